This design comes from an exercise in tuning for small area, a short achievable clock period and few clock cycles per item on the open sky130 flow, not from production work. At most, simulation tests tie the RTL to the original design; equivalence was not proved. Runs are listed by start time; runs that overlapped did not see each other's results, and the first one shown may already differ from the original design. Some runs may be left out. An edit can pass the tests and still lose a function that they never use. Function not checked in runs 12 to 16, 21 to 23, 28 and 31: the RTL went through the layout flow alone. Power figures rest on the tool's default switching activity, not on a simulated workload.

### design/flow/design.v
module muldiv_engine #(
  parameter int WIDTH      = 32,
  parameter int MUL_STAGES = 2
) (
  input  logic             clock,
  input  logic             reset,
  input  logic             flush,
  input  logic [WIDTH-1:0] in_src0,
  input  logic [WIDTH-1:0] in_src1,
  input  logic [1:0]       in_op,
  input  logic             in_sign,
  input  logic             in_valid,
  output logic             in_ready,
  output logic             out_valid,
  input  logic             out_ready,
  output logic [WIDTH-1:0] out_res0,
  output logic [WIDTH-1:0] out_res1,
  output logic             busy
);
  localparam int CW = $clog2(WIDTH + 1);
  localparam logic [1:0] IDLE = 2'd0;
  localparam logic [1:0] MUL  = 2'd1;
  localparam logic [1:0] DIV  = 2'd2;
  localparam logic [1:0] DONE = 2'd3;
  localparam logic [1:0] OP_MUL = 2'd1;
  localparam logic [1:0] OP_DIV = 2'd2;
  localparam logic [WIDTH-1:0] MOST_NEG = {1'b1, {(WIDTH-1){1'b0}}};
  logic [1:0]       state;
  logic [CW-1:0]    cnt;        
  logic [WIDTH-1:0] res0, res1;
  logic [WIDTH-1:0] op0, op1;
  logic             sign_q;
  logic             q_neg, r_neg;
  logic             div_dz, div_ovf;
  logic [WIDTH-1:0] quo;        
  logic [WIDTH-1:0] rem;
  logic [WIDTH-1:0] dvs;
  logic accept;
  assign in_ready  = (state == IDLE) && !flush;
  assign accept    = in_valid && in_ready;
  assign out_valid = (state == DONE);
  assign busy      = (state != IDLE);
  assign out_res0  = res0;
  assign out_res1  = res1;
  logic             src0_neg, src1_neg;
  logic [WIDTH-1:0] mag0, mag1, div_init;
  logic [CW-1:0]    div_steps;
  assign src0_neg = in_sign & in_src0[WIDTH-1];
  assign src1_neg = in_sign & in_src1[WIDTH-1];
  assign mag0     = src0_neg ? -in_src0 : in_src0;
  assign mag1     = src1_neg ? -in_src1 : in_src1;
  assign div_steps = CW'(WIDTH);
  assign div_init  = mag0;
  logic [WIDTH:0] rem_sh, trial;
  logic           ge;
  assign rem_sh = {rem, quo[WIDTH-1]};
  assign trial  = rem_sh - {1'b0, dvs};
  assign ge     = rem_sh[WIDTH] | ~trial[WIDTH];
  logic [2*WIDTH-1:0] ext0, ext1, prod;
  assign ext0 = {{WIDTH{sign_q & op0[WIDTH-1]}}, op0};
  assign ext1 = {{WIDTH{sign_q & op1[WIDTH-1]}}, op1};
  assign prod = ext0 * ext1;
  always_ff @(posedge clock) begin
    if (reset) begin
      state <= IDLE;
      cnt   <= '0;
      res0  <= '0;
      res1  <= '0;
    end else if (flush) begin
      state <= IDLE;
    end else begin
      case (state)
        IDLE: begin
          if (accept) begin
            case (in_op)
              OP_MUL: begin
                state <= MUL;
                cnt   <= CW'(MUL_STAGES - 1);
              end
              OP_DIV: begin
                state <= DIV;
                cnt   <= div_steps;
              end
              default: ;   
            endcase
          end
        end
        MUL: begin
          if (cnt == '0) begin
            state        <= DONE;
            {res1, res0} <= prod;
          end else begin
            cnt <= cnt - CW'(1);
          end
        end
        DIV: begin
          if (div_dz) begin
            state <= DONE;
            res0  <= '1;
            res1  <= op0;
          end else if (div_ovf) begin
            state <= DONE;
            res0  <= op0;
            res1  <= '0;
          end else if (cnt != '0) begin
            cnt <= cnt - CW'(1);
          end else begin
            state <= DONE;
            res0  <= q_neg ? -quo : quo;
            res1  <= r_neg ? -rem : rem;
          end
        end
        DONE: begin
          if (out_ready) state <= IDLE;
        end
        default: state <= IDLE;
      endcase
    end
  end
  always_ff @(posedge clock) begin
    if (accept) begin
      op0     <= in_src0;
      op1     <= in_src1;
      sign_q  <= in_sign;
      q_neg   <= src0_neg ^ src1_neg;
      r_neg   <= src0_neg;
      div_dz  <= (in_src1 == '0);
      div_ovf <= in_sign && (in_src0 == MOST_NEG) && (&in_src1);
      quo     <= div_init;
      rem     <= '0;
      dvs     <= mag1;
    end else if (state == DIV && cnt != '0) begin
      quo <= {quo[WIDTH-2:0], ge};
      rem <= ge ? trial[WIDTH-1:0] : rem_sh[WIDTH-1:0];
    end
  end
endmodule
### design/flow/run.sh
#!/bin/bash
# synth_recipe.tcl (not shown) runs the flow's synth.tcl, then flattens the netlist and writes it again
# the make line also repeats each setting of config.mk as NAME=value (left out here)
make -C /OpenROAD-flow-scripts/flow DESIGN_CONFIG=/design/flow/config.mk WORK_HOME=/design/flow/orfs CLKGATE_MAP_FILE= SYNTH_SCRIPT=/design/flow/synth_recipe.tcl finish
### design/flow/config.mk
export PLATFORM = sky130hd
export DESIGN_NAME = muldiv_engine
export DESIGN_NICKNAME = muldiv_engine
export VERILOG_FILES = /design/flow/design.v
export SDC_FILE = /design/flow/constraint.sdc
export NUM_CORES = 4
export LEC_CHECK = 0
export CAP_MARGIN = 20
export CORE_MARGIN = 2
export CORE_UTILIZATION = 40
export SLEW_MARGIN = 20
### design/flow/constraint.sdc
create_clock -name core_clock -period 11.0 [get_ports {clock}]
set_input_delay 2.2000 -clock core_clock [delete_from_list [all_inputs] [get_ports {clock}]]
set_output_delay 2.2000 -clock core_clock [all_outputs]
set_load 0.01 [all_outputs]
==> results of run 1 <==
## through the flow
stage / util / setup slack (ns) / cell area (um^2) / hold slack, ns
2_1_floorplan: - / 3.033 / 51860 / 0.4443
6_report: 0.4316 / 1.793 / 55740 / 0.4528
3_3_place_gp: 0.4243 / 1.934 / 54800 / 0.4418
3_5_place_dp: 0.4243 / 1.884 / 54800 / 0.4482
5_1_grt: 0.4315 / 1.214 / 55730 / 0.4758
4_1_cts: 0.4315 / 1.867 / 55730 / 0.4581
## kinds of logic (layout without fill, tap and decap cells)
family,after synthesis,in the layout,share of synthesized area
compound gates,696,696,0.08485
xor+xnor,213,213,0.03597
fa+ha+maj,1381,1381,0.4962
buf+inv,1507,1457,0.1105
flops,236,236,0.1166
mux,21,21,0.004343
other cells,0,4,0
simple gates,1674,1674,0.1515
## worst max-delay path, delay by kind of cell, from the launching register on
| kind | cells | cell delay (ns) |
|---|---|---|
| adders and majority gates | 9 | 4.64 |
| and+or+nand+nor | 2 | 0.88 |
| DFF | 1 | 0.32 |
| buffers and inverters | 8 | 1.34 |
| AOI/OAI and AO/OA | 10 | 1.90 |
## per-layer routing
metal  up-vias  wire length [um]  track usage  part of all wire
li1      17360                 -            -                 -
met1     20130             65070       0.3204              0.42
met2      1223             74750       0.4055              0.49
met3       220              8584      0.02329             0.056
met4         0              5517      0.07560             0.036
met5         -                 0            0                 0
## how the worst min path moves through the flow
stage / start / end / depth (start not counted)
6_report: res0[1] / res0[1] / 2
5_1_grt: res0[1] / res0[1] / 2
4_1_cts: res0[1] / res0[1] / 2
3_5_place_dp: res0[16] / res0[16] / 2
3_3_place_gp: res0[16] / res0[16] / 2
2_1_floorplan: cnt[5] / cnt[5] / 2
## registers in the layout, indices dropped and copies added, names as in the netlist, 2 cells and up
| register | cells |
|---|---|
| cnt | 6 |
| op1 | 32 |
| quo | 32 |
| state | 2 |
| res1 | 32 |
| res0 | 32 |
| dvs | 31 |
| op0 | 32 |
| rem | 32 |
## cells in the mapped netlist (all sizes together) (47+ instances only)
library cell	number
nor3	47
ha	255
fa	1126
a21oi	209
clkbuf	324
xnor2	123
inv	1173
nor2	165
a21o	50
edfxtp	132
xor2	90
o21ai	186
nand2	889
and2	367
dfxtp	104
## final cells by class
| type | count | area share |
|---|---|---|
| flip-flops and latches | 236 | 0.1085 |
| clock inverters | 4 | 0.0008306 |
| inverters | 1175 | 0.07917 |
| repair buffers | 230 | 0.03708 |
| diodes | 4 | 0.0001796 |
| clock buffers | 48 | 0.01574 |
| multi-input cells | 3985 | 0.7194 |
| well taps | 1742 | 0.03910 |
==> flow_summary_export.csv, run 1 <==
group,metric,value,unit
status,status,"complete, no violations",
synth,dominantRegCellSynth,"edfxtp_1",
critical_path,path_class,"reg -> reg",
timing,tightest_slew,1.116,ns
final_layout,drive_above_1_share,0.03346,
placement,gp_congestion,0.9236,
clock_tree,clkSinkCount,236,
final_layout,final_nets,7109,
drt,wl_per_cell,20.73,um
final_layout,fin_cells,7424,
critical_path,slowest_stage,"fa_1",
synth,synthTopCellsByArea,"fa_1, inv_1, edfxtp_1, nand2_1, ha_1",
synth,synth_top_area_frac,0.4347,
clock_tree,cts-root-buf,"clkbuf_16",
flow_run,maxCapViolCount,0,
synth,synth.cell_area,51860,um^2
timing,fin_crit_sh,0.8370,
global_routing,grt_pass1_wl,244.3,mm
synth,ys_ff_latch,236,
global_routing,grt_max_degree,86,
floorplanning,placementRows,132,
critical_path,rrSetupSlack,1.79,ns
placement,placedCellCount,7368,
critical_path,max_stage_delay,0.86,ns
clock_tree,cts_buffers,28,
critical_path,critPathMaxFanout,21,
final_layout,area_growth,7.477,%
clock_tree,cts_max_level,1,
timing,slew_viol_final,0,
synth,yosys_warnings,1,
timing,fin_tns_setup,0,ns
critical_path,crit_arrival,9.66,ns
drt,num_vias,38930,
critical_path,cp_common_cell,"fa_1",
critical_path,rr_worst_depth,29,
floorplanning,die_area,132500,um^2
critical_path,r2r-start,"sign_q",
final_layout,final_cell_mix,"inv_1, fa_1, nand2_1, and2_1, ha_1",
global_routing,grt-ovfl-total,0,
clock_tree,path_clk_slew,0.07,ns
synth,ys_seq_area_frac,0.1166,
timing,relSlewSlack,0.2562,
hold_path,hp-class,"reg -> reg",
clock_tree,cts_tree,"done",
synth,synth.avg_cell_area,9.054,um^2
timing,skew,0.02173,ns
clock_tree,cts_hold_buf,0,
drt,via_per_inst,5.244,
final_layout,multi_input_area,40100,um^2
drt,ant_nets,0,
timing,setup_viol,0,
timing,report.final.hold_viol_count,0,
timing,rsz0062_at_grt,"no",
critical_path,cp-startpoint,"sign_q",
floorplanning,die_h,364.1,um
floorplanning,start_util,0.4015,
global_routing,grt_use_total,0.2383,
drt,drtIter0Drc,2842,
clock_tree,postCtsSetupBuffers,0,
final_layout,fillers,12920,
clock_tree,clock_latency,0.58,ns
critical_path,critPathLaunchType,"flop",
drt,remaining_drc_errors,0,
drt,drt_pass1_iterations,6,
synth,synth_top_area_cell,"fa_1",
timing,max_freq,108.6,MHz
synth,synth_nets,7181,
clock_tree,cts_resized,0,
synth,synth-edff-count,132,
global_routing,grt_antenna_before_repair,5,
placement,dp_hpwl,125.0,mm
drt,wl,153.9,mm
timing,fin_crit,9.207,ns
global_routing,grt_pass1_vias,41230,
final_layout,layout_commonest_cell,"inv_1",
critical_path,reg2reg_to,"res1[29]",
synth,yosysUniqueCellTypes,79,
synth,async_reset_ff_frac,0,
floorplanning,ios,139,
synth,synthCells,5728,
critical_path,end_kind,"flop",
floorplanning,die_x,364.1,um
clock_tree,clk_path_buf_depth,3,
critical_path,endpoint,"res1[29]",
critical_path,crit_required,11.46,ns
final_layout,seq_area,6046,um^2
placement,portBuffers,138,
floorplanning,coreArea,129200,um^2
Testbench counts, summed over its fixed seeds: cycles 61,501, items 3,200.
Power of run 1 is left out: the tool's default activity adds up to more than one toggle a clock period on the data nets, which glitch-free logic cannot reach.
==> run 2, diff against run 1 <==
==> design/flow/design.v (replaced) <==
module muldiv_engine #(
  parameter int WIDTH      = 32,
  parameter int MUL_STAGES = 2
) (
  input  logic             clock,
  input  logic             reset,
  input  logic             flush,
  input  logic [WIDTH-1:0] in_src0,
  input  logic [WIDTH-1:0] in_src1,
  input  logic [1:0]       in_op,
  input  logic             in_sign,
  input  logic             in_valid,
  output logic             in_ready,
  output logic             out_valid,
  input  logic             out_ready,
  output logic [WIDTH-1:0] out_res0,
  output logic [WIDTH-1:0] out_res1,
  output logic             busy
);
  localparam logic [2:0] IDLE = 3'd0;
  localparam logic [2:0] MUL  = 3'd1;
  localparam logic [2:0] NORM = 3'd2;
  localparam logic [2:0] DIV  = 3'd3;
  localparam logic [2:0] DONE = 3'd4;
  localparam logic [1:0] OP_MUL = 2'd1;
  localparam logic [1:0] OP_DIV = 2'd2;
  logic [2:0]  state;
  logic [4:0]  cnt;      
  logic [63:0] P;        
  logic [33:0] A;        
  logic [32:0] B;        
  logic        qneg, rneg;
  logic accept;
  assign in_ready  = (state == IDLE) && !flush;
  assign accept    = in_valid && in_ready;
  assign out_valid = (state == DONE);
  assign busy      = (state != IDLE);
  assign out_res0 = (P[31:0]  ^ {32{qneg}}) + {31'd0, qneg};
  assign out_res1 = (P[63:32] ^ {32{rneg}}) + {31'd0, rneg};
  function automatic logic [5:0] bitlen(input logic [31:0] v);
    bitlen = 6'd0;
    for (int i = 0; i < 32; i++)
      if (v[i]) bitlen = i + 1;
  endfunction
  logic        nega, negb, dz, swap;
  logic [31:0] ya, yb, absa, absb, mcand, mplier;
  logic [5:0]  la, lb, lmin;
  logic [6:0]  diff;
  assign nega   = in_sign & in_src0[31];
  assign negb   = in_sign & in_src1[31];
  assign ya     = in_src0 ^ {32{nega}};
  assign yb     = in_src1 ^ {32{negb}};
  assign la     = bitlen(ya);
  assign lb     = bitlen(yb);
  assign absa   = ya + {31'd0, nega};
  assign absb   = yb + {31'd0, negb};
  assign dz     = (in_src1 == 32'd0);
  assign swap   = lb > la;
  assign lmin   = swap ? la : lb;
  assign mcand  = swap ? in_src1 : in_src0;
  assign mplier = swap ? in_src0 : in_src1;
  assign diff   = {1'b0, la} + {6'd0, nega} - {1'b0, lb};
  logic [37:0] bx;
  logic [4:0]  win;
  logic        n1, o1, t1b, n0, o0, t0b;
  logic [34:0] a35, s1, s0, pp1, pp0;
  logic [63:0] mul_next;
  assign bx  = {{4{B[32]}}, B, 1'b0};
  assign win = bx[{cnt[3:0], 2'b00} +: 5];
  assign n1  = win[4] & ~(win[3] & win[2]);
  assign o1  = win[3] ^ win[2];
  assign t1b = (win[4] & ~win[3] & ~win[2]) | (~win[4] & win[3] & win[2]);
  assign n0  = win[2] & ~(win[1] & win[0]);
  assign o0  = win[1] ^ win[0];
  assign t0b = (win[2] & ~win[1] & ~win[0]) | (~win[2] & win[1] & win[0]);
  assign a35 = {A[33], A};
  assign s1  = ({35{o1}} & a35) | ({35{t1b}} & {A, 1'b0});
  assign s0  = ({35{o0}} & a35) | ({35{t0b}} & {A, 1'b0});
  assign pp1 = s1 ^ {35{n1}};
  assign pp0 = s0 ^ {35{n0}};
  assign mul_next = {P[59:0], 1'b0, n1, 1'b0, n0}
                  + {{27{pp1[34]}}, pp1, 2'b00}
                  + {{29{pp0[34]}}, pp0};
  logic [34:0] d1, d2;
  logic        ge1, ge2;
  logic [31:0] r1, r2;
  assign d1  = {3'b000, P[63:32]} - {1'b0, A};
  assign ge1 = ~d1[34];
  assign r1  = ge1 ? d1[31:0] : P[63:32];
  assign d2  = {3'b000, r1} - {2'b00, A[33:1]};
  assign ge2 = ~d2[34];
  assign r2  = ge2 ? d2[31:0] : r1;
  always_ff @(posedge clock) begin
    if (reset) begin
      state <= IDLE;
    end else if (flush) begin
      state <= IDLE;
    end else begin
      case (state)
        IDLE: begin
          if (accept) begin
            if (in_op == OP_MUL) state <= MUL;
            else if (in_op == OP_DIV) state <= (dz || diff[6]) ? DONE : NORM;
          end
        end
        MUL:  if (cnt == 5'd0) state <= DONE;
        NORM: state <= DIV;
        DIV:  if (cnt == 5'd0) state <= DONE;
        DONE: if (out_ready) state <= IDLE;
        default: state <= IDLE;
      endcase
    end
  end
  always_ff @(posedge clock) begin
    case (state)
      IDLE: begin
        if (accept) begin
          if (in_op == OP_DIV) begin
            A    <= {2'b00, absb};
            P    <= {absa, {32{dz}}};
            cnt  <= diff[5:1];
            qneg <= (nega ^ negb) & ~dz;
            rneg <= nega;
          end else begin
            A    <= {{2{in_sign & mcand[31]}}, mcand};
            B    <= {in_sign & mplier[31], mplier};
            P    <= 64'd0;
            cnt  <= {1'b0, lmin[5:2]};
            qneg <= 1'b0;
            rneg <= 1'b0;
          end
        end
      end
      MUL: begin
        P   <= mul_next;
        cnt <= cnt - 5'd1;
      end
      NORM: begin
        A <= A << {cnt, 1'b1};
      end
      DIV: begin
        P   <= {r2, P[29:0], ge1, ge2};
        A   <= A >> 2;
        cnt <= cnt - 5'd1;
      end
      default: ;
    endcase
  end
endmodule
--- a/design/flow/config.mk
+++ b/design/flow/config.mk
@@ -10,2 +10,3 @@
 export CORE_UTILIZATION = 40
+export SETUP_SLACK_MARGIN = 5
 export SLEW_MARGIN = 20
==> flow_summary_export.csv, run 2 <==
group,metric,value,unit
status,status,"complete, no violations",
final_layout,seq_area,4205,um^2
timing,finalWorstSetupSlack,4.581,ns
critical_path,critPathLaunchType,"flop",
synth,yosys_warnings,1,
timing,fin_crit,6.419,ns
critical_path,rr_worst_depth,27,
floorplanning,placementRows,91,
power_and_ir_drop,intPower,4.374,mW
synth,netlist_top_cells_count,"nand2_1, a21oi_1, inv_1, o21ai_0, nor2_1",
critical_path,r2r-start,"cnt[0]",
power_and_ir_drop,p_sw_frac,0.5080,
clock_tree,cts-root-buf,"clkbuf_16",
timing,tightest_slew,1.062,ns
global_routing,grt_antenna_before_repair,1,
power_and_ir_drop,peakVddDrop,0.1603,mV
placement,dpl_worst_slack,1.992,ns
synth,synth_nets,3672,
power_and_ir_drop,p_seq_frac,0.083,
clock_tree,cts_max_level,4,
synth,async_reset_ff_frac,0,
clock_tree,path_clk_slew,0.07,ns
floorplanning,start_util,0.4046,
global_routing,grt_pass1_vias,25330,
synth,dominantRegCellSynth,"edfxtp_1",
drt,wl_per_cell,24.20,um
final_layout,drive_above_1_share,0.2549,
critical_path,end_kind,"flop",
floorplanning,die_x,253.6,um
critical_path,cp_common_cell,"buf_6",
global_routing,grt-ovfl-total,0,
synth,synth.avg_cell_area,7.367,um^2
placement,portBuffers,138,
floorplanning,coreArea,61600,um^2
placement,placedCellCount,4142,
critical_path,max_stage_delay,0.56,ns
synth,ys_ff_latch,141,
power_and_ir_drop,clockPowerShare,0.068,
drt,drt_pass1_iterations,10,
final_layout,fillers,5620,
critical_path,path_delay_family,"compound AO/OA/AOI/OAI gates",
final_layout,fin_area,33760,um^2
timing,fin_tns_setup,0,ns
drt,ant_nets,0,
hold_path,hp-class,"reg -> reg",
synth,yosysUniqueCellTypes,88,
synth,yosysMostFrequentCell,"nand2_1",
power_and_ir_drop,pwr-share-comb,0.848,
hold_path,hold-path-endpoint,"state[2]",
clock_tree,clk_path_buf_depth,2,
critical_path,crit_required,11.21,ns
drt,drtIter0Drc,3555,
synth,synthTopCellsByArea,"edfxtp_1, xnor2_1, ha_1, a21oi_1, o21ai_0",
drt,wl,108.7,mm
timing,report.final.hold_viol_count,0,
drt,num_vias,28030,
drt,via_per_inst,6.238,
critical_path,critPathMaxFanout,8,
timing,setup_viol,0,
final_layout,final_nets,3932,
global_routing,grt_use_total,0.3221,
timing,slew_viol_final,0,
synth,synth.cell_area,24920,um^2
critical_path,reg2reg_to,"P[52]",
floorplanning,die_h,253.6,um
critical_path,crit_arrival,6.63,ns
timing,rsz0062_at_grt,"yes",
critical_path,rrSetupSlack,4.58,ns
power_and_ir_drop,power.switching,4.517,mW
final_layout,antenna_cells,0,
power_and_ir_drop,p_total,8.891,mW
critical_path,slowest_stage,"mux4_2",
synth,synthCells,3383,
drt,remaining_drc_errors,0,
floorplanning,die_area,64320,um^2
critical_path,path_buf_inv,6,
placement,placed_area,26990,um^2
placement,gp_congestion,0.9600,
timing,fin_crit_sh,0.5835,
synth,synth-edff-count,138,
final_layout,regMostFlops,"P",
synth,ys_seq_area_frac,0.1687,
power_and_ir_drop,leakagePower,13.72,nW
flow_run,maxCapViolCount,0,
final_layout,largestRegisters,"P (64), A (34), B (33)",
final_layout,area_growth,35.48,%
final_layout,layout_commonest_cell,"nand2_1",
global_routing,grt_max_degree,65,
placement,dp_hpwl,72.34,mm
power_and_ir_drop,power_density,263.3,nW/um^2
clock_tree,clock_latency,0.51,ns
final_layout,largest_register_ffs,64,
clock_tree,cts_tree,"done",
clock_tree,cts_buffers,17,
final_layout,fin_cells,4493,
synth,synth_top_area_frac,0.1663,
final_layout,multi_input_area,21700,um^2
timing,relSlewSlack,0.2923,
global_routing,grt_pass1_wl,157.6,mm
timing,skew,0.02382,ns
timing,max_freq,155.8,MHz
floorplanning,ios,139,
hold_path,hp-start,"state[0]",
critical_path,path_class,"reg -> reg",
hold_path,holdPathStages,2,
final_layout,final_cell_mix,"nand2_1, inv_1, buf_4, a21oi_1, xnor2_1",
clock_tree,clkSinkCount,141,
synth,synth_top_area_cell,"edfxtp_1",
## run 2: cell count changes in the layout (fill, tap and decap cells not counted), sizes merged, moves of 55 or more
cell and delta:
nor2 +71, fa -1064, a21o +55, nand2 -576, xnor2 +109, buf +246
o21ai +113, ha -100, dfxtp -101, a21oi +96, a22oi +80, inv -869
and2 -356
## run 2: power by group through the flow
stage / Combinational [mW] / Clock (mW) / Sequential, mW
after floorplan: 3.95 / 0 / 0.706
after global placement: 5.15 / 0 / 0.763
after detailed placement: 5.14 / 0 / 0.764
after CTS: 6.42 / 0.607 / 0.737
after global routing: 8.08 / 0.622 / 0.746
final: 7.54 / 0.605 / 0.742
## run 2: kinds of logic (layout without fill, tap and decap cells)
group,count (synthesis),count (layout),share of synthesized area
xor gates and xnor gates,325,325,0.1145
AOI/OAI and AO/OA,1137,1137,0.2890
adders and majority gates,217,217,0.1276
and+or+nand+nor,918,927,0.1718
muxes,93,93,0.04448
buffers and inverters,552,816,0.08389
DFF,141,141,0.1687
## run 2: tightest hold or removal path: cells and delay by family (launching register included)
kind	cells	cell delay [ns]
flip-flops	1	0.36
AO/OA/AOI/OAI	2	0.25
## run 2: worst max-delay path by stage
stage,startpoint,end,depth (start not counted)
6_report,cnt[0],P[52],27
3_3_place_gp,in_sign,A[10],29
2_1_floorplan,in_src0[31],cnt[3],34
3_5_place_dp,in_sign,A[14],29
4_1_cts,in_sign,state[1],29
5_1_grt,in_sign,A[25],32
## run 2: routing by layer
layer | GRT usage | wire, um | share of wire
met1 | 0.4364 | 44020 | 0.40
met4 | 0.1675 | 6751 | 0.062
met5 | 0 | 0 | 0
met2 | 0.4893 | 46880 | 0.43
met3 | 0.05613 | 11090 | 0.10
## run 2: per-stage QoR
step           hold WS [ns]    util
6_report             0.6613  0.5481
5_1_grt              0.7109  0.5481
4_1_cts              0.6374  0.5119
3_5_place_dp         0.6493  0.4382
3_3_place_gp         0.6312  0.4382
2_1_floorplan        0.5775       -
## run 2: timing repair
action / in CTS / in global routing
setup buffers: 174 / 105
pin swaps: 200 / 191
hold buffers: 0 / 0
endpoints found under the setup margin: 153 / 126
gates cloned: 31 / 9
gates resized for setup: 593 / 324
## run 2: layout make-up
type | instances | area share
Clock buffer | 19 | 0.01282
Clock inverter | 13 | 0.003780
Inverter | 302 | 0.03543
Multi-Input combinational cell | 2699 | 0.6427
Sequential cell | 141 | 0.1246
Tap cell | 837 | 0.03102
Timing Repair Buffer | 477 | 0.1480
Timing Repair inverter | 5 | 0.001705
Testbench counts for the RTL of run 2, summed over its fixed seeds: cycles 19,131, items 3,200.
==> run 3, diff against run 2 <==
--- a/design/flow/config.mk
+++ b/design/flow/config.mk
@@ -10,3 +10,2 @@
 export CORE_UTILIZATION = 40
-export SETUP_SLACK_MARGIN = 5
 export SLEW_MARGIN = 20
==> flow_summary_export.csv, run 3 <==
group,metric,value,unit
critical_path,cp_common_cell,"o21ai_0",
timing,fin_tns_setup,0,ns
final_layout,largestRegisters,"P (64), A (34), B (33)",
final_layout,regMostFlops,"P",
timing,max_freq,118.2,MHz
drt,drtIter0Drc,2999,
drt,ant_nets,0,
final_layout,final_nets,3615,
synth,synth_top_area_frac,0.1663,
final_layout,largest_register_ffs,64,
flow_run,maxCapViolCount,0,
final_layout,final_cell_mix,"nand2_1, a21oi_1, inv_1, o21ai_0, xnor2_1",
synth,netlist_top_cells_count,"nand2_1, a21oi_1, inv_1, o21ai_0, nor2_1",
clock_tree,cts_hold_buf,0,
placement,dpl_worst_slack,2.109,ns
hold_path,hp-class,"reg -> reg",
final_layout,fillers,6266,
final_layout,antenna_cells,0,
critical_path,path_class,"in -> reg",
hold_path,holdPathStages,2,
placement,placed_area,26790,um^2
floorplanning,ios,139,
synth,ys_seq_area_frac,0.1687,
global_routing,grt-ovfl-total,0,
timing,relSlewSlack,0.2625,
synth,dominantRegCellSynth,"edfxtp_1",
clock_tree,clkSinkCount,141,
drt,wl,93.28,mm
floorplanning,die_x,253.6,um
synth,synth_top_area_cell,"edfxtp_1",
hold_path,hp-start,"state[0]",
final_layout,drive_above_1_share,0.04223,
clock_tree,cts_tree,"done",
critical_path,rrSetupSlack,2.62,ns
critical_path,end_kind,"flop",
status,status,"complete, no violations",
drt,num_vias,25410,
synth,synth_nets,3672,
clock_tree,clock_latency,0.51,ns
synth,synth-edff-count,138,
power_and_ir_drop,peakVddDrop,0.1288,mV
global_routing,grt_pass1_wl,140.4,mm
synth,async_reset_ff_frac,0,
placement,gp_congestion,0.9778,
floorplanning,coreArea,61600,um^2
critical_path,r2r-start,"cnt[0]",
final_layout,area_growth,9.841,%
power_and_ir_drop,pwr-share-comb,0.793,
timing,tightest_slew,1.102,ns
placement,portBuffers,138,
global_routing,grt_max_degree,65,
floorplanning,start_util,0.4046,
drt,remaining_drc_errors,0,
final_layout,utilization,0.4444,
critical_path,critPathLaunchType,"input port",
critical_path,critPathMaxFanout,45,
clock_tree,cts_buffers,17,
power_and_ir_drop,power_density,241.4,nW/um^2
timing,finalWorstSetupSlack,2.539,ns
clock_tree,postCtsSetupBuffers,0,
clock_tree,cts-root-buf,"clkbuf_16",
drt,drt_pass1_iterations,8,
critical_path,crit_arrival,8.69,ns
synth,ys_ff_latch,141,
drt,via_per_inst,6.085,
power_and_ir_drop,intPower,2.997,mW
synth,synthCells,3383,
clock_tree,cts_max_level,4,
power_and_ir_drop,p_total,6.607,mW
clock_tree,clk_path_buf_depth,2,
synth,yosysMostFrequentCell,"nand2_1",
final_layout,fin_area,27370,um^2
floorplanning,die_h,253.6,um
global_routing,grt_use_total,0.2859,
synth,synth.avg_cell_area,7.367,um^2
clock_tree,cts_resized,0,
critical_path,reg2reg_to,"P[61]",
timing,slew_viol_final,0,
timing,fin_crit,8.461,ns
synth,yosysUniqueCellTypes,88,
critical_path,max_stage_delay,0.72,ns
drt,wl_per_cell,22.34,um
critical_path,rr_worst_depth,25,
floorplanning,die_area,64320,um^2
power_and_ir_drop,power.switching,3.609,mW
clock_tree,path_clk_slew,0.07,ns
power_and_ir_drop,clockPowerShare,0.093,
critical_path,slowest_stage,"nand2_1",
power_and_ir_drop,p_sw_frac,0.5463,
global_routing,grt_pass1_vias,22730,
critical_path,crit_required,11.23,ns
timing,report.final.hold_viol_count,0,
global_routing,grt_antenna_before_repair,2,
timing,setup_viol,0,
placement,dp_hpwl,72.22,mm
power_and_ir_drop,p_seq_frac,0.114,
power_and_ir_drop,leakagePower,11.20,nW
timing,rsz0062_at_grt,"no",
timing,skew,0.02009,ns
timing,fin_crit_sh,0.7692,
synth,synthTopCellsByArea,"edfxtp_1, xnor2_1, ha_1, a21oi_1, o21ai_0",
floorplanning,placementRows,91,
synth,yosys_warnings,1,
synth,synth.cell_area,24920,um^2
hold_path,hold-path-endpoint,"state[2]",
==> run 3: cells by family after synthesis <==
| kind of cell | after synthesis | share of synthesized area |
|---|---|---|
| compound gates | 1137 | 0.2890 |
| buf+inv | 552 | 0.08389 |
| fa+ha+maj | 217 | 0.1276 |
| simple gates | 918 | 0.1718 |
| xor+xnor | 325 | 0.1145 |
| mux | 93 | 0.04448 |
| flops | 141 | 0.1687 |
==> run 3: final cells by class <==
type                       count  area, um^2  share of cell area
tap                          837        1047             0.03826
inverter                     302        1134             0.04141
multi-input combinational   2690       18740              0.6846
clock buffer                  17       425.4             0.01554
sequential                   141        4205              0.1536
timing repair buffer         174        1672             0.06107
clock inverter                15       151.4            0.005531
==> run 3: through the flow <==
stage | cells | hold WS, ns
3_3_place_gp | 4143 | 0.6490
6_report | 4176 | 0.6428
5_1_grt | 4176 | 0.7109
3_5_place_dp | 4144 | 0.6424
4_1_cts | 4176 | 0.6525
2_1_floorplan | 3383 | 0.5775
==> run 3: power by group through the flow <==
stage | clock [mW] | sequential [mW] | combinational (mW)
after global routing | 0.634 | 0.761 | 5.76
final | 0.613 | 0.756 | 5.24
after detailed placement | 0 | 0.765 | 5.10
after CTS | 0.617 | 0.753 | 5.13
after global placement | 0 | 0.765 | 5.09
after floorplan | 0 | 0.706 | 3.85
==> run 3: worst max-delay path by stage <==
stage                            from  cells past startpoint  slack (ns)    end
after floorplan               in_sign                     36        2.66  A[17]
after detailed placement  in_src1[31]                     30        2.11  A[16]
after global placement    in_src1[31]                     30        2.09  A[13]
after CTS                 in_src1[31]                     30        2.65  A[16]
final                     in_src1[31]                     30        2.54  A[13]
after global routing      in_src1[31]                     30        2.03   A[1]
==> run 3: critical path, delay by kind of cell <==
kind	cells	cell delay, ns
AOI/OAI and AO/OA	19	3.71
buffers and inverters	3	1.13
and+or+nand+nor	6	1.09
adders and majority gates	2	0.55
==> run 3: metal layers <==
layer  vias to the layer above  GRT usage  share of wire
li1                      12030          -              -
met1                     11940     0.4072           0.44
met2                      1277     0.4280           0.42
met3                       165    0.04917          0.091
met4                         4     0.1107          0.041
met5                         -          0        0.00033
==> run 4, diff against run 3 <==
--- a/design/flow/design.v
+++ b/design/flow/design.v
@@ -19,13 +19,12 @@
 );
-  localparam logic [2:0] IDLE = 3'd0;
-  localparam logic [2:0] MUL  = 3'd1;
-  localparam logic [2:0] NORM = 3'd2;
-  localparam logic [2:0] DIV  = 3'd3;
-  localparam logic [2:0] DONE = 3'd4;
+  localparam logic [1:0] IDLE = 2'd0;
+  localparam logic [1:0] MUL  = 2'd1;
+  localparam logic [1:0] DIV  = 2'd2;
+  localparam logic [1:0] DONE = 2'd3;
   localparam logic [1:0] OP_MUL = 2'd1;
   localparam logic [1:0] OP_DIV = 2'd2;
-  logic [2:0]  state;
+  logic [1:0]  state;
   logic [4:0]  cnt;      
   logic [63:0] P;        
-  logic [33:0] A;        
+  logic [34:0] A;        
   logic [32:0] B;        
@@ -37,12 +36,10 @@
   assign busy      = (state != IDLE);
-  assign out_res0 = (P[31:0]  ^ {32{qneg}}) + {31'd0, qneg};
-  assign out_res1 = (P[63:32] ^ {32{rneg}}) + {31'd0, rneg};
-  function automatic logic [5:0] bitlen(input logic [31:0] v);
-    bitlen = 6'd0;
-    for (int i = 0; i < 32; i++)
-      if (v[i]) bitlen = i + 1;
-  endfunction
+  muldiv_add #(.N(32)) u_neg0 (.a(P[31:0]  ^ {32{qneg}}), .b(32'd0), .cin(qneg), .s(out_res0));
+  muldiv_add #(.N(32)) u_neg1 (.a(P[63:32] ^ {32{rneg}}), .b(32'd0), .cin(rneg), .s(out_res1));
   logic        nega, negb, dz, swap;
-  logic [31:0] ya, yb, absa, absb, mcand, mplier;
+  logic [31:0] ya, yb, absa, mcand, mplier;
+  logic [34:0] ealign;
   logic [5:0]  la, lb, lmin;
+  logic [4:0]  ma, mb;
+  logic        za, zb;
   logic [6:0]  diff;
@@ -52,8 +49,9 @@
   assign yb     = in_src1 ^ {32{negb}};
-  assign la     = bitlen(ya);
-  assign lb     = bitlen(yb);
-  assign absa   = ya + {31'd0, nega};
-  assign absb   = yb + {31'd0, negb};
+  muldiv_msb u_msba (.x(ya), .m(ma), .z(za));
+  muldiv_msb u_msbb (.x(yb), .m(mb), .z(zb));
+  assign la     = za ? 6'd0 : {1'b0, ma} + 6'd1;
+  assign lb     = zb ? 6'd0 : {1'b0, mb} + 6'd1;
+  muldiv_add #(.N(32)) u_absa (.a(ya), .b(32'd0), .cin(nega), .s(absa));
   assign dz     = (in_src1 == 32'd0);
-  assign swap   = lb > la;
+  assign swap   = zb ? 1'b0 : za ? 1'b1 : (mb > ma);
   assign lmin   = swap ? la : lb;
@@ -61,3 +59,5 @@
   assign mplier = swap ? in_src0 : in_src1;
-  assign diff   = {1'b0, la} + {6'd0, nega} - {1'b0, lb};
+  assign diff   = (za ? 7'h7f : {2'b00, ma}) + {6'd0, nega} - (zb ? 7'h7f : {2'b00, mb});
+  assign ealign = ~(35'({yb, 1'b0} << {diff[5:1], 1'b0}) | {34'd0, negb}
+                    | ({35{negb}} & ~(35'h7ffffffff << {diff[5:1], 1'b1})));
   logic [37:0] bx;
@@ -65,3 +65,3 @@
   logic        n1, o1, t1b, n0, o0, t0b;
-  logic [34:0] a35, s1, s0, pp1, pp0;
+  logic [34:0] s1, s0, pp1, pp0;
   logic [63:0] mul_next;
@@ -75,17 +75,23 @@
   assign t0b = (win[2] & ~win[1] & ~win[0]) | (~win[2] & win[1] & win[0]);
-  assign a35 = {A[33], A};
-  assign s1  = ({35{o1}} & a35) | ({35{t1b}} & {A, 1'b0});
-  assign s0  = ({35{o0}} & a35) | ({35{t0b}} & {A, 1'b0});
+  assign s1  = ({35{o1}} & A) | ({35{t1b}} & {A[33:0], 1'b0});
+  assign s0  = ({35{o0}} & A) | ({35{t0b}} & {A[33:0], 1'b0});
   assign pp1 = s1 ^ {35{n1}};
   assign pp0 = s0 ^ {35{n0}};
-  assign mul_next = {P[59:0], 1'b0, n1, 1'b0, n0}
-                  + {{27{pp1[34]}}, pp1, 2'b00}
-                  + {{29{pp0[34]}}, pp0};
+  logic [37:0] ml, my1, my0, cs_s, cs_c;
+  logic [2:0]  mu;
+  assign ml   = {P[33:0], 1'b0, n1, 1'b0, n0};
+  assign my1  = {pp1[34], pp1, 2'b00};
+  assign my0  = {{3{pp0[34]}}, pp0};
+  assign cs_s = ml ^ my1 ^ my0;
+  assign cs_c = (ml & my1) | (ml & my0) | (my1 & my0);
+  assign mu   = {2'b00, cs_c[37]} - {2'b00, my1[37]} - {2'b00, my0[37]};
+  muldiv_add #(.N(64)) u_mul (.a({P[59:34], cs_s}), .b({{23{mu[2]}}, mu, cs_c[36:0], 1'b0}),
+                              .cin(1'b0), .s(mul_next));
   logic [34:0] d1, d2;
-  logic        ge1, ge2;
+  logic        ge1, ge2, dpos;
   logic [31:0] r1, r2;
-  assign d1  = {3'b000, P[63:32]} - {1'b0, A};
+  muldiv_add #(.N(35)) u_d1 (.a({3'b000, P[63:32]}), .b(A), .cin(dpos), .s(d1));
   assign ge1 = ~d1[34];
   assign r1  = ge1 ? d1[31:0] : P[63:32];
-  assign d2  = {3'b000, r1} - {2'b00, A[33:1]};
+  muldiv_add #(.N(35)) u_d2 (.a({3'b000, r1}), .b({A[34], A[34:1]}), .cin(dpos), .s(d2));
   assign ge2 = ~d2[34];
@@ -102,3 +108,3 @@
             if (in_op == OP_MUL) state <= MUL;
-            else if (in_op == OP_DIV) state <= (dz || diff[6]) ? DONE : NORM;
+            else if (in_op == OP_DIV) state <= (dz || diff[6]) ? DONE : DIV;
           end
@@ -106,3 +112,2 @@
         MUL:  if (cnt == 5'd0) state <= DONE;
-        NORM: state <= DIV;
         DIV:  if (cnt == 5'd0) state <= DONE;
@@ -118,5 +123,6 @@
           if (in_op == OP_DIV) begin
-            A    <= {2'b00, absb};
+            A    <= ealign;
             P    <= {absa, {32{dz}}};
             cnt  <= diff[5:1];
+            dpos <= ~negb;
             qneg <= (nega ^ negb) & ~dz;
@@ -124,3 +130,3 @@
           end else begin
-            A    <= {{2{in_sign & mcand[31]}}, mcand};
+            A    <= {{3{in_sign & mcand[31]}}, mcand};
             B    <= {in_sign & mplier[31], mplier};
@@ -137,8 +143,5 @@
       end
-      NORM: begin
-        A <= A << {cnt, 1'b1};
-      end
       DIV: begin
         P   <= {r2, P[29:0], ge1, ge2};
-        A   <= A >> 2;
+        A   <= {{2{A[34]}}, A[34:2]};
         cnt <= cnt - 5'd1;
@@ -149 +152,64 @@
 endmodule
+module muldiv_add #(
+  parameter int N = 32
+) (
+  input  logic [N-1:0] a,
+  input  logic [N-1:0] b,
+  input  logic         cin,
+  output logic [N-1:0] s
+);
+  localparam int L = $clog2(N);
+  logic [N-1:0] p0;
+  logic [N-1:0] g [0:L];
+  logic [N-1:0] p [0:L];
+  assign p0   = a ^ b;
+  assign g[0] = (a & b) | {{(N-1){1'b0}}, p0[0] & cin};
+  assign p[0] = p0;
+  for (genvar l = 0; l < L; l++) begin : g_lvl
+    for (genvar i = 0; i < N; i++) begin : g_bit
+      if ((i >> l) % 2 == 1) begin : g_comb
+        localparam int J = ((i >> l) << l) - 1;
+        assign g[l+1][i] = g[l][i] | (p[l][i] & g[l][J]);
+        assign p[l+1][i] = p[l][i] & p[l][J];
+      end else begin : g_pass
+        assign g[l+1][i] = g[l][i];
+        assign p[l+1][i] = p[l][i];
+      end
+    end
+  end
+  assign s = p0 ^ {g[L][N-2:0], cin};
+endmodule
+module muldiv_msb (
+  input  logic [31:0] x,
+  output logic [4:0]  m,
+  output logic        z
+);
+  logic [15:0]      z1;
+  logic [15:0][0:0] p1;
+  logic [7:0]       z2;
+  logic [7:0][1:0]  p2;
+  logic [3:0]       z3;
+  logic [3:0][2:0]  p3;
+  logic [1:0]       z4;
+  logic [1:0][3:0]  p4;
+  always_comb begin
+    for (int i = 0; i < 16; i++) begin
+      z1[i] = ~(x[2*i+1] | x[2*i]);
+      p1[i] = x[2*i+1];
+    end
+    for (int i = 0; i < 8; i++) begin
+      z2[i] = z1[2*i+1] & z1[2*i];
+      p2[i] = z1[2*i+1] ? {1'b0, p1[2*i]} : {1'b1, p1[2*i+1]};
+    end
+    for (int i = 0; i < 4; i++) begin
+      z3[i] = z2[2*i+1] & z2[2*i];
+      p3[i] = z2[2*i+1] ? {1'b0, p2[2*i]} : {1'b1, p2[2*i+1]};
+    end
+    for (int i = 0; i < 2; i++) begin
+      z4[i] = z3[2*i+1] & z3[2*i];
+      p4[i] = z3[2*i+1] ? {1'b0, p3[2*i]} : {1'b1, p3[2*i+1]};
+    end
+    z = z4[1] & z4[0];
+    m = z4[1] ? {1'b0, p4[0]} : {1'b1, p4[1]};
+  end
+endmodule
--- a/design/flow/config.mk
+++ b/design/flow/config.mk
@@ -10,2 +10,3 @@
 export CORE_UTILIZATION = 40
+export SETUP_SLACK_MARGIN = 5
 export SLEW_MARGIN = 20
==> flow_summary_export.csv, run 4 <==
group,metric,value,unit
final_layout,drive_above_1_share,0.2669,
drt,drt_pass1_iterations,6,
status,status,"complete, no violations",
timing,slew_viol_final,0,
placement,gp_congestion,1.011,
final_layout,utilization,0.5447,
clock_tree,path_clk_slew,0.07,ns
timing,relSlewSlack,0.2509,
synth,yosys_warnings,11,
timing,skew,0.02606,ns
floorplanning,die_x,241.0,um
timing,tightest_slew,1.122,ns
timing,fin_crit_sh,0.5721,
power_and_ir_drop,power_density,244.7,nW/um^2
synth,dominantRegCellSynth,"edfxtp_1",
final_layout,final_nets,3317,
drt,via_per_inst,6.437,
synth,synth_top_area_cell,"edfxtp_1",
clock_tree,clkSinkCount,142,
final_layout,area_growth,34.08,%
floorplanning,ios,139,
global_routing,grt_use_total,0.3313,
floorplanning,die_area,58090,um^2
global_routing,grt-ovfl-total,0,
synth,async_reset_ff_frac,0,
critical_path,crit_arrival,6.55,ns
drt,drtIter0Drc,2833,
floorplanning,placementRows,86,
synth,yosysUniqueCellTypes,100,
final_layout,antenna_cells,0,
synth,yosysMostFrequentCell,"nand2_1",
drt,wl,100.0,mm
drt,wl_per_cell,26.42,um
synth,synth_nets,3064,
synth,synth_top_area_frac,0.1871,
global_routing,grt_pass1_wl,142.9,mm
final_layout,fin_cells,3787,
hold_path,hp-class,"reg -> reg",
placement,portBuffers,138,
final_layout,regMostFlops,"P",
synth,synth-edff-count,140,
clock_tree,clk_path_buf_depth,2,
final_layout,largest_register_ffs,64,
synth,synthTopCellsByArea,"edfxtp_1, xnor2_1, ha_1, a21oi_1, fa_1",
final_layout,layout_commonest_cell,"nand2_1",
timing,setup_viol,0,
power_and_ir_drop,peakVddDrop,0.1258,mV
placement,dp_hpwl,65.92,mm
synth,ys_seq_area_frac,0.1889,
critical_path,rrSetupSlack,4.81,ns
floorplanning,die_h,241.0,um
global_routing,grt_antenna_before_repair,1,
clock_tree,cts_hold_buf,0,
critical_path,path_class,"in -> reg",
final_layout,multi_input_area,19590,um^2
drt,num_vias,24380,
drt,remaining_drc_errors,0,
synth,synth.cell_area,22470,um^2
final_layout,seq_area,4244,um^2
global_routing,grt_pass1_vias,22650,
synth,netlist_top_cells_count,"nand2_1, xnor2_1, a21oi_1, o21ai_0, ha_1",
power_and_ir_drop,leakagePower,11.54,nW
timing,report.final.hold_viol_count,0,
critical_path,end_kind,"flop",
timing,fin_crit,6.293,ns
placement,placedCellCount,3501,
synth,synth.avg_cell_area,8.103,um^2
floorplanning,start_util,0.4063,
critical_path,critPathLaunchType,"input port",
final_layout,fillers,5050,
synth,synthCells,2773,
clock_tree,cts_tree,"done",
clock_tree,clock_latency,0.51,ns
critical_path,crit_required,11.26,ns
clock_tree,cts_max_level,4,
final_layout,final_cell_mix,"nand2_1, xnor2_1, buf_4, a21oi_1, edfxtp_1",
clock_tree,cts_buffers,17,
synth,ys_ff_latch,142,
timing,fin_tns_setup,0,ns
floorplanning,coreArea,55310,um^2
critical_path,critPathMaxFanout,10,
timing,max_freq,158.9,MHz
flow_run,maxCapViolCount,0,
drt,ant_nets,0,
timing,rsz0062_at_grt,"yes",
clock_tree,cts-root-buf,"clkbuf_16",
global_routing,grt_max_degree,62,
final_layout,largestRegisters,"P (64), A (35), B (33)",
-- run 4: changes by cell type after synthesis, moves of 27 or more --
cell      previous run  this run
nor2_1             233       159
inv_1              299       103
a21oi_1            305       229
xnor2_1            231       258
a21o_1             105        53
o21ai_0            292       173
clkbuf_1           217       150
-- run 4: repair_timing --
action | 4_1_cts | 5_1_grt
gates cloned | 25 | 5
endpoints found under the setup margin | 154 | 90
pin swaps | 107 | 167
endpoints found under the hold margin | 0 | 0
setup buffers | 148 | 76
gates resized for setup | 496 | 305
-- run 4: cell families (layout without fill, tap and decap cells) --
family	Yosys count	in the layout	synth area share
AO/OA/AOI/OAI	890	890	0.2603
AND/OR/NAND/NOR	775	779	0.1644
XOR/XNOR	339	341	0.1321
buffers and inverters	310	570	0.05574
adder cells (fa/ha/maj)	219	219	0.1397
flip-flops	142	142	0.1889
multiplexers	98	98	0.05886
-- run 4: path summary, 6_finish.rpt --
path / startpoint / endpoint / cells past startpoint
max reg2reg: cnt[0] / P[62] / 26
min reg2reg: state[1] / state[1] / 2
min: state[1] / state[1] / 2
max: in_src1[24] / A[25] / 20
-- run 4: layout make-up --
type	instances	area share
clock buffer	21	0.01528
clock inverter	11	0.003654
inverter	107	0.01524
multi-input combinational	2327	0.6501
sequential	142	0.1409
tap	748	0.03106
timing repair buffer	426	0.1417
timing repair inverter	5	0.002159
-- run 4: routing by layer --
layer,GRT usage,part of all wire,up-vias
li1,-,-,10780
met2,0.5148,0.44,1440
met4,0.1917,0.065,2
met1,0.4317,0.39,11800
met5,0,0.00013,-
met3,0.05970,0.10,356
-- run 4: critical path, stage by stage --
cell and delay [ns]:
clkdlybuf4s15_2 0.36, or3_4 0.47, o22a_1 0.26, nor3_4 0.24, inv_4 0.09, a21oi_4 0.17
nor2_4 0.05, o21ai_1 0.08, ha_1 0.26, nor2_2 0.12, fa_2 0.53, buf_12 0.19
clkinv_8 0.07, mux4_2 0.50, xnor2_1 0.18, nand2_1 0.09, o211ai_1 0.10, a21oi_2 0.26
o221ai_1 0.16, o21a_1 0.14
-- run 4: report_power, final --
part	switching (mW)	internal (mW)
Clock	0.278	0.325
Sequential	0.0954	0.671
Combinational	3.28	2.72
Total	3.66	3.72
-- run 4: per-stage QoR --
stage	hold slack, ns	instance area [um^2]	total power [mW]	setup slack [ns]
detailed placement	0.5715	24680	5.056	2.026
CTS	0.5800	28210	6.405	4.687
global placement	0.5597	24680	4.970	2.186
global route	0.5958	30130	7.798	4.455
finish	0.5759	30130	7.373	4.707
floorplan	0.5205	22950	4.031	4.536
Testbench counts for the RTL of run 4, summed over its fixed seeds: cycles 18,301, items 3,200.
==> run 5, diff against run 4 <==
--- a/design/flow/config.mk
+++ b/design/flow/config.mk
@@ -10,3 +10,2 @@
 export CORE_UTILIZATION = 40
-export SETUP_SLACK_MARGIN = 5
 export SLEW_MARGIN = 20
==> flow_summary_export.csv, run 5 <==
group,metric,value,unit
clock_tree,cts_max_level,4,
timing,report.final.hold_viol_count,0,
final_layout,regMostFlops,"P",
critical_path,cp_common_cell,"fa_1",
placement,portBuffers,138,
synth,synth-edff-count,140,
clock_tree,postCtsSetupBuffers,0,
global_routing,grt_use_total,0.3082,
clock_tree,cts_buffers,17,
final_layout,fillers,5552,
final_layout,area_growth,11.35,%
global_routing,grt_antenna_before_repair,0,
power_and_ir_drop,power_density,229.3,nW/um^2
synth,yosys_warnings,11,
clock_tree,clk_path_buf_depth,2,
floorplanning,ios,139,
critical_path,r2r-start,"P[32]",
synth,ys_ff_latch,142,
critical_path,critPathMaxFanout,21,
power_and_ir_drop,leakagePower,9.419,nW
hold_path,holdPathStages,2,
critical_path,end_kind,"flop",
critical_path,path_class,"reg -> reg",
synth,ys_seq_area_frac,0.1889,
critical_path,slowest_stage,"o41ai_1",
critical_path,path_buf_inv,3,
floorplanning,placementRows,86,
global_routing,grt_pass1_wl,132.8,mm
synth,synth.cell_area,22470,um^2
clock_tree,clkSinkCount,142,
synth,synth.avg_cell_area,8.103,um^2
placement,placedCellCount,3513,
hold_path,hp-class,"reg -> reg",
synth,synthCells,2773,
timing,fin_tns_setup,0,ns
hold_path,hp-start,"state[1]",
clock_tree,cts_hold_buf,0,
placement,gp_congestion,0.9812,
drt,drtIter0Drc,2375,
floorplanning,die_area,58090,um^2
drt,drt_pass1_iterations,6,
final_layout,layout_commonest_cell,"nand2_1",
power_and_ir_drop,peakVddDrop,0.1384,mV
timing,slew_viol_final,0,
synth,dominantRegCellSynth,"edfxtp_1",
synth,synthTopCellsByArea,"edfxtp_1, xnor2_1, ha_1, a21oi_1, fa_1",
global_routing,grt_pass1_vias,20920,
final_layout,utilization,0.4524,
timing,fin_crit_sh,0.8079,
timing,setup_viol,0,
timing,fin_crit,8.887,ns
synth,synth_top_area_frac,0.1871,
final_layout,final_cell_mix,"nand2_1, xnor2_1, a21oi_1, o21ai_0, ha_1",
clock_tree,cts_tree,"done",
synth,async_reset_ff_frac,0,
floorplanning,die_h,241.0,um
timing,relSlewSlack,0.3161,
timing,tightest_slew,1.013,ns
timing,max_freq,112.5,MHz
clock_tree,path_clk_slew,0.07,ns
clock_tree,cts_resized,0,
final_layout,antenna_cells,0,
drt,wl_per_cell,25.35,um
timing,skew,0.01880,ns
drt,via_per_inst,6.321,
final_layout,largestRegisters,"P (64), A (35), B (33)",
final_layout,largest_register_ffs,64,
global_routing,grt_max_degree,65,
drt,remaining_drc_errors,0,
synth,yosysUniqueCellTypes,100,
timing,rsz0062_at_grt,"no",
hold_path,hold-path-endpoint,"state[1]",
critical_path,rrSetupSlack,2.11,ns
drt,num_vias,22400,
critical_path,reg2reg_to,"P[58]",
clock_tree,cts-root-buf,"clkbuf_16",
flow_run,maxCapViolCount,0,
critical_path,crit_arrival,9.10,ns
synth,yosysMostFrequentCell,"nand2_1",
clock_tree,clock_latency,0.51,ns
floorplanning,die_x,241.0,um
timing,fin_hold_ws,0.5697,ns
synth,synth_nets,3064,
global_routing,grt-ovfl-total,0,
critical_path,crit_required,11.21,ns
critical_path,critPathLaunchType,"flop",
placement,dp_hpwl,67.49,mm
critical_path,path_delay_family,"compound AO/OA/AOI/OAI gates",
drt,wl,89.83,mm
floorplanning,start_util,0.4063,
drt,ant_nets,0,
synth,synth_top_area_cell,"edfxtp_1",
status,status,"complete, no violations",
floorplanning,coreArea,55310,um^2
final_layout,drive_above_1_share,0.07013,
critical_path,rr_worst_depth,25,
critical_path,max_stage_delay,0.94,ns
final_layout,fin_cells,3543,
final_layout,final_nets,3075,
synth,netlist_top_cells_count,"nand2_1, xnor2_1, a21oi_1, o21ai_0, ha_1",
## run 5: cell counts after synthesis
Identical to the previous run, type by type.
## run 5: worst register-to-register path, stage by stage, from the launching register on
cell and delay (ns):
edfxtp_1 0.56, fa_1 0.45, inv_1 0.08, fa_1 0.22, nor2b_1 0.07, o31a_1 0.28, o21ai_0 0.29, a21boi_1 0.27
a21o_1 0.34, a2111oi_0 0.44, a211o_1 0.71, mux2i_1 0.26, fa_1 0.40, inv_1 0.07, fa_1 0.22, a211oi_1 0.09
o21bai_1 0.22, o311ai_1 0.20, o211ai_1 0.56, a21oi_1 0.26, o41ai_1 0.94, a31o_2 0.56, nor2_1 0.29, buf_4 0.27
a221oi_1 0.40, o21ai_0 0.15
## run 5: how the worst max path moves through the flow
stage / from / end / cells after the start / slack, ns
floorplan: in_src0[31] / A[27] / 25 / 3.25
global placement: in_src1[31] / A[27] / 20 / 1.95
detailed placement: in_src1[31] / A[27] / 20 / 1.86
CTS: A[0] / P[58] / 25 / 2.34
global route: P[32] / P[58] / 25 / 1.77
finish: P[32] / P[58] / 25 / 2.11
## run 5: cell families after synthesis
| logic type | count (synthesis) | share of synthesized area |
|---|---|---|
| AO/OA/AOI/OAI | 890 | 0.2603 |
| AND/OR/NAND/NOR | 775 | 0.1644 |
| XOR/XNOR | 339 | 0.1321 |
| buffers and inverters | 310 | 0.05574 |
| adder cells (fa/ha/maj) | 219 | 0.1397 |
| flip-flops | 142 | 0.1889 |
| multiplexers | 98 | 0.05886 |
## run 5: report_power, final
group / internal, mW / switching (mW)
sequential: 0.671 / 0.108
combinational: 1.80 / 2.57
clock: 0.328 / 0.268
## run 5: area by class of cell
| type | count | area (um^2) | area share |
|---|---|---|---|
| multi-input combinational | 2321 | 17080 | 0.6825 |
| sequential | 142 | 4244 | 0.1696 |
| timing repair buffer | 195 | 1809 | 0.07231 |
| tap | 748 | 935.9 | 0.03740 |
| clock buffer | 18 | 429.2 | 0.01715 |
| inverter | 107 | 401.6 | 0.01605 |
| clock inverter | 12 | 123.9 | 0.004951 |
## run 5: per-stage QoR
stage / cell area, um^2 / setup slack (ns) / power [mW]
final: 25020 / 2.113 / 5.737
after global routing: 25020 / 1.771 / 6.168
after CTS: 25020 / 2.340 / 5.656
after detailed placement: 24470 / 1.858 / 5.033
after global placement: 24470 / 1.950 / 4.952
after floorplan: 22470 / 3.250 / 3.959
## run 5: layer usage
metal  up-vias  share of wire  GRT usage
li1      10270              -          -
met2      1200           0.44     0.4793
met5         -              0          0
met4         0          0.052     0.1543
met3       200          0.092    0.05296
met1     10730           0.41     0.4120
==> run 6, diff against run 5 <==
==> design/flow/flow/run.sh (new file) <==
#!/bin/bash
# Standard synthesis and layout; only the setup repair margin is raised so
# that repair_timing works towards a shorter period than the 11 ns clock.
set -euo pipefail
bash standard.sh synth > synth.log 2>&1
bash standard.sh finish SETUP_SLACK_MARGIN=6 > layout.log 2>&1
==> design/flow/standard.sh (new file) <==
#!/bin/bash
# synth_recipe.tcl (not shown) runs the flow's synth.tcl, then flattens the netlist and writes it again
# the make line also repeats each setting of config.mk as NAME=value (left out here)
make -C /OpenROAD-flow-scripts/flow DESIGN_CONFIG=/design/flow/config.mk WORK_HOME=/design/flow/orfs CLKGATE_MAP_FILE= SYNTH_SCRIPT=/design/flow/synth_recipe.tcl "${@:-finish}"
removed: design/flow/run.sh
==> flow_summary_export.csv, run 6 <==
group,metric,value,unit
synth,yosysMostFrequentCell,"nand2_1",
drt,drt_pass1_iterations,6,
drt,drtIter0Drc,2783,
synth,synth_top_area_cell,"edfxtp_1",
floorplanning,die_h,241.0,um
flow_run,maxCapViolCount,0,
critical_path,reg2reg_to,"P[49]",
synth,synth-edff-count,140,
hold_path,hold-path-endpoint,"state[0]",
critical_path,critPathMaxFanout,10,
final_layout,final_nets,3470,
synth,async_reset_ff_frac,0,
final_layout,layout_commonest_cell,"buf_4",
timing,setup_viol,0,
timing,relSlewSlack,0.2099,
critical_path,path_delay_family,"compound AO/OA/AOI/OAI gates",
clock_tree,cts_max_level,4,
synth,synthTopCellsByArea,"edfxtp_1, xnor2_1, ha_1, a21oi_1, fa_1",
power_and_ir_drop,leakagePower,12.85,nW
critical_path,crit_arrival,6.66,ns
clock_tree,cts-root-buf,"clkbuf_16",
timing,tightest_slew,1.185,ns
clock_tree,cts_buffers,17,
hold_path,hp-start,"state[0]",
drt,ant_nets,0,
placement,placedCellCount,3500,
final_layout,regMostFlops,"P",
final_layout,fin_cells,3942,
final_layout,final_cell_mix,"buf_4, nand2_1, xnor2_1, a21oi_1, edfxtp_1",
synth,synth_nets,3064,
synth,synth.cell_area,22470,um^2
floorplanning,die_area,58090,um^2
clock_tree,clkSinkCount,142,
timing,fin_crit_sh,0.5854,
power_and_ir_drop,peakVddDrop,0.1388,mV
synth,synth_top_area_frac,0.1871,
clock_tree,clk_path_buf_depth,2,
floorplanning,placementRows,86,
placement,dp_hpwl,66.64,mm
power_and_ir_drop,clockPowerShare,0.074,
clock_tree,clock_latency,0.50,ns
timing,skew,0.01723,ns
final_layout,largestRegisters,"P (64), A (35), B (33)",
power_and_ir_drop,power_density,249.9,nW/um^2
timing,slew_viol_final,0,
power_and_ir_drop,intPower,4.217,mW
drt,num_vias,25540,
timing,rsz0062_at_grt,"yes",
synth,synth.avg_cell_area,8.103,um^2
global_routing,grt_use_total,0.3471,
power_and_ir_drop,pwr-share-comb,0.833,
global_routing,grt-ovfl-total,0,
final_layout,largest_register_ffs,64,
floorplanning,die_x,241.0,um
global_routing,grt_pass1_vias,24110,
floorplanning,coreArea,55310,um^2
critical_path,path_buf_inv,3,
critical_path,max_stage_delay,0.59,ns
timing,fin_tns_setup,0,ns
power_and_ir_drop,power.switching,4.007,mW
critical_path,end_kind,"flop",
synth,ys_ff_latch,142,
critical_path,rrSetupSlack,4.77,ns
critical_path,crit_required,11.22,ns
hold_path,holdPathStages,2,
critical_path,critPathLaunchType,"input port",
timing,fin_crit,6.440,ns
timing,report.final.hold_viol_count,0,
power_and_ir_drop,p_seq_frac,0.094,
critical_path,worstPathCellList,"clkdlybuf4s15_2, or2_2, o32a_1, nor2_2, a211oi_1, o211ai_1, nand2_2, nand2_2, ha_4, fa_2, buf_12, buf_12, mux2_2, o21ai_2, xnor2_2, mux2i_1, nor2_1, a31oi_1, o211ai_1, o21ai_1, o21ai_0",
synth,dominantRegCellSynth,"edfxtp_1",
critical_path,slowest_stage,"fa_2",
floorplanning,start_util,0.4063,
clock_tree,cts_hold_buf,0,
drt,via_per_inst,6.479,
drt,wl,105.9,mm
critical_path,rr_worst_depth,26,
placement,gp_congestion,0.9885,
status,status,"complete, no violations",
floorplanning,ios,139,
critical_path,path_class,"in -> reg",
hold_path,hp-class,"reg -> reg",
clock_tree,path_clk_slew,0.08,ns
power_and_ir_drop,p_sw_frac,0.4872,
synth,ys_seq_area_frac,0.1889,
final_layout,drive_above_1_share,0.3637,
global_routing,grt_pass1_wl,150.5,mm
synth,yosysUniqueCellTypes,100,
final_layout,area_growth,46.45,%
synth,synthCells,2773,
placement,portBuffers,138,
drt,wl_per_cell,26.86,um
drt,remaining_drc_errors,0,
timing,max_freq,155.3,MHz
synth,netlist_top_cells_count,"nand2_1, xnor2_1, a21oi_1, o21ai_0, ha_1",
clock_tree,cts_tree,"done",
synth,yosys_warnings,11,
critical_path,r2r-start,"A[13]",
global_routing,grt_antenna_before_repair,3,
global_routing,grt_max_degree,65,
-- run 6: cell types whose count changed in the layout (fill, tap and decap cells not counted), sizes merged, moves of 2 or more --
| cell | before | now |
|---|---|---|
| xnor2 | 258 | 260 |
| clkinvlp | 2 | 7 |
| diode | 0 | 2 |
| dlygate4sd2 | 0 | 26 |
| clkdlybuf4s15 | 0 | 22 |
| dlymetal6s2s | 0 | 6 |
| clkdlybuf4s50 | 138 | 20 |
| inv | 105 | 111 |
| clkinv | 10 | 8 |
| buf | 57 | 478 |
| bufbuf | 0 | 13 |
| clkbuf | 18 | 31 |
| nand2 | 284 | 286 |
-- run 6: worst max path at each step --
| stage | slack [ns] | endpoint | from | cells past startpoint |
|---|---|---|---|---|
| after detailed placement | 1.98 | A[33] | in_sign | 23 |
| after floorplan | 4.54 | A[30] | in_src0[31] | 23 |
| after CTS | 4.63 | A[29] | in_sign | 26 |
| final | 4.56 | A[31] | in_src0[20] | 21 |
| after global placement | 2.04 | A[33] | in_sign | 23 |
| after global routing | 4.44 | A[29] | in_sign | 26 |
-- run 6: cell families (layout without fill, tap and decap cells) --
kind of cell | Yosys count | after routing | synth area share
simple gates | 775 | 778 | 0.1644
other cells | 0 | 2 | 0
buf+inv | 310 | 723 | 0.05574
flops | 142 | 142 | 0.1889
mux | 98 | 98 | 0.05886
fa+ha+maj | 219 | 219 | 0.1397
compound gates | 890 | 890 | 0.2603
xor+xnor | 339 | 342 | 0.1321
-- run 6: through the flow --
step | utilization | instance area [um^2] | total power, mW | hold WS, ns | setup slack, ns
floorplan | - | 23510 | 4.134 | 0.5205 | 4.536
global placement | 0.4526 | 25030 | 5.057 | 0.5561 | 2.037
detailed placement | 0.4526 | 25030 | 5.147 | 0.5583 | 1.976
CTS | 0.5539 | 30630 | 6.950 | 0.5694 | 4.627
global route | 0.5949 | 32910 | 8.639 | 0.6433 | 4.443
finish | 0.5950 | 32910 | 8.223 | 0.5935 | 4.560
-- run 6: area by class of cell --
class                      instances  area (um^2)
timing repair inverter             5        71.32
fill                            4612        22400
inverter                         107        481.7
sequential                       142         4244
clock inverter                    15        135.1
timing repair buffer             579         6025
tap                              748        935.9
antenna                            2        5.005
multi-input combinational       2327        20580
clock buffer                      17        425.4
-- run 6: power by group through the flow --
stage	Combinational [mW]	Sequential (mW)	Clock, mW
5_1_grt	7.24	0.775	0.622
6_report	6.85	0.770	0.605
4_1_cts	5.58	0.764	0.602
2_1_floorplan	3.40	0.735	0
3_3_place_gp	4.26	0.795	0
3_5_place_dp	4.35	0.797	0
-- run 6: worst reg2reg max path: stages, from the launching register on --
cell and delay [ns]:
edfxtp_1 0.66, ha_1 0.47, and3_1 0.20, a31o_2 0.25
a21oi_1 0.21, o31ai_1 0.14, a21o_4 0.24, a2111oi_4 0.31
a211o_4 0.22, mux2i_4 0.26, fa_2 0.22, inv_2 0.04
fa_2 0.34, a211oi_2 0.26, o21bai_2 0.13, o311ai_2 0.33
o211ai_1 0.14, buf_4 0.18, a21oi_4 0.22, o41ai_4 0.11
buf_4 0.18, a31oi_4 0.26, buf_6 0.19, buf_4 0.12
nor2_2 0.04, a21oi_2 0.16, o221ai_2 0.11
-- run 6: repair_timing --
item                       in CTS  in global routing
cloned                         38                  2
resized for setup             804                357
setup buffers                 270                 98
setup endpoints to repair     193                245
pin swaps                     184                230
-- run 6: layer usage --
metal / routed length (um) / vias up / global-route usage
met5: 14 / - / 0
met4: 7968 / 2 / 0.2258
met3: 11440 / 487 / 0.06988
met2: 47190 / 1745 / 0.5389
met1: 39250 / 12230 / 0.4387
li1: - / 11080 / -
==> run 7, diff against run 6 <==
--- a/design/flow/design.v
+++ b/design/flow/design.v
@@ -31,2 +31,3 @@
   logic        qneg, rneg;
+  logic [5:0]  bc;       
   logic accept;
@@ -49,4 +50,4 @@
   assign yb     = in_src1 ^ {32{negb}};
-  muldiv_msb u_msba (.x(ya), .m(ma), .z(za));
-  muldiv_msb u_msbb (.x(yb), .m(mb), .z(zb));
+  muldiv_msb u_msba (.x({in_src0[31] & ~in_sign, in_src0[31:1] ^ in_src0[30:0]}), .m(ma), .z(za));
+  muldiv_msb u_msbb (.x({in_src1[31] & ~in_sign, in_src1[31:1] ^ in_src1[30:0]}), .m(mb), .z(zb));
   assign la     = za ? 6'd0 : {1'b0, ma} + 6'd1;
@@ -62,4 +63,11 @@
                     | ({35{negb}} & ~(35'h7ffffffff << {diff[5:1], 1'b1})));
-  logic [37:0] bx;
-  logic [4:0]  win;
+  function automatic logic [5:0] booth_ctl(input logic [4:0] w);
+    booth_ctl = {w[4] & ~(w[3] & w[2]), w[3] ^ w[2],
+                 (w[4] & ~w[3] & ~w[2]) | (~w[4] & w[3] & w[2]),
+                 w[2] & ~(w[1] & w[0]), w[1] ^ w[0],
+                 (w[2] & ~w[1] & ~w[0]) | (~w[2] & w[1] & w[0])};
+  endfunction
+  logic [37:0] bx, bxa, bxb;
+  logic [3:0]  cnt_dn, ia, ib;
+  logic [5:0]  bc_next, bca, bcb;
   logic        n1, o1, t1b, n0, o0, t0b;
@@ -67,10 +75,12 @@
   logic [63:0] mul_next;
-  assign bx  = {{4{B[32]}}, B, 1'b0};
-  assign win = bx[{cnt[3:0], 2'b00} +: 5];
-  assign n1  = win[4] & ~(win[3] & win[2]);
-  assign o1  = win[3] ^ win[2];
-  assign t1b = (win[4] & ~win[3] & ~win[2]) | (~win[4] & win[3] & win[2]);
-  assign n0  = win[2] & ~(win[1] & win[0]);
-  assign o0  = win[1] ^ win[0];
-  assign t0b = (win[2] & ~win[1] & ~win[0]) | (~win[2] & win[1] & win[0]);
+  assign cnt_dn  = cnt[3:0] - 4'd1;
+  assign bx      = {{4{B[32]}}, B, 1'b0};
+  assign bc_next = booth_ctl(bx[{cnt_dn, 2'b00} +: 5]);
+  assign ia      = za ? 4'd0 : 4'(({1'b0, ma} + 6'd1) >> 2);
+  assign ib      = zb ? 4'd0 : 4'(({1'b0, mb} + 6'd1) >> 2);
+  assign bxa     = {{5{in_sign & in_src0[31]}}, in_src0, 1'b0};
+  assign bxb     = {{5{in_sign & in_src1[31]}}, in_src1, 1'b0};
+  assign bca     = booth_ctl(bxa[{ia, 2'b00} +: 5]);
+  assign bcb     = booth_ctl(bxb[{ib, 2'b00} +: 5]);
+  assign {n1, o1, t1b, n0, o0, t0b} = bc;
   assign s1  = ({35{o1}} & A) | ({35{t1b}} & {A[33:0], 1'b0});
@@ -89,11 +99,16 @@
                               .cin(1'b0), .s(mul_next));
-  logic [34:0] d1, d2;
+  logic [34:0] d1, d2a;
+  logic [35:0] d2b, cs3_s, cs3_c;
+  logic [34:0] eh;
   logic        ge1, ge2, dpos;
-  logic [31:0] r1, r2;
-  muldiv_add #(.N(35)) u_d1 (.a({3'b000, P[63:32]}), .b(A), .cin(dpos), .s(d1));
+  logic [31:0] r2;
+  assign eh    = {A[34], A[34:1]};
+  assign cs3_s = {4'b0000, P[63:32]} ^ {A[34], A} ^ {eh[34], eh};
+  assign cs3_c = {(({3'b000, P[63:32]} & A) | ({3'b000, P[63:32]} & eh) | (A & eh)), dpos};
+  muldiv_add #(.N(35)) u_d1  (.a({3'b000, P[63:32]}), .b(A),  .cin(dpos), .s(d1));
+  muldiv_add #(.N(35)) u_d2a (.a({3'b000, P[63:32]}), .b(eh), .cin(dpos), .s(d2a));
+  muldiv_add #(.N(36)) u_d2b (.a(cs3_s), .b(cs3_c), .cin(dpos), .s(d2b));
   assign ge1 = ~d1[34];
-  assign r1  = ge1 ? d1[31:0] : P[63:32];
-  muldiv_add #(.N(35)) u_d2 (.a({3'b000, r1}), .b({A[34], A[34:1]}), .cin(dpos), .s(d2));
-  assign ge2 = ~d2[34];
-  assign r2  = ge2 ? d2[31:0] : r1;
+  assign ge2 = ge1 ? ~d2b[35] : ~d2a[34];
+  assign r2  = ge1 ? (ge2 ? d2b[31:0] : d1[31:0]) : (ge2 ? d2a[31:0] : P[63:32]);
   always_ff @(posedge clock) begin
@@ -132,2 +147,3 @@
             B    <= {in_sign & mplier[31], mplier};
+            bc   <= swap ? bca : bcb;
             P    <= 64'd0;
@@ -141,2 +157,3 @@
         P   <= mul_next;
+        bc  <= bc_next;
         cnt <= cnt - 5'd1;
==> design/flow/run.sh (new file) <==
#!/bin/bash
# synth_recipe.tcl (not shown) runs the flow's synth.tcl, then flattens the netlist and writes it again
# the make line also repeats each setting of config.mk as NAME=value (left out here)
make -C /OpenROAD-flow-scripts/flow DESIGN_CONFIG=/design/flow/config.mk WORK_HOME=/design/flow/orfs CLKGATE_MAP_FILE= SYNTH_SCRIPT=/design/flow/synth_recipe.tcl finish
--- a/design/flow/config.mk
+++ b/design/flow/config.mk
@@ -10,2 +10,3 @@
 export CORE_UTILIZATION = 40
+export SETUP_SLACK_MARGIN = 5
 export SLEW_MARGIN = 20
removed: design/flow/flow/run.sh
removed: design/flow/standard.sh
==> flow_summary_export.csv, run 7 <==
group,metric,value,unit
floorplanning,placementRows,93,
timing,fin_crit,6.211,ns
hold_path,hold-path-endpoint,"cnt[4]",
clock_tree,cts_hold_buf,0,
power_and_ir_drop,p_total,5.616,mW
synth,dominantRegCellSynth,"edfxtp_1",
critical_path,reg2reg_to,"P[61]",
floorplanning,ios,139,
global_routing,grt_max_degree,66,
final_layout,final_cell_mix,"a21oi_1, ha_1, nor2_1, inv_1",
timing,max_freq,161.0,MHz
synth,ys_ff_latch,148,
clock_tree,path_clk_slew,0.07,ns
final_layout,fillers,6192,
final_layout,largest_register_ffs,64,
critical_path,max_stage_delay,0.52,ns
critical_path,crit_required,11.25,ns
drt,via_per_inst,6.254,
clock_tree,clock_latency,0.50,ns
timing,report.final.hold_viol_count,0,
clock_tree,cts-root-buf,"clkbuf_16",
hold_path,holdPathStages,2,
floorplanning,start_util,0.4043,
final_layout,drive_above_1_share,0.1965,
global_routing,grt_antenna_before_repair,0,
critical_path,critPathMaxFanout,8,
timing,slew_viol_final,0,
critical_path,r2r-start,"A[23]",
synth,synth_top_area_frac,0.1685,
clock_tree,cts_tree,"done",
status,status,"complete, no violations",
final_layout,layout_commonest_cell,"a21oi_1",
drt,wl,107.0,mm
global_routing,grt-ovfl-total,0,
placement,portBuffers,138,
final_layout,final_nets,3674,
placement,gp_congestion,1.015,
final_layout,area_growth,20.72,%
drt,num_vias,26000,
hold_path,hp-class,"reg -> reg",
final_layout,largestRegisters,"P (64), A (35), B (33)",
floorplanning,coreArea,64350,um^2
critical_path,end_kind,"flop",
global_routing,grt_pass1_wl,157.9,mm
critical_path,worstPathCellList,"buf_4, inv_1, ha_4, or4_1, o21a_1, o21a_4, inv_4, nor2_1, ha_1, ha_4, xnor2_4, buf_12, buf_12, mux4_2, buf_4, xnor2_1, o211ai_1, a21oi_2, o221ai_1, o21a_1",
critical_path,crit_arrival,6.46,ns
critical_path,rrSetupSlack,5.24,ns
global_routing,grt_busiest_layer,"met2",
placement,dp_hpwl,79.27,mm
drt,remaining_drc_errors,0,
drt,drtIter0Drc,2666,
critical_path,rr_worst_depth,17,
power_and_ir_drop,peakVddDrop,0.1395,mV
synth,synth_top_area_cell,"edfxtp_1",
drt,ant_nets,0,
synth,netlist_top_cells_count,"a21oi_1, ha_1, inv_1, xnor2_1, nor2_1",
synth,synth-edff-count,146,
timing,tightest_slew,1.063,ns
clock_tree,cts_max_level,4,
synth,yosysMostFrequentCell,"a21oi_1",
global_routing,grt_use_met2,0.4960,
clock_tree,clk_path_buf_depth,2,
floorplanning,die_area,67090,um^2
synth,synth.avg_cell_area,8.330,um^2
critical_path,slowest_stage,"or4_1",
global_routing,grtUsageMet3,0.05087,
synth,ys_seq_area_frac,0.1701,
final_layout,regMostFlops,"P",
hold_path,hp-start,"cnt[4]",
clock_tree,cts_buffers,17,
flow_run,maxCapViolCount,0,
synth,synthCells,3123,
power_and_ir_drop,power_density,178.8,nW/um^2
global_routing,grt_pass1_vias,24980,
timing,rsz0062_at_grt,"yes",
synth,yosys_warnings,14,
floorplanning,die_x,259.0,um
critical_path,path_class,"in -> reg",
timing,fin_crit_sh,0.5647,
clock_tree,clkSinkCount,148,
timing,fin_tns_setup,0,ns
synth,synthTopCellsByArea,"edfxtp_1, ha_1, xnor2_1, fa_1, xor2_1",
power_and_ir_drop,leakagePower,12.76,nW
timing,setup_viol,0,
synth,yosysUniqueCellTypes,113,
global_routing,grt_use_total,0.3119,
timing,relSlewSlack,0.2896,
global_routing,met1_usage,0.4113,
synth,synth_nets,3507,
drt,wl_per_cell,25.73,um
critical_path,critPathLaunchType,"input port",
final_layout,antenna_cells,0,
timing,skew,0.02661,ns
drt,drt_pass1_iterations,6,
floorplanning,die_h,259.0,um
synth,synth.cell_area,26010,um^2
synth,async_reset_ff_frac,0,
run 7: cell types whose count changed after synthesis, moves of 17 or more:
| cell | before | now |
|---|---|---|
| a21o_1 | 53 | 82 |
| fa_1 | 53 | 90 |
| xnor2_1 | 258 | 214 |
| ha_1 | 166 | 222 |
| nand2b_1 | 20 | 43 |
| nor2b_1 | 19 | 54 |
| nand2_1 | 282 | 198 |
| a21oi_1 | 229 | 246 |
| o211ai_1 | 26 | 44 |
| inv_1 | 103 | 215 |
| nor2_1 | 159 | 212 |
| clkbuf_1 | 150 | 128 |
| xor2_1 | 81 | 168 |
run 7: power by group:
part / total, mW / switching (mW) / internal (mW)
sequential: 0.843 / 0.132 / 0.711
combinational: 4.17 / 2.38 / 1.79
clock: 0.604 / 0.287 / 0.318
total: 5.62 / 2.80 / 2.82
run 7: critical path: cells and delay by family:
family	cells	cell delay (ns)
AOI/OAI and AO/OA	6	1.13
buffers and inverters	6	0.80
xor gates and xnor gates	2	0.32
and+or+nand+nor	2	0.58
adders and majority gates	3	0.89
muxes	1	0.51
run 7: layout make-up:
| class | count | area [um^2] | area share |
|---|---|---|---|
| timing repair buffer | 335 | 3058 | 0.09738 |
| clock inverter | 14 | 142.6 | 0.004542 |
| inverter | 219 | 857.1 | 0.02729 |
| tap | 855 | 1070 | 0.03407 |
| clock buffer | 18 | 429.2 | 0.01367 |
| multi-input combinational | 2569 | 21420 | 0.6822 |
| sequential | 148 | 4424 | 0.1409 |
run 7: worst max path at each step:
stage                     start  endpoint  slack (ns)  cells past startpoint
finish              in_src1[10]     A[22]        4.79                     20
detailed placement  in_src0[26]     A[32]        2.27                     23
global placement    in_src0[28]     A[32]        2.29                     23
floorplan           in_src1[23]     A[30]        4.48                     21
global route        in_src1[26]     A[26]        4.69                     23
CTS                 in_src1[26]     A[33]        4.83                     26
run 7: logic make-up after synthesis:
kind of cell | Yosys count | synth area share
AO/OA/AOI/OAI | 974 | 0.2483
XOR/XNOR | 384 | 0.1302
adder cells (fa/ha/maj) | 312 | 0.1760
buffers and inverters | 414 | 0.06450
flip-flops | 148 | 0.1701
multiplexers | 122 | 0.06195
AND/OR/NAND/NOR | 769 | 0.1490
run 7: metal layers:
layer	vias up	wire, um
met4	0	6026
li1	11740	-
met1	12650	44230
met5	-	0
met3	294	8643
met2	1327	48080
run 7: metrics by stage:
step / utilization / area (um^2) / std cells / hold WS, ns / worst slack (ns)
final: 0.4880 / 31400 / 4158 / 0.7106 / 4.789
after global routing: 0.4880 / 31400 / 4158 / 0.7464 / 4.691
after CTS: 0.4775 / 30720 / 4103 / 0.6814 / 4.828
after detailed placement: 0.4407 / 28360 / 3971 / 0.6670 / 2.265
after global placement: 0.4406 / 28350 / 3971 / 0.6447 / 2.290
after floorplan: - / 26380 / 3123 / 0.4859 / 4.480
run 7: repair_timing:
item / 4_1_cts / 5_1_grt
setup buffers: 91 / 51
resized for setup: 598 / 76
cloned: 9 / 3
setup endpoints to repair: 132 / 72
pin swaps: 94 / 60
Testbench counts for the RTL of run 7, summed over its fixed seeds: cycles 18,301, items 3,200.
==> run 8, diff against run 7 <==
--- a/design/flow/design.v
+++ b/design/flow/design.v
@@ -19,9 +19,10 @@
 );
-  localparam logic [1:0] IDLE = 2'd0;
-  localparam logic [1:0] MUL  = 2'd1;
-  localparam logic [1:0] DIV  = 2'd2;
-  localparam logic [1:0] DONE = 2'd3;
+  localparam logic [2:0] IDLE = 3'd0;
+  localparam logic [2:0] MUL  = 3'd1;
+  localparam logic [2:0] NORM = 3'd2;
+  localparam logic [2:0] DIV  = 3'd3;
+  localparam logic [2:0] DONE = 3'd4;
   localparam logic [1:0] OP_MUL = 2'd1;
   localparam logic [1:0] OP_DIV = 2'd2;
-  logic [1:0]  state;
+  logic [2:0]  state;
   logic [4:0]  cnt;      
@@ -30,3 +31,3 @@
   logic [32:0] B;        
-  logic        qneg, rneg;
+  logic        qneg;
   logic [5:0]  bc;       
@@ -38,5 +39,5 @@
   muldiv_add #(.N(32)) u_neg0 (.a(P[31:0]  ^ {32{qneg}}), .b(32'd0), .cin(qneg), .s(out_res0));
-  muldiv_add #(.N(32)) u_neg1 (.a(P[63:32] ^ {32{rneg}}), .b(32'd0), .cin(rneg), .s(out_res1));
+  assign out_res1 = P[63:32];
   logic        nega, negb, dz, swap;
-  logic [31:0] ya, yb, absa, mcand, mplier;
+  logic [31:0] yb, bm1, mcand, mplier;
   logic [34:0] ealign;
@@ -48,3 +49,2 @@
   assign negb   = in_sign & in_src1[31];
-  assign ya     = in_src0 ^ {32{nega}};
   assign yb     = in_src1 ^ {32{negb}};
@@ -54,3 +54,3 @@
   assign lb     = zb ? 6'd0 : {1'b0, mb} + 6'd1;
-  muldiv_add #(.N(32)) u_absa (.a(ya), .b(32'd0), .cin(nega), .s(absa));
+  muldiv_add #(.N(32)) u_bm1 (.a(in_src1), .b(32'hffffffff), .cin(1'b0), .s(bm1));
   assign dz     = (in_src1 == 32'd0);
@@ -61,4 +61,5 @@
   assign diff   = (za ? 7'h7f : {2'b00, ma}) + {6'd0, nega} - (zb ? 7'h7f : {2'b00, mb});
-  assign ealign = ~(35'({yb, 1'b0} << {diff[5:1], 1'b0}) | {34'd0, negb}
-                    | ({35{negb}} & ~(35'h7ffffffff << {diff[5:1], 1'b1})));
+  assign ealign = {35{~dneg}}
+                ^ (35'(A << {cnt, 1'b1})
+                   | ({35{~dpos | dneg}} & ~(35'h7ffffffff << {cnt, 1'b1})));
   function automatic logic [5:0] booth_ctl(input logic [4:0] w);
@@ -99,15 +100,18 @@
                               .cin(1'b0), .s(mul_next));
-  logic [34:0] d1, d2a;
+  logic [34:0] rx, d1, d2a, eh;
   logic [35:0] d2b, cs3_s, cs3_c;
-  logic [34:0] eh;
-  logic        ge1, ge2, dpos;
+  logic        sd1, sd2a, sd2b;
+  logic        ge1, ge2, dpos, dneg, cval, cdec;
   logic [31:0] r2;
+  assign rx    = {{3{dneg & P[63]}}, P[63:32]};
   assign eh    = {A[34], A[34:1]};
-  assign cs3_s = {4'b0000, P[63:32]} ^ {A[34], A} ^ {eh[34], eh};
-  assign cs3_c = {(({3'b000, P[63:32]} & A) | ({3'b000, P[63:32]} & eh) | (A & eh)), dpos};
-  muldiv_add #(.N(35)) u_d1  (.a({3'b000, P[63:32]}), .b(A),  .cin(dpos), .s(d1));
-  muldiv_add #(.N(35)) u_d2a (.a({3'b000, P[63:32]}), .b(eh), .cin(dpos), .s(d2a));
-  muldiv_add #(.N(36)) u_d2b (.a(cs3_s), .b(cs3_c), .cin(dpos), .s(d2b));
-  assign ge1 = ~d1[34];
-  assign ge2 = ge1 ? ~d2b[35] : ~d2a[34];
+  assign cval  = dneg | dpos;
+  assign cdec  = ~dneg & dpos;
+  assign cs3_s = {rx[34], rx} ^ {A[34], A} ^ {eh[34], eh};
+  assign cs3_c = {((rx & A) | (rx & eh) | (A & eh)), cval};
+  muldiv_add2 #(.N(35)) u_d1  (.a(rx), .b(A),  .cv(cval), .cd(cdec), .s(d1),  .sd(sd1));
+  muldiv_add2 #(.N(35)) u_d2a (.a(rx), .b(eh), .cv(cval), .cd(cdec), .s(d2a), .sd(sd2a));
+  muldiv_add2 #(.N(36)) u_d2b (.a(cs3_s), .b(cs3_c), .cv(cval), .cd(cdec), .s(d2b), .sd(sd2b));
+  assign ge1 = sd1 ^ ~dneg;
+  assign ge2 = ge1 ? (sd2b ^ ~dneg) : (sd2a ^ ~dneg);
   assign r2  = ge1 ? (ge2 ? d2b[31:0] : d1[31:0]) : (ge2 ? d2a[31:0] : P[63:32]);
@@ -123,3 +127,3 @@
             if (in_op == OP_MUL) state <= MUL;
-            else if (in_op == OP_DIV) state <= (dz || diff[6]) ? DONE : DIV;
+            else if (in_op == OP_DIV) state <= (dz || diff[6]) ? DONE : NORM;
           end
@@ -127,2 +131,3 @@
         MUL:  if (cnt == 5'd0) state <= DONE;
+        NORM: state <= DIV;
         DIV:  if (cnt == 5'd0) state <= DONE;
@@ -138,8 +143,8 @@
           if (in_op == OP_DIV) begin
-            A    <= ealign;
-            P    <= {absa, {32{dz}}};
+            A    <= {3'b000, (nega & ~negb) ? bm1 : yb};
+            P    <= {in_src0, {32{dz}}};
             cnt  <= diff[5:1];
             dpos <= ~negb;
+            dneg <= nega;
             qneg <= (nega ^ negb) & ~dz;
-            rneg <= nega;
           end else begin
@@ -151,3 +156,2 @@
             qneg <= 1'b0;
-            rneg <= 1'b0;
           end
@@ -159,2 +163,5 @@
         cnt <= cnt - 5'd1;
+      end
+      NORM: begin
+        A <= ealign;
       end
@@ -232 +239,33 @@
 endmodule
+module muldiv_add2 #(
+  parameter int N = 32
+) (
+  input  logic [N-1:0] a,
+  input  logic [N-1:0] b,
+  input  logic         cv,
+  input  logic         cd,
+  output logic [N-1:0] s,
+  output logic         sd
+);
+  localparam int L = $clog2(N);
+  logic [N-1:0] p0;
+  logic [N-1:0] g [0:L];
+  logic [N-1:0] p [0:L];
+  assign p0   = a ^ b;
+  assign g[0] = a & b;
+  assign p[0] = p0;
+  for (genvar l = 0; l < L; l++) begin : g_lvl
+    for (genvar i = 0; i < N; i++) begin : g_bit
+      if ((i >> l) % 2 == 1) begin : g_comb
+        localparam int J = ((i >> l) << l) - 1;
+        assign g[l+1][i] = g[l][i] | (p[l][i] & g[l][J]);
+        assign p[l+1][i] = p[l][i] & p[l][J];
+      end else begin : g_pass
+        assign g[l+1][i] = g[l][i];
+        assign p[l+1][i] = p[l][i];
+      end
+    end
+  end
+  assign s  = p0 ^ {g[L][N-2:0] | (p[L][N-2:0] & {(N-1){cv}}), cv};
+  assign sd = p0[N-1] ^ (g[L][N-2] | (p[L][N-2] & cd));
+endmodule
==> flow_summary_export.csv, run 8 <==
group,metric,value,unit
drt,wl_per_cell,26.88,um
global_routing,grt_pass1_wl,154.7,mm
timing,fin_tns_setup,0,ns
synth,dominantRegCellSynth,"edfxtp_1",
timing,fin_crit_sh,0.5403,
synth,ys_seq_area_frac,0.1797,
drt,ant_nets,0,
drt,via_per_inst,6.468,
synth,synth_nets,3373,
clock_tree,clock_latency,0.51,ns
clock_tree,clk_path_buf_depth,2,
clock_tree,cts-root-buf,"clkbuf_16",
synth,synthTopCellsByArea,"edfxtp_1, ha_1, xnor2_1, fa_1, a21oi_1",
timing,tightest_slew,1.128,ns
synth,synth_xor_area_frac,0.1047,
final_layout,largest_register_ffs,64,
clock_tree,clkSinkCount,149,
timing,slew_viol_final,0,
drt,num_vias,25250,
global_routing,grt_use_total,0.3224,
clock_tree,cts_buffers,17,
status,status,"complete, no violations",
floorplanning,die_area,63840,um^2
power_and_ir_drop,leakagePower,11.55,nW
hold_path,hp-class,"reg -> reg",
placement,dp_hpwl,79.20,mm
final_layout,drive_above_1_share,0.1365,
clock_tree,path_clk_slew,0.07,ns
floorplanning,placementRows,91,
drt,drtIter0Drc,2790,
timing,setup_viol,0,
floorplanning,start_util,0.4030,
synth,ys_ff_latch,149,
final_layout,fillers,5947,
synth,synth.avg_cell_area,8.236,um^2
synth,synth-simple-area-share,0.1634,
global_routing,grt_max_degree,53,
timing,max_freq,168.3,MHz
critical_path,path_class,"in -> reg",
timing,report.final.hold_viol_count,0,
drt,remaining_drc_errors,0,
floorplanning,die_x,252.7,um
floorplanning,coreArea,61370,um^2
timing,relSlewSlack,0.2402,
final_layout,layout_commonest_cell,"a21oi_1",
final_layout,largestRegisters,"P (64), A (35), B (33)",
synth,yosysUniqueCellTypes,108,
final_layout,utilization,0.4670,
timing,skew,0.02616,ns
timing,rsz0062_at_grt,"yes",
synth,synth_comb_area_leader,"compound AO/OA/AOI/OAI gates",
final_layout,regMostFlops,"P",
critical_path,crit_required,11.23,ns
synth,netlist_top_cells_count,"a21oi_1, o21ai_0, ha_1, nand2_1, nor2_1",
floorplanning,die_h,252.7,um
synth,synth_top_area_cell,"edfxtp_1",
clock_tree,cts_tree,"done",
global_routing,grt-ovfl-total,0,
drt,drt_pass1_iterations,12,
critical_path,critPathMaxFanout,9,
synth,synthAdderAreaFrac,0.1741,
floorplanning,ios,139,
placement,placed_area,26700,um^2
synth,async_reset_ff_frac,0,
final_layout,fin_area,28660,um^2
power_and_ir_drop,peakVddDrop,0.1526,mV
synth,synth-edff-count,146,
timing,fin_crit,5.943,ns
global_routing,grt_pass1_vias,24100,
final_layout,final_cell_mix,"a21oi_1, nand2_1, o21ai_0, ha_1, nor2_1",
synth,muxShareOfSynthArea,0.05529,
placement,portBuffers,138,
clock_tree,cts_max_level,4,
global_routing,grt_antenna_before_repair,1,
synth,synthCells,3003,
synth,synth_compound_area_frac,0.2638,
final_layout,area_growth,15.87,%
final_layout,final_nets,3470,
synth,yosys_warnings,14,
clock_tree,cts_hold_buf,0,
flow_run,maxCapViolCount,0,
critical_path,critPathLaunchType,"input port",
placement,gp_congestion,1.039,
synth,yosysMostFrequentCell,"a21oi_1",
drt,wl,104.9,mm
critical_path,end_kind,"flop",
synth,synth.cell_area,24730,um^2
power_and_ir_drop,power_density,186.9,nW/um^2
critical_path,crit_arrival,6.17,ns
synth,synth_top_area_frac,0.1773,
## run 8: area by class of cell
type / count / area [um^2] / share of cell area
flip-flops and latches: 149 / 4444 / 0.1551
repair buffers: 283 / 2542 / 0.08872
well taps: 790 / 988.4 / 0.03449
inverters: 137 / 558.0 / 0.01947
multi-input cells: 2512 / 19520 / 0.6811
diodes: 1 / 2.502 / 0.00008732
clock buffers: 22 / 454.2 / 0.01585
clock inverters: 10 / 150.1 / 0.005239
## run 8: critical path: stages
cell	delay (ns)
dlygate4sd2_1	0.70
o21ai_0	0.23
a31oi_1	0.25
a221oi_2	0.11
o32ai_4	0.42
inv_4	0.13
buf_4	0.18
buf_4	0.14
buf_4	0.13
nand3_1	0.09
o21ai_2	0.17
a2111oi_2	0.47
or3_4	0.31
nor2_2	0.06
ha_1	0.31
mux2i_1	0.15
o21ai_0	0.09
## run 8: kinds of logic (layout without fill, tap and decap cells)
group	Yosys count	after routing
other	0	1
buffers and inverters	345	452
xor gates and xnor gates	293	293
and+or+nand+nor	818	818
AOI/OAI and AO/OA	985	988
muxes	115	115
adders and majority gates	298	298
DFF	149	149
## run 8: path summary, 6_finish.rpt
path	startpoint	end	slack, ns	cells after the start
worst max-delay path	in_src0[3]	bc[4]	5.06	17
worst min-delay path	P[0]	P[2]	0.68	2
worst max register to register	bc[4]	P[61]	5.25	20
worst min register to register	P[0]	P[2]	0.68	2
## run 8: power breakdown
part	switching, mW	internal [mW]
Sequential	0.117	0.715
Combinational	2.24	1.65
Clock	0.274	0.364
Total	2.63	2.72
## run 8: routing by layer
layer | global-route usage | up-vias | share of wire
met3 | 0.05695 | 293 | 0.089
met5 | 0 | - | 0
met4 | 0.1765 | 0 | 0.060
li1 | - | 11340 | -
met2 | 0.5081 | 1355 | 0.44
met1 | 0.4184 | 12260 | 0.41
## run 8: repair_timing
| item | in CTS | in global routing |
|---|---|---|
| setup buffers | 49 | 28 |
| gates cloned | 7 | 1 |
| pin swaps | 21 | 32 |
| gates resized for setup | 196 | 163 |
| endpoints found under the setup margin | 108 | 103 |
## run 8: per-stage QoR
stage	hold slack [ns]	worst slack, ns	instances	power (mW)
after global routing	0.7321	4.971	3903	5.750
after CTS	0.6757	5.003	3874	5.254
after floorplan	0.6060	4.968	3003	3.531
after global placement	0.6465	2.870	3786	4.398
after detailed placement	0.6599	2.937	3786	4.482
final	0.6786	5.057	3904	5.357
Testbench counts for the RTL of run 8, summed over its fixed seeds: cycles 19,131, items 3,200.
==> run 9, diff against run 8 <==
==> design/flow/flow/run.sh (new file) <==
#!/bin/bash
# Standard synthesis and layout; only the setup repair margin is raised so
# that repair_timing works towards a shorter period than the 11 ns clock.
set -euo pipefail
bash standard.sh synth > synth.log 2>&1
bash standard.sh finish SETUP_SLACK_MARGIN=6 > layout.log 2>&1
==> design/flow/standard.sh (new file) <==
#!/bin/bash
# synth_recipe.tcl (not shown) runs the flow's synth.tcl, then flattens the netlist and writes it again
# the make line also repeats each setting of config.mk as NAME=value (left out here)
make -C /OpenROAD-flow-scripts/flow DESIGN_CONFIG=/design/flow/config.mk WORK_HOME=/design/flow/orfs CLKGATE_MAP_FILE= SYNTH_SCRIPT=/design/flow/synth_recipe.tcl "${@:-finish}"
--- a/design/flow/config.mk
+++ b/design/flow/config.mk
@@ -10,3 +10,2 @@
 export CORE_UTILIZATION = 40
-export SETUP_SLACK_MARGIN = 5
 export SLEW_MARGIN = 20
removed: design/flow/run.sh
==> flow_summary_export.csv, run 9 <==
group,metric,value,unit
drt,ant_nets,0,
synth,synthTopCellsByArea,"edfxtp_1, ha_1, xnor2_1, fa_1, a21oi_1",
timing,rsz0062_at_grt,"yes",
critical_path,crit_arrival,5.85,ns
global_routing,grt_antenna_before_repair,0,
drt,num_vias,27000,
clock_tree,cts_tree,"done",
floorplanning,ios,139,
floorplanning,placementRows,91,
timing,fin_hold_ws,0.6886,ns
synth,synth.cell_area,24730,um^2
hold_path,hp-start,"P[0]",
final_layout,drive_above_1_share,0.2722,
drt,drt_pass1_iterations,8,
timing,fin_crit_sh,0.5137,
timing,slew_viol_final,0,
synth,synth.avg_cell_area,8.236,um^2
drt,remaining_drc_errors,0,
floorplanning,die_x,252.7,um
synth,yosys_warnings,14,
clock_tree,clk_path_buf_depth,2,
hold_path,holdPathStages,2,
flow_run,maxCapViolCount,0,
clock_tree,cts-root-buf,"clkbuf_16",
critical_path,max_stage_delay,0.35,ns
placement,gp_congestion,0.9863,
critical_path,rr_worst_depth,20,
drt,via_per_inst,6.534,
hold_path,hp-class,"reg -> reg",
critical_path,r2r-start,"bc[4]",
drt,wl,116.2,mm
placement,placedCellCount,3783,
floorplanning,die_area,63840,um^2
final_layout,final_nets,3700,
final_layout,area_growth,32.85,%
placement,dp_hpwl,79.31,mm
global_routing,grt_max_degree,53,
final_layout,regMostFlops,"P",
timing,fin_crit,5.650,ns
global_routing,grt_pass1_vias,25660,
power_and_ir_drop,leakagePower,13.36,nW
hold_path,hold-path-endpoint,"P[2]",
final_layout,final_cell_mix,"buf_4, a21oi_1, nand2_1, xnor2_1, nor2_1",
synth,synthCells,3003,
timing,relSlewSlack,0.1806,
synth,yosysMostFrequentCell,"a21oi_1",
floorplanning,coreArea,61370,um^2
critical_path,slowest_stage,"o32ai_4",
synth,synth_nets,3373,
clock_tree,path_clk_slew,0.07,ns
synth,ys_seq_area_frac,0.1797,
global_routing,grt_use_total,0.3465,
synth,synth-edff-count,146,
timing,fin_tns_setup,0,ns
final_layout,fin_cells,4133,
synth,dominantRegCellSynth,"edfxtp_1",
global_routing,grt-ovfl-total,0,
critical_path,critPathLaunchType,"input port",
synth,synth_top_area_cell,"edfxtp_1",
critical_path,worstPathCellList,"buf_12, clkinv_8, ha_4, nor4b_4, nand2_2, o211a_1, o32ai_4, inv_4, ha_4, nor2b_4, o21a_1, o21a_1, o21ai_1, inv_1, o22ai_4, a21o_4, buf_16, buf_8, nor2_4, clkbuf_16, a21oi_1, o221ai_1, a21oi_1",
drt,drtIter0Drc,3383,
final_layout,layout_commonest_cell,"buf_4",
timing,setup_viol,0,
synth,yosysUniqueCellTypes,108,
critical_path,crit_required,11.20,ns
timing,max_freq,177.0,MHz
global_routing,grt_pass1_wl,164.0,mm
critical_path,rrSetupSlack,5.95,ns
floorplanning,start_util,0.4030,
power_and_ir_drop,peakVddDrop,0.1466,mV
critical_path,reg2reg_to,"P[60]",
clock_tree,cts_hold_buf,0,
clock_tree,cts_max_level,4,
clock_tree,clock_latency,0.51,ns
timing,tightest_slew,1.225,ns
synth,ys_ff_latch,149,
synth,netlist_top_cells_count,"a21oi_1, o21ai_0, ha_1, nand2_1, nor2_1",
clock_tree,clkSinkCount,149,
timing,skew,0.01582,ns
floorplanning,die_h,252.7,um
synth,async_reset_ff_frac,0,
timing,report.final.hold_viol_count,0,
placement,portBuffers,138,
drt,wl_per_cell,28.11,um
clock_tree,cts_buffers,17,
synth,synth_top_area_frac,0.1773,
final_layout,largest_register_ffs,64,
status,status,"complete, no violations",
power_and_ir_drop,power_density,186.6,nW/um^2
critical_path,end_kind,"flop",
critical_path,critPathMaxFanout,4,
critical_path,path_class,"in -> reg",
final_layout,antenna_cells,0,
final_layout,largestRegisters,"P (64), A (35), B (33)",
==> run 9: cell count changes in the layout (fill, tap and decap cells not counted), moves of 26 or more <==
cell | previous run | this run
inv_1 | 124 | 98
o21ai_1 | 12 | 43
a21oi_1 | 238 | 206
buf_4 | 128 | 287
o21ai_0 | 213 | 164
buf_6 | 3 | 56
clkdlybuf4s50_1 | 75 | 47
buf_12 | 9 | 40
ha_1 | 212 | 184
==> run 9: per-layer routing <==
metal	vias up	share of wire	routed length [um]	GRT usage
met3	443	0.10	11590	0.06859
li1	11800	-	-	-
met2	1645	0.45	52200	0.5559
met1	13120	0.37	42470	0.4153
met4	0	0.086	9942	0.2468
met5	-	0	0	0
==> run 9: worst max path at each step <==
stage / slack (ns) / startpoint / end
finish: 5.35 / in_src1[7] / A[20]
global route: 5.22 / in_src0[28] / A[20]
CTS: 5.55 / in_src0[30] / A[7]
detailed placement: 2.93 / in_src1[10] / A[15]
global placement: 2.95 / in_src1[10] / A[15]
floorplan: 5.23 / in_src1[6] / A[15]
==> run 9: cells by family (layout without fill, tap and decap cells) <==
kind of cell               Yosys count  count (layout)  synth area share
AOI/OAI and AO/OA                  985             987            0.2638
and+or+nand+nor                    818             824            0.1634
buffers and inverters              345             677           0.05904
adders and majority gates          298             298            0.1741
xor gates and xnor gates           293             293            0.1047
DFF                                149             149            0.1797
muxes                              115             115           0.05529
==> run 9: power by group <==
| part | leakage, nW | switching, mW | internal [mW] |
|---|---|---|---|
| logic | 11.7 | 2.60 | 2.06 |
| registers | 1.41 | 0.0948 | 0.715 |
| clock network | 0.299 | 0.299 | 0.363 |
| total | 13.4 | 3.00 | 3.14 |
==> run 9: per-stage QoR <==
step	power [mW]	area [um^2]	worst slack, ns	util
after floorplan	3.567	25120	5.226	-
after CTS	5.658	30830	5.546	0.5023
final	6.132	32860	5.350	0.5354
after global placement	4.476	26900	2.951	0.4383
after global routing	6.488	32860	5.223	0.5354
after detailed placement	4.550	26910	2.932	0.4385
==> run 9: final cells by class <==
| class | count | area [um^2] |
|---|---|---|
| inverter | 137 | 643.1 |
| multi-input combinational | 2517 | 21130 |
| clock inverter | 14 | 187.7 |
| clock buffer | 18 | 429.2 |
| timing repair buffer | 507 | 5030 |
| sequential | 149 | 4444 |
| timing repair inverter | 1 | 7.507 |
| fill | 5508 | 28510 |
| tap | 790 | 988.4 |
==> run 9: worst max-delay path: cells and delay by family <==
family,cells,cell delay [ns]
compound gates,10,1.62
buf+inv,7,0.81
simple gates,4,0.70
fa+ha+maj,2,0.50
==> run 9: timing repair <==
item	CTS	global route
endpoints found under the setup margin	205	194
hold endpoints to repair	0	0
cloned	16	8
setup buffers	196	98
pin swaps	131	138
resized for setup	752	305
==> run 10, diff against run 9 <==
--- a/design/flow/config.mk
+++ b/design/flow/config.mk
@@ -11 +11,2 @@
 export SLEW_MARGIN = 20
+export TNS_END_PERCENT = 5
==> flow_summary_export.csv, run 10 <==
group,metric,value,unit
status,status,"complete, no violations",
critical_path,worstPathCellList,"buf_12, or4_4, o22ai_4, nand4_4, buf_6, o32ai_4, inv_4, ha_4, nor2b_4, o21a_1, o21a_1, o21ai_1, inv_1, o22ai_2, a21o_2, buf_12, buf_12, and2_4, buf_4, nor3_1, o21ai_0",
final_layout,drive_above_1_share,0.1850,
critical_path,path_class,"in -> reg",
global_routing,grt_max_degree,53,
synth,netlist_top_cells_count,"a21oi_1, o21ai_0, ha_1, nand2_1, nor2_1",
floorplanning,placementRows,91,
drt,via_per_inst,6.445,
final_layout,area_growth,21.13,%
clock_tree,clk_path_buf_depth,2,
floorplanning,start_util,0.4030,
drt,num_vias,25560,
global_routing,grt_pass1_vias,24610,
power_and_ir_drop,pwr-share-comb,0.741,
clock_tree,cts_buffers,17,
floorplanning,die_area,63840,um^2
clock_tree,clock_latency,0.50,ns
final_layout,final_cell_mix,"a21oi_1, nand2_1, nor2_1, o21ai_0, ha_1",
global_routing,grtUsageMet3,0.07075,
timing,skew,0.02350,ns
synth,synth_nets,3373,
drt,drt_pass1_iterations,8,
timing,max_freq,179.5,MHz
synth,yosys_warnings,14,
critical_path,crit_required,11.21,ns
timing,fin_crit_sh,0.5064,
synth,synthTopCellsByArea,"edfxtp_1, ha_1, xnor2_1, fa_1, a21oi_1",
drt,wl,109.5,mm
critical_path,crit_arrival,5.78,ns
timing,finalWorstSetupSlack,5.429,ns
critical_path,critPathLaunchType,"input port",
timing,rsz0062_at_grt,"yes",
clock_tree,clkSinkCount,149,
critical_path,path_delay_family,"compound AO/OA/AOI/OAI gates",
global_routing,grt_pass1_wl,159.1,mm
power_and_ir_drop,power.switching,2.745,mW
synth,synth.avg_cell_area,8.236,um^2
critical_path,path_buf_inv,7,
floorplanning,coreArea,61370,um^2
hold_path,hp-class,"reg -> reg",
critical_path,rrSetupSlack,5.91,ns
timing,fin_tns_setup,0,ns
drt,ant_nets,0,
critical_path,critPathMaxFanout,7,
drt,remaining_drc_errors,0,
synth,yosysMostFrequentCell,"a21oi_1",
hold_path,hold-path-endpoint,"P[2]",
drt,wl_per_cell,27.62,um
drt,drtIter0Drc,2982,
critical_path,cp_common_cell,"buf_12",
clock_tree,cts_max_level,4,
synth,dominantRegCellSynth,"edfxtp_1",
power_and_ir_drop,intPower,2.837,mW
global_routing,grt_use_total,0.3359,
synth,synthCells,3003,
flow_run,maxCapViolCount,0,
timing,tightest_slew,1.231,ns
power_and_ir_drop,peakVddDrop,0.1442,mV
critical_path,end_kind,"flop",
synth,async_reset_ff_frac,0,
synth,ys_seq_area_frac,0.1797,
power_and_ir_drop,p_seq_frac,0.143,
power_and_ir_drop,p_sw_frac,0.4917,
global_routing,grt-ovfl-total,0,
clock_tree,cts-root-buf,"clkbuf_16",
final_layout,layout_commonest_cell,"a21oi_1",
synth,synth-edff-count,146,
final_layout,multi_input_area,20000,um^2
global_routing,met1_usage,0.4433,
critical_path,r2r-start,"dneg",
global_routing,grt_busiest_layer,"met2",
synth,yosysUniqueCellTypes,108,
power_and_ir_drop,power_density,186.3,nW/um^2
synth,synth_top_area_cell,"edfxtp_1",
final_layout,seq_area,4444,um^2
floorplanning,ios,139,
final_layout,final_nets,3531,
placement,dp_hpwl,81.35,mm
global_routing,grt_use_met2,0.5162,
critical_path,rr_worst_depth,15,
critical_path,max_stage_delay,0.53,ns
final_layout,regMostFlops,"P",
timing,fin_crit,5.571,ns
clock_tree,cts_tree,"done",
timing,relSlewSlack,0.1688,
hold_path,holdPathStages,2,
placement,dpl_worst_slack,3.138,ns
power_and_ir_drop,leakagePower,12.01,nW
critical_path,reg2reg_to,"P[41]",
placement,gp_congestion,0.9814,
power_and_ir_drop,clockPowerShare,0.115,
timing,report.final.hold_viol_count,0,
hold_path,hp-start,"P[0]",
synth,synth.cell_area,24730,um^2
final_layout,fillers,5845,
floorplanning,die_h,252.7,um
floorplanning,die_x,252.7,um
final_layout,largestRegisters,"P (64), A (35), B (33)",
synth,synth_top_area_frac,0.1773,
timing,setup_viol,0,
synth,ys_ff_latch,149,
placement,portBuffers,138,
critical_path,slowest_stage,"or4_4",
timing,slew_viol_final,0,
global_routing,grt_antenna_before_repair,4,
clock_tree,path_clk_slew,0.07,ns
final_layout,largest_register_ffs,64,
run 10: what timing repair did:
item / CTS / global route
cloned: 6 / 4
setup buffers: 90 / 44
setup endpoints to repair: 205 / 204
pin swaps: 80 / 43
resized for setup: 586 / 102
hold buffers: 0 / 0
run 10: power groups by stage:
stage	clock, mW	sequential, mW	combinational (mW)
floorplan	0	0.793	2.75
global placement	0	0.841	3.60
detailed placement	0	0.843	3.68
CTS	0.645	0.819	3.91
global route	0.659	0.805	4.50
finish	0.643	0.800	4.14
run 10: kinds of logic after synthesis:
family          synth area share
mux                      0.05529
compound gates            0.2638
fa+ha+maj                 0.1741
simple gates              0.1634
flops                     0.1797
buf+inv                  0.05904
xor+xnor                  0.1047
run 10: worst max path at each step:
| stage | slack, ns | to | cells after the start | from |
|---|---|---|---|---|
| floorplan | 5.23 | A[15] | 22 | in_src1[6] |
| global placement | 3.13 | A[15] | 18 | in_src1[10] |
| detailed placement | 3.14 | A[19] | 18 | in_src1[10] |
| CTS | 5.55 | A[7] | 21 | in_src0[26] |
| global route | 5.32 | A[13] | 22 | in_src1[4] |
| finish | 5.43 | A[27] | 21 | in_src0[26] |
run 10: final cells by class:
type | count | area share
Clock inverter | 13 | 0.005262
Timing Repair Buffer | 345 | 0.1117
Inverter | 137 | 0.01955
Clock buffer | 18 | 0.01433
Sequential cell | 149 | 0.1483
Multi-Input combinational cell | 2511 | 0.6676
Tap cell | 790 | 0.03299
Antenna cell | 2 | 0.0001671
run 10: per-layer routing:
metal,vias to the layer above,share of wire
met5,-,0.00024
met4,4,0.054
met3,275,0.10
met2,1383,0.44
met1,12450,0.40
li1,11450,-
run 10: per-stage QoR:
step	instance area [um^2]	util	std cells	power [mW]	hold slack, ns
final	29960	0.4882	3965	5.582	0.6727
after global routing	29960	0.4882	3965	5.960	0.7621
after global placement	26820	0.4371	3788	4.440	0.6497
after detailed placement	26830	0.4372	3788	4.522	0.6683
after CTS	29160	0.4751	3915	5.374	0.6834
after floorplan	24930	-	3003	3.546	0.6060
run 10: worst reg2reg max path: stages, from the launching register on:
cell	delay [ns]
edfxtp_1	0.34
clkbuf_8	0.32
and2_2	0.33
fa_1	0.44
ha_1	0.31
a21o_1	0.18
a21oi_1	0.20
o211ai_1	0.19
a211oi_2	0.29
nand2_1	0.10
o21a_1	0.20
and3b_1	0.22
o31ai_2	0.64
mux2_2	0.41
a222oi_1	0.44
o21ai_0	0.20
==> run 11, diff against run 10 <==
==> design/flow/run.sh (new file) <==
#!/bin/bash
# synth_recipe.tcl (not shown) runs the flow's synth.tcl, then flattens the netlist and writes it again
# the make line also repeats each setting of config.mk as NAME=value (left out here)
make -C /OpenROAD-flow-scripts/flow DESIGN_CONFIG=/design/flow/config.mk WORK_HOME=/design/flow/orfs CLKGATE_MAP_FILE= SYNTH_SCRIPT=/design/flow/synth_recipe.tcl finish
--- a/design/flow/config.mk
+++ b/design/flow/config.mk
@@ -10,2 +10,3 @@
 export CORE_UTILIZATION = 40
+export SETUP_SLACK_MARGIN = 5
 export SLEW_MARGIN = 20
removed: design/flow/flow/run.sh
removed: design/flow/standard.sh
==> flow_summary_export.csv, run 11 <==
group,metric,value,unit
timing,rsz0062_at_grt,"yes",
clock_tree,clk_path_buf_depth,2,
timing,tightest_slew,1.144,ns
floorplanning,start_util,0.4030,
synth,synth.cell_area,24730,um^2
global_routing,grt-ovfl-total,0,
drt,ant_nets,0,
final_layout,layout_commonest_cell,"a21oi_1",
global_routing,grt_pass1_wl,153.5,mm
final_layout,fin_area,28340,um^2
clock_tree,cts_max_level,4,
timing,relSlewSlack,0.2322,
synth,ys_ff_latch,149,
synth,synthCells,3003,
synth,synthTopCellsByArea,"edfxtp_1, ha_1, xnor2_1, fa_1, a21oi_1",
drt,via_per_inst,6.467,
power_and_ir_drop,leakagePower,11.32,nW
synth,yosysUniqueCellTypes,108,
final_layout,final_cell_mix,"a21oi_1, nand2_1, ha_1, o21ai_0, nor2_1",
critical_path,critPathMaxFanout,11,
global_routing,grt_pass1_vias,23910,
timing,fin_crit,6.103,ns
timing,setup_viol,0,
clock_tree,cts_buffers,17,
clock_tree,path_clk_slew,0.07,ns
clock_tree,cts_tree,"done",
synth,synth_top_area_frac,0.1773,
final_layout,largest_register_ffs,64,
placement,dp_hpwl,79.57,mm
synth,ys_seq_area_frac,0.1797,
power_and_ir_drop,power_density,186.1,nW/um^2
placement,gp_congestion,0.9987,
synth,synth-edff-count,146,
synth,yosysMostFrequentCell,"a21oi_1",
synth,synth.avg_cell_area,8.236,um^2
synth,synth_top_area_cell,"edfxtp_1",
drt,wl,105.2,mm
critical_path,crit_required,11.32,ns
synth,netlist_top_cells_count,"a21oi_1, o21ai_0, ha_1, nand2_1, nor2_1",
global_routing,grt_max_degree,53,
timing,fin_crit_sh,0.5548,
placement,portBuffers,138,
floorplanning,placementRows,91,
global_routing,grt_use_total,0.3228,
final_layout,largestRegisters,"P (64), A (35), B (33)",
synth,dominantRegCellSynth,"edfxtp_1",
critical_path,end_kind,"flop",
final_layout,drive_above_1_share,0.1265,
final_layout,regMostFlops,"P",
floorplanning,ios,139,
final_layout,area_growth,14.57,%
clock_tree,cts-root-buf,"clkbuf_16",
placement,dpl_worst_slack,2.737,ns
final_layout,final_nets,3441,
drt,drt_pass1_iterations,6,
drt,num_vias,25060,
critical_path,path_class,"in -> reg",
synth,async_reset_ff_frac,0,
timing,report.final.hold_viol_count,0,
floorplanning,die_area,63840,um^2
critical_path,critPathLaunchType,"input port",
floorplanning,coreArea,61370,um^2
timing,finalWorstSetupSlack,4.897,ns
clock_tree,clock_latency,0.50,ns
timing,max_freq,163.9,MHz
clock_tree,cts_hold_buf,0,
timing,skew,0.01418,ns
clock_tree,clkSinkCount,149,
global_routing,grt_antenna_before_repair,1,
status,status,"complete, no violations",
synth,synth_nets,3373,
power_and_ir_drop,peakVddDrop,0.1969,mV
drt,remaining_drc_errors,0,
placement,placed_area,26670,um^2
drt,wl_per_cell,27.14,um
floorplanning,die_x,252.7,um
timing,fin_tns_setup,0,ns
floorplanning,die_h,252.7,um
flow_run,maxCapViolCount,0,
timing,slew_viol_final,0,
critical_path,crit_arrival,6.43,ns
drt,drtIter0Drc,2588,
synth,yosys_warnings,14,
hold_path,hp-class,"reg -> reg",
==> run 11: cell counts after synthesis <==
Identical to the previous run, type by type.
==> run 11: metal layers <==
layer	share of wire	up-vias	global-route usage
li1	-	11270	-
met5	0	-	0
met1	0.40	12250	0.4052
met4	0.056	0	0.1645
met2	0.46	1261	0.5216
met3	0.090	273	0.06941
==> run 11: power by group <==
part	internal (mW)	leakage (nW)	switching, mW
registers	0.715	1.41	0.129
clock network	0.312	0.265	0.287
logic	1.62	9.64	2.21
==> run 11: final timing paths <==
path | startpoint | to | slack [ns] | cells past startpoint
setup reg to reg | bc[4] | P[62] | 5.08 | 20
setup / recovery | in_src0[11] | bc[2] | 4.90 | 18
hold reg to reg | P[0] | P[2] | 0.69 | 2
hold / removal | P[0] | P[2] | 0.69 | 2
==> run 11: timing repair <==
item,in CTS,in global routing
pin swaps,20,19
resized for setup,235,80
gates cloned,6,0
setup buffers,32,23
endpoints found under the setup margin,109,120
==> run 11: layout make-up <==
class / instances / area, um^2
Antenna cell: 1 / 2.502
Clock buffer: 18 / 429.2
Clock inverter: 14 / 127.6
Fill cell: 5999 / 33030
Inverter: 137 / 534.3
Multi-Input combinational cell: 2511 / 19470
Sequential cell: 149 / 4444
Tap cell: 790 / 988.4
Timing Repair Buffer: 255 / 2340
==> run 11: worst max-delay path, cell delays in order <==
cell	delay, ns
clkdlybuf4s50_1	0.42
buf_6	0.18
or4_4	0.55
o22a_1	0.20
o211ai_1	0.18
a31o_2	0.22
inv_2	0.10
buf_4	0.21
nor3_4	0.18
a32oi_4	0.16
mux2_2	0.29
or3_1	0.30
nand4_1	0.29
nor2_1	0.09
ha_1	0.25
nor4_2	0.28
a21oi_1	0.09
o21ai_2	0.22
==> run 11: logic make-up (layout without fill, tap and decap cells) <==
| family | after synthesis | count (layout) | share of synthesized area |
|---|---|---|---|
| multiplexers | 115 | 115 | 0.05529 |
| other | 0 | 1 | 0 |
| AO/OA/AOI/OAI | 985 | 986 | 0.2638 |
| flip-flops | 149 | 149 | 0.1797 |
| AND/OR/NAND/NOR | 818 | 819 | 0.1634 |
| adder cells (fa/ha/maj) | 298 | 298 | 0.1741 |
| buffers and inverters | 345 | 424 | 0.05904 |
| XOR/XNOR | 293 | 293 | 0.1047 |
==> run 11: metrics by stage <==
step	utilization	total power [mW]	hold WS (ns)	instances
final	0.4617	5.274	0.6903	3875
after global placement	0.4344	4.395	0.6543	3781
after global routing	0.4617	5.654	0.7371	3874
after floorplan	-	3.529	0.6060	3003
after CTS	0.4566	5.176	0.7001	3851
after detailed placement	0.4345	4.459	0.6806	3781
==> run 12, diff against run 11 <==
--- a/design/flow/design.v
+++ b/design/flow/design.v
@@ -19,10 +19,10 @@
 );
-  localparam logic [2:0] IDLE = 3'd0;
-  localparam logic [2:0] MUL  = 3'd1;
-  localparam logic [2:0] NORM = 3'd2;
-  localparam logic [2:0] DIV  = 3'd3;
-  localparam logic [2:0] DONE = 3'd4;
+  localparam logic [1:0] IDLE = 2'd0;
+  localparam logic [1:0] MUL  = 2'd1;
+  localparam logic [1:0] DIV  = 2'd2;
+  localparam logic [1:0] DONE = 2'd3;
   localparam logic [1:0] OP_MUL = 2'd1;
   localparam logic [1:0] OP_DIV = 2'd2;
-  logic [2:0]  state;
+  logic [1:0]  state;
+  logic        first;    
   logic [4:0]  cnt;      
@@ -61,5 +61,5 @@
   assign diff   = (za ? 7'h7f : {2'b00, ma}) + {6'd0, nega} - (zb ? 7'h7f : {2'b00, mb});
-  assign ealign = {35{~dneg}}
-                ^ (35'(A << {cnt, 1'b1})
-                   | ({35{~dpos | dneg}} & ~(35'h7ffffffff << {cnt, 1'b1})));
+  assign ealign = {35{first & ~dneg}}
+                ^ (35'(A << ({cnt, 1'b1} & {6{first}}))
+                   | ({35{first & (~dpos | dneg)}} & ~(35'h7ffffffff << {cnt, 1'b1})));
   function automatic logic [5:0] booth_ctl(input logic [4:0] w);
@@ -106,8 +106,8 @@
   assign rx    = {{3{dneg & P[63]}}, P[63:32]};
-  assign eh    = {A[34], A[34:1]};
+  assign eh    = {ealign[34], ealign[34:1]};
   assign cval  = dneg | dpos;
   assign cdec  = ~dneg & dpos;
-  assign cs3_s = {rx[34], rx} ^ {A[34], A} ^ {eh[34], eh};
-  assign cs3_c = {((rx & A) | (rx & eh) | (A & eh)), cval};
-  muldiv_add2 #(.N(35)) u_d1  (.a(rx), .b(A),  .cv(cval), .cd(cdec), .s(d1),  .sd(sd1));
+  assign cs3_s = {rx[34], rx} ^ {ealign[34], ealign} ^ {eh[34], eh};
+  assign cs3_c = {((rx & ealign) | (rx & eh) | (ealign & eh)), cval};
+  muldiv_add2 #(.N(35)) u_d1  (.a(rx), .b(ealign), .cv(cval), .cd(cdec), .s(d1),  .sd(sd1));
   muldiv_add2 #(.N(35)) u_d2a (.a(rx), .b(eh), .cv(cval), .cd(cdec), .s(d2a), .sd(sd2a));
@@ -127,3 +127,3 @@
             if (in_op == OP_MUL) state <= MUL;
-            else if (in_op == OP_DIV) state <= (dz || diff[6]) ? DONE : NORM;
+            else if (in_op == OP_DIV) state <= (dz || diff[6]) ? DONE : DIV;
           end
@@ -131,3 +131,2 @@
         MUL:  if (cnt == 5'd0) state <= DONE;
-        NORM: state <= DIV;
         DIV:  if (cnt == 5'd0) state <= DONE;
@@ -148,2 +147,3 @@
             dneg <= nega;
+            first <= 1'b1;
             qneg <= (nega ^ negb) & ~dz;
@@ -164,8 +164,6 @@
       end
-      NORM: begin
-        A <= ealign;
-      end
       DIV: begin
         P   <= {r2, P[29:0], ge1, ge2};
-        A   <= {{2{A[34]}}, A[34:2]};
+        A   <= {{2{ealign[34]}}, ealign[34:2]};
+        first <= 1'b0;
         cnt <= cnt - 5'd1;
==> flow_summary_export.csv, run 12 <==
group,metric,value,unit
floorplanning,die_x,252.0,um
final_layout,largest_register_ffs,64,
final_layout,layout_commonest_cell,"nand2_1",
floorplanning,coreArea,60580,um^2
timing,max_freq,158.5,MHz
clock_tree,clkSinkCount,147,
timing,fin_tns_setup,0,ns
synth,ys_seq_area_frac,0.1786,
power_and_ir_drop,power_density,173.3,nW/um^2
final_layout,largestRegisters,"P (64), A (33), B (33)",
final_layout,regMostFlops,"P",
floorplanning,start_util,0.4061,
critical_path,path_class,"in -> reg",
global_routing,grt_max_degree,73,
synth,synth-edff-count,145,
final_layout,drive_above_1_share,0.1661,
critical_path,crit_arrival,6.59,ns
clock_tree,cts-root-buf,"clkbuf_16",
critical_path,worstPathCellList,"clkdlybuf4s15_1, nor2b_4, nor4_4, buf_4, and2_2, a211oi_2, a21o_4, inv_1, ha_1, nor2b_1, o21a_1, o21a_1, o21ai_0, nand2b_1, a21oi_4, or2_4, or3_4, or2_2, nor4bb_2, a21oi_1, o211ai_1",
hold_path,holdPathStages,2,
floorplanning,placementRows,90,
clock_tree,cts_hold_buf,0,
clock_tree,clk_path_buf_depth,2,
synth,synth_top_area_cell,"edfxtp_1",
hold_path,hp-class,"reg -> reg",
timing,rsz0062_at_grt,"yes",
final_layout,final_cell_mix,"nand2_1, a21oi_1, ha_1, xnor2_1, nor2_1",
floorplanning,ios,139,
timing,fin_crit_sh,0.5736,
status,status,"complete, no violations",
critical_path,slowest_stage,"nor2b_4",
floorplanning,die_area,63510,um^2
timing,setup_viol,0,
synth,async_reset_ff_frac,0,
drt,via_per_inst,6.454,
synth,synth_top_area_frac,0.1770,
critical_path,rr_worst_depth,27,
placement,dpl_worst_slack,2.660,ns
critical_path,reg2reg_to,"P[60]",
synth,yosysUniqueCellTypes,113,
global_routing,grt-ovfl-total,0,
drt,num_vias,25260,
critical_path,rrSetupSlack,4.80,ns
critical_path,critPathMaxFanout,12,
placement,portBuffers,138,
timing,slew_viol_final,0,
global_routing,grt_pass1_vias,24420,
placement,gp_congestion,0.9845,
critical_path,end_kind,"flop",
hold_path,hold-path-endpoint,"state[0]",
critical_path,crit_required,11.28,ns
synth,yosysMostFrequentCell,"nand2_1",
placement,dp_hpwl,78.46,mm
flow_run,maxCapViolCount,0,
timing,relSlewSlack,0.2512,
timing,report.final.hold_viol_count,0,
synth,yosys_warnings,14,
final_layout,area_growth,20.36,%
synth,synth_nets,3361,
synth,synthTopCellsByArea,"edfxtp_1, ha_1, xnor2_1, fa_1, a21oi_1",
timing,finalWorstSetupSlack,4.690,ns
drt,drt_pass1_iterations,7,
synth,synthCells,2990,
floorplanning,die_h,252.0,um
critical_path,r2r-start,"cnt[0]",
clock_tree,clock_latency,0.51,ns
global_routing,grt_use_total,0.3261,
clock_tree,cts_tree,"done",
synth,ys_ff_latch,147,
final_layout,final_nets,3488,
clock_tree,cts_max_level,4,
critical_path,critPathLaunchType,"input port",
drt,wl_per_cell,26.90,um
synth,synth.cell_area,24600,um^2
drt,wl,105.3,mm
power_and_ir_drop,peakVddDrop,0.1360,mV
synth,dominantRegCellSynth,"edfxtp_1",
clock_tree,path_clk_slew,0.08,ns
clock_tree,cts_buffers,17,
critical_path,cp_common_cell,"o21a_1",
timing,skew,0.01678,ns
global_routing,grt_pass1_wl,154.6,mm
hold_path,hp-start,"state[0]",
critical_path,max_stage_delay,0.47,ns
drt,drtIter0Drc,2597,
drt,ant_nets,0,
timing,tightest_slew,1.122,ns
drt,remaining_drc_errors,0,
global_routing,grt_antenna_before_repair,2,
timing,fin_crit,6.310,ns
synth,netlist_top_cells_count,"nand2_1, a21oi_1, ha_1, xnor2_1, nor2_1",
synth,synth.avg_cell_area,8.229,um^2
power_and_ir_drop,leakagePower,11.87,nW
-- run 12: changes by cell type after synthesis, moves of 15 or more --
cell and change:
o21ai_0 -25, xnor2_1 +23, o21bai_1 +17, nand2_1 +42
mux2_2 -18, inv_1 -15, nand3_1 -22, a21o_1 +27
-- run 12: cell type report --
type / count / area [um^2]
clock buffers: 17 / 425.4
diodes: 2 / 5.005
multi-input cells: 2507 / 19990
repair buffers: 315 / 3098
fillers: 5857 / 30970
inverters: 128 / 514.2
flip-flops and latches: 147 / 4394
repair inverters: 1 / 5.005
clock inverters: 15 / 206.4
well taps: 782 / 978.4
-- run 12: worst max-delay path, delay by kind of cell --
kind / cells / cell delay (ns)
AOI/OAI and AO/OA: 8 / 1.20
adders and majority gates: 1 / 0.20
buffers and inverters: 3 / 0.66
and+or+nand+nor: 9 / 2.31
-- run 12: worst max-delay path by stage --
stage,start,end,slack [ns],cells after the start
after global placement,cnt[1],P[53],2.09,25
after CTS,in_src1[15],state[0],4.93,21
after floorplan,in_src1[16],A[5],4.98,21
after detailed placement,cnt[1],P[60],2.66,25
after global routing,in_src1[9],bc[3],4.66,18
final,in_sign,bc[3],4.69,21
-- run 12: logic make-up after synthesis --
family,after synthesis,share of synthesized area
adder cells (fa/ha/maj),299,0.1749
multiplexers,104,0.05050
XOR/XNOR,312,0.1123
buffers and inverters,338,0.05858
flip-flops,147,0.1786
AO/OA/AOI/OAI,1014,0.2729
AND/OR/NAND/NOR,776,0.1523
-- run 12: per-stage QoR --
stage	cells	util	instance area [um^2]	power (mW)	hold WS, ns
floorplan	2990	-	24630	3.136	0.4859
global placement	3763	0.4385	26560	3.947	0.5130
detailed placement	3765	0.4388	26590	3.996	0.5306
CTS	3884	0.4801	29080	4.941	0.5566
global route	3912	0.4887	29610	5.465	0.5879
finish	3914	0.4888	29610	5.131	0.5620
-- run 12: repair_timing --
item | CTS | global route
pin swaps | 62 | 31
cloned | 8 | 4
resized for setup | 360 | 66
setup buffers | 79 | 23
endpoints found under the setup margin | 159 | 121
-- run 12: metal layers --
| layer | vias up | wire length (um) | global-route usage |
|---|---|---|---|
| li1 | 11340 | - | - |
| met1 | 12410 | 43010 | 0.4242 |
| met2 | 1271 | 48600 | 0.5314 |
| met3 | 242 | 8744 | 0.05396 |
| met4 | 0 | 4925 | 0.1457 |
| met5 | - | 0 | 0 |
-- run 12: report_power, final --
group | internal (mW) | switching [mW]
clock network | 0.313 | 0.345
registers | 0.700 | 0.101
logic | 1.59 | 2.08
==> run 13, diff against run 12 <==
==> design/flow/flow/run.sh (new file) <==
#!/bin/bash
# Standard synthesis and layout; only the setup repair margin is raised so
# that repair_timing works towards a shorter period than the 11 ns clock.
set -euo pipefail
bash standard.sh synth > synth.log 2>&1
bash standard.sh finish SETUP_SLACK_MARGIN=6 > layout.log 2>&1
==> design/flow/standard.sh (new file) <==
#!/bin/bash
# synth_recipe.tcl (not shown) runs the flow's synth.tcl, then flattens the netlist and writes it again
# the make line also repeats each setting of config.mk as NAME=value (left out here)
make -C /OpenROAD-flow-scripts/flow DESIGN_CONFIG=/design/flow/config.mk WORK_HOME=/design/flow/orfs CLKGATE_MAP_FILE= SYNTH_SCRIPT=/design/flow/synth_recipe.tcl "${@:-finish}"
--- a/design/flow/config.mk
+++ b/design/flow/config.mk
@@ -10,3 +10,2 @@
 export CORE_UTILIZATION = 40
-export SETUP_SLACK_MARGIN = 5
 export SLEW_MARGIN = 20
removed: design/flow/run.sh
==> flow_summary_export.csv, run 13 <==
group,metric,value,unit
placement,placedCellCount,3754,
timing,rsz0062_at_grt,"yes",
synth,dominantRegCellSynth,"edfxtp_1",
critical_path,critPathLaunchType,"input port",
floorplanning,coreArea,60580,um^2
final_layout,drive_above_1_share,0.1926,
floorplanning,ios,139,
drt,ant_nets,0,
critical_path,cp.depth,15,
final_layout,final_cell_mix,"nand2_1, a21oi_1, xnor2_1, ha_1, nor2_1",
timing,finalWorstSetupSlack,4.827,ns
timing,tightest_slew,1.151,ns
synth,async_reset_ff_frac,0,
synth,synth.avg_cell_area,8.229,um^2
timing,report.final.hold_viol_count,0,
synth,yosysUniqueCellTypes,113,
timing,relSlewSlack,0.2315,
synth,ys_seq_area_frac,0.1786,
critical_path,path_delay_family,"compound AO/OA/AOI/OAI gates",
timing,fin_crit_sh,0.5612,
synth,synthTopCellsByArea,"edfxtp_1, ha_1, xnor2_1, fa_1, a21oi_1",
global_routing,grt_pass1_vias,24490,
synth,netlist_top_cells_count,"nand2_1, a21oi_1, ha_1, xnor2_1, nor2_1",
power_and_ir_drop,leakagePower,12.00,nW
power_and_ir_drop,p_sw_frac,0.4868,
synth,ys_ff_latch,147,
clock_tree,clock_latency,0.51,ns
floorplanning,die_h,252.0,um
power_and_ir_drop,intPower,2.659,mW
power_and_ir_drop,power_density,172.1,nW/um^2
clock_tree,cts_tree,"done",
critical_path,rr_worst_depth,26,
critical_path,slowest_stage,"nor3_2",
drt,num_vias,25400,
synth,yosysMostFrequentCell,"nand2_1",
clock_tree,clkSinkCount,147,
timing,fin_crit,6.173,ns
critical_path,critPathMaxFanout,8,
final_layout,largestRegisters,"P (64), A (33), B (33)",
final_layout,regMostFlops,"P",
clock_tree,cts_max_level,4,
final_layout,largest_register_ffs,64,
power_and_ir_drop,p_total,5.182,mW
clock_tree,cts_hold_buf,0,
global_routing,grt_use_total,0.3254,
critical_path,path_buf_inv,4,
synth,synthCells,2990,
timing,skew,0.01278,ns
critical_path,end_kind,"flop",
critical_path,endpoint,"bc[4]",
timing,max_freq,162.0,MHz
clock_tree,clk_path_buf_depth,2,
critical_path,reg2reg_to,"P[35]",
global_routing,grt_use_met2,0.5122,
critical_path,max_stage_delay,0.67,ns
final_layout,fillers,5754,
power_and_ir_drop,p_seq_frac,0.154,
drt,drt_pass1_iterations,6,
critical_path,cp-startpoint,"in_src0[2]",
floorplanning,die_x,252.0,um
global_routing,grt_pass1_wl,154.9,mm
global_routing,grt_antenna_before_repair,4,
final_layout,fin_cells,3940,
flow_run,maxCapViolCount,0,
critical_path,r2r-start,"cnt[0]",
clock_tree,path_clk_slew,0.08,ns
drt,remaining_drc_errors,0,
synth,synth_top_area_cell,"edfxtp_1",
final_layout,utilization,0.4969,
timing,fin_tns_setup,0,ns
global_routing,grt_max_degree,74,
clock_tree,cts-root-buf,"clkbuf_16",
placement,dpl_worst_slack,2.979,ns
hold_path,hp-class,"reg -> reg",
drt,wl_per_cell,26.72,um
power_and_ir_drop,peakVddDrop,0.1340,mV
power_and_ir_drop,power.switching,2.523,mW
final_layout,area_growth,22.35,%
floorplanning,start_util,0.4061,
critical_path,crit_arrival,6.41,ns
timing,slew_viol_final,0,
critical_path,rrSetupSlack,4.91,ns
critical_path,crit_required,11.23,ns
synth,synth-edff-count,145,
synth,synth_nets,3361,
synth,yosys_warnings,14,
final_layout,layout_commonest_cell,"nand2_1",
timing,setup_viol,0,
drt,drtIter0Drc,2612,
floorplanning,placementRows,90,
synth,synth_top_area_frac,0.1770,
placement,portBuffers,138,
placement,gp_congestion,0.9993,
critical_path,worstPathCellList,"clkdlybuf4s50_1, buf_4, inv_1, o21ai_0, a31o_2, a31oi_1, o221a_4, buf_4, nor3_2, nor2_1, o41a_1, nor2_1, ha_1, mux2i_1, o21ai_0",
floorplanning,die_area,63510,um^2
synth,synth.cell_area,24600,um^2
global_routing,met1_usage,0.4238,
status,status,"complete, no violations",
clock_tree,cts_buffers,17,
drt,wl,105.3,mm
power_and_ir_drop,pwr-share-comb,0.721,
global_routing,grt-ovfl-total,0,
drt,via_per_inst,6.446,
power_and_ir_drop,clockPowerShare,0.125,
global_routing,grtUsageMet3,0.06097,
critical_path,path_class,"in -> reg",
global_routing,grt_busiest_layer,"met2",
final_layout,final_nets,3510,
placement,dp_hpwl,77.29,mm
[run 13: worst min-delay path: cells and delay by family, from the launching register on]
kind             cells  cell delay [ns]
flip-flops           1             0.36
AND/OR/NAND/NOR      1             0.08
AO/OA/AOI/OAI        1             0.07
[run 13: per-stage QoR]
step                      area [um^2]  hold slack, ns
after floorplan                 25040          0.4818
after global placement          26770          0.5168
after detailed placement        26770          0.5396
after CTS                       29390          0.5533
after global routing            30090          0.5730
final                           30110          0.5592
[run 13: per-layer routing]
layer / up-vias / share of wire
met5: - / 0
met4: 0 / 0.054
met3: 295 / 0.086
li1: 11410 / -
met2: 1266 / 0.45
met1: 12430 / 0.41
[run 13: final cells by class]
type                            count  area [um^2]  area share
Antenna cell                        6        15.01   0.0004987
Timing Repair inverter              2        13.76   0.0004572
Inverter                          128        525.5     0.01746
Multi-Input combinational cell   2506        20360      0.6762
Tap cell                          782        978.4     0.03250
Clock buffer                       18        439.2     0.01459
Sequential cell                   147         4394      0.1460
Timing Repair Buffer              337         3226      0.1071
Clock inverter                     14        157.7    0.005237
[run 13: cell families (layout without fill, tap and decap cells)]
group	after synthesis	count (layout)	synth area share
other cells	0	6	0
compound gates	1014	1014	0.2729
xor+xnor	312	312	0.1123
buf+inv	338	499	0.05858
mux	104	104	0.05050
flops	147	147	0.1786
fa+ha+maj	299	299	0.1749
simple gates	776	777	0.1523
[run 13: worst min-delay path by stage]
stage / start / end / slack (ns) / cells past startpoint
after floorplan: state[0] / state[0] / 0.48 / 2
after global placement: state[0] / state[0] / 0.52 / 2
after detailed placement: state[0] / state[0] / 0.54 / 2
after CTS: state[0] / state[0] / 0.55 / 2
after global routing: state[0] / state[0] / 0.57 / 2
final: state[0] / state[0] / 0.56 / 2
[run 13: repair_timing]
item,4_1_cts,5_1_grt
gates resized for setup,391,189
pin swaps,69,59
setup buffers,102,31
cloned,11,3
setup endpoints to repair,204,202
[run 13: power by group through the flow]
stage	logic, mW	clock network [mW]	registers, mW
after detailed placement	3.20	0	0.809
after global routing	4.04	0.665	0.806
after floorplan	2.42	0	0.758
after global placement	3.16	0	0.808
final	3.74	0.647	0.799
after CTS	3.55	0.652	0.795
==> run 14, diff against run 13 <==
--- a/design/flow/design.v
+++ b/design/flow/design.v
@@ -19,10 +19,10 @@
 );
-  localparam logic [1:0] IDLE = 2'd0;
-  localparam logic [1:0] MUL  = 2'd1;
-  localparam logic [1:0] DIV  = 2'd2;
-  localparam logic [1:0] DONE = 2'd3;
+  localparam logic [2:0] IDLE = 3'd0;
+  localparam logic [2:0] MUL  = 3'd1;
+  localparam logic [2:0] NORM = 3'd2;
+  localparam logic [2:0] DIV  = 3'd3;
+  localparam logic [2:0] DONE = 3'd4;
   localparam logic [1:0] OP_MUL = 2'd1;
   localparam logic [1:0] OP_DIV = 2'd2;
-  logic [1:0]  state;
-  logic        first;    
+  logic [2:0]  state;
   logic [4:0]  cnt;      
@@ -38,3 +38,5 @@
   assign busy      = (state != IDLE);
-  muldiv_add #(.N(32)) u_neg0 (.a(P[31:0]  ^ {32{qneg}}), .b(32'd0), .cin(qneg), .s(out_res0));
+  logic [31:0] qlo;
+  muldiv_orlo u_qlo (.x(P[31:0]), .t(qlo));
+  assign out_res0 = P[31:0] ^ ({32{qneg}} & {qlo[30:0], 1'b0});
   assign out_res1 = P[63:32];
@@ -43,5 +45,5 @@
   logic [34:0] ealign;
-  logic [5:0]  la, lb, lmin;
+  logic [31:0] ea, eb, tha, thb;
   logic [4:0]  ma, mb;
-  logic        za, zb;
+  logic        za, zb, dtriv;
   logic [6:0]  diff;
@@ -50,16 +52,19 @@
   assign yb     = in_src1 ^ {32{negb}};
-  muldiv_msb u_msba (.x({in_src0[31] & ~in_sign, in_src0[31:1] ^ in_src0[30:0]}), .m(ma), .z(za));
-  muldiv_msb u_msbb (.x({in_src1[31] & ~in_sign, in_src1[31:1] ^ in_src1[30:0]}), .m(mb), .z(zb));
-  assign la     = za ? 6'd0 : {1'b0, ma} + 6'd1;
-  assign lb     = zb ? 6'd0 : {1'b0, mb} + 6'd1;
+  assign ea     = {in_src0[31] & ~in_sign, in_src0[31:1] ^ in_src0[30:0]};
+  assign eb     = {in_src1[31] & ~in_sign, in_src1[31:1] ^ in_src1[30:0]};
+  muldiv_smear u_tha (.x(ea), .t(tha));
+  muldiv_smear u_thb (.x(eb), .t(thb));
+  muldiv_msb u_msba (.x(ea), .m(ma), .z(za));
+  muldiv_msb u_msbb (.x(eb), .m(mb), .z(zb));
   muldiv_add #(.N(32)) u_bm1 (.a(in_src1), .b(32'hffffffff), .cin(1'b0), .s(bm1));
   assign dz     = (in_src1 == 32'd0);
-  assign swap   = zb ? 1'b0 : za ? 1'b1 : (mb > ma);
-  assign lmin   = swap ? la : lb;
+  assign swap   = |(thb & ~tha);
   assign mcand  = swap ? in_src1 : in_src0;
   assign mplier = swap ? in_src0 : in_src1;
-  assign diff   = (za ? 7'h7f : {2'b00, ma}) + {6'd0, nega} - (zb ? 7'h7f : {2'b00, mb});
-  assign ealign = {35{first & ~dneg}}
-                ^ (35'(A << ({cnt, 1'b1} & {6{first}}))
-                   | ({35{first & (~dpos | dneg)}} & ~(35'h7ffffffff << {cnt, 1'b1})));
+  assign dtriv  = dz | |(thb & ~(nega ? {tha[30:0], 1'b1} : tha));
+  assign diff   = (B[5] ? 7'h7f : {2'b00, B[4:0]}) + {6'd0, dneg}
+                - (B[11] ? 7'h7f : {2'b00, B[10:6]});
+  assign ealign = {35{~dneg}}
+                ^ (35'(A << {diff[5:1], 1'b1})
+                   | ({35{~dpos | dneg}} & ~(35'h7ffffffff << {diff[5:1], 1'b1})));
   function automatic logic [5:0] booth_ctl(input logic [4:0] w);
@@ -72,2 +77,3 @@
   logic [3:0]  cnt_dn, ia, ib;
+  logic [8:0]  oha, ohb;
   logic [5:0]  bc_next, bca, bcb;
@@ -79,8 +85,23 @@
   assign bc_next = booth_ctl(bx[{cnt_dn, 2'b00} +: 5]);
-  assign ia      = za ? 4'd0 : 4'(({1'b0, ma} + 6'd1) >> 2);
-  assign ib      = zb ? 4'd0 : 4'(({1'b0, mb} + 6'd1) >> 2);
+  assign oha     = {1'b0, tha[31], tha[27], tha[23], tha[19], tha[15], tha[11], tha[7], tha[3]}
+                 ^ {tha[31], tha[27], tha[23], tha[19], tha[15], tha[11], tha[7], tha[3], 1'b1};
+  assign ohb     = {1'b0, thb[31], thb[27], thb[23], thb[19], thb[15], thb[11], thb[7], thb[3]}
+                 ^ {thb[31], thb[27], thb[23], thb[19], thb[15], thb[11], thb[7], thb[3], 1'b1};
+  assign ia      = {oha[8], |oha[7:4], oha[7] | oha[6] | oha[3] | oha[2],
+                    oha[7] | oha[5] | oha[3] | oha[1]};
+  assign ib      = {ohb[8], |ohb[7:4], ohb[7] | ohb[6] | ohb[3] | ohb[2],
+                    ohb[7] | ohb[5] | ohb[3] | ohb[1]};
   assign bxa     = {{5{in_sign & in_src0[31]}}, in_src0, 1'b0};
   assign bxb     = {{5{in_sign & in_src1[31]}}, in_src1, 1'b0};
-  assign bca     = booth_ctl(bxa[{ia, 2'b00} +: 5]);
-  assign bcb     = booth_ctl(bxb[{ib, 2'b00} +: 5]);
+  always_comb begin
+    logic [4:0] wa, wb;
+    wa = 5'd0;
+    wb = 5'd0;
+    for (int c = 0; c < 9; c++) begin
+      wa = wa | ({5{oha[c]}} & bxa[4*c +: 5]);
+      wb = wb | ({5{ohb[c]}} & bxb[4*c +: 5]);
+    end
+    bca = booth_ctl(wa);
+    bcb = booth_ctl(wb);
+  end
   assign {n1, o1, t1b, n0, o0, t0b} = bc;
@@ -106,8 +127,8 @@
   assign rx    = {{3{dneg & P[63]}}, P[63:32]};
-  assign eh    = {ealign[34], ealign[34:1]};
+  assign eh    = {A[34], A[34:1]};
   assign cval  = dneg | dpos;
   assign cdec  = ~dneg & dpos;
-  assign cs3_s = {rx[34], rx} ^ {ealign[34], ealign} ^ {eh[34], eh};
-  assign cs3_c = {((rx & ealign) | (rx & eh) | (ealign & eh)), cval};
-  muldiv_add2 #(.N(35)) u_d1  (.a(rx), .b(ealign), .cv(cval), .cd(cdec), .s(d1),  .sd(sd1));
+  assign cs3_s = {rx[34], rx} ^ {A[34], A} ^ {eh[34], eh};
+  assign cs3_c = {((rx & A) | (rx & eh) | (A & eh)), cval};
+  muldiv_add2 #(.N(35)) u_d1  (.a(rx), .b(A),  .cv(cval), .cd(cdec), .s(d1),  .sd(sd1));
   muldiv_add2 #(.N(35)) u_d2a (.a(rx), .b(eh), .cv(cval), .cd(cdec), .s(d2a), .sd(sd2a));
@@ -127,3 +148,3 @@
             if (in_op == OP_MUL) state <= MUL;
-            else if (in_op == OP_DIV) state <= (dz || diff[6]) ? DONE : DIV;
+            else if (in_op == OP_DIV) state <= dtriv ? DONE : NORM;
           end
@@ -131,2 +152,3 @@
         MUL:  if (cnt == 5'd0) state <= DONE;
+        NORM: state <= DIV;
         DIV:  if (cnt == 5'd0) state <= DONE;
@@ -143,7 +165,6 @@
             A    <= {3'b000, (nega & ~negb) ? bm1 : yb};
+            B    <= {21'd0, zb, mb, za, ma};
             P    <= {in_src0, {32{dz}}};
-            cnt  <= diff[5:1];
             dpos <= ~negb;
             dneg <= nega;
-            first <= 1'b1;
             qneg <= (nega ^ negb) & ~dz;
@@ -154,3 +175,3 @@
             P    <= 64'd0;
-            cnt  <= {1'b0, lmin[5:2]};
+            cnt  <= {1'b0, swap ? ia : ib};
             qneg <= 1'b0;
@@ -164,6 +185,9 @@
       end
+      NORM: begin
+        A   <= ealign;
+        cnt <= diff[5:1];
+      end
       DIV: begin
         P   <= {r2, P[29:0], ge1, ge2};
-        A   <= {{2{ealign[34]}}, ealign[34:2]};
-        first <= 1'b0;
+        A   <= {{2{A[34]}}, A[34:2]};
         cnt <= cnt - 5'd1;
@@ -269 +293,37 @@
 endmodule
+module muldiv_smear (
+  input  logic [31:0] x,
+  output logic [31:0] t
+);
+  logic [31:0] o [0:5];
+  assign o[0] = x;
+  for (genvar l = 0; l < 5; l++) begin : g_lvl
+    for (genvar i = 0; i < 32; i++) begin : g_bit
+      if (((31 - i) >> l) % 2 == 1) begin : g_comb
+        localparam int J = 31 - ((((31 - i) >> l) << l) - 1);
+        assign o[l+1][i] = o[l][i] | o[l][J];
+      end else begin : g_pass
+        assign o[l+1][i] = o[l][i];
+      end
+    end
+  end
+  assign t = o[5];
+endmodule
+module muldiv_orlo (
+  input  logic [31:0] x,
+  output logic [31:0] t
+);
+  logic [31:0] o [0:5];
+  assign o[0] = x;
+  for (genvar l = 0; l < 5; l++) begin : g_lvl
+    for (genvar i = 0; i < 32; i++) begin : g_bit
+      if ((i >> l) % 2 == 1) begin : g_comb
+        localparam int J = ((i >> l) << l) - 1;
+        assign o[l+1][i] = o[l][i] | o[l][J];
+      end else begin : g_pass
+        assign o[l+1][i] = o[l][i];
+      end
+    end
+  end
+  assign t = o[5];
+endmodule
==> flow_summary_export.csv, run 14 <==
group,metric,value,unit
clock_tree,cts_hold_buf,0,
drt,ant_nets,0,
power_and_ir_drop,leakagePower,12.13,nW
timing,fin_crit_sh,0.6152,
power_and_ir_drop,power_density,152.9,nW/um^2
drt,wl_per_cell,28.40,um
clock_tree,clk_path_buf_depth,2,
hold_path,hp-class,"reg -> reg",
placement,portBuffers,138,
clock_tree,clkSinkCount,149,
synth,yosys_warnings,18,
synth,ys_seq_area_frac,0.1775,
critical_path,slowest_stage,"or4_4",
placement,gp_congestion,0.9960,
global_routing,grt_pass1_vias,25260,
synth,synthAdderAreaFrac,0.1640,
critical_path,max_stage_delay,0.54,ns
timing,report.final.hold_viol_count,0,
flow_run,maxCapViolCount,0,
critical_path,path_delay_family,"simple AND/OR/NAND/NOR gates",
global_routing,grt_max_degree,56,
synth,synth-simple-area-share,0.1718,
synth,synth-edff-count,146,
clock_tree,clock_latency,0.51,ns
critical_path,end_kind,"output pin",
synth,synth_nets,3448,
final_layout,drive_above_1_share,0.1498,
floorplanning,die_area,64630,um^2
critical_path,crit_arrival,4.57,ns
floorplanning,die_h,254.2,um
drt,remaining_drc_errors,0,
global_routing,grt_antenna_before_repair,7,
final_layout,final_cell_mix,"nand2_1, a21oi_1, o21ai_0, xnor2_1, nor2_1",
synth,yosysMostFrequentCell,"nand2_1",
timing,max_freq,147.8,MHz
critical_path,cp_common_cell,"or3_4",
critical_path,crit_required,8.80,ns
clock_tree,cts_tree,"done",
critical_path,r2r-start,"dneg",
clock_tree,path_clk_slew,0.08,ns
synth,synthTopCellsByArea,"edfxtp_1, ha_1, xnor2_1, fa_1, mux2i_1",
timing,tightest_slew,1.250,ns
final_layout,fin_area,30150,um^2
drt,num_vias,26580,
drt,drt_pass1_iterations,7,
critical_path,critPathMaxFanout,4,
clock_tree,cts-root-buf,"clkbuf_16",
floorplanning,ios,139,
timing,fin_crit,6.768,ns
hold_path,hp-start,"state[1]",
timing,skew,0.01655,ns
floorplanning,placementRows,91,
synth,synth.cell_area,25040,um^2
timing,relSlewSlack,0.1658,
floorplanning,start_util,0.4051,
drt,wl,116.6,mm
synth,async_reset_ff_frac,0,
synth,synth_top_area_frac,0.1751,
final_layout,regMostFlops,"P",
timing,slew_viol_final,0,
critical_path,path_class,"reg -> out",
synth,synth.avg_cell_area,8.094,um^2
critical_path,worstPathCellList,"or4_4, or3_4, or4_4, or3_4, nor4_4, nand4_1, or3_4, or2_4, or3_4, o31ai_4, xnor2_1, buf_2",
global_routing,grt-ovfl-total,0,
final_layout,layout_commonest_cell,"nand2_1",
global_routing,grt_use_total,0.3538,
clock_tree,cts_buffers,17,
final_layout,largestRegisters,"P (64), A (35), B (33)",
critical_path,reg2reg_to,"A[29]",
critical_path,rr_worst_depth,15,
final_layout,fillers,6021,
synth,ys_ff_latch,149,
synth,synth_xor_area_frac,0.1090,
floorplanning,coreArea,61830,um^2
final_layout,final_nets,3605,
synth,dominantRegCellSynth,"edfxtp_1",
clock_tree,cts_max_level,4,
drt,via_per_inst,6.474,
critical_path,critPathLaunchType,"flop",
timing,setup_viol,0,
synth,synth_compound_area_frac,0.2500,
timing,fin_tns_setup,0,ns
timing,rsz0062_at_grt,"yes",
synth,synthCells,3094,
power_and_ir_drop,peakVddDrop,0.1438,mV
critical_path,cp-startpoint,"P[0]",
hold_path,holdPathStages,2,
synth,synth_top_area_cell,"edfxtp_1",
global_routing,grt_pass1_wl,167.6,mm
synth,synth_comb_area_leader,"compound AO/OA/AOI/OAI gates",
placement,placed_area,27100,um^2
critical_path,rrSetupSlack,5.41,ns
floorplanning,die_x,254.2,um
placement,dp_hpwl,86.21,mm
critical_path,path_buf_inv,1,
status,status,"complete, no violations",
hold_path,hold-path-endpoint,"state[1]",
final_layout,area_growth,20.39,%
drt,drtIter0Drc,3198,
synth,muxShareOfSynthArea,0.06725,
final_layout,largest_register_ffs,64,
synth,yosysUniqueCellTypes,89,
synth,netlist_top_cells_count,"nand2_1, a21oi_1, o21ai_0, nor2_1, xnor2_1",
run 14: changes by cell type after synthesis, moves of 22 or more:
cell      previous run  this run
o21ai_0            197       219
nand3_1             55        92
clkbuf_1           134       166
mux2i_1             69       130
nor3_1              46        72
a21o_1             109        45
run 14: how the worst max path moves through the flow:
| stage | end | cells past startpoint |
|---|---|---|
| final | out_res0[28] | 12 |
| after detailed placement | cnt[2] | 16 |
| after global placement | cnt[2] | 16 |
| after CTS | out_res0[28] | 12 |
| after floorplan | out_res0[28] | 11 |
| after global routing | out_res0[28] | 12 |
run 14: worst reg2reg max path, delay by kind of cell, from the launching register on:
kind | cells | cell delay (ns)
compound gates | 5 | 1.58
flops | 1 | 0.52
simple gates | 1 | 0.13
mux | 2 | 0.45
fa+ha+maj | 2 | 0.81
xor+xnor | 2 | 0.32
buf+inv | 3 | 1.49
run 14: what timing repair did:
item | in CTS | in global routing
resized for setup | 357 | 105
pin swaps | 25 | 25
setup buffers | 69 | 82
endpoints found under the setup margin | 200 | 211
cloned | 4 | 5
run 14: cell families (layout without fill, tap and decap cells):
kind of cell	Yosys count	after routing
simple gates	888	888
other cells	0	4
buf+inv	356	526
fa+ha+maj	282	282
xor+xnor	310	310
mux	153	153
compound gates	956	956
flops	149	149
run 14: power by group:
group          switching, mW  internal, mW  total [mW]
sequential            0.0594         0.680       0.740
combinational           1.89          1.33        3.22
clock                  0.321         0.326       0.647
run 14: area by class of cell:
cell class | count | area [um^2] | share of cell area
Inverter | 122 | 481.7 | 0.01598
Multi-Input combinational cell | 2589 | 19930 | 0.6609
Timing Repair Buffer | 372 | 3631 | 0.1204
Tap cell | 837 | 1047 | 0.03474
Clock inverter | 15 | 182.7 | 0.006059
Clock buffer | 17 | 425.4 | 0.01411
Sequential cell | 149 | 4446 | 0.1475
Antenna cell | 4 | 10.01 | 0.0003320
run 14: metrics by stage:
stage	setup slack, ns	instances	hold WS [ns]	util	total power [mW]
finish	4.232	4105	0.5784	0.4876	4.610
global route	4.089	4102	0.6075	0.4875	4.913
CTS	4.054	4014	0.5693	0.4680	4.350
detailed placement	2.801	3909	0.5584	0.4383	3.622
global placement	2.905	3909	0.5410	0.4383	3.567
floorplan	5.063	3094	0.6380	-	2.848
run 14: layer usage:
layer	wire (um)	GRT usage
met1	45960	0.4504
met3	11860	0.08512
met4	7037	0.1899
met2	51700	0.5539
met5	13	0
==> run 15, diff against run 14 <==
--- a/design/flow/design.v
+++ b/design/flow/design.v
@@ -32,3 +32,3 @@
   logic        qneg;
-  logic [5:0]  bc;       
+  logic [8:0]  bc;       
   logic accept;
@@ -69,26 +69,26 @@
                    | ({35{~dpos | dneg}} & ~(35'h7ffffffff << {diff[5:1], 1'b1})));
-  function automatic logic [5:0] booth_ctl(input logic [4:0] w);
-    booth_ctl = {w[4] & ~(w[3] & w[2]), w[3] ^ w[2],
-                 (w[4] & ~w[3] & ~w[2]) | (~w[4] & w[3] & w[2]),
-                 w[2] & ~(w[1] & w[0]), w[1] ^ w[0],
+  function automatic logic [2:0] booth_ctl(input logic [2:0] w);
+    booth_ctl = {w[2] & ~(w[1] & w[0]), w[1] ^ w[0],
                  (w[2] & ~w[1] & ~w[0]) | (~w[2] & w[1] & w[0])};
   endfunction
+  function automatic logic [8:0] booth_ctl3(input logic [6:0] w);
+    booth_ctl3 = {booth_ctl(w[6:4]), booth_ctl(w[4:2]), booth_ctl(w[2:0])};
+  endfunction
   logic [37:0] bx, bxa, bxb;
-  logic [3:0]  cnt_dn, ia, ib;
-  logic [8:0]  oha, ohb;
-  logic [5:0]  bc_next, bca, bcb;
-  logic        n1, o1, t1b, n0, o0, t0b;
-  logic [34:0] s1, s0, pp1, pp0;
+  logic [2:0]  cnt_dn, ia, ib;
+  logic [5:0]  oha, ohb;
+  logic [8:0]  bc_next, bca, bcb;
+  logic [2:0]  nd, od, td;
+  logic [34:0] sel [0:2];
+  logic [34:0] pp [0:2];
   logic [63:0] mul_next;
-  assign cnt_dn  = cnt[3:0] - 4'd1;
+  assign cnt_dn  = cnt[2:0] - 3'd1;
   assign bx      = {{4{B[32]}}, B, 1'b0};
-  assign bc_next = booth_ctl(bx[{cnt_dn, 2'b00} +: 5]);
-  assign oha     = {1'b0, tha[31], tha[27], tha[23], tha[19], tha[15], tha[11], tha[7], tha[3]}
-                 ^ {tha[31], tha[27], tha[23], tha[19], tha[15], tha[11], tha[7], tha[3], 1'b1};
-  assign ohb     = {1'b0, thb[31], thb[27], thb[23], thb[19], thb[15], thb[11], thb[7], thb[3]}
-                 ^ {thb[31], thb[27], thb[23], thb[19], thb[15], thb[11], thb[7], thb[3], 1'b1};
-  assign ia      = {oha[8], |oha[7:4], oha[7] | oha[6] | oha[3] | oha[2],
-                    oha[7] | oha[5] | oha[3] | oha[1]};
-  assign ib      = {ohb[8], |ohb[7:4], ohb[7] | ohb[6] | ohb[3] | ohb[2],
-                    ohb[7] | ohb[5] | ohb[3] | ohb[1]};
+  assign bc_next = booth_ctl3(bx[6*cnt_dn +: 7]);
+  assign oha     = {1'b0, tha[29], tha[23], tha[17], tha[11], tha[5]}
+                 ^ {tha[29], tha[23], tha[17], tha[11], tha[5], 1'b1};
+  assign ohb     = {1'b0, thb[29], thb[23], thb[17], thb[11], thb[5]}
+                 ^ {thb[29], thb[23], thb[17], thb[11], thb[5], 1'b1};
+  assign ia      = {oha[5] | oha[4], oha[3] | oha[2], oha[5] | oha[3] | oha[1]};
+  assign ib      = {ohb[5] | ohb[4], ohb[3] | ohb[2], ohb[5] | ohb[3] | ohb[1]};
   assign bxa     = {{5{in_sign & in_src0[31]}}, in_src0, 1'b0};
@@ -96,26 +96,31 @@
   always_comb begin
-    logic [4:0] wa, wb;
-    wa = 5'd0;
-    wb = 5'd0;
-    for (int c = 0; c < 9; c++) begin
-      wa = wa | ({5{oha[c]}} & bxa[4*c +: 5]);
-      wb = wb | ({5{ohb[c]}} & bxb[4*c +: 5]);
+    logic [6:0] wa, wb;
+    wa = 7'd0;
+    wb = 7'd0;
+    for (int c = 0; c < 6; c++) begin
+      wa = wa | ({7{oha[c]}} & bxa[6*c +: 7]);
+      wb = wb | ({7{ohb[c]}} & bxb[6*c +: 7]);
     end
-    bca = booth_ctl(wa);
-    bcb = booth_ctl(wb);
+    bca = booth_ctl3(wa);
+    bcb = booth_ctl3(wb);
+  end
+  assign {nd[2], od[2], td[2], nd[1], od[1], td[1], nd[0], od[0], td[0]} = bc;
+  for (genvar d = 0; d < 3; d++) begin : g_pp
+    assign sel[d] = ({35{od[d]}} & A) | ({35{td[d]}} & {A[33:0], 1'b0});
+    assign pp[d]  = sel[d] ^ {35{nd[d]}};
   end
-  assign {n1, o1, t1b, n0, o0, t0b} = bc;
-  assign s1  = ({35{o1}} & A) | ({35{t1b}} & {A[33:0], 1'b0});
-  assign s0  = ({35{o0}} & A) | ({35{t0b}} & {A[33:0], 1'b0});
-  assign pp1 = s1 ^ {35{n1}};
-  assign pp0 = s0 ^ {35{n0}};
-  logic [37:0] ml, my1, my0, cs_s, cs_c;
-  logic [2:0]  mu;
-  assign ml   = {P[33:0], 1'b0, n1, 1'b0, n0};
-  assign my1  = {pp1[34], pp1, 2'b00};
-  assign my0  = {{3{pp0[34]}}, pp0};
-  assign cs_s = ml ^ my1 ^ my0;
-  assign cs_c = (ml & my1) | (ml & my0) | (my1 & my0);
-  assign mu   = {2'b00, cs_c[37]} - {2'b00, my1[37]} - {2'b00, my0[37]};
-  muldiv_add #(.N(64)) u_mul (.a({P[59:34], cs_s}), .b({{23{mu[2]}}, mu, cs_c[36:0], 1'b0}),
+  logic [41:0] ml, my2, my1, my0, c1_s, c1_c, c2_i, c2_s, c2_c;
+  logic [3:0]  mu;
+  assign ml   = {P[35:0], 1'b0, nd[2], 1'b0, nd[1], 1'b0, nd[0]};
+  assign my2  = {{3{pp[2][34]}}, pp[2], 4'b0000};
+  assign my1  = {{5{pp[1][34]}}, pp[1], 2'b00};
+  assign my0  = {{7{pp[0][34]}}, pp[0]};
+  assign c1_s = ml ^ my1 ^ my0;
+  assign c1_c = (ml & my1) | (ml & my0) | (my1 & my0);
+  assign c2_i = {c1_c[40:0], 1'b0};
+  assign c2_s = c1_s ^ c2_i ^ my2;
+  assign c2_c = (c1_s & c2_i) | (c1_s & my2) | (c2_i & my2);
+  assign mu   = {3'b000, c1_c[41]} + {3'b000, c2_c[41]}
+              - {3'b000, my2[41]} - {3'b000, my1[41]} - {3'b000, my0[41]};
+  muldiv_add #(.N(64)) u_mul (.a({P[57:36], c2_s}), .b({{18{mu[3]}}, mu, c2_c[40:0], 1'b0}),
                               .cin(1'b0), .s(mul_next));
@@ -175,3 +180,3 @@
             P    <= 64'd0;
-            cnt  <= {1'b0, swap ? ia : ib};
+            cnt  <= {2'b00, swap ? ia : ib};
             qneg <= 1'b0;
==> flow_summary_export.csv, run 15 <==
group,metric,value,unit
status,status,"complete, no violations",
power_and_ir_drop,intPower,3.283,mW
synth,async_reset_ff_frac,0,
clock_tree,clkSinkCount,152,
hold_path,holdPathStages,2,
drt,ant_nets,0,
critical_path,cp_common_cell,"or4_4",
critical_path,critPathMaxFanout,6,
drt,via_per_inst,6.447,
timing,setup_viol,0,
power_and_ir_drop,p_sw_frac,0.4992,
final_layout,largestRegisters,"P (64), A (35), B (33)",
critical_path,rr_worst_depth,15,
critical_path,max_stage_delay,0.55,ns
synth,synth_nets,3724,
synth,ys_ff_latch,152,
final_layout,final_cell_mix,"a21oi_1, nand2_1, xnor2_1, nor2_1, buf_4",
final_layout,final_nets,3857,
synth,synth_top_area_cell,"edfxtp_1",
hold_path,hp-class,"reg -> reg",
synth,synth.cell_area,27320,um^2
synth,dominantRegCellSynth,"edfxtp_1",
timing,skew,0.01297,ns
synth,netlist_top_cells_count,"a21oi_1, nand2_1, xnor2_1, nor2_1, ha_1",
clock_tree,cts_buffers,17,
timing,fin_tns_setup,0,ns
global_routing,grt_use_total,0.3189,
synth,synth-edff-count,149,
critical_path,endpoint,"out_res0[29]",
synth,synthTopCellsByArea,"edfxtp_1, ha_1, fa_1, xnor2_1, a21oi_1",
power_and_ir_drop,power.switching,3.273,mW
floorplanning,start_util,0.4054,
critical_path,crit_required,8.80,ns
global_routing,grt_antenna_before_repair,5,
critical_path,rrSetupSlack,5.34,ns
critical_path,worstPathCellList,"or4_4, or3_4, nor4_4, nand4b_4, or3_4, or4_4, or4_4, o41ai_2, xnor2_1, dlygate4sd2_1",
power_and_ir_drop,power_density,202.0,nW/um^2
critical_path,path_class,"reg -> out",
final_layout,largest_register_ffs,64,
drt,num_vias,27970,
global_routing,grt_max_degree,59,
clock_tree,path_clk_slew,0.08,ns
critical_path,r2r-start,"dneg",
synth,synthCells,3317,
critical_path,slowest_stage,"or4_4",
power_and_ir_drop,pwr-share-comb,0.786,
critical_path,cp-startpoint,"P[2]",
placement,gp_congestion,1.020,
floorplanning,coreArea,67400,um^2
drt,drtIter0Drc,3324,
clock_tree,cts_max_level,4,
global_routing,grt_pass1_wl,168.1,mm
final_layout,area_growth,18.81,%
timing,tightest_slew,1.156,ns
final_layout,regMostFlops,"P",
power_and_ir_drop,p_total,6.556,mW
critical_path,reg2reg_to,"P[59]",
power_and_ir_drop,p_seq_frac,0.119,
critical_path,critPathLaunchType,"flop",
drt,drt_pass1_iterations,6,
power_and_ir_drop,leakagePower,12.84,nW
power_and_ir_drop,clockPowerShare,0.095,
power_and_ir_drop,peakVddDrop,0.1458,mV
synth,synth.avg_cell_area,8.237,um^2
flow_run,maxCapViolCount,0,
floorplanning,die_area,70420,um^2
clock_tree,cts_hold_buf,0,
global_routing,grt-ovfl-total,0,
final_layout,drive_above_1_share,0.1646,
timing,max_freq,153.3,MHz
floorplanning,die_x,265.4,um
synth,yosysMostFrequentCell,"a21oi_1",
drt,wl_per_cell,26.76,um
floorplanning,placementRows,95,
critical_path,end_kind,"output pin",
drt,remaining_drc_errors,0,
synth,synth_top_area_frac,0.1638,
timing,rsz0062_at_grt,"yes",
clock_tree,cts_tree,"done",
clock_tree,clk_path_buf_depth,2,
timing,fin_crit,6.524,ns
placement,portBuffers,138,
timing,report.final.hold_viol_count,0,
global_routing,grt_pass1_vias,26100,
timing,slew_viol_final,0,
clock_tree,clock_latency,0.51,ns
floorplanning,ios,139,
timing,relSlewSlack,0.2292,
synth,ys_seq_area_frac,0.1659,
drt,wl,116.1,mm
placement,dp_hpwl,85.77,mm
critical_path,crit_arrival,4.32,ns
clock_tree,cts-root-buf,"clkbuf_16",
synth,yosysUniqueCellTypes,93,
synth,yosys_warnings,20,
floorplanning,die_h,265.4,um
timing,fin_crit_sh,0.5931,
final_layout,layout_commonest_cell,"a21oi_1",
==> run 15: routing by layer <==
metal | part of all wire | routed length (um) | GRT usage
met5 | 0.00023 | 27 | 0
met4 | 0.064 | 7402 | 0.1747
met3 | 0.10 | 12120 | 0.07304
met2 | 0.43 | 50210 | 0.4846
met1 | 0.40 | 46310 | 0.4189
==> run 15: worst max-delay path, delay by kind of cell, from the launching register on <==
kind	cells	cell delay (ns)
buf+inv	1	0.29
xor+xnor	1	0.16
flops	1	0.45
simple gates	7	2.65
compound gates	1	0.25
==> run 15: cell type report <==
type / instances / area (um^2)
clock buffer: 18 / 429.2
timing repair buffer: 380 / 3446
clock inverter: 14 / 141.4
inverter: 114 / 460.4
tap: 873 / 1092
fill: 6589 / 34930
antenna: 2 / 5.005
sequential: 152 / 4536
multi-input combinational: 2785 / 22350
==> run 15: cell families (layout without fill, tap and decap cells) <==
group / Yosys count / after routing / synth area share
compound gates: 1038 / 1038 / 0.2455
xor+xnor: 350 / 350 / 0.1122
fa+ha+maj: 335 / 335 / 0.1861
buf+inv: 382 / 526 / 0.05797
flops: 152 / 152 / 0.1659
mux: 154 / 154 / 0.07244
other cells: 0 / 2 / 0
simple gates: 906 / 908 / 0.1598
==> run 15: what timing repair did <==
action,CTS,global route
endpoints found under the setup margin,205,204
gates resized for setup,395,86
pin swaps,32,48
cloned,4,3
hold endpoints to repair,0,0
setup buffers,77,74
==> run 15: power by group through the flow <==
stage	clock (mW)	combinational (mW)	sequential [mW]
final	0.623	5.15	0.780
after global routing	0.646	5.64	0.783
after CTS	0.626	4.62	0.795
after detailed placement	0	4.52	0.810
after global placement	0	4.50	0.810
after floorplan	0	3.49	0.761
==> run 15: how the worst min path moves through the flow <==
stage | startpoint | end | slack (ns)
5_1_grt | A[4] | A[2] | 0.73
3_5_place_dp | cnt[3] | cnt[3] | 0.65
4_1_cts | cnt[3] | cnt[3] | 0.67
6_report | cnt[3] | cnt[3] | 0.68
3_3_place_gp | cnt[4] | cnt[4] | 0.65
2_1_floorplan | cnt[4] | state[0] | 0.61
==> run 15: through the flow <==
step | hold slack, ns | cells | setup slack (ns) | instance area [um^2] | utilization
global placement | 0.6485 | 4145 | 3.169 | 29500 | 0.4377
global route | 0.7343 | 4336 | 4.376 | 32460 | 0.4816
finish | 0.6780 | 4338 | 4.476 | 32460 | 0.4817
floorplan | 0.6124 | 3317 | 5.371 | 27490 | -
detailed placement | 0.6531 | 4145 | 2.951 | 29500 | 0.4377
CTS | 0.6737 | 4258 | 4.338 | 31330 | 0.4649
==> run 16, diff against run 15 <==
--- a/design/flow/design.v
+++ b/design/flow/design.v
@@ -31,3 +31,4 @@
   logic [32:0] B;        
-  logic        qneg;
+  logic        qneg, qnz;
+  logic [4:0]  qpos;
   logic [8:0]  bc;       
@@ -38,6 +39,18 @@
   assign busy      = (state != IDLE);
-  logic [31:0] qlo;
-  muldiv_orlo u_qlo (.x(P[31:0]), .t(qlo));
-  assign out_res0 = P[31:0] ^ ({32{qneg}} & {qlo[30:0], 1'b0});
+  logic [31:0] qmask;
+  always_comb
+    for (int i = 0; i < 32; i++) qmask[i] = qneg & qnz & (qpos < i);
+  assign out_res0 = P[31:0] ^ qmask;
   assign out_res1 = P[63:32];
+  function automatic logic [5:0] muldiv_len(input logic [31:0] t);
+    muldiv_len[5] = t[31];
+    muldiv_len[4] = t[15] & ~t[31];
+    muldiv_len[3] = (t[7] & ~t[15]) | (t[23] & ~t[31]);
+    muldiv_len[2] = 1'b0;
+    muldiv_len[1] = 1'b0;
+    muldiv_len[0] = 1'b0;
+    for (int m = 3; m < 32; m += 8) muldiv_len[2] = muldiv_len[2] | (t[m] & ~t[m+4]);
+    for (int m = 1; m < 32; m += 4) muldiv_len[1] = muldiv_len[1] | (t[m] & ~t[m+2]);
+    for (int m = 0; m < 31; m += 2) muldiv_len[0] = muldiv_len[0] | (t[m] & ~t[m+1]);
+  endfunction
   logic        nega, negb, dz, swap;
@@ -46,4 +59,4 @@
   logic [31:0] ea, eb, tha, thb;
-  logic [4:0]  ma, mb;
-  logic        za, zb, dtriv;
+  logic [5:0]  la, lb;
+  logic        dtriv;
   logic [6:0]  diff;
@@ -56,4 +69,4 @@
   muldiv_smear u_thb (.x(eb), .t(thb));
-  muldiv_msb u_msba (.x(ea), .m(ma), .z(za));
-  muldiv_msb u_msbb (.x(eb), .m(mb), .z(zb));
+  assign la     = muldiv_len(tha);
+  assign lb     = muldiv_len(thb);
   muldiv_add #(.N(32)) u_bm1 (.a(in_src1), .b(32'hffffffff), .cin(1'b0), .s(bm1));
@@ -64,4 +77,3 @@
   assign dtriv  = dz | |(thb & ~(nega ? {tha[30:0], 1'b1} : tha));
-  assign diff   = (B[5] ? 7'h7f : {2'b00, B[4:0]}) + {6'd0, dneg}
-                - (B[11] ? 7'h7f : {2'b00, B[10:6]});
+  assign diff   = {1'b0, B[5:0]} + {6'd0, dneg} - {1'b0, B[11:6]};
   assign ealign = {35{~dneg}}
@@ -170,3 +182,3 @@
             A    <= {3'b000, (nega & ~negb) ? bm1 : yb};
-            B    <= {21'd0, zb, mb, za, ma};
+            B    <= {21'd0, lb, la};
             P    <= {in_src0, {32{dz}}};
@@ -175,2 +187,3 @@
             qneg <= (nega ^ negb) & ~dz;
+            qnz  <= 1'b0;
           end else begin
@@ -196,2 +209,11 @@
         P   <= {r2, P[29:0], ge1, ge2};
+        if (ge2) begin
+          qnz  <= 1'b1;
+          qpos <= 5'd0;
+        end else if (ge1) begin
+          qnz  <= 1'b1;
+          qpos <= 5'd1;
+        end else begin
+          qpos <= qpos + 5'd2;
+        end
         A   <= {{2{A[34]}}, A[34:2]};
@@ -232,36 +254,2 @@
 endmodule
-module muldiv_msb (
-  input  logic [31:0] x,
-  output logic [4:0]  m,
-  output logic        z
-);
-  logic [15:0]      z1;
-  logic [15:0][0:0] p1;
-  logic [7:0]       z2;
-  logic [7:0][1:0]  p2;
-  logic [3:0]       z3;
-  logic [3:0][2:0]  p3;
-  logic [1:0]       z4;
-  logic [1:0][3:0]  p4;
-  always_comb begin
-    for (int i = 0; i < 16; i++) begin
-      z1[i] = ~(x[2*i+1] | x[2*i]);
-      p1[i] = x[2*i+1];
-    end
-    for (int i = 0; i < 8; i++) begin
-      z2[i] = z1[2*i+1] & z1[2*i];
-      p2[i] = z1[2*i+1] ? {1'b0, p1[2*i]} : {1'b1, p1[2*i+1]};
-    end
-    for (int i = 0; i < 4; i++) begin
-      z3[i] = z2[2*i+1] & z2[2*i];
-      p3[i] = z2[2*i+1] ? {1'b0, p2[2*i]} : {1'b1, p2[2*i+1]};
-    end
-    for (int i = 0; i < 2; i++) begin
-      z4[i] = z3[2*i+1] & z3[2*i];
-      p4[i] = z3[2*i+1] ? {1'b0, p3[2*i]} : {1'b1, p3[2*i+1]};
-    end
-    z = z4[1] & z4[0];
-    m = z4[1] ? {1'b0, p4[0]} : {1'b1, p4[1]};
-  end
-endmodule
 module muldiv_add2 #(
@@ -309,20 +297,2 @@
         assign o[l+1][i] = o[l][i] | o[l][J];
-      end else begin : g_pass
-        assign o[l+1][i] = o[l][i];
-      end
-    end
-  end
-  assign t = o[5];
-endmodule
-module muldiv_orlo (
-  input  logic [31:0] x,
-  output logic [31:0] t
-);
-  logic [31:0] o [0:5];
-  assign o[0] = x;
-  for (genvar l = 0; l < 5; l++) begin : g_lvl
-    for (genvar i = 0; i < 32; i++) begin : g_bit
-      if ((i >> l) % 2 == 1) begin : g_comb
-        localparam int J = ((i >> l) << l) - 1;
-        assign o[l+1][i] = o[l][i] | o[l][J];
       end else begin : g_pass
==> flow_summary_export.csv, run 16 <==
group,metric,value,unit
status,status,"complete, no violations",
drt,via_per_inst,6.464,
hold_path,hp-class,"reg -> reg",
floorplanning,ios,139,
final_layout,final_nets,3865,
clock_tree,clkSinkCount,158,
critical_path,crit_arrival,6.22,ns
clock_tree,cts-root-buf,"clkbuf_16",
synth,synth.cell_area,27860,um^2
clock_tree,cts_max_level,4,
synth,synth_nets,3747,
hold_path,hp-start,"state[1]",
clock_tree,cts_buffers,17,
drt,drtIter0Drc,3899,
synth,synth_top_area_cell,"edfxtp_1",
global_routing,grt_pass1_wl,180.2,mm
drt,drt_pass1_iterations,7,
timing,tightest_slew,1.137,ns
timing,fin_crit_sh,0.5290,
final_layout,layout_commonest_cell,"a21oi_1",
global_routing,grt_busiest_layer,"met2",
synth,muxShareOfSynthArea,0.06763,
critical_path,slowest_stage,"clkdlybuf4s50_1",
critical_path,critPathLaunchType,"input port",
synth,synth-simple-area-share,0.1589,
clock_tree,clk_path_buf_depth,2,
synth,ys_ff_latch,158,
final_layout,final_cell_mix,"a21oi_1, nand2_1, xnor2_1, buf_4, ha_1",
flow_run,maxCapViolCount,0,
global_routing,grtUsageMet3,0.08907,
power_and_ir_drop,p_total,6.480,mW
critical_path,r2r-start,"bc[1]",
placement,portBuffers,138,
floorplanning,coreArea,68830,um^2
floorplanning,start_util,0.4048,
global_routing,grt_max_degree,53,
synth,synth_comb_area_leader,"compound AO/OA/AOI/OAI gates",
global_routing,grt_use_total,0.3413,
synth,synth_xor_area_frac,0.1074,
power_and_ir_drop,leakagePower,12.88,nW
synth,dominantRegCellSynth,"edfxtp_1",
floorplanning,die_area,71780,um^2
critical_path,crit_required,11.40,ns
final_layout,regMostFlops,"P",
final_layout,largestRegisters,"P (64), A (35), B (33)",
critical_path,path_class,"in -> reg",
global_routing,grt_use_met2,0.4958,
drt,num_vias,28440,
power_and_ir_drop,peakVddDrop,0.1336,mV
synth,yosys_warnings,17,
final_layout,fin_cells,4399,
critical_path,max_stage_delay,0.80,ns
timing,slew_viol_final,0,
floorplanning,placementRows,96,
global_routing,grt-ovfl-total,0,
final_layout,drive_above_1_share,0.1694,
timing,fin_tns_setup,0,ns
timing,rsz0062_at_grt,"yes",
timing,relSlewSlack,0.2422,
placement,placedCellCount,4218,
timing,setup_viol,0,
timing,max_freq,171.9,MHz
clock_tree,path_clk_slew,0.07,ns
critical_path,worstPathCellList,"clkdlybuf4s50_1, inv_1, ha_1, and4_1, nand4_1, nor3_1, and3_1, a31oi_1, and4_1, nand4_1, nor3_1, or4b_1, a21o_1",
synth,synthCells,3335,
hold_path,hold-path-endpoint,"state[1]",
global_routing,grt_pass1_vias,26780,
synth,netlist_top_cells_count,"a21oi_1, nand2_1, xnor2_1, ha_1, clkbuf_1",
critical_path,rr_worst_depth,26,
placement,gp_congestion,1.023,
drt,wl_per_cell,28.00,um
synth,synth_top_area_frac,0.1671,
synth,synth_compound_area_frac,0.2511,
timing,report.final.hold_viol_count,0,
drt,remaining_drc_errors,0,
synth,yosysMostFrequentCell,"a21oi_1",
synth,synth-edff-count,155,
global_routing,grt_antenna_before_repair,4,
timing,fin_crit,5.819,ns
timing,skew,0.03067,ns
synth,synth.avg_cell_area,8.354,um^2
synth,synthAdderAreaFrac,0.1847,
floorplanning,die_x,267.9,um
critical_path,critPathMaxFanout,4,
synth,async_reset_ff_frac,0,
synth,ys_seq_area_frac,0.1692,
clock_tree,clock_latency,0.52,ns
critical_path,rrSetupSlack,5.21,ns
placement,dp_hpwl,89.62,mm
drt,wl,123.2,mm
synth,synthTopCellsByArea,"edfxtp_1, ha_1, fa_1, xnor2_1, a21oi_1",
drt,ant_nets,0,
hold_path,holdPathStages,2,
synth,yosysUniqueCellTypes,98,
floorplanning,die_h,267.9,um
final_layout,largest_register_ffs,64,
critical_path,end_kind,"flop",
power_and_ir_drop,power_density,196.7,nW/um^2
global_routing,met1_usage,0.4637,
clock_tree,cts_tree,"done",
critical_path,reg2reg_to,"P[62]",
final_layout,area_growth,18.23,%
run 16: cell types whose count changed after synthesis, sizes merged, moves of 10 or more:
| cell | before | now |
|---|---|---|
| nor2 | 257 | 193 |
| o21ai | 211 | 181 |
| xnor2 | 265 | 243 |
| nand2 | 265 | 285 |
| a22oi | 125 | 143 |
| inv | 112 | 129 |
| nor3 | 72 | 89 |
| o221ai | 13 | 29 |
| mux2i | 110 | 96 |
| xor2 | 85 | 97 |
| a21o | 60 | 49 |
| o21bai | 21 | 10 |
| nor4 | 22 | 12 |
| o211ai | 33 | 43 |
run 16: critical path, delay by kind of cell:
family | cells | cell delay, ns
AND/OR/NAND/NOR | 8 | 2.28
AO/OA/AOI/OAI | 2 | 0.47
adder cells (fa/ha/maj) | 1 | 0.24
buffers and inverters | 2 | 1.00
run 16: power breakdown:
part / internal (mW) / switching (mW)
sequential: 0.729 / 0.0842
clock: 0.338 / 0.318
combinational: 2.16 / 2.85
total: 3.23 / 3.25
run 16: timing repair:
item	CTS	global route
gates cloned	9	0
setup buffers	126	12
hold buffers	0	0
endpoints found under the setup margin	187	204
pin swaps	58	31
hold endpoints to repair	0	0
resized for setup	421	55
run 16: kinds of logic (layout without fill, tap and decap cells):
logic type / after synthesis / count (layout)
AO/OA/AOI/OAI: 1057 / 1057
multiplexers: 142 / 142
AND/OR/NAND/NOR: 894 / 898
other: 0 / 3
flip-flops: 158 / 158
buffers and inverters: 404 / 530
adder cells (fa/ha/maj): 340 / 340
XOR/XNOR: 340 / 340
run 16: how the worst max path moves through the flow:
stage | from | to | slack [ns] | cells past startpoint
final | in_src1[3] | state[2] | 5.18 | 13
after floorplan | A[33] | P[61] | 5.29 | 25
after global routing | bc[4] | P[62] | 5.01 | 25
after global placement | in_src1[29] | cnt[0] | 3.49 | 14
after detailed placement | in_src1[29] | cnt[2] | 3.42 | 12
after CTS | bc[4] | P[62] | 5.26 | 25
run 16: metrics by stage:
step                setup WS (ns)  cell area, um^2  hold WS (ns)    util
CTS                         5.261            32580        0.5906  0.4733
finish                      5.181            32940        0.5947  0.4786
detailed placement          3.415            30080        0.5805  0.4370
floorplan                   5.291            28020        0.6030       -
global route                5.014            32940        0.6236  0.4785
global placement            3.491            30070        0.5623  0.4369
run 16: routing by layer:
| metal | share of wire | vias to the layer above |
|---|---|---|
| li1 | - | 12680 |
| met1 | 0.41 | 13690 |
| met2 | 0.41 | 1729 |
| met3 | 0.12 | 338 |
| met4 | 0.061 | 2 |
| met5 | 0.00013 | - |
run 16: final cells by class:
class | instances | area, um^2
timing repair buffer | 368 | 3339
clock buffer | 18 | 429.2
tap | 931 | 1165
inverter | 131 | 505.5
antenna | 3 | 7.507
multi-input combinational | 2777 | 22630
clock inverter | 13 | 153.9
sequential | 158 | 4716
fill | 6741 | 35880
==> run 17, diff against run 16 <==
--- a/design/flow/design.v
+++ b/design/flow/design.v
@@ -33,3 +33,3 @@
   logic [4:0]  qpos;
-  logic [8:0]  bc;       
+  logic [5:0]  bc;       
   logic accept;
@@ -81,26 +81,26 @@
                    | ({35{~dpos | dneg}} & ~(35'h7ffffffff << {diff[5:1], 1'b1})));
-  function automatic logic [2:0] booth_ctl(input logic [2:0] w);
-    booth_ctl = {w[2] & ~(w[1] & w[0]), w[1] ^ w[0],
+  function automatic logic [5:0] booth_ctl(input logic [4:0] w);
+    booth_ctl = {w[4] & ~(w[3] & w[2]), w[3] ^ w[2],
+                 (w[4] & ~w[3] & ~w[2]) | (~w[4] & w[3] & w[2]),
+                 w[2] & ~(w[1] & w[0]), w[1] ^ w[0],
                  (w[2] & ~w[1] & ~w[0]) | (~w[2] & w[1] & w[0])};
   endfunction
-  function automatic logic [8:0] booth_ctl3(input logic [6:0] w);
-    booth_ctl3 = {booth_ctl(w[6:4]), booth_ctl(w[4:2]), booth_ctl(w[2:0])};
-  endfunction
   logic [37:0] bx, bxa, bxb;
-  logic [2:0]  cnt_dn, ia, ib;
-  logic [5:0]  oha, ohb;
-  logic [8:0]  bc_next, bca, bcb;
-  logic [2:0]  nd, od, td;
-  logic [34:0] sel [0:2];
-  logic [34:0] pp [0:2];
+  logic [3:0]  cnt_dn, ia, ib;
+  logic [8:0]  oha, ohb;
+  logic [5:0]  bc_next, bca, bcb;
+  logic        n1, o1, t1b, n0, o0, t0b;
+  logic [34:0] s1, s0, pp1, pp0;
   logic [63:0] mul_next;
-  assign cnt_dn  = cnt[2:0] - 3'd1;
+  assign cnt_dn  = cnt[3:0] - 4'd1;
   assign bx      = {{4{B[32]}}, B, 1'b0};
-  assign bc_next = booth_ctl3(bx[6*cnt_dn +: 7]);
-  assign oha     = {1'b0, tha[29], tha[23], tha[17], tha[11], tha[5]}
-                 ^ {tha[29], tha[23], tha[17], tha[11], tha[5], 1'b1};
-  assign ohb     = {1'b0, thb[29], thb[23], thb[17], thb[11], thb[5]}
-                 ^ {thb[29], thb[23], thb[17], thb[11], thb[5], 1'b1};
-  assign ia      = {oha[5] | oha[4], oha[3] | oha[2], oha[5] | oha[3] | oha[1]};
-  assign ib      = {ohb[5] | ohb[4], ohb[3] | ohb[2], ohb[5] | ohb[3] | ohb[1]};
+  assign bc_next = booth_ctl(bx[{cnt_dn, 2'b00} +: 5]);
+  assign oha     = {1'b0, tha[31], tha[27], tha[23], tha[19], tha[15], tha[11], tha[7], tha[3]}
+                 ^ {tha[31], tha[27], tha[23], tha[19], tha[15], tha[11], tha[7], tha[3], 1'b1};
+  assign ohb     = {1'b0, thb[31], thb[27], thb[23], thb[19], thb[15], thb[11], thb[7], thb[3]}
+                 ^ {thb[31], thb[27], thb[23], thb[19], thb[15], thb[11], thb[7], thb[3], 1'b1};
+  assign ia      = {oha[8], |oha[7:4], oha[7] | oha[6] | oha[3] | oha[2],
+                    oha[7] | oha[5] | oha[3] | oha[1]};
+  assign ib      = {ohb[8], |ohb[7:4], ohb[7] | ohb[6] | ohb[3] | ohb[2],
+                    ohb[7] | ohb[5] | ohb[3] | ohb[1]};
   assign bxa     = {{5{in_sign & in_src0[31]}}, in_src0, 1'b0};
@@ -108,31 +108,26 @@
   always_comb begin
-    logic [6:0] wa, wb;
-    wa = 7'd0;
-    wb = 7'd0;
-    for (int c = 0; c < 6; c++) begin
-      wa = wa | ({7{oha[c]}} & bxa[6*c +: 7]);
-      wb = wb | ({7{ohb[c]}} & bxb[6*c +: 7]);
+    logic [4:0] wa, wb;
+    wa = 5'd0;
+    wb = 5'd0;
+    for (int c = 0; c < 9; c++) begin
+      wa = wa | ({5{oha[c]}} & bxa[4*c +: 5]);
+      wb = wb | ({5{ohb[c]}} & bxb[4*c +: 5]);
     end
-    bca = booth_ctl3(wa);
-    bcb = booth_ctl3(wb);
-  end
-  assign {nd[2], od[2], td[2], nd[1], od[1], td[1], nd[0], od[0], td[0]} = bc;
-  for (genvar d = 0; d < 3; d++) begin : g_pp
-    assign sel[d] = ({35{od[d]}} & A) | ({35{td[d]}} & {A[33:0], 1'b0});
-    assign pp[d]  = sel[d] ^ {35{nd[d]}};
+    bca = booth_ctl(wa);
+    bcb = booth_ctl(wb);
   end
-  logic [41:0] ml, my2, my1, my0, c1_s, c1_c, c2_i, c2_s, c2_c;
-  logic [3:0]  mu;
-  assign ml   = {P[35:0], 1'b0, nd[2], 1'b0, nd[1], 1'b0, nd[0]};
-  assign my2  = {{3{pp[2][34]}}, pp[2], 4'b0000};
-  assign my1  = {{5{pp[1][34]}}, pp[1], 2'b00};
-  assign my0  = {{7{pp[0][34]}}, pp[0]};
-  assign c1_s = ml ^ my1 ^ my0;
-  assign c1_c = (ml & my1) | (ml & my0) | (my1 & my0);
-  assign c2_i = {c1_c[40:0], 1'b0};
-  assign c2_s = c1_s ^ c2_i ^ my2;
-  assign c2_c = (c1_s & c2_i) | (c1_s & my2) | (c2_i & my2);
-  assign mu   = {3'b000, c1_c[41]} + {3'b000, c2_c[41]}
-              - {3'b000, my2[41]} - {3'b000, my1[41]} - {3'b000, my0[41]};
-  muldiv_add #(.N(64)) u_mul (.a({P[57:36], c2_s}), .b({{18{mu[3]}}, mu, c2_c[40:0], 1'b0}),
+  assign {n1, o1, t1b, n0, o0, t0b} = bc;
+  assign s1  = ({35{o1}} & A) | ({35{t1b}} & {A[33:0], 1'b0});
+  assign s0  = ({35{o0}} & A) | ({35{t0b}} & {A[33:0], 1'b0});
+  assign pp1 = s1 ^ {35{n1}};
+  assign pp0 = s0 ^ {35{n0}};
+  logic [37:0] ml, my1, my0, cs_s, cs_c;
+  logic [2:0]  mu;
+  assign ml   = {P[33:0], 1'b0, n1, 1'b0, n0};
+  assign my1  = {pp1[34], pp1, 2'b00};
+  assign my0  = {{3{pp0[34]}}, pp0};
+  assign cs_s = ml ^ my1 ^ my0;
+  assign cs_c = (ml & my1) | (ml & my0) | (my1 & my0);
+  assign mu   = {2'b00, cs_c[37]} - {2'b00, my1[37]} - {2'b00, my0[37]};
+  muldiv_add #(.N(64)) u_mul (.a({P[59:34], cs_s}), .b({{23{mu[2]}}, mu, cs_c[36:0], 1'b0}),
                               .cin(1'b0), .s(mul_next));
@@ -193,3 +188,3 @@
             P    <= 64'd0;
-            cnt  <= {2'b00, swap ? ia : ib};
+            cnt  <= {1'b0, swap ? ia : ib};
             qneg <= 1'b0;
--- a/design/flow/config.mk
+++ b/design/flow/config.mk
@@ -9,3 +9,3 @@
 export CORE_MARGIN = 2
-export CORE_UTILIZATION = 40
+export CORE_UTILIZATION = 60
 export SLEW_MARGIN = 20
==> flow_summary_export.csv, run 17 <==
group,metric,value,unit
status,status,"complete, no violations",
floorplanning,coreArea,41850,um^2
drt,remaining_drc_errors,0,
synth,synthTopCellsByArea,"edfxtp_1, ha_1, xnor2_1, a21oi_1, fa_1",
power_and_ir_drop,pwr-share-comb,0.704,
clock_tree,clkSinkCount,155,
timing,skew,0.03318,ns
synth,yosysUniqueCellTypes,105,
power_and_ir_drop,peakVddDrop,0.1104,mV
synth,synth_top_area_cell,"edfxtp_1",
critical_path,path_class,"in -> reg",
power_and_ir_drop,clockPowerShare,0.137,
final_layout,layout_commonest_cell,"a21oi_1",
power_and_ir_drop,power_density,159.8,nW/um^2
timing,report.final.hold_viol_count,0,
final_layout,area_growth,19.92,%
synth,synthCells,3125,
clock_tree,clk_path_buf_depth,2,
power_and_ir_drop,power.switching,2.490,mW
synth,synth-edff-count,152,
synth,netlist_top_cells_count,"a21oi_1, nand2_1, nor2_1, xnor2_1, ha_1",
floorplanning,die_h,209.5,um
placement,portBuffers,138,
critical_path,r2r-start,"A[11]",
drt,drtIter0Drc,5499,
timing,relSlewSlack,0.1753,
final_layout,seq_area,4626,um^2
global_routing,grt_max_degree,53,
hold_path,hp-start,"P[12]",
flow_run,maxCapViolCount,0,
synth,synth_top_area_frac,0.1801,
critical_path,path_buf_inv,6,
floorplanning,ios,139,
clock_tree,clock_latency,0.50,ns
synth,synth.cell_area,25350,um^2
critical_path,max_stage_delay,0.38,ns
final_layout,largest_register_ffs,64,
hold_path,hold-path-endpoint,"P[14]",
final_layout,drive_above_1_share,0.1770,
final_layout,regMostFlops,"P",
synth,dominantRegCellSynth,"edfxtp_1",
floorplanning,die_x,209.5,um
clock_tree,cts-root-buf,"clkbuf_16",
global_routing,grt_pass1_vias,27690,
final_layout,final_cell_mix,"a21oi_1, nand2_1, nor2_1, buf_4, xnor2_1",
drt,num_vias,29500,
timing,slew_viol_final,0,
timing,max_freq,184.4,MHz
drt,wl_per_cell,31.32,um
floorplanning,placementRows,75,
critical_path,reg2reg_to,"P[63]",
critical_path,end_kind,"flop",
hold_path,hp-class,"reg -> reg",
global_routing,grt_use_total,0.5237,
placement,dp_hpwl,82.92,mm
critical_path,cp_common_cell,"nand3_2",
timing,rsz0062_at_grt,"yes",
global_routing,grt-ovfl-total,0,
floorplanning,start_util,0.6057,
final_layout,fillers,3073,
synth,synth.avg_cell_area,8.112,um^2
clock_tree,cts_max_level,4,
synth,synth_nets,3491,
global_routing,grt_antenna_before_repair,4,
final_layout,multi_input_area,20220,um^2
drt,drt_pass1_iterations,17,
critical_path,cp.depth,16,
power_and_ir_drop,p_sw_frac,0.5127,
placement,gp_congestion,1.091,
power_and_ir_drop,leakagePower,12.43,nW
critical_path,worstPathCellList,"buf_2, inv_1, ha_1, nor3_4, buf_12, buf_4, nand3_2, o211ai_1, nand3_2, nor4_4, nand4_4, buf_6, buf_16, nor2_1, a21oi_1, o21ai_0",
clock_tree,cts_buffers,17,
final_layout,final_nets,3687,
critical_path,rr_worst_depth,15,
critical_path,crit_arrival,5.67,ns
timing,fin_crit_sh,0.4930,
critical_path,crit_required,11.25,ns
drt,via_per_inst,7.608,
synth,yosysMostFrequentCell,"a21oi_1",
timing,setup_viol,0,
timing,tightest_slew,1.228,ns
power_and_ir_drop,p_seq_frac,0.159,
final_layout,largestRegisters,"P (64), A (35), B (33)",
timing,fin_tns_setup,0,ns
clock_tree,cts_tree,"done",
synth,async_reset_ff_frac,0,
clock_tree,path_clk_slew,0.09,ns
drt,wl,121.5,mm
critical_path,path_delay_family,"simple AND/OR/NAND/NOR gates",
global_routing,grt_pass1_wl,171.3,mm
critical_path,critPathMaxFanout,6,
power_and_ir_drop,intPower,2.366,mW
critical_path,critPathLaunchType,"input port",
floorplanning,die_area,43910,um^2
final_layout,utilization,0.7263,
critical_path,slowest_stage,"o211ai_1",
synth,yosys_warnings,15,
critical_path,rrSetupSlack,5.74,ns
synth,ys_seq_area_frac,0.1824,
drt,ant_nets,0,
power_and_ir_drop,p_total,4.856,mW
hold_path,holdPathStages,2,
timing,fin_crit,5.423,ns
synth,ys_ff_latch,155,
clock_tree,cts_hold_buf,0,
## run 17: cell types whose count changed in the layout (fill, tap and decap cells not counted), moves of 25 or more
cell     before  now
a22oi_1     132   83
fa_1        112   71
inv_1       101  135
mux4_2       36   11
nand2_1     279  243
nor2_1      180  229
## run 17: repair_timing
action	4_1_cts	5_1_grt
pin swaps	59	25
gates cloned	7	1
setup buffers	143	34
resized for setup	480	88
setup endpoints to repair	174	177
## run 17: how the worst max path moves through the flow
stage | startpoint | end | slack [ns]
finish | in_src1[26] | A[27] | 5.58
global route | in_src1[26] | bc[3] | 5.58
CTS | bc[3] | P[63] | 5.65
detailed placement | in_src1[27] | cnt[0] | 3.51
global placement | in_src1[27] | bc[4] | 3.62
floorplan | in_src1[31] | bc[0] | 5.27
## run 17: area by class of cell
type | count | area share
Antenna cell | 5 | 0.0004116
Clock buffer | 17 | 0.01399
Clock inverter | 15 | 0.006215
Inverter | 170 | 0.02235
Multi-Input combinational cell | 2586 | 0.6651
Sequential cell | 155 | 0.1522
Tap cell | 539 | 0.02219
Timing Repair Buffer | 391 | 0.1176
## run 17: through the flow
stage | worst slack, ns | hold slack, ns | instances | area [um^2]
3_3_place_gp | 3.620 | 0.6438 | 3656 | 27120
2_1_floorplan | 5.269 | 0.6019 | 3125 | 25460
4_1_cts | 5.646 | 0.6575 | 3838 | 29850
6_report | 5.577 | 0.7005 | 3878 | 30400
5_1_grt | 5.579 | 0.7218 | 3873 | 30390
3_5_place_dp | 3.511 | 0.6482 | 3656 | 27120
## run 17: power groups by stage
stage                     registers [mW]  logic (mW)  clock network, mW
after detailed placement           0.801        2.93                  0
after floorplan                    0.772        2.16                  0
final                              0.772        3.42              0.666
after CTS                          0.770        3.11              0.632
after global routing               0.773        3.59              0.668
after global placement             0.798        2.80                  0
## run 17: logic make-up after synthesis
| kind of cell | Yosys count | share of synthesized area |
|---|---|---|
| AOI/OAI and AO/OA | 996 | 0.2570 |
| xor gates and xnor gates | 322 | 0.1124 |
| adders and majority gates | 294 | 0.1664 |
| buffers and inverters | 385 | 0.06362 |
| DFF | 155 | 0.1824 |
| muxes | 121 | 0.05420 |
| and+or+nand+nor | 852 | 0.1639 |
## run 17: layer usage
| layer | wire length, um | GRT usage | vias to the layer above |
|---|---|---|---|
| met4 | 14340 | 0.4559 | 4 |
| met5 | 23 | 0 | - |
| met1 | 38500 | 0.6053 | 13540 |
| li1 | - | - | 11950 |
| met2 | 49040 | 0.7747 | 2992 |
| met3 | 19540 | 0.1812 | 1014 |
## run 17: worst min-delay path, delay by kind of cell, from the launching register on
family	cells	cell delay [ns]
compound gates	2	0.21
flops	1	0.37
Testbench counts for the RTL of run 17, summed over its fixed seeds: cycles 19,131, items 3,200.
==> run 18, diff against run 17 <==
--- a/design/flow/config.mk
+++ b/design/flow/config.mk
@@ -9,3 +9,3 @@
 export CORE_MARGIN = 2
-export CORE_UTILIZATION = 60
+export CORE_UTILIZATION = 40
 export SLEW_MARGIN = 20
==> flow_summary_export.csv, run 18 <==
group,metric,value,unit
clock_tree,cts_tree,"done",
timing,slew_viol_final,0,
global_routing,grt_antenna_before_repair,1,
floorplanning,die_h,255.7,um
synth,synth-edff-count,152,
timing,skew,0.02455,ns
global_routing,grt_max_degree,53,
synth,dominantRegCellSynth,"edfxtp_1",
drt,remaining_drc_errors,0,
timing,fin_tns_setup,0,ns
synth,async_reset_ff_frac,0,
floorplanning,die_x,255.7,um
critical_path,path_class,"in -> reg",
floorplanning,coreArea,62850,um^2
hold_path,hp-class,"reg -> reg",
flow_run,maxCapViolCount,0,
drt,wl,117.6,mm
timing,tightest_slew,1.215,ns
synth,synthCells,3125,
floorplanning,placementRows,92,
power_and_ir_drop,p_total,4.549,mW
placement,placed_area,27510,um^2
timing,report.final.hold_viol_count,0,
timing,relSlewSlack,0.1894,
drt,drtIter0Drc,3606,
power_and_ir_drop,leakagePower,12.19,nW
synth,netlist_top_cells_count,"a21oi_1, nand2_1, nor2_1, xnor2_1, ha_1",
critical_path,crit_required,11.40,ns
placement,dpl_worst_slack,2.758,ns
final_layout,largest_register_ffs,64,
power_and_ir_drop,power_density,150.2,nW/um^2
synth,synth.avg_cell_area,8.112,um^2
power_and_ir_drop,peakVddDrop,0.1148,mV
clock_tree,cts_max_level,4,
synth,ys_ff_latch,155,
global_routing,grt_pass1_wl,170.2,mm
synth,synthTopCellsByArea,"edfxtp_1, ha_1, xnor2_1, a21oi_1, fa_1",
synth,synth_nets,3491,
final_layout,utilization,0.4819,
final_layout,largestRegisters,"P (64), A (35), B (33)",
clock_tree,clock_latency,0.51,ns
synth,yosysUniqueCellTypes,105,
placement,dp_hpwl,88.74,mm
global_routing,grt-ovfl-total,0,
timing,setup_viol,0,
synth,ys_seq_area_frac,0.1824,
final_layout,regMostFlops,"P",
clock_tree,cts-root-buf,"clkbuf_16",
critical_path,critPathLaunchType,"input port",
final_layout,drive_above_1_share,0.1586,
global_routing,grt_use_total,0.3508,
synth,yosys_warnings,15,
status,status,"complete, no violations",
floorplanning,start_util,0.4033,
final_layout,final_nets,3644,
timing,finalWorstSetupSlack,5.536,ns
synth,synth_top_area_frac,0.1801,
synth,yosysMostFrequentCell,"a21oi_1",
timing,fin_crit_sh,0.4967,
clock_tree,cts_hold_buf,0,
final_layout,area_growth,19.48,%
timing,max_freq,183.0,MHz
clock_tree,clk_path_buf_depth,2,
final_layout,final_cell_mix,"a21oi_1, nand2_1, nor2_1, xnor2_1, ha_1",
drt,drt_pass1_iterations,9,
critical_path,critPathMaxFanout,4,
drt,via_per_inst,6.412,
drt,num_vias,26530,
floorplanning,ios,139,
synth,synth_top_area_cell,"edfxtp_1",
clock_tree,cts_buffers,17,
drt,wl_per_cell,28.43,um
synth,synth.cell_area,25350,um^2
final_layout,antenna_cells,0,
final_layout,layout_commonest_cell,"a21oi_1",
clock_tree,clkSinkCount,155,
critical_path,end_kind,"flop",
placement,gp_congestion,0.9947,
timing,fin_crit,5.464,ns
drt,ant_nets,0,
critical_path,crit_arrival,5.86,ns
global_routing,grt_pass1_vias,25520,
placement,portBuffers,138,
clock_tree,path_clk_slew,0.09,ns
final_layout,fin_area,30290,um^2
timing,rsz0062_at_grt,"yes",
floorplanning,die_area,65400,um^2
## run 18: cell counts after synthesis
Identical to the previous run, type by type.
## run 18: layout make-up
cell class | instances | area [um^2]
fillers | 6147 | 32560
repair buffers | 347 | 3259
inverters | 170 | 723.2
flip-flops and latches | 155 | 4626
well taps | 846 | 1059
clock buffers | 17 | 425.4
multi-input cells | 2587 | 20010
clock inverters | 15 | 187.7
## run 18: cells by family (layout without fill, tap and decap cells)
| logic type | Yosys count | count (layout) | share of synthesized area |
|---|---|---|---|
| compound gates | 996 | 996 | 0.2570 |
| xor+xnor | 322 | 322 | 0.1124 |
| fa+ha+maj | 294 | 294 | 0.1664 |
| buf+inv | 385 | 549 | 0.06362 |
| flops | 155 | 155 | 0.1824 |
| mux | 121 | 121 | 0.05420 |
| simple gates | 852 | 854 | 0.1639 |
## run 18: path summary, 6_finish.rpt
kind                   start  endpoint  slack (ns)  cells after the start
setup / recovery  in_src1[0]  state[2]        5.54                     14
hold / removal         A[10]      A[8]        0.66                      2
setup reg to reg        dneg     P[60]        5.74                     15
hold reg to reg        A[10]      A[8]        0.66                      2
## run 18: timing repair
action | in CTS | in global routing
endpoints found under the setup margin | 177 | 178
cloned | 5 | 0
pin swaps | 47 | 41
endpoints found under the hold margin | 0 | 0
gates resized for setup | 449 | 95
setup buffers | 114 | 23
## run 18: critical path: stages
cell and delay, ns:
clkdlybuf4s50_1 0.67, inv_1 0.15, ha_1 0.24, and2_1 0.20, nand2_1 0.18, nor4_4 0.08, nand2b_1 0.15, nor2_1 0.22
nor4_2 0.53, nand4_1 0.17, nor4_1 0.25, and4_2 0.41, nor3_1 0.07, o311a_1 0.32
## run 18: power by group
| group | internal (mW) | switching, mW |
|---|---|---|
| clock | 0.310 | 0.338 |
| combinational | 1.28 | 1.85 |
| sequential | 0.711 | 0.0654 |
| total | 2.30 | 2.25 |
## run 18: routing by layer
| layer | part of all wire | wire [um] | GRT usage | vias to the layer above |
|---|---|---|---|---|
| met5 | 0 | 0 | 0 | - |
| met3 | 0.082 | 9670 | 0.05011 | 315 |
| met4 | 0.068 | 8001 | 0.2143 | 0 |
| met1 | 0.40 | 47420 | 0.4520 | 12870 |
| li1 | - | - | - | 11850 |
| met2 | 0.45 | 52540 | 0.5565 | 1488 |
## run 18: through the flow
stage | instances | hold slack, ns
after global routing | 4137 | 0.6914
after floorplan | 3125 | 0.6019
after CTS | 4114 | 0.6390
final | 4137 | 0.6597
after detailed placement | 3963 | 0.6223
after global placement | 3962 | 0.6317
==> run 19, diff against run 18 <==
--- a/design/flow/flow/run.sh
+++ b/design/flow/flow/run.sh
@@ -5,2 +5,2 @@
 bash standard.sh synth > synth.log 2>&1
-bash standard.sh finish SETUP_SLACK_MARGIN=6 > layout.log 2>&1
+bash standard.sh finish SETUP_SLACK_MARGIN=5.5 > layout.log 2>&1
==> flow_summary_export.csv, run 19 <==
group,metric,value,unit
floorplanning,die_area,65400,um^2
synth,ys_ff_latch,155,
clock_tree,path_clk_slew,0.09,ns
final_layout,final_cell_mix,"a21oi_1, nand2_1, nor2_1, xnor2_1, ha_1",
clock_tree,clock_latency,0.51,ns
final_layout,utilization,0.4709,
drt,drt_pass1_iterations,8,
floorplanning,ios,139,
timing,fin_tns_setup,0,ns
drt,wl_per_cell,28.20,um
final_layout,area_growth,16.76,%
timing,rsz0062_at_grt,"yes",
final_layout,final_nets,3600,
synth,synth_nets,3491,
hold_path,hp-class,"reg -> reg",
synth,synth.cell_area,25350,um^2
final_layout,antenna_cells,0,
power_and_ir_drop,peakVddDrop,0.1009,mV
power_and_ir_drop,leakagePower,11.92,nW
critical_path,critPathMaxFanout,5,
critical_path,path_class,"in -> reg",
floorplanning,start_util,0.4033,
placement,gp_congestion,1.007,
global_routing,met1_usage,0.4453,
timing,fin_crit_sh,0.5083,
critical_path,critPathLaunchType,"input port",
final_layout,fin_area,29600,um^2
status,status,"complete, no violations",
clock_tree,cts_max_level,4,
global_routing,grt_pass1_vias,24860,
synth,yosys_warnings,15,
final_layout,seq_area,4626,um^2
drt,ant_nets,0,
flow_run,maxCapViolCount,0,
synth,synth-edff-count,152,
drt,remaining_drc_errors,0,
placement,placed_area,27460,um^2
global_routing,grt_max_degree,53,
critical_path,crit_required,11.24,ns
critical_path,end_kind,"flop",
global_routing,grt_use_total,0.3402,
final_layout,drive_above_1_share,0.1411,
clock_tree,clk_path_buf_depth,2,
global_routing,grt_antenna_before_repair,4,
global_routing,grt_busiest_layer,"met2",
final_layout,multi_input_area,19910,um^2
clock_tree,cts_hold_buf,0,
timing,skew,0.02430,ns
synth,synth_top_area_frac,0.1801,
placement,portBuffers,138,
synth,synth_top_area_cell,"edfxtp_1",
floorplanning,die_h,255.7,um
final_layout,largestRegisters,"P (64), A (35), B (33)",
synth,yosysUniqueCellTypes,105,
drt,drtIter0Drc,3794,
clock_tree,cts-root-buf,"clkbuf_16",
final_layout,regMostFlops,"P",
floorplanning,placementRows,92,
final_layout,fillers,6188,
synth,ys_seq_area_frac,0.1824,
timing,slew_viol_final,0,
synth,synth.avg_cell_area,8.112,um^2
final_layout,largest_register_ffs,64,
clock_tree,clkSinkCount,155,
global_routing,grt_use_met2,0.5408,
critical_path,crit_arrival,5.83,ns
drt,wl,115.4,mm
synth,dominantRegCellSynth,"edfxtp_1",
final_layout,layout_commonest_cell,"a21oi_1",
global_routing,grt-ovfl-total,0,
timing,relSlewSlack,0.2938,
synth,synthCells,3125,
floorplanning,die_x,255.7,um
drt,via_per_inst,6.409,
timing,setup_viol,0,
synth,netlist_top_cells_count,"a21oi_1, nand2_1, nor2_1, xnor2_1, ha_1",
synth,synthTopCellsByArea,"edfxtp_1, ha_1, xnor2_1, a21oi_1, fa_1",
synth,yosysMostFrequentCell,"a21oi_1",
global_routing,grt_pass1_wl,166.3,mm
clock_tree,cts_buffers,17,
timing,tightest_slew,1.054,ns
synth,async_reset_ff_frac,0,
timing,fin_crit,5.591,ns
clock_tree,cts_tree,"done",
timing,report.final.hold_viol_count,0,
floorplanning,coreArea,62850,um^2
placement,dp_hpwl,87.61,mm
drt,num_vias,26230,
timing,max_freq,178.8,MHz
power_and_ir_drop,power_density,152.8,nW/um^2
global_routing,grtUsageMet3,0.05565,
==> run 19: where the power goes <==
part / leakage [nW] / internal (mW) / switching, mW
clock network: 0.304 / 0.314 / 0.345
logic: 10.1 / 1.25 / 1.84
registers: 1.47 / 0.711 / 0.0667
total: 11.9 / 2.27 / 2.25
==> run 19: kinds of logic (layout without fill, tap and decap cells) <==
group                    Yosys count  in the layout  share of synthesized area
XOR/XNOR                         322            322                     0.1124
AO/OA/AOI/OAI                    996            996                     0.2570
adder cells (fa/ha/maj)          294            294                     0.1664
AND/OR/NAND/NOR                  852            854                     0.1639
multiplexers                     121            121                    0.05420
buffers and inverters            385            505                    0.06362
flip-flops                       155            155                     0.1824
==> run 19: path summary, 6_finish.rpt <==
kind,to,slack (ns),startpoint,cells past startpoint
setup / recovery,A[25],5.41,in_src1[0],13
hold reg to reg,P[14],0.66,P[12],2
hold / removal,P[14],0.66,P[12],2
setup reg to reg,P[60],5.71,A[3],17
==> run 19: cell type report <==
| class | count | share of cell area |
|---|---|---|
| clock buffer | 17 | 0.01437 |
| clock inverter | 15 | 0.006975 |
| inverter | 170 | 0.02270 |
| multi-input combinational | 2587 | 0.6726 |
| sequential | 155 | 0.1563 |
| tap | 846 | 0.03576 |
| timing repair buffer | 303 | 0.09131 |
==> run 19: per-stage QoR <==
stage	setup WS (ns)	power (mW)	hold slack (ns)	cells
CTS	5.337	4.410	0.6592	4048
finish	5.409	4.523	0.6618	4093
global route	5.396	4.820	0.7112	4093
global placement	3.047	3.646	0.6455	3958
floorplan	5.269	2.934	0.6019	3125
detailed placement	2.903	3.697	0.6483	3958
==> run 19: timing repair <==
action | 4_1_cts | 5_1_grt
setup endpoints to repair | 156 | 137
setup buffers | 56 | 45
gates resized for setup | 249 | 202
cloned | 2 | 0
pin swaps | 25 | 28
endpoints found under the hold margin | 0 | 0
==> run 19: per-layer routing <==
layer	vias to the layer above	wire length (um)
met2	1397	51760
met3	263	9875
met4	0	6553
met1	12810	47230
met5	-	0
li1	11760	-
==> run 19: worst max-delay path, cell delays in order <==
cell	delay (ns)
clkdlybuf4s50_1	0.64
inv_1	0.19
ha_1	0.22
and2_1	0.21
nand2_1	0.17
nor4_4	0.38
nand2_1	0.23
nor2_2	0.25
nand3_1	0.20
o21ai_0	0.31
xnor2_1	0.20
a222oi_1	0.47
o21ai_0	0.16
==> run 20, diff against run 19 <==
--- a/design/flow/flow/run.sh
+++ b/design/flow/flow/run.sh
@@ -5,2 +5,2 @@
 bash standard.sh synth > synth.log 2>&1
-bash standard.sh finish SETUP_SLACK_MARGIN=5.5 > layout.log 2>&1
+bash standard.sh finish SETUP_SLACK_MARGIN=6.5 > layout.log 2>&1
==> flow_summary_export.csv, run 20 <==
group,metric,value,unit
synth,synth_top_area_cell,"edfxtp_1",
placement,dpl_worst_slack,3.017,ns
critical_path,critPathLaunchType,"input port",
critical_path,reg2reg_to,"P[50]",
final_layout,final_nets,3680,
synth,ys_ff_latch,155,
critical_path,critPathMaxFanout,3,
clock_tree,cts_max_level,4,
timing,rsz0062_at_grt,"yes",
synth,yosysMostFrequentCell,"a21oi_1",
critical_path,path_class,"in -> reg",
final_layout,drive_above_1_share,0.1743,
global_routing,grt_use_total,0.3477,
floorplanning,start_util,0.4033,
timing,skew,0.02169,ns
final_layout,largest_register_ffs,64,
synth,synth-edff-count,152,
timing,finalWorstSetupSlack,5.406,ns
critical_path,rr_worst_depth,14,
final_layout,fin_area,30780,um^2
global_routing,grt_antenna_before_repair,2,
final_layout,multi_input_area,20230,um^2
hold_path,hp-class,"reg -> reg",
floorplanning,coreArea,62850,um^2
synth,synth_top_area_frac,0.1801,
final_layout,area_growth,21.41,%
drt,drtIter0Drc,3405,
drt,drt_pass1_iterations,9,
critical_path,path_delay_family,"compound AO/OA/AOI/OAI gates",
synth,yosysUniqueCellTypes,105,
floorplanning,die_x,255.7,um
global_routing,grt-ovfl-total,0,
final_layout,final_cell_mix,"a21oi_1, nand2_1, nor2_1, xnor2_1, buf_4",
timing,fin_crit,5.594,ns
synth,dominantRegCellSynth,"edfxtp_1",
placement,gp_congestion,1.013,
clock_tree,cts_tree,"done",
timing,relSlewSlack,0.3130,
critical_path,max_stage_delay,0.35,ns
global_routing,grtUsageMet3,0.05021,
drt,via_per_inst,6.381,
clock_tree,cts-root-buf,"clkbuf_16",
final_layout,regMostFlops,"P",
drt,wl_per_cell,28.23,um
drt,wl,117.8,mm
timing,fin_tns_setup,0,ns
global_routing,grt_pass1_wl,169.0,mm
critical_path,crit_arrival,5.87,ns
global_routing,met1_usage,0.4548,
power_and_ir_drop,peakVddDrop,0.07817,mV
timing,tightest_slew,1.031,ns
global_routing,grt_use_met2,0.5405,
synth,ys_seq_area_frac,0.1824,
final_layout,largestRegisters,"P (64), A (35), B (33)",
critical_path,cp.depth,18,
critical_path,path_buf_inv,7,
clock_tree,path_clk_slew,0.09,ns
placement,placed_area,27430,um^2
synth,synth.cell_area,25350,um^2
global_routing,grt_max_degree,53,
critical_path,crit_required,11.27,ns
clock_tree,clkSinkCount,155,
timing,fin_crit_sh,0.5085,
hold_path,holdPathStages,2,
synth,synth_nets,3491,
global_routing,grt_pass1_vias,25080,
final_layout,layout_commonest_cell,"a21oi_1",
critical_path,worstPathCellList,"buf_12, inv_8, ha_4, or3_4, or3_4, nor4_4, buf_4, inv_4, ha_4, inv_4, a22oi_2, o211ai_1, a221o_1, a221oi_4, inv_2, buf_6, a311o_1, a31o_1",
timing,report.final.hold_viol_count,0,
drt,num_vias,26640,
floorplanning,die_h,255.7,um
placement,portBuffers,138,
hold_path,hp-start,"P[12]",
placement,dp_hpwl,87.27,mm
hold_path,hold-path-endpoint,"P[14]",
synth,async_reset_ff_frac,0,
final_layout,seq_area,4626,um^2
clock_tree,clk_path_buf_depth,2,
critical_path,r2r-start,"A[19]",
synth,netlist_top_cells_count,"a21oi_1, nand2_1, nor2_1, xnor2_1, ha_1",
clock_tree,clock_latency,0.52,ns
timing,setup_viol,0,
clock_tree,cts_buffers,17,
synth,synth.avg_cell_area,8.112,um^2
power_and_ir_drop,leakagePower,12.40,nW
flow_run,maxCapViolCount,0,
drt,ant_nets,0,
drt,remaining_drc_errors,0,
floorplanning,ios,139,
synth,yosys_warnings,15,
power_and_ir_drop,p_total,4.758,mW
timing,slew_viol_final,0,
critical_path,rrSetupSlack,6.01,ns
global_routing,grt_busiest_layer,"met2",
final_layout,fillers,6080,
floorplanning,placementRows,92,
floorplanning,die_area,65400,um^2
critical_path,end_kind,"flop",
timing,max_freq,178.8,MHz
synth,synthCells,3125,
power_and_ir_drop,power_density,154.6,nW/um^2
status,status,"complete, no violations",
critical_path,slowest_stage,"or3_4",
synth,synthTopCellsByArea,"edfxtp_1, ha_1, xnor2_1, a21oi_1, fa_1",
## run 20: cell counts after synthesis
No cell type changed its count.
## run 20: power by group
group	switching [mW]	leakage, nW	internal [mW]
clock network	0.350	0.304	0.315
registers	0.0568	1.47	0.710
logic	1.92	10.6	1.41
## run 20: kinds of logic (layout without fill, tap and decap cells)
| kind of cell | count (synthesis) | in the layout | share of synthesized area |
|---|---|---|---|
| adder cells (fa/ha/maj) | 294 | 294 | 0.1664 |
| other | 0 | 1 | 0 |
| flip-flops | 155 | 155 | 0.1824 |
| buffers and inverters | 385 | 585 | 0.06362 |
| XOR/XNOR | 322 | 322 | 0.1124 |
| multiplexers | 121 | 121 | 0.05420 |
| AND/OR/NAND/NOR | 852 | 854 | 0.1639 |
| AO/OA/AOI/OAI | 996 | 996 | 0.2570 |
## run 20: metal layers
metal	routed length (um)	up-vias
met3	10180	314
met5	11	-
met2	51560	1458
met1	47560	12940
li1	-	11930
met4	8495	2
## run 20: worst max-delay path by stage
stage	end	start
after floorplan	bc[0]	in_src1[31]
after global placement	cnt[0]	in_src0[23]
after detailed placement	cnt[0]	in_src0[24]
after CTS	bc[0]	in_src1[7]
after global routing	bc[3]	in_src1[7]
final	bc[3]	in_src1[7]
## run 20: layout make-up
class / count / area share
multi-input cells: 2587 / 0.6572
flip-flops and latches: 155 / 0.1503
repair buffers: 383 / 0.1157
well taps: 846 / 0.03439
inverters: 170 / 0.02199
clock buffers: 17 / 0.01382
clock inverters: 15 / 0.006545
diodes: 1 / 0.00008131
## run 20: worst min-delay path, cell delays in order (launching register included)
cell      delay (ns)
edfxtp_1        0.35
a21oi_1         0.06
o21ai_0         0.12
## run 20: per-stage QoR
stage	util	hold slack, ns	cells
6_report	0.4897	0.6536	4174
5_1_grt	0.4896	0.6982	4173
2_1_floorplan	-	0.6019	3125
3_3_place_gp	0.4362	0.6474	3949
3_5_place_dp	0.4364	0.6460	3950
4_1_cts	0.4714	0.6634	4101
## run 20: what timing repair did
action                     in CTS  in global routing
pin swaps                      41                 64
hold buffers                    0                  0
gates resized for setup       386                158
setup endpoints to repair     214                257
cloned                          6                  2
setup buffers                 113                 70
==> run 21, diff against run 20 <==
--- a/design/flow/design.v
+++ b/design/flow/design.v
@@ -73,3 +73,4 @@
   assign dz     = (in_src1 == 32'd0);
-  assign swap   = |(thb & ~tha);
+  assign swap   = |({thb[31], thb[27], thb[23], thb[19], thb[15], thb[11], thb[7], thb[3]}
+                    & ~{tha[31], tha[27], tha[23], tha[19], tha[15], tha[11], tha[7], tha[3]});
   assign mcand  = swap ? in_src1 : in_src0;
--- a/design/flow/flow/run.sh
+++ b/design/flow/flow/run.sh
@@ -5,2 +5,2 @@
 bash standard.sh synth > synth.log 2>&1
-bash standard.sh finish SETUP_SLACK_MARGIN=6.5 > layout.log 2>&1
+bash standard.sh finish SETUP_SLACK_MARGIN=6 > layout.log 2>&1
==> flow_summary_export.csv, run 21 <==
group,metric,value,unit
status,status,"complete, no violations",
synth,synth_top_area_cell,"edfxtp_1",
synth,ys_ff_latch,155,
floorplanning,die_area,65240,um^2
power_and_ir_drop,intPower,2.109,mW
timing,max_freq,176.2,MHz
synth,synth_compound_area_frac,0.2608,
global_routing,grt_antenna_before_repair,6,
timing,slew_viol_final,0,
global_routing,grt_use_met2,0.5146,
global_routing,met1_usage,0.4533,
timing,rsz0062_at_grt,"yes",
placement,placed_area,27370,um^2
final_layout,area_growth,16.13,%
final_layout,largest_register_ffs,64,
clock_tree,clkSinkCount,155,
synth,dominantRegCellSynth,"edfxtp_1",
critical_path,crit_required,11.23,ns
final_layout,layout_commonest_cell,"a21oi_1",
global_routing,grt_pass1_vias,24770,
timing,tightest_slew,1.035,ns
floorplanning,die_x,255.4,um
synth,muxShareOfSynthArea,0.06878,
floorplanning,coreArea,62740,um^2
timing,fin_crit_sh,0.5159,
synth,ys_seq_area_frac,0.1829,
clock_tree,path_clk_slew,0.07,ns
power_and_ir_drop,power_density,138.1,nW/um^2
timing,relSlewSlack,0.3045,
critical_path,path_delay_family,"simple AND/OR/NAND/NOR gates",
global_routing,grt_use_total,0.3376,
final_layout,fin_area,29360,um^2
final_layout,largestRegisters,"P (64), A (35), B (33)",
drt,via_per_inst,6.537,
final_layout,regMostFlops,"P",
timing,setup_viol,0,
timing,fin_crit,5.675,ns
drt,num_vias,26340,
synth,async_reset_ff_frac,0,
power_and_ir_drop,pwr-share-comb,0.654,
drt,wl_per_cell,28.43,um
synth,netlist_top_cells_count,"a21oi_1, nand2_1, ha_1, nor2_1, xnor2_1",
timing,report.final.hold_viol_count,0,
synth,synth_nets,3433,
synth,synthCells,3066,
synth,synth_top_area_frac,0.1805,
timing,fin_hold_ws,0.6131,ns
drt,drt_pass1_iterations,8,
global_routing,grt-ovfl-total,0,
synth,yosys_warnings,15,
synth,synth_xor_area_frac,0.1020,
final_layout,drive_above_1_share,0.1286,
clock_tree,cts_max_level,4,
global_routing,grt_pass1_wl,166.0,mm
drt,ant_nets,0,
placement,portBuffers,138,
power_and_ir_drop,clockPowerShare,0.161,
critical_path,path_class,"in -> reg",
synth,synth-simple-area-share,0.1549,
critical_path,critPathMaxFanout,6,
synth,synthAdderAreaFrac,0.1688,
critical_path,path_buf_inv,3,
clock_tree,cts_tree,"done",
final_layout,final_nets,3534,
critical_path,worstPathCellList,"clkdlybuf4s50_1, inv_1, ha_1, nand3_1, nor4_1, nand2_1, inv_1, nand4_1, nor2_1, nor3_1, o21ai_0, a31oi_1, a221o_1",
clock_tree,clk_path_buf_depth,2,
placement,gp_congestion,1.005,
power_and_ir_drop,p_sw_frac,0.4798,
power_and_ir_drop,p_seq_frac,0.185,
critical_path,cp_common_cell,"inv_1",
critical_path,critPathLaunchType,"input port",
synth,synth-edff-count,152,
drt,remaining_drc_errors,0,
clock_tree,clock_latency,0.50,ns
critical_path,end_kind,"flop",
power_and_ir_drop,power.switching,1.945,mW
floorplanning,ios,139,
floorplanning,start_util,0.4031,
critical_path,slowest_stage,"clkdlybuf4s50_1",
synth,yosysUniqueCellTypes,97,
flow_run,maxCapViolCount,0,
floorplanning,placementRows,92,
clock_tree,cts_buffers,17,
drt,drtIter0Drc,3401,
global_routing,grt_max_degree,50,
drt,wl,114.6,mm
synth,yosysMostFrequentCell,"a21oi_1",
synth,synth.avg_cell_area,8.247,um^2
clock_tree,cts-root-buf,"clkbuf_16",
global_routing,grt_busiest_layer,"met2",
final_layout,fillers,6092,
power_and_ir_drop,leakagePower,11.95,nW
critical_path,crit_arrival,5.90,ns
critical_path,max_stage_delay,0.64,ns
hold_path,hp-class,"reg -> reg",
floorplanning,die_h,255.4,um
placement,dp_hpwl,86.19,mm
final_layout,final_cell_mix,"a21oi_1, nand2_1, ha_1, xnor2_1, nor2_1",
global_routing,grtUsageMet3,0.06944,
synth,synth.cell_area,25290,um^2
power_and_ir_drop,peakVddDrop,0.08839,mV
synth,synth_comb_area_leader,"compound AO/OA/AOI/OAI gates",
timing,skew,0.02851,ns
timing,fin_tns_setup,0,ns
synth,synthTopCellsByArea,"edfxtp_1, ha_1, xnor2_1, fa_1, a21oi_1",
## run 21: changes by cell type in the layout (fill, tap and decap cells not counted), moves of 23 or more
cell	change
xnor2_1	-28
a21oi_1	-49
nor2_1	-46
a22oi_1	+23
a31oi_1	+27
mux2i_1	+32
buf_4	-41
## run 21: power by group through the flow
| stage | registers (mW) | logic (mW) | clock network [mW] |
|---|---|---|---|
| after floorplan | 0.753 | 1.79 | 0 |
| after global placement | 0.779 | 2.43 | 0 |
| after detailed placement | 0.779 | 2.46 | 0 |
| after CTS | 0.762 | 2.52 | 0.654 |
| after global routing | 0.755 | 2.87 | 0.669 |
| final | 0.751 | 2.65 | 0.651 |
## run 21: layout make-up
cell class | instances | area (um^2) | share of cell area
Multi-Input combinational cell | 2543 | 19670 | 0.6700
Sequential cell | 155 | 4624 | 0.1575
Timing Repair Buffer | 312 | 2863 | 0.09749
Tap cell | 846 | 1059 | 0.03605
Inverter | 138 | 528.0 | 0.01798
Clock buffer | 17 | 425.4 | 0.01449
Clock inverter | 15 | 183.9 | 0.006264
Antenna cell | 3 | 7.507 | 0.0002557
## run 21: timing repair
action | 4_1_cts | 5_1_grt
gates resized for setup | 304 | 67
setup buffers | 61 | 35
hold buffers | 0 | 0
pin swaps | 29 | 21
cloned | 1 | 2
endpoints found under the setup margin | 178 | 167
## run 21: routing by layer
layer | wire (um) | up-vias | share of wire
met4 | 6350 | 8 | 0.055
met5 | 47 | - | 0.00041
met3 | 12170 | 276 | 0.11
met1 | 46570 | 12740 | 0.41
li1 | - | 11650 | -
met2 | 49420 | 1661 | 0.43
## run 21: logic make-up after synthesis
group / after synthesis
xor gates and xnor gates: 293
and+or+nand+nor: 806
muxes: 157
adders and majority gates: 295
AOI/OAI and AO/OA: 991
DFF: 155
buffers and inverters: 369
## run 21: worst register-to-register path: stages (launching register included)
cell      delay (ns)
edfxtp_1        0.40
buf_4           0.28
a22oi_2         0.27
xor2_2          0.20
inv_1           0.08
fa_1            0.44
fa_1            0.46
inv_1           0.11
buf_8           0.24
ha_1            0.35
a21oi_2         0.23
o21bai_1        0.10
a21oi_2         0.25
o21ai_1         0.19
a311oi_1        0.29
o21ai_1         0.20
a221oi_1        0.38
xnor2_1         0.19
a221oi_2        0.44
o21ai_0         0.16
## run 21: stage by stage
stage                     utilization  setup slack (ns)  std cells  power, mW
after floorplan                     -             4.939       3066      2.546
after global placement         0.4362             3.645       3895      3.210
after detailed placement       0.4362             3.593       3895      3.243
after CTS                      0.4604             5.462       3989      3.938
after global routing           0.4679             5.279       4026      4.295
final                          0.4680             5.325       4029      4.054
## run 21: path summary, 6_finish.rpt
check / cells past startpoint / to / start / slack, ns
worst min-delay path: 2 / A[11] / A[13] / 0.61
worst min register to register: 2 / A[11] / A[13] / 0.61
worst max-delay path: 13 / A[29] / in_src1[3] / 5.32
worst max register to register: 19 / P[61] / bc[4] / 5.45
==> run 22, diff against run 21 <==
--- a/design/flow/design.v
+++ b/design/flow/design.v
@@ -33,3 +33,3 @@
   logic [4:0]  qpos;
-  logic [5:0]  bc;       
+  logic [8:0]  bc;       
   logic accept;
@@ -73,4 +73,4 @@
   assign dz     = (in_src1 == 32'd0);
-  assign swap   = |({thb[31], thb[27], thb[23], thb[19], thb[15], thb[11], thb[7], thb[3]}
-                    & ~{tha[31], tha[27], tha[23], tha[19], tha[15], tha[11], tha[7], tha[3]});
+  assign swap   = |({thb[29], thb[23], thb[17], thb[11], thb[5]}
+                    & ~{tha[29], tha[23], tha[17], tha[11], tha[5]});
   assign mcand  = swap ? in_src1 : in_src0;
@@ -82,26 +82,26 @@
                    | ({35{~dpos | dneg}} & ~(35'h7ffffffff << {diff[5:1], 1'b1})));
-  function automatic logic [5:0] booth_ctl(input logic [4:0] w);
-    booth_ctl = {w[4] & ~(w[3] & w[2]), w[3] ^ w[2],
-                 (w[4] & ~w[3] & ~w[2]) | (~w[4] & w[3] & w[2]),
-                 w[2] & ~(w[1] & w[0]), w[1] ^ w[0],
+  function automatic logic [2:0] booth_ctl(input logic [2:0] w);
+    booth_ctl = {w[2] & ~(w[1] & w[0]), w[1] ^ w[0],
                  (w[2] & ~w[1] & ~w[0]) | (~w[2] & w[1] & w[0])};
   endfunction
+  function automatic logic [8:0] booth_ctl3(input logic [6:0] w);
+    booth_ctl3 = {booth_ctl(w[6:4]), booth_ctl(w[4:2]), booth_ctl(w[2:0])};
+  endfunction
   logic [37:0] bx, bxa, bxb;
-  logic [3:0]  cnt_dn, ia, ib;
-  logic [8:0]  oha, ohb;
-  logic [5:0]  bc_next, bca, bcb;
-  logic        n1, o1, t1b, n0, o0, t0b;
-  logic [34:0] s1, s0, pp1, pp0;
+  logic [2:0]  cnt_dn, ia, ib;
+  logic [5:0]  oha, ohb;
+  logic [8:0]  bc_next, bca, bcb;
+  logic [2:0]  nd, od, td;
+  logic [34:0] sel [0:2];
+  logic [34:0] pp [0:2];
   logic [63:0] mul_next;
-  assign cnt_dn  = cnt[3:0] - 4'd1;
+  assign cnt_dn  = cnt[2:0] - 3'd1;
   assign bx      = {{4{B[32]}}, B, 1'b0};
-  assign bc_next = booth_ctl(bx[{cnt_dn, 2'b00} +: 5]);
-  assign oha     = {1'b0, tha[31], tha[27], tha[23], tha[19], tha[15], tha[11], tha[7], tha[3]}
-                 ^ {tha[31], tha[27], tha[23], tha[19], tha[15], tha[11], tha[7], tha[3], 1'b1};
-  assign ohb     = {1'b0, thb[31], thb[27], thb[23], thb[19], thb[15], thb[11], thb[7], thb[3]}
-                 ^ {thb[31], thb[27], thb[23], thb[19], thb[15], thb[11], thb[7], thb[3], 1'b1};
-  assign ia      = {oha[8], |oha[7:4], oha[7] | oha[6] | oha[3] | oha[2],
-                    oha[7] | oha[5] | oha[3] | oha[1]};
-  assign ib      = {ohb[8], |ohb[7:4], ohb[7] | ohb[6] | ohb[3] | ohb[2],
-                    ohb[7] | ohb[5] | ohb[3] | ohb[1]};
+  assign bc_next = booth_ctl3(bx[6*cnt_dn +: 7]);
+  assign oha     = {1'b0, tha[29], tha[23], tha[17], tha[11], tha[5]}
+                 ^ {tha[29], tha[23], tha[17], tha[11], tha[5], 1'b1};
+  assign ohb     = {1'b0, thb[29], thb[23], thb[17], thb[11], thb[5]}
+                 ^ {thb[29], thb[23], thb[17], thb[11], thb[5], 1'b1};
+  assign ia      = {oha[5] | oha[4], oha[3] | oha[2], oha[5] | oha[3] | oha[1]};
+  assign ib      = {ohb[5] | ohb[4], ohb[3] | ohb[2], ohb[5] | ohb[3] | ohb[1]};
   assign bxa     = {{5{in_sign & in_src0[31]}}, in_src0, 1'b0};
@@ -109,26 +109,31 @@
   always_comb begin
-    logic [4:0] wa, wb;
-    wa = 5'd0;
-    wb = 5'd0;
-    for (int c = 0; c < 9; c++) begin
-      wa = wa | ({5{oha[c]}} & bxa[4*c +: 5]);
-      wb = wb | ({5{ohb[c]}} & bxb[4*c +: 5]);
+    logic [6:0] wa, wb;
+    wa = 7'd0;
+    wb = 7'd0;
+    for (int c = 0; c < 6; c++) begin
+      wa = wa | ({7{oha[c]}} & bxa[6*c +: 7]);
+      wb = wb | ({7{ohb[c]}} & bxb[6*c +: 7]);
     end
-    bca = booth_ctl(wa);
-    bcb = booth_ctl(wb);
+    bca = booth_ctl3(wa);
+    bcb = booth_ctl3(wb);
+  end
+  assign {nd[2], od[2], td[2], nd[1], od[1], td[1], nd[0], od[0], td[0]} = bc;
+  for (genvar d = 0; d < 3; d++) begin : g_pp
+    assign sel[d] = ({35{od[d]}} & A) | ({35{td[d]}} & {A[33:0], 1'b0});
+    assign pp[d]  = sel[d] ^ {35{nd[d]}};
   end
-  assign {n1, o1, t1b, n0, o0, t0b} = bc;
-  assign s1  = ({35{o1}} & A) | ({35{t1b}} & {A[33:0], 1'b0});
-  assign s0  = ({35{o0}} & A) | ({35{t0b}} & {A[33:0], 1'b0});
-  assign pp1 = s1 ^ {35{n1}};
-  assign pp0 = s0 ^ {35{n0}};
-  logic [37:0] ml, my1, my0, cs_s, cs_c;
-  logic [2:0]  mu;
-  assign ml   = {P[33:0], 1'b0, n1, 1'b0, n0};
-  assign my1  = {pp1[34], pp1, 2'b00};
-  assign my0  = {{3{pp0[34]}}, pp0};
-  assign cs_s = ml ^ my1 ^ my0;
-  assign cs_c = (ml & my1) | (ml & my0) | (my1 & my0);
-  assign mu   = {2'b00, cs_c[37]} - {2'b00, my1[37]} - {2'b00, my0[37]};
-  muldiv_add #(.N(64)) u_mul (.a({P[59:34], cs_s}), .b({{23{mu[2]}}, mu, cs_c[36:0], 1'b0}),
+  logic [41:0] ml, my2, my1, my0, c1_s, c1_c, c2_i, c2_s, c2_c;
+  logic [3:0]  mu;
+  assign ml   = {P[35:0], 1'b0, nd[2], 1'b0, nd[1], 1'b0, nd[0]};
+  assign my2  = {{3{pp[2][34]}}, pp[2], 4'b0000};
+  assign my1  = {{5{pp[1][34]}}, pp[1], 2'b00};
+  assign my0  = {{7{pp[0][34]}}, pp[0]};
+  assign c1_s = ml ^ my1 ^ my0;
+  assign c1_c = (ml & my1) | (ml & my0) | (my1 & my0);
+  assign c2_i = {c1_c[40:0], 1'b0};
+  assign c2_s = c1_s ^ c2_i ^ my2;
+  assign c2_c = (c1_s & c2_i) | (c1_s & my2) | (c2_i & my2);
+  assign mu   = {3'b000, c1_c[41]} + {3'b000, c2_c[41]}
+              - {3'b000, my2[41]} - {3'b000, my1[41]} - {3'b000, my0[41]};
+  muldiv_add #(.N(64)) u_mul (.a({P[57:36], c2_s}), .b({{18{mu[3]}}, mu, c2_c[40:0], 1'b0}),
                               .cin(1'b0), .s(mul_next));
@@ -189,3 +194,3 @@
             P    <= 64'd0;
-            cnt  <= {1'b0, swap ? ia : ib};
+            cnt  <= {2'b00, swap ? ia : ib};
             qneg <= 1'b0;
==> flow_summary_export.csv, run 22 <==
group,metric,value,unit
status,status,"complete, no violations",
timing,slew_viol_final,0,
final_layout,fillers,6868,
power_and_ir_drop,leakagePower,12.88,nW
final_layout,regMostFlops,"P",
synth,synth_top_area_frac,0.1673,
flow_run,maxCapViolCount,0,
drt,wl_per_cell,27.22,um
drt,wl,119.2,mm
placement,gp_congestion,1.054,
final_layout,area_growth,16.20,%
final_layout,final_nets,3845,
timing,relSlewSlack,0.1135,
final_layout,fin_area,32320,um^2
timing,fin_crit,6.128,ns
global_routing,met1_usage,0.4575,
placement,placed_area,29960,um^2
synth,synth_nets,3783,
critical_path,critPathLaunchType,"flop",
final_layout,largestRegisters,"P (64), A (35), B (33)",
placement,portBuffers,138,
clock_tree,cts-root-buf,"clkbuf_16",
final_layout,final_cell_mix,"nand2_1, a21oi_1, xnor2_1, ha_1, o21ai_0",
synth,synth.avg_cell_area,8.251,um^2
timing,finalWorstSetupSlack,4.872,ns
synth,ys_seq_area_frac,0.1695,
synth,synth_top_area_cell,"edfxtp_1",
global_routing,grt-ovfl-total,0,
synth,synthCells,3371,
global_routing,grt_max_degree,58,
global_routing,grt_pass1_wl,174.4,mm
synth,yosysMostFrequentCell,"nand2_1",
global_routing,grt_use_met2,0.4925,
global_routing,grt_use_total,0.3283,
synth,netlist_top_cells_count,"nand2_1, a21oi_1, ha_1, xnor2_1, clkbuf_1",
timing,skew,0.03481,ns
synth,synthTopCellsByArea,"edfxtp_1, ha_1, fa_1, xnor2_1, a21oi_1",
drt,drt_pass1_iterations,9,
synth,synth-edff-count,155,
critical_path,critPathMaxFanout,4,
drt,num_vias,28030,
critical_path,crit_required,11.25,ns
placement,dp_hpwl,88.98,mm
timing,fin_crit_sh,0.5571,
floorplanning,die_area,71660,um^2
critical_path,end_kind,"flop",
final_layout,utilization,0.4704,
placement,placedCellCount,4240,
timing,tightest_slew,1.330,ns
floorplanning,placementRows,96,
floorplanning,coreArea,68710,um^2
floorplanning,ios,139,
clock_tree,clkSinkCount,158,
clock_tree,clk_path_buf_depth,2,
hold_path,hp-class,"reg -> reg",
clock_tree,cts_max_level,4,
power_and_ir_drop,power_density,172.8,nW/um^2
global_routing,grt_antenna_before_repair,3,
timing,setup_viol,0,
global_routing,grtUsageMet3,0.05995,
final_layout,layout_commonest_cell,"nand2_1",
timing,max_freq,163.2,MHz
final_layout,largest_register_ffs,64,
floorplanning,start_util,0.4048,
synth,yosys_warnings,17,
clock_tree,path_clk_slew,0.08,ns
critical_path,path_class,"reg -> reg",
synth,ys_ff_latch,158,
drt,drtIter0Drc,3595,
critical_path,crit_arrival,6.38,ns
final_layout,fin_cells,4380,
synth,async_reset_ff_frac,0,
clock_tree,cts_tree,"done",
clock_tree,cts_hold_buf,0,
drt,ant_nets,0,
clock_tree,clock_latency,0.51,ns
global_routing,grt_pass1_vias,26030,
synth,dominantRegCellSynth,"edfxtp_1",
final_layout,drive_above_1_share,0.1436,
timing,rsz0062_at_grt,"yes",
synth,synth.cell_area,27810,um^2
global_routing,grt_busiest_layer,"met2",
floorplanning,die_h,267.7,um
timing,fin_tns_setup,0,ns
placement,dpl_worst_slack,3.649,ns
drt,via_per_inst,6.400,
floorplanning,die_x,267.7,um
timing,report.final.hold_viol_count,0,
power_and_ir_drop,peakVddDrop,0.1315,mV
synth,yosysUniqueCellTypes,93,
drt,remaining_drc_errors,0,
clock_tree,cts_buffers,17,
## run 22: cell types whose count changed in the layout (fill, tap and decap cells not counted), moves of 16 or more
| cell | delta |
|---|---|
| mux2i_1 | -26 |
| o22ai_1 | -19 |
| inv_1 | +31 |
| buf_6 | +16 |
| nand2_1 | +79 |
| fa_1 | +38 |
| nor2_1 | -28 |
| mux4_2 | +23 |
| xnor2_1 | +18 |
## run 22: logic make-up (layout without fill, tap and decap cells)
family	after synthesis	in the layout	share of synthesized area
AOI/OAI and AO/OA	1057	1057	0.2519
xor gates and xnor gates	310	310	0.09762
adders and majority gates	340	340	0.1851
buffers and inverters	457	532	0.06757
DFF	158	158	0.1695
muxes	152	152	0.07103
other	0	3	0
and+or+nand+nor	897	897	0.1573
## run 22: worst max-delay path: stages (launching register included)
cell	delay, ns
edfxtp_1	0.55
buf_6	0.19
a22oi_2	0.24
xnor2_4	0.14
fa_1	0.60
fa_2	0.21
inv_2	0.04
ha_4	0.25
inv_2	0.04
ha_4	0.25
inv_2	0.03
fa_2	0.33
fa_2	0.45
buf_12	0.17
ha_4	0.27
a21oi_2	0.05
o21bai_2	0.20
a21oi_4	0.10
nand3_2	0.09
o21ai_4	0.10
a222oi_1	1.08
o31ai_1	0.19
a311o_1	0.31
## run 22: metal layers
metal / vias up / wire, um / part of all wire
li1: 12600 / - / -
met1: 13620 / 50110 / 0.42
met2: 1521 / 51370 / 0.43
met3: 284 / 11840 / 0.099
met4: 2 / 5900 / 0.049
met5: - / 13 / 0.00011
## run 22: what timing repair did
action	4_1_cts	5_1_grt
setup buffers	64	37
gates resized for setup	315	102
pin swaps	43	24
endpoints found under the setup margin	193	192
cloned	2	2
## run 22: area by class of cell
type,instances,area (um^2),share of cell area
Multi-Input combinational cell,2756,22160,0.6858
Sequential cell,158,4716,0.1459
Timing Repair Buffer,326,3005,0.09299
Tap cell,931,1165,0.03604
Inverter,174,666.9,0.02063
Clock buffer,17,425.4,0.01316
Clock inverter,15,170.2,0.005265
Antenna cell,3,7.507,0.0002323
## run 22: path summary, 6_finish.rpt
kind / start / to / slack, ns / cells past startpoint
worst max register to register: A[33] / P[60] / 4.87 / 22
worst max-delay path: A[33] / P[60] / 4.87 / 22
worst min register to register: A[22] / A[20] / 0.63 / 2
worst min-delay path: A[22] / A[20] / 0.63 / 2
## run 22: metrics by stage
stage                     total power [mW]  hold WS [ns]
after CTS                            5.367        0.6319
after global placement               4.536        0.5970
after detailed placement             4.548        0.6180
after global routing                 6.001        0.6679
final                                5.585        0.6319
after floorplan                      3.576        0.6206
## run 22: report_power, final
part	leakage, nW	total (mW)	internal (mW)	switching, mW
Combinational	11.1	4.17	1.74	2.43
Clock	0.288	0.634	0.305	0.329
Sequential	1.50	0.781	0.716	0.0659
==> run 23, diff against run 22 <==
==> design/flow/design.v: back to that of run 21 <==
--- a/design/flow/config.mk
+++ b/design/flow/config.mk
@@ -7,6 +7,6 @@
 export LEC_CHECK = 0
-export CAP_MARGIN = 20
+export CAP_MARGIN = 5
 export CORE_MARGIN = 2
 export CORE_UTILIZATION = 40
-export SLEW_MARGIN = 20
+export SLEW_MARGIN = 5
 export TNS_END_PERCENT = 5
==> flow_summary_export.csv, run 23 <==
group,metric,value,unit
final_layout,utilization,0.4679,
synth,synth_xor_area_frac,0.1020,
synth,netlist_top_cells_count,"a21oi_1, nand2_1, ha_1, nor2_1, xnor2_1",
global_routing,grt_use_total,0.3376,
global_routing,grt_pass1_wl,166.0,mm
final_layout,fillers,6092,
synth,synthTopCellsByArea,"edfxtp_1, ha_1, xnor2_1, fa_1, a21oi_1",
clock_tree,cts_tree,"done",
final_layout,layout_commonest_cell,"a21oi_1",
global_routing,grt_busiest_layer,"met2",
timing,slew_viol_final,0,
synth,ys_ff_latch,155,
final_layout,drive_above_1_share,0.1283,
drt,remaining_drc_errors,0,
synth,synthCells,3066,
timing,tightest_slew,1.154,ns
synth,ys_seq_area_frac,0.1829,
final_layout,final_cell_mix,"a21oi_1, nand2_1, ha_1, xnor2_1, nor2_1",
floorplanning,coreArea,62740,um^2
global_routing,met1_usage,0.4533,
clock_tree,cts_max_level,4,
global_routing,grt_use_met2,0.5146,
clock_tree,path_clk_slew,0.07,ns
critical_path,slowest_stage,"clkdlybuf4s50_1",
floorplanning,die_x,255.4,um
timing,rsz0062_at_grt,"yes",
timing,skew,0.02883,ns
timing,fin_hold_ws,0.6087,ns
final_layout,regMostFlops,"P",
critical_path,worstPathCellList,"clkdlybuf4s50_1, inv_1, ha_1, nand3_1, nor4_1, nand2_1, inv_1, nand4_1, nor2_1, nor3_1, o21ai_0, a31oi_1, a221o_1",
synth,synth_compound_area_frac,0.2608,
final_layout,largest_register_ffs,64,
global_routing,grt_max_degree,50,
timing,fin_crit_sh,0.5173,
synth,yosysUniqueCellTypes,97,
placement,dp_hpwl,86.19,mm
timing,setup_viol,0,
synth,muxShareOfSynthArea,0.06878,
critical_path,critPathLaunchType,"input port",
critical_path,path_class,"in -> reg",
synth,synth-simple-area-share,0.1549,
placement,placed_area,27370,um^2
synth,synth_top_area_frac,0.1805,
synth,synth_top_area_cell,"edfxtp_1",
drt,drt_pass1_iterations,9,
critical_path,crit_required,11.22,ns
timing,fin_tns_setup,0,ns
synth,synth.cell_area,25290,um^2
drt,wl,114.5,mm
floorplanning,die_h,255.4,um
synth,yosys_warnings,15,
power_and_ir_drop,p_total,4.055,mW
critical_path,end_kind,"flop",
flow_run,maxCapViolCount,0,
synth,synthAdderAreaFrac,0.1688,
floorplanning,ios,139,
critical_path,path_buf_inv,3,
final_layout,largestRegisters,"P (64), A (35), B (33)",
floorplanning,die_area,65240,um^2
hold_path,hp-class,"reg -> reg",
drt,num_vias,26300,
synth,dominantRegCellSynth,"edfxtp_1",
power_and_ir_drop,peakVddDrop,0.08818,mV
global_routing,grt-ovfl-total,0,
synth,async_reset_ff_frac,0,
critical_path,crit_arrival,5.92,ns
status,status,"complete, no violations",
synth,synth_comb_area_leader,"compound AO/OA/AOI/OAI gates",
critical_path,cp_common_cell,"inv_1",
synth,synth-edff-count,152,
drt,wl_per_cell,28.43,um
clock_tree,clk_path_buf_depth,2,
floorplanning,placementRows,92,
clock_tree,cts-root-buf,"clkbuf_16",
synth,synth.avg_cell_area,8.247,um^2
timing,report.final.hold_viol_count,0,
global_routing,grt_pass1_vias,24770,
critical_path,path_delay_family,"simple AND/OR/NAND/NOR gates",
power_and_ir_drop,power_density,138.1,nW/um^2
final_layout,fin_area,29360,um^2
clock_tree,clock_latency,0.50,ns
global_routing,grt_antenna_before_repair,6,
placement,gp_congestion,1.005,
synth,yosysMostFrequentCell,"a21oi_1",
synth,synth_nets,3433,
placement,portBuffers,138,
drt,ant_nets,0,
final_layout,final_nets,3534,
floorplanning,start_util,0.4031,
global_routing,grtUsageMet3,0.06944,
clock_tree,clkSinkCount,155,
power_and_ir_drop,leakagePower,11.95,nW
drt,drtIter0Drc,3379,
timing,fin_crit,5.691,ns
final_layout,area_growth,16.10,%
timing,max_freq,175.7,MHz
clock_tree,cts_buffers,17,
drt,via_per_inst,6.529,
timing,relSlewSlack,0.2263,
critical_path,max_stage_delay,0.64,ns
critical_path,critPathMaxFanout,6,
run 23: logic make-up (layout without fill, tap and decap cells):
| kind of cell | after synthesis | in the layout |
|---|---|---|
| multiplexers | 157 | 157 |
| AND/OR/NAND/NOR | 806 | 806 |
| AO/OA/AOI/OAI | 991 | 992 |
| other | 0 | 2 |
| buffers and inverters | 369 | 482 |
| adder cells (fa/ha/maj) | 295 | 295 |
| flip-flops | 155 | 155 |
| XOR/XNOR | 293 | 293 |
run 23: final timing paths:
kind | startpoint | endpoint | slack [ns] | cells after the start
max reg2reg | bc[4] | P[61] | 5.45 | 19
min reg2reg | A[13] | A[11] | 0.61 | 2
min | A[13] | A[11] | 0.61 | 2
max | in_src1[3] | A[29] | 5.31 | 13
run 23: power by group:
part           switching, mW  total [mW]  internal, mW
Clock                  0.308       0.652         0.344
Sequential            0.0515       0.751         0.699
Combinational           1.59        2.65          1.07
run 23: final cells by class:
class	count	area, um^2	share of cell area
clock buffers	17	425.4	0.01449
clock inverters	15	183.9	0.006265
inverters	138	528.0	0.01799
flip-flops and latches	155	4624	0.1575
diodes	2	5.005	0.0001705
multi-input cells	2543	19670	0.6700
repair buffers	312	2863	0.09752
well taps	846	1059	0.03606
run 23: repair_timing:
action	4_1_cts	5_1_grt
setup buffers	61	35
hold buffers	0	0
endpoints found under the hold margin	0	0
pin swaps	29	21
gates cloned	1	2
resized for setup	304	67
setup endpoints to repair	178	167
run 23: tightest hold or removal path: stages (launching register included):
cell	delay, ns
edfxtp_1	0.37
nand2_1	0.06
o221ai_1	0.06
run 23: per-layer routing:
| metal | routed length (um) | share of wire |
|---|---|---|
| met3 | 11910 | 0.10 |
| met2 | 49000 | 0.43 |
| met1 | 46840 | 0.41 |
| met5 | 47 | 0.00041 |
| met4 | 6705 | 0.059 |
run 23: per-stage QoR:
step,std cells,worst slack [ns]
detailed placement,3895,3.593
CTS,3989,5.462
finish,4028,5.309
floorplan,3066,4.939
global placement,3895,3.645
global route,4026,5.279
==> run 24, diff against run 23 <==
--- a/design/flow/design.v
+++ b/design/flow/design.v
@@ -56,3 +56,3 @@
   logic        nega, negb, dz, swap;
-  logic [31:0] yb, bm1, mcand, mplier;
+  logic [31:0] yb, ysrc, mcand, mplier;
   logic [34:0] ealign;
@@ -71,3 +71,2 @@
   assign lb     = muldiv_len(thb);
-  muldiv_add #(.N(32)) u_bm1 (.a(in_src1), .b(32'hffffffff), .cin(1'b0), .s(bm1));
   assign dz     = (in_src1 == 32'd0);
@@ -79,4 +78,5 @@
   assign diff   = {1'b0, B[5:0]} + {6'd0, dneg} - {1'b0, B[11:6]};
+  assign ysrc   = (dneg & dpos) ? A[31:0] - 32'd1 : A[31:0];
   assign ealign = {35{~dneg}}
-                ^ (35'(A << {diff[5:1], 1'b1})
+                ^ (35'(ysrc << {diff[5:1], 1'b1})
                    | ({35{~dpos | dneg}} & ~(35'h7ffffffff << {diff[5:1], 1'b1})));
@@ -177,3 +177,3 @@
           if (in_op == OP_DIV) begin
-            A    <= {3'b000, (nega & ~negb) ? bm1 : yb};
+            A    <= {3'b000, yb};
             B    <= {21'd0, lb, la};
--- a/design/flow/config.mk
+++ b/design/flow/config.mk
@@ -7,6 +7,6 @@
 export LEC_CHECK = 0
-export CAP_MARGIN = 5
+export CAP_MARGIN = 20
 export CORE_MARGIN = 2
 export CORE_UTILIZATION = 40
-export SLEW_MARGIN = 5
+export SLEW_MARGIN = 20
 export TNS_END_PERCENT = 5
==> flow_summary_export.csv, run 24 <==
group,metric,value,unit
power_and_ir_drop,p_seq_frac,0.176,
synth,synth_top_area_cell,"edfxtp_1",
final_layout,largestRegisters,"P (64), A (35), B (33)",
final_layout,layout_commonest_cell,"a21oi_1",
clock_tree,clk_path_buf_depth,2,
final_layout,largest_register_ffs,64,
hold_path,hp-class,"reg -> reg",
floorplanning,die_h,254.9,um
critical_path,crit_arrival,5.78,ns
placement,dpl_worst_slack,3.213,ns
clock_tree,path_clk_slew,0.07,ns
drt,wl_per_cell,28.21,um
timing,setup_viol,0,
power_and_ir_drop,power.switching,2.165,mW
synth,synth.cell_area,25180,um^2
timing,tightest_slew,1.083,ns
power_and_ir_drop,leakagePower,11.69,nW
power_and_ir_drop,intPower,2.182,mW
timing,fin_crit,5.554,ns
global_routing,grt_antenna_before_repair,1,
synth,synth_nets,3469,
drt,wl,114.2,mm
status,status,"complete, no violations",
synth,synth-edff-count,152,
clock_tree,clock_latency,0.50,ns
power_and_ir_drop,peakVddDrop,0.1356,mV
drt,num_vias,26360,
critical_path,path_class,"in -> reg",
clock_tree,cts_max_level,4,
timing,skew,0.01871,ns
drt,drt_pass1_iterations,5,
critical_path,crit_required,11.23,ns
synth,ys_seq_area_frac,0.1837,
synth,synth.avg_cell_area,8.104,um^2
timing,finalWorstSetupSlack,5.446,ns
placement,dp_hpwl,86.61,mm
floorplanning,coreArea,61940,um^2
clock_tree,cts_hold_buf,0,
floorplanning,start_util,0.4065,
global_routing,grt_pass1_vias,24750,
timing,slew_viol_final,0,
timing,report.final.hold_viol_count,0,
timing,rsz0062_at_grt,"yes",
synth,yosysUniqueCellTypes,95,
global_routing,grt_use_total,0.3427,
synth,synth_top_area_frac,0.1813,
power_and_ir_drop,clockPowerShare,0.145,
global_routing,grt_pass1_wl,163.2,mm
timing,max_freq,180.1,MHz
drt,remaining_drc_errors,0,
timing,relSlewSlack,0.2728,
drt,ant_nets,0,
synth,yosys_warnings,12,
floorplanning,ios,139,
flow_run,maxCapViolCount,0,
synth,async_reset_ff_frac,0,
synth,dominantRegCellSynth,"edfxtp_1",
final_layout,final_cell_mix,"a21oi_1, nor2_1, nand2_1, ha_1, xnor2_1",
global_routing,grt_max_degree,56,
final_layout,fin_cells,4046,
clock_tree,clkSinkCount,155,
critical_path,end_kind,"flop",
final_layout,regMostFlops,"P",
final_layout,final_nets,3557,
clock_tree,cts_buffers,17,
critical_path,rrSetupSlack,5.85,ns
power_and_ir_drop,power_density,146.1,nW/um^2
floorplanning,placementRows,91,
power_and_ir_drop,p_sw_frac,0.4980,
synth,synthTopCellsByArea,"edfxtp_1, ha_1, xnor2_1, fa_1, a21oi_1",
critical_path,critPathMaxFanout,5,
placement,gp_congestion,1.021,
placement,portBuffers,138,
power_and_ir_drop,pwr-share-comb,0.679,
placement,placedCellCount,3918,
critical_path,critPathLaunchType,"input port",
power_and_ir_drop,p_total,4.347,mW
clock_tree,cts_tree,"done",
global_routing,grt-ovfl-total,0,
final_layout,area_growth,18.16,%
final_layout,drive_above_1_share,0.1437,
synth,ys_ff_latch,155,
drt,via_per_inst,6.515,
timing,fin_crit_sh,0.5049,
synth,synthCells,3107,
drt,drtIter0Drc,3417,
clock_tree,cts-root-buf,"clkbuf_16",
floorplanning,die_area,64970,um^2
synth,netlist_top_cells_count,"a21oi_1, nor2_1, ha_1, nand2_1, xnor2_1",
timing,fin_tns_setup,0,ns
floorplanning,die_x,254.9,um
-- run 24: cell types whose count changed in the layout (fill, tap and decap cells not counted), moves of 14 or more --
cell      previous run  this run
nor2_1             185       245
mux2i_1            129        71
nand2_1            235       196
o21ai_1              9        48
a31oi_1             54        26
xor2_1              98       119
a22oi_1            101        82
ha_1               207       189
o22ai_1             35        17
nor3_1              57        73
buf_4              167       152
o221a_1              0        15
a221oi_1            20         6
-- run 24: worst paths after layout --
check / start / end / cells after the start
max: in_src0[21] / bc[1] / 16
min: P[28] / P[30] / 1
max reg2reg: A[22] / P[57] / 14
min reg2reg: P[28] / P[30] / 1
-- run 24: final cells by class --
type / count / area (um^2)
clock buffers: 17 / 425.4
well taps: 837 / 1047
inverters: 140 / 540.5
diodes: 1 / 2.502
flip-flops and latches: 155 / 4626
multi-input cells: 2568 / 20040
repair buffers: 313 / 2910
fillers: 6079 / 32190
clock inverters: 15 / 165.2
-- run 24: kinds of logic after synthesis --
family          synth area share
buf+inv                  0.06321
fa+ha+maj                 0.1671
mux                      0.04119
flops                     0.1837
compound gates            0.2659
xor+xnor                  0.1098
simple gates              0.1692
-- run 24: timing repair --
item                                   4_1_cts  5_1_grt
setup endpoints to repair                  159      185
endpoints found under the hold margin        0        0
pin swaps                                   23       43
cloned                                       2        4
setup buffers                               39       50
gates resized for setup                    294      134
-- run 24: critical path: stages --
cell      delay (ns)
buf_12          0.10
or4_4           0.55
a22oi_4         0.25
nand4b_4        0.17
buf_6           0.16
or4_4           0.55
ha_4            0.31
inv_4           0.05
a22oi_2         0.17
o221ai_2        0.11
a221o_1         0.32
a221oi_4        0.32
inv_2           0.10
ha_4            0.22
mux2i_1         0.13
o21ai_1         0.08
-- run 24: power groups by stage --
stage	Sequential (mW)	Combinational (mW)	Clock, mW
global placement	0.789	2.62	0
floorplan	0.755	1.93	0
finish	0.766	2.95	0.630
CTS	0.770	2.73	0.638
global route	0.770	3.19	0.656
detailed placement	0.790	2.66	0
-- run 24: routing by layer --
metal / vias to the layer above / part of all wire / global-route usage
li1: 11770 / - / -
met1: 12800 / 0.41 / 0.4623
met2: 1518 / 0.43 / 0.5252
met3: 275 / 0.096 / 0.05654
met4: 0 / 0.056 / 0.1823
met5: - / 0 / 0
-- run 24: metrics by stage --
step / area [um^2] / hold slack (ns) / util
after floorplan: 25280 / 0.5525 / -
after global placement: 27310 / 0.5751 / 0.4410
after detailed placement: 27310 / 0.5931 / 0.4410
after CTS: 28780 / 0.6099 / 0.4646
after global routing: 29750 / 0.6378 / 0.4803
final: 29750 / 0.6191 / 0.4803
Testbench counts for the RTL of run 24, summed over its fixed seeds: cycles 19,131, items 3,200.
==> run 25, diff against run 24 <==
--- a/design/flow/config.mk
+++ b/design/flow/config.mk
@@ -10,2 +10,3 @@
 export CORE_UTILIZATION = 40
+export PLACE_DENSITY = 0.8
 export SLEW_MARGIN = 20
==> flow_summary_export.csv, run 25 <==
group,metric,value,unit
drt,ant_nets,0,
global_routing,grt_antenna_before_repair,3,
timing,finalWorstSetupSlack,5.371,ns
power_and_ir_drop,peakVddDrop,0.1186,mV
final_layout,regMostFlops,"P",
global_routing,grt_pass1_wl,151.5,mm
timing,rsz0062_at_grt,"yes",
timing,relSlewSlack,0.1993,
final_layout,layout_commonest_cell,"a21oi_1",
timing,report.final.hold_viol_count,0,
synth,synthTopCellsByArea,"edfxtp_1, ha_1, xnor2_1, fa_1, a21oi_1",
drt,drtIter0Drc,4818,
synth,synth_xor_area_frac,0.1098,
clock_tree,clk_path_buf_depth,2,
placement,dpl_worst_slack,3.222,ns
drt,drt_pass1_iterations,8,
global_routing,grt_pass1_vias,24560,
drt,remaining_drc_errors,0,
synth,synth_compound_area_frac,0.2659,
timing,tightest_slew,1.201,ns
synth,yosys_warnings,12,
clock_tree,cts_hold_buf,0,
synth,synth-edff-count,152,
status,status,"complete, no violations",
drt,num_vias,27000,
global_routing,grt_use_total,0.3100,
critical_path,crit_arrival,5.96,ns
synth,synth.avg_cell_area,8.104,um^2
final_layout,largestRegisters,"P (64), A (35), B (33)",
final_layout,final_nets,3558,
timing,fin_tns_setup,0,ns
synth,ys_ff_latch,155,
synth,synth_top_area_frac,0.1813,
placement,portBuffers,138,
synth,dominantRegCellSynth,"edfxtp_1",
floorplanning,start_util,0.4065,
placement,dp_hpwl,77.61,mm
floorplanning,ios,139,
floorplanning,coreArea,61940,um^2
clock_tree,cts_tree,"done",
synth,synth_comb_area_leader,"compound AO/OA/AOI/OAI gates",
timing,max_freq,177.7,MHz
synth,muxShareOfSynthArea,0.04119,
synth,synth_top_area_cell,"edfxtp_1",
timing,setup_viol,0,
clock_tree,cts_buffers,17,
hold_path,hp-class,"reg -> reg",
critical_path,critPathLaunchType,"input port",
floorplanning,die_area,64970,um^2
final_layout,drive_above_1_share,0.1359,
synth,synth-simple-area-share,0.1692,
timing,fin_crit,5.629,ns
synth,synthAdderAreaFrac,0.1671,
clock_tree,clkSinkCount,155,
synth,synthCells,3107,
drt,wl,104.8,mm
timing,skew,0.02606,ns
power_and_ir_drop,leakagePower,11.78,nW
timing,slew_viol_final,0,
critical_path,crit_required,11.33,ns
power_and_ir_drop,power_density,145.4,nW/um^2
drt,wl_per_cell,25.88,um
synth,async_reset_ff_frac,0,
critical_path,end_kind,"flop",
clock_tree,cts-root-buf,"clkbuf_16",
synth,synth.cell_area,25180,um^2
clock_tree,cts_max_level,4,
critical_path,critPathMaxFanout,7,
clock_tree,clock_latency,0.50,ns
clock_tree,path_clk_slew,0.09,ns
drt,via_per_inst,6.671,
floorplanning,die_h,254.9,um
timing,fin_crit_sh,0.5117,
synth,synth_nets,3469,
global_routing,grt_max_degree,56,
synth,ys_seq_area_frac,0.1837,
floorplanning,die_x,254.9,um
global_routing,grt-ovfl-total,0,
placement,gp_congestion,1.088,
final_layout,fillers,5956,
synth,yosysUniqueCellTypes,95,
synth,netlist_top_cells_count,"a21oi_1, nor2_1, ha_1, nand2_1, xnor2_1",
final_layout,largest_register_ffs,64,
final_layout,area_growth,18.07,%
final_layout,final_cell_mix,"a21oi_1, nor2_1, nand2_1, ha_1, xnor2_1",
floorplanning,placementRows,91,
flow_run,maxCapViolCount,0,
critical_path,path_class,"in -> reg",
-- run 25: cell counts after synthesis --
Identical to the previous run, type by type.
-- run 25: worst paths after layout --
check	startpoint	to	slack [ns]	cells past startpoint
worst max register to register	A[23]	P[50]	5.81	12
worst min register to register	P[28]	P[30]	0.62	1
worst min-delay path	P[28]	P[30]	0.62	1
worst max-delay path	in_src0[18]	bc[0]	5.37	15
-- run 25: cell type report --
| class | count | area, um^2 | area share |
|---|---|---|---|
| multi-input combinational | 2569 | 19850 | 0.6676 |
| clock inverter | 15 | 206.4 | 0.006944 |
| antenna | 1 | 2.502 | 0.00008417 |
| sequential | 155 | 4626 | 0.1556 |
| tap | 837 | 1047 | 0.03523 |
| inverter | 140 | 536.8 | 0.01805 |
| timing repair buffer | 313 | 3038 | 0.1022 |
| clock buffer | 17 | 425.4 | 0.01431 |
-- run 25: logic make-up (layout without fill, tap and decap cells) --
kind of cell | count (synthesis) | count (layout)
buf+inv | 384 | 485
compound gates | 1000 | 1000
xor+xnor | 314 | 314
fa+ha+maj | 290 | 290
flops | 155 | 155
simple gates | 873 | 874
other cells | 0 | 1
mux | 91 | 91
-- run 25: through the flow --
| step | total power [mW] | cells | util | hold WS [ns] | instance area (um^2) |
|---|---|---|---|---|---|
| 6_report | 4.323 | 4047 | 0.4800 | 0.6182 | 29730 |
| 5_1_grt | 4.563 | 4046 | 0.4799 | 0.6407 | 29730 |
| 4_1_cts | 4.079 | 4001 | 0.4668 | 0.6173 | 28910 |
| 3_5_place_dp | 3.369 | 3914 | 0.4402 | 0.5824 | 27270 |
| 3_3_place_gp | 3.327 | 3914 | 0.4402 | 0.5848 | 27270 |
| 2_1_floorplan | 2.682 | 3107 | - | 0.5525 | 25280 |
-- run 25: what timing repair did --
item,4_1_cts,5_1_grt
pin swaps,22,30
gates resized for setup,288,117
setup endpoints to repair,143,163
gates cloned,5,3
setup buffers,50,41
-- run 25: where the power goes --
group / switching, mW / total, mW / internal [mW]
sequential: 0.0580 / 0.762 / 0.703
combinational: 1.73 / 2.91 / 1.17
clock: 0.339 / 0.653 / 0.314
-- run 25: worst max-delay path, cell delays in order --
cell and delay, ns:
buf_6 0.13, or4_4 0.55, a22oi_4 0.20, nand4b_4 0.15
buf_6 0.16, or4_4 0.55, ha_4 0.30, inv_2 0.07
a22oi_2 0.21, nand2_1 0.09, a221o_1 0.32, a221o_2 0.42
buf_6 0.15, o22a_1 0.21, o311ai_1 0.25
-- run 25: metal layers --
metal  vias up  routed length, um  global-route usage
met5         -                 89                   0
met3       462              15900             0.09905
met1     12630              38940              0.4061
li1      11780                  -                   -
met4         4               7569              0.1753
met2      2118              42260              0.4484
==> run 26, diff against run 25 <==
==> design/flow/flow/run.sh (replaced) <==
#!/bin/bash
# Standard synthesis and layout. Only repair settings differ: the setup
# repair margin is raised so that repair_timing works towards a shorter
# period than the 11 ns clock, the ports get plain buffers, and repair may
# swap a cell for one of another footprint.
set -euo pipefail
bash standard.sh synth > synth.log 2>&1
bash standard.sh finish SETUP_SLACK_MARGIN=6.5 MATCH_CELL_FOOTPRINT=0 \
  'BUFFER_PORTS_ARGS=-buffer_cell sky130_fd_sc_hd__buf_4' > layout.log 2>&1
--- a/design/flow/config.mk
+++ b/design/flow/config.mk
@@ -10,3 +10,2 @@
 export CORE_UTILIZATION = 40
-export PLACE_DENSITY = 0.8
 export SLEW_MARGIN = 20
==> flow_summary_export.csv, run 26 <==
group,metric,value,unit
drt,remaining_drc_errors,0,
timing,fin_crit_sh,0.5049,
critical_path,slowest_stage,"or4_4",
floorplanning,die_x,254.9,um
timing,tightest_slew,1.205,ns
hold_path,hp-start,"P[28]",
flow_run,maxCapViolCount,0,
synth,netlist_top_cells_count,"a21oi_1, nor2_1, ha_1, nand2_1, xnor2_1",
floorplanning,start_util,0.4065,
critical_path,max_stage_delay,0.58,ns
global_routing,grt_max_degree,57,
power_and_ir_drop,leakagePower,11.61,nW
critical_path,reg2reg_to,"A[24]",
clock_tree,clk_path_buf_depth,2,
power_and_ir_drop,p_sw_frac,0.4888,
final_layout,final_cell_mix,"buf_4, a21oi_1, nor2_1, nand2_1, ha_1",
timing,setup_viol,0,
synth,ys_ff_latch,155,
global_routing,grt-ovfl-total,0,
power_and_ir_drop,clockPowerShare,0.147,
clock_tree,cts_tree,"done",
synth,synth.avg_cell_area,8.104,um^2
synth,ys_seq_area_frac,0.1837,
drt,via_per_inst,6.554,
final_layout,drive_above_1_share,0.1670,
timing,slew_viol_final,0,
drt,ant_nets,0,
drt,wl_per_cell,27.67,um
final_layout,layout_commonest_cell,"buf_4",
critical_path,r2r-start,"dneg",
global_routing,grt_antenna_before_repair,2,
timing,rsz0062_at_grt,"yes",
synth,synth_top_area_frac,0.1813,
placement,gp_congestion,1.060,
clock_tree,clock_latency,0.51,ns
critical_path,path_class,"in -> reg",
critical_path,cp_common_cell,"buf_4",
status,status,"complete, no violations",
timing,fin_crit,5.554,ns
final_layout,final_nets,3534,
critical_path,worstPathCellList,"buf_4, nand4_1, a2bb2oi_4, nand4b_4, buf_6, or4_4, ha_4, inv_4, a22oi_2, o221ai_2, a221o_1, a221oi_4, buf_4, nand2_1, o22a_1, o311ai_2",
synth,async_reset_ff_frac,0,
power_and_ir_drop,pwr-share-comb,0.681,
drt,drtIter0Drc,3319,
critical_path,rrSetupSlack,5.72,ns
hold_path,hp-class,"reg -> reg",
critical_path,end_kind,"flop",
floorplanning,coreArea,61940,um^2
power_and_ir_drop,peakVddDrop,0.1414,mV
clock_tree,path_clk_slew,0.07,ns
critical_path,critPathLaunchType,"input port",
drt,num_vias,26370,
global_routing,grt_pass1_wl,162.6,mm
final_layout,largestRegisters,"P (64), A (35), B (33)",
drt,wl,111.3,mm
power_and_ir_drop,p_seq_frac,0.172,
final_layout,area_growth,16.40,%
synth,dominantRegCellSynth,"edfxtp_1",
synth,synth-edff-count,152,
synth,synth.cell_area,25180,um^2
final_layout,fin_cells,4023,
timing,relSlewSlack,0.1964,
synth,synthTopCellsByArea,"edfxtp_1, ha_1, xnor2_1, fa_1, a21oi_1",
timing,fin_tns_setup,0,ns
placement,placedCellCount,3911,
final_layout,regMostFlops,"P",
power_and_ir_drop,intPower,2.257,mW
drt,drt_pass1_iterations,8,
critical_path,crit_arrival,5.88,ns
floorplanning,placementRows,91,
power_and_ir_drop,power.switching,2.157,mW
placement,dp_hpwl,84.30,mm
critical_path,crit_required,11.33,ns
clock_tree,cts_max_level,4,
clock_tree,cts-root-buf,"clkbuf_16",
power_and_ir_drop,power_density,150.6,nW/um^2
final_layout,fillers,6103,
timing,report.final.hold_viol_count,0,
hold_path,holdPathStages,1,
synth,yosysUniqueCellTypes,95,
clock_tree,cts_buffers,17,
critical_path,rr_worst_depth,16,
hold_path,hold-path-endpoint,"P[30]",
floorplanning,ios,139,
clock_tree,clkSinkCount,155,
critical_path,critPathMaxFanout,16,
final_layout,largest_register_ffs,64,
global_routing,grt_use_total,0.3394,
global_routing,grt_pass1_vias,25200,
timing,max_freq,180.1,MHz
timing,skew,0.02100,ns
placement,portBuffers,138,
synth,synth_top_area_cell,"edfxtp_1",
synth,synth_nets,3469,
floorplanning,die_area,64970,um^2
floorplanning,die_h,254.9,um
synth,synthCells,3107,
synth,yosys_warnings,12,
==> run 26: cell families after synthesis <==
group,synth area share
simple gates,0.1692
mux,0.04119
buf+inv,0.06321
flops,0.1837
compound gates,0.2659
xor+xnor,0.1098
fa+ha+maj,0.1671
==> run 26: power by group through the flow <==
stage                     registers, mW  logic [mW]  clock network, mW
after CTS                         0.759        2.89              0.653
final                             0.760        3.01              0.648
after global routing              0.764        3.25              0.672
after floorplan                   0.755        1.93                  0
after detailed placement          0.778        2.64                  0
after global placement            0.776        2.60                  0
==> run 26: final cells by class <==
type | instances | area [um^2] | area share
diodes | 1 | 2.502 | 0.00008538
clock buffers | 17 | 425.4 | 0.01452
clock inverters | 15 | 176.4 | 0.006019
inverters | 140 | 543.0 | 0.01853
multi-input cells | 2568 | 20030 | 0.6834
flip-flops and latches | 155 | 4628 | 0.1579
well taps | 837 | 1047 | 0.03573
repair buffers | 289 | 2451 | 0.08363
repair inverters | 1 | 5.005 | 0.0001708
==> run 26: critical path, delay by kind of cell <==
| kind | cells | cell delay [ns] |
|---|---|---|
| buffers and inverters | 4 | 0.64 |
| AO/OA/AOI/OAI | 7 | 1.56 |
| AND/OR/NAND/NOR | 4 | 1.15 |
| adder cells (fa/ha/maj) | 1 | 0.32 |
==> run 26: layer usage <==
metal,wire (um),GRT usage,vias to the layer above
met3,11180,0.06193,280
met5,13,0,-
met4,5891,0.1678,2
met1,44680,0.4475,12810
li1,-,-,11710
met2,49550,0.5344,1566
==> run 26: what timing repair did <==
action / CTS / global route
cloned: 4 / 1
hold buffers: 0 / 0
pin swaps: 68 / 16
endpoints found under the setup margin: 185 / 188
setup buffers: 63 / 10
gates resized for setup: 158 / 48
==> run 26: worst max path at each step <==
stage | slack [ns] | cells after the start | endpoint | from
2_1_floorplan | 5.16 | 17 | bc[4] | in_src0[23]
3_3_place_gp | 4.23 | 18 | bc[4] | in_src1[18]
3_5_place_dp | 4.21 | 18 | bc[4] | in_src1[18]
4_1_cts | 5.41 | 16 | A[26] | in_src0[22]
5_1_grt | 5.40 | 16 | bc[1] | in_src0[21]
6_report | 5.45 | 16 | bc[0] | in_src0[31]
==> run 26: per-stage QoR <==
step	hold slack (ns)	total power [mW]	utilization	setup slack [ns]	cell area, um^2
finish	0.6020	4.414	0.4732	5.446	29310
floorplan	0.5525	2.689	-	5.158	25310
CTS	0.5992	4.300	0.4673	5.414	28940
global placement	0.5822	3.380	0.4346	4.234	26920
detailed placement	0.5828	3.421	0.4346	4.214	26920
global route	0.6314	4.688	0.4731	5.396	29310
==> run 27, diff against run 26 <==
--- a/design/flow/flow/run.sh
+++ b/design/flow/flow/run.sh
@@ -7,3 +7,3 @@
 bash standard.sh synth > synth.log 2>&1
-bash standard.sh finish SETUP_SLACK_MARGIN=6.5 MATCH_CELL_FOOTPRINT=0 \
+bash standard.sh finish SETUP_SLACK_MARGIN=6 MATCH_CELL_FOOTPRINT=0 \
   'BUFFER_PORTS_ARGS=-buffer_cell sky130_fd_sc_hd__buf_4' > layout.log 2>&1
--- a/design/flow/config.mk
+++ b/design/flow/config.mk
@@ -11,2 +11,2 @@
 export SLEW_MARGIN = 20
-export TNS_END_PERCENT = 5
+export TNS_END_PERCENT = 20
==> flow_summary_export.csv, run 27 <==
group,metric,value,unit
power_and_ir_drop,peakVddDrop,0.1354,mV
global_routing,grt_pass1_vias,25170,
timing,report.final.hold_viol_count,0,
clock_tree,cts_buffers,17,
timing,skew,0.02685,ns
critical_path,path_buf_inv,5,
synth,synthCells,3107,
critical_path,path_class,"in -> reg",
drt,via_per_inst,6.602,
power_and_ir_drop,intPower,2.202,mW
synth,async_reset_ff_frac,0,
clock_tree,cts-root-buf,"clkbuf_16",
timing,fin_tns_setup,0,ns
drt,wl,119.8,mm
floorplanning,die_area,64970,um^2
placement,placedCellCount,3908,
critical_path,end_kind,"flop",
power_and_ir_drop,power_density,150.3,nW/um^2
critical_path,critPathLaunchType,"input port",
final_layout,largestRegisters,"P (64), A (35), B (33)",
power_and_ir_drop,p_total,4.439,mW
final_layout,area_growth,17.27,%
final_layout,fin_cells,4067,
drt,drtIter0Drc,3672,
critical_path,max_stage_delay,0.34,ns
clock_tree,cts_max_level,4,
global_routing,grt-ovfl-total,0,
power_and_ir_drop,pwr-share-comb,0.680,
power_and_ir_drop,p_sw_frac,0.5040,
final_layout,final_cell_mix,"buf_4, nor2_1, a21oi_1, ha_1, nand2_1",
timing,tightest_slew,1.189,ns
synth,netlist_top_cells_count,"a21oi_1, nor2_1, ha_1, nand2_1, xnor2_1",
floorplanning,start_util,0.4065,
timing,fin_crit_sh,0.5029,
critical_path,critPathMaxFanout,6,
clock_tree,clkSinkCount,155,
hold_path,holdPathStages,1,
power_and_ir_drop,p_seq_frac,0.171,
timing,relSlewSlack,0.2001,
critical_path,cp.depth,18,
critical_path,rr_worst_depth,16,
synth,synth_top_area_cell,"edfxtp_1",
synth,synth.avg_cell_area,8.104,um^2
global_routing,grt_antenna_before_repair,1,
final_layout,final_nets,3578,
final_layout,fin_area,29530,um^2
power_and_ir_drop,clockPowerShare,0.149,
timing,setup_viol,0,
flow_run,maxCapViolCount,0,
placement,gp_congestion,1.013,
floorplanning,die_x,254.9,um
synth,synth-edff-count,152,
drt,remaining_drc_errors,0,
synth,synth.cell_area,25180,um^2
clock_tree,clock_latency,0.52,ns
placement,placed_area,26880,um^2
placement,dp_hpwl,88.47,mm
synth,synthTopCellsByArea,"edfxtp_1, ha_1, xnor2_1, fa_1, a21oi_1",
timing,fin_crit,5.531,ns
status,status,"complete, no violations",
clock_tree,path_clk_slew,0.08,ns
floorplanning,coreArea,61940,um^2
clock_tree,cts_tree,"done",
global_routing,grt_use_total,0.3584,
synth,yosysUniqueCellTypes,95,
critical_path,path_delay_family,"compound AO/OA/AOI/OAI gates",
drt,wl_per_cell,29.45,um
timing,max_freq,180.8,MHz
drt,drt_pass1_iterations,8,
drt,num_vias,26850,
synth,ys_ff_latch,155,
final_layout,layout_commonest_cell,"buf_4",
final_layout,largest_register_ffs,64,
clock_tree,clk_path_buf_depth,2,
timing,rsz0062_at_grt,"yes",
synth,yosys_warnings,12,
power_and_ir_drop,power.switching,2.237,mW
synth,synth_nets,3469,
placement,portBuffers,138,
final_layout,regMostFlops,"P",
critical_path,slowest_stage,"ha_1",
critical_path,worstPathCellList,"buf_4, inv_1, ha_1, nor3_2, nand3_2, nor3_4, and2_4, inv_2, ha_4, inv_1, a22oi_1, o221ai_1, a221o_1, a221oi_4, inv_2, ha_1, mux2i_1, o21ai_1",
power_and_ir_drop,leakagePower,11.87,nW
floorplanning,placementRows,91,
synth,dominantRegCellSynth,"edfxtp_1",
synth,ys_seq_area_frac,0.1837,
critical_path,crit_required,11.24,ns
drt,ant_nets,0,
critical_path,crit_arrival,5.77,ns
timing,slew_viol_final,0,
final_layout,drive_above_1_share,0.1685,
synth,synth_top_area_frac,0.1813,
hold_path,hp-class,"reg -> reg",
floorplanning,die_h,254.9,um
global_routing,grt_pass1_wl,169.5,mm
global_routing,grt_max_degree,57,
floorplanning,ios,139,
[run 27: cell counts after synthesis]
No cell type changed its count.
[run 27: what timing repair did]
item,CTS,global route
hold buffers,0,0
endpoints found under the setup margin,154,158
pin swaps,14,25
resized for setup,79,107
setup buffers,66,50
cloned,6,4
[run 27: power by group through the flow]
stage,logic (mW),clock network (mW),registers (mW)
2_1_floorplan,1.93,0,0.755
3_3_place_gp,2.61,0,0.802
3_5_place_dp,2.65,0,0.802
4_1_cts,2.76,0.665,0.767
5_1_grt,3.25,0.679,0.761
6_report,3.02,0.662,0.758
[run 27: cells by family after synthesis]
family,Yosys count,synth area share
adders and majority gates,290,0.1671
and+or+nand+nor,873,0.1692
DFF,155,0.1837
buffers and inverters,384,0.06321
muxes,91,0.04119
AOI/OAI and AO/OA,1000,0.2659
xor gates and xnor gates,314,0.1098
[run 27: layout make-up]
type                    count  area (um^2)
repair buffers            333         2905
multi-input cells        2568        19780
inverters                 140        541.8
diodes                      1        2.502
clock buffers              17        425.4
fillers                  6098        32410
clock inverters            15        188.9
repair inverters            1        7.507
well taps                 837         1047
flip-flops and latches    155         4626
[run 27: per-stage QoR]
stage               setup slack (ns)  hold slack [ns]  utilization
detailed placement             3.811           0.5864       0.4339
global route                   5.347           0.6491       0.4767
CTS                            5.367           0.6038       0.4607
floorplan                      5.158           0.5525            -
global placement               3.925           0.5700       0.4339
finish                         5.469           0.6071       0.4767
[run 27: worst paths after layout]
kind,start,end,slack [ns]
hold reg to reg,P[28],P[30],0.61
setup / recovery,in_src1[8],bc[4],5.47
hold / removal,P[28],P[30],0.61
setup reg to reg,dneg,A[24],5.83
[run 27: per-layer routing]
layer  wire [um]  up-vias  global-route usage
met5           0        -                   0
met4        7057        0              0.1875
met3       12580      289             0.07048
met2       51670     1666              0.5439
met1       48490    13100              0.4821
li1            -    11800                   -
==> run 28, diff against run 27 <==
--- a/design/flow/design.v
+++ b/design/flow/design.v
@@ -56,3 +56,3 @@
   logic        nega, negb, dz, swap;
-  logic [31:0] yb, ysrc, mcand, mplier;
+  logic [31:0] yb, ysrc;
   logic [34:0] ealign;
@@ -74,4 +74,10 @@
                     & ~{tha[31], tha[27], tha[23], tha[19], tha[15], tha[11], tha[7], tha[3]});
-  assign mcand  = swap ? in_src1 : in_src0;
-  assign mplier = swap ? in_src0 : in_src1;
+  logic        isdiv;
+  logic [34:0] a_ns, a_sw;
+  logic [32:0] b_ns, b_sw;
+  assign isdiv  = (in_op == OP_DIV);
+  assign a_ns   = isdiv ? {3'b000, yb} : {{3{in_sign & in_src0[31]}}, in_src0};
+  assign a_sw   = isdiv ? {3'b000, yb} : {{3{in_sign & in_src1[31]}}, in_src1};
+  assign b_ns   = isdiv ? {21'd0, lb, la} : {in_sign & in_src1[31], in_src1};
+  assign b_sw   = isdiv ? {21'd0, lb, la} : {in_sign & in_src0[31], in_src0};
   assign dtriv  = dz | |(thb & ~(nega ? {tha[30:0], 1'b1} : tha));
@@ -176,5 +182,5 @@
         if (accept) begin
+          A <= swap ? a_sw : a_ns;
+          B <= swap ? b_sw : b_ns;
           if (in_op == OP_DIV) begin
-            A    <= {3'b000, yb};
-            B    <= {21'd0, lb, la};
             P    <= {in_src0, {32{dz}}};
@@ -185,4 +191,2 @@
           end else begin
-            A    <= {{3{in_sign & mcand[31]}}, mcand};
-            B    <= {in_sign & mplier[31], mplier};
             bc   <= swap ? bca : bcb;
--- a/design/flow/config.mk
+++ b/design/flow/config.mk
@@ -11,2 +11,2 @@
 export SLEW_MARGIN = 20
-export TNS_END_PERCENT = 20
+export TNS_END_PERCENT = 5
==> flow_summary_export.csv, run 28 <==
group,metric,value,unit
status,status,"complete, no violations",
drt,drt_pass1_iterations,8,
synth,yosys_warnings,12,
synth,synth.cell_area,26110,um^2
timing,rsz0062_at_grt,"yes",
placement,gp_congestion,1.046,
synth,synth.avg_cell_area,8.018,um^2
floorplanning,coreArea,64460,um^2
clock_tree,clock_latency,0.50,ns
drt,via_per_inst,6.394,
flow_run,maxCapViolCount,0,
synth,synth_nets,3618,
synth,synth_top_area_cell,"edfxtp_1",
floorplanning,start_util,0.4050,
timing,slew_viol_final,0,
critical_path,crit_arrival,5.73,ns
critical_path,r2r-start,"bc[3]",
synth,synthTopCellsByArea,"edfxtp_1, ha_1, xnor2_1, fa_1, a21oi_1",
timing,setup_viol,0,
clock_tree,cts_tree,"done",
global_routing,grt_pass1_vias,24620,
synth,yosysMostFrequentCell,"a21oi_1",
clock_tree,clkSinkCount,155,
critical_path,cp-startpoint,"in_src0[19]",
final_layout,largestRegisters,"P (64), A (35), B (33)",
critical_path,path_class,"in -> reg",
critical_path,rr_worst_depth,21,
critical_path,rrSetupSlack,5.75,ns
final_layout,layout_commonest_cell,"a21oi_1",
clock_tree,clk_path_buf_depth,2,
timing,fin_tns_setup,0,ns
synth,synthCells,3256,
drt,remaining_drc_errors,0,
drt,wl,110.5,mm
synth,dominantRegCellSynth,"edfxtp_1",
critical_path,endpoint,"bc[0]",
clock_tree,cts-root-buf,"clkbuf_16",
clock_tree,cts_buffers,17,
timing,skew,0.01496,ns
timing,relSlewSlack,0.3170,
synth,ys_seq_area_frac,0.1771,
drt,ant_nets,0,
floorplanning,placementRows,93,
drt,wl_per_cell,26.15,um
synth,synth_top_area_frac,0.1748,
timing,tightest_slew,1.021,ns
final_layout,utilization,0.4694,
final_layout,drive_above_1_share,0.1682,
synth,ys_ff_latch,155,
global_routing,grt_max_degree,85,
power_and_ir_drop,power_density,135.0,nW/um^2
critical_path,critPathLaunchType,"input port",
global_routing,grt_antenna_before_repair,5,
final_layout,final_nets,3719,
clock_tree,path_clk_slew,0.07,ns
drt,num_vias,27020,
final_layout,final_cell_mix,"a21oi_1, buf_4, nor2_1, nand2_1, ha_1",
timing,fin_crit,5.394,ns
final_layout,regMostFlops,"P",
critical_path,crit_required,11.34,ns
timing,fin_crit_sh,0.4903,
synth,netlist_top_cells_count,"a21oi_1, nor2_1, nand2_1, ha_1, o21ai_0",
final_layout,area_growth,15.92,%
synth,yosysUniqueCellTypes,104,
final_layout,seq_area,4624,um^2
timing,report.final.hold_viol_count,0,
floorplanning,die_x,259.5,um
floorplanning,die_area,67320,um^2
global_routing,grt-ovfl-total,0,
placement,portBuffers,138,
clock_tree,cts_hold_buf,0,
floorplanning,ios,139,
hold_path,hp-class,"reg -> reg",
synth,synth-edff-count,152,
synth,async_reset_ff_frac,0,
power_and_ir_drop,leakagePower,12.04,nW
global_routing,grt_use_total,0.3182,
power_and_ir_drop,peakVddDrop,0.1346,mV
final_layout,largest_register_ffs,64,
critical_path,end_kind,"flop",
drt,drtIter0Drc,3619,
timing,max_freq,185.4,MHz
floorplanning,die_h,259.5,um
placement,dp_hpwl,83.12,mm
global_routing,grt_pass1_wl,160.5,mm
clock_tree,cts_max_level,4,
critical_path,critPathMaxFanout,5,
critical_path,reg2reg_to,"P[57]",
final_layout,multi_input_area,20510,um^2
final_layout,fillers,6444,
==> run 28: cell count changes after synthesis, sizes merged, moves of 14 or more <==
cell | before | now
a21oi | 256 | 304
a221oi | 14 | 28
and3 | 12 | 27
inv | 139 | 156
nand2 | 202 | 231
o211ai | 42 | 69
o221a | 18 | 1
==> run 28: where the power goes <==
group          leakage, nW  switching, mW  internal (mW)
sequential            1.47         0.0553          0.700
combinational         10.3           1.64           1.10
clock                0.266          0.286          0.309
total                 12.0           1.98           2.10
==> run 28: cell type report <==
| cell class | count | area share |
|---|---|---|
| antenna | 1 | 0.00008270 |
| clock buffer | 17 | 0.01406 |
| clock inverter | 15 | 0.004052 |
| inverter | 159 | 0.02216 |
| multi-input combinational | 2691 | 0.6777 |
| sequential | 155 | 0.1528 |
| tap | 855 | 0.03535 |
| timing repair buffer | 332 | 0.09357 |
| timing repair inverter | 1 | 0.0002481 |
==> run 28: worst min-delay path by stage <==
| stage | cells after the start | slack [ns] | end | from |
|---|---|---|---|---|
| 2_1_floorplan | 2 | 0.58 | state[0] | cnt[4] |
| 3_3_place_gp | 2 | 0.64 | state[0] | cnt[4] |
| 3_5_place_dp | 2 | 0.64 | state[0] | cnt[4] |
| 4_1_cts | 1 | 0.66 | qpos[1] | qpos[1] |
| 5_1_grt | 1 | 0.70 | qpos[1] | qpos[1] |
| 6_report | 2 | 0.66 | state[0] | cnt[4] |
==> run 28: repair_timing <==
action                     4_1_cts  5_1_grt
setup endpoints to repair      148      127
pin swaps                       23       39
setup buffers                   46       87
resized for setup               62      109
gates cloned                     2        4
==> run 28: cell families (layout without fill, tap and decap cells) <==
group | count (synthesis) | after routing | synth area share
compound gates | 1058 | 1058 | 0.2680
xor+xnor | 300 | 300 | 0.1015
fa+ha+maj | 290 | 290 | 0.1611
buf+inv | 412 | 524 | 0.06629
flops | 155 | 155 | 0.1771
mux | 105 | 105 | 0.04611
other cells | 0 | 1 | 0
simple gates | 936 | 938 | 0.1798
==> run 28: worst max-delay path, stage by stage <==
cell and delay, ns:
buf_12 0.11, or2_4 0.24, o21a_1 0.22, or4_4 0.56
a2111oi_4 0.29, nand2_2 0.14, ha_4 0.31, inv_4 0.04
o2bb2ai_1 0.11, a211o_1 0.24, a221oi_2 0.22, o211ai_1 0.29
nand2b_4 0.23, mux2i_2 0.22, o32ai_2 0.14, a21oi_2 0.17
==> run 28: per-layer routing <==
metal,up-vias,wire (um),track usage
met1,12780,45160,0.4347
met3,324,12290,0.06063
met4,2,6345,0.1601
met2,1622,46680,0.4779
met5,-,17,0
li1,12300,-,-
==> run 28: through the flow <==
step	setup WS [ns]	hold slack (ns)	area [um^2]	power [mW]	instances
after global placement	4.009	0.6364	27820	3.295	4054
after global routing	5.560	0.7019	30260	4.350	4225
after detailed placement	3.895	0.6417	27830	3.296	4054
after floorplan	5.418	0.5819	26390	2.628	3256
final	5.606	0.6563	30260	4.086	4226
after CTS	5.588	0.6553	29050	3.964	4134
==> run 29, diff against run 28 <==
--- a/design/flow/design.v
+++ b/design/flow/design.v
@@ -56,3 +56,3 @@
   logic        nega, negb, dz, swap;
-  logic [31:0] yb, ysrc;
+  logic [31:0] yb, ysrc, mcand, mplier;
   logic [34:0] ealign;
@@ -74,10 +74,4 @@
                     & ~{tha[31], tha[27], tha[23], tha[19], tha[15], tha[11], tha[7], tha[3]});
-  logic        isdiv;
-  logic [34:0] a_ns, a_sw;
-  logic [32:0] b_ns, b_sw;
-  assign isdiv  = (in_op == OP_DIV);
-  assign a_ns   = isdiv ? {3'b000, yb} : {{3{in_sign & in_src0[31]}}, in_src0};
-  assign a_sw   = isdiv ? {3'b000, yb} : {{3{in_sign & in_src1[31]}}, in_src1};
-  assign b_ns   = isdiv ? {21'd0, lb, la} : {in_sign & in_src1[31], in_src1};
-  assign b_sw   = isdiv ? {21'd0, lb, la} : {in_sign & in_src0[31], in_src0};
+  assign mcand  = swap ? in_src1 : in_src0;
+  assign mplier = swap ? in_src0 : in_src1;
   assign dtriv  = dz | |(thb & ~(nega ? {tha[30:0], 1'b1} : tha));
@@ -182,5 +176,5 @@
         if (accept) begin
-          A <= swap ? a_sw : a_ns;
-          B <= swap ? b_sw : b_ns;
           if (in_op == OP_DIV) begin
+            A    <= {3'b000, yb};
+            B    <= {21'd0, lb, la};
             P    <= {in_src0, {32{dz}}};
@@ -191,2 +185,4 @@
           end else begin
+            A    <= {{3{in_sign & mcand[31]}}, mcand};
+            B    <= {in_sign & mplier[31], mplier};
             bc   <= swap ? bca : bcb;
==> flow_summary_export.csv, run 29 <==
group,metric,value,unit
floorplanning,die_area,64970,um^2
synth,ys_seq_area_frac,0.1837,
final_layout,final_cell_mix,"a21oi_1, nor2_1, buf_4, ha_1, nand2_1",
clock_tree,cts_max_level,4,
synth,synth_top_area_frac,0.1813,
drt,wl,112.1,mm
synth,synth-edff-count,152,
power_and_ir_drop,peakVddDrop,0.1215,mV
drt,ant_nets,0,
clock_tree,path_clk_slew,0.07,ns
timing,rsz0062_at_grt,"yes",
floorplanning,ios,139,
global_routing,grt-ovfl-total,0,
final_layout,largest_register_ffs,64,
critical_path,critPathLaunchType,"input port",
timing,max_freq,179.0,MHz
clock_tree,cts_buffers,17,
final_layout,regMostFlops,"P",
clock_tree,clkSinkCount,155,
timing,fin_tns_setup,0,ns
floorplanning,die_x,254.9,um
drt,num_vias,26140,
synth,synth.avg_cell_area,8.104,um^2
clock_tree,clk_path_buf_depth,2,
synth,synth_nets,3469,
final_layout,drive_above_1_share,0.1440,
critical_path,worstPathCellList,"buf_12, or4_4, a22oi_4, nand4b_4, or4_4, buf_12, nor2_8, a211oi_4, buf_4, nand2_1, buf_8, nand2_1, buf_6, o221ai_4, o211ai_1",
synth,synthTopCellsByArea,"edfxtp_1, ha_1, xnor2_1, fa_1, a21oi_1",
global_routing,grt_antenna_before_repair,3,
global_routing,grt_pass1_vias,24730,
clock_tree,clock_latency,0.50,ns
drt,remaining_drc_errors,0,
synth,netlist_top_cells_count,"a21oi_1, nor2_1, ha_1, nand2_1, xnor2_1",
global_routing,grt_max_degree,56,
critical_path,crit_required,11.17,ns
timing,slew_viol_final,0,
floorplanning,placementRows,91,
floorplanning,coreArea,61940,um^2
synth,synthCells,3107,
timing,setup_viol,0,
placement,dp_hpwl,86.92,mm
critical_path,path_class,"in -> reg",
final_layout,fin_area,28610,um^2
timing,report.final.hold_viol_count,0,
clock_tree,cts-root-buf,"clkbuf_16",
drt,wl_per_cell,28.05,um
synth,async_reset_ff_frac,0,
placement,placed_area,26940,um^2
drt,drtIter0Drc,3327,
critical_path,critPathMaxFanout,34,
synth,synth_top_area_cell,"edfxtp_1",
placement,gp_congestion,1.013,
synth,yosys_warnings,12,
timing,relSlewSlack,0.2532,
timing,fin_crit,5.588,ns
final_layout,area_growth,13.63,%
synth,dominantRegCellSynth,"edfxtp_1",
critical_path,path_delay_family,"simple AND/OR/NAND/NOR gates",
status,status,"complete, no violations",
final_layout,largestRegisters,"P (64), A (35), B (33)",
placement,portBuffers,138,
critical_path,path_buf_inv,5,
synth,yosysUniqueCellTypes,95,
flow_run,maxCapViolCount,0,
critical_path,crit_arrival,5.76,ns
global_routing,grt_pass1_wl,162.6,mm
floorplanning,die_h,254.9,um
power_and_ir_drop,power_density,148.6,nW/um^2
timing,tightest_slew,1.112,ns
drt,drt_pass1_iterations,7,
drt,via_per_inst,6.539,
floorplanning,start_util,0.4065,
power_and_ir_drop,leakagePower,11.44,nW
synth,synth.cell_area,25180,um^2
global_routing,grt_use_total,0.3392,
critical_path,end_kind,"flop",
final_layout,final_nets,3509,
critical_path,max_stage_delay,0.54,ns
final_layout,layout_commonest_cell,"a21oi_1",
timing,skew,0.01933,ns
synth,ys_ff_latch,155,
clock_tree,cts_tree,"done",
timing,fin_crit_sh,0.5080,
critical_path,slowest_stage,"or4_4",
hold_path,hp-class,"reg -> reg",
## run 29: routing by layer
metal / track usage / part of all wire
met1: 0.4493 / 0.41
met2: 0.5280 / 0.44
met3: 0.06224 / 0.095
met4: 0.1741 / 0.058
met5: 0 / 0.00025
## run 29: final timing paths
kind	cells past startpoint	end	startpoint	slack [ns]
max	15	A[29]	in_src0[18]	5.41
min	1	P[30]	P[28]	0.60
max reg2reg	16	A[27]	dneg	5.62
min reg2reg	1	P[30]	P[28]	0.60
## run 29: final cells by class
type / count / area [um^2]
Fill cell: 6093 / 33330
Antenna cell: 1 / 2.502
Clock inverter: 14 / 180.2
Tap cell: 837 / 1047
Timing Repair Buffer: 264 / 2138
Inverter: 140 / 538.0
Clock buffer: 18 / 429.2
Multi-Input combinational cell: 2568 / 19650
Timing Repair inverter: 1 / 5.005
Sequential cell: 155 / 4626
## run 29: cell families (layout without fill, tap and decap cells)
group	Yosys count	after routing	synth area share
buf+inv	384	437	0.06321
other cells	0	1	0
mux	91	91	0.04119
xor+xnor	314	314	0.1098
fa+ha+maj	290	290	0.1671
flops	155	155	0.1837
simple gates	873	873	0.1692
compound gates	1000	1000	0.2659
## run 29: report_power, final
| group | total, mW | switching, mW | leakage (nW) | internal (mW) |
|---|---|---|---|---|
| Sequential | 0.758 | 0.0545 | 1.46 | 0.704 |
| Clock | 0.649 | 0.305 | 0.297 | 0.345 |
| Combinational | 2.84 | 1.74 | 9.68 | 1.10 |
| Total | 4.25 | 2.10 | 11.4 | 2.15 |
## run 29: what timing repair did
item | in CTS | in global routing
cloned | 1 | 1
pin swaps | 22 | 12
setup buffers | 32 | 15
resized for setup | 87 | 42
endpoints found under the setup margin | 140 | 141
hold buffers | 0 | 0
## run 29: per-stage QoR
step	hold WS (ns)	power [mW]	setup slack, ns	util	instances
5_1_grt	0.6305	4.517	5.277	0.4619	3997
4_1_cts	0.5989	4.169	5.291	0.4564	3981
3_5_place_dp	0.5828	3.438	4.022	0.4349	3916
2_1_floorplan	0.5525	2.682	5.158	-	3107
3_3_place_gp	0.5855	3.396	4.052	0.4348	3916
6_report	0.6001	4.251	5.412	0.4619	3998
Testbench counts for the RTL of run 29, summed over its fixed seeds: cycles 19,131, items 3,200.
==> run 30, diff against run 29 <==
--- a/design/flow/config.mk
+++ b/design/flow/config.mk
@@ -10,2 +10,3 @@
 export CORE_UTILIZATION = 40
+export GPL_TIMING_DRIVEN = 0
 export SLEW_MARGIN = 20
==> flow_summary_export.csv, run 30 <==
group,metric,value,unit
synth,synthCells,3107,
drt,wl_per_cell,26.88,um
timing,tightest_slew,1.262,ns
final_layout,largestRegisters,"P (64), A (35), B (33)",
floorplanning,coreArea,61940,um^2
timing,report.final.hold_viol_count,0,
drt,drt_pass1_iterations,9,
synth,synth.avg_cell_area,8.104,um^2
floorplanning,placementRows,91,
drt,wl,113.3,mm
timing,setup_viol,0,
clock_tree,clk_path_buf_depth,2,
synth,synth_top_area_frac,0.1813,
synth,synth_nets,3469,
global_routing,grt_pass1_vias,24590,
final_layout,fillers,6184,
timing,relSlewSlack,0.1554,
synth,synth.cell_area,25180,um^2
critical_path,worstPathCellList,"buf_8, or4_4, a22oi_4, nand4b_4, or4_4, buf_8, nor3_4, inv_2, ha_4, inv_4, a22oi_1, nand2_1, a221o_1, a221o_1, nor2_2, a2111oi_4, a311oi_2",
global_routing,grt_antenna_before_repair,2,
clock_tree,cts_tree,"done",
timing,fin_crit_sh,0.5205,
final_layout,final_cell_mix,"buf_4, a21oi_1, nor2_1, nand2_1",
critical_path,max_stage_delay,0.55,ns
placement,portBuffers,125,
timing,skew,0.01201,ns
final_layout,regMostFlops,"P",
critical_path,crit_arrival,5.98,ns
power_and_ir_drop,p_total,4.465,mW
synth,async_reset_ff_frac,0,
final_layout,layout_commonest_cell,"buf_4",
final_layout,drive_above_1_share,0.1801,
floorplanning,ios,139,
power_and_ir_drop,leakagePower,12.05,nW
power_and_ir_drop,power_density,148.3,nW/um^2
synth,yosys_warnings,12,
final_layout,largest_register_ffs,64,
flow_run,maxCapViolCount,0,
critical_path,path_class,"in -> reg",
hold_path,hp-class,"reg -> reg",
clock_tree,clkSinkCount,155,
timing,fin_crit,5.726,ns
status,status,"complete, no violations",
final_layout,area_growth,19.60,%
global_routing,grt_use_total,0.3389,
placement,dp_hpwl,88.50,mm
clock_tree,cts_hold_buf,0,
critical_path,slowest_stage,"or4_4",
synth,synthTopCellsByArea,"edfxtp_1, ha_1, xnor2_1, fa_1, a21oi_1",
clock_tree,path_clk_slew,0.07,ns
drt,drtIter0Drc,3443,
synth,yosysUniqueCellTypes,95,
synth,synth-edff-count,152,
clock_tree,cts-root-buf,"clkbuf_16",
synth,synth_top_area_cell,"edfxtp_1",
drt,remaining_drc_errors,0,
clock_tree,clock_latency,0.50,ns
drt,ant_nets,0,
timing,fin_tns_setup,0,ns
floorplanning,die_area,64970,um^2
floorplanning,start_util,0.4065,
final_layout,final_nets,3724,
global_routing,grt_max_degree,35,
synth,netlist_top_cells_count,"a21oi_1, nor2_1, ha_1, nand2_1, xnor2_1",
drt,via_per_inst,6.460,
timing,max_freq,174.6,MHz
timing,rsz0062_at_grt,"yes",
placement,gp_congestion,1.053,
critical_path,critPathMaxFanout,4,
floorplanning,die_x,254.9,um
global_routing,grt_pass1_wl,161.1,mm
critical_path,critPathLaunchType,"input port",
clock_tree,cts_max_level,4,
power_and_ir_drop,peakVddDrop,0.1496,mV
final_layout,utilization,0.4862,
clock_tree,cts_buffers,17,
synth,dominantRegCellSynth,"edfxtp_1",
synth,ys_ff_latch,155,
floorplanning,die_h,254.9,um
critical_path,crit_required,11.25,ns
critical_path,end_kind,"flop",
drt,num_vias,27220,
synth,ys_seq_area_frac,0.1837,
global_routing,grt-ovfl-total,0,
timing,slew_viol_final,0,
[run 30: cell counts after synthesis]
No cell type changed its count.
[run 30: area by class of cell]
cell class / instances / area (um^2) / share of cell area
Multi-Input combinational cell: 2568 / 20110 / 0.6677
Timing Repair Buffer: 236 / 1907 / 0.06332
Clock buffer: 18 / 429.2 / 0.01425
Antenna cell: 1 / 2.502 / 0.00008310
Tap cell: 837 / 1047 / 0.03478
Clock inverter: 14 / 133.9 / 0.004446
Inverter: 140 / 534.3 / 0.01774
Sequential cell: 155 / 4624 / 0.1536
Buffer: 244 / 1329 / 0.04412
[run 30: final timing paths]
check	start	to	slack (ns)	cells past startpoint
min reg2reg	P[28]	P[30]	0.59	1
max	in_src0[24]	bc[3]	5.27	17
max reg2reg	dneg	A[27]	5.54	17
min	P[28]	P[30]	0.59	1
[run 30: routing by layer]
| metal | track usage | vias up | part of all wire |
|---|---|---|---|
| met4 | 0.1916 | 2 | 0.065 |
| met5 | 0 | - | 0.00011 |
| met3 | 0.07282 | 355 | 0.11 |
| met1 | 0.4500 | 12970 | 0.40 |
| met2 | 0.5100 | 1790 | 0.43 |
| li1 | - | 12100 | - |
[run 30: logic make-up after synthesis]
| group | after synthesis | synth area share |
|---|---|---|
| adder cells (fa/ha/maj) | 290 | 0.1671 |
| flip-flops | 155 | 0.1837 |
| buffers and inverters | 384 | 0.06321 |
| multiplexers | 91 | 0.04119 |
| XOR/XNOR | 314 | 0.1098 |
| AO/OA/AOI/OAI | 1000 | 0.2659 |
| AND/OR/NAND/NOR | 873 | 0.1692 |
[run 30: critical path: cells and delay by family]
kind                       cells  cell delay [ns]
adders and majority gates      1             0.30
and+or+nand+nor                6             1.56
AOI/OAI and AO/OA              6             1.55
buffers and inverters          4             0.37
[run 30: report_power, final]
group / leakage [nW] / switching (mW) / internal [mW]
Sequential: 1.46 / 0.0486 / 0.704
Combinational: 10.3 / 1.84 / 1.26
Clock: 0.266 / 0.296 / 0.315
Total: 12.0 / 2.19 / 2.28
[run 30: repair_timing]
action,CTS,global route
hold endpoints to repair,0,0
gates resized for setup,140,322
setup buffers,24,83
endpoints found under the setup margin,159,162
pin swaps,11,65
[run 30: per-stage QoR]
step | cells | hold slack [ns] | instance area [um^2] | setup slack [ns]
after global routing | 4212 | 0.6311 | 30110 | 5.231
after detailed placement | 4073 | 0.5740 | 27350 | 3.438
final | 4213 | 0.5885 | 30110 | 5.274
after floorplan | 3107 | 0.5525 | 25270 | 5.158
after CTS | 4129 | 0.5911 | 28460 | 5.303
after global placement | 4069 | 0.5680 | 27250 | 2.609
==> run 31, diff against run 30 <==
--- a/design/flow/design.v
+++ b/design/flow/design.v
@@ -56,3 +56,3 @@
   logic        nega, negb, dz, swap;
-  logic [31:0] yb, ysrc, mcand, mplier;
+  logic [31:0] yb, ysrc;
   logic [34:0] ealign;
@@ -74,4 +74,10 @@
                     & ~{tha[31], tha[27], tha[23], tha[19], tha[15], tha[11], tha[7], tha[3]});
-  assign mcand  = swap ? in_src1 : in_src0;
-  assign mplier = swap ? in_src0 : in_src1;
+  logic        isdiv;
+  logic [34:0] a_ns, a_sw;
+  logic [32:0] b_ns, b_sw;
+  assign isdiv  = (in_op == OP_DIV);
+  assign a_ns   = isdiv ? {3'b000, yb} : {{3{in_sign & in_src0[31]}}, in_src0};
+  assign a_sw   = isdiv ? {3'b000, yb} : {{3{in_sign & in_src1[31]}}, in_src1};
+  assign b_ns   = isdiv ? {21'd0, lb, la} : {in_sign & in_src1[31], in_src1};
+  assign b_sw   = isdiv ? {21'd0, lb, la} : {in_sign & in_src0[31], in_src0};
   assign dtriv  = dz | |(thb & ~(nega ? {tha[30:0], 1'b1} : tha));
@@ -176,5 +182,5 @@
         if (accept) begin
+          A <= swap ? a_sw : a_ns;
+          B <= swap ? b_sw : b_ns;
           if (in_op == OP_DIV) begin
-            A    <= {3'b000, yb};
-            B    <= {21'd0, lb, la};
             P    <= {in_src0, {32{dz}}};
@@ -185,4 +191,2 @@
           end else begin
-            A    <= {{3{in_sign & mcand[31]}}, mcand};
-            B    <= {in_sign & mplier[31], mplier};
             bc   <= swap ? bca : bcb;
--- a/design/flow/flow/run.sh
+++ b/design/flow/flow/run.sh
@@ -7,3 +7,3 @@
 bash standard.sh synth > synth.log 2>&1
-bash standard.sh finish SETUP_SLACK_MARGIN=6 MATCH_CELL_FOOTPRINT=0 \
+bash standard.sh finish SETUP_SLACK_MARGIN=5.5 MATCH_CELL_FOOTPRINT=0 \
   'BUFFER_PORTS_ARGS=-buffer_cell sky130_fd_sc_hd__buf_4' > layout.log 2>&1
--- a/design/flow/config.mk
+++ b/design/flow/config.mk
@@ -10,3 +10,2 @@
 export CORE_UTILIZATION = 40
-export GPL_TIMING_DRIVEN = 0
 export SLEW_MARGIN = 20
==> flow_summary_export.csv, run 31 <==
group,metric,value,unit
flow_run,maxCapViolCount,0,
critical_path,cp_common_cell,"o211ai_1",
floorplanning,die_h,259.5,um
critical_path,cp.depth,15,
floorplanning,die_x,259.5,um
synth,synth-edff-count,152,
drt,wl,108.9,mm
final_layout,final_cell_mix,"a21oi_1, nor2_1, nand2_1, buf_4, ha_1",
final_layout,utilization,0.4504,
clock_tree,path_clk_slew,0.07,ns
critical_path,r2r-start,"bc[4]",
final_layout,fin_cells,4127,
critical_path,rr_worst_depth,20,
critical_path,path_delay_family,"compound AO/OA/AOI/OAI gates",
clock_tree,clock_latency,0.50,ns
placement,dp_hpwl,83.36,mm
critical_path,critPathMaxFanout,9,
drt,drt_pass1_iterations,7,
drt,drtIter0Drc,3426,
synth,ys_ff_latch,155,
final_layout,layout_commonest_cell,"a21oi_1",
clock_tree,cts_buffers,17,
synth,async_reset_ff_frac,0,
final_layout,fillers,6534,
synth,yosysUniqueCellTypes,104,
drt,ant_nets,0,
status,status,"complete, no violations",
timing,tightest_slew,1.083,ns
clock_tree,clk_path_buf_depth,2,
global_routing,grt-ovfl-total,0,
synth,netlist_top_cells_count,"a21oi_1, nor2_1, nand2_1, ha_1, o21ai_0",
critical_path,max_stage_delay,0.57,ns
synth,dominantRegCellSynth,"edfxtp_1",
final_layout,regMostFlops,"P",
timing,setup_viol,0,
critical_path,worstPathCellList,"buf_4, or2_4, o21a_4, or4_4, a2111oi_4, nand2_2, ha_4, inv_2, a22oi_1, o211ai_1, a221oi_2, o211ai_1, ha_1, mux2i_1, o21ai_2",
critical_path,crit_arrival,5.77,ns
global_routing,grt_use_total,0.3153,
global_routing,grt_max_degree,84,
timing,skew,0.01520,ns
floorplanning,start_util,0.4050,
power_and_ir_drop,peakVddDrop,0.1302,mV
critical_path,critPathLaunchType,"input port",
synth,synth_nets,3618,
final_layout,drive_above_1_share,0.1361,
synth,synth.avg_cell_area,8.018,um^2
final_layout,fin_area,29040,um^2
synth,yosysMostFrequentCell,"a21oi_1",
clock_tree,cts_max_level,4,
critical_path,crit_required,11.23,ns
critical_path,path_buf_inv,2,
hold_path,hp-start,"qpos[1]",
critical_path,path_class,"in -> reg",
global_routing,grt_pass1_vias,24510,
timing,slew_viol_final,0,
critical_path,slowest_stage,"or4_4",
global_routing,grt_pass1_wl,158.7,mm
final_layout,seq_area,4624,um^2
placement,gp_congestion,1.042,
power_and_ir_drop,leakagePower,11.48,nW
final_layout,multi_input_area,20290,um^2
timing,max_freq,180.4,MHz
synth,synth.cell_area,26110,um^2
timing,rsz0062_at_grt,"yes",
final_layout,largest_register_ffs,64,
clock_tree,cts_tree,"done",
timing,fin_crit,5.542,ns
placement,placed_area,27840,um^2
synth,ys_seq_area_frac,0.1771,
global_routing,grt_antenna_before_repair,5,
clock_tree,clkSinkCount,155,
final_layout,area_growth,11.22,%
drt,wl_per_cell,26.38,um
drt,num_vias,26650,
timing,report.final.hold_viol_count,0,
floorplanning,die_area,67320,um^2
hold_path,holdPathStages,1,
power_and_ir_drop,power_density,141.4,nW/um^2
timing,relSlewSlack,0.2713,
hold_path,hp-class,"reg -> reg",
timing,fin_tns_setup,0,ns
synth,synth_top_area_frac,0.1748,
clock_tree,cts-root-buf,"clkbuf_16",
synth,synth_top_area_cell,"edfxtp_1",
placement,portBuffers,138,
final_layout,largestRegisters,"P (64), A (35), B (33)",
floorplanning,ios,139,
timing,fin_crit_sh,0.5039,
drt,remaining_drc_errors,0,
synth,synthTopCellsByArea,"edfxtp_1, ha_1, xnor2_1, fa_1, a21oi_1",
drt,via_per_inst,6.457,
floorplanning,placementRows,93,
synth,synthCells,3256,
placement,placedCellCount,4058,
final_layout,final_nets,3618,
critical_path,end_kind,"flop",
critical_path,cp-startpoint,"in_src0[18]",
floorplanning,coreArea,64460,um^2
synth,yosys_warnings,12,
[run 31: cells by family (layout without fill, tap and decap cells)]
group,Yosys count,count (layout),share of synthesized area
adder cells (fa/ha/maj),290,290,0.1611
other,0,3,0
multiplexers,105,105,0.04611
buffers and inverters,412,424,0.06629
AND/OR/NAND/NOR,936,937,0.1798
AO/OA/AOI/OAI,1058,1058,0.2680
flip-flops,155,155,0.1771
XOR/XNOR,300,300,0.1015
[run 31: what timing repair did]
action | 4_1_cts | 5_1_grt
gates cloned | 1 | 1
resized for setup | 29 | 31
setup endpoints to repair | 107 | 96
pin swaps | 7 | 13
hold buffers | 0 | 0
setup buffers | 13 | 18
[run 31: path summary, 6_finish.rpt]
kind,end,slack (ns)
min,qpos[1],0.66
min reg2reg,qpos[1],0.66
max,bc[4],5.46
max reg2reg,P[57],5.64
[run 31: metrics by stage]
step	worst slack (ns)	hold WS, ns	total power [mW]
final	5.458	0.6564	4.106
after global routing	5.383	0.6968	4.366
after CTS	5.422	0.6550	4.012
after detailed placement	3.921	0.6454	3.290
after global placement	3.973	0.6376	3.289
after floorplan	5.414	0.5819	2.626
[run 31: area by class of cell]
type | count | area share
clock buffer | 17 | 0.01465
antenna | 3 | 0.0002586
sequential | 155 | 0.1593
timing repair buffer | 232 | 0.06136
clock inverter | 15 | 0.007627
tap | 855 | 0.03684
multi-input combinational | 2690 | 0.6989
inverter | 159 | 0.02094
timing repair inverter | 1 | 0.0001724
[run 31: layer usage]
metal,wire (um),vias to the layer above,GRT usage
li1,-,12090,-
met1,44690,12680,0.4218
met2,45510,1535,0.4658
met3,11180,337,0.07001
met4,7499,2,0.1830
met5,8,-,0
[run 31: power by group]
group / leakage, nW / internal, mW / total, mW / switching (mW)
registers: 1.47 / 0.700 / 0.771 / 0.0714
logic: 9.69 / 1.04 / 2.64 / 1.60
clock network: 0.318 / 0.388 / 0.692 / 0.304
==> run 32, diff against run 31 <==
--- a/design/flow/design.v
+++ b/design/flow/design.v
@@ -33,2 +33,3 @@
   logic [4:0]  qpos;
+  logic        dpos, dneg;   
   logic [5:0]  bc;       
@@ -56,3 +57,3 @@
   logic        nega, negb, dz, swap;
-  logic [31:0] yb, ysrc;
+  logic [31:0] yb, ysrc, mcand, mplier;
   logic [34:0] ealign;
@@ -74,10 +75,4 @@
                     & ~{tha[31], tha[27], tha[23], tha[19], tha[15], tha[11], tha[7], tha[3]});
-  logic        isdiv;
-  logic [34:0] a_ns, a_sw;
-  logic [32:0] b_ns, b_sw;
-  assign isdiv  = (in_op == OP_DIV);
-  assign a_ns   = isdiv ? {3'b000, yb} : {{3{in_sign & in_src0[31]}}, in_src0};
-  assign a_sw   = isdiv ? {3'b000, yb} : {{3{in_sign & in_src1[31]}}, in_src1};
-  assign b_ns   = isdiv ? {21'd0, lb, la} : {in_sign & in_src1[31], in_src1};
-  assign b_sw   = isdiv ? {21'd0, lb, la} : {in_sign & in_src0[31], in_src0};
+  assign mcand  = swap ? in_src1 : in_src0;
+  assign mplier = swap ? in_src0 : in_src1;
   assign dtriv  = dz | |(thb & ~(nega ? {tha[30:0], 1'b1} : tha));
@@ -143,3 +138,3 @@
   logic        sd1, sd2a, sd2b;
-  logic        ge1, ge2, dpos, dneg, cval, cdec;
+  logic        ge1, ge2, cval, cdec;
   logic [31:0] r2;
@@ -182,5 +177,5 @@
         if (accept) begin
-          A <= swap ? a_sw : a_ns;
-          B <= swap ? b_sw : b_ns;
           if (in_op == OP_DIV) begin
+            A    <= {3'b000, yb};
+            B    <= {21'd0, lb, la};
             P    <= {in_src0, {32{dz}}};
@@ -191,2 +186,4 @@
           end else begin
+            A    <= {{3{in_sign & mcand[31]}}, mcand};
+            B    <= {in_sign & mplier[31], mplier};
             bc   <= swap ? bca : bcb;
--- a/design/flow/flow/run.sh
+++ b/design/flow/flow/run.sh
@@ -7,3 +7,3 @@
 bash standard.sh synth > synth.log 2>&1
-bash standard.sh finish SETUP_SLACK_MARGIN=5.5 MATCH_CELL_FOOTPRINT=0 \
+bash standard.sh finish SETUP_SLACK_MARGIN=6 MATCH_CELL_FOOTPRINT=0 \
   'BUFFER_PORTS_ARGS=-buffer_cell sky130_fd_sc_hd__buf_4' > layout.log 2>&1
==> flow_summary_export.csv, run 32 <==
group,metric,value,unit
placement,gp_congestion,1.026,
flow_run,maxCapViolCount,0,
final_layout,final_nets,3598,
critical_path,max_stage_delay,0.60,ns
global_routing,grt_pass1_vias,25840,
clock_tree,cts_buffers,17,
synth,synth_comb_area_leader,"compound AO/OA/AOI/OAI gates",
final_layout,largest_register_ffs,64,
floorplanning,start_util,0.4057,
drt,ant_nets,0,
timing,fin_crit_sh,0.5171,
timing,relSlewSlack,0.2068,
critical_path,critPathLaunchType,"input port",
hold_path,hold-path-endpoint,"A[7]",
final_layout,drive_above_1_share,0.1557,
power_and_ir_drop,peakVddDrop,0.1355,mV
synth,ys_ff_latch,155,
synth,synth-simple-area-share,0.1788,
synth,synthTopCellsByArea,"edfxtp_1, ha_1, xnor2_1, fa_1, a21oi_1",
critical_path,rr_worst_depth,14,
global_routing,grt_max_degree,60,
synth,synth_xor_area_frac,0.1027,
synth,synth.cell_area,25690,um^2
final_layout,largestRegisters,"P (64), A (35), B (33)",
timing,skew,0.01924,ns
synth,async_reset_ff_frac,0,
drt,wl,119.6,mm
clock_tree,cts-root-buf,"clkbuf_16",
clock_tree,clkSinkCount,155,
drt,drtIter0Drc,3274,
synth,yosysUniqueCellTypes,93,
critical_path,rrSetupSlack,5.72,ns
clock_tree,clock_latency,0.49,ns
synth,synth.avg_cell_area,8.129,um^2
critical_path,crit_arrival,5.99,ns
final_layout,multi_input_area,20010,um^2
final_layout,area_growth,14.91,%
hold_path,hp-class,"reg -> reg",
drt,via_per_inst,6.586,
critical_path,cp_common_cell,"buf_4",
hold_path,hp-start,"A[9]",
final_layout,fillers,6234,
synth,synthCells,3160,
timing,tightest_slew,1.181,ns
floorplanning,die_h,257.4,um
critical_path,path_class,"in -> reg",
synth,yosys_warnings,12,
power_and_ir_drop,power_density,147.8,nW/um^2
placement,dp_hpwl,89.03,mm
critical_path,crit_required,11.31,ns
critical_path,r2r-start,"A[4]",
drt,drt-met1-wl,47.35,mm
drt,remaining_drc_errors,0,
synth,synth_nets,3522,
synth,ys_seq_area_frac,0.1800,
final_layout,utilization,0.4662,
timing,report.final.hold_viol_count,0,
status,status,"complete, no violations",
timing,fin_crit,5.688,ns
drt,dr.max_layer_used,"met4",
critical_path,worstPathCellList,"buf_4, or3_4, or3_1, a2111o_1, ha_1, inv_1, a22o_1, a211o_1, a221o_1, a221oi_2, buf_4, nand2_1, mux2i_4, o22ai_2, a31oi_1",
clock_tree,clk_path_buf_depth,2,
drt,route.met2.wl,52.28,mm
critical_path,slowest_stage,"a2111o_1",
final_layout,regMostFlops,"P",
critical_path,end_kind,"flop",
timing,rsz0062_at_grt,"yes",
clock_tree,cts_tree,"done",
drt,dr_wl_met3,11.19,mm
final_layout,seq_area,4626,um^2
synth,muxShareOfSynthArea,0.04126,
clock_tree,path_clk_slew,0.07,ns
clock_tree,cts_max_level,4,
final_layout,final_cell_mix,"nand2_1, buf_4, a21oi_1, nor2_1, ha_1",
global_routing,grt_antenna_before_repair,4,
timing,setup_viol,0,
synth,synth_compound_area_frac,0.2724,
global_routing,grt_use_total,0.3489,
power_and_ir_drop,leakagePower,11.81,nW
drt,num_vias,26980,
global_routing,grt_pass1_wl,172.4,mm
synth,netlist_top_cells_count,"nand2_1, a21oi_1, ha_1, nor2_1, o21ai_0",
critical_path,critPathMaxFanout,9,
floorplanning,die_x,257.4,um
drt,drt_pass1_iterations,6,
synth,dominantRegCellSynth,"edfxtp_1",
synth,synth_top_area_cell,"edfxtp_1",
synth,synth-edff-count,152,
global_routing,grt-ovfl-total,0,
timing,max_freq,175.8,MHz
floorplanning,placementRows,92,
floorplanning,die_area,66260,um^2
placement,portBuffers,138,
floorplanning,coreArea,63310,um^2
timing,slew_viol_final,0,
hold_path,holdPathStages,2,
synth,synth_top_area_frac,0.1777,
synth,synthAdderAreaFrac,0.1638,
timing,fin_tns_setup,0,ns
floorplanning,ios,139,
drt,wl_per_cell,29.18,um
critical_path,reg2reg_to,"P[46]",
synth,yosysMostFrequentCell,"nand2_1",
## run 32: cell types whose count changed in the layout (fill, tap and decap cells not counted), sizes merged, moves of 19 or more
cell	delta
a21oi	-73
buf	+68
nor2	-54
nand2	+42
inv	-29
o221ai	+23
mux2i	-19
## run 32: final cells by class
class,instances,area share
clock inverter,15,0.006909
sequential,155,0.1567
timing repair inverter,1,0.0001695
antenna,2,0.0001695
clock buffer,17,0.01441
tap,846,0.03586
timing repair buffer,305,0.09109
multi-input combinational,2627,0.6779
inverter,129,0.01683
## run 32: kinds of logic after synthesis
logic type | after synthesis
XOR/XNOR | 297
multiplexers | 90
buffers and inverters | 378
flip-flops | 155
adder cells (fa/ha/maj) | 290
AO/OA/AOI/OAI | 1025
AND/OR/NAND/NOR | 925
## run 32: metal layers
metal | global-route usage | up-vias
met3 | 0.05723 | 353
met4 | 0.2259 | 0
met5 | 0 | -
met1 | 0.4486 | 13020
met2 | 0.5420 | 1606
li1 | - | 12010
## run 32: worst max-delay path, delay by kind of cell
kind	cells	cell delay, ns
compound gates	7	1.83
simple gates	3	0.90
buf+inv	3	0.47
fa+ha+maj	1	0.39
mux	1	0.20
## run 32: metrics by stage
stage / total power [mW] / instance area (um^2) / cells / worst slack (ns) / hold slack, ns
floorplan: 2.730 / 25760 / 3160 / 5.085 / 0.5813
global placement: 3.445 / 27260 / 3955 / 4.286 / 0.5688
detailed placement: 3.484 / 27260 / 3955 / 4.187 / 0.5996
CTS: 4.269 / 29070 / 4070 / 5.451 / 0.6163
global route: 4.622 / 29510 / 4095 / 5.162 / 0.6614
finish: 4.363 / 29520 / 4097 / 5.312 / 0.6232
## run 32: worst max-delay path by stage
stage,slack (ns),to,from,cells after the start
5_1_grt,5.16,bc[0],in_src0[21],17
4_1_cts,5.45,bc[4],in_src0[22],16
3_3_place_gp,4.29,P[52],bc[3],18
3_5_place_dp,4.19,P[52],bc[3],18
6_report,5.31,bc[0],in_src0[29],15
2_1_floorplan,5.09,bc[5],in_src0[23],15
## run 32: timing repair
item,CTS,global route
hold buffers,0,0
pin swaps,28,23
setup buffers,79,22
gates resized for setup,77,48
gates cloned,4,3
setup endpoints to repair,152,146
## run 32: power by group
part,switching (mW),total [mW],internal [mW]
clock network,0.336,0.651,0.315
registers,0.0605,0.765,0.705
logic,1.77,2.95,1.18
Testbench counts for the RTL of run 32, summed over its fixed seeds: cycles 19,131, items 3,200.
==> run 33, diff against run 32 <==
--- a/design/flow/design.v
+++ b/design/flow/design.v
@@ -33,3 +33,2 @@
   logic [4:0]  qpos;
-  logic        dpos, dneg;   
   logic [5:0]  bc;       
@@ -138,3 +137,3 @@
   logic        sd1, sd2a, sd2b;
-  logic        ge1, ge2, cval, cdec;
+  logic        ge1, ge2, dpos, dneg, cval, cdec;
   logic [31:0] r2;
--- a/design/flow/flow/run.sh
+++ b/design/flow/flow/run.sh
@@ -8,2 +8,2 @@
 bash standard.sh finish SETUP_SLACK_MARGIN=6 MATCH_CELL_FOOTPRINT=0 \
-  'BUFFER_PORTS_ARGS=-buffer_cell sky130_fd_sc_hd__buf_4' > layout.log 2>&1
+  'BUFFER_PORTS_ARGS=-buffer_cell sky130_fd_sc_hd__buf_1' > layout.log 2>&1
==> flow_summary_export.csv, run 33 <==
group,metric,value,unit
floorplanning,die_area,64970,um^2
drt,drt_pass1_iterations,7,
status,status,"complete, no violations",
drt,ant_nets,0,
drt,drtIter0Drc,3591,
global_routing,grt_pass1_vias,24980,
timing,fin_crit_sh,0.4983,
synth,dominantRegCellSynth,"edfxtp_1",
final_layout,regMostFlops,"P",
floorplanning,coreArea,61940,um^2
final_layout,utilization,0.4638,
clock_tree,path_clk_slew,0.07,ns
hold_path,hold-path-endpoint,"P[30]",
floorplanning,ios,139,
final_layout,drive_above_1_share,0.1298,
clock_tree,cts-root-buf,"clkbuf_16",
synth,yosysUniqueCellTypes,95,
synth,async_reset_ff_frac,0,
critical_path,worstPathCellList,"buf_2, or4_4, nand2_2, nand4b_4, or4_4, nor3_4, inv_2, ha_4, inv_4, a22oi_2, nand2_1, a221o_1, a221o_1, a2111oi_2, a311oi_1",
drt,wl,111.5,mm
critical_path,critPathLaunchType,"input port",
synth,ys_seq_area_frac,0.1837,
floorplanning,die_h,254.9,um
drt,remaining_drc_errors,0,
power_and_ir_drop,leakagePower,11.27,nW
critical_path,critPathMaxFanout,10,
synth,synthTopCellsByArea,"edfxtp_1, ha_1, xnor2_1, fa_1, a21oi_1",
timing,relSlewSlack,0.2659,
timing,setup_viol,0,
synth,netlist_top_cells_count,"a21oi_1, nor2_1, ha_1, nand2_1, xnor2_1",
critical_path,max_stage_delay,0.53,ns
placement,dpl_worst_slack,3.853,ns
final_layout,layout_commonest_cell,"a21oi_1",
clock_tree,clk_path_buf_depth,2,
synth,synthCells,3107,
critical_path,r2r-start,"dneg",
floorplanning,start_util,0.4065,
hold_path,hp-start,"P[28]",
global_routing,grt_max_degree,57,
critical_path,rrSetupSlack,5.85,ns
synth,synth_top_area_cell,"edfxtp_1",
global_routing,grt_antenna_before_repair,1,
clock_tree,clock_latency,0.50,ns
synth,synth.cell_area,25180,um^2
global_routing,grt-ovfl-total,0,
synth,synth_nets,3469,
timing,finalWorstSetupSlack,5.518,ns
clock_tree,clkSinkCount,155,
final_layout,area_growth,14.10,%
critical_path,rr_worst_depth,15,
clock_tree,cts_hold_buf,0,
critical_path,end_kind,"flop",
critical_path,slowest_stage,"or4_4",
timing,skew,0.02087,ns
final_layout,final_nets,3532,
timing,max_freq,182.4,MHz
drt,wl_per_cell,27.73,um
timing,report.final.hold_viol_count,0,
placement,gp_congestion,1.053,
critical_path,path_class,"in -> reg",
global_routing,grt_use_total,0.3381,
drt,via_per_inst,6.521,
final_layout,final_cell_mix,"a21oi_1, nor2_1, nand2_1, ha_1, xnor2_1",
timing,fin_tns_setup,0,ns
placement,portBuffers,138,
final_layout,largestRegisters,"P (64), A (35), B (33)",
synth,ys_ff_latch,155,
synth,yosys_warnings,12,
critical_path,crit_arrival,5.69,ns
flow_run,maxCapViolCount,0,
hold_path,holdPathStages,1,
synth,synth.avg_cell_area,8.104,um^2
timing,rsz0062_at_grt,"yes",
floorplanning,placementRows,91,
synth,synth-edff-count,152,
critical_path,reg2reg_to,"A[27]",
timing,fin_hold_ws,0.5878,ns
final_layout,largest_register_ffs,64,
clock_tree,cts_max_level,4,
hold_path,hp-class,"reg -> reg",
power_and_ir_drop,peakVddDrop,0.1344,mV
synth,synth_top_area_frac,0.1813,
timing,slew_viol_final,0,
timing,tightest_slew,1.101,ns
global_routing,grt_pass1_wl,162.3,mm
floorplanning,die_x,254.9,um
clock_tree,cts_buffers,17,
timing,fin_crit,5.482,ns
drt,num_vias,26220,
placement,dp_hpwl,84.36,mm
power_and_ir_drop,power_density,147.9,nW/um^2
critical_path,crit_required,11.21,ns
clock_tree,cts_tree,"done",
-- run 33: cell types whose count changed after synthesis, moves of 18 or more --
cell,delta
mux2i_1,+18
o21ai_0,-18
o21ai_1,+46
nand2_1,-71
a21oi_1,+25
nor2_1,+47
and3_1,-21
-- run 33: cell type report --
type                       count  area (um^2)
sequential                   155         4626
fill                        6179        33210
multi-input combinational   2568        19860
clock buffer                  21        460.4
timing repair buffer         287         2079
tap                          837         1047
clock inverter                11        110.1
inverter                     140        540.5
antenna                        1        2.502
timing repair inverter         1        7.507
-- run 33: logic make-up after synthesis --
group	share of synthesized area
compound gates	0.2659
simple gates	0.1692
buf+inv	0.06321
xor+xnor	0.1098
fa+ha+maj	0.1671
flops	0.1837
mux	0.04119
-- run 33: how the worst max path moves through the flow --
stage / startpoint / to / slack [ns]
3_3_place_gp: in_src0[31] / A[28] / 3.95
2_1_floorplan: in_src0[23] / bc[4] / 5.16
5_1_grt: in_src0[23] / bc[3] / 5.48
4_1_cts: in_src0[29] / bc[1] / 5.43
3_5_place_dp: in_src0[31] / A[28] / 3.85
6_report: in_src0[26] / bc[3] / 5.52
-- run 33: through the flow --
step                area, um^2  total power, mW  cells
CTS                      28180            4.144   3998
detailed placement       26420            3.406   3916
global placement         26420            3.357   3916
global route             28730            4.510   4020
finish                   28730            4.249   4021
floorplan                25270            2.682   3107
-- run 33: layer usage --
layer | up-vias | global-route usage | share of wire
met1 | 12650 | 0.4481 | 0.40
met3 | 295 | 0.06590 | 0.11
met2 | 1570 | 0.5207 | 0.44
li1 | 11700 | - | -
met5 | - | 0 | 0.00012
met4 | 2 | 0.1784 | 0.057
-- run 33: where the power goes --
group          switching (mW)  internal [mW]
logic                    1.76           1.11
clock network           0.293          0.326
registers              0.0536          0.704
-- run 33: what timing repair did --
action	CTS	global route
endpoints found under the setup margin	150	148
setup buffers	43	20
resized for setup	195	104
pin swaps	29	24
cloned	7	1
-- run 33: worst max-delay path: cells and delay by family --
kind                     cells  cell delay [ns]
adder cells (fa/ha/maj)      1             0.30
buffers and inverters        3             0.36
AO/OA/AOI/OAI                5             1.31
AND/OR/NAND/NOR              6             1.51
Testbench counts for the RTL of run 33, summed over its fixed seeds: cycles 19,131, items 3,200.
==> run 34, diff against run 33 <==
--- a/design/flow/design.v
+++ b/design/flow/design.v
@@ -33,2 +33,3 @@
   logic [4:0]  qpos;
+  logic        dpos, dneg;   
   logic [5:0]  bc;       
@@ -137,3 +138,3 @@
   logic        sd1, sd2a, sd2b;
-  logic        ge1, ge2, dpos, dneg, cval, cdec;
+  logic        ge1, ge2, cval, cdec;
   logic [31:0] r2;
==> flow_summary_export.csv, run 34 <==
group,metric,value,unit
critical_path,crit_required,11.35,ns
global_routing,grt_pass1_wl,157.6,mm
final_layout,largestRegisters,"P (64), A (35), B (33)",
timing,report.final.hold_viol_count,0,
clock_tree,cts_buffers,17,
drt,wl,107.7,mm
synth,yosysUniqueCellTypes,93,
synth,synth_comb_area_leader,"compound AO/OA/AOI/OAI gates",
timing,setup_viol,0,
synth,async_reset_ff_frac,0,
final_layout,final_cell_mix,"nand2_1, a21oi_1, nor2_1, ha_1, o21ai_0",
synth,yosysMostFrequentCell,"nand2_1",
critical_path,path_class,"in -> reg",
synth,muxShareOfSynthArea,0.04126,
floorplanning,placementRows,92,
floorplanning,die_x,257.4,um
synth,synth.avg_cell_area,8.129,um^2
final_layout,layout_commonest_cell,"nand2_1",
global_routing,grt_pass1_vias,24180,
final_layout,fillers,6353,
synth,synth_top_area_frac,0.1777,
drt,ant_nets,0,
status,status,"complete, no violations",
synth,netlist_top_cells_count,"nand2_1, a21oi_1, ha_1, nor2_1, o21ai_0",
floorplanning,die_h,257.4,um
critical_path,rrSetupSlack,5.53,ns
clock_tree,cts_max_level,4,
floorplanning,die_area,66260,um^2
final_layout,fin_cells,4104,
synth,synth.cell_area,25690,um^2
global_routing,grt_antenna_before_repair,5,
synth,synthTopCellsByArea,"edfxtp_1, ha_1, xnor2_1, fa_1, a21oi_1",
timing,max_freq,179.7,MHz
global_routing,grt_use_total,0.3156,
global_routing,grt_max_degree,59,
timing,fin_crit_sh,0.5059,
floorplanning,ios,139,
synth,synthAdderAreaFrac,0.1638,
power_and_ir_drop,power_density,146.2,nW/um^2
critical_path,critPathMaxFanout,4,
clock_tree,path_clk_slew,0.08,ns
placement,placed_area,26840,um^2
timing,fin_crit,5.565,ns
final_layout,fin_area,28980,um^2
timing,relSlewSlack,0.2440,
timing,slew_viol_final,0,
synth,ys_ff_latch,155,
power_and_ir_drop,leakagePower,11.37,nW
drt,remaining_drc_errors,0,
floorplanning,coreArea,63310,um^2
final_layout,regMostFlops,"P",
critical_path,end_kind,"flop",
final_layout,final_nets,3605,
clock_tree,clk_path_buf_depth,2,
final_layout,utilization,0.4577,
drt,via_per_inst,6.480,
clock_tree,cts-root-buf,"clkbuf_16",
clock_tree,cts_tree,"done",
synth,synth_xor_area_frac,0.1027,
final_layout,seq_area,4626,um^2
critical_path,critPathLaunchType,"input port",
synth,synth_top_area_cell,"edfxtp_1",
clock_tree,clkSinkCount,155,
critical_path,crit_arrival,5.92,ns
drt,num_vias,26590,
placement,dp_hpwl,79.70,mm
drt,wl_per_cell,26.25,um
global_routing,grt-ovfl-total,0,
placement,portBuffers,138,
synth,synthCells,3160,
synth,yosys_warnings,12,
placement,placedCellCount,3968,
hold_path,hp-class,"reg -> reg",
timing,tightest_slew,1.134,ns
synth,synth-simple-area-share,0.1788,
power_and_ir_drop,p_total,4.236,mW
flow_run,maxCapViolCount,0,
timing,skew,0.02222,ns
final_layout,multi_input_area,19960,um^2
clock_tree,clock_latency,0.50,ns
power_and_ir_drop,peakVddDrop,0.1338,mV
final_layout,largest_register_ffs,64,
synth,synth-edff-count,152,
drt,drt_pass1_iterations,7,
final_layout,drive_above_1_share,0.1247,
floorplanning,start_util,0.4057,
synth,ys_seq_area_frac,0.1800,
placement,gp_congestion,1.030,
timing,fin_tns_setup,0,ns
synth,dominantRegCellSynth,"edfxtp_1",
synth,synth_nets,3522,
drt,drtIter0Drc,3763,
final_layout,area_growth,12.82,%
synth,synth_compound_area_frac,0.2724,
timing,rsz0062_at_grt,"yes",
clock_tree,cts_hold_buf,0,
[run 34: critical path: stages]
cell	delay, ns
buf_1	0.08
buf_6	0.11
or4_4	0.55
a221oi_4	0.34
buf_4	0.16
o2111a_2	0.19
and3_4	0.21
clkinvlp_4	0.13
ha_4	0.31
inv_4	0.04
a22o_1	0.17
a211o_1	0.22
a221o_1	0.25
a221o_1	0.30
or3_1	0.37
nand4_1	0.10
o311a_1	0.18
[run 34: metal layers]
metal  routed length [um]  GRT usage  up-vias
li1                     -          -    12050
met1                44710     0.4395    12700
met2                44750     0.4603     1565
met3                12270    0.06294      286
met4                 6019     0.1625        0
met5                    0          0        -
[run 34: kinds of logic (layout without fill, tap and decap cells)]
| logic type | after synthesis | in the layout |
|---|---|---|
| xor+xnor | 297 | 297 |
| buf+inv | 378 | 474 |
| flops | 155 | 155 |
| fa+ha+maj | 290 | 290 |
| compound gates | 1025 | 1025 |
| other cells | 0 | 2 |
| simple gates | 925 | 925 |
| mux | 90 | 90 |
[run 34: power breakdown]
group,switching (mW),total [mW],leakage [nW],internal [mW]
registers,0.0636,0.768,1.46,0.705
logic,1.68,2.82,9.60,1.14
clock network,0.336,0.647,0.297,0.311
[run 34: final timing paths]
check	from	endpoint	depth (start not counted)
max	in_src0[23]	bc[3]	17
min	A[26]	A[24]	1
max reg2reg	A[20]	P[46]	14
min reg2reg	A[26]	A[24]	1
[run 34: final cells by class]
cell class,count,share of cell area
antenna,2,0.0001727
clock buffer,17,0.01468
clock inverter,15,0.006822
inverter,129,0.01753
multi-input combinational,2627,0.6888
sequential,155,0.1596
tap,846,0.03653
timing repair buffer,313,0.07581
[run 34: stage by stage]
| stage | worst slack, ns | hold WS, ns |
|---|---|---|
| 3_3_place_gp | 4.255 | 0.5689 |
| 4_1_cts | 5.478 | 0.5914 |
| 2_1_floorplan | 5.085 | 0.5813 |
| 5_1_grt | 5.294 | 0.6317 |
| 6_report | 5.435 | 0.5873 |
| 3_5_place_dp | 4.184 | 0.5703 |
[run 34: what timing repair did]
action,in CTS,in global routing
cloned,4,1
gates resized for setup,74,84
endpoints found under the setup margin,149,150
setup buffers,67,30
pin swaps,27,19
Testbench counts for the RTL of run 34, summed over its fixed seeds: cycles 19,131, items 3,200.

-- afterwards: timing with drivers on the ports --
Ports are ideal in the flow. The routed layouts listed here were re-timed in OpenROAD.
Step 1, drivers: a clkbuf_16 drives clock and a buf_2 each remaining input, both assumed.
Step 2 times the ports against the registers' clock, not the clock port: input delays grow and output delays shrink by t, the midpoint of the rising clock arrivals with the driver on.
a / b / c = ideal ports / drivers / drivers and shift; a / b = the first two.
run | shift t [ns] | setup WS [ns] | hold slack, ns | worst register clock-pin slew, ns | pins driven straight from the clock port
run 1 | 0.629 | 1.793 / 1.793 / 1.793 | 0.453 / 0.453 / 0.453 | 0.07 / 0.07 | 1
run 2 | 0.560 | 4.581 / 4.581 / 4.168 | 0.661 / 0.661 / 0.661 | 0.09 / 0.09 | 1
run 3 | 0.554 | 2.539 / 2.568 / 2.014 | 0.643 / 0.643 / 0.643 | 0.09 / 0.09 | 1
run 4 | 0.563 | 4.707 / 4.717 / 4.154 | 0.576 / 0.576 / 0.576 | 0.08 / 0.08 | 1
run 5 | 0.552 | 2.113 / 2.113 / 1.825 | 0.570 / 0.570 / 0.570 | 0.07 / 0.07 | 1
run 6 | 0.548 | 4.560 / 4.580 / 4.031 | 0.594 / 0.594 / 0.594 | 0.08 / 0.08 | 1
run 7 | 0.547 | 4.789 / 4.818 / 4.271 | 0.711 / 0.711 / 0.711 | 0.08 / 0.08 | 1
run 8 | 0.553 | 5.057 / 5.086 / 4.533 | 0.679 / 0.679 / 0.679 | 0.08 / 0.08 | 1
run 9 | 0.566 | 5.350 / 5.350 / 4.784 | 0.689 / 0.689 / 0.689 | 0.08 / 0.08 | 1
run 10 | 0.556 | 5.429 / 5.443 / 4.887 | 0.673 / 0.673 / 0.673 | 0.08 / 0.08 | 1
run 11 | 0.552 | 4.897 / 4.931 / 4.380 | 0.690 / 0.690 / 0.690 | 0.08 / 0.08 | 1
run 12 | 0.560 | 4.690 / 4.725 / 4.164 | 0.562 / 0.562 / 0.562 | 0.09 / 0.09 | 1
run 13 | 0.564 | 4.827 / 4.850 / 4.286 | 0.559 / 0.559 / 0.559 | 0.08 / 0.08 | 1
run 14 | 0.573 | 4.232 / 4.163 / 4.509 | 0.578 / 0.578 / 0.578 | 0.08 / 0.08 | 1
run 15 | 0.556 | 4.476 / 4.423 / 4.644 | 0.678 / 0.678 / 0.678 | 0.08 / 0.08 | 1
run 16 | 0.572 | 5.181 / 5.212 / 4.640 | 0.595 / 0.595 / 0.595 | 0.09 / 0.09 | 1
run 17 | 0.546 | 5.577 / 5.603 / 5.057 | 0.701 / 0.701 / 0.701 | 0.11 / 0.11 | 1
run 18 | 0.556 | 5.536 / 5.556 / 5.000 | 0.660 / 0.660 / 0.660 | 0.09 / 0.09 | 1
run 19 | 0.555 | 5.409 / 5.440 / 4.884 | 0.662 / 0.662 / 0.662 | 0.09 / 0.09 | 1
run 20 | 0.574 | 5.406 / 5.411 / 4.837 | 0.654 / 0.654 / 0.654 | 0.09 / 0.09 | 1
run 21 | 0.546 | 5.325 / 5.356 / 4.810 | 0.613 / 0.613 / 0.613 | 0.09 / 0.09 | 1
run 22 | 0.552 | 4.872 / 4.872 / 4.844 | 0.632 / 0.632 / 0.632 | 0.10 / 0.10 | 1
run 23 | 0.546 | 5.309 / 5.340 / 4.794 | 0.609 / 0.609 / 0.609 | 0.09 / 0.09 | 1
run 24 | 0.554 | 5.446 / 5.455 / 4.906 | 0.619 / 0.619 / 0.619 | 0.08 / 0.08 | 1
run 25 | 0.547 | 5.371 / 5.399 / 4.852 | 0.618 / 0.618 / 0.618 | 0.09 / 0.09 | 1
run 26 | 0.558 | 5.446 / 5.471 / 4.913 | 0.602 / 0.602 / 0.602 | 0.08 / 0.08 | 1
run 27 | 0.570 | 5.469 / 5.496 / 4.926 | 0.607 / 0.607 / 0.607 | 0.10 / 0.10 | 1
run 28 | 0.554 | 5.606 / 5.622 / 5.068 | 0.656 / 0.656 / 0.656 | 0.07 / 0.07 | 1
run 29 | 0.552 | 5.412 / 5.429 / 4.877 | 0.600 / 0.600 / 0.600 | 0.08 / 0.08 | 1
run 30 | 0.559 | 5.274 / 5.298 / 4.739 | 0.588 / 0.589 / 0.589 | 0.08 / 0.08 | 1
run 31 | 0.550 | 5.458 / 5.497 / 4.948 | 0.656 / 0.656 / 0.656 | 0.08 / 0.08 | 1
run 32 | 0.546 | 5.312 / 5.354 / 4.808 | 0.623 / 0.623 / 0.623 | 0.09 / 0.09 | 1
run 33 | 0.552 | 5.518 / 5.538 / 4.985 | 0.588 / 0.588 / 0.588 | 0.08 / 0.08 | 1
run 34 | 0.550 | 5.435 / 5.475 / 4.925 | 0.587 / 0.587 / 0.587 | 0.09 / 0.09 | 1
After both steps every run listed still meets setup and hold. The setup slack of run 20, which loses most, moves by +0.005 ns with the drivers and by -0.569 ns with both steps.
